Background: an optimization exercise with open tools, aiming at small area and a short achievable clock period. Do not read the settings as production practice. Where RTL was checked, it was by simulation tests only, not by an equivalence proof against the original. Runs are listed by start time; runs that overlapped did not see each other's results, and the first one shown may already differ from the original design. Some runs may be left out. An edit can pass the tests and still lose a function that they never use. Only the layout flow was run in runs 1 to 7 and 20; the RTL was not checked for function there.

File: flow/config.mk
export PLATFORM = sky130hd
export DESIGN_NAME = goodness_tracker
export DESIGN_NICKNAME = goodness_tracker
export VERILOG_FILES = /design/flow/design.v
export SDC_FILE = /design/flow/constraint.sdc
export NUM_CORES = 4
export LEC_CHECK = 0
export CAP_MARGIN = 20
export CORE_MARGIN = 2
export CORE_UTILIZATION = 38
export SLEW_MARGIN = 20
export SYNTH_HIERARCHICAL = 1
export SYNTH_MINIMUM_KEEP_SIZE = 0
File: flow/constraint.sdc
create_clock -name core_clock -period 15.0 [get_ports {clk}]
set_input_delay 3.0000 -clock core_clock [delete_from_list [all_inputs] [get_ports {clk}]]
set_output_delay 3.0000 -clock core_clock [all_outputs]
set_load 0.01 [all_outputs]
File: flow/design.v
package goodness_pkg;
  typedef enum logic {
    MODE_RELU    = 1'b0,
    MODE_RELU_SQ = 1'b1
  } mode_e;
endpackage
module goodness_beat_reduce (
  input  logic [103:0] mem,
  input  logic        mode,
  input  logic [23:0] acc,
  output logic [27:0] sum_s,
  output logic [27:0] sum_c
);
  logic g0;
  logic h0;
  logic p0_0_0;
  logic p0_2_0;
  logic p0_2_1;
  logic p0_3_0;
  logic p0_4_0;
  logic p0_4_1;
  logic p0_4_2;
  logic p0_5_0;
  logic p0_5_1;
  logic p0_6_0;
  logic p0_6_1;
  logic p0_6_2;
  logic p0_6_3;
  logic p0_7_0;
  logic p0_7_1;
  logic p0_7_2;
  logic p0_8_0;
  logic p0_8_1;
  logic p0_8_2;
  logic p0_8_3;
  logic p0_8_4;
  logic p0_9_0;
  logic p0_9_1;
  logic p0_9_2;
  logic p0_9_3;
  logic p0_10_0;
  logic p0_10_1;
  logic p0_10_2;
  logic p0_10_3;
  logic p0_10_4;
  logic p0_10_5;
  logic p0_11_0;
  logic p0_11_1;
  logic p0_11_2;
  logic p0_11_3;
  logic p0_11_4;
  logic p0_12_0;
  logic p0_12_1;
  logic p0_12_2;
  logic p0_12_3;
  logic p0_12_4;
  logic p0_12_5;
  logic p0_12_6;
  logic p0_13_0;
  logic p0_13_1;
  logic p0_13_2;
  logic p0_13_3;
  logic p0_13_4;
  logic p0_14_0;
  logic p0_14_1;
  logic p0_14_2;
  logic p0_14_3;
  logic p0_14_4;
  logic p0_14_5;
  logic p0_15_0;
  logic p0_15_1;
  logic p0_15_2;
  logic p0_15_3;
  logic p0_16_0;
  logic p0_16_1;
  logic p0_16_2;
  logic p0_16_3;
  logic p0_16_4;
  logic p0_17_0;
  logic p0_17_1;
  logic p0_17_2;
  logic p0_18_0;
  logic p0_18_1;
  logic p0_18_2;
  logic p0_18_3;
  logic p0_19_0;
  logic p0_19_1;
  logic p0_20_0;
  logic p0_20_1;
  logic p0_20_2;
  logic p0_21_0;
  logic p0_22_0;
  logic p0_22_1;
  logic p0_1_l;
  logic g1;
  logic h1;
  logic p1_0_0;
  logic p1_2_0;
  logic p1_2_1;
  logic p1_3_0;
  logic p1_4_0;
  logic p1_4_1;
  logic p1_4_2;
  logic p1_5_0;
  logic p1_5_1;
  logic p1_6_0;
  logic p1_6_1;
  logic p1_6_2;
  logic p1_6_3;
  logic p1_7_0;
  logic p1_7_1;
  logic p1_7_2;
  logic p1_8_0;
  logic p1_8_1;
  logic p1_8_2;
  logic p1_8_3;
  logic p1_8_4;
  logic p1_9_0;
  logic p1_9_1;
  logic p1_9_2;
  logic p1_9_3;
  logic p1_10_0;
  logic p1_10_1;
  logic p1_10_2;
  logic p1_10_3;
  logic p1_10_4;
  logic p1_10_5;
  logic p1_11_0;
  logic p1_11_1;
  logic p1_11_2;
  logic p1_11_3;
  logic p1_11_4;
  logic p1_12_0;
  logic p1_12_1;
  logic p1_12_2;
  logic p1_12_3;
  logic p1_12_4;
  logic p1_12_5;
  logic p1_12_6;
  logic p1_13_0;
  logic p1_13_1;
  logic p1_13_2;
  logic p1_13_3;
  logic p1_13_4;
  logic p1_14_0;
  logic p1_14_1;
  logic p1_14_2;
  logic p1_14_3;
  logic p1_14_4;
  logic p1_14_5;
  logic p1_15_0;
  logic p1_15_1;
  logic p1_15_2;
  logic p1_15_3;
  logic p1_16_0;
  logic p1_16_1;
  logic p1_16_2;
  logic p1_16_3;
  logic p1_16_4;
  logic p1_17_0;
  logic p1_17_1;
  logic p1_17_2;
  logic p1_18_0;
  logic p1_18_1;
  logic p1_18_2;
  logic p1_18_3;
  logic p1_19_0;
  logic p1_19_1;
  logic p1_20_0;
  logic p1_20_1;
  logic p1_20_2;
  logic p1_21_0;
  logic p1_22_0;
  logic p1_22_1;
  logic p1_1_l;
  logic g2;
  logic h2;
  logic p2_0_0;
  logic p2_2_0;
  logic p2_2_1;
  logic p2_3_0;
  logic p2_4_0;
  logic p2_4_1;
  logic p2_4_2;
  logic p2_5_0;
  logic p2_5_1;
  logic p2_6_0;
  logic p2_6_1;
  logic p2_6_2;
  logic p2_6_3;
  logic p2_7_0;
  logic p2_7_1;
  logic p2_7_2;
  logic p2_8_0;
  logic p2_8_1;
  logic p2_8_2;
  logic p2_8_3;
  logic p2_8_4;
  logic p2_9_0;
  logic p2_9_1;
  logic p2_9_2;
  logic p2_9_3;
  logic p2_10_0;
  logic p2_10_1;
  logic p2_10_2;
  logic p2_10_3;
  logic p2_10_4;
  logic p2_10_5;
  logic p2_11_0;
  logic p2_11_1;
  logic p2_11_2;
  logic p2_11_3;
  logic p2_11_4;
  logic p2_12_0;
  logic p2_12_1;
  logic p2_12_2;
  logic p2_12_3;
  logic p2_12_4;
  logic p2_12_5;
  logic p2_12_6;
  logic p2_13_0;
  logic p2_13_1;
  logic p2_13_2;
  logic p2_13_3;
  logic p2_13_4;
  logic p2_14_0;
  logic p2_14_1;
  logic p2_14_2;
  logic p2_14_3;
  logic p2_14_4;
  logic p2_14_5;
  logic p2_15_0;
  logic p2_15_1;
  logic p2_15_2;
  logic p2_15_3;
  logic p2_16_0;
  logic p2_16_1;
  logic p2_16_2;
  logic p2_16_3;
  logic p2_16_4;
  logic p2_17_0;
  logic p2_17_1;
  logic p2_17_2;
  logic p2_18_0;
  logic p2_18_1;
  logic p2_18_2;
  logic p2_18_3;
  logic p2_19_0;
  logic p2_19_1;
  logic p2_20_0;
  logic p2_20_1;
  logic p2_20_2;
  logic p2_21_0;
  logic p2_22_0;
  logic p2_22_1;
  logic p2_1_l;
  logic g3;
  logic h3;
  logic p3_0_0;
  logic p3_2_0;
  logic p3_2_1;
  logic p3_3_0;
  logic p3_4_0;
  logic p3_4_1;
  logic p3_4_2;
  logic p3_5_0;
  logic p3_5_1;
  logic p3_6_0;
  logic p3_6_1;
  logic p3_6_2;
  logic p3_6_3;
  logic p3_7_0;
  logic p3_7_1;
  logic p3_7_2;
  logic p3_8_0;
  logic p3_8_1;
  logic p3_8_2;
  logic p3_8_3;
  logic p3_8_4;
  logic p3_9_0;
  logic p3_9_1;
  logic p3_9_2;
  logic p3_9_3;
  logic p3_10_0;
  logic p3_10_1;
  logic p3_10_2;
  logic p3_10_3;
  logic p3_10_4;
  logic p3_10_5;
  logic p3_11_0;
  logic p3_11_1;
  logic p3_11_2;
  logic p3_11_3;
  logic p3_11_4;
  logic p3_12_0;
  logic p3_12_1;
  logic p3_12_2;
  logic p3_12_3;
  logic p3_12_4;
  logic p3_12_5;
  logic p3_12_6;
  logic p3_13_0;
  logic p3_13_1;
  logic p3_13_2;
  logic p3_13_3;
  logic p3_13_4;
  logic p3_14_0;
  logic p3_14_1;
  logic p3_14_2;
  logic p3_14_3;
  logic p3_14_4;
  logic p3_14_5;
  logic p3_15_0;
  logic p3_15_1;
  logic p3_15_2;
  logic p3_15_3;
  logic p3_16_0;
  logic p3_16_1;
  logic p3_16_2;
  logic p3_16_3;
  logic p3_16_4;
  logic p3_17_0;
  logic p3_17_1;
  logic p3_17_2;
  logic p3_18_0;
  logic p3_18_1;
  logic p3_18_2;
  logic p3_18_3;
  logic p3_19_0;
  logic p3_19_1;
  logic p3_20_0;
  logic p3_20_1;
  logic p3_20_2;
  logic p3_21_0;
  logic p3_22_0;
  logic p3_22_1;
  logic p3_1_l;
  logic g4;
  logic h4;
  logic p4_0_0;
  logic p4_2_0;
  logic p4_2_1;
  logic p4_3_0;
  logic p4_4_0;
  logic p4_4_1;
  logic p4_4_2;
  logic p4_5_0;
  logic p4_5_1;
  logic p4_6_0;
  logic p4_6_1;
  logic p4_6_2;
  logic p4_6_3;
  logic p4_7_0;
  logic p4_7_1;
  logic p4_7_2;
  logic p4_8_0;
  logic p4_8_1;
  logic p4_8_2;
  logic p4_8_3;
  logic p4_8_4;
  logic p4_9_0;
  logic p4_9_1;
  logic p4_9_2;
  logic p4_9_3;
  logic p4_10_0;
  logic p4_10_1;
  logic p4_10_2;
  logic p4_10_3;
  logic p4_10_4;
  logic p4_10_5;
  logic p4_11_0;
  logic p4_11_1;
  logic p4_11_2;
  logic p4_11_3;
  logic p4_11_4;
  logic p4_12_0;
  logic p4_12_1;
  logic p4_12_2;
  logic p4_12_3;
  logic p4_12_4;
  logic p4_12_5;
  logic p4_12_6;
  logic p4_13_0;
  logic p4_13_1;
  logic p4_13_2;
  logic p4_13_3;
  logic p4_13_4;
  logic p4_14_0;
  logic p4_14_1;
  logic p4_14_2;
  logic p4_14_3;
  logic p4_14_4;
  logic p4_14_5;
  logic p4_15_0;
  logic p4_15_1;
  logic p4_15_2;
  logic p4_15_3;
  logic p4_16_0;
  logic p4_16_1;
  logic p4_16_2;
  logic p4_16_3;
  logic p4_16_4;
  logic p4_17_0;
  logic p4_17_1;
  logic p4_17_2;
  logic p4_18_0;
  logic p4_18_1;
  logic p4_18_2;
  logic p4_18_3;
  logic p4_19_0;
  logic p4_19_1;
  logic p4_20_0;
  logic p4_20_1;
  logic p4_20_2;
  logic p4_21_0;
  logic p4_22_0;
  logic p4_22_1;
  logic p4_1_l;
  logic g5;
  logic h5;
  logic p5_0_0;
  logic p5_2_0;
  logic p5_2_1;
  logic p5_3_0;
  logic p5_4_0;
  logic p5_4_1;
  logic p5_4_2;
  logic p5_5_0;
  logic p5_5_1;
  logic p5_6_0;
  logic p5_6_1;
  logic p5_6_2;
  logic p5_6_3;
  logic p5_7_0;
  logic p5_7_1;
  logic p5_7_2;
  logic p5_8_0;
  logic p5_8_1;
  logic p5_8_2;
  logic p5_8_3;
  logic p5_8_4;
  logic p5_9_0;
  logic p5_9_1;
  logic p5_9_2;
  logic p5_9_3;
  logic p5_10_0;
  logic p5_10_1;
  logic p5_10_2;
  logic p5_10_3;
  logic p5_10_4;
  logic p5_10_5;
  logic p5_11_0;
  logic p5_11_1;
  logic p5_11_2;
  logic p5_11_3;
  logic p5_11_4;
  logic p5_12_0;
  logic p5_12_1;
  logic p5_12_2;
  logic p5_12_3;
  logic p5_12_4;
  logic p5_12_5;
  logic p5_12_6;
  logic p5_13_0;
  logic p5_13_1;
  logic p5_13_2;
  logic p5_13_3;
  logic p5_13_4;
  logic p5_14_0;
  logic p5_14_1;
  logic p5_14_2;
  logic p5_14_3;
  logic p5_14_4;
  logic p5_14_5;
  logic p5_15_0;
  logic p5_15_1;
  logic p5_15_2;
  logic p5_15_3;
  logic p5_16_0;
  logic p5_16_1;
  logic p5_16_2;
  logic p5_16_3;
  logic p5_16_4;
  logic p5_17_0;
  logic p5_17_1;
  logic p5_17_2;
  logic p5_18_0;
  logic p5_18_1;
  logic p5_18_2;
  logic p5_18_3;
  logic p5_19_0;
  logic p5_19_1;
  logic p5_20_0;
  logic p5_20_1;
  logic p5_20_2;
  logic p5_21_0;
  logic p5_22_0;
  logic p5_22_1;
  logic p5_1_l;
  logic g6;
  logic h6;
  logic p6_0_0;
  logic p6_2_0;
  logic p6_2_1;
  logic p6_3_0;
  logic p6_4_0;
  logic p6_4_1;
  logic p6_4_2;
  logic p6_5_0;
  logic p6_5_1;
  logic p6_6_0;
  logic p6_6_1;
  logic p6_6_2;
  logic p6_6_3;
  logic p6_7_0;
  logic p6_7_1;
  logic p6_7_2;
  logic p6_8_0;
  logic p6_8_1;
  logic p6_8_2;
  logic p6_8_3;
  logic p6_8_4;
  logic p6_9_0;
  logic p6_9_1;
  logic p6_9_2;
  logic p6_9_3;
  logic p6_10_0;
  logic p6_10_1;
  logic p6_10_2;
  logic p6_10_3;
  logic p6_10_4;
  logic p6_10_5;
  logic p6_11_0;
  logic p6_11_1;
  logic p6_11_2;
  logic p6_11_3;
  logic p6_11_4;
  logic p6_12_0;
  logic p6_12_1;
  logic p6_12_2;
  logic p6_12_3;
  logic p6_12_4;
  logic p6_12_5;
  logic p6_12_6;
  logic p6_13_0;
  logic p6_13_1;
  logic p6_13_2;
  logic p6_13_3;
  logic p6_13_4;
  logic p6_14_0;
  logic p6_14_1;
  logic p6_14_2;
  logic p6_14_3;
  logic p6_14_4;
  logic p6_14_5;
  logic p6_15_0;
  logic p6_15_1;
  logic p6_15_2;
  logic p6_15_3;
  logic p6_16_0;
  logic p6_16_1;
  logic p6_16_2;
  logic p6_16_3;
  logic p6_16_4;
  logic p6_17_0;
  logic p6_17_1;
  logic p6_17_2;
  logic p6_18_0;
  logic p6_18_1;
  logic p6_18_2;
  logic p6_18_3;
  logic p6_19_0;
  logic p6_19_1;
  logic p6_20_0;
  logic p6_20_1;
  logic p6_20_2;
  logic p6_21_0;
  logic p6_22_0;
  logic p6_22_1;
  logic p6_1_l;
  logic g7;
  logic h7;
  logic p7_0_0;
  logic p7_2_0;
  logic p7_2_1;
  logic p7_3_0;
  logic p7_4_0;
  logic p7_4_1;
  logic p7_4_2;
  logic p7_5_0;
  logic p7_5_1;
  logic p7_6_0;
  logic p7_6_1;
  logic p7_6_2;
  logic p7_6_3;
  logic p7_7_0;
  logic p7_7_1;
  logic p7_7_2;
  logic p7_8_0;
  logic p7_8_1;
  logic p7_8_2;
  logic p7_8_3;
  logic p7_8_4;
  logic p7_9_0;
  logic p7_9_1;
  logic p7_9_2;
  logic p7_9_3;
  logic p7_10_0;
  logic p7_10_1;
  logic p7_10_2;
  logic p7_10_3;
  logic p7_10_4;
  logic p7_10_5;
  logic p7_11_0;
  logic p7_11_1;
  logic p7_11_2;
  logic p7_11_3;
  logic p7_11_4;
  logic p7_12_0;
  logic p7_12_1;
  logic p7_12_2;
  logic p7_12_3;
  logic p7_12_4;
  logic p7_12_5;
  logic p7_12_6;
  logic p7_13_0;
  logic p7_13_1;
  logic p7_13_2;
  logic p7_13_3;
  logic p7_13_4;
  logic p7_14_0;
  logic p7_14_1;
  logic p7_14_2;
  logic p7_14_3;
  logic p7_14_4;
  logic p7_14_5;
  logic p7_15_0;
  logic p7_15_1;
  logic p7_15_2;
  logic p7_15_3;
  logic p7_16_0;
  logic p7_16_1;
  logic p7_16_2;
  logic p7_16_3;
  logic p7_16_4;
  logic p7_17_0;
  logic p7_17_1;
  logic p7_17_2;
  logic p7_18_0;
  logic p7_18_1;
  logic p7_18_2;
  logic p7_18_3;
  logic p7_19_0;
  logic p7_19_1;
  logic p7_20_0;
  logic p7_20_1;
  logic p7_20_2;
  logic p7_21_0;
  logic p7_22_0;
  logic p7_22_1;
  logic p7_1_l;
  logic fs0;
  logic fc0;
  logic fs1;
  logic fc1;
  logic fs2;
  logic fc2;
  logic hs0;
  logic hc0;
  logic fs3;
  logic fc3;
  logic fs4;
  logic fc4;
  logic fs5;
  logic fc5;
  logic fs6;
  logic fc6;
  logic fs7;
  logic fc7;
  logic hs1;
  logic hc1;
  logic fs8;
  logic fc8;
  logic fs9;
  logic fc9;
  logic fs10;
  logic fc10;
  logic fs11;
  logic fc11;
  logic fs12;
  logic fc12;
  logic fs13;
  logic fc13;
  logic fs14;
  logic fc14;
  logic fs15;
  logic fc15;
  logic fs16;
  logic fc16;
  logic fs17;
  logic fc17;
  logic hs2;
  logic hc2;
  logic fs18;
  logic fc18;
  logic fs19;
  logic fc19;
  logic fs20;
  logic fc20;
  logic fs21;
  logic fc21;
  logic fs22;
  logic fc22;
  logic fs23;
  logic fc23;
  logic fs24;
  logic fc24;
  logic fs25;
  logic fc25;
  logic fs26;
  logic fc26;
  logic fs27;
  logic fc27;
  logic fs28;
  logic fc28;
  logic fs29;
  logic fc29;
  logic fs30;
  logic fc30;
  logic fs31;
  logic fc31;
  logic fs32;
  logic fc32;
  logic fs33;
  logic fc33;
  logic fs34;
  logic fc34;
  logic fs35;
  logic fc35;
  logic fs36;
  logic fc36;
  logic fs37;
  logic fc37;
  logic fs38;
  logic fc38;
  logic fs39;
  logic fc39;
  logic fs40;
  logic fc40;
  logic fs41;
  logic fc41;
  logic fs42;
  logic fc42;
  logic fs43;
  logic fc43;
  logic fs44;
  logic fc44;
  logic fs45;
  logic fc45;
  logic fs46;
  logic fc46;
  logic fs47;
  logic fc47;
  logic fs48;
  logic fc48;
  logic fs49;
  logic fc49;
  logic fs50;
  logic fc50;
  logic fs51;
  logic fc51;
  logic fs52;
  logic fc52;
  logic fs53;
  logic fc53;
  logic fs54;
  logic fc54;
  logic fs55;
  logic fc55;
  logic fs56;
  logic fc56;
  logic fs57;
  logic fc57;
  logic hs3;
  logic hc3;
  logic fs58;
  logic fc58;
  logic fs59;
  logic fc59;
  logic fs60;
  logic fc60;
  logic fs61;
  logic fc61;
  logic fs62;
  logic fc62;
  logic fs63;
  logic fc63;
  logic fs64;
  logic fc64;
  logic fs65;
  logic fc65;
  logic fs66;
  logic fc66;
  logic fs67;
  logic fc67;
  logic fs68;
  logic fc68;
  logic fs69;
  logic fc69;
  logic fs70;
  logic fc70;
  logic fs71;
  logic fc71;
  logic fs72;
  logic fc72;
  logic fs73;
  logic fc73;
  logic fs74;
  logic fc74;
  logic fs75;
  logic fc75;
  logic fs76;
  logic fc76;
  logic fs77;
  logic fc77;
  logic fs78;
  logic fc78;
  logic fs79;
  logic fc79;
  logic fs80;
  logic fc80;
  logic hs4;
  logic hc4;
  logic fs81;
  logic fc81;
  logic fs82;
  logic fc82;
  logic fs83;
  logic fc83;
  logic fs84;
  logic fc84;
  logic fs85;
  logic fc85;
  logic fs86;
  logic fc86;
  logic fs87;
  logic fc87;
  logic fs88;
  logic fc88;
  logic fs89;
  logic fc89;
  logic fs90;
  logic fc90;
  logic fs91;
  logic fc91;
  logic fs92;
  logic fc92;
  logic fs93;
  logic fc93;
  logic fs94;
  logic fc94;
  logic fs95;
  logic fc95;
  logic fs96;
  logic fc96;
  logic fs97;
  logic fc97;
  logic fs98;
  logic fc98;
  logic fs99;
  logic fc99;
  logic fs100;
  logic fc100;
  logic fs101;
  logic fc101;
  logic fs102;
  logic fc102;
  logic fs103;
  logic fc103;
  logic hs5;
  logic hc5;
  logic fs104;
  logic fc104;
  logic fs105;
  logic fc105;
  logic fs106;
  logic fc106;
  logic fs107;
  logic fc107;
  logic fs108;
  logic fc108;
  logic fs109;
  logic fc109;
  logic fs110;
  logic fc110;
  logic fs111;
  logic fc111;
  logic fs112;
  logic fc112;
  logic fs113;
  logic fc113;
  logic fs114;
  logic fc114;
  logic fs115;
  logic fc115;
  logic fs116;
  logic fc116;
  logic fs117;
  logic fc117;
  logic fs118;
  logic fc118;
  logic fs119;
  logic fc119;
  logic fs120;
  logic fc120;
  logic fs121;
  logic fc121;
  logic fs122;
  logic fc122;
  logic fs123;
  logic fc123;
  logic fs124;
  logic fc124;
  logic fs125;
  logic fc125;
  logic fs126;
  logic fc126;
  logic fs127;
  logic fc127;
  logic fs128;
  logic fc128;
  logic fs129;
  logic fc129;
  logic fs130;
  logic fc130;
  logic fs131;
  logic fc131;
  logic fs132;
  logic fc132;
  logic fs133;
  logic fc133;
  logic fs134;
  logic fc134;
  logic hs6;
  logic hc6;
  logic fs135;
  logic fc135;
  logic fs136;
  logic fc136;
  logic fs137;
  logic fc137;
  logic fs138;
  logic fc138;
  logic fs139;
  logic fc139;
  logic fs140;
  logic fc140;
  logic fs141;
  logic fc141;
  logic fs142;
  logic fc142;
  logic fs143;
  logic fc143;
  logic fs144;
  logic fc144;
  logic fs145;
  logic fc145;
  logic fs146;
  logic fc146;
  logic fs147;
  logic fc147;
  logic fs148;
  logic fc148;
  logic fs149;
  logic fc149;
  logic fs150;
  logic fc150;
  logic fs151;
  logic fc151;
  logic fs152;
  logic fc152;
  logic fs153;
  logic fc153;
  logic fs154;
  logic fc154;
  logic fs155;
  logic fc155;
  logic fs156;
  logic fc156;
  logic fs157;
  logic fc157;
  logic fs158;
  logic fc158;
  logic fs159;
  logic fc159;
  logic fs160;
  logic fc160;
  logic fs161;
  logic fc161;
  logic fs162;
  logic fc162;
  logic fs163;
  logic fc163;
  logic fs164;
  logic fc164;
  logic fs165;
  logic fc165;
  logic hs7;
  logic hc7;
  logic fs166;
  logic fc166;
  logic fs167;
  logic fc167;
  logic fs168;
  logic fc168;
  logic fs169;
  logic fc169;
  logic fs170;
  logic fc170;
  logic fs171;
  logic fc171;
  logic fs172;
  logic fc172;
  logic fs173;
  logic fc173;
  logic fs174;
  logic fc174;
  logic fs175;
  logic fc175;
  logic fs176;
  logic fc176;
  logic fs177;
  logic fc177;
  logic fs178;
  logic fc178;
  logic fs179;
  logic fc179;
  logic fs180;
  logic fc180;
  logic fs181;
  logic fc181;
  logic fs182;
  logic fc182;
  logic fs183;
  logic fc183;
  logic fs184;
  logic fc184;
  logic fs185;
  logic fc185;
  logic fs186;
  logic fc186;
  logic fs187;
  logic fc187;
  logic fs188;
  logic fc188;
  logic fs189;
  logic fc189;
  logic fs190;
  logic fc190;
  logic fs191;
  logic fc191;
  logic fs192;
  logic fc192;
  logic fs193;
  logic fc193;
  logic fs194;
  logic fc194;
  logic fs195;
  logic fc195;
  logic fs196;
  logic fc196;
  logic fs197;
  logic fc197;
  logic fs198;
  logic fc198;
  logic fs199;
  logic fc199;
  logic fs200;
  logic fc200;
  logic fs201;
  logic fc201;
  logic fs202;
  logic fc202;
  logic fs203;
  logic fc203;
  logic fs204;
  logic fc204;
  logic hs8;
  logic hc8;
  logic fs205;
  logic fc205;
  logic fs206;
  logic fc206;
  logic fs207;
  logic fc207;
  logic fs208;
  logic fc208;
  logic fs209;
  logic fc209;
  logic fs210;
  logic fc210;
  logic fs211;
  logic fc211;
  logic fs212;
  logic fc212;
  logic fs213;
  logic fc213;
  logic fs214;
  logic fc214;
  logic fs215;
  logic fc215;
  logic fs216;
  logic fc216;
  logic fs217;
  logic fc217;
  logic fs218;
  logic fc218;
  logic fs219;
  logic fc219;
  logic fs220;
  logic fc220;
  logic fs221;
  logic fc221;
  logic fs222;
  logic fc222;
  logic fs223;
  logic fc223;
  logic fs224;
  logic fc224;
  logic fs225;
  logic fc225;
  logic fs226;
  logic fc226;
  logic fs227;
  logic fc227;
  logic fs228;
  logic fc228;
  logic fs229;
  logic fc229;
  logic fs230;
  logic fc230;
  logic fs231;
  logic fc231;
  logic fs232;
  logic fc232;
  logic fs233;
  logic fc233;
  logic fs234;
  logic fc234;
  logic fs235;
  logic fc235;
  logic fs236;
  logic fc236;
  logic fs237;
  logic fc237;
  logic fs238;
  logic fc238;
  logic fs239;
  logic fc239;
  logic fs240;
  logic fc240;
  logic fs241;
  logic fc241;
  logic fs242;
  logic fc242;
  logic fs243;
  logic fc243;
  logic hs9;
  logic hc9;
  logic fs244;
  logic fc244;
  logic fs245;
  logic fc245;
  logic fs246;
  logic fc246;
  logic fs247;
  logic fc247;
  logic fs248;
  logic fc248;
  logic fs249;
  logic fc249;
  logic fs250;
  logic fc250;
  logic fs251;
  logic fc251;
  logic fs252;
  logic fc252;
  logic fs253;
  logic fc253;
  logic fs254;
  logic fc254;
  logic fs255;
  logic fc255;
  logic fs256;
  logic fc256;
  logic fs257;
  logic fc257;
  logic fs258;
  logic fc258;
  logic fs259;
  logic fc259;
  logic fs260;
  logic fc260;
  logic fs261;
  logic fc261;
  logic fs262;
  logic fc262;
  logic fs263;
  logic fc263;
  logic fs264;
  logic fc264;
  logic fs265;
  logic fc265;
  logic fs266;
  logic fc266;
  logic fs267;
  logic fc267;
  logic fs268;
  logic fc268;
  logic fs269;
  logic fc269;
  logic fs270;
  logic fc270;
  logic fs271;
  logic fc271;
  logic fs272;
  logic fc272;
  logic fs273;
  logic fc273;
  logic fs274;
  logic fc274;
  logic fs275;
  logic fc275;
  logic fs276;
  logic fc276;
  logic fs277;
  logic fc277;
  logic fs278;
  logic fc278;
  logic fs279;
  logic fc279;
  logic fs280;
  logic fc280;
  logic fs281;
  logic fc281;
  logic fs282;
  logic fc282;
  logic fs283;
  logic fc283;
  logic fs284;
  logic fc284;
  logic fs285;
  logic fc285;
  logic fs286;
  logic fc286;
  logic fs287;
  logic fc287;
  logic fs288;
  logic fc288;
  logic fs289;
  logic fc289;
  logic fs290;
  logic fc290;
  logic hs10;
  logic hc10;
  logic fs291;
  logic fc291;
  logic fs292;
  logic fc292;
  logic fs293;
  logic fc293;
  logic fs294;
  logic fc294;
  logic fs295;
  logic fc295;
  logic fs296;
  logic fc296;
  logic fs297;
  logic fc297;
  logic fs298;
  logic fc298;
  logic fs299;
  logic fc299;
  logic fs300;
  logic fc300;
  logic fs301;
  logic fc301;
  logic fs302;
  logic fc302;
  logic fs303;
  logic fc303;
  logic fs304;
  logic fc304;
  logic fs305;
  logic fc305;
  logic fs306;
  logic fc306;
  logic fs307;
  logic fc307;
  logic fs308;
  logic fc308;
  logic fs309;
  logic fc309;
  logic fs310;
  logic fc310;
  logic fs311;
  logic fc311;
  logic fs312;
  logic fc312;
  logic fs313;
  logic fc313;
  logic fs314;
  logic fc314;
  logic fs315;
  logic fc315;
  logic fs316;
  logic fc316;
  logic fs317;
  logic fc317;
  logic fs318;
  logic fc318;
  logic fs319;
  logic fc319;
  logic fs320;
  logic fc320;
  logic fs321;
  logic fc321;
  logic fs322;
  logic fc322;
  logic fs323;
  logic fc323;
  logic fs324;
  logic fc324;
  logic fs325;
  logic fc325;
  logic fs326;
  logic fc326;
  logic fs327;
  logic fc327;
  logic fs328;
  logic fc328;
  logic fs329;
  logic fc329;
  logic fs330;
  logic fc330;
  logic fs331;
  logic fc331;
  logic fs332;
  logic fc332;
  logic fs333;
  logic fc333;
  logic hs11;
  logic hc11;
  logic fs334;
  logic fc334;
  logic fs335;
  logic fc335;
  logic fs336;
  logic fc336;
  logic fs337;
  logic fc337;
  logic fs338;
  logic fc338;
  logic fs339;
  logic fc339;
  logic fs340;
  logic fc340;
  logic fs341;
  logic fc341;
  logic fs342;
  logic fc342;
  logic fs343;
  logic fc343;
  logic fs344;
  logic fc344;
  logic fs345;
  logic fc345;
  logic fs346;
  logic fc346;
  logic fs347;
  logic fc347;
  logic fs348;
  logic fc348;
  logic fs349;
  logic fc349;
  logic fs350;
  logic fc350;
  logic fs351;
  logic fc351;
  logic fs352;
  logic fc352;
  logic fs353;
  logic fc353;
  logic fs354;
  logic fc354;
  logic fs355;
  logic fc355;
  logic fs356;
  logic fc356;
  logic fs357;
  logic fc357;
  logic fs358;
  logic fc358;
  logic fs359;
  logic fc359;
  logic fs360;
  logic fc360;
  logic fs361;
  logic fc361;
  logic fs362;
  logic fc362;
  logic fs363;
  logic fc363;
  logic fs364;
  logic fc364;
  logic fs365;
  logic fc365;
  logic fs366;
  logic fc366;
  logic fs367;
  logic fc367;
  logic fs368;
  logic fc368;
  logic fs369;
  logic fc369;
  logic fs370;
  logic fc370;
  logic fs371;
  logic fc371;
  logic fs372;
  logic fc372;
  logic fs373;
  logic fc373;
  logic fs374;
  logic fc374;
  logic fs375;
  logic fc375;
  logic fs376;
  logic fc376;
  logic fs377;
  logic fc377;
  logic fs378;
  logic fc378;
  logic hs12;
  logic hc12;
  logic fs379;
  logic fc379;
  logic fs380;
  logic fc380;
  logic fs381;
  logic fc381;
  logic fs382;
  logic fc382;
  logic fs383;
  logic fc383;
  logic fs384;
  logic fc384;
  logic fs385;
  logic fc385;
  logic fs386;
  logic fc386;
  logic fs387;
  logic fc387;
  logic fs388;
  logic fc388;
  logic fs389;
  logic fc389;
  logic fs390;
  logic fc390;
  logic fs391;
  logic fc391;
  logic fs392;
  logic fc392;
  logic fs393;
  logic fc393;
  logic fs394;
  logic fc394;
  logic fs395;
  logic fc395;
  logic fs396;
  logic fc396;
  logic fs397;
  logic fc397;
  logic fs398;
  logic fc398;
  logic fs399;
  logic fc399;
  logic fs400;
  logic fc400;
  logic fs401;
  logic fc401;
  logic fs402;
  logic fc402;
  logic fs403;
  logic fc403;
  logic fs404;
  logic fc404;
  logic fs405;
  logic fc405;
  logic fs406;
  logic fc406;
  logic fs407;
  logic fc407;
  logic fs408;
  logic fc408;
  logic fs409;
  logic fc409;
  logic fs410;
  logic fc410;
  logic fs411;
  logic fc411;
  logic fs412;
  logic fc412;
  logic fs413;
  logic fc413;
  logic fs414;
  logic fc414;
  logic fs415;
  logic fc415;
  logic fs416;
  logic fc416;
  logic hs13;
  logic hc13;
  logic fs417;
  logic fc417;
  logic fs418;
  logic fc418;
  logic fs419;
  logic fc419;
  logic fs420;
  logic fc420;
  logic fs421;
  logic fc421;
  logic fs422;
  logic fc422;
  logic fs423;
  logic fc423;
  logic fs424;
  logic fc424;
  logic fs425;
  logic fc425;
  logic fs426;
  logic fc426;
  logic fs427;
  logic fc427;
  logic fs428;
  logic fc428;
  logic fs429;
  logic fc429;
  logic fs430;
  logic fc430;
  logic fs431;
  logic fc431;
  logic fs432;
  logic fc432;
  logic fs433;
  logic fc433;
  logic fs434;
  logic fc434;
  logic fs435;
  logic fc435;
  logic fs436;
  logic fc436;
  logic fs437;
  logic fc437;
  logic fs438;
  logic fc438;
  logic fs439;
  logic fc439;
  logic fs440;
  logic fc440;
  logic fs441;
  logic fc441;
  logic fs442;
  logic fc442;
  logic fs443;
  logic fc443;
  logic fs444;
  logic fc444;
  logic fs445;
  logic fc445;
  logic fs446;
  logic fc446;
  logic fs447;
  logic fc447;
  logic fs448;
  logic fc448;
  logic fs449;
  logic fc449;
  logic fs450;
  logic fc450;
  logic fs451;
  logic fc451;
  logic fs452;
  logic fc452;
  logic fs453;
  logic fc453;
  logic fs454;
  logic fc454;
  logic fs455;
  logic fc455;
  logic fs456;
  logic fc456;
  logic fs457;
  logic fc457;
  logic fs458;
  logic fc458;
  logic fs459;
  logic fc459;
  logic fs460;
  logic fc460;
  logic fs461;
  logic fc461;
  logic fs462;
  logic fc462;
  logic fs463;
  logic fc463;
  logic fs464;
  logic fc464;
  logic fs465;
  logic fc465;
  logic fs466;
  logic fc466;
  logic fs467;
  logic fc467;
  logic fs468;
  logic fc468;
  logic fs469;
  logic fc469;
  logic fs470;
  logic fc470;
  logic fs471;
  logic fc471;
  logic fs472;
  logic fc472;
  logic fs473;
  logic fc473;
  logic fs474;
  logic fc474;
  logic fs475;
  logic fc475;
  logic fs476;
  logic fc476;
  logic fs477;
  logic fc477;
  logic fs478;
  logic fc478;
  logic fs479;
  logic fc479;
  logic fs480;
  logic fc480;
  logic fs481;
  logic fc481;
  logic fs482;
  logic fc482;
  logic fs483;
  logic fc483;
  logic fs484;
  logic fc484;
  logic fs485;
  logic fc485;
  logic fs486;
  logic fc486;
  logic fs487;
  logic fc487;
  logic fs488;
  logic fc488;
  logic fs489;
  logic fc489;
  logic fs490;
  logic fc490;
  logic fs491;
  logic fc491;
  logic fs492;
  logic fc492;
  logic fs493;
  logic fc493;
  logic fs494;
  logic fc494;
  logic fs495;
  logic fc495;
  logic fs496;
  logic fc496;
  logic fs497;
  logic fc497;
  logic fs498;
  logic fc498;
  logic fs499;
  logic fc499;
  logic fs500;
  logic fc500;
  logic fs501;
  logic fc501;
  logic fs502;
  logic fc502;
  logic fs503;
  logic fc503;
  logic fs504;
  logic fc504;
  logic fs505;
  logic fc505;
  logic fs506;
  logic fc506;
  logic fs507;
  logic fc507;
  logic fs508;
  logic fc508;
  logic fs509;
  logic fc509;
  logic fs510;
  logic fc510;
  logic fs511;
  logic fc511;
  logic fs512;
  logic fc512;
  logic fs513;
  logic fc513;
  logic fs514;
  logic fc514;
  logic fs515;
  logic fc515;
  logic fs516;
  logic fc516;
  logic fs517;
  logic fc517;
  logic fs518;
  logic fc518;
  logic fs519;
  logic fc519;
  logic fs520;
  logic fc520;
  logic fs521;
  logic fc521;
  logic fs522;
  logic fc522;
  logic fs523;
  logic fc523;
  logic fs524;
  logic fc524;
  logic fs525;
  logic fc525;
  logic fs526;
  logic fc526;
  logic fs527;
  logic fc527;
  logic fs528;
  logic fc528;
  logic fs529;
  logic fc529;
  logic fs530;
  logic fc530;
  logic fs531;
  logic fc531;
  logic fs532;
  logic fc532;
  logic fs533;
  logic fc533;
  logic fs534;
  logic fc534;
  logic fs535;
  logic fc535;
  logic fs536;
  logic fc536;
  logic fs537;
  logic fc537;
  logic fs538;
  logic fc538;
  logic fs539;
  logic fc539;
  logic fs540;
  logic fc540;
  logic fs541;
  logic fc541;
  logic fs542;
  logic fc542;
  logic fs543;
  logic fc543;
  logic fs544;
  logic fc544;
  logic fs545;
  logic fc545;
  logic fs546;
  logic fc546;
  logic fs547;
  logic fc547;
  logic fs548;
  logic fc548;
  logic fs549;
  logic fc549;
  logic fs550;
  logic fc550;
  logic fs551;
  logic fc551;
  logic fs552;
  logic fc552;
  logic fs553;
  logic fc553;
  logic fs554;
  logic fc554;
  logic fs555;
  logic fc555;
  logic fs556;
  logic fc556;
  logic fs557;
  logic fc557;
  logic fs558;
  logic fc558;
  logic fs559;
  logic fc559;
  logic fs560;
  logic fc560;
  logic fs561;
  logic fc561;
  logic fs562;
  logic fc562;
  logic fs563;
  logic fc563;
  logic fs564;
  logic fc564;
  logic fs565;
  logic fc565;
  logic fs566;
  logic fc566;
  logic fs567;
  logic fc567;
  logic fs568;
  logic fc568;
  logic fs569;
  logic fc569;
  logic fs570;
  logic fc570;
  logic fs571;
  logic fc571;
  logic fs572;
  logic fc572;
  logic fs573;
  logic fc573;
  logic fs574;
  logic fc574;
  logic fs575;
  logic fc575;
  logic fs576;
  logic fc576;
  logic fs577;
  logic fc577;
  logic fs578;
  logic fc578;
  logic fs579;
  logic fc579;
  logic fs580;
  logic fc580;
  logic fs581;
  logic fc581;
  logic fs582;
  logic fc582;
  logic fs583;
  logic fc583;
  logic fs584;
  logic fc584;
  logic fs585;
  logic fc585;
  logic fs586;
  logic fc586;
  logic fs587;
  logic fc587;
  logic fs588;
  logic fc588;
  logic fs589;
  logic fc589;
  logic fs590;
  logic fc590;
  logic fs591;
  logic fc591;
  logic fs592;
  logic fc592;
  logic fs593;
  logic fc593;
  logic fs594;
  logic fc594;
  logic fs595;
  logic fc595;
  logic fs596;
  logic fc596;
  logic fs597;
  logic fc597;
  logic fs598;
  logic fc598;
  logic fs599;
  logic fc599;
  logic fs600;
  logic fc600;
  logic fs601;
  logic fc601;
  logic fs602;
  logic fc602;
  logic hs14;
  logic hc14;
  logic hs15;
  logic hc15;
  assign g0 = mode & ~mem[12];
  assign h0 = ~mode & ~mem[12];
  assign p0_0_0 = (mem[0] & g0) | (mem[0] & h0);
  assign p0_2_0 = (mem[1] & g0) | (mem[2] & h0);
  assign p0_2_1 = (mem[0] & mem[1] & g0);
  assign p0_3_0 = (mem[0] & mem[2] & g0) | (mem[3] & h0);
  assign p0_4_0 = (mem[2] & g0) | (mem[4] & h0);
  assign p0_4_1 = (mem[0] & mem[3] & g0);
  assign p0_4_2 = (mem[1] & mem[2] & g0);
  assign p0_5_0 = (mem[0] & mem[4] & g0) | (mem[5] & h0);
  assign p0_5_1 = (mem[1] & mem[3] & g0);
  assign p0_6_0 = (mem[3] & g0) | (mem[6] & h0);
  assign p0_6_1 = (mem[0] & mem[5] & g0);
  assign p0_6_2 = (mem[1] & mem[4] & g0);
  assign p0_6_3 = (mem[2] & mem[3] & g0);
  assign p0_7_0 = (mem[0] & mem[6] & g0) | (mem[7] & h0);
  assign p0_7_1 = (mem[1] & mem[5] & g0);
  assign p0_7_2 = (mem[2] & mem[4] & g0);
  assign p0_8_0 = (mem[4] & g0) | (mem[8] & h0);
  assign p0_8_1 = (mem[0] & mem[7] & g0);
  assign p0_8_2 = (mem[1] & mem[6] & g0);
  assign p0_8_3 = (mem[2] & mem[5] & g0);
  assign p0_8_4 = (mem[3] & mem[4] & g0);
  assign p0_9_0 = (mem[0] & mem[8] & g0) | (mem[9] & h0);
  assign p0_9_1 = (mem[1] & mem[7] & g0);
  assign p0_9_2 = (mem[2] & mem[6] & g0);
  assign p0_9_3 = (mem[3] & mem[5] & g0);
  assign p0_10_0 = (mem[5] & g0) | (mem[10] & h0);
  assign p0_10_1 = (mem[0] & mem[9] & g0);
  assign p0_10_2 = (mem[1] & mem[8] & g0);
  assign p0_10_3 = (mem[2] & mem[7] & g0);
  assign p0_10_4 = (mem[3] & mem[6] & g0);
  assign p0_10_5 = (mem[4] & mem[5] & g0);
  assign p0_11_0 = (mem[0] & mem[10] & g0) | (mem[11] & h0);
  assign p0_11_1 = (mem[1] & mem[9] & g0);
  assign p0_11_2 = (mem[2] & mem[8] & g0);
  assign p0_11_3 = (mem[3] & mem[7] & g0);
  assign p0_11_4 = (mem[4] & mem[6] & g0);
  assign p0_12_0 = (mem[6] & g0);
  assign p0_12_1 = (mem[0] & mem[11] & g0);
  assign p0_12_2 = (mem[1] & mem[10] & g0);
  assign p0_12_3 = (mem[2] & mem[9] & g0);
  assign p0_12_4 = (mem[3] & mem[8] & g0);
  assign p0_12_5 = (mem[4] & mem[7] & g0);
  assign p0_12_6 = (mem[5] & mem[6] & g0);
  assign p0_13_0 = (mem[1] & mem[11] & g0);
  assign p0_13_1 = (mem[2] & mem[10] & g0);
  assign p0_13_2 = (mem[3] & mem[9] & g0);
  assign p0_13_3 = (mem[4] & mem[8] & g0);
  assign p0_13_4 = (mem[5] & mem[7] & g0);
  assign p0_14_0 = (mem[7] & g0);
  assign p0_14_1 = (mem[2] & mem[11] & g0);
  assign p0_14_2 = (mem[3] & mem[10] & g0);
  assign p0_14_3 = (mem[4] & mem[9] & g0);
  assign p0_14_4 = (mem[5] & mem[8] & g0);
  assign p0_14_5 = (mem[6] & mem[7] & g0);
  assign p0_15_0 = (mem[3] & mem[11] & g0);
  assign p0_15_1 = (mem[4] & mem[10] & g0);
  assign p0_15_2 = (mem[5] & mem[9] & g0);
  assign p0_15_3 = (mem[6] & mem[8] & g0);
  assign p0_16_0 = (mem[8] & g0);
  assign p0_16_1 = (mem[4] & mem[11] & g0);
  assign p0_16_2 = (mem[5] & mem[10] & g0);
  assign p0_16_3 = (mem[6] & mem[9] & g0);
  assign p0_16_4 = (mem[7] & mem[8] & g0);
  assign p0_17_0 = (mem[5] & mem[11] & g0);
  assign p0_17_1 = (mem[6] & mem[10] & g0);
  assign p0_17_2 = (mem[7] & mem[9] & g0);
  assign p0_18_0 = (mem[9] & g0);
  assign p0_18_1 = (mem[6] & mem[11] & g0);
  assign p0_18_2 = (mem[7] & mem[10] & g0);
  assign p0_18_3 = (mem[8] & mem[9] & g0);
  assign p0_19_0 = (mem[7] & mem[11] & g0);
  assign p0_19_1 = (mem[8] & mem[10] & g0);
  assign p0_20_0 = (mem[10] & g0);
  assign p0_20_1 = (mem[8] & mem[11] & g0);
  assign p0_20_2 = (mem[9] & mem[10] & g0);
  assign p0_21_0 = (mem[9] & mem[11] & g0);
  assign p0_22_0 = (mem[11] & g0);
  assign p0_22_1 = (mem[10] & mem[11] & g0);
  assign p0_1_l = mem[1] & h0;
  assign g1 = mode & ~mem[25];
  assign h1 = ~mode & ~mem[25];
  assign p1_0_0 = (mem[13] & g1) | (mem[13] & h1);
  assign p1_2_0 = (mem[14] & g1) | (mem[15] & h1);
  assign p1_2_1 = (mem[13] & mem[14] & g1);
  assign p1_3_0 = (mem[13] & mem[15] & g1) | (mem[16] & h1);
  assign p1_4_0 = (mem[15] & g1) | (mem[17] & h1);
  assign p1_4_1 = (mem[13] & mem[16] & g1);
  assign p1_4_2 = (mem[14] & mem[15] & g1);
  assign p1_5_0 = (mem[13] & mem[17] & g1) | (mem[18] & h1);
  assign p1_5_1 = (mem[14] & mem[16] & g1);
  assign p1_6_0 = (mem[16] & g1) | (mem[19] & h1);
  assign p1_6_1 = (mem[13] & mem[18] & g1);
  assign p1_6_2 = (mem[14] & mem[17] & g1);
  assign p1_6_3 = (mem[15] & mem[16] & g1);
  assign p1_7_0 = (mem[13] & mem[19] & g1) | (mem[20] & h1);
  assign p1_7_1 = (mem[14] & mem[18] & g1);
  assign p1_7_2 = (mem[15] & mem[17] & g1);
  assign p1_8_0 = (mem[17] & g1) | (mem[21] & h1);
  assign p1_8_1 = (mem[13] & mem[20] & g1);
  assign p1_8_2 = (mem[14] & mem[19] & g1);
  assign p1_8_3 = (mem[15] & mem[18] & g1);
  assign p1_8_4 = (mem[16] & mem[17] & g1);
  assign p1_9_0 = (mem[13] & mem[21] & g1) | (mem[22] & h1);
  assign p1_9_1 = (mem[14] & mem[20] & g1);
  assign p1_9_2 = (mem[15] & mem[19] & g1);
  assign p1_9_3 = (mem[16] & mem[18] & g1);
  assign p1_10_0 = (mem[18] & g1) | (mem[23] & h1);
  assign p1_10_1 = (mem[13] & mem[22] & g1);
  assign p1_10_2 = (mem[14] & mem[21] & g1);
  assign p1_10_3 = (mem[15] & mem[20] & g1);
  assign p1_10_4 = (mem[16] & mem[19] & g1);
  assign p1_10_5 = (mem[17] & mem[18] & g1);
  assign p1_11_0 = (mem[13] & mem[23] & g1) | (mem[24] & h1);
  assign p1_11_1 = (mem[14] & mem[22] & g1);
  assign p1_11_2 = (mem[15] & mem[21] & g1);
  assign p1_11_3 = (mem[16] & mem[20] & g1);
  assign p1_11_4 = (mem[17] & mem[19] & g1);
  assign p1_12_0 = (mem[19] & g1);
  assign p1_12_1 = (mem[13] & mem[24] & g1);
  assign p1_12_2 = (mem[14] & mem[23] & g1);
  assign p1_12_3 = (mem[15] & mem[22] & g1);
  assign p1_12_4 = (mem[16] & mem[21] & g1);
  assign p1_12_5 = (mem[17] & mem[20] & g1);
  assign p1_12_6 = (mem[18] & mem[19] & g1);
  assign p1_13_0 = (mem[14] & mem[24] & g1);
  assign p1_13_1 = (mem[15] & mem[23] & g1);
  assign p1_13_2 = (mem[16] & mem[22] & g1);
  assign p1_13_3 = (mem[17] & mem[21] & g1);
  assign p1_13_4 = (mem[18] & mem[20] & g1);
  assign p1_14_0 = (mem[20] & g1);
  assign p1_14_1 = (mem[15] & mem[24] & g1);
  assign p1_14_2 = (mem[16] & mem[23] & g1);
  assign p1_14_3 = (mem[17] & mem[22] & g1);
  assign p1_14_4 = (mem[18] & mem[21] & g1);
  assign p1_14_5 = (mem[19] & mem[20] & g1);
  assign p1_15_0 = (mem[16] & mem[24] & g1);
  assign p1_15_1 = (mem[17] & mem[23] & g1);
  assign p1_15_2 = (mem[18] & mem[22] & g1);
  assign p1_15_3 = (mem[19] & mem[21] & g1);
  assign p1_16_0 = (mem[21] & g1);
  assign p1_16_1 = (mem[17] & mem[24] & g1);
  assign p1_16_2 = (mem[18] & mem[23] & g1);
  assign p1_16_3 = (mem[19] & mem[22] & g1);
  assign p1_16_4 = (mem[20] & mem[21] & g1);
  assign p1_17_0 = (mem[18] & mem[24] & g1);
  assign p1_17_1 = (mem[19] & mem[23] & g1);
  assign p1_17_2 = (mem[20] & mem[22] & g1);
  assign p1_18_0 = (mem[22] & g1);
  assign p1_18_1 = (mem[19] & mem[24] & g1);
  assign p1_18_2 = (mem[20] & mem[23] & g1);
  assign p1_18_3 = (mem[21] & mem[22] & g1);
  assign p1_19_0 = (mem[20] & mem[24] & g1);
  assign p1_19_1 = (mem[21] & mem[23] & g1);
  assign p1_20_0 = (mem[23] & g1);
  assign p1_20_1 = (mem[21] & mem[24] & g1);
  assign p1_20_2 = (mem[22] & mem[23] & g1);
  assign p1_21_0 = (mem[22] & mem[24] & g1);
  assign p1_22_0 = (mem[24] & g1);
  assign p1_22_1 = (mem[23] & mem[24] & g1);
  assign p1_1_l = mem[14] & h1;
  assign g2 = mode & ~mem[38];
  assign h2 = ~mode & ~mem[38];
  assign p2_0_0 = (mem[26] & g2) | (mem[26] & h2);
  assign p2_2_0 = (mem[27] & g2) | (mem[28] & h2);
  assign p2_2_1 = (mem[26] & mem[27] & g2);
  assign p2_3_0 = (mem[26] & mem[28] & g2) | (mem[29] & h2);
  assign p2_4_0 = (mem[28] & g2) | (mem[30] & h2);
  assign p2_4_1 = (mem[26] & mem[29] & g2);
  assign p2_4_2 = (mem[27] & mem[28] & g2);
  assign p2_5_0 = (mem[26] & mem[30] & g2) | (mem[31] & h2);
  assign p2_5_1 = (mem[27] & mem[29] & g2);
  assign p2_6_0 = (mem[29] & g2) | (mem[32] & h2);
  assign p2_6_1 = (mem[26] & mem[31] & g2);
  assign p2_6_2 = (mem[27] & mem[30] & g2);
  assign p2_6_3 = (mem[28] & mem[29] & g2);
  assign p2_7_0 = (mem[26] & mem[32] & g2) | (mem[33] & h2);
  assign p2_7_1 = (mem[27] & mem[31] & g2);
  assign p2_7_2 = (mem[28] & mem[30] & g2);
  assign p2_8_0 = (mem[30] & g2) | (mem[34] & h2);
  assign p2_8_1 = (mem[26] & mem[33] & g2);
  assign p2_8_2 = (mem[27] & mem[32] & g2);
  assign p2_8_3 = (mem[28] & mem[31] & g2);
  assign p2_8_4 = (mem[29] & mem[30] & g2);
  assign p2_9_0 = (mem[26] & mem[34] & g2) | (mem[35] & h2);
  assign p2_9_1 = (mem[27] & mem[33] & g2);
  assign p2_9_2 = (mem[28] & mem[32] & g2);
  assign p2_9_3 = (mem[29] & mem[31] & g2);
  assign p2_10_0 = (mem[31] & g2) | (mem[36] & h2);
  assign p2_10_1 = (mem[26] & mem[35] & g2);
  assign p2_10_2 = (mem[27] & mem[34] & g2);
  assign p2_10_3 = (mem[28] & mem[33] & g2);
  assign p2_10_4 = (mem[29] & mem[32] & g2);
  assign p2_10_5 = (mem[30] & mem[31] & g2);
  assign p2_11_0 = (mem[26] & mem[36] & g2) | (mem[37] & h2);
  assign p2_11_1 = (mem[27] & mem[35] & g2);
  assign p2_11_2 = (mem[28] & mem[34] & g2);
  assign p2_11_3 = (mem[29] & mem[33] & g2);
  assign p2_11_4 = (mem[30] & mem[32] & g2);
  assign p2_12_0 = (mem[32] & g2);
  assign p2_12_1 = (mem[26] & mem[37] & g2);
  assign p2_12_2 = (mem[27] & mem[36] & g2);
  assign p2_12_3 = (mem[28] & mem[35] & g2);
  assign p2_12_4 = (mem[29] & mem[34] & g2);
  assign p2_12_5 = (mem[30] & mem[33] & g2);
  assign p2_12_6 = (mem[31] & mem[32] & g2);
  assign p2_13_0 = (mem[27] & mem[37] & g2);
  assign p2_13_1 = (mem[28] & mem[36] & g2);
  assign p2_13_2 = (mem[29] & mem[35] & g2);
  assign p2_13_3 = (mem[30] & mem[34] & g2);
  assign p2_13_4 = (mem[31] & mem[33] & g2);
  assign p2_14_0 = (mem[33] & g2);
  assign p2_14_1 = (mem[28] & mem[37] & g2);
  assign p2_14_2 = (mem[29] & mem[36] & g2);
  assign p2_14_3 = (mem[30] & mem[35] & g2);
  assign p2_14_4 = (mem[31] & mem[34] & g2);
  assign p2_14_5 = (mem[32] & mem[33] & g2);
  assign p2_15_0 = (mem[29] & mem[37] & g2);
  assign p2_15_1 = (mem[30] & mem[36] & g2);
  assign p2_15_2 = (mem[31] & mem[35] & g2);
  assign p2_15_3 = (mem[32] & mem[34] & g2);
  assign p2_16_0 = (mem[34] & g2);
  assign p2_16_1 = (mem[30] & mem[37] & g2);
  assign p2_16_2 = (mem[31] & mem[36] & g2);
  assign p2_16_3 = (mem[32] & mem[35] & g2);
  assign p2_16_4 = (mem[33] & mem[34] & g2);
  assign p2_17_0 = (mem[31] & mem[37] & g2);
  assign p2_17_1 = (mem[32] & mem[36] & g2);
  assign p2_17_2 = (mem[33] & mem[35] & g2);
  assign p2_18_0 = (mem[35] & g2);
  assign p2_18_1 = (mem[32] & mem[37] & g2);
  assign p2_18_2 = (mem[33] & mem[36] & g2);
  assign p2_18_3 = (mem[34] & mem[35] & g2);
  assign p2_19_0 = (mem[33] & mem[37] & g2);
  assign p2_19_1 = (mem[34] & mem[36] & g2);
  assign p2_20_0 = (mem[36] & g2);
  assign p2_20_1 = (mem[34] & mem[37] & g2);
  assign p2_20_2 = (mem[35] & mem[36] & g2);
  assign p2_21_0 = (mem[35] & mem[37] & g2);
  assign p2_22_0 = (mem[37] & g2);
  assign p2_22_1 = (mem[36] & mem[37] & g2);
  assign p2_1_l = mem[27] & h2;
  assign g3 = mode & ~mem[51];
  assign h3 = ~mode & ~mem[51];
  assign p3_0_0 = (mem[39] & g3) | (mem[39] & h3);
  assign p3_2_0 = (mem[40] & g3) | (mem[41] & h3);
  assign p3_2_1 = (mem[39] & mem[40] & g3);
  assign p3_3_0 = (mem[39] & mem[41] & g3) | (mem[42] & h3);
  assign p3_4_0 = (mem[41] & g3) | (mem[43] & h3);
  assign p3_4_1 = (mem[39] & mem[42] & g3);
  assign p3_4_2 = (mem[40] & mem[41] & g3);
  assign p3_5_0 = (mem[39] & mem[43] & g3) | (mem[44] & h3);
  assign p3_5_1 = (mem[40] & mem[42] & g3);
  assign p3_6_0 = (mem[42] & g3) | (mem[45] & h3);
  assign p3_6_1 = (mem[39] & mem[44] & g3);
  assign p3_6_2 = (mem[40] & mem[43] & g3);
  assign p3_6_3 = (mem[41] & mem[42] & g3);
  assign p3_7_0 = (mem[39] & mem[45] & g3) | (mem[46] & h3);
  assign p3_7_1 = (mem[40] & mem[44] & g3);
  assign p3_7_2 = (mem[41] & mem[43] & g3);
  assign p3_8_0 = (mem[43] & g3) | (mem[47] & h3);
  assign p3_8_1 = (mem[39] & mem[46] & g3);
  assign p3_8_2 = (mem[40] & mem[45] & g3);
  assign p3_8_3 = (mem[41] & mem[44] & g3);
  assign p3_8_4 = (mem[42] & mem[43] & g3);
  assign p3_9_0 = (mem[39] & mem[47] & g3) | (mem[48] & h3);
  assign p3_9_1 = (mem[40] & mem[46] & g3);
  assign p3_9_2 = (mem[41] & mem[45] & g3);
  assign p3_9_3 = (mem[42] & mem[44] & g3);
  assign p3_10_0 = (mem[44] & g3) | (mem[49] & h3);
  assign p3_10_1 = (mem[39] & mem[48] & g3);
  assign p3_10_2 = (mem[40] & mem[47] & g3);
  assign p3_10_3 = (mem[41] & mem[46] & g3);
  assign p3_10_4 = (mem[42] & mem[45] & g3);
  assign p3_10_5 = (mem[43] & mem[44] & g3);
  assign p3_11_0 = (mem[39] & mem[49] & g3) | (mem[50] & h3);
  assign p3_11_1 = (mem[40] & mem[48] & g3);
  assign p3_11_2 = (mem[41] & mem[47] & g3);
  assign p3_11_3 = (mem[42] & mem[46] & g3);
  assign p3_11_4 = (mem[43] & mem[45] & g3);
  assign p3_12_0 = (mem[45] & g3);
  assign p3_12_1 = (mem[39] & mem[50] & g3);
  assign p3_12_2 = (mem[40] & mem[49] & g3);
  assign p3_12_3 = (mem[41] & mem[48] & g3);
  assign p3_12_4 = (mem[42] & mem[47] & g3);
  assign p3_12_5 = (mem[43] & mem[46] & g3);
  assign p3_12_6 = (mem[44] & mem[45] & g3);
  assign p3_13_0 = (mem[40] & mem[50] & g3);
  assign p3_13_1 = (mem[41] & mem[49] & g3);
  assign p3_13_2 = (mem[42] & mem[48] & g3);
  assign p3_13_3 = (mem[43] & mem[47] & g3);
  assign p3_13_4 = (mem[44] & mem[46] & g3);
  assign p3_14_0 = (mem[46] & g3);
  assign p3_14_1 = (mem[41] & mem[50] & g3);
  assign p3_14_2 = (mem[42] & mem[49] & g3);
  assign p3_14_3 = (mem[43] & mem[48] & g3);
  assign p3_14_4 = (mem[44] & mem[47] & g3);
  assign p3_14_5 = (mem[45] & mem[46] & g3);
  assign p3_15_0 = (mem[42] & mem[50] & g3);
  assign p3_15_1 = (mem[43] & mem[49] & g3);
  assign p3_15_2 = (mem[44] & mem[48] & g3);
  assign p3_15_3 = (mem[45] & mem[47] & g3);
  assign p3_16_0 = (mem[47] & g3);
  assign p3_16_1 = (mem[43] & mem[50] & g3);
  assign p3_16_2 = (mem[44] & mem[49] & g3);
  assign p3_16_3 = (mem[45] & mem[48] & g3);
  assign p3_16_4 = (mem[46] & mem[47] & g3);
  assign p3_17_0 = (mem[44] & mem[50] & g3);
  assign p3_17_1 = (mem[45] & mem[49] & g3);
  assign p3_17_2 = (mem[46] & mem[48] & g3);
  assign p3_18_0 = (mem[48] & g3);
  assign p3_18_1 = (mem[45] & mem[50] & g3);
  assign p3_18_2 = (mem[46] & mem[49] & g3);
  assign p3_18_3 = (mem[47] & mem[48] & g3);
  assign p3_19_0 = (mem[46] & mem[50] & g3);
  assign p3_19_1 = (mem[47] & mem[49] & g3);
  assign p3_20_0 = (mem[49] & g3);
  assign p3_20_1 = (mem[47] & mem[50] & g3);
  assign p3_20_2 = (mem[48] & mem[49] & g3);
  assign p3_21_0 = (mem[48] & mem[50] & g3);
  assign p3_22_0 = (mem[50] & g3);
  assign p3_22_1 = (mem[49] & mem[50] & g3);
  assign p3_1_l = mem[40] & h3;
  assign g4 = mode & ~mem[64];
  assign h4 = ~mode & ~mem[64];
  assign p4_0_0 = (mem[52] & g4) | (mem[52] & h4);
  assign p4_2_0 = (mem[53] & g4) | (mem[54] & h4);
  assign p4_2_1 = (mem[52] & mem[53] & g4);
  assign p4_3_0 = (mem[52] & mem[54] & g4) | (mem[55] & h4);
  assign p4_4_0 = (mem[54] & g4) | (mem[56] & h4);
  assign p4_4_1 = (mem[52] & mem[55] & g4);
  assign p4_4_2 = (mem[53] & mem[54] & g4);
  assign p4_5_0 = (mem[52] & mem[56] & g4) | (mem[57] & h4);
  assign p4_5_1 = (mem[53] & mem[55] & g4);
  assign p4_6_0 = (mem[55] & g4) | (mem[58] & h4);
  assign p4_6_1 = (mem[52] & mem[57] & g4);
  assign p4_6_2 = (mem[53] & mem[56] & g4);
  assign p4_6_3 = (mem[54] & mem[55] & g4);
  assign p4_7_0 = (mem[52] & mem[58] & g4) | (mem[59] & h4);
  assign p4_7_1 = (mem[53] & mem[57] & g4);
  assign p4_7_2 = (mem[54] & mem[56] & g4);
  assign p4_8_0 = (mem[56] & g4) | (mem[60] & h4);
  assign p4_8_1 = (mem[52] & mem[59] & g4);
  assign p4_8_2 = (mem[53] & mem[58] & g4);
  assign p4_8_3 = (mem[54] & mem[57] & g4);
  assign p4_8_4 = (mem[55] & mem[56] & g4);
  assign p4_9_0 = (mem[52] & mem[60] & g4) | (mem[61] & h4);
  assign p4_9_1 = (mem[53] & mem[59] & g4);
  assign p4_9_2 = (mem[54] & mem[58] & g4);
  assign p4_9_3 = (mem[55] & mem[57] & g4);
  assign p4_10_0 = (mem[57] & g4) | (mem[62] & h4);
  assign p4_10_1 = (mem[52] & mem[61] & g4);
  assign p4_10_2 = (mem[53] & mem[60] & g4);
  assign p4_10_3 = (mem[54] & mem[59] & g4);
  assign p4_10_4 = (mem[55] & mem[58] & g4);
  assign p4_10_5 = (mem[56] & mem[57] & g4);
  assign p4_11_0 = (mem[52] & mem[62] & g4) | (mem[63] & h4);
  assign p4_11_1 = (mem[53] & mem[61] & g4);
  assign p4_11_2 = (mem[54] & mem[60] & g4);
  assign p4_11_3 = (mem[55] & mem[59] & g4);
  assign p4_11_4 = (mem[56] & mem[58] & g4);
  assign p4_12_0 = (mem[58] & g4);
  assign p4_12_1 = (mem[52] & mem[63] & g4);
  assign p4_12_2 = (mem[53] & mem[62] & g4);
  assign p4_12_3 = (mem[54] & mem[61] & g4);
  assign p4_12_4 = (mem[55] & mem[60] & g4);
  assign p4_12_5 = (mem[56] & mem[59] & g4);
  assign p4_12_6 = (mem[57] & mem[58] & g4);
  assign p4_13_0 = (mem[53] & mem[63] & g4);
  assign p4_13_1 = (mem[54] & mem[62] & g4);
  assign p4_13_2 = (mem[55] & mem[61] & g4);
  assign p4_13_3 = (mem[56] & mem[60] & g4);
  assign p4_13_4 = (mem[57] & mem[59] & g4);
  assign p4_14_0 = (mem[59] & g4);
  assign p4_14_1 = (mem[54] & mem[63] & g4);
  assign p4_14_2 = (mem[55] & mem[62] & g4);
  assign p4_14_3 = (mem[56] & mem[61] & g4);
  assign p4_14_4 = (mem[57] & mem[60] & g4);
  assign p4_14_5 = (mem[58] & mem[59] & g4);
  assign p4_15_0 = (mem[55] & mem[63] & g4);
  assign p4_15_1 = (mem[56] & mem[62] & g4);
  assign p4_15_2 = (mem[57] & mem[61] & g4);
  assign p4_15_3 = (mem[58] & mem[60] & g4);
  assign p4_16_0 = (mem[60] & g4);
  assign p4_16_1 = (mem[56] & mem[63] & g4);
  assign p4_16_2 = (mem[57] & mem[62] & g4);
  assign p4_16_3 = (mem[58] & mem[61] & g4);
  assign p4_16_4 = (mem[59] & mem[60] & g4);
  assign p4_17_0 = (mem[57] & mem[63] & g4);
  assign p4_17_1 = (mem[58] & mem[62] & g4);
  assign p4_17_2 = (mem[59] & mem[61] & g4);
  assign p4_18_0 = (mem[61] & g4);
  assign p4_18_1 = (mem[58] & mem[63] & g4);
  assign p4_18_2 = (mem[59] & mem[62] & g4);
  assign p4_18_3 = (mem[60] & mem[61] & g4);
  assign p4_19_0 = (mem[59] & mem[63] & g4);
  assign p4_19_1 = (mem[60] & mem[62] & g4);
  assign p4_20_0 = (mem[62] & g4);
  assign p4_20_1 = (mem[60] & mem[63] & g4);
  assign p4_20_2 = (mem[61] & mem[62] & g4);
  assign p4_21_0 = (mem[61] & mem[63] & g4);
  assign p4_22_0 = (mem[63] & g4);
  assign p4_22_1 = (mem[62] & mem[63] & g4);
  assign p4_1_l = mem[53] & h4;
  assign g5 = mode & ~mem[77];
  assign h5 = ~mode & ~mem[77];
  assign p5_0_0 = (mem[65] & g5) | (mem[65] & h5);
  assign p5_2_0 = (mem[66] & g5) | (mem[67] & h5);
  assign p5_2_1 = (mem[65] & mem[66] & g5);
  assign p5_3_0 = (mem[65] & mem[67] & g5) | (mem[68] & h5);
  assign p5_4_0 = (mem[67] & g5) | (mem[69] & h5);
  assign p5_4_1 = (mem[65] & mem[68] & g5);
  assign p5_4_2 = (mem[66] & mem[67] & g5);
  assign p5_5_0 = (mem[65] & mem[69] & g5) | (mem[70] & h5);
  assign p5_5_1 = (mem[66] & mem[68] & g5);
  assign p5_6_0 = (mem[68] & g5) | (mem[71] & h5);
  assign p5_6_1 = (mem[65] & mem[70] & g5);
  assign p5_6_2 = (mem[66] & mem[69] & g5);
  assign p5_6_3 = (mem[67] & mem[68] & g5);
  assign p5_7_0 = (mem[65] & mem[71] & g5) | (mem[72] & h5);
  assign p5_7_1 = (mem[66] & mem[70] & g5);
  assign p5_7_2 = (mem[67] & mem[69] & g5);
  assign p5_8_0 = (mem[69] & g5) | (mem[73] & h5);
  assign p5_8_1 = (mem[65] & mem[72] & g5);
  assign p5_8_2 = (mem[66] & mem[71] & g5);
  assign p5_8_3 = (mem[67] & mem[70] & g5);
  assign p5_8_4 = (mem[68] & mem[69] & g5);
  assign p5_9_0 = (mem[65] & mem[73] & g5) | (mem[74] & h5);
  assign p5_9_1 = (mem[66] & mem[72] & g5);
  assign p5_9_2 = (mem[67] & mem[71] & g5);
  assign p5_9_3 = (mem[68] & mem[70] & g5);
  assign p5_10_0 = (mem[70] & g5) | (mem[75] & h5);
  assign p5_10_1 = (mem[65] & mem[74] & g5);
  assign p5_10_2 = (mem[66] & mem[73] & g5);
  assign p5_10_3 = (mem[67] & mem[72] & g5);
  assign p5_10_4 = (mem[68] & mem[71] & g5);
  assign p5_10_5 = (mem[69] & mem[70] & g5);
  assign p5_11_0 = (mem[65] & mem[75] & g5) | (mem[76] & h5);
  assign p5_11_1 = (mem[66] & mem[74] & g5);
  assign p5_11_2 = (mem[67] & mem[73] & g5);
  assign p5_11_3 = (mem[68] & mem[72] & g5);
  assign p5_11_4 = (mem[69] & mem[71] & g5);
  assign p5_12_0 = (mem[71] & g5);
  assign p5_12_1 = (mem[65] & mem[76] & g5);
  assign p5_12_2 = (mem[66] & mem[75] & g5);
  assign p5_12_3 = (mem[67] & mem[74] & g5);
  assign p5_12_4 = (mem[68] & mem[73] & g5);
  assign p5_12_5 = (mem[69] & mem[72] & g5);
  assign p5_12_6 = (mem[70] & mem[71] & g5);
  assign p5_13_0 = (mem[66] & mem[76] & g5);
  assign p5_13_1 = (mem[67] & mem[75] & g5);
  assign p5_13_2 = (mem[68] & mem[74] & g5);
  assign p5_13_3 = (mem[69] & mem[73] & g5);
  assign p5_13_4 = (mem[70] & mem[72] & g5);
  assign p5_14_0 = (mem[72] & g5);
  assign p5_14_1 = (mem[67] & mem[76] & g5);
  assign p5_14_2 = (mem[68] & mem[75] & g5);
  assign p5_14_3 = (mem[69] & mem[74] & g5);
  assign p5_14_4 = (mem[70] & mem[73] & g5);
  assign p5_14_5 = (mem[71] & mem[72] & g5);
  assign p5_15_0 = (mem[68] & mem[76] & g5);
  assign p5_15_1 = (mem[69] & mem[75] & g5);
  assign p5_15_2 = (mem[70] & mem[74] & g5);
  assign p5_15_3 = (mem[71] & mem[73] & g5);
  assign p5_16_0 = (mem[73] & g5);
  assign p5_16_1 = (mem[69] & mem[76] & g5);
  assign p5_16_2 = (mem[70] & mem[75] & g5);
  assign p5_16_3 = (mem[71] & mem[74] & g5);
  assign p5_16_4 = (mem[72] & mem[73] & g5);
  assign p5_17_0 = (mem[70] & mem[76] & g5);
  assign p5_17_1 = (mem[71] & mem[75] & g5);
  assign p5_17_2 = (mem[72] & mem[74] & g5);
  assign p5_18_0 = (mem[74] & g5);
  assign p5_18_1 = (mem[71] & mem[76] & g5);
  assign p5_18_2 = (mem[72] & mem[75] & g5);
  assign p5_18_3 = (mem[73] & mem[74] & g5);
  assign p5_19_0 = (mem[72] & mem[76] & g5);
  assign p5_19_1 = (mem[73] & mem[75] & g5);
  assign p5_20_0 = (mem[75] & g5);
  assign p5_20_1 = (mem[73] & mem[76] & g5);
  assign p5_20_2 = (mem[74] & mem[75] & g5);
  assign p5_21_0 = (mem[74] & mem[76] & g5);
  assign p5_22_0 = (mem[76] & g5);
  assign p5_22_1 = (mem[75] & mem[76] & g5);
  assign p5_1_l = mem[66] & h5;
  assign g6 = mode & ~mem[90];
  assign h6 = ~mode & ~mem[90];
  assign p6_0_0 = (mem[78] & g6) | (mem[78] & h6);
  assign p6_2_0 = (mem[79] & g6) | (mem[80] & h6);
  assign p6_2_1 = (mem[78] & mem[79] & g6);
  assign p6_3_0 = (mem[78] & mem[80] & g6) | (mem[81] & h6);
  assign p6_4_0 = (mem[80] & g6) | (mem[82] & h6);
  assign p6_4_1 = (mem[78] & mem[81] & g6);
  assign p6_4_2 = (mem[79] & mem[80] & g6);
  assign p6_5_0 = (mem[78] & mem[82] & g6) | (mem[83] & h6);
  assign p6_5_1 = (mem[79] & mem[81] & g6);
  assign p6_6_0 = (mem[81] & g6) | (mem[84] & h6);
  assign p6_6_1 = (mem[78] & mem[83] & g6);
  assign p6_6_2 = (mem[79] & mem[82] & g6);
  assign p6_6_3 = (mem[80] & mem[81] & g6);
  assign p6_7_0 = (mem[78] & mem[84] & g6) | (mem[85] & h6);
  assign p6_7_1 = (mem[79] & mem[83] & g6);
  assign p6_7_2 = (mem[80] & mem[82] & g6);
  assign p6_8_0 = (mem[82] & g6) | (mem[86] & h6);
  assign p6_8_1 = (mem[78] & mem[85] & g6);
  assign p6_8_2 = (mem[79] & mem[84] & g6);
  assign p6_8_3 = (mem[80] & mem[83] & g6);
  assign p6_8_4 = (mem[81] & mem[82] & g6);
  assign p6_9_0 = (mem[78] & mem[86] & g6) | (mem[87] & h6);
  assign p6_9_1 = (mem[79] & mem[85] & g6);
  assign p6_9_2 = (mem[80] & mem[84] & g6);
  assign p6_9_3 = (mem[81] & mem[83] & g6);
  assign p6_10_0 = (mem[83] & g6) | (mem[88] & h6);
  assign p6_10_1 = (mem[78] & mem[87] & g6);
  assign p6_10_2 = (mem[79] & mem[86] & g6);
  assign p6_10_3 = (mem[80] & mem[85] & g6);
  assign p6_10_4 = (mem[81] & mem[84] & g6);
  assign p6_10_5 = (mem[82] & mem[83] & g6);
  assign p6_11_0 = (mem[78] & mem[88] & g6) | (mem[89] & h6);
  assign p6_11_1 = (mem[79] & mem[87] & g6);
  assign p6_11_2 = (mem[80] & mem[86] & g6);
  assign p6_11_3 = (mem[81] & mem[85] & g6);
  assign p6_11_4 = (mem[82] & mem[84] & g6);
  assign p6_12_0 = (mem[84] & g6);
  assign p6_12_1 = (mem[78] & mem[89] & g6);
  assign p6_12_2 = (mem[79] & mem[88] & g6);
  assign p6_12_3 = (mem[80] & mem[87] & g6);
  assign p6_12_4 = (mem[81] & mem[86] & g6);
  assign p6_12_5 = (mem[82] & mem[85] & g6);
  assign p6_12_6 = (mem[83] & mem[84] & g6);
  assign p6_13_0 = (mem[79] & mem[89] & g6);
  assign p6_13_1 = (mem[80] & mem[88] & g6);
  assign p6_13_2 = (mem[81] & mem[87] & g6);
  assign p6_13_3 = (mem[82] & mem[86] & g6);
  assign p6_13_4 = (mem[83] & mem[85] & g6);
  assign p6_14_0 = (mem[85] & g6);
  assign p6_14_1 = (mem[80] & mem[89] & g6);
  assign p6_14_2 = (mem[81] & mem[88] & g6);
  assign p6_14_3 = (mem[82] & mem[87] & g6);
  assign p6_14_4 = (mem[83] & mem[86] & g6);
  assign p6_14_5 = (mem[84] & mem[85] & g6);
  assign p6_15_0 = (mem[81] & mem[89] & g6);
  assign p6_15_1 = (mem[82] & mem[88] & g6);
  assign p6_15_2 = (mem[83] & mem[87] & g6);
  assign p6_15_3 = (mem[84] & mem[86] & g6);
  assign p6_16_0 = (mem[86] & g6);
  assign p6_16_1 = (mem[82] & mem[89] & g6);
  assign p6_16_2 = (mem[83] & mem[88] & g6);
  assign p6_16_3 = (mem[84] & mem[87] & g6);
  assign p6_16_4 = (mem[85] & mem[86] & g6);
  assign p6_17_0 = (mem[83] & mem[89] & g6);
  assign p6_17_1 = (mem[84] & mem[88] & g6);
  assign p6_17_2 = (mem[85] & mem[87] & g6);
  assign p6_18_0 = (mem[87] & g6);
  assign p6_18_1 = (mem[84] & mem[89] & g6);
  assign p6_18_2 = (mem[85] & mem[88] & g6);
  assign p6_18_3 = (mem[86] & mem[87] & g6);
  assign p6_19_0 = (mem[85] & mem[89] & g6);
  assign p6_19_1 = (mem[86] & mem[88] & g6);
  assign p6_20_0 = (mem[88] & g6);
  assign p6_20_1 = (mem[86] & mem[89] & g6);
  assign p6_20_2 = (mem[87] & mem[88] & g6);
  assign p6_21_0 = (mem[87] & mem[89] & g6);
  assign p6_22_0 = (mem[89] & g6);
  assign p6_22_1 = (mem[88] & mem[89] & g6);
  assign p6_1_l = mem[79] & h6;
  assign g7 = mode & ~mem[103];
  assign h7 = ~mode & ~mem[103];
  assign p7_0_0 = (mem[91] & g7) | (mem[91] & h7);
  assign p7_2_0 = (mem[92] & g7) | (mem[93] & h7);
  assign p7_2_1 = (mem[91] & mem[92] & g7);
  assign p7_3_0 = (mem[91] & mem[93] & g7) | (mem[94] & h7);
  assign p7_4_0 = (mem[93] & g7) | (mem[95] & h7);
  assign p7_4_1 = (mem[91] & mem[94] & g7);
  assign p7_4_2 = (mem[92] & mem[93] & g7);
  assign p7_5_0 = (mem[91] & mem[95] & g7) | (mem[96] & h7);
  assign p7_5_1 = (mem[92] & mem[94] & g7);
  assign p7_6_0 = (mem[94] & g7) | (mem[97] & h7);
  assign p7_6_1 = (mem[91] & mem[96] & g7);
  assign p7_6_2 = (mem[92] & mem[95] & g7);
  assign p7_6_3 = (mem[93] & mem[94] & g7);
  assign p7_7_0 = (mem[91] & mem[97] & g7) | (mem[98] & h7);
  assign p7_7_1 = (mem[92] & mem[96] & g7);
  assign p7_7_2 = (mem[93] & mem[95] & g7);
  assign p7_8_0 = (mem[95] & g7) | (mem[99] & h7);
  assign p7_8_1 = (mem[91] & mem[98] & g7);
  assign p7_8_2 = (mem[92] & mem[97] & g7);
  assign p7_8_3 = (mem[93] & mem[96] & g7);
  assign p7_8_4 = (mem[94] & mem[95] & g7);
  assign p7_9_0 = (mem[91] & mem[99] & g7) | (mem[100] & h7);
  assign p7_9_1 = (mem[92] & mem[98] & g7);
  assign p7_9_2 = (mem[93] & mem[97] & g7);
  assign p7_9_3 = (mem[94] & mem[96] & g7);
  assign p7_10_0 = (mem[96] & g7) | (mem[101] & h7);
  assign p7_10_1 = (mem[91] & mem[100] & g7);
  assign p7_10_2 = (mem[92] & mem[99] & g7);
  assign p7_10_3 = (mem[93] & mem[98] & g7);
  assign p7_10_4 = (mem[94] & mem[97] & g7);
  assign p7_10_5 = (mem[95] & mem[96] & g7);
  assign p7_11_0 = (mem[91] & mem[101] & g7) | (mem[102] & h7);
  assign p7_11_1 = (mem[92] & mem[100] & g7);
  assign p7_11_2 = (mem[93] & mem[99] & g7);
  assign p7_11_3 = (mem[94] & mem[98] & g7);
  assign p7_11_4 = (mem[95] & mem[97] & g7);
  assign p7_12_0 = (mem[97] & g7);
  assign p7_12_1 = (mem[91] & mem[102] & g7);
  assign p7_12_2 = (mem[92] & mem[101] & g7);
  assign p7_12_3 = (mem[93] & mem[100] & g7);
  assign p7_12_4 = (mem[94] & mem[99] & g7);
  assign p7_12_5 = (mem[95] & mem[98] & g7);
  assign p7_12_6 = (mem[96] & mem[97] & g7);
  assign p7_13_0 = (mem[92] & mem[102] & g7);
  assign p7_13_1 = (mem[93] & mem[101] & g7);
  assign p7_13_2 = (mem[94] & mem[100] & g7);
  assign p7_13_3 = (mem[95] & mem[99] & g7);
  assign p7_13_4 = (mem[96] & mem[98] & g7);
  assign p7_14_0 = (mem[98] & g7);
  assign p7_14_1 = (mem[93] & mem[102] & g7);
  assign p7_14_2 = (mem[94] & mem[101] & g7);
  assign p7_14_3 = (mem[95] & mem[100] & g7);
  assign p7_14_4 = (mem[96] & mem[99] & g7);
  assign p7_14_5 = (mem[97] & mem[98] & g7);
  assign p7_15_0 = (mem[94] & mem[102] & g7);
  assign p7_15_1 = (mem[95] & mem[101] & g7);
  assign p7_15_2 = (mem[96] & mem[100] & g7);
  assign p7_15_3 = (mem[97] & mem[99] & g7);
  assign p7_16_0 = (mem[99] & g7);
  assign p7_16_1 = (mem[95] & mem[102] & g7);
  assign p7_16_2 = (mem[96] & mem[101] & g7);
  assign p7_16_3 = (mem[97] & mem[100] & g7);
  assign p7_16_4 = (mem[98] & mem[99] & g7);
  assign p7_17_0 = (mem[96] & mem[102] & g7);
  assign p7_17_1 = (mem[97] & mem[101] & g7);
  assign p7_17_2 = (mem[98] & mem[100] & g7);
  assign p7_18_0 = (mem[100] & g7);
  assign p7_18_1 = (mem[97] & mem[102] & g7);
  assign p7_18_2 = (mem[98] & mem[101] & g7);
  assign p7_18_3 = (mem[99] & mem[100] & g7);
  assign p7_19_0 = (mem[98] & mem[102] & g7);
  assign p7_19_1 = (mem[99] & mem[101] & g7);
  assign p7_20_0 = (mem[101] & g7);
  assign p7_20_1 = (mem[99] & mem[102] & g7);
  assign p7_20_2 = (mem[100] & mem[101] & g7);
  assign p7_21_0 = (mem[100] & mem[102] & g7);
  assign p7_22_0 = (mem[102] & g7);
  assign p7_22_1 = (mem[101] & mem[102] & g7);
  assign p7_1_l = mem[92] & h7;
  goodness_fa u_fa0 (.a(acc[0]), .b(p0_0_0), .c(p1_0_0), .s(fs0), .co(fc0));
  goodness_fa u_fa1 (.a(p2_0_0), .b(p3_0_0), .c(p4_0_0), .s(fs1), .co(fc1));
  goodness_fa u_fa2 (.a(p5_0_0), .b(p6_0_0), .c(p7_0_0), .s(fs2), .co(fc2));
  goodness_ha u_ha0 (.a(fs0), .b(fs1), .s(hs0), .co(hc0));
  goodness_fa u_fa3 (.a(acc[1]), .b(p0_1_l), .c(p1_1_l), .s(fs3), .co(fc3));
  goodness_fa u_fa4 (.a(p2_1_l), .b(p3_1_l), .c(p4_1_l), .s(fs4), .co(fc4));
  goodness_fa u_fa5 (.a(p5_1_l), .b(p6_1_l), .c(p7_1_l), .s(fs5), .co(fc5));
  goodness_fa u_fa6 (.a(fs3), .b(fs4), .c(fs5), .s(fs6), .co(fc6));
  goodness_fa u_fa7 (.a(fc0), .b(fc1), .c(fc2), .s(fs7), .co(fc7));
  goodness_ha u_ha1 (.a(hc0), .b(fs6), .s(hs1), .co(hc1));
  goodness_fa u_fa8 (.a(acc[2]), .b(p0_2_1), .c(p1_2_1), .s(fs8), .co(fc8));
  goodness_fa u_fa9 (.a(p2_2_1), .b(p3_2_1), .c(p4_2_1), .s(fs9), .co(fc9));
  goodness_fa u_fa10 (.a(p5_2_1), .b(p6_2_1), .c(p7_2_1), .s(fs10), .co(fc10));
  goodness_fa u_fa11 (.a(p0_2_0), .b(p1_2_0), .c(p2_2_0), .s(fs11), .co(fc11));
  goodness_fa u_fa12 (.a(p3_2_0), .b(p4_2_0), .c(p5_2_0), .s(fs12), .co(fc12));
  goodness_fa u_fa13 (.a(p6_2_0), .b(p7_2_0), .c(fc3), .s(fs13), .co(fc13));
  goodness_fa u_fa14 (.a(fc4), .b(fc5), .c(fs10), .s(fs14), .co(fc14));
  goodness_fa u_fa15 (.a(fs8), .b(fs9), .c(fs11), .s(fs15), .co(fc15));
  goodness_fa u_fa16 (.a(fs12), .b(fc6), .c(fs13), .s(fs16), .co(fc16));
  goodness_fa u_fa17 (.a(fc7), .b(fs14), .c(fs15), .s(fs17), .co(fc17));
  goodness_ha u_ha2 (.a(hc1), .b(fs16), .s(hs2), .co(hc2));
  goodness_fa u_fa18 (.a(acc[3]), .b(p0_3_0), .c(p1_3_0), .s(fs18), .co(fc18));
  goodness_fa u_fa19 (.a(p2_3_0), .b(p3_3_0), .c(p4_3_0), .s(fs19), .co(fc19));
  goodness_fa u_fa20 (.a(p5_3_0), .b(p6_3_0), .c(p7_3_0), .s(fs20), .co(fc20));
  goodness_fa u_fa21 (.a(fc10), .b(fc8), .c(fc9), .s(fs21), .co(fc21));
  goodness_fa u_fa22 (.a(fc11), .b(fc12), .c(fs18), .s(fs22), .co(fc22));
  goodness_fa u_fa23 (.a(fs19), .b(fs20), .c(fc13), .s(fs23), .co(fc23));
  goodness_fa u_fa24 (.a(fc14), .b(fs21), .c(fc15), .s(fs24), .co(fc24));
  goodness_fa u_fa25 (.a(fs22), .b(fc16), .c(fs23), .s(fs25), .co(fc25));
  goodness_fa u_fa26 (.a(fc17), .b(fs24), .c(hc2), .s(fs26), .co(fc26));
  goodness_fa u_fa27 (.a(acc[4]), .b(p0_4_1), .c(p0_4_2), .s(fs27), .co(fc27));
  goodness_fa u_fa28 (.a(p1_4_1), .b(p1_4_2), .c(p2_4_1), .s(fs28), .co(fc28));
  goodness_fa u_fa29 (.a(p2_4_2), .b(p3_4_1), .c(p3_4_2), .s(fs29), .co(fc29));
  goodness_fa u_fa30 (.a(p4_4_1), .b(p4_4_2), .c(p5_4_1), .s(fs30), .co(fc30));
  goodness_fa u_fa31 (.a(p5_4_2), .b(p6_4_1), .c(p6_4_2), .s(fs31), .co(fc31));
  goodness_fa u_fa32 (.a(p7_4_1), .b(p7_4_2), .c(p0_4_0), .s(fs32), .co(fc32));
  goodness_fa u_fa33 (.a(p1_4_0), .b(p2_4_0), .c(p3_4_0), .s(fs33), .co(fc33));
  goodness_fa u_fa34 (.a(p4_4_0), .b(p5_4_0), .c(p6_4_0), .s(fs34), .co(fc34));
  goodness_fa u_fa35 (.a(p7_4_0), .b(fs27), .c(fs28), .s(fs35), .co(fc35));
  goodness_fa u_fa36 (.a(fs29), .b(fs30), .c(fs31), .s(fs36), .co(fc36));
  goodness_fa u_fa37 (.a(fc18), .b(fc19), .c(fc20), .s(fs37), .co(fc37));
  goodness_fa u_fa38 (.a(fs32), .b(fs33), .c(fs34), .s(fs38), .co(fc38));
  goodness_fa u_fa39 (.a(fc21), .b(fs35), .c(fs36), .s(fs39), .co(fc39));
  goodness_fa u_fa40 (.a(fc22), .b(fs37), .c(fs38), .s(fs40), .co(fc40));
  goodness_fa u_fa41 (.a(fc23), .b(fc24), .c(fs39), .s(fs41), .co(fc41));
  goodness_fa u_fa42 (.a(fs40), .b(fc25), .c(fs41), .s(fs42), .co(fc42));
  goodness_fa u_fa43 (.a(acc[5]), .b(p0_5_1), .c(p1_5_1), .s(fs43), .co(fc43));
  goodness_fa u_fa44 (.a(p2_5_1), .b(p3_5_1), .c(p4_5_1), .s(fs44), .co(fc44));
  goodness_fa u_fa45 (.a(p5_5_1), .b(p6_5_1), .c(p7_5_1), .s(fs45), .co(fc45));
  goodness_fa u_fa46 (.a(p0_5_0), .b(p1_5_0), .c(p2_5_0), .s(fs46), .co(fc46));
  goodness_fa u_fa47 (.a(p3_5_0), .b(p4_5_0), .c(p5_5_0), .s(fs47), .co(fc47));
  goodness_fa u_fa48 (.a(p6_5_0), .b(p7_5_0), .c(fc27), .s(fs48), .co(fc48));
  goodness_fa u_fa49 (.a(fc28), .b(fc29), .c(fc30), .s(fs49), .co(fc49));
  goodness_fa u_fa50 (.a(fc31), .b(fs43), .c(fs44), .s(fs50), .co(fc50));
  goodness_fa u_fa51 (.a(fs45), .b(fc32), .c(fc33), .s(fs51), .co(fc51));
  goodness_fa u_fa52 (.a(fc34), .b(fs46), .c(fs47), .s(fs52), .co(fc52));
  goodness_fa u_fa53 (.a(fc35), .b(fc36), .c(fs48), .s(fs53), .co(fc53));
  goodness_fa u_fa54 (.a(fs49), .b(fc37), .c(fs50), .s(fs54), .co(fc54));
  goodness_fa u_fa55 (.a(fc38), .b(fs51), .c(fs52), .s(fs55), .co(fc55));
  goodness_fa u_fa56 (.a(fc39), .b(fs53), .c(fs54), .s(fs56), .co(fc56));
  goodness_fa u_fa57 (.a(fc40), .b(fs55), .c(fc41), .s(fs57), .co(fc57));
  goodness_ha u_ha3 (.a(fs56), .b(fc42), .s(hs3), .co(hc3));
  goodness_fa u_fa58 (.a(acc[6]), .b(p0_6_1), .c(p0_6_2), .s(fs58), .co(fc58));
  goodness_fa u_fa59 (.a(p0_6_3), .b(p1_6_1), .c(p1_6_2), .s(fs59), .co(fc59));
  goodness_fa u_fa60 (.a(p1_6_3), .b(p2_6_1), .c(p2_6_2), .s(fs60), .co(fc60));
  goodness_fa u_fa61 (.a(p2_6_3), .b(p3_6_1), .c(p3_6_2), .s(fs61), .co(fc61));
  goodness_fa u_fa62 (.a(p3_6_3), .b(p4_6_1), .c(p4_6_2), .s(fs62), .co(fc62));
  goodness_fa u_fa63 (.a(p4_6_3), .b(p5_6_1), .c(p5_6_2), .s(fs63), .co(fc63));
  goodness_fa u_fa64 (.a(p5_6_3), .b(p6_6_1), .c(p6_6_2), .s(fs64), .co(fc64));
  goodness_fa u_fa65 (.a(p6_6_3), .b(p7_6_1), .c(p7_6_2), .s(fs65), .co(fc65));
  goodness_fa u_fa66 (.a(p7_6_3), .b(p0_6_0), .c(p1_6_0), .s(fs66), .co(fc66));
  goodness_fa u_fa67 (.a(p2_6_0), .b(p3_6_0), .c(p4_6_0), .s(fs67), .co(fc67));
  goodness_fa u_fa68 (.a(p5_6_0), .b(p6_6_0), .c(p7_6_0), .s(fs68), .co(fc68));
  goodness_fa u_fa69 (.a(fc43), .b(fc44), .c(fc45), .s(fs69), .co(fc69));
  goodness_fa u_fa70 (.a(fs58), .b(fs59), .c(fs60), .s(fs70), .co(fc70));
  goodness_fa u_fa71 (.a(fs61), .b(fs62), .c(fs63), .s(fs71), .co(fc71));
  goodness_fa u_fa72 (.a(fs64), .b(fs65), .c(fc46), .s(fs72), .co(fc72));
  goodness_fa u_fa73 (.a(fc47), .b(fs66), .c(fs67), .s(fs73), .co(fc73));
  goodness_fa u_fa74 (.a(fs68), .b(fc48), .c(fc49), .s(fs74), .co(fc74));
  goodness_fa u_fa75 (.a(fc50), .b(fs69), .c(fc51), .s(fs75), .co(fc75));
  goodness_fa u_fa76 (.a(fs70), .b(fs71), .c(fc52), .s(fs76), .co(fc76));
  goodness_fa u_fa77 (.a(fs72), .b(fs73), .c(fc53), .s(fs77), .co(fc77));
  goodness_fa u_fa78 (.a(fs74), .b(fc54), .c(fs75), .s(fs78), .co(fc78));
  goodness_fa u_fa79 (.a(fc55), .b(fs76), .c(fs77), .s(fs79), .co(fc79));
  goodness_fa u_fa80 (.a(fc56), .b(fs78), .c(fc57), .s(fs80), .co(fc80));
  goodness_ha u_ha4 (.a(fs79), .b(hc3), .s(hs4), .co(hc4));
  goodness_fa u_fa81 (.a(acc[7]), .b(p0_7_1), .c(p0_7_2), .s(fs81), .co(fc81));
  goodness_fa u_fa82 (.a(p1_7_1), .b(p1_7_2), .c(p2_7_1), .s(fs82), .co(fc82));
  goodness_fa u_fa83 (.a(p2_7_2), .b(p3_7_1), .c(p3_7_2), .s(fs83), .co(fc83));
  goodness_fa u_fa84 (.a(p4_7_1), .b(p4_7_2), .c(p5_7_1), .s(fs84), .co(fc84));
  goodness_fa u_fa85 (.a(p5_7_2), .b(p6_7_1), .c(p6_7_2), .s(fs85), .co(fc85));
  goodness_fa u_fa86 (.a(p7_7_1), .b(p7_7_2), .c(p0_7_0), .s(fs86), .co(fc86));
  goodness_fa u_fa87 (.a(p1_7_0), .b(p2_7_0), .c(p3_7_0), .s(fs87), .co(fc87));
  goodness_fa u_fa88 (.a(p4_7_0), .b(p5_7_0), .c(p6_7_0), .s(fs88), .co(fc88));
  goodness_fa u_fa89 (.a(p7_7_0), .b(fc58), .c(fc59), .s(fs89), .co(fc89));
  goodness_fa u_fa90 (.a(fc60), .b(fc61), .c(fc62), .s(fs90), .co(fc90));
  goodness_fa u_fa91 (.a(fc63), .b(fc64), .c(fc65), .s(fs91), .co(fc91));
  goodness_fa u_fa92 (.a(fs81), .b(fs82), .c(fs83), .s(fs92), .co(fc92));
  goodness_fa u_fa93 (.a(fs84), .b(fs85), .c(fc66), .s(fs93), .co(fc93));
  goodness_fa u_fa94 (.a(fc67), .b(fc68), .c(fs86), .s(fs94), .co(fc94));
  goodness_fa u_fa95 (.a(fs87), .b(fs88), .c(fc69), .s(fs95), .co(fc95));
  goodness_fa u_fa96 (.a(fc70), .b(fc71), .c(fs89), .s(fs96), .co(fc96));
  goodness_fa u_fa97 (.a(fs90), .b(fs91), .c(fc72), .s(fs97), .co(fc97));
  goodness_fa u_fa98 (.a(fs92), .b(fc73), .c(fs93), .s(fs98), .co(fc98));
  goodness_fa u_fa99 (.a(fs94), .b(fc74), .c(fs95), .s(fs99), .co(fc99));
  goodness_fa u_fa100 (.a(fc75), .b(fs96), .c(fc76), .s(fs100), .co(fc100));
  goodness_fa u_fa101 (.a(fs97), .b(fs98), .c(fc77), .s(fs101), .co(fc101));
  goodness_fa u_fa102 (.a(fs99), .b(fc78), .c(fs100), .s(fs102), .co(fc102));
  goodness_fa u_fa103 (.a(fc79), .b(fs101), .c(fs102), .s(fs103), .co(fc103));
  goodness_ha u_ha5 (.a(fc80), .b(fs103), .s(hs5), .co(hc5));
  goodness_fa u_fa104 (.a(acc[8]), .b(p0_8_1), .c(p0_8_2), .s(fs104), .co(fc104));
  goodness_fa u_fa105 (.a(p0_8_3), .b(p0_8_4), .c(p1_8_1), .s(fs105), .co(fc105));
  goodness_fa u_fa106 (.a(p1_8_2), .b(p1_8_3), .c(p1_8_4), .s(fs106), .co(fc106));
  goodness_fa u_fa107 (.a(p2_8_1), .b(p2_8_2), .c(p2_8_3), .s(fs107), .co(fc107));
  goodness_fa u_fa108 (.a(p2_8_4), .b(p3_8_1), .c(p3_8_2), .s(fs108), .co(fc108));
  goodness_fa u_fa109 (.a(p3_8_3), .b(p3_8_4), .c(p4_8_1), .s(fs109), .co(fc109));
  goodness_fa u_fa110 (.a(p4_8_2), .b(p4_8_3), .c(p4_8_4), .s(fs110), .co(fc110));
  goodness_fa u_fa111 (.a(p5_8_1), .b(p5_8_2), .c(p5_8_3), .s(fs111), .co(fc111));
  goodness_fa u_fa112 (.a(p5_8_4), .b(p6_8_1), .c(p6_8_2), .s(fs112), .co(fc112));
  goodness_fa u_fa113 (.a(p6_8_3), .b(p6_8_4), .c(p7_8_1), .s(fs113), .co(fc113));
  goodness_fa u_fa114 (.a(p7_8_2), .b(p7_8_3), .c(p7_8_4), .s(fs114), .co(fc114));
  goodness_fa u_fa115 (.a(p0_8_0), .b(p1_8_0), .c(p2_8_0), .s(fs115), .co(fc115));
  goodness_fa u_fa116 (.a(p3_8_0), .b(p4_8_0), .c(p5_8_0), .s(fs116), .co(fc116));
  goodness_fa u_fa117 (.a(p6_8_0), .b(p7_8_0), .c(fc81), .s(fs117), .co(fc117));
  goodness_fa u_fa118 (.a(fc82), .b(fc83), .c(fc84), .s(fs118), .co(fc118));
  goodness_fa u_fa119 (.a(fc85), .b(fs104), .c(fs105), .s(fs119), .co(fc119));
  goodness_fa u_fa120 (.a(fs106), .b(fs107), .c(fs108), .s(fs120), .co(fc120));
  goodness_fa u_fa121 (.a(fs109), .b(fs110), .c(fs111), .s(fs121), .co(fc121));
  goodness_fa u_fa122 (.a(fs112), .b(fs113), .c(fs114), .s(fs122), .co(fc122));
  goodness_fa u_fa123 (.a(fc86), .b(fc87), .c(fc88), .s(fs123), .co(fc123));
  goodness_fa u_fa124 (.a(fs115), .b(fs116), .c(fc89), .s(fs124), .co(fc124));
  goodness_fa u_fa125 (.a(fc90), .b(fc91), .c(fc92), .s(fs125), .co(fc125));
  goodness_fa u_fa126 (.a(fs117), .b(fs118), .c(fc93), .s(fs126), .co(fc126));
  goodness_fa u_fa127 (.a(fs119), .b(fs120), .c(fs121), .s(fs127), .co(fc127));
  goodness_fa u_fa128 (.a(fs122), .b(fc94), .c(fs123), .s(fs128), .co(fc128));
  goodness_fa u_fa129 (.a(fc95), .b(fc96), .c(fs124), .s(fs129), .co(fc129));
  goodness_fa u_fa130 (.a(fc97), .b(fs125), .c(fc98), .s(fs130), .co(fc130));
  goodness_fa u_fa131 (.a(fs126), .b(fs127), .c(fs128), .s(fs131), .co(fc131));
  goodness_fa u_fa132 (.a(fc99), .b(fs129), .c(fc100), .s(fs132), .co(fc132));
  goodness_fa u_fa133 (.a(fs130), .b(fs131), .c(fc101), .s(fs133), .co(fc133));
  goodness_fa u_fa134 (.a(fc102), .b(fs132), .c(fs133), .s(fs134), .co(fc134));
  goodness_ha u_ha6 (.a(fc103), .b(fs134), .s(hs6), .co(hc6));
  goodness_fa u_fa135 (.a(acc[9]), .b(p0_9_1), .c(p0_9_2), .s(fs135), .co(fc135));
  goodness_fa u_fa136 (.a(p0_9_3), .b(p1_9_1), .c(p1_9_2), .s(fs136), .co(fc136));
  goodness_fa u_fa137 (.a(p1_9_3), .b(p2_9_1), .c(p2_9_2), .s(fs137), .co(fc137));
  goodness_fa u_fa138 (.a(p2_9_3), .b(p3_9_1), .c(p3_9_2), .s(fs138), .co(fc138));
  goodness_fa u_fa139 (.a(p3_9_3), .b(p4_9_1), .c(p4_9_2), .s(fs139), .co(fc139));
  goodness_fa u_fa140 (.a(p4_9_3), .b(p5_9_1), .c(p5_9_2), .s(fs140), .co(fc140));
  goodness_fa u_fa141 (.a(p5_9_3), .b(p6_9_1), .c(p6_9_2), .s(fs141), .co(fc141));
  goodness_fa u_fa142 (.a(p6_9_3), .b(p7_9_1), .c(p7_9_2), .s(fs142), .co(fc142));
  goodness_fa u_fa143 (.a(p7_9_3), .b(p0_9_0), .c(p1_9_0), .s(fs143), .co(fc143));
  goodness_fa u_fa144 (.a(p2_9_0), .b(p3_9_0), .c(p4_9_0), .s(fs144), .co(fc144));
  goodness_fa u_fa145 (.a(p5_9_0), .b(p6_9_0), .c(p7_9_0), .s(fs145), .co(fc145));
  goodness_fa u_fa146 (.a(fc104), .b(fc105), .c(fc106), .s(fs146), .co(fc146));
  goodness_fa u_fa147 (.a(fc107), .b(fc108), .c(fc109), .s(fs147), .co(fc147));
  goodness_fa u_fa148 (.a(fc110), .b(fc111), .c(fc112), .s(fs148), .co(fc148));
  goodness_fa u_fa149 (.a(fc113), .b(fc114), .c(fs135), .s(fs149), .co(fc149));
  goodness_fa u_fa150 (.a(fs136), .b(fs137), .c(fs138), .s(fs150), .co(fc150));
  goodness_fa u_fa151 (.a(fs139), .b(fs140), .c(fs141), .s(fs151), .co(fc151));
  goodness_fa u_fa152 (.a(fs142), .b(fc115), .c(fc116), .s(fs152), .co(fc152));
  goodness_fa u_fa153 (.a(fs143), .b(fs144), .c(fs145), .s(fs153), .co(fc153));
  goodness_fa u_fa154 (.a(fc117), .b(fc118), .c(fc119), .s(fs154), .co(fc154));
  goodness_fa u_fa155 (.a(fc120), .b(fc121), .c(fc122), .s(fs155), .co(fc155));
  goodness_fa u_fa156 (.a(fs146), .b(fs147), .c(fs148), .s(fs156), .co(fc156));
  goodness_fa u_fa157 (.a(fc123), .b(fs149), .c(fs150), .s(fs157), .co(fc157));
  goodness_fa u_fa158 (.a(fs151), .b(fs152), .c(fs153), .s(fs158), .co(fc158));
  goodness_fa u_fa159 (.a(fc124), .b(fc125), .c(fc126), .s(fs159), .co(fc159));
  goodness_fa u_fa160 (.a(fc127), .b(fs154), .c(fs155), .s(fs160), .co(fc160));
  goodness_fa u_fa161 (.a(fs156), .b(fc128), .c(fs157), .s(fs161), .co(fc161));
  goodness_fa u_fa162 (.a(fs158), .b(fc129), .c(fc130), .s(fs162), .co(fc162));
  goodness_fa u_fa163 (.a(fs159), .b(fs160), .c(fc131), .s(fs163), .co(fc163));
  goodness_fa u_fa164 (.a(fs161), .b(fc132), .c(fs162), .s(fs164), .co(fc164));
  goodness_fa u_fa165 (.a(fs163), .b(fc133), .c(fs164), .s(fs165), .co(fc165));
  goodness_ha u_ha7 (.a(fc134), .b(fs165), .s(hs7), .co(hc7));
  goodness_fa u_fa166 (.a(acc[10]), .b(p0_10_1), .c(p0_10_2), .s(fs166), .co(fc166));
  goodness_fa u_fa167 (.a(p0_10_3), .b(p0_10_4), .c(p0_10_5), .s(fs167), .co(fc167));
  goodness_fa u_fa168 (.a(p1_10_1), .b(p1_10_2), .c(p1_10_3), .s(fs168), .co(fc168));
  goodness_fa u_fa169 (.a(p1_10_4), .b(p1_10_5), .c(p2_10_1), .s(fs169), .co(fc169));
  goodness_fa u_fa170 (.a(p2_10_2), .b(p2_10_3), .c(p2_10_4), .s(fs170), .co(fc170));
  goodness_fa u_fa171 (.a(p2_10_5), .b(p3_10_1), .c(p3_10_2), .s(fs171), .co(fc171));
  goodness_fa u_fa172 (.a(p3_10_3), .b(p3_10_4), .c(p3_10_5), .s(fs172), .co(fc172));
  goodness_fa u_fa173 (.a(p4_10_1), .b(p4_10_2), .c(p4_10_3), .s(fs173), .co(fc173));
  goodness_fa u_fa174 (.a(p4_10_4), .b(p4_10_5), .c(p5_10_1), .s(fs174), .co(fc174));
  goodness_fa u_fa175 (.a(p5_10_2), .b(p5_10_3), .c(p5_10_4), .s(fs175), .co(fc175));
  goodness_fa u_fa176 (.a(p5_10_5), .b(p6_10_1), .c(p6_10_2), .s(fs176), .co(fc176));
  goodness_fa u_fa177 (.a(p6_10_3), .b(p6_10_4), .c(p6_10_5), .s(fs177), .co(fc177));
  goodness_fa u_fa178 (.a(p7_10_1), .b(p7_10_2), .c(p7_10_3), .s(fs178), .co(fc178));
  goodness_fa u_fa179 (.a(p7_10_4), .b(p7_10_5), .c(p0_10_0), .s(fs179), .co(fc179));
  goodness_fa u_fa180 (.a(p1_10_0), .b(p2_10_0), .c(p3_10_0), .s(fs180), .co(fc180));
  goodness_fa u_fa181 (.a(p4_10_0), .b(p5_10_0), .c(p6_10_0), .s(fs181), .co(fc181));
  goodness_fa u_fa182 (.a(p7_10_0), .b(fc135), .c(fc136), .s(fs182), .co(fc182));
  goodness_fa u_fa183 (.a(fc137), .b(fc138), .c(fc139), .s(fs183), .co(fc183));
  goodness_fa u_fa184 (.a(fc140), .b(fc141), .c(fc142), .s(fs184), .co(fc184));
  goodness_fa u_fa185 (.a(fs166), .b(fs167), .c(fs168), .s(fs185), .co(fc185));
  goodness_fa u_fa186 (.a(fs169), .b(fs170), .c(fs171), .s(fs186), .co(fc186));
  goodness_fa u_fa187 (.a(fs172), .b(fs173), .c(fs174), .s(fs187), .co(fc187));
  goodness_fa u_fa188 (.a(fs175), .b(fs176), .c(fs177), .s(fs188), .co(fc188));
  goodness_fa u_fa189 (.a(fs178), .b(fc143), .c(fc144), .s(fs189), .co(fc189));
  goodness_fa u_fa190 (.a(fc145), .b(fs179), .c(fs180), .s(fs190), .co(fc190));
  goodness_fa u_fa191 (.a(fs181), .b(fc146), .c(fc147), .s(fs191), .co(fc191));
  goodness_fa u_fa192 (.a(fc148), .b(fc149), .c(fc150), .s(fs192), .co(fc192));
  goodness_fa u_fa193 (.a(fc151), .b(fs182), .c(fs183), .s(fs193), .co(fc193));
  goodness_fa u_fa194 (.a(fs184), .b(fc152), .c(fs185), .s(fs194), .co(fc194));
  goodness_fa u_fa195 (.a(fs186), .b(fs187), .c(fs188), .s(fs195), .co(fc195));
  goodness_fa u_fa196 (.a(fc153), .b(fs189), .c(fs190), .s(fs196), .co(fc196));
  goodness_fa u_fa197 (.a(fc154), .b(fc155), .c(fc156), .s(fs197), .co(fc197));
  goodness_fa u_fa198 (.a(fs191), .b(fc157), .c(fs192), .s(fs198), .co(fc198));
  goodness_fa u_fa199 (.a(fs193), .b(fs194), .c(fs195), .s(fs199), .co(fc199));
  goodness_fa u_fa200 (.a(fc158), .b(fs196), .c(fc159), .s(fs200), .co(fc200));
  goodness_fa u_fa201 (.a(fc160), .b(fs197), .c(fc161), .s(fs201), .co(fc201));
  goodness_fa u_fa202 (.a(fs198), .b(fs199), .c(fs200), .s(fs202), .co(fc202));
  goodness_fa u_fa203 (.a(fc162), .b(fc163), .c(fs201), .s(fs203), .co(fc203));
  goodness_fa u_fa204 (.a(fs202), .b(fc164), .c(fs203), .s(fs204), .co(fc204));
  goodness_ha u_ha8 (.a(fc165), .b(fs204), .s(hs8), .co(hc8));
  goodness_fa u_fa205 (.a(acc[11]), .b(p0_11_1), .c(p0_11_2), .s(fs205), .co(fc205));
  goodness_fa u_fa206 (.a(p0_11_3), .b(p0_11_4), .c(p1_11_1), .s(fs206), .co(fc206));
  goodness_fa u_fa207 (.a(p1_11_2), .b(p1_11_3), .c(p1_11_4), .s(fs207), .co(fc207));
  goodness_fa u_fa208 (.a(p2_11_1), .b(p2_11_2), .c(p2_11_3), .s(fs208), .co(fc208));
  goodness_fa u_fa209 (.a(p2_11_4), .b(p3_11_1), .c(p3_11_2), .s(fs209), .co(fc209));
  goodness_fa u_fa210 (.a(p3_11_3), .b(p3_11_4), .c(p4_11_1), .s(fs210), .co(fc210));
  goodness_fa u_fa211 (.a(p4_11_2), .b(p4_11_3), .c(p4_11_4), .s(fs211), .co(fc211));
  goodness_fa u_fa212 (.a(p5_11_1), .b(p5_11_2), .c(p5_11_3), .s(fs212), .co(fc212));
  goodness_fa u_fa213 (.a(p5_11_4), .b(p6_11_1), .c(p6_11_2), .s(fs213), .co(fc213));
  goodness_fa u_fa214 (.a(p6_11_3), .b(p6_11_4), .c(p7_11_1), .s(fs214), .co(fc214));
  goodness_fa u_fa215 (.a(p7_11_2), .b(p7_11_3), .c(p7_11_4), .s(fs215), .co(fc215));
  goodness_fa u_fa216 (.a(p0_11_0), .b(p1_11_0), .c(p2_11_0), .s(fs216), .co(fc216));
  goodness_fa u_fa217 (.a(p3_11_0), .b(p4_11_0), .c(p5_11_0), .s(fs217), .co(fc217));
  goodness_fa u_fa218 (.a(p6_11_0), .b(p7_11_0), .c(fc166), .s(fs218), .co(fc218));
  goodness_fa u_fa219 (.a(fc167), .b(fc168), .c(fc169), .s(fs219), .co(fc219));
  goodness_fa u_fa220 (.a(fc170), .b(fc171), .c(fc172), .s(fs220), .co(fc220));
  goodness_fa u_fa221 (.a(fc173), .b(fc174), .c(fc175), .s(fs221), .co(fc221));
  goodness_fa u_fa222 (.a(fc176), .b(fc177), .c(fc178), .s(fs222), .co(fc222));
  goodness_fa u_fa223 (.a(fs205), .b(fs206), .c(fs207), .s(fs223), .co(fc223));
  goodness_fa u_fa224 (.a(fs208), .b(fs209), .c(fs210), .s(fs224), .co(fc224));
  goodness_fa u_fa225 (.a(fs211), .b(fs212), .c(fs213), .s(fs225), .co(fc225));
  goodness_fa u_fa226 (.a(fs214), .b(fs215), .c(fc179), .s(fs226), .co(fc226));
  goodness_fa u_fa227 (.a(fc180), .b(fc181), .c(fs216), .s(fs227), .co(fc227));
  goodness_fa u_fa228 (.a(fs217), .b(fc182), .c(fc183), .s(fs228), .co(fc228));
  goodness_fa u_fa229 (.a(fc184), .b(fc185), .c(fc186), .s(fs229), .co(fc229));
  goodness_fa u_fa230 (.a(fc187), .b(fc188), .c(fs218), .s(fs230), .co(fc230));
  goodness_fa u_fa231 (.a(fs219), .b(fs220), .c(fs221), .s(fs231), .co(fc231));
  goodness_fa u_fa232 (.a(fs222), .b(fc189), .c(fs223), .s(fs232), .co(fc232));
  goodness_fa u_fa233 (.a(fs224), .b(fs225), .c(fc190), .s(fs233), .co(fc233));
  goodness_fa u_fa234 (.a(fs226), .b(fs227), .c(fc191), .s(fs234), .co(fc234));
  goodness_fa u_fa235 (.a(fc192), .b(fc193), .c(fs228), .s(fs235), .co(fc235));
  goodness_fa u_fa236 (.a(fc194), .b(fc195), .c(fs229), .s(fs236), .co(fc236));
  goodness_fa u_fa237 (.a(fs230), .b(fs231), .c(fs232), .s(fs237), .co(fc237));
  goodness_fa u_fa238 (.a(fc196), .b(fs233), .c(fc197), .s(fs238), .co(fc238));
  goodness_fa u_fa239 (.a(fs234), .b(fc198), .c(fs235), .s(fs239), .co(fc239));
  goodness_fa u_fa240 (.a(fc199), .b(fs236), .c(fs237), .s(fs240), .co(fc240));
  goodness_fa u_fa241 (.a(fc200), .b(fs238), .c(fc201), .s(fs241), .co(fc241));
  goodness_fa u_fa242 (.a(fs239), .b(fs240), .c(fc202), .s(fs242), .co(fc242));
  goodness_fa u_fa243 (.a(fc203), .b(fs241), .c(fs242), .s(fs243), .co(fc243));
  goodness_ha u_ha9 (.a(fc204), .b(fs243), .s(hs9), .co(hc9));
  goodness_fa u_fa244 (.a(acc[12]), .b(p0_12_0), .c(p0_12_1), .s(fs244), .co(fc244));
  goodness_fa u_fa245 (.a(p0_12_2), .b(p0_12_3), .c(p0_12_4), .s(fs245), .co(fc245));
  goodness_fa u_fa246 (.a(p0_12_5), .b(p0_12_6), .c(p1_12_0), .s(fs246), .co(fc246));
  goodness_fa u_fa247 (.a(p1_12_1), .b(p1_12_2), .c(p1_12_3), .s(fs247), .co(fc247));
  goodness_fa u_fa248 (.a(p1_12_4), .b(p1_12_5), .c(p1_12_6), .s(fs248), .co(fc248));
  goodness_fa u_fa249 (.a(p2_12_0), .b(p2_12_1), .c(p2_12_2), .s(fs249), .co(fc249));
  goodness_fa u_fa250 (.a(p2_12_3), .b(p2_12_4), .c(p2_12_5), .s(fs250), .co(fc250));
  goodness_fa u_fa251 (.a(p2_12_6), .b(p3_12_0), .c(p3_12_1), .s(fs251), .co(fc251));
  goodness_fa u_fa252 (.a(p3_12_2), .b(p3_12_3), .c(p3_12_4), .s(fs252), .co(fc252));
  goodness_fa u_fa253 (.a(p3_12_5), .b(p3_12_6), .c(p4_12_0), .s(fs253), .co(fc253));
  goodness_fa u_fa254 (.a(p4_12_1), .b(p4_12_2), .c(p4_12_3), .s(fs254), .co(fc254));
  goodness_fa u_fa255 (.a(p4_12_4), .b(p4_12_5), .c(p4_12_6), .s(fs255), .co(fc255));
  goodness_fa u_fa256 (.a(p5_12_0), .b(p5_12_1), .c(p5_12_2), .s(fs256), .co(fc256));
  goodness_fa u_fa257 (.a(p5_12_3), .b(p5_12_4), .c(p5_12_5), .s(fs257), .co(fc257));
  goodness_fa u_fa258 (.a(p5_12_6), .b(p6_12_0), .c(p6_12_1), .s(fs258), .co(fc258));
  goodness_fa u_fa259 (.a(p6_12_2), .b(p6_12_3), .c(p6_12_4), .s(fs259), .co(fc259));
  goodness_fa u_fa260 (.a(p6_12_5), .b(p6_12_6), .c(p7_12_0), .s(fs260), .co(fc260));
  goodness_fa u_fa261 (.a(p7_12_1), .b(p7_12_2), .c(p7_12_3), .s(fs261), .co(fc261));
  goodness_fa u_fa262 (.a(p7_12_4), .b(p7_12_5), .c(p7_12_6), .s(fs262), .co(fc262));
  goodness_fa u_fa263 (.a(fc205), .b(fc206), .c(fc207), .s(fs263), .co(fc263));
  goodness_fa u_fa264 (.a(fc208), .b(fc209), .c(fc210), .s(fs264), .co(fc264));
  goodness_fa u_fa265 (.a(fc211), .b(fc212), .c(fc213), .s(fs265), .co(fc265));
  goodness_fa u_fa266 (.a(fc214), .b(fc215), .c(fs244), .s(fs266), .co(fc266));
  goodness_fa u_fa267 (.a(fs245), .b(fs246), .c(fs247), .s(fs267), .co(fc267));
  goodness_fa u_fa268 (.a(fs248), .b(fs249), .c(fs250), .s(fs268), .co(fc268));
  goodness_fa u_fa269 (.a(fs251), .b(fs252), .c(fs253), .s(fs269), .co(fc269));
  goodness_fa u_fa270 (.a(fs254), .b(fs255), .c(fs256), .s(fs270), .co(fc270));
  goodness_fa u_fa271 (.a(fs257), .b(fs258), .c(fs259), .s(fs271), .co(fc271));
  goodness_fa u_fa272 (.a(fs260), .b(fs261), .c(fs262), .s(fs272), .co(fc272));
  goodness_fa u_fa273 (.a(fc216), .b(fc217), .c(fc218), .s(fs273), .co(fc273));
  goodness_fa u_fa274 (.a(fc219), .b(fc220), .c(fc221), .s(fs274), .co(fc274));
  goodness_fa u_fa275 (.a(fc222), .b(fc223), .c(fc224), .s(fs275), .co(fc275));
  goodness_fa u_fa276 (.a(fc225), .b(fs263), .c(fs264), .s(fs276), .co(fc276));
  goodness_fa u_fa277 (.a(fs265), .b(fc226), .c(fs266), .s(fs277), .co(fc277));
  goodness_fa u_fa278 (.a(fs267), .b(fs268), .c(fs269), .s(fs278), .co(fc278));
  goodness_fa u_fa279 (.a(fs270), .b(fs271), .c(fs272), .s(fs279), .co(fc279));
  goodness_fa u_fa280 (.a(fc227), .b(fc228), .c(fc229), .s(fs280), .co(fc280));
  goodness_fa u_fa281 (.a(fc230), .b(fc231), .c(fs273), .s(fs281), .co(fc281));
  goodness_fa u_fa282 (.a(fs274), .b(fc232), .c(fs275), .s(fs282), .co(fc282));
  goodness_fa u_fa283 (.a(fs276), .b(fc233), .c(fs277), .s(fs283), .co(fc283));
  goodness_fa u_fa284 (.a(fs278), .b(fs279), .c(fc234), .s(fs284), .co(fc284));
  goodness_fa u_fa285 (.a(fc235), .b(fc236), .c(fs280), .s(fs285), .co(fc285));
  goodness_fa u_fa286 (.a(fs281), .b(fc237), .c(fs282), .s(fs286), .co(fc286));
  goodness_fa u_fa287 (.a(fs283), .b(fc238), .c(fs284), .s(fs287), .co(fc287));
  goodness_fa u_fa288 (.a(fc239), .b(fs285), .c(fc240), .s(fs288), .co(fc288));
  goodness_fa u_fa289 (.a(fs286), .b(fs287), .c(fc241), .s(fs289), .co(fc289));
  goodness_fa u_fa290 (.a(fs288), .b(fc242), .c(fs289), .s(fs290), .co(fc290));
  goodness_ha u_ha10 (.a(fc243), .b(fs290), .s(hs10), .co(hc10));
  goodness_fa u_fa291 (.a(acc[13]), .b(p0_13_0), .c(p0_13_1), .s(fs291), .co(fc291));
  goodness_fa u_fa292 (.a(p0_13_2), .b(p0_13_3), .c(p0_13_4), .s(fs292), .co(fc292));
  goodness_fa u_fa293 (.a(p1_13_0), .b(p1_13_1), .c(p1_13_2), .s(fs293), .co(fc293));
  goodness_fa u_fa294 (.a(p1_13_3), .b(p1_13_4), .c(p2_13_0), .s(fs294), .co(fc294));
  goodness_fa u_fa295 (.a(p2_13_1), .b(p2_13_2), .c(p2_13_3), .s(fs295), .co(fc295));
  goodness_fa u_fa296 (.a(p2_13_4), .b(p3_13_0), .c(p3_13_1), .s(fs296), .co(fc296));
  goodness_fa u_fa297 (.a(p3_13_2), .b(p3_13_3), .c(p3_13_4), .s(fs297), .co(fc297));
  goodness_fa u_fa298 (.a(p4_13_0), .b(p4_13_1), .c(p4_13_2), .s(fs298), .co(fc298));
  goodness_fa u_fa299 (.a(p4_13_3), .b(p4_13_4), .c(p5_13_0), .s(fs299), .co(fc299));
  goodness_fa u_fa300 (.a(p5_13_1), .b(p5_13_2), .c(p5_13_3), .s(fs300), .co(fc300));
  goodness_fa u_fa301 (.a(p5_13_4), .b(p6_13_0), .c(p6_13_1), .s(fs301), .co(fc301));
  goodness_fa u_fa302 (.a(p6_13_2), .b(p6_13_3), .c(p6_13_4), .s(fs302), .co(fc302));
  goodness_fa u_fa303 (.a(p7_13_0), .b(p7_13_1), .c(p7_13_2), .s(fs303), .co(fc303));
  goodness_fa u_fa304 (.a(p7_13_3), .b(p7_13_4), .c(fc244), .s(fs304), .co(fc304));
  goodness_fa u_fa305 (.a(fc245), .b(fc246), .c(fc247), .s(fs305), .co(fc305));
  goodness_fa u_fa306 (.a(fc248), .b(fc249), .c(fc250), .s(fs306), .co(fc306));
  goodness_fa u_fa307 (.a(fc251), .b(fc252), .c(fc253), .s(fs307), .co(fc307));
  goodness_fa u_fa308 (.a(fc254), .b(fc255), .c(fc256), .s(fs308), .co(fc308));
  goodness_fa u_fa309 (.a(fc257), .b(fc258), .c(fc259), .s(fs309), .co(fc309));
  goodness_fa u_fa310 (.a(fc260), .b(fc261), .c(fc262), .s(fs310), .co(fc310));
  goodness_fa u_fa311 (.a(fs291), .b(fs292), .c(fs293), .s(fs311), .co(fc311));
  goodness_fa u_fa312 (.a(fs294), .b(fs295), .c(fs296), .s(fs312), .co(fc312));
  goodness_fa u_fa313 (.a(fs297), .b(fs298), .c(fs299), .s(fs313), .co(fc313));
  goodness_fa u_fa314 (.a(fs300), .b(fs301), .c(fs302), .s(fs314), .co(fc314));
  goodness_fa u_fa315 (.a(fs303), .b(fc263), .c(fc264), .s(fs315), .co(fc315));
  goodness_fa u_fa316 (.a(fc265), .b(fc266), .c(fc267), .s(fs316), .co(fc316));
  goodness_fa u_fa317 (.a(fc268), .b(fc269), .c(fc270), .s(fs317), .co(fc317));
  goodness_fa u_fa318 (.a(fc271), .b(fc272), .c(fs304), .s(fs318), .co(fc318));
  goodness_fa u_fa319 (.a(fs305), .b(fs306), .c(fs307), .s(fs319), .co(fc319));
  goodness_fa u_fa320 (.a(fs308), .b(fs309), .c(fs310), .s(fs320), .co(fc320));
  goodness_fa u_fa321 (.a(fs311), .b(fs312), .c(fs313), .s(fs321), .co(fc321));
  goodness_fa u_fa322 (.a(fs314), .b(fc273), .c(fc274), .s(fs322), .co(fc322));
  goodness_fa u_fa323 (.a(fc275), .b(fc276), .c(fs315), .s(fs323), .co(fc323));
  goodness_fa u_fa324 (.a(fc277), .b(fc278), .c(fc279), .s(fs324), .co(fc324));
  goodness_fa u_fa325 (.a(fs316), .b(fs317), .c(fs318), .s(fs325), .co(fc325));
  goodness_fa u_fa326 (.a(fs319), .b(fs320), .c(fs321), .s(fs326), .co(fc326));
  goodness_fa u_fa327 (.a(fc280), .b(fc281), .c(fs322), .s(fs327), .co(fc327));
  goodness_fa u_fa328 (.a(fc282), .b(fs323), .c(fc283), .s(fs328), .co(fc328));
  goodness_fa u_fa329 (.a(fs324), .b(fs325), .c(fs326), .s(fs329), .co(fc329));
  goodness_fa u_fa330 (.a(fc284), .b(fc285), .c(fs327), .s(fs330), .co(fc330));
  goodness_fa u_fa331 (.a(fc286), .b(fs328), .c(fs329), .s(fs331), .co(fc331));
  goodness_fa u_fa332 (.a(fc287), .b(fs330), .c(fc288), .s(fs332), .co(fc332));
  goodness_fa u_fa333 (.a(fs331), .b(fc289), .c(fs332), .s(fs333), .co(fc333));
  goodness_ha u_ha11 (.a(fc290), .b(fs333), .s(hs11), .co(hc11));
  goodness_fa u_fa334 (.a(acc[14]), .b(p0_14_0), .c(p0_14_1), .s(fs334), .co(fc334));
  goodness_fa u_fa335 (.a(p0_14_2), .b(p0_14_3), .c(p0_14_4), .s(fs335), .co(fc335));
  goodness_fa u_fa336 (.a(p0_14_5), .b(p1_14_0), .c(p1_14_1), .s(fs336), .co(fc336));
  goodness_fa u_fa337 (.a(p1_14_2), .b(p1_14_3), .c(p1_14_4), .s(fs337), .co(fc337));
  goodness_fa u_fa338 (.a(p1_14_5), .b(p2_14_0), .c(p2_14_1), .s(fs338), .co(fc338));
  goodness_fa u_fa339 (.a(p2_14_2), .b(p2_14_3), .c(p2_14_4), .s(fs339), .co(fc339));
  goodness_fa u_fa340 (.a(p2_14_5), .b(p3_14_0), .c(p3_14_1), .s(fs340), .co(fc340));
  goodness_fa u_fa341 (.a(p3_14_2), .b(p3_14_3), .c(p3_14_4), .s(fs341), .co(fc341));
  goodness_fa u_fa342 (.a(p3_14_5), .b(p4_14_0), .c(p4_14_1), .s(fs342), .co(fc342));
  goodness_fa u_fa343 (.a(p4_14_2), .b(p4_14_3), .c(p4_14_4), .s(fs343), .co(fc343));
  goodness_fa u_fa344 (.a(p4_14_5), .b(p5_14_0), .c(p5_14_1), .s(fs344), .co(fc344));
  goodness_fa u_fa345 (.a(p5_14_2), .b(p5_14_3), .c(p5_14_4), .s(fs345), .co(fc345));
  goodness_fa u_fa346 (.a(p5_14_5), .b(p6_14_0), .c(p6_14_1), .s(fs346), .co(fc346));
  goodness_fa u_fa347 (.a(p6_14_2), .b(p6_14_3), .c(p6_14_4), .s(fs347), .co(fc347));
  goodness_fa u_fa348 (.a(p6_14_5), .b(p7_14_0), .c(p7_14_1), .s(fs348), .co(fc348));
  goodness_fa u_fa349 (.a(p7_14_2), .b(p7_14_3), .c(p7_14_4), .s(fs349), .co(fc349));
  goodness_fa u_fa350 (.a(p7_14_5), .b(fc291), .c(fc292), .s(fs350), .co(fc350));
  goodness_fa u_fa351 (.a(fc293), .b(fc294), .c(fc295), .s(fs351), .co(fc351));
  goodness_fa u_fa352 (.a(fc296), .b(fc297), .c(fc298), .s(fs352), .co(fc352));
  goodness_fa u_fa353 (.a(fc299), .b(fc300), .c(fc301), .s(fs353), .co(fc353));
  goodness_fa u_fa354 (.a(fc302), .b(fc303), .c(fs334), .s(fs354), .co(fc354));
  goodness_fa u_fa355 (.a(fs335), .b(fs336), .c(fs337), .s(fs355), .co(fc355));
  goodness_fa u_fa356 (.a(fs338), .b(fs339), .c(fs340), .s(fs356), .co(fc356));
  goodness_fa u_fa357 (.a(fs341), .b(fs342), .c(fs343), .s(fs357), .co(fc357));
  goodness_fa u_fa358 (.a(fs344), .b(fs345), .c(fs346), .s(fs358), .co(fc358));
  goodness_fa u_fa359 (.a(fs347), .b(fs348), .c(fs349), .s(fs359), .co(fc359));
  goodness_fa u_fa360 (.a(fc304), .b(fc305), .c(fc306), .s(fs360), .co(fc360));
  goodness_fa u_fa361 (.a(fc307), .b(fc308), .c(fc309), .s(fs361), .co(fc361));
  goodness_fa u_fa362 (.a(fc310), .b(fc311), .c(fc312), .s(fs362), .co(fc362));
  goodness_fa u_fa363 (.a(fc313), .b(fc314), .c(fs350), .s(fs363), .co(fc363));
  goodness_fa u_fa364 (.a(fs351), .b(fs352), .c(fs353), .s(fs364), .co(fc364));
  goodness_fa u_fa365 (.a(fs354), .b(fs355), .c(fs356), .s(fs365), .co(fc365));
  goodness_fa u_fa366 (.a(fs357), .b(fs358), .c(fs359), .s(fs366), .co(fc366));
  goodness_fa u_fa367 (.a(fc315), .b(fc316), .c(fc317), .s(fs367), .co(fc367));
  goodness_fa u_fa368 (.a(fc318), .b(fc319), .c(fc320), .s(fs368), .co(fc368));
  goodness_fa u_fa369 (.a(fs360), .b(fs361), .c(fc321), .s(fs369), .co(fc369));
  goodness_fa u_fa370 (.a(fs362), .b(fs363), .c(fs364), .s(fs370), .co(fc370));
  goodness_fa u_fa371 (.a(fs365), .b(fs366), .c(fc322), .s(fs371), .co(fc371));
  goodness_fa u_fa372 (.a(fc323), .b(fc324), .c(fc325), .s(fs372), .co(fc372));
  goodness_fa u_fa373 (.a(fs367), .b(fs368), .c(fc326), .s(fs373), .co(fc373));
  goodness_fa u_fa374 (.a(fs369), .b(fs370), .c(fc327), .s(fs374), .co(fc374));
  goodness_fa u_fa375 (.a(fs371), .b(fc328), .c(fs372), .s(fs375), .co(fc375));
  goodness_fa u_fa376 (.a(fc329), .b(fs373), .c(fc330), .s(fs376), .co(fc376));
  goodness_fa u_fa377 (.a(fs374), .b(fs375), .c(fc331), .s(fs377), .co(fc377));
  goodness_fa u_fa378 (.a(fs376), .b(fc332), .c(fs377), .s(fs378), .co(fc378));
  goodness_ha u_ha12 (.a(fc333), .b(fs378), .s(hs12), .co(hc12));
  goodness_fa u_fa379 (.a(acc[15]), .b(p0_15_0), .c(p0_15_1), .s(fs379), .co(fc379));
  goodness_fa u_fa380 (.a(p0_15_2), .b(p0_15_3), .c(p1_15_0), .s(fs380), .co(fc380));
  goodness_fa u_fa381 (.a(p1_15_1), .b(p1_15_2), .c(p1_15_3), .s(fs381), .co(fc381));
  goodness_fa u_fa382 (.a(p2_15_0), .b(p2_15_1), .c(p2_15_2), .s(fs382), .co(fc382));
  goodness_fa u_fa383 (.a(p2_15_3), .b(p3_15_0), .c(p3_15_1), .s(fs383), .co(fc383));
  goodness_fa u_fa384 (.a(p3_15_2), .b(p3_15_3), .c(p4_15_0), .s(fs384), .co(fc384));
  goodness_fa u_fa385 (.a(p4_15_1), .b(p4_15_2), .c(p4_15_3), .s(fs385), .co(fc385));
  goodness_fa u_fa386 (.a(p5_15_0), .b(p5_15_1), .c(p5_15_2), .s(fs386), .co(fc386));
  goodness_fa u_fa387 (.a(p5_15_3), .b(p6_15_0), .c(p6_15_1), .s(fs387), .co(fc387));
  goodness_fa u_fa388 (.a(p6_15_2), .b(p6_15_3), .c(p7_15_0), .s(fs388), .co(fc388));
  goodness_fa u_fa389 (.a(p7_15_1), .b(p7_15_2), .c(p7_15_3), .s(fs389), .co(fc389));
  goodness_fa u_fa390 (.a(fc334), .b(fc335), .c(fc336), .s(fs390), .co(fc390));
  goodness_fa u_fa391 (.a(fc337), .b(fc338), .c(fc339), .s(fs391), .co(fc391));
  goodness_fa u_fa392 (.a(fc340), .b(fc341), .c(fc342), .s(fs392), .co(fc392));
  goodness_fa u_fa393 (.a(fc343), .b(fc344), .c(fc345), .s(fs393), .co(fc393));
  goodness_fa u_fa394 (.a(fc346), .b(fc347), .c(fc348), .s(fs394), .co(fc394));
  goodness_fa u_fa395 (.a(fc349), .b(fs379), .c(fs380), .s(fs395), .co(fc395));
  goodness_fa u_fa396 (.a(fs381), .b(fs382), .c(fs383), .s(fs396), .co(fc396));
  goodness_fa u_fa397 (.a(fs384), .b(fs385), .c(fs386), .s(fs397), .co(fc397));
  goodness_fa u_fa398 (.a(fs387), .b(fs388), .c(fs389), .s(fs398), .co(fc398));
  goodness_fa u_fa399 (.a(fc350), .b(fc351), .c(fc352), .s(fs399), .co(fc399));
  goodness_fa u_fa400 (.a(fc353), .b(fc354), .c(fc355), .s(fs400), .co(fc400));
  goodness_fa u_fa401 (.a(fc356), .b(fc357), .c(fc358), .s(fs401), .co(fc401));
  goodness_fa u_fa402 (.a(fc359), .b(fs390), .c(fs391), .s(fs402), .co(fc402));
  goodness_fa u_fa403 (.a(fs392), .b(fs393), .c(fs394), .s(fs403), .co(fc403));
  goodness_fa u_fa404 (.a(fs395), .b(fs396), .c(fs397), .s(fs404), .co(fc404));
  goodness_fa u_fa405 (.a(fs398), .b(fc360), .c(fc361), .s(fs405), .co(fc405));
  goodness_fa u_fa406 (.a(fc362), .b(fc363), .c(fc364), .s(fs406), .co(fc406));
  goodness_fa u_fa407 (.a(fs399), .b(fc365), .c(fc366), .s(fs407), .co(fc407));
  goodness_fa u_fa408 (.a(fs400), .b(fs401), .c(fs402), .s(fs408), .co(fc408));
  goodness_fa u_fa409 (.a(fs403), .b(fs404), .c(fc367), .s(fs409), .co(fc409));
  goodness_fa u_fa410 (.a(fc368), .b(fs405), .c(fc369), .s(fs410), .co(fc410));
  goodness_fa u_fa411 (.a(fc370), .b(fs406), .c(fs407), .s(fs411), .co(fc411));
  goodness_fa u_fa412 (.a(fs408), .b(fc371), .c(fc372), .s(fs412), .co(fc412));
  goodness_fa u_fa413 (.a(fs409), .b(fc373), .c(fs410), .s(fs413), .co(fc413));
  goodness_fa u_fa414 (.a(fs411), .b(fc374), .c(fc375), .s(fs414), .co(fc414));
  goodness_fa u_fa415 (.a(fs412), .b(fs413), .c(fc376), .s(fs415), .co(fc415));
  goodness_fa u_fa416 (.a(fs414), .b(fc377), .c(fs415), .s(fs416), .co(fc416));
  goodness_ha u_ha13 (.a(fc378), .b(fs416), .s(hs13), .co(hc13));
  goodness_fa u_fa417 (.a(acc[16]), .b(p0_16_0), .c(p0_16_1), .s(fs417), .co(fc417));
  goodness_fa u_fa418 (.a(p0_16_2), .b(p0_16_3), .c(p0_16_4), .s(fs418), .co(fc418));
  goodness_fa u_fa419 (.a(p1_16_0), .b(p1_16_1), .c(p1_16_2), .s(fs419), .co(fc419));
  goodness_fa u_fa420 (.a(p1_16_3), .b(p1_16_4), .c(p2_16_0), .s(fs420), .co(fc420));
  goodness_fa u_fa421 (.a(p2_16_1), .b(p2_16_2), .c(p2_16_3), .s(fs421), .co(fc421));
  goodness_fa u_fa422 (.a(p2_16_4), .b(p3_16_0), .c(p3_16_1), .s(fs422), .co(fc422));
  goodness_fa u_fa423 (.a(p3_16_2), .b(p3_16_3), .c(p3_16_4), .s(fs423), .co(fc423));
  goodness_fa u_fa424 (.a(p4_16_0), .b(p4_16_1), .c(p4_16_2), .s(fs424), .co(fc424));
  goodness_fa u_fa425 (.a(p4_16_3), .b(p4_16_4), .c(p5_16_0), .s(fs425), .co(fc425));
  goodness_fa u_fa426 (.a(p5_16_1), .b(p5_16_2), .c(p5_16_3), .s(fs426), .co(fc426));
  goodness_fa u_fa427 (.a(p5_16_4), .b(p6_16_0), .c(p6_16_1), .s(fs427), .co(fc427));
  goodness_fa u_fa428 (.a(p6_16_2), .b(p6_16_3), .c(p6_16_4), .s(fs428), .co(fc428));
  goodness_fa u_fa429 (.a(p7_16_0), .b(p7_16_1), .c(p7_16_2), .s(fs429), .co(fc429));
  goodness_fa u_fa430 (.a(p7_16_3), .b(p7_16_4), .c(fc379), .s(fs430), .co(fc430));
  goodness_fa u_fa431 (.a(fc380), .b(fc381), .c(fc382), .s(fs431), .co(fc431));
  goodness_fa u_fa432 (.a(fc383), .b(fc384), .c(fc385), .s(fs432), .co(fc432));
  goodness_fa u_fa433 (.a(fc386), .b(fc387), .c(fc388), .s(fs433), .co(fc433));
  goodness_fa u_fa434 (.a(fc389), .b(fs417), .c(fs418), .s(fs434), .co(fc434));
  goodness_fa u_fa435 (.a(fs419), .b(fs420), .c(fs421), .s(fs435), .co(fc435));
  goodness_fa u_fa436 (.a(fs422), .b(fs423), .c(fs424), .s(fs436), .co(fc436));
  goodness_fa u_fa437 (.a(fs425), .b(fs426), .c(fs427), .s(fs437), .co(fc437));
  goodness_fa u_fa438 (.a(fs428), .b(fs429), .c(fc390), .s(fs438), .co(fc438));
  goodness_fa u_fa439 (.a(fc391), .b(fc392), .c(fc393), .s(fs439), .co(fc439));
  goodness_fa u_fa440 (.a(fc394), .b(fc395), .c(fc396), .s(fs440), .co(fc440));
  goodness_fa u_fa441 (.a(fc397), .b(fc398), .c(fs430), .s(fs441), .co(fc441));
  goodness_fa u_fa442 (.a(fs431), .b(fs432), .c(fs433), .s(fs442), .co(fc442));
  goodness_fa u_fa443 (.a(fs434), .b(fs435), .c(fs436), .s(fs443), .co(fc443));
  goodness_fa u_fa444 (.a(fs437), .b(fc399), .c(fc400), .s(fs444), .co(fc444));
  goodness_fa u_fa445 (.a(fc401), .b(fc402), .c(fc403), .s(fs445), .co(fc445));
  goodness_fa u_fa446 (.a(fs438), .b(fs439), .c(fc404), .s(fs446), .co(fc446));
  goodness_fa u_fa447 (.a(fs440), .b(fs441), .c(fs442), .s(fs447), .co(fc447));
  goodness_fa u_fa448 (.a(fs443), .b(fc405), .c(fc406), .s(fs448), .co(fc448));
  goodness_fa u_fa449 (.a(fc407), .b(fc408), .c(fs444), .s(fs449), .co(fc449));
  goodness_fa u_fa450 (.a(fs445), .b(fs446), .c(fs447), .s(fs450), .co(fc450));
  goodness_fa u_fa451 (.a(fc409), .b(fc410), .c(fs448), .s(fs451), .co(fc451));
  goodness_fa u_fa452 (.a(fc411), .b(fs449), .c(fs450), .s(fs452), .co(fc452));
  goodness_fa u_fa453 (.a(fc412), .b(fc413), .c(fs451), .s(fs453), .co(fc453));
  goodness_fa u_fa454 (.a(fs452), .b(fc414), .c(fs453), .s(fs454), .co(fc454));
  goodness_fa u_fa455 (.a(fc415), .b(fs454), .c(fc416), .s(fs455), .co(fc455));
  goodness_fa u_fa456 (.a(acc[17]), .b(p0_17_0), .c(p0_17_1), .s(fs456), .co(fc456));
  goodness_fa u_fa457 (.a(p0_17_2), .b(p1_17_0), .c(p1_17_1), .s(fs457), .co(fc457));
  goodness_fa u_fa458 (.a(p1_17_2), .b(p2_17_0), .c(p2_17_1), .s(fs458), .co(fc458));
  goodness_fa u_fa459 (.a(p2_17_2), .b(p3_17_0), .c(p3_17_1), .s(fs459), .co(fc459));
  goodness_fa u_fa460 (.a(p3_17_2), .b(p4_17_0), .c(p4_17_1), .s(fs460), .co(fc460));
  goodness_fa u_fa461 (.a(p4_17_2), .b(p5_17_0), .c(p5_17_1), .s(fs461), .co(fc461));
  goodness_fa u_fa462 (.a(p5_17_2), .b(p6_17_0), .c(p6_17_1), .s(fs462), .co(fc462));
  goodness_fa u_fa463 (.a(p6_17_2), .b(p7_17_0), .c(p7_17_1), .s(fs463), .co(fc463));
  goodness_fa u_fa464 (.a(p7_17_2), .b(fc417), .c(fc418), .s(fs464), .co(fc464));
  goodness_fa u_fa465 (.a(fc419), .b(fc420), .c(fc421), .s(fs465), .co(fc465));
  goodness_fa u_fa466 (.a(fc422), .b(fc423), .c(fc424), .s(fs466), .co(fc466));
  goodness_fa u_fa467 (.a(fc425), .b(fc426), .c(fc427), .s(fs467), .co(fc467));
  goodness_fa u_fa468 (.a(fc428), .b(fc429), .c(fs456), .s(fs468), .co(fc468));
  goodness_fa u_fa469 (.a(fs457), .b(fs458), .c(fs459), .s(fs469), .co(fc469));
  goodness_fa u_fa470 (.a(fs460), .b(fs461), .c(fs462), .s(fs470), .co(fc470));
  goodness_fa u_fa471 (.a(fs463), .b(fc430), .c(fc431), .s(fs471), .co(fc471));
  goodness_fa u_fa472 (.a(fc432), .b(fc433), .c(fc434), .s(fs472), .co(fc472));
  goodness_fa u_fa473 (.a(fc435), .b(fc436), .c(fc437), .s(fs473), .co(fc473));
  goodness_fa u_fa474 (.a(fs464), .b(fs465), .c(fs466), .s(fs474), .co(fc474));
  goodness_fa u_fa475 (.a(fs467), .b(fs468), .c(fs469), .s(fs475), .co(fc475));
  goodness_fa u_fa476 (.a(fs470), .b(fc438), .c(fc439), .s(fs476), .co(fc476));
  goodness_fa u_fa477 (.a(fc440), .b(fc441), .c(fc442), .s(fs477), .co(fc477));
  goodness_fa u_fa478 (.a(fs471), .b(fc443), .c(fs472), .s(fs478), .co(fc478));
  goodness_fa u_fa479 (.a(fs473), .b(fs474), .c(fs475), .s(fs479), .co(fc479));
  goodness_fa u_fa480 (.a(fc444), .b(fc445), .c(fs476), .s(fs480), .co(fc480));
  goodness_fa u_fa481 (.a(fc446), .b(fc447), .c(fs477), .s(fs481), .co(fc481));
  goodness_fa u_fa482 (.a(fs478), .b(fs479), .c(fc448), .s(fs482), .co(fc482));
  goodness_fa u_fa483 (.a(fc449), .b(fs480), .c(fc450), .s(fs483), .co(fc483));
  goodness_fa u_fa484 (.a(fs481), .b(fc451), .c(fs482), .s(fs484), .co(fc484));
  goodness_fa u_fa485 (.a(fc452), .b(fs483), .c(fc453), .s(fs485), .co(fc485));
  goodness_fa u_fa486 (.a(fs484), .b(fc454), .c(fs485), .s(fs486), .co(fc486));
  goodness_fa u_fa487 (.a(acc[18]), .b(p0_18_0), .c(p0_18_1), .s(fs487), .co(fc487));
  goodness_fa u_fa488 (.a(p0_18_2), .b(p0_18_3), .c(p1_18_0), .s(fs488), .co(fc488));
  goodness_fa u_fa489 (.a(p1_18_1), .b(p1_18_2), .c(p1_18_3), .s(fs489), .co(fc489));
  goodness_fa u_fa490 (.a(p2_18_0), .b(p2_18_1), .c(p2_18_2), .s(fs490), .co(fc490));
  goodness_fa u_fa491 (.a(p2_18_3), .b(p3_18_0), .c(p3_18_1), .s(fs491), .co(fc491));
  goodness_fa u_fa492 (.a(p3_18_2), .b(p3_18_3), .c(p4_18_0), .s(fs492), .co(fc492));
  goodness_fa u_fa493 (.a(p4_18_1), .b(p4_18_2), .c(p4_18_3), .s(fs493), .co(fc493));
  goodness_fa u_fa494 (.a(p5_18_0), .b(p5_18_1), .c(p5_18_2), .s(fs494), .co(fc494));
  goodness_fa u_fa495 (.a(p5_18_3), .b(p6_18_0), .c(p6_18_1), .s(fs495), .co(fc495));
  goodness_fa u_fa496 (.a(p6_18_2), .b(p6_18_3), .c(p7_18_0), .s(fs496), .co(fc496));
  goodness_fa u_fa497 (.a(p7_18_1), .b(p7_18_2), .c(p7_18_3), .s(fs497), .co(fc497));
  goodness_fa u_fa498 (.a(fc456), .b(fc457), .c(fc458), .s(fs498), .co(fc498));
  goodness_fa u_fa499 (.a(fc459), .b(fc460), .c(fc461), .s(fs499), .co(fc499));
  goodness_fa u_fa500 (.a(fc462), .b(fc463), .c(fs487), .s(fs500), .co(fc500));
  goodness_fa u_fa501 (.a(fs488), .b(fs489), .c(fs490), .s(fs501), .co(fc501));
  goodness_fa u_fa502 (.a(fs491), .b(fs492), .c(fs493), .s(fs502), .co(fc502));
  goodness_fa u_fa503 (.a(fs494), .b(fs495), .c(fs496), .s(fs503), .co(fc503));
  goodness_fa u_fa504 (.a(fs497), .b(fc464), .c(fc465), .s(fs504), .co(fc504));
  goodness_fa u_fa505 (.a(fc466), .b(fc467), .c(fc468), .s(fs505), .co(fc505));
  goodness_fa u_fa506 (.a(fc469), .b(fc470), .c(fs498), .s(fs506), .co(fc506));
  goodness_fa u_fa507 (.a(fs499), .b(fs500), .c(fs501), .s(fs507), .co(fc507));
  goodness_fa u_fa508 (.a(fs502), .b(fs503), .c(fc471), .s(fs508), .co(fc508));
  goodness_fa u_fa509 (.a(fc472), .b(fc473), .c(fc474), .s(fs509), .co(fc509));
  goodness_fa u_fa510 (.a(fs504), .b(fc475), .c(fs505), .s(fs510), .co(fc510));
  goodness_fa u_fa511 (.a(fs506), .b(fs507), .c(fc476), .s(fs511), .co(fc511));
  goodness_fa u_fa512 (.a(fc477), .b(fs508), .c(fc478), .s(fs512), .co(fc512));
  goodness_fa u_fa513 (.a(fs509), .b(fc479), .c(fs510), .s(fs513), .co(fc513));
  goodness_fa u_fa514 (.a(fc480), .b(fs511), .c(fc481), .s(fs514), .co(fc514));
  goodness_fa u_fa515 (.a(fs512), .b(fs513), .c(fc482), .s(fs515), .co(fc515));
  goodness_fa u_fa516 (.a(fc483), .b(fs514), .c(fc484), .s(fs516), .co(fc516));
  goodness_fa u_fa517 (.a(fs515), .b(fc485), .c(fs516), .s(fs517), .co(fc517));
  goodness_fa u_fa518 (.a(acc[19]), .b(p0_19_0), .c(p0_19_1), .s(fs518), .co(fc518));
  goodness_fa u_fa519 (.a(p1_19_0), .b(p1_19_1), .c(p2_19_0), .s(fs519), .co(fc519));
  goodness_fa u_fa520 (.a(p2_19_1), .b(p3_19_0), .c(p3_19_1), .s(fs520), .co(fc520));
  goodness_fa u_fa521 (.a(p4_19_0), .b(p4_19_1), .c(p5_19_0), .s(fs521), .co(fc521));
  goodness_fa u_fa522 (.a(p5_19_1), .b(p6_19_0), .c(p6_19_1), .s(fs522), .co(fc522));
  goodness_fa u_fa523 (.a(p7_19_0), .b(p7_19_1), .c(fc487), .s(fs523), .co(fc523));
  goodness_fa u_fa524 (.a(fc488), .b(fc489), .c(fc490), .s(fs524), .co(fc524));
  goodness_fa u_fa525 (.a(fc491), .b(fc492), .c(fc493), .s(fs525), .co(fc525));
  goodness_fa u_fa526 (.a(fc494), .b(fc495), .c(fc496), .s(fs526), .co(fc526));
  goodness_fa u_fa527 (.a(fc497), .b(fs518), .c(fs519), .s(fs527), .co(fc527));
  goodness_fa u_fa528 (.a(fs520), .b(fs521), .c(fs522), .s(fs528), .co(fc528));
  goodness_fa u_fa529 (.a(fc498), .b(fc499), .c(fc500), .s(fs529), .co(fc529));
  goodness_fa u_fa530 (.a(fc501), .b(fc502), .c(fc503), .s(fs530), .co(fc530));
  goodness_fa u_fa531 (.a(fs523), .b(fs524), .c(fs525), .s(fs531), .co(fc531));
  goodness_fa u_fa532 (.a(fs526), .b(fs527), .c(fs528), .s(fs532), .co(fc532));
  goodness_fa u_fa533 (.a(fc504), .b(fc505), .c(fc506), .s(fs533), .co(fc533));
  goodness_fa u_fa534 (.a(fc507), .b(fs529), .c(fs530), .s(fs534), .co(fc534));
  goodness_fa u_fa535 (.a(fs531), .b(fs532), .c(fc508), .s(fs535), .co(fc535));
  goodness_fa u_fa536 (.a(fc509), .b(fc510), .c(fs533), .s(fs536), .co(fc536));
  goodness_fa u_fa537 (.a(fs534), .b(fc511), .c(fs535), .s(fs537), .co(fc537));
  goodness_fa u_fa538 (.a(fc512), .b(fc513), .c(fs536), .s(fs538), .co(fc538));
  goodness_fa u_fa539 (.a(fc514), .b(fs537), .c(fs538), .s(fs539), .co(fc539));
  goodness_fa u_fa540 (.a(fc515), .b(fs539), .c(fc516), .s(fs540), .co(fc540));
  goodness_fa u_fa541 (.a(acc[20]), .b(p0_20_0), .c(p0_20_1), .s(fs541), .co(fc541));
  goodness_fa u_fa542 (.a(p0_20_2), .b(p1_20_0), .c(p1_20_1), .s(fs542), .co(fc542));
  goodness_fa u_fa543 (.a(p1_20_2), .b(p2_20_0), .c(p2_20_1), .s(fs543), .co(fc543));
  goodness_fa u_fa544 (.a(p2_20_2), .b(p3_20_0), .c(p3_20_1), .s(fs544), .co(fc544));
  goodness_fa u_fa545 (.a(p3_20_2), .b(p4_20_0), .c(p4_20_1), .s(fs545), .co(fc545));
  goodness_fa u_fa546 (.a(p4_20_2), .b(p5_20_0), .c(p5_20_1), .s(fs546), .co(fc546));
  goodness_fa u_fa547 (.a(p5_20_2), .b(p6_20_0), .c(p6_20_1), .s(fs547), .co(fc547));
  goodness_fa u_fa548 (.a(p6_20_2), .b(p7_20_0), .c(p7_20_1), .s(fs548), .co(fc548));
  goodness_fa u_fa549 (.a(p7_20_2), .b(fc518), .c(fc519), .s(fs549), .co(fc549));
  goodness_fa u_fa550 (.a(fc520), .b(fc521), .c(fc522), .s(fs550), .co(fc550));
  goodness_fa u_fa551 (.a(fs541), .b(fs542), .c(fs543), .s(fs551), .co(fc551));
  goodness_fa u_fa552 (.a(fs544), .b(fs545), .c(fs546), .s(fs552), .co(fc552));
  goodness_fa u_fa553 (.a(fs547), .b(fs548), .c(fc523), .s(fs553), .co(fc553));
  goodness_fa u_fa554 (.a(fc524), .b(fc525), .c(fc526), .s(fs554), .co(fc554));
  goodness_fa u_fa555 (.a(fc527), .b(fc528), .c(fs549), .s(fs555), .co(fc555));
  goodness_fa u_fa556 (.a(fs550), .b(fs551), .c(fs552), .s(fs556), .co(fc556));
  goodness_fa u_fa557 (.a(fc529), .b(fc530), .c(fc531), .s(fs557), .co(fc557));
  goodness_fa u_fa558 (.a(fs553), .b(fs554), .c(fc532), .s(fs558), .co(fc558));
  goodness_fa u_fa559 (.a(fs555), .b(fs556), .c(fc533), .s(fs559), .co(fc559));
  goodness_fa u_fa560 (.a(fc534), .b(fs557), .c(fs558), .s(fs560), .co(fc560));
  goodness_fa u_fa561 (.a(fc535), .b(fc536), .c(fs559), .s(fs561), .co(fc561));
  goodness_fa u_fa562 (.a(fs560), .b(fc537), .c(fc538), .s(fs562), .co(fc562));
  goodness_fa u_fa563 (.a(fs561), .b(fc539), .c(fs562), .s(fs563), .co(fc563));
  goodness_fa u_fa564 (.a(acc[21]), .b(p0_21_0), .c(p1_21_0), .s(fs564), .co(fc564));
  goodness_fa u_fa565 (.a(p2_21_0), .b(p3_21_0), .c(p4_21_0), .s(fs565), .co(fc565));
  goodness_fa u_fa566 (.a(p5_21_0), .b(p6_21_0), .c(p7_21_0), .s(fs566), .co(fc566));
  goodness_fa u_fa567 (.a(fc541), .b(fc542), .c(fc543), .s(fs567), .co(fc567));
  goodness_fa u_fa568 (.a(fc544), .b(fc545), .c(fc546), .s(fs568), .co(fc568));
  goodness_fa u_fa569 (.a(fc547), .b(fc548), .c(fs564), .s(fs569), .co(fc569));
  goodness_fa u_fa570 (.a(fs565), .b(fs566), .c(fc549), .s(fs570), .co(fc570));
  goodness_fa u_fa571 (.a(fc550), .b(fc551), .c(fc552), .s(fs571), .co(fc571));
  goodness_fa u_fa572 (.a(fs567), .b(fs568), .c(fs569), .s(fs572), .co(fc572));
  goodness_fa u_fa573 (.a(fc553), .b(fc554), .c(fc555), .s(fs573), .co(fc573));
  goodness_fa u_fa574 (.a(fs570), .b(fc556), .c(fs571), .s(fs574), .co(fc574));
  goodness_fa u_fa575 (.a(fs572), .b(fc557), .c(fc558), .s(fs575), .co(fc575));
  goodness_fa u_fa576 (.a(fs573), .b(fs574), .c(fc559), .s(fs576), .co(fc576));
  goodness_fa u_fa577 (.a(fc560), .b(fs575), .c(fc561), .s(fs577), .co(fc577));
  goodness_fa u_fa578 (.a(fs576), .b(fc562), .c(fs577), .s(fs578), .co(fc578));
  goodness_fa u_fa579 (.a(acc[22]), .b(p0_22_0), .c(p0_22_1), .s(fs579), .co(fc579));
  goodness_fa u_fa580 (.a(p1_22_0), .b(p1_22_1), .c(p2_22_0), .s(fs580), .co(fc580));
  goodness_fa u_fa581 (.a(p2_22_1), .b(p3_22_0), .c(p3_22_1), .s(fs581), .co(fc581));
  goodness_fa u_fa582 (.a(p4_22_0), .b(p4_22_1), .c(p5_22_0), .s(fs582), .co(fc582));
  goodness_fa u_fa583 (.a(p5_22_1), .b(p6_22_0), .c(p6_22_1), .s(fs583), .co(fc583));
  goodness_fa u_fa584 (.a(p7_22_0), .b(p7_22_1), .c(fc564), .s(fs584), .co(fc584));
  goodness_fa u_fa585 (.a(fc565), .b(fc566), .c(fs579), .s(fs585), .co(fc585));
  goodness_fa u_fa586 (.a(fs580), .b(fs581), .c(fs582), .s(fs586), .co(fc586));
  goodness_fa u_fa587 (.a(fs583), .b(fc567), .c(fc568), .s(fs587), .co(fc587));
  goodness_fa u_fa588 (.a(fc569), .b(fs584), .c(fs585), .s(fs588), .co(fc588));
  goodness_fa u_fa589 (.a(fs586), .b(fc570), .c(fc571), .s(fs589), .co(fc589));
  goodness_fa u_fa590 (.a(fs587), .b(fc572), .c(fs588), .s(fs590), .co(fc590));
  goodness_fa u_fa591 (.a(fc573), .b(fc574), .c(fs589), .s(fs591), .co(fc591));
  goodness_fa u_fa592 (.a(fs590), .b(fc575), .c(fs591), .s(fs592), .co(fc592));
  goodness_fa u_fa593 (.a(fc576), .b(fs592), .c(fc577), .s(fs593), .co(fc593));
  goodness_fa u_fa594 (.a(acc[23]), .b(fc579), .c(fc580), .s(fs594), .co(fc594));
  goodness_fa u_fa595 (.a(fc581), .b(fc582), .c(fc583), .s(fs595), .co(fc595));
  goodness_fa u_fa596 (.a(fc584), .b(fc585), .c(fc586), .s(fs596), .co(fc596));
  goodness_fa u_fa597 (.a(fs594), .b(fs595), .c(fc587), .s(fs597), .co(fc597));
  goodness_fa u_fa598 (.a(fc588), .b(fs596), .c(fc589), .s(fs598), .co(fc598));
  goodness_fa u_fa599 (.a(fs597), .b(fc590), .c(fc591), .s(fs599), .co(fc599));
  goodness_fa u_fa600 (.a(fs598), .b(fc592), .c(fs599), .s(fs600), .co(fc600));
  goodness_fa u_fa601 (.a(fc594), .b(fc595), .c(fc596), .s(fs601), .co(fc601));
  goodness_fa u_fa602 (.a(fc597), .b(fs601), .c(fc598), .s(fs602), .co(fc602));
  goodness_ha u_ha14 (.a(fc599), .b(fs602), .s(hs14), .co(hc14));
  goodness_ha u_ha15 (.a(fc601), .b(fc602), .s(hs15), .co(hc15));
  assign sum_s = {1'b0, hc15, hs15, hs14, fs600, fc578, fc563, fs563, fc517, fc486, fs486, hc13, hc12, hc11, hc10, hc9, hc8, hc7, hc6, hc5, hc4, fs80, fs57, fc26, fs25, fs17, fs7, fs2};
  assign sum_c = {1'b0, 1'b0, hc14, fc600, fc593, fs593, fs578, fc540, fs540, fs517, fc455, fs455, hs13, hs12, hs11, hs10, hs9, hs8, hs7, hs6, hs5, hs4, hs3, fs42, fs26, hs2, hs1, hs0};
endmodule
module goodness_fa (
  input  logic a, b, c,
  output logic s, co
);
  assign s  = a ^ b ^ c;
  assign co = (a & b) | (a & c) | (b & c);
endmodule
module goodness_ha (
  input  logic a, b,
  output logic s, co
);
  assign s  = a ^ b;
  assign co = a & b;
endmodule
module goodness_tracker
#(
  parameter int CORE_NUM            = 4,
  parameter int POST_NEUR_PARALLEL  = 8,
  parameter int POST_NEUR_MEM_WIDTH = 13,
  parameter int GOODNESS_WIDTH      = 24
) (
  input  logic                                                    clk,
  input  logic                                                    rst,
  input  logic [CORE_NUM-1:0]                                     core_valid,
  input  logic [CORE_NUM-1:0]                                     core_last,
  input  logic [CORE_NUM-1:0]                                     core_clear,
  input  logic [CORE_NUM*POST_NEUR_PARALLEL*POST_NEUR_MEM_WIDTH-1:0] core_mem_bus,
  input  logic                                                    mode,
  input  logic [3:0]                                              avg_shift,
  input  logic [GOODNESS_WIDTH-1:0]                               theta,
  output logic [CORE_NUM*GOODNESS_WIDTH-1:0]                      sample_bus,
  output logic [CORE_NUM*GOODNESS_WIDTH-1:0]                      avg_bus,
  output logic [CORE_NUM-1:0]                                     done,
  output logic [CORE_NUM-1:0]                                     above_theta
);
  localparam int P     = POST_NEUR_PARALLEL;
  localparam int M     = POST_NEUR_MEM_WIDTH;
  localparam int G     = GOODNESS_WIDTH;
  localparam int T_W   = 28;    
  localparam logic [G-1:0] G_MAX = '1;
  logic [CORE_NUM*P*M-1:0] mem_q;
  logic                    mode_q;
  always_ff @(posedge clk) begin
    mem_q  <= core_mem_bus;
    mode_q <= mode;
  end
  for (genvar c = 0; c < CORE_NUM; c++) begin : g_core
    logic             s1_valid;
    logic             s1_last;
    logic             s2_valid;    
    logic             seeded;
    logic             done_q;
    logic             above_q;
    logic [G-1:0]     acc_q;
    logic [G-1:0]     sample_q;
    logic [G-1:0]     avg_q;
    logic [T_W-1:0]   tot_s;
    logic [T_W-1:0]   tot_c;
    logic [T_W-1:0]   tot;
    logic [G-1:0]     acc_sat;
    logic [3:0]       sh;
    logic [G-1:0]     avg_dn;
    logic [G-1:0]     smp_dn;
    logic [G-1:0]     avg_next;
    goodness_beat_reduce u_reduce (
      .mem   (mem_q[c*P*M +: P*M]),
      .mode  (mode_q),
      .acc   (acc_q),
      .sum_s (tot_s),
      .sum_c (tot_c)
    );
    assign tot     = tot_s + tot_c;
    assign acc_sat = (|tot[T_W-1:G]) ? G_MAX : tot[G-1:0];
    assign sh       = seeded ? avg_shift : 4'd0;
    assign avg_dn   = avg_q >> sh;
    assign smp_dn   = sample_q >> sh;
    assign avg_next = avg_q - avg_dn + smp_dn;
    always_ff @(posedge clk or posedge rst) begin
      if (rst) begin
        s1_valid <= 1'b0;
        s1_last  <= 1'b0;
        s2_valid <= 1'b0;
        seeded   <= 1'b0;
        done_q   <= 1'b0;
        above_q  <= 1'b0;
        acc_q    <= '0;
        sample_q <= '0;
        avg_q    <= '0;
      end else if (core_clear[c]) begin
        s1_valid <= 1'b0;
        s1_last  <= 1'b0;
        s2_valid <= 1'b0;
        seeded   <= 1'b0;
        done_q   <= 1'b0;
        above_q  <= 1'b0;
        acc_q    <= '0;
        sample_q <= '0;
        avg_q    <= '0;
      end else begin
        s1_valid <= core_valid[c];
        s1_last  <= core_valid[c] & core_last[c];
        done_q   <= s2_valid;
        s2_valid <= s1_valid & s1_last;
        if (s2_valid) begin
          avg_q  <= avg_next;
          seeded <= 1'b1;
        end
        if (s1_valid) begin
          if (s1_last) begin
            sample_q <= acc_sat;
            above_q  <= (acc_sat > theta);
            acc_q    <= '0;
          end else begin
            acc_q    <= acc_sat;
          end
        end
      end
    end
    assign sample_bus[c*G +: G] = sample_q;
    assign avg_bus[c*G +: G]    = avg_q;
    assign done[c]              = done_q;
    assign above_theta[c]       = above_q;
  end
endmodule
File: flow/run.sh
#!/bin/bash
# synth_recipe.tcl (not shown) runs the flow's synth.tcl, then flattens the netlist and writes it again
# the make line also repeats each setting of config.mk as NAME=value (left out here)
make -C /OpenROAD-flow-scripts/flow DESIGN_CONFIG=/design/flow/config.mk WORK_HOME=/design/flow/orfs CLKGATE_MAP_FILE= SYNTH_SCRIPT=/design/flow/synth_recipe.tcl finish
==> out/results.txt, run 1 <==
The overall via count from detail_route was 88500; the number of clock sinks was 729. The count of synthesis-stage warnings from yosys was 7; the all-layer global routing usage was 0.295. Derived from the worst setup path, the maximum achievable clock frequency is 0.0824 GHz. The number of setup buffers added after CTS is 0. The largest stage delay on the critical path works out to 1.01 ns. The final worst-path cycle share is 0.809, and the number of setup violations in the final report is 0. Of all nets on the critical path, the largest fanout is 86. For the worst setup path, the data arrival time is 12.86 ns. For the number of hold violations in the final report, the log shows 0.

Yosys instantiated no cell more often than sky130_fd_sc_hd__fa_1. In this run the horizontal extent of the chip is 558 microns. The clock tree skew after final layout came out at 0.0557 ns.

After detailed routing, the number of vias per cell comes to 6.04. In this run, distinct cell masters in the synthesized netlist total 95. The final wirelength was 460000 microns.

Area share of the leading cell type in the synthesized netlist: 0.431. The number of instances in the synthesized netlist was 10700. The worst slew margin relative to its limit is 0.194, and the area of the core is 305000 sq um. The wire-length estimate of the detail-placed layout is 363000 microns. TritonCTS built the clock tree.

The worst setup slack before clock tree synthesis came out at 3.01 ns. The largest net degree at the start of global routing is 146. Relative to the synthesized area, the layout overhead comes to 8.35%. The H-tree generated during clock tree synthesis spans 3 levels. The slowest stage of the critical path belongs to the cell sky130_fd_sc_hd__dfxtp_4. Setup repair after global routing left no endpoint under its margin. The critical path startpoint category is a flop. At the later pin of the worst-skew pair, clock insertion delay measures 0.85 ns. The logs give 0 for the max-slew violation count and 4 for the maximum buffer depth of the clock tree.

By instance count, the cell type seen most on the critical path is sky130_fd_sc_hd__fa_1. For the worst setup path, the data required time is 15.73 ns. The run gives 13800 as the final-stage net count. The DRC violations left was 0; the slew at the pin with the worst max-slew slack was 1.21 ns. After synthesis, the cell types taking the most area are sky130_fd_sc_hd__fa_1, sky130_fd_sc_hd__and3_1, sky130_fd_sc_hd__dfxtp_1.

The synthesized design contains 0 enable-type register cells. In this run the register-to-register setup slack is 2.87 ns. The fraction of synthesis flops using an asynchronous set or reset pin is 0.428. The critical path is of the flop to flop type. For the portion of the post-synthesis area used by sequential elements, the log shows 0.139. The commonest cells after synthesis are sky130_fd_sc_hd__fa_1, sky130_fd_sc_hd__and3_1, sky130_fd_sc_hd__and2_1.

The count of buffers added on input and output ports is 658. Clock tree synthesis selected as its root buffer the cell sky130_fd_sc_hd__clkbuf_16. The number of antenna violations at the first check in global routing is 25. For the post-route antenna net violation count, the log shows 0.

The logs give 2.87 ns for the setup slack of the critical path after layout and 311000 sq um for the die area. The count of state elements after synthesis was 729. Number of iterations in the first detailed-routing pass: 8. The first global-routing pass estimated 668000 microns of wire.

The number of design-rule violations left by the first detailed-router iteration is 9210, and the buffer and inverter count on the worst path is 1. The average instance in the mapped netlist occupies 10.9 sq um. The tightest min-delay check is of the flop to flop type.

The floorplan step set the die height to 558 microns. The run finished with no timing, DRC or antenna violations. The logs give 96 for the number of clock buffers inserted by TritonCTS and 116000 sq um for the netlist area before placement.

Once the clock tree was built, the resizer swapped 0 gates to a different size. The run gives 0.381 as the initial core utilization. The tools report the element type at the critical path end as a flop. After detailed routing, the average wire length per cell comes to 31.4 microns. Among cell families on the critical path, the largest total delay comes from adder cells. Minimum clock period: 12.13 ns.

The tool flagged a number of max-cap violations equal to 0. For the total negative setup slack, the log shows 0 ns. The residual overflow from global routing was 0. sky130_fd_sc_hd__fa_1 takes more of the synthesized area than any other cell. In this run the count of I/O pins placed on the die edge is 659. Via count of the first global-routing pass: 95600. In the synthesized netlist the dominant register cell turns out to be sky130_fd_sc_hd__dfxtp_1. The clock-pin slew reported for the worst setup and hold paths after clock tree synthesis is 0.06 ns. The number of buffers inserted by hold repair at cts is 0, and the site row count is 203.

The fraction of final layout cells with drive strength greater than 1 works out to 0.0357. Final RePlAce weighted congestion: 0.990.
Yosys stat by module, one instance, submodules excluded:
module,flip-flops and latches,cells inside
goodness_beat_reduce,0,922
goodness_ha,0,1
goodness_fa,0,1
goodness_tracker,729,4513
layer usage:
layer | vias up | routed length, microns | track usage
met5 | - | 27 | 0
met4 | 4 | 35000 | 0.189
met3 | 1259 | 44100 | 0.0632
met2 | 5273 | 207000 | 0.456
met1 | 46200 | 174000 | 0.374
li1 | 35800 | - | -
placed cells by master (no fill, tap or decap), drive strengths merged, types with 263 or more instances in the layout:
master,instances
and2,752
nand2,387
ha,364
clkdlybuf4s50,653
and3,1518
inv,263
dfxtp,417
fa,2508
dfrtp,312
mux2i,601
a21oi,296
nor2,535
flip-flops by register name, summed over array words and instances (netlist names):
signal and count:
g_core.above_q 4, mem_q 416, g_core.s2_valid 4, mode_q 1
g_core.acc_q 96, g_core.done_q 4, g_core.s1_valid 4, g_core.s1_last 4
g_core.seeded 4, g_core.avg_q 96, g_core.sample_q 96
logic make-up after synthesis:
kind of cell,Yosys count,synth area share
buf+inv,1294,0.0605
fa+ha+maj,2872,0.470
compound gates,1270,0.0809
other cells,4,0.000129
mux,618,0.0542
flops,729,0.139
simple gates,3722,0.183
xor+xnor,168,0.0126
final cells by class:
| type | instances | area [sq um] |
|---|---|---|
| clock inverter | 42 | 558 |
| sequential | 729 | 16200 |
| antenna | 12 | 30.0 |
| timing repair buffer | 733 | 7180 |
| tap | 4100 | 5130 |
| clock buffer | 127 | 2770 |
| inverter | 249 | 942 |
| fill | 29100 | 179000 |
| multi-input combinational | 8662 | 93400 |
path summary, 6_finish.rpt:
kind | start | endpoint | depth (start not counted)
max | mode_q | g_core[3].above_q | 31
min in group asynchronous | rst | g_core[2].acc_q[3] | 2
min | g_core[2].above_q | g_core[2].above_q | 1
max in group asynchronous | rst | g_core[0].avg_q[20] | 3
max reg2reg | mode_q | g_core[3].above_q | 31
min reg2reg | g_core[2].above_q | g_core[2].above_q | 1
stage by stage:
| stage | instances | util | area (sq um) | hold WS, ns |
|---|---|---|---|---|
| 3_5_place_dp | 14500 | 0.402 | 123000 | 0.507 |
| 2_1_floorplan | 10700 | - | 116000 | 0.479 |
| 4_1_cts | 14600 | 0.413 | 126000 | 0.530 |
| 5_1_grt | 14600 | 0.413 | 126000 | 0.553 |
| 6_report | 14700 | 0.413 | 126000 | 0.531 |
| 3_3_place_gp | 14500 | 0.402 | 123000 | 0.512 |
Power of run 1 is left out: the tool's default activity adds up to more than one toggle a clock period on the data nets, which glitch-free logic cannot reach.
==> inputs of run 2 (changes only) <==
--- a/flow/design.v
+++ b/flow/design.v
@@ -7,4 +7,4 @@
 module goodness_beat_reduce (
-  input  logic [103:0] mem,
-  input  logic        mode,
+  input  logic [95:0] ny,
+  input  logic [95:0] nl,
   input  logic [23:0] acc,
@@ -13,4 +13,2 @@
 );
-  logic g0;
-  logic h0;
   logic p0_0_0;
@@ -94,4 +92,2 @@
   logic p0_1_l;
-  logic g1;
-  logic h1;
   logic p1_0_0;
@@ -175,4 +171,2 @@
   logic p1_1_l;
-  logic g2;
-  logic h2;
   logic p2_0_0;
@@ -256,4 +250,2 @@
   logic p2_1_l;
-  logic g3;
-  logic h3;
   logic p3_0_0;
@@ -337,4 +329,2 @@
   logic p3_1_l;
-  logic g4;
-  logic h4;
   logic p4_0_0;
@@ -418,4 +408,2 @@
   logic p4_1_l;
-  logic g5;
-  logic h5;
   logic p5_0_0;
@@ -499,4 +487,2 @@
   logic p5_1_l;
-  logic g6;
-  logic h6;
   logic p6_0_0;
@@ -580,4 +566,2 @@
   logic p6_1_l;
-  logic g7;
-  logic h7;
   logic p7_0_0;
@@ -1899,650 +1883,634 @@
   logic hc15;
-  assign g0 = mode & ~mem[12];
-  assign h0 = ~mode & ~mem[12];
-  assign p0_0_0 = (mem[0] & g0) | (mem[0] & h0);
-  assign p0_2_0 = (mem[1] & g0) | (mem[2] & h0);
-  assign p0_2_1 = (mem[0] & mem[1] & g0);
-  assign p0_3_0 = (mem[0] & mem[2] & g0) | (mem[3] & h0);
-  assign p0_4_0 = (mem[2] & g0) | (mem[4] & h0);
-  assign p0_4_1 = (mem[0] & mem[3] & g0);
-  assign p0_4_2 = (mem[1] & mem[2] & g0);
-  assign p0_5_0 = (mem[0] & mem[4] & g0) | (mem[5] & h0);
-  assign p0_5_1 = (mem[1] & mem[3] & g0);
-  assign p0_6_0 = (mem[3] & g0) | (mem[6] & h0);
-  assign p0_6_1 = (mem[0] & mem[5] & g0);
-  assign p0_6_2 = (mem[1] & mem[4] & g0);
-  assign p0_6_3 = (mem[2] & mem[3] & g0);
-  assign p0_7_0 = (mem[0] & mem[6] & g0) | (mem[7] & h0);
-  assign p0_7_1 = (mem[1] & mem[5] & g0);
-  assign p0_7_2 = (mem[2] & mem[4] & g0);
-  assign p0_8_0 = (mem[4] & g0) | (mem[8] & h0);
-  assign p0_8_1 = (mem[0] & mem[7] & g0);
-  assign p0_8_2 = (mem[1] & mem[6] & g0);
-  assign p0_8_3 = (mem[2] & mem[5] & g0);
-  assign p0_8_4 = (mem[3] & mem[4] & g0);
-  assign p0_9_0 = (mem[0] & mem[8] & g0) | (mem[9] & h0);
-  assign p0_9_1 = (mem[1] & mem[7] & g0);
-  assign p0_9_2 = (mem[2] & mem[6] & g0);
-  assign p0_9_3 = (mem[3] & mem[5] & g0);
-  assign p0_10_0 = (mem[5] & g0) | (mem[10] & h0);
-  assign p0_10_1 = (mem[0] & mem[9] & g0);
-  assign p0_10_2 = (mem[1] & mem[8] & g0);
-  assign p0_10_3 = (mem[2] & mem[7] & g0);
-  assign p0_10_4 = (mem[3] & mem[6] & g0);
-  assign p0_10_5 = (mem[4] & mem[5] & g0);
-  assign p0_11_0 = (mem[0] & mem[10] & g0) | (mem[11] & h0);
-  assign p0_11_1 = (mem[1] & mem[9] & g0);
-  assign p0_11_2 = (mem[2] & mem[8] & g0);
-  assign p0_11_3 = (mem[3] & mem[7] & g0);
-  assign p0_11_4 = (mem[4] & mem[6] & g0);
-  assign p0_12_0 = (mem[6] & g0);
-  assign p0_12_1 = (mem[0] & mem[11] & g0);
-  assign p0_12_2 = (mem[1] & mem[10] & g0);
-  assign p0_12_3 = (mem[2] & mem[9] & g0);
-  assign p0_12_4 = (mem[3] & mem[8] & g0);
-  assign p0_12_5 = (mem[4] & mem[7] & g0);
-  assign p0_12_6 = (mem[5] & mem[6] & g0);
-  assign p0_13_0 = (mem[1] & mem[11] & g0);
-  assign p0_13_1 = (mem[2] & mem[10] & g0);
-  assign p0_13_2 = (mem[3] & mem[9] & g0);
-  assign p0_13_3 = (mem[4] & mem[8] & g0);
-  assign p0_13_4 = (mem[5] & mem[7] & g0);
-  assign p0_14_0 = (mem[7] & g0);
-  assign p0_14_1 = (mem[2] & mem[11] & g0);
-  assign p0_14_2 = (mem[3] & mem[10] & g0);
-  assign p0_14_3 = (mem[4] & mem[9] & g0);
-  assign p0_14_4 = (mem[5] & mem[8] & g0);
-  assign p0_14_5 = (mem[6] & mem[7] & g0);
-  assign p0_15_0 = (mem[3] & mem[11] & g0);
-  assign p0_15_1 = (mem[4] & mem[10] & g0);
-  assign p0_15_2 = (mem[5] & mem[9] & g0);
-  assign p0_15_3 = (mem[6] & mem[8] & g0);
-  assign p0_16_0 = (mem[8] & g0);
-  assign p0_16_1 = (mem[4] & mem[11] & g0);
-  assign p0_16_2 = (mem[5] & mem[10] & g0);
-  assign p0_16_3 = (mem[6] & mem[9] & g0);
-  assign p0_16_4 = (mem[7] & mem[8] & g0);
-  assign p0_17_0 = (mem[5] & mem[11] & g0);
-  assign p0_17_1 = (mem[6] & mem[10] & g0);
-  assign p0_17_2 = (mem[7] & mem[9] & g0);
-  assign p0_18_0 = (mem[9] & g0);
-  assign p0_18_1 = (mem[6] & mem[11] & g0);
-  assign p0_18_2 = (mem[7] & mem[10] & g0);
-  assign p0_18_3 = (mem[8] & mem[9] & g0);
-  assign p0_19_0 = (mem[7] & mem[11] & g0);
-  assign p0_19_1 = (mem[8] & mem[10] & g0);
-  assign p0_20_0 = (mem[10] & g0);
-  assign p0_20_1 = (mem[8] & mem[11] & g0);
-  assign p0_20_2 = (mem[9] & mem[10] & g0);
-  assign p0_21_0 = (mem[9] & mem[11] & g0);
-  assign p0_22_0 = (mem[11] & g0);
-  assign p0_22_1 = (mem[10] & mem[11] & g0);
-  assign p0_1_l = mem[1] & h0;
-  assign g1 = mode & ~mem[25];
-  assign h1 = ~mode & ~mem[25];
-  assign p1_0_0 = (mem[13] & g1) | (mem[13] & h1);
-  assign p1_2_0 = (mem[14] & g1) | (mem[15] & h1);
-  assign p1_2_1 = (mem[13] & mem[14] & g1);
-  assign p1_3_0 = (mem[13] & mem[15] & g1) | (mem[16] & h1);
-  assign p1_4_0 = (mem[15] & g1) | (mem[17] & h1);
-  assign p1_4_1 = (mem[13] & mem[16] & g1);
-  assign p1_4_2 = (mem[14] & mem[15] & g1);
-  assign p1_5_0 = (mem[13] & mem[17] & g1) | (mem[18] & h1);
-  assign p1_5_1 = (mem[14] & mem[16] & g1);
-  assign p1_6_0 = (mem[16] & g1) | (mem[19] & h1);
-  assign p1_6_1 = (mem[13] & mem[18] & g1);
-  assign p1_6_2 = (mem[14] & mem[17] & g1);
-  assign p1_6_3 = (mem[15] & mem[16] & g1);
-  assign p1_7_0 = (mem[13] & mem[19] & g1) | (mem[20] & h1);
-  assign p1_7_1 = (mem[14] & mem[18] & g1);
-  assign p1_7_2 = (mem[15] & mem[17] & g1);
-  assign p1_8_0 = (mem[17] & g1) | (mem[21] & h1);
-  assign p1_8_1 = (mem[13] & mem[20] & g1);
-  assign p1_8_2 = (mem[14] & mem[19] & g1);
-  assign p1_8_3 = (mem[15] & mem[18] & g1);
-  assign p1_8_4 = (mem[16] & mem[17] & g1);
-  assign p1_9_0 = (mem[13] & mem[21] & g1) | (mem[22] & h1);
-  assign p1_9_1 = (mem[14] & mem[20] & g1);
-  assign p1_9_2 = (mem[15] & mem[19] & g1);
-  assign p1_9_3 = (mem[16] & mem[18] & g1);
-  assign p1_10_0 = (mem[18] & g1) | (mem[23] & h1);
-  assign p1_10_1 = (mem[13] & mem[22] & g1);
-  assign p1_10_2 = (mem[14] & mem[21] & g1);
-  assign p1_10_3 = (mem[15] & mem[20] & g1);
-  assign p1_10_4 = (mem[16] & mem[19] & g1);
-  assign p1_10_5 = (mem[17] & mem[18] & g1);
-  assign p1_11_0 = (mem[13] & mem[23] & g1) | (mem[24] & h1);
-  assign p1_11_1 = (mem[14] & mem[22] & g1);
-  assign p1_11_2 = (mem[15] & mem[21] & g1);
-  assign p1_11_3 = (mem[16] & mem[20] & g1);
-  assign p1_11_4 = (mem[17] & mem[19] & g1);
-  assign p1_12_0 = (mem[19] & g1);
-  assign p1_12_1 = (mem[13] & mem[24] & g1);
-  assign p1_12_2 = (mem[14] & mem[23] & g1);
-  assign p1_12_3 = (mem[15] & mem[22] & g1);
-  assign p1_12_4 = (mem[16] & mem[21] & g1);
-  assign p1_12_5 = (mem[17] & mem[20] & g1);
-  assign p1_12_6 = (mem[18] & mem[19] & g1);
-  assign p1_13_0 = (mem[14] & mem[24] & g1);
-  assign p1_13_1 = (mem[15] & mem[23] & g1);
-  assign p1_13_2 = (mem[16] & mem[22] & g1);
-  assign p1_13_3 = (mem[17] & mem[21] & g1);
-  assign p1_13_4 = (mem[18] & mem[20] & g1);
-  assign p1_14_0 = (mem[20] & g1);
-  assign p1_14_1 = (mem[15] & mem[24] & g1);
-  assign p1_14_2 = (mem[16] & mem[23] & g1);
-  assign p1_14_3 = (mem[17] & mem[22] & g1);
-  assign p1_14_4 = (mem[18] & mem[21] & g1);
-  assign p1_14_5 = (mem[19] & mem[20] & g1);
-  assign p1_15_0 = (mem[16] & mem[24] & g1);
-  assign p1_15_1 = (mem[17] & mem[23] & g1);
-  assign p1_15_2 = (mem[18] & mem[22] & g1);
-  assign p1_15_3 = (mem[19] & mem[21] & g1);
-  assign p1_16_0 = (mem[21] & g1);
-  assign p1_16_1 = (mem[17] & mem[24] & g1);
-  assign p1_16_2 = (mem[18] & mem[23] & g1);
-  assign p1_16_3 = (mem[19] & mem[22] & g1);
-  assign p1_16_4 = (mem[20] & mem[21] & g1);
-  assign p1_17_0 = (mem[18] & mem[24] & g1);
-  assign p1_17_1 = (mem[19] & mem[23] & g1);
-  assign p1_17_2 = (mem[20] & mem[22] & g1);
-  assign p1_18_0 = (mem[22] & g1);
-  assign p1_18_1 = (mem[19] & mem[24] & g1);
-  assign p1_18_2 = (mem[20] & mem[23] & g1);
-  assign p1_18_3 = (mem[21] & mem[22] & g1);
-  assign p1_19_0 = (mem[20] & mem[24] & g1);
-  assign p1_19_1 = (mem[21] & mem[23] & g1);
-  assign p1_20_0 = (mem[23] & g1);
-  assign p1_20_1 = (mem[21] & mem[24] & g1);
-  assign p1_20_2 = (mem[22] & mem[23] & g1);
-  assign p1_21_0 = (mem[22] & mem[24] & g1);
-  assign p1_22_0 = (mem[24] & g1);
-  assign p1_22_1 = (mem[23] & mem[24] & g1);
-  assign p1_1_l = mem[14] & h1;
-  assign g2 = mode & ~mem[38];
-  assign h2 = ~mode & ~mem[38];
-  assign p2_0_0 = (mem[26] & g2) | (mem[26] & h2);
-  assign p2_2_0 = (mem[27] & g2) | (mem[28] & h2);
-  assign p2_2_1 = (mem[26] & mem[27] & g2);
-  assign p2_3_0 = (mem[26] & mem[28] & g2) | (mem[29] & h2);
-  assign p2_4_0 = (mem[28] & g2) | (mem[30] & h2);
-  assign p2_4_1 = (mem[26] & mem[29] & g2);
-  assign p2_4_2 = (mem[27] & mem[28] & g2);
-  assign p2_5_0 = (mem[26] & mem[30] & g2) | (mem[31] & h2);
-  assign p2_5_1 = (mem[27] & mem[29] & g2);
-  assign p2_6_0 = (mem[29] & g2) | (mem[32] & h2);
-  assign p2_6_1 = (mem[26] & mem[31] & g2);
-  assign p2_6_2 = (mem[27] & mem[30] & g2);
-  assign p2_6_3 = (mem[28] & mem[29] & g2);
-  assign p2_7_0 = (mem[26] & mem[32] & g2) | (mem[33] & h2);
-  assign p2_7_1 = (mem[27] & mem[31] & g2);
-  assign p2_7_2 = (mem[28] & mem[30] & g2);
-  assign p2_8_0 = (mem[30] & g2) | (mem[34] & h2);
-  assign p2_8_1 = (mem[26] & mem[33] & g2);
-  assign p2_8_2 = (mem[27] & mem[32] & g2);
-  assign p2_8_3 = (mem[28] & mem[31] & g2);
-  assign p2_8_4 = (mem[29] & mem[30] & g2);
-  assign p2_9_0 = (mem[26] & mem[34] & g2) | (mem[35] & h2);
-  assign p2_9_1 = (mem[27] & mem[33] & g2);
-  assign p2_9_2 = (mem[28] & mem[32] & g2);
-  assign p2_9_3 = (mem[29] & mem[31] & g2);
-  assign p2_10_0 = (mem[31] & g2) | (mem[36] & h2);
-  assign p2_10_1 = (mem[26] & mem[35] & g2);
-  assign p2_10_2 = (mem[27] & mem[34] & g2);
-  assign p2_10_3 = (mem[28] & mem[33] & g2);
-  assign p2_10_4 = (mem[29] & mem[32] & g2);
-  assign p2_10_5 = (mem[30] & mem[31] & g2);
-  assign p2_11_0 = (mem[26] & mem[36] & g2) | (mem[37] & h2);
-  assign p2_11_1 = (mem[27] & mem[35] & g2);
-  assign p2_11_2 = (mem[28] & mem[34] & g2);
-  assign p2_11_3 = (mem[29] & mem[33] & g2);
-  assign p2_11_4 = (mem[30] & mem[32] & g2);
-  assign p2_12_0 = (mem[32] & g2);
-  assign p2_12_1 = (mem[26] & mem[37] & g2);
-  assign p2_12_2 = (mem[27] & mem[36] & g2);
-  assign p2_12_3 = (mem[28] & mem[35] & g2);
-  assign p2_12_4 = (mem[29] & mem[34] & g2);
-  assign p2_12_5 = (mem[30] & mem[33] & g2);
-  assign p2_12_6 = (mem[31] & mem[32] & g2);
-  assign p2_13_0 = (mem[27] & mem[37] & g2);
-  assign p2_13_1 = (mem[28] & mem[36] & g2);
-  assign p2_13_2 = (mem[29] & mem[35] & g2);
-  assign p2_13_3 = (mem[30] & mem[34] & g2);
-  assign p2_13_4 = (mem[31] & mem[33] & g2);
-  assign p2_14_0 = (mem[33] & g2);
-  assign p2_14_1 = (mem[28] & mem[37] & g2);
-  assign p2_14_2 = (mem[29] & mem[36] & g2);
-  assign p2_14_3 = (mem[30] & mem[35] & g2);
-  assign p2_14_4 = (mem[31] & mem[34] & g2);
-  assign p2_14_5 = (mem[32] & mem[33] & g2);
-  assign p2_15_0 = (mem[29] & mem[37] & g2);
-  assign p2_15_1 = (mem[30] & mem[36] & g2);
-  assign p2_15_2 = (mem[31] & mem[35] & g2);
-  assign p2_15_3 = (mem[32] & mem[34] & g2);
-  assign p2_16_0 = (mem[34] & g2);
-  assign p2_16_1 = (mem[30] & mem[37] & g2);
-  assign p2_16_2 = (mem[31] & mem[36] & g2);
-  assign p2_16_3 = (mem[32] & mem[35] & g2);
-  assign p2_16_4 = (mem[33] & mem[34] & g2);
-  assign p2_17_0 = (mem[31] & mem[37] & g2);
-  assign p2_17_1 = (mem[32] & mem[36] & g2);
-  assign p2_17_2 = (mem[33] & mem[35] & g2);
-  assign p2_18_0 = (mem[35] & g2);
-  assign p2_18_1 = (mem[32] & mem[37] & g2);
-  assign p2_18_2 = (mem[33] & mem[36] & g2);
-  assign p2_18_3 = (mem[34] & mem[35] & g2);
-  assign p2_19_0 = (mem[33] & mem[37] & g2);
-  assign p2_19_1 = (mem[34] & mem[36] & g2);
-  assign p2_20_0 = (mem[36] & g2);
-  assign p2_20_1 = (mem[34] & mem[37] & g2);
-  assign p2_20_2 = (mem[35] & mem[36] & g2);
-  assign p2_21_0 = (mem[35] & mem[37] & g2);
-  assign p2_22_0 = (mem[37] & g2);
-  assign p2_22_1 = (mem[36] & mem[37] & g2);
-  assign p2_1_l = mem[27] & h2;
-  assign g3 = mode & ~mem[51];
-  assign h3 = ~mode & ~mem[51];
-  assign p3_0_0 = (mem[39] & g3) | (mem[39] & h3);
-  assign p3_2_0 = (mem[40] & g3) | (mem[41] & h3);
-  assign p3_2_1 = (mem[39] & mem[40] & g3);
-  assign p3_3_0 = (mem[39] & mem[41] & g3) | (mem[42] & h3);
-  assign p3_4_0 = (mem[41] & g3) | (mem[43] & h3);
-  assign p3_4_1 = (mem[39] & mem[42] & g3);
-  assign p3_4_2 = (mem[40] & mem[41] & g3);
-  assign p3_5_0 = (mem[39] & mem[43] & g3) | (mem[44] & h3);
-  assign p3_5_1 = (mem[40] & mem[42] & g3);
-  assign p3_6_0 = (mem[42] & g3) | (mem[45] & h3);
-  assign p3_6_1 = (mem[39] & mem[44] & g3);
-  assign p3_6_2 = (mem[40] & mem[43] & g3);
-  assign p3_6_3 = (mem[41] & mem[42] & g3);
-  assign p3_7_0 = (mem[39] & mem[45] & g3) | (mem[46] & h3);
-  assign p3_7_1 = (mem[40] & mem[44] & g3);
-  assign p3_7_2 = (mem[41] & mem[43] & g3);
-  assign p3_8_0 = (mem[43] & g3) | (mem[47] & h3);
-  assign p3_8_1 = (mem[39] & mem[46] & g3);
-  assign p3_8_2 = (mem[40] & mem[45] & g3);
-  assign p3_8_3 = (mem[41] & mem[44] & g3);
-  assign p3_8_4 = (mem[42] & mem[43] & g3);
-  assign p3_9_0 = (mem[39] & mem[47] & g3) | (mem[48] & h3);
-  assign p3_9_1 = (mem[40] & mem[46] & g3);
-  assign p3_9_2 = (mem[41] & mem[45] & g3);
-  assign p3_9_3 = (mem[42] & mem[44] & g3);
-  assign p3_10_0 = (mem[44] & g3) | (mem[49] & h3);
-  assign p3_10_1 = (mem[39] & mem[48] & g3);
-  assign p3_10_2 = (mem[40] & mem[47] & g3);
-  assign p3_10_3 = (mem[41] & mem[46] & g3);
-  assign p3_10_4 = (mem[42] & mem[45] & g3);
-  assign p3_10_5 = (mem[43] & mem[44] & g3);
-  assign p3_11_0 = (mem[39] & mem[49] & g3) | (mem[50] & h3);
-  assign p3_11_1 = (mem[40] & mem[48] & g3);
-  assign p3_11_2 = (mem[41] & mem[47] & g3);
-  assign p3_11_3 = (mem[42] & mem[46] & g3);
-  assign p3_11_4 = (mem[43] & mem[45] & g3);
-  assign p3_12_0 = (mem[45] & g3);
-  assign p3_12_1 = (mem[39] & mem[50] & g3);
-  assign p3_12_2 = (mem[40] & mem[49] & g3);
-  assign p3_12_3 = (mem[41] & mem[48] & g3);
-  assign p3_12_4 = (mem[42] & mem[47] & g3);
-  assign p3_12_5 = (mem[43] & mem[46] & g3);
-  assign p3_12_6 = (mem[44] & mem[45] & g3);
-  assign p3_13_0 = (mem[40] & mem[50] & g3);
-  assign p3_13_1 = (mem[41] & mem[49] & g3);
-  assign p3_13_2 = (mem[42] & mem[48] & g3);
-  assign p3_13_3 = (mem[43] & mem[47] & g3);
-  assign p3_13_4 = (mem[44] & mem[46] & g3);
-  assign p3_14_0 = (mem[46] & g3);
-  assign p3_14_1 = (mem[41] & mem[50] & g3);
-  assign p3_14_2 = (mem[42] & mem[49] & g3);
-  assign p3_14_3 = (mem[43] & mem[48] & g3);
-  assign p3_14_4 = (mem[44] & mem[47] & g3);
-  assign p3_14_5 = (mem[45] & mem[46] & g3);
-  assign p3_15_0 = (mem[42] & mem[50] & g3);
-  assign p3_15_1 = (mem[43] & mem[49] & g3);
-  assign p3_15_2 = (mem[44] & mem[48] & g3);
-  assign p3_15_3 = (mem[45] & mem[47] & g3);
-  assign p3_16_0 = (mem[47] & g3);
-  assign p3_16_1 = (mem[43] & mem[50] & g3);
-  assign p3_16_2 = (mem[44] & mem[49] & g3);
-  assign p3_16_3 = (mem[45] & mem[48] & g3);
-  assign p3_16_4 = (mem[46] & mem[47] & g3);
-  assign p3_17_0 = (mem[44] & mem[50] & g3);
-  assign p3_17_1 = (mem[45] & mem[49] & g3);
-  assign p3_17_2 = (mem[46] & mem[48] & g3);
-  assign p3_18_0 = (mem[48] & g3);
-  assign p3_18_1 = (mem[45] & mem[50] & g3);
-  assign p3_18_2 = (mem[46] & mem[49] & g3);
-  assign p3_18_3 = (mem[47] & mem[48] & g3);
-  assign p3_19_0 = (mem[46] & mem[50] & g3);
-  assign p3_19_1 = (mem[47] & mem[49] & g3);
-  assign p3_20_0 = (mem[49] & g3);
-  assign p3_20_1 = (mem[47] & mem[50] & g3);
-  assign p3_20_2 = (mem[48] & mem[49] & g3);
-  assign p3_21_0 = (mem[48] & mem[50] & g3);
-  assign p3_22_0 = (mem[50] & g3);
-  assign p3_22_1 = (mem[49] & mem[50] & g3);
-  assign p3_1_l = mem[40] & h3;
-  assign g4 = mode & ~mem[64];
-  assign h4 = ~mode & ~mem[64];
-  assign p4_0_0 = (mem[52] & g4) | (mem[52] & h4);
-  assign p4_2_0 = (mem[53] & g4) | (mem[54] & h4);
-  assign p4_2_1 = (mem[52] & mem[53] & g4);
-  assign p4_3_0 = (mem[52] & mem[54] & g4) | (mem[55] & h4);
-  assign p4_4_0 = (mem[54] & g4) | (mem[56] & h4);
-  assign p4_4_1 = (mem[52] & mem[55] & g4);
-  assign p4_4_2 = (mem[53] & mem[54] & g4);
-  assign p4_5_0 = (mem[52] & mem[56] & g4) | (mem[57] & h4);
-  assign p4_5_1 = (mem[53] & mem[55] & g4);
-  assign p4_6_0 = (mem[55] & g4) | (mem[58] & h4);
-  assign p4_6_1 = (mem[52] & mem[57] & g4);
-  assign p4_6_2 = (mem[53] & mem[56] & g4);
-  assign p4_6_3 = (mem[54] & mem[55] & g4);
-  assign p4_7_0 = (mem[52] & mem[58] & g4) | (mem[59] & h4);
-  assign p4_7_1 = (mem[53] & mem[57] & g4);
-  assign p4_7_2 = (mem[54] & mem[56] & g4);
-  assign p4_8_0 = (mem[56] & g4) | (mem[60] & h4);
-  assign p4_8_1 = (mem[52] & mem[59] & g4);
-  assign p4_8_2 = (mem[53] & mem[58] & g4);
-  assign p4_8_3 = (mem[54] & mem[57] & g4);
-  assign p4_8_4 = (mem[55] & mem[56] & g4);
-  assign p4_9_0 = (mem[52] & mem[60] & g4) | (mem[61] & h4);
-  assign p4_9_1 = (mem[53] & mem[59] & g4);
-  assign p4_9_2 = (mem[54] & mem[58] & g4);
-  assign p4_9_3 = (mem[55] & mem[57] & g4);
-  assign p4_10_0 = (mem[57] & g4) | (mem[62] & h4);
-  assign p4_10_1 = (mem[52] & mem[61] & g4);
-  assign p4_10_2 = (mem[53] & mem[60] & g4);
-  assign p4_10_3 = (mem[54] & mem[59] & g4);
-  assign p4_10_4 = (mem[55] & mem[58] & g4);
-  assign p4_10_5 = (mem[56] & mem[57] & g4);
-  assign p4_11_0 = (mem[52] & mem[62] & g4) | (mem[63] & h4);
-  assign p4_11_1 = (mem[53] & mem[61] & g4);
-  assign p4_11_2 = (mem[54] & mem[60] & g4);
-  assign p4_11_3 = (mem[55] & mem[59] & g4);
-  assign p4_11_4 = (mem[56] & mem[58] & g4);
-  assign p4_12_0 = (mem[58] & g4);
-  assign p4_12_1 = (mem[52] & mem[63] & g4);
-  assign p4_12_2 = (mem[53] & mem[62] & g4);
-  assign p4_12_3 = (mem[54] & mem[61] & g4);
-  assign p4_12_4 = (mem[55] & mem[60] & g4);
-  assign p4_12_5 = (mem[56] & mem[59] & g4);
-  assign p4_12_6 = (mem[57] & mem[58] & g4);
-  assign p4_13_0 = (mem[53] & mem[63] & g4);
-  assign p4_13_1 = (mem[54] & mem[62] & g4);
-  assign p4_13_2 = (mem[55] & mem[61] & g4);
-  assign p4_13_3 = (mem[56] & mem[60] & g4);
-  assign p4_13_4 = (mem[57] & mem[59] & g4);
-  assign p4_14_0 = (mem[59] & g4);
-  assign p4_14_1 = (mem[54] & mem[63] & g4);
-  assign p4_14_2 = (mem[55] & mem[62] & g4);
-  assign p4_14_3 = (mem[56] & mem[61] & g4);
-  assign p4_14_4 = (mem[57] & mem[60] & g4);
-  assign p4_14_5 = (mem[58] & mem[59] & g4);
-  assign p4_15_0 = (mem[55] & mem[63] & g4);
-  assign p4_15_1 = (mem[56] & mem[62] & g4);
-  assign p4_15_2 = (mem[57] & mem[61] & g4);
-  assign p4_15_3 = (mem[58] & mem[60] & g4);
-  assign p4_16_0 = (mem[60] & g4);
-  assign p4_16_1 = (mem[56] & mem[63] & g4);
-  assign p4_16_2 = (mem[57] & mem[62] & g4);
-  assign p4_16_3 = (mem[58] & mem[61] & g4);
-  assign p4_16_4 = (mem[59] & mem[60] & g4);
-  assign p4_17_0 = (mem[57] & mem[63] & g4);
-  assign p4_17_1 = (mem[58] & mem[62] & g4);
-  assign p4_17_2 = (mem[59] & mem[61] & g4);
-  assign p4_18_0 = (mem[61] & g4);
-  assign p4_18_1 = (mem[58] & mem[63] & g4);
-  assign p4_18_2 = (mem[59] & mem[62] & g4);
-  assign p4_18_3 = (mem[60] & mem[61] & g4);
-  assign p4_19_0 = (mem[59] & mem[63] & g4);
-  assign p4_19_1 = (mem[60] & mem[62] & g4);
-  assign p4_20_0 = (mem[62] & g4);
-  assign p4_20_1 = (mem[60] & mem[63] & g4);
-  assign p4_20_2 = (mem[61] & mem[62] & g4);
-  assign p4_21_0 = (mem[61] & mem[63] & g4);
-  assign p4_22_0 = (mem[63] & g4);
-  assign p4_22_1 = (mem[62] & mem[63] & g4);
-  assign p4_1_l = mem[53] & h4;
-  assign g5 = mode & ~mem[77];
-  assign h5 = ~mode & ~mem[77];
-  assign p5_0_0 = (mem[65] & g5) | (mem[65] & h5);
-  assign p5_2_0 = (mem[66] & g5) | (mem[67] & h5);
-  assign p5_2_1 = (mem[65] & mem[66] & g5);
-  assign p5_3_0 = (mem[65] & mem[67] & g5) | (mem[68] & h5);
-  assign p5_4_0 = (mem[67] & g5) | (mem[69] & h5);
-  assign p5_4_1 = (mem[65] & mem[68] & g5);
-  assign p5_4_2 = (mem[66] & mem[67] & g5);
-  assign p5_5_0 = (mem[65] & mem[69] & g5) | (mem[70] & h5);
-  assign p5_5_1 = (mem[66] & mem[68] & g5);
-  assign p5_6_0 = (mem[68] & g5) | (mem[71] & h5);
-  assign p5_6_1 = (mem[65] & mem[70] & g5);
-  assign p5_6_2 = (mem[66] & mem[69] & g5);
-  assign p5_6_3 = (mem[67] & mem[68] & g5);
-  assign p5_7_0 = (mem[65] & mem[71] & g5) | (mem[72] & h5);
-  assign p5_7_1 = (mem[66] & mem[70] & g5);
-  assign p5_7_2 = (mem[67] & mem[69] & g5);
-  assign p5_8_0 = (mem[69] & g5) | (mem[73] & h5);
-  assign p5_8_1 = (mem[65] & mem[72] & g5);
-  assign p5_8_2 = (mem[66] & mem[71] & g5);
-  assign p5_8_3 = (mem[67] & mem[70] & g5);
-  assign p5_8_4 = (mem[68] & mem[69] & g5);
-  assign p5_9_0 = (mem[65] & mem[73] & g5) | (mem[74] & h5);
-  assign p5_9_1 = (mem[66] & mem[72] & g5);
-  assign p5_9_2 = (mem[67] & mem[71] & g5);
-  assign p5_9_3 = (mem[68] & mem[70] & g5);
-  assign p5_10_0 = (mem[70] & g5) | (mem[75] & h5);
-  assign p5_10_1 = (mem[65] & mem[74] & g5);
-  assign p5_10_2 = (mem[66] & mem[73] & g5);
-  assign p5_10_3 = (mem[67] & mem[72] & g5);
-  assign p5_10_4 = (mem[68] & mem[71] & g5);
-  assign p5_10_5 = (mem[69] & mem[70] & g5);
-  assign p5_11_0 = (mem[65] & mem[75] & g5) | (mem[76] & h5);
-  assign p5_11_1 = (mem[66] & mem[74] & g5);
-  assign p5_11_2 = (mem[67] & mem[73] & g5);
-  assign p5_11_3 = (mem[68] & mem[72] & g5);
-  assign p5_11_4 = (mem[69] & mem[71] & g5);
-  assign p5_12_0 = (mem[71] & g5);
-  assign p5_12_1 = (mem[65] & mem[76] & g5);
-  assign p5_12_2 = (mem[66] & mem[75] & g5);
-  assign p5_12_3 = (mem[67] & mem[74] & g5);
-  assign p5_12_4 = (mem[68] & mem[73] & g5);
-  assign p5_12_5 = (mem[69] & mem[72] & g5);
-  assign p5_12_6 = (mem[70] & mem[71] & g5);
-  assign p5_13_0 = (mem[66] & mem[76] & g5);
-  assign p5_13_1 = (mem[67] & mem[75] & g5);
-  assign p5_13_2 = (mem[68] & mem[74] & g5);
-  assign p5_13_3 = (mem[69] & mem[73] & g5);
-  assign p5_13_4 = (mem[70] & mem[72] & g5);
-  assign p5_14_0 = (mem[72] & g5);
-  assign p5_14_1 = (mem[67] & mem[76] & g5);
-  assign p5_14_2 = (mem[68] & mem[75] & g5);
-  assign p5_14_3 = (mem[69] & mem[74] & g5);
-  assign p5_14_4 = (mem[70] & mem[73] & g5);
-  assign p5_14_5 = (mem[71] & mem[72] & g5);
-  assign p5_15_0 = (mem[68] & mem[76] & g5);
-  assign p5_15_1 = (mem[69] & mem[75] & g5);
-  assign p5_15_2 = (mem[70] & mem[74] & g5);
-  assign p5_15_3 = (mem[71] & mem[73] & g5);
-  assign p5_16_0 = (mem[73] & g5);
-  assign p5_16_1 = (mem[69] & mem[76] & g5);
-  assign p5_16_2 = (mem[70] & mem[75] & g5);
-  assign p5_16_3 = (mem[71] & mem[74] & g5);
-  assign p5_16_4 = (mem[72] & mem[73] & g5);
-  assign p5_17_0 = (mem[70] & mem[76] & g5);
-  assign p5_17_1 = (mem[71] & mem[75] & g5);
-  assign p5_17_2 = (mem[72] & mem[74] & g5);
-  assign p5_18_0 = (mem[74] & g5);
-  assign p5_18_1 = (mem[71] & mem[76] & g5);
-  assign p5_18_2 = (mem[72] & mem[75] & g5);
-  assign p5_18_3 = (mem[73] & mem[74] & g5);
-  assign p5_19_0 = (mem[72] & mem[76] & g5);
-  assign p5_19_1 = (mem[73] & mem[75] & g5);
-  assign p5_20_0 = (mem[75] & g5);
-  assign p5_20_1 = (mem[73] & mem[76] & g5);
-  assign p5_20_2 = (mem[74] & mem[75] & g5);
-  assign p5_21_0 = (mem[74] & mem[76] & g5);
-  assign p5_22_0 = (mem[76] & g5);
-  assign p5_22_1 = (mem[75] & mem[76] & g5);
-  assign p5_1_l = mem[66] & h5;
-  assign g6 = mode & ~mem[90];
-  assign h6 = ~mode & ~mem[90];
-  assign p6_0_0 = (mem[78] & g6) | (mem[78] & h6);
-  assign p6_2_0 = (mem[79] & g6) | (mem[80] & h6);
-  assign p6_2_1 = (mem[78] & mem[79] & g6);
-  assign p6_3_0 = (mem[78] & mem[80] & g6) | (mem[81] & h6);
-  assign p6_4_0 = (mem[80] & g6) | (mem[82] & h6);
-  assign p6_4_1 = (mem[78] & mem[81] & g6);
-  assign p6_4_2 = (mem[79] & mem[80] & g6);
-  assign p6_5_0 = (mem[78] & mem[82] & g6) | (mem[83] & h6);
-  assign p6_5_1 = (mem[79] & mem[81] & g6);
-  assign p6_6_0 = (mem[81] & g6) | (mem[84] & h6);
-  assign p6_6_1 = (mem[78] & mem[83] & g6);
-  assign p6_6_2 = (mem[79] & mem[82] & g6);
-  assign p6_6_3 = (mem[80] & mem[81] & g6);
-  assign p6_7_0 = (mem[78] & mem[84] & g6) | (mem[85] & h6);
-  assign p6_7_1 = (mem[79] & mem[83] & g6);
-  assign p6_7_2 = (mem[80] & mem[82] & g6);
-  assign p6_8_0 = (mem[82] & g6) | (mem[86] & h6);
-  assign p6_8_1 = (mem[78] & mem[85] & g6);
-  assign p6_8_2 = (mem[79] & mem[84] & g6);
-  assign p6_8_3 = (mem[80] & mem[83] & g6);
-  assign p6_8_4 = (mem[81] & mem[82] & g6);
-  assign p6_9_0 = (mem[78] & mem[86] & g6) | (mem[87] & h6);
-  assign p6_9_1 = (mem[79] & mem[85] & g6);
-  assign p6_9_2 = (mem[80] & mem[84] & g6);
-  assign p6_9_3 = (mem[81] & mem[83] & g6);
-  assign p6_10_0 = (mem[83] & g6) | (mem[88] & h6);
-  assign p6_10_1 = (mem[78] & mem[87] & g6);
-  assign p6_10_2 = (mem[79] & mem[86] & g6);
-  assign p6_10_3 = (mem[80] & mem[85] & g6);
-  assign p6_10_4 = (mem[81] & mem[84] & g6);
-  assign p6_10_5 = (mem[82] & mem[83] & g6);
-  assign p6_11_0 = (mem[78] & mem[88] & g6) | (mem[89] & h6);
-  assign p6_11_1 = (mem[79] & mem[87] & g6);
-  assign p6_11_2 = (mem[80] & mem[86] & g6);
-  assign p6_11_3 = (mem[81] & mem[85] & g6);
-  assign p6_11_4 = (mem[82] & mem[84] & g6);
-  assign p6_12_0 = (mem[84] & g6);
-  assign p6_12_1 = (mem[78] & mem[89] & g6);
-  assign p6_12_2 = (mem[79] & mem[88] & g6);
-  assign p6_12_3 = (mem[80] & mem[87] & g6);
-  assign p6_12_4 = (mem[81] & mem[86] & g6);
-  assign p6_12_5 = (mem[82] & mem[85] & g6);
-  assign p6_12_6 = (mem[83] & mem[84] & g6);
-  assign p6_13_0 = (mem[79] & mem[89] & g6);
-  assign p6_13_1 = (mem[80] & mem[88] & g6);
-  assign p6_13_2 = (mem[81] & mem[87] & g6);
-  assign p6_13_3 = (mem[82] & mem[86] & g6);
-  assign p6_13_4 = (mem[83] & mem[85] & g6);
-  assign p6_14_0 = (mem[85] & g6);
-  assign p6_14_1 = (mem[80] & mem[89] & g6);
-  assign p6_14_2 = (mem[81] & mem[88] & g6);
-  assign p6_14_3 = (mem[82] & mem[87] & g6);
-  assign p6_14_4 = (mem[83] & mem[86] & g6);
-  assign p6_14_5 = (mem[84] & mem[85] & g6);
-  assign p6_15_0 = (mem[81] & mem[89] & g6);
-  assign p6_15_1 = (mem[82] & mem[88] & g6);
-  assign p6_15_2 = (mem[83] & mem[87] & g6);
-  assign p6_15_3 = (mem[84] & mem[86] & g6);
-  assign p6_16_0 = (mem[86] & g6);
-  assign p6_16_1 = (mem[82] & mem[89] & g6);
-  assign p6_16_2 = (mem[83] & mem[88] & g6);
-  assign p6_16_3 = (mem[84] & mem[87] & g6);
-  assign p6_16_4 = (mem[85] & mem[86] & g6);
-  assign p6_17_0 = (mem[83] & mem[89] & g6);
-  assign p6_17_1 = (mem[84] & mem[88] & g6);
-  assign p6_17_2 = (mem[85] & mem[87] & g6);
-  assign p6_18_0 = (mem[87] & g6);
-  assign p6_18_1 = (mem[84] & mem[89] & g6);
-  assign p6_18_2 = (mem[85] & mem[88] & g6);
-  assign p6_18_3 = (mem[86] & mem[87] & g6);
-  assign p6_19_0 = (mem[85] & mem[89] & g6);
-  assign p6_19_1 = (mem[86] & mem[88] & g6);
-  assign p6_20_0 = (mem[88] & g6);
-  assign p6_20_1 = (mem[86] & mem[89] & g6);
-  assign p6_20_2 = (mem[87] & mem[88] & g6);
-  assign p6_21_0 = (mem[87] & mem[89] & g6);
-  assign p6_22_0 = (mem[89] & g6);
-  assign p6_22_1 = (mem[88] & mem[89] & g6);
-  assign p6_1_l = mem[79] & h6;
-  assign g7 = mode & ~mem[103];
-  assign h7 = ~mode & ~mem[103];
-  assign p7_0_0 = (mem[91] & g7) | (mem[91] & h7);
-  assign p7_2_0 = (mem[92] & g7) | (mem[93] & h7);
-  assign p7_2_1 = (mem[91] & mem[92] & g7);
-  assign p7_3_0 = (mem[91] & mem[93] & g7) | (mem[94] & h7);
-  assign p7_4_0 = (mem[93] & g7) | (mem[95] & h7);
-  assign p7_4_1 = (mem[91] & mem[94] & g7);
-  assign p7_4_2 = (mem[92] & mem[93] & g7);
-  assign p7_5_0 = (mem[91] & mem[95] & g7) | (mem[96] & h7);
-  assign p7_5_1 = (mem[92] & mem[94] & g7);
-  assign p7_6_0 = (mem[94] & g7) | (mem[97] & h7);
-  assign p7_6_1 = (mem[91] & mem[96] & g7);
-  assign p7_6_2 = (mem[92] & mem[95] & g7);
-  assign p7_6_3 = (mem[93] & mem[94] & g7);
-  assign p7_7_0 = (mem[91] & mem[97] & g7) | (mem[98] & h7);
-  assign p7_7_1 = (mem[92] & mem[96] & g7);
-  assign p7_7_2 = (mem[93] & mem[95] & g7);
-  assign p7_8_0 = (mem[95] & g7) | (mem[99] & h7);
-  assign p7_8_1 = (mem[91] & mem[98] & g7);
-  assign p7_8_2 = (mem[92] & mem[97] & g7);
-  assign p7_8_3 = (mem[93] & mem[96] & g7);
-  assign p7_8_4 = (mem[94] & mem[95] & g7);
-  assign p7_9_0 = (mem[91] & mem[99] & g7) | (mem[100] & h7);
-  assign p7_9_1 = (mem[92] & mem[98] & g7);
-  assign p7_9_2 = (mem[93] & mem[97] & g7);
-  assign p7_9_3 = (mem[94] & mem[96] & g7);
-  assign p7_10_0 = (mem[96] & g7) | (mem[101] & h7);
-  assign p7_10_1 = (mem[91] & mem[100] & g7);
-  assign p7_10_2 = (mem[92] & mem[99] & g7);
-  assign p7_10_3 = (mem[93] & mem[98] & g7);
-  assign p7_10_4 = (mem[94] & mem[97] & g7);
-  assign p7_10_5 = (mem[95] & mem[96] & g7);
-  assign p7_11_0 = (mem[91] & mem[101] & g7) | (mem[102] & h7);
-  assign p7_11_1 = (mem[92] & mem[100] & g7);
-  assign p7_11_2 = (mem[93] & mem[99] & g7);
-  assign p7_11_3 = (mem[94] & mem[98] & g7);
-  assign p7_11_4 = (mem[95] & mem[97] & g7);
-  assign p7_12_0 = (mem[97] & g7);
-  assign p7_12_1 = (mem[91] & mem[102] & g7);
-  assign p7_12_2 = (mem[92] & mem[101] & g7);
-  assign p7_12_3 = (mem[93] & mem[100] & g7);
-  assign p7_12_4 = (mem[94] & mem[99] & g7);
-  assign p7_12_5 = (mem[95] & mem[98] & g7);
-  assign p7_12_6 = (mem[96] & mem[97] & g7);
-  assign p7_13_0 = (mem[92] & mem[102] & g7);
-  assign p7_13_1 = (mem[93] & mem[101] & g7);
-  assign p7_13_2 = (mem[94] & mem[100] & g7);
-  assign p7_13_3 = (mem[95] & mem[99] & g7);
-  assign p7_13_4 = (mem[96] & mem[98] & g7);
-  assign p7_14_0 = (mem[98] & g7);
-  assign p7_14_1 = (mem[93] & mem[102] & g7);
-  assign p7_14_2 = (mem[94] & mem[101] & g7);
-  assign p7_14_3 = (mem[95] & mem[100] & g7);
-  assign p7_14_4 = (mem[96] & mem[99] & g7);
-  assign p7_14_5 = (mem[97] & mem[98] & g7);
-  assign p7_15_0 = (mem[94] & mem[102] & g7);
-  assign p7_15_1 = (mem[95] & mem[101] & g7);
-  assign p7_15_2 = (mem[96] & mem[100] & g7);
-  assign p7_15_3 = (mem[97] & mem[99] & g7);
-  assign p7_16_0 = (mem[99] & g7);
-  assign p7_16_1 = (mem[95] & mem[102] & g7);
-  assign p7_16_2 = (mem[96] & mem[101] & g7);
-  assign p7_16_3 = (mem[97] & mem[100] & g7);
-  assign p7_16_4 = (mem[98] & mem[99] & g7);
-  assign p7_17_0 = (mem[96] & mem[102] & g7);
-  assign p7_17_1 = (mem[97] & mem[101] & g7);
-  assign p7_17_2 = (mem[98] & mem[100] & g7);
-  assign p7_18_0 = (mem[100] & g7);
-  assign p7_18_1 = (mem[97] & mem[102] & g7);
-  assign p7_18_2 = (mem[98] & mem[101] & g7);
-  assign p7_18_3 = (mem[99] & mem[100] & g7);
-  assign p7_19_0 = (mem[98] & mem[102] & g7);
-  assign p7_19_1 = (mem[99] & mem[101] & g7);
-  assign p7_20_0 = (mem[101] & g7);
-  assign p7_20_1 = (mem[99] & mem[102] & g7);
-  assign p7_20_2 = (mem[100] & mem[101] & g7);
-  assign p7_21_0 = (mem[100] & mem[102] & g7);
-  assign p7_22_0 = (mem[102] & g7);
-  assign p7_22_1 = (mem[101] & mem[102] & g7);
-  assign p7_1_l = mem[92] & h7;
+  assign p0_0_0 = ~((ny[0]) & nl[0]);
+  assign p0_2_0 = ~((ny[1]) & nl[2]);
+  assign p0_2_1 = ~(ny[0] | ny[1]);
+  assign p0_3_0 = ~((ny[0] | ny[2]) & nl[3]);
+  assign p0_4_0 = ~((ny[2]) & nl[4]);
+  assign p0_4_1 = ~(ny[0] | ny[3]);
+  assign p0_4_2 = ~(ny[1] | ny[2]);
+  assign p0_5_0 = ~((ny[0] | ny[4]) & nl[5]);
+  assign p0_5_1 = ~(ny[1] | ny[3]);
+  assign p0_6_0 = ~((ny[3]) & nl[6]);
+  assign p0_6_1 = ~(ny[0] | ny[5]);
+  assign p0_6_2 = ~(ny[1] | ny[4]);
+  assign p0_6_3 = ~(ny[2] | ny[3]);
+  assign p0_7_0 = ~((ny[0] | ny[6]) & nl[7]);
+  assign p0_7_1 = ~(ny[1] | ny[5]);
+  assign p0_7_2 = ~(ny[2] | ny[4]);
+  assign p0_8_0 = ~((ny[4]) & nl[8]);
+  assign p0_8_1 = ~(ny[0] | ny[7]);
+  assign p0_8_2 = ~(ny[1] | ny[6]);
+  assign p0_8_3 = ~(ny[2] | ny[5]);
+  assign p0_8_4 = ~(ny[3] | ny[4]);
+  assign p0_9_0 = ~((ny[0] | ny[8]) & nl[9]);
+  assign p0_9_1 = ~(ny[1] | ny[7]);
+  assign p0_9_2 = ~(ny[2] | ny[6]);
+  assign p0_9_3 = ~(ny[3] | ny[5]);
+  assign p0_10_0 = ~((ny[5]) & nl[10]);
+  assign p0_10_1 = ~(ny[0] | ny[9]);
+  assign p0_10_2 = ~(ny[1] | ny[8]);
+  assign p0_10_3 = ~(ny[2] | ny[7]);
+  assign p0_10_4 = ~(ny[3] | ny[6]);
+  assign p0_10_5 = ~(ny[4] | ny[5]);
+  assign p0_11_0 = ~((ny[0] | ny[10]) & nl[11]);
+  assign p0_11_1 = ~(ny[1] | ny[9]);
+  assign p0_11_2 = ~(ny[2] | ny[8]);
+  assign p0_11_3 = ~(ny[3] | ny[7]);
+  assign p0_11_4 = ~(ny[4] | ny[6]);
+  assign p0_12_0 = ~(ny[6]);
+  assign p0_12_1 = ~(ny[0] | ny[11]);
+  assign p0_12_2 = ~(ny[1] | ny[10]);
+  assign p0_12_3 = ~(ny[2] | ny[9]);
+  assign p0_12_4 = ~(ny[3] | ny[8]);
+  assign p0_12_5 = ~(ny[4] | ny[7]);
+  assign p0_12_6 = ~(ny[5] | ny[6]);
+  assign p0_13_0 = ~(ny[1] | ny[11]);
+  assign p0_13_1 = ~(ny[2] | ny[10]);
+  assign p0_13_2 = ~(ny[3] | ny[9]);
+  assign p0_13_3 = ~(ny[4] | ny[8]);
+  assign p0_13_4 = ~(ny[5] | ny[7]);
+  assign p0_14_0 = ~(ny[7]);
+  assign p0_14_1 = ~(ny[2] | ny[11]);
+  assign p0_14_2 = ~(ny[3] | ny[10]);
+  assign p0_14_3 = ~(ny[4] | ny[9]);
+  assign p0_14_4 = ~(ny[5] | ny[8]);
+  assign p0_14_5 = ~(ny[6] | ny[7]);
+  assign p0_15_0 = ~(ny[3] | ny[11]);
+  assign p0_15_1 = ~(ny[4] | ny[10]);
+  assign p0_15_2 = ~(ny[5] | ny[9]);
+  assign p0_15_3 = ~(ny[6] | ny[8]);
+  assign p0_16_0 = ~(ny[8]);
+  assign p0_16_1 = ~(ny[4] | ny[11]);
+  assign p0_16_2 = ~(ny[5] | ny[10]);
+  assign p0_16_3 = ~(ny[6] | ny[9]);
+  assign p0_16_4 = ~(ny[7] | ny[8]);
+  assign p0_17_0 = ~(ny[5] | ny[11]);
+  assign p0_17_1 = ~(ny[6] | ny[10]);
+  assign p0_17_2 = ~(ny[7] | ny[9]);
+  assign p0_18_0 = ~(ny[9]);
+  assign p0_18_1 = ~(ny[6] | ny[11]);
+  assign p0_18_2 = ~(ny[7] | ny[10]);
+  assign p0_18_3 = ~(ny[8] | ny[9]);
+  assign p0_19_0 = ~(ny[7] | ny[11]);
+  assign p0_19_1 = ~(ny[8] | ny[10]);
+  assign p0_20_0 = ~(ny[10]);
+  assign p0_20_1 = ~(ny[8] | ny[11]);
+  assign p0_20_2 = ~(ny[9] | ny[10]);
+  assign p0_21_0 = ~(ny[9] | ny[11]);
+  assign p0_22_0 = ~(ny[11]);
+  assign p0_22_1 = ~(ny[10] | ny[11]);
+  assign p0_1_l = ~nl[1];
+  assign p1_0_0 = ~((ny[12]) & nl[12]);
+  assign p1_2_0 = ~((ny[13]) & nl[14]);
+  assign p1_2_1 = ~(ny[12] | ny[13]);
+  assign p1_3_0 = ~((ny[12] | ny[14]) & nl[15]);
+  assign p1_4_0 = ~((ny[14]) & nl[16]);
+  assign p1_4_1 = ~(ny[12] | ny[15]);
+  assign p1_4_2 = ~(ny[13] | ny[14]);
+  assign p1_5_0 = ~((ny[12] | ny[16]) & nl[17]);
+  assign p1_5_1 = ~(ny[13] | ny[15]);
+  assign p1_6_0 = ~((ny[15]) & nl[18]);
+  assign p1_6_1 = ~(ny[12] | ny[17]);
+  assign p1_6_2 = ~(ny[13] | ny[16]);
+  assign p1_6_3 = ~(ny[14] | ny[15]);
+  assign p1_7_0 = ~((ny[12] | ny[18]) & nl[19]);
+  assign p1_7_1 = ~(ny[13] | ny[17]);
+  assign p1_7_2 = ~(ny[14] | ny[16]);
+  assign p1_8_0 = ~((ny[16]) & nl[20]);
+  assign p1_8_1 = ~(ny[12] | ny[19]);
+  assign p1_8_2 = ~(ny[13] | ny[18]);
+  assign p1_8_3 = ~(ny[14] | ny[17]);
+  assign p1_8_4 = ~(ny[15] | ny[16]);
+  assign p1_9_0 = ~((ny[12] | ny[20]) & nl[21]);
+  assign p1_9_1 = ~(ny[13] | ny[19]);
+  assign p1_9_2 = ~(ny[14] | ny[18]);
+  assign p1_9_3 = ~(ny[15] | ny[17]);
+  assign p1_10_0 = ~((ny[17]) & nl[22]);
+  assign p1_10_1 = ~(ny[12] | ny[21]);
+  assign p1_10_2 = ~(ny[13] | ny[20]);
+  assign p1_10_3 = ~(ny[14] | ny[19]);
+  assign p1_10_4 = ~(ny[15] | ny[18]);
+  assign p1_10_5 = ~(ny[16] | ny[17]);
+  assign p1_11_0 = ~((ny[12] | ny[22]) & nl[23]);
+  assign p1_11_1 = ~(ny[13] | ny[21]);
+  assign p1_11_2 = ~(ny[14] | ny[20]);
+  assign p1_11_3 = ~(ny[15] | ny[19]);
+  assign p1_11_4 = ~(ny[16] | ny[18]);
+  assign p1_12_0 = ~(ny[18]);
+  assign p1_12_1 = ~(ny[12] | ny[23]);
+  assign p1_12_2 = ~(ny[13] | ny[22]);
+  assign p1_12_3 = ~(ny[14] | ny[21]);
+  assign p1_12_4 = ~(ny[15] | ny[20]);
+  assign p1_12_5 = ~(ny[16] | ny[19]);
+  assign p1_12_6 = ~(ny[17] | ny[18]);
+  assign p1_13_0 = ~(ny[13] | ny[23]);
+  assign p1_13_1 = ~(ny[14] | ny[22]);
+  assign p1_13_2 = ~(ny[15] | ny[21]);
+  assign p1_13_3 = ~(ny[16] | ny[20]);
+  assign p1_13_4 = ~(ny[17] | ny[19]);
+  assign p1_14_0 = ~(ny[19]);
+  assign p1_14_1 = ~(ny[14] | ny[23]);
+  assign p1_14_2 = ~(ny[15] | ny[22]);
+  assign p1_14_3 = ~(ny[16] | ny[21]);
+  assign p1_14_4 = ~(ny[17] | ny[20]);
+  assign p1_14_5 = ~(ny[18] | ny[19]);
+  assign p1_15_0 = ~(ny[15] | ny[23]);
+  assign p1_15_1 = ~(ny[16] | ny[22]);
+  assign p1_15_2 = ~(ny[17] | ny[21]);
+  assign p1_15_3 = ~(ny[18] | ny[20]);
+  assign p1_16_0 = ~(ny[20]);
+  assign p1_16_1 = ~(ny[16] | ny[23]);
+  assign p1_16_2 = ~(ny[17] | ny[22]);
+  assign p1_16_3 = ~(ny[18] | ny[21]);
+  assign p1_16_4 = ~(ny[19] | ny[20]);
+  assign p1_17_0 = ~(ny[17] | ny[23]);
+  assign p1_17_1 = ~(ny[18] | ny[22]);
+  assign p1_17_2 = ~(ny[19] | ny[21]);
+  assign p1_18_0 = ~(ny[21]);
+  assign p1_18_1 = ~(ny[18] | ny[23]);
+  assign p1_18_2 = ~(ny[19] | ny[22]);
+  assign p1_18_3 = ~(ny[20] | ny[21]);
+  assign p1_19_0 = ~(ny[19] | ny[23]);
+  assign p1_19_1 = ~(ny[20] | ny[22]);
+  assign p1_20_0 = ~(ny[22]);
+  assign p1_20_1 = ~(ny[20] | ny[23]);
+  assign p1_20_2 = ~(ny[21] | ny[22]);
+  assign p1_21_0 = ~(ny[21] | ny[23]);
+  assign p1_22_0 = ~(ny[23]);
+  assign p1_22_1 = ~(ny[22] | ny[23]);
+  assign p1_1_l = ~nl[13];
+  assign p2_0_0 = ~((ny[24]) & nl[24]);
+  assign p2_2_0 = ~((ny[25]) & nl[26]);
+  assign p2_2_1 = ~(ny[24] | ny[25]);
+  assign p2_3_0 = ~((ny[24] | ny[26]) & nl[27]);
+  assign p2_4_0 = ~((ny[26]) & nl[28]);
+  assign p2_4_1 = ~(ny[24] | ny[27]);
+  assign p2_4_2 = ~(ny[25] | ny[26]);
+  assign p2_5_0 = ~((ny[24] | ny[28]) & nl[29]);
+  assign p2_5_1 = ~(ny[25] | ny[27]);
+  assign p2_6_0 = ~((ny[27]) & nl[30]);
+  assign p2_6_1 = ~(ny[24] | ny[29]);
+  assign p2_6_2 = ~(ny[25] | ny[28]);
+  assign p2_6_3 = ~(ny[26] | ny[27]);
+  assign p2_7_0 = ~((ny[24] | ny[30]) & nl[31]);
+  assign p2_7_1 = ~(ny[25] | ny[29]);
+  assign p2_7_2 = ~(ny[26] | ny[28]);
+  assign p2_8_0 = ~((ny[28]) & nl[32]);
+  assign p2_8_1 = ~(ny[24] | ny[31]);
+  assign p2_8_2 = ~(ny[25] | ny[30]);
+  assign p2_8_3 = ~(ny[26] | ny[29]);
+  assign p2_8_4 = ~(ny[27] | ny[28]);
+  assign p2_9_0 = ~((ny[24] | ny[32]) & nl[33]);
+  assign p2_9_1 = ~(ny[25] | ny[31]);
+  assign p2_9_2 = ~(ny[26] | ny[30]);
+  assign p2_9_3 = ~(ny[27] | ny[29]);
+  assign p2_10_0 = ~((ny[29]) & nl[34]);
+  assign p2_10_1 = ~(ny[24] | ny[33]);
+  assign p2_10_2 = ~(ny[25] | ny[32]);
+  assign p2_10_3 = ~(ny[26] | ny[31]);
+  assign p2_10_4 = ~(ny[27] | ny[30]);
+  assign p2_10_5 = ~(ny[28] | ny[29]);
+  assign p2_11_0 = ~((ny[24] | ny[34]) & nl[35]);
+  assign p2_11_1 = ~(ny[25] | ny[33]);
+  assign p2_11_2 = ~(ny[26] | ny[32]);
+  assign p2_11_3 = ~(ny[27] | ny[31]);
+  assign p2_11_4 = ~(ny[28] | ny[30]);
+  assign p2_12_0 = ~(ny[30]);
+  assign p2_12_1 = ~(ny[24] | ny[35]);
+  assign p2_12_2 = ~(ny[25] | ny[34]);
+  assign p2_12_3 = ~(ny[26] | ny[33]);
+  assign p2_12_4 = ~(ny[27] | ny[32]);
+  assign p2_12_5 = ~(ny[28] | ny[31]);
+  assign p2_12_6 = ~(ny[29] | ny[30]);
+  assign p2_13_0 = ~(ny[25] | ny[35]);
+  assign p2_13_1 = ~(ny[26] | ny[34]);
+  assign p2_13_2 = ~(ny[27] | ny[33]);
+  assign p2_13_3 = ~(ny[28] | ny[32]);
+  assign p2_13_4 = ~(ny[29] | ny[31]);
+  assign p2_14_0 = ~(ny[31]);
+  assign p2_14_1 = ~(ny[26] | ny[35]);
+  assign p2_14_2 = ~(ny[27] | ny[34]);
+  assign p2_14_3 = ~(ny[28] | ny[33]);
+  assign p2_14_4 = ~(ny[29] | ny[32]);
+  assign p2_14_5 = ~(ny[30] | ny[31]);
+  assign p2_15_0 = ~(ny[27] | ny[35]);
+  assign p2_15_1 = ~(ny[28] | ny[34]);
+  assign p2_15_2 = ~(ny[29] | ny[33]);
+  assign p2_15_3 = ~(ny[30] | ny[32]);
+  assign p2_16_0 = ~(ny[32]);
+  assign p2_16_1 = ~(ny[28] | ny[35]);
+  assign p2_16_2 = ~(ny[29] | ny[34]);
+  assign p2_16_3 = ~(ny[30] | ny[33]);
+  assign p2_16_4 = ~(ny[31] | ny[32]);
+  assign p2_17_0 = ~(ny[29] | ny[35]);
+  assign p2_17_1 = ~(ny[30] | ny[34]);
+  assign p2_17_2 = ~(ny[31] | ny[33]);
+  assign p2_18_0 = ~(ny[33]);
+  assign p2_18_1 = ~(ny[30] | ny[35]);
+  assign p2_18_2 = ~(ny[31] | ny[34]);
+  assign p2_18_3 = ~(ny[32] | ny[33]);
+  assign p2_19_0 = ~(ny[31] | ny[35]);
+  assign p2_19_1 = ~(ny[32] | ny[34]);
+  assign p2_20_0 = ~(ny[34]);
+  assign p2_20_1 = ~(ny[32] | ny[35]);
+  assign p2_20_2 = ~(ny[33] | ny[34]);
+  assign p2_21_0 = ~(ny[33] | ny[35]);
+  assign p2_22_0 = ~(ny[35]);
+  assign p2_22_1 = ~(ny[34] | ny[35]);
+  assign p2_1_l = ~nl[25];
+  assign p3_0_0 = ~((ny[36]) & nl[36]);
+  assign p3_2_0 = ~((ny[37]) & nl[38]);
+  assign p3_2_1 = ~(ny[36] | ny[37]);
+  assign p3_3_0 = ~((ny[36] | ny[38]) & nl[39]);
+  assign p3_4_0 = ~((ny[38]) & nl[40]);
+  assign p3_4_1 = ~(ny[36] | ny[39]);
+  assign p3_4_2 = ~(ny[37] | ny[38]);
+  assign p3_5_0 = ~((ny[36] | ny[40]) & nl[41]);
+  assign p3_5_1 = ~(ny[37] | ny[39]);
+  assign p3_6_0 = ~((ny[39]) & nl[42]);
+  assign p3_6_1 = ~(ny[36] | ny[41]);
+  assign p3_6_2 = ~(ny[37] | ny[40]);
+  assign p3_6_3 = ~(ny[38] | ny[39]);
+  assign p3_7_0 = ~((ny[36] | ny[42]) & nl[43]);
+  assign p3_7_1 = ~(ny[37] | ny[41]);
+  assign p3_7_2 = ~(ny[38] | ny[40]);
+  assign p3_8_0 = ~((ny[40]) & nl[44]);
+  assign p3_8_1 = ~(ny[36] | ny[43]);
+  assign p3_8_2 = ~(ny[37] | ny[42]);
+  assign p3_8_3 = ~(ny[38] | ny[41]);
+  assign p3_8_4 = ~(ny[39] | ny[40]);
+  assign p3_9_0 = ~((ny[36] | ny[44]) & nl[45]);
+  assign p3_9_1 = ~(ny[37] | ny[43]);
+  assign p3_9_2 = ~(ny[38] | ny[42]);
+  assign p3_9_3 = ~(ny[39] | ny[41]);
+  assign p3_10_0 = ~((ny[41]) & nl[46]);
+  assign p3_10_1 = ~(ny[36] | ny[45]);
+  assign p3_10_2 = ~(ny[37] | ny[44]);
+  assign p3_10_3 = ~(ny[38] | ny[43]);
+  assign p3_10_4 = ~(ny[39] | ny[42]);
+  assign p3_10_5 = ~(ny[40] | ny[41]);
+  assign p3_11_0 = ~((ny[36] | ny[46]) & nl[47]);
+  assign p3_11_1 = ~(ny[37] | ny[45]);
+  assign p3_11_2 = ~(ny[38] | ny[44]);
+  assign p3_11_3 = ~(ny[39] | ny[43]);
+  assign p3_11_4 = ~(ny[40] | ny[42]);
+  assign p3_12_0 = ~(ny[42]);
+  assign p3_12_1 = ~(ny[36] | ny[47]);
+  assign p3_12_2 = ~(ny[37] | ny[46]);
+  assign p3_12_3 = ~(ny[38] | ny[45]);
+  assign p3_12_4 = ~(ny[39] | ny[44]);
+  assign p3_12_5 = ~(ny[40] | ny[43]);
+  assign p3_12_6 = ~(ny[41] | ny[42]);
+  assign p3_13_0 = ~(ny[37] | ny[47]);
+  assign p3_13_1 = ~(ny[38] | ny[46]);
+  assign p3_13_2 = ~(ny[39] | ny[45]);
+  assign p3_13_3 = ~(ny[40] | ny[44]);
+  assign p3_13_4 = ~(ny[41] | ny[43]);
+  assign p3_14_0 = ~(ny[43]);
+  assign p3_14_1 = ~(ny[38] | ny[47]);
+  assign p3_14_2 = ~(ny[39] | ny[46]);
+  assign p3_14_3 = ~(ny[40] | ny[45]);
+  assign p3_14_4 = ~(ny[41] | ny[44]);
+  assign p3_14_5 = ~(ny[42] | ny[43]);
+  assign p3_15_0 = ~(ny[39] | ny[47]);
+  assign p3_15_1 = ~(ny[40] | ny[46]);
+  assign p3_15_2 = ~(ny[41] | ny[45]);
+  assign p3_15_3 = ~(ny[42] | ny[44]);
+  assign p3_16_0 = ~(ny[44]);
+  assign p3_16_1 = ~(ny[40] | ny[47]);
+  assign p3_16_2 = ~(ny[41] | ny[46]);
+  assign p3_16_3 = ~(ny[42] | ny[45]);
+  assign p3_16_4 = ~(ny[43] | ny[44]);
+  assign p3_17_0 = ~(ny[41] | ny[47]);
+  assign p3_17_1 = ~(ny[42] | ny[46]);
+  assign p3_17_2 = ~(ny[43] | ny[45]);
+  assign p3_18_0 = ~(ny[45]);
+  assign p3_18_1 = ~(ny[42] | ny[47]);
+  assign p3_18_2 = ~(ny[43] | ny[46]);
+  assign p3_18_3 = ~(ny[44] | ny[45]);
+  assign p3_19_0 = ~(ny[43] | ny[47]);
+  assign p3_19_1 = ~(ny[44] | ny[46]);
+  assign p3_20_0 = ~(ny[46]);
+  assign p3_20_1 = ~(ny[44] | ny[47]);
+  assign p3_20_2 = ~(ny[45] | ny[46]);
+  assign p3_21_0 = ~(ny[45] | ny[47]);
+  assign p3_22_0 = ~(ny[47]);
+  assign p3_22_1 = ~(ny[46] | ny[47]);
+  assign p3_1_l = ~nl[37];
+  assign p4_0_0 = ~((ny[48]) & nl[48]);
+  assign p4_2_0 = ~((ny[49]) & nl[50]);
+  assign p4_2_1 = ~(ny[48] | ny[49]);
+  assign p4_3_0 = ~((ny[48] | ny[50]) & nl[51]);
+  assign p4_4_0 = ~((ny[50]) & nl[52]);
+  assign p4_4_1 = ~(ny[48] | ny[51]);
+  assign p4_4_2 = ~(ny[49] | ny[50]);
+  assign p4_5_0 = ~((ny[48] | ny[52]) & nl[53]);
+  assign p4_5_1 = ~(ny[49] | ny[51]);
+  assign p4_6_0 = ~((ny[51]) & nl[54]);
+  assign p4_6_1 = ~(ny[48] | ny[53]);
+  assign p4_6_2 = ~(ny[49] | ny[52]);
+  assign p4_6_3 = ~(ny[50] | ny[51]);
+  assign p4_7_0 = ~((ny[48] | ny[54]) & nl[55]);
+  assign p4_7_1 = ~(ny[49] | ny[53]);
+  assign p4_7_2 = ~(ny[50] | ny[52]);
+  assign p4_8_0 = ~((ny[52]) & nl[56]);
+  assign p4_8_1 = ~(ny[48] | ny[55]);
+  assign p4_8_2 = ~(ny[49] | ny[54]);
+  assign p4_8_3 = ~(ny[50] | ny[53]);
+  assign p4_8_4 = ~(ny[51] | ny[52]);
+  assign p4_9_0 = ~((ny[48] | ny[56]) & nl[57]);
+  assign p4_9_1 = ~(ny[49] | ny[55]);
+  assign p4_9_2 = ~(ny[50] | ny[54]);
+  assign p4_9_3 = ~(ny[51] | ny[53]);
+  assign p4_10_0 = ~((ny[53]) & nl[58]);
+  assign p4_10_1 = ~(ny[48] | ny[57]);
+  assign p4_10_2 = ~(ny[49] | ny[56]);
+  assign p4_10_3 = ~(ny[50] | ny[55]);
+  assign p4_10_4 = ~(ny[51] | ny[54]);
+  assign p4_10_5 = ~(ny[52] | ny[53]);
+  assign p4_11_0 = ~((ny[48] | ny[58]) & nl[59]);
+  assign p4_11_1 = ~(ny[49] | ny[57]);
+  assign p4_11_2 = ~(ny[50] | ny[56]);
+  assign p4_11_3 = ~(ny[51] | ny[55]);
+  assign p4_11_4 = ~(ny[52] | ny[54]);
+  assign p4_12_0 = ~(ny[54]);
+  assign p4_12_1 = ~(ny[48] | ny[59]);
+  assign p4_12_2 = ~(ny[49] | ny[58]);
+  assign p4_12_3 = ~(ny[50] | ny[57]);
+  assign p4_12_4 = ~(ny[51] | ny[56]);
+  assign p4_12_5 = ~(ny[52] | ny[55]);
+  assign p4_12_6 = ~(ny[53] | ny[54]);
+  assign p4_13_0 = ~(ny[49] | ny[59]);
+  assign p4_13_1 = ~(ny[50] | ny[58]);
+  assign p4_13_2 = ~(ny[51] | ny[57]);
+  assign p4_13_3 = ~(ny[52] | ny[56]);
+  assign p4_13_4 = ~(ny[53] | ny[55]);
+  assign p4_14_0 = ~(ny[55]);
+  assign p4_14_1 = ~(ny[50] | ny[59]);
+  assign p4_14_2 = ~(ny[51] | ny[58]);
+  assign p4_14_3 = ~(ny[52] | ny[57]);
+  assign p4_14_4 = ~(ny[53] | ny[56]);
+  assign p4_14_5 = ~(ny[54] | ny[55]);
+  assign p4_15_0 = ~(ny[51] | ny[59]);
+  assign p4_15_1 = ~(ny[52] | ny[58]);
+  assign p4_15_2 = ~(ny[53] | ny[57]);
+  assign p4_15_3 = ~(ny[54] | ny[56]);
+  assign p4_16_0 = ~(ny[56]);
+  assign p4_16_1 = ~(ny[52] | ny[59]);
+  assign p4_16_2 = ~(ny[53] | ny[58]);
+  assign p4_16_3 = ~(ny[54] | ny[57]);
+  assign p4_16_4 = ~(ny[55] | ny[56]);
+  assign p4_17_0 = ~(ny[53] | ny[59]);
+  assign p4_17_1 = ~(ny[54] | ny[58]);
+  assign p4_17_2 = ~(ny[55] | ny[57]);
+  assign p4_18_0 = ~(ny[57]);
+  assign p4_18_1 = ~(ny[54] | ny[59]);
+  assign p4_18_2 = ~(ny[55] | ny[58]);
+  assign p4_18_3 = ~(ny[56] | ny[57]);
+  assign p4_19_0 = ~(ny[55] | ny[59]);
+  assign p4_19_1 = ~(ny[56] | ny[58]);
+  assign p4_20_0 = ~(ny[58]);
+  assign p4_20_1 = ~(ny[56] | ny[59]);
+  assign p4_20_2 = ~(ny[57] | ny[58]);
+  assign p4_21_0 = ~(ny[57] | ny[59]);
+  assign p4_22_0 = ~(ny[59]);
+  assign p4_22_1 = ~(ny[58] | ny[59]);
+  assign p4_1_l = ~nl[49];
+  assign p5_0_0 = ~((ny[60]) & nl[60]);
+  assign p5_2_0 = ~((ny[61]) & nl[62]);
+  assign p5_2_1 = ~(ny[60] | ny[61]);
+  assign p5_3_0 = ~((ny[60] | ny[62]) & nl[63]);
+  assign p5_4_0 = ~((ny[62]) & nl[64]);
+  assign p5_4_1 = ~(ny[60] | ny[63]);
+  assign p5_4_2 = ~(ny[61] | ny[62]);
+  assign p5_5_0 = ~((ny[60] | ny[64]) & nl[65]);
+  assign p5_5_1 = ~(ny[61] | ny[63]);
+  assign p5_6_0 = ~((ny[63]) & nl[66]);
+  assign p5_6_1 = ~(ny[60] | ny[65]);
+  assign p5_6_2 = ~(ny[61] | ny[64]);
+  assign p5_6_3 = ~(ny[62] | ny[63]);
+  assign p5_7_0 = ~((ny[60] | ny[66]) & nl[67]);
+  assign p5_7_1 = ~(ny[61] | ny[65]);
+  assign p5_7_2 = ~(ny[62] | ny[64]);
+  assign p5_8_0 = ~((ny[64]) & nl[68]);
+  assign p5_8_1 = ~(ny[60] | ny[67]);
+  assign p5_8_2 = ~(ny[61] | ny[66]);
+  assign p5_8_3 = ~(ny[62] | ny[65]);
+  assign p5_8_4 = ~(ny[63] | ny[64]);
+  assign p5_9_0 = ~((ny[60] | ny[68]) & nl[69]);
+  assign p5_9_1 = ~(ny[61] | ny[67]);
+  assign p5_9_2 = ~(ny[62] | ny[66]);
+  assign p5_9_3 = ~(ny[63] | ny[65]);
+  assign p5_10_0 = ~((ny[65]) & nl[70]);
+  assign p5_10_1 = ~(ny[60] | ny[69]);
+  assign p5_10_2 = ~(ny[61] | ny[68]);
+  assign p5_10_3 = ~(ny[62] | ny[67]);
+  assign p5_10_4 = ~(ny[63] | ny[66]);
+  assign p5_10_5 = ~(ny[64] | ny[65]);
+  assign p5_11_0 = ~((ny[60] | ny[70]) & nl[71]);
+  assign p5_11_1 = ~(ny[61] | ny[69]);
+  assign p5_11_2 = ~(ny[62] | ny[68]);
+  assign p5_11_3 = ~(ny[63] | ny[67]);
+  assign p5_11_4 = ~(ny[64] | ny[66]);
+  assign p5_12_0 = ~(ny[66]);
+  assign p5_12_1 = ~(ny[60] | ny[71]);
+  assign p5_12_2 = ~(ny[61] | ny[70]);
+  assign p5_12_3 = ~(ny[62] | ny[69]);
+  assign p5_12_4 = ~(ny[63] | ny[68]);
+  assign p5_12_5 = ~(ny[64] | ny[67]);
+  assign p5_12_6 = ~(ny[65] | ny[66]);
+  assign p5_13_0 = ~(ny[61] | ny[71]);
+  assign p5_13_1 = ~(ny[62] | ny[70]);
+  assign p5_13_2 = ~(ny[63] | ny[69]);
+  assign p5_13_3 = ~(ny[64] | ny[68]);
+  assign p5_13_4 = ~(ny[65] | ny[67]);
+  assign p5_14_0 = ~(ny[67]);
+  assign p5_14_1 = ~(ny[62] | ny[71]);
+  assign p5_14_2 = ~(ny[63] | ny[70]);
+  assign p5_14_3 = ~(ny[64] | ny[69]);
+  assign p5_14_4 = ~(ny[65] | ny[68]);
+  assign p5_14_5 = ~(ny[66] | ny[67]);
+  assign p5_15_0 = ~(ny[63] | ny[71]);
+  assign p5_15_1 = ~(ny[64] | ny[70]);
+  assign p5_15_2 = ~(ny[65] | ny[69]);
+  assign p5_15_3 = ~(ny[66] | ny[68]);
+  assign p5_16_0 = ~(ny[68]);
+  assign p5_16_1 = ~(ny[64] | ny[71]);
+  assign p5_16_2 = ~(ny[65] | ny[70]);
+  assign p5_16_3 = ~(ny[66] | ny[69]);
+  assign p5_16_4 = ~(ny[67] | ny[68]);
+  assign p5_17_0 = ~(ny[65] | ny[71]);
+  assign p5_17_1 = ~(ny[66] | ny[70]);
+  assign p5_17_2 = ~(ny[67] | ny[69]);
+  assign p5_18_0 = ~(ny[69]);
+  assign p5_18_1 = ~(ny[66] | ny[71]);
+  assign p5_18_2 = ~(ny[67] | ny[70]);
+  assign p5_18_3 = ~(ny[68] | ny[69]);
+  assign p5_19_0 = ~(ny[67] | ny[71]);
+  assign p5_19_1 = ~(ny[68] | ny[70]);
+  assign p5_20_0 = ~(ny[70]);
+  assign p5_20_1 = ~(ny[68] | ny[71]);
+  assign p5_20_2 = ~(ny[69] | ny[70]);
+  assign p5_21_0 = ~(ny[69] | ny[71]);
+  assign p5_22_0 = ~(ny[71]);
+  assign p5_22_1 = ~(ny[70] | ny[71]);
+  assign p5_1_l = ~nl[61];
+  assign p6_0_0 = ~((ny[72]) & nl[72]);
+  assign p6_2_0 = ~((ny[73]) & nl[74]);
+  assign p6_2_1 = ~(ny[72] | ny[73]);
+  assign p6_3_0 = ~((ny[72] | ny[74]) & nl[75]);
+  assign p6_4_0 = ~((ny[74]) & nl[76]);
+  assign p6_4_1 = ~(ny[72] | ny[75]);
+  assign p6_4_2 = ~(ny[73] | ny[74]);
+  assign p6_5_0 = ~((ny[72] | ny[76]) & nl[77]);
+  assign p6_5_1 = ~(ny[73] | ny[75]);
+  assign p6_6_0 = ~((ny[75]) & nl[78]);
+  assign p6_6_1 = ~(ny[72] | ny[77]);
+  assign p6_6_2 = ~(ny[73] | ny[76]);
+  assign p6_6_3 = ~(ny[74] | ny[75]);
+  assign p6_7_0 = ~((ny[72] | ny[78]) & nl[79]);
+  assign p6_7_1 = ~(ny[73] | ny[77]);
+  assign p6_7_2 = ~(ny[74] | ny[76]);
+  assign p6_8_0 = ~((ny[76]) & nl[80]);
+  assign p6_8_1 = ~(ny[72] | ny[79]);
+  assign p6_8_2 = ~(ny[73] | ny[78]);
+  assign p6_8_3 = ~(ny[74] | ny[77]);
+  assign p6_8_4 = ~(ny[75] | ny[76]);
+  assign p6_9_0 = ~((ny[72] | ny[80]) & nl[81]);
+  assign p6_9_1 = ~(ny[73] | ny[79]);
+  assign p6_9_2 = ~(ny[74] | ny[78]);
+  assign p6_9_3 = ~(ny[75] | ny[77]);
+  assign p6_10_0 = ~((ny[77]) & nl[82]);
+  assign p6_10_1 = ~(ny[72] | ny[81]);
+  assign p6_10_2 = ~(ny[73] | ny[80]);
+  assign p6_10_3 = ~(ny[74] | ny[79]);
+  assign p6_10_4 = ~(ny[75] | ny[78]);
+  assign p6_10_5 = ~(ny[76] | ny[77]);
+  assign p6_11_0 = ~((ny[72] | ny[82]) & nl[83]);
+  assign p6_11_1 = ~(ny[73] | ny[81]);
+  assign p6_11_2 = ~(ny[74] | ny[80]);
+  assign p6_11_3 = ~(ny[75] | ny[79]);
+  assign p6_11_4 = ~(ny[76] | ny[78]);
+  assign p6_12_0 = ~(ny[78]);
+  assign p6_12_1 = ~(ny[72] | ny[83]);
+  assign p6_12_2 = ~(ny[73] | ny[82]);
+  assign p6_12_3 = ~(ny[74] | ny[81]);
+  assign p6_12_4 = ~(ny[75] | ny[80]);
+  assign p6_12_5 = ~(ny[76] | ny[79]);
+  assign p6_12_6 = ~(ny[77] | ny[78]);
+  assign p6_13_0 = ~(ny[73] | ny[83]);
+  assign p6_13_1 = ~(ny[74] | ny[82]);
+  assign p6_13_2 = ~(ny[75] | ny[81]);
+  assign p6_13_3 = ~(ny[76] | ny[80]);
+  assign p6_13_4 = ~(ny[77] | ny[79]);
+  assign p6_14_0 = ~(ny[79]);
+  assign p6_14_1 = ~(ny[74] | ny[83]);
+  assign p6_14_2 = ~(ny[75] | ny[82]);
+  assign p6_14_3 = ~(ny[76] | ny[81]);
+  assign p6_14_4 = ~(ny[77] | ny[80]);
+  assign p6_14_5 = ~(ny[78] | ny[79]);
+  assign p6_15_0 = ~(ny[75] | ny[83]);
+  assign p6_15_1 = ~(ny[76] | ny[82]);
+  assign p6_15_2 = ~(ny[77] | ny[81]);
+  assign p6_15_3 = ~(ny[78] | ny[80]);
+  assign p6_16_0 = ~(ny[80]);
+  assign p6_16_1 = ~(ny[76] | ny[83]);
+  assign p6_16_2 = ~(ny[77] | ny[82]);
+  assign p6_16_3 = ~(ny[78] | ny[81]);
+  assign p6_16_4 = ~(ny[79] | ny[80]);
+  assign p6_17_0 = ~(ny[77] | ny[83]);
+  assign p6_17_1 = ~(ny[78] | ny[82]);
+  assign p6_17_2 = ~(ny[79] | ny[81]);
+  assign p6_18_0 = ~(ny[81]);
+  assign p6_18_1 = ~(ny[78] | ny[83]);
+  assign p6_18_2 = ~(ny[79] | ny[82]);
+  assign p6_18_3 = ~(ny[80] | ny[81]);
+  assign p6_19_0 = ~(ny[79] | ny[83]);
+  assign p6_19_1 = ~(ny[80] | ny[82]);
+  assign p6_20_0 = ~(ny[82]);
+  assign p6_20_1 = ~(ny[80] | ny[83]);
+  assign p6_20_2 = ~(ny[81] | ny[82]);
+  assign p6_21_0 = ~(ny[81] | ny[83]);
+  assign p6_22_0 = ~(ny[83]);
+  assign p6_22_1 = ~(ny[82] | ny[83]);
+  assign p6_1_l = ~nl[73];
+  assign p7_0_0 = ~((ny[84]) & nl[84]);
+  assign p7_2_0 = ~((ny[85]) & nl[86]);
+  assign p7_2_1 = ~(ny[84] | ny[85]);
+  assign p7_3_0 = ~((ny[84] | ny[86]) & nl[87]);
+  assign p7_4_0 = ~((ny[86]) & nl[88]);
+  assign p7_4_1 = ~(ny[84] | ny[87]);
+  assign p7_4_2 = ~(ny[85] | ny[86]);
+  assign p7_5_0 = ~((ny[84] | ny[88]) & nl[89]);
+  assign p7_5_1 = ~(ny[85] | ny[87]);
+  assign p7_6_0 = ~((ny[87]) & nl[90]);
+  assign p7_6_1 = ~(ny[84] | ny[89]);
+  assign p7_6_2 = ~(ny[85] | ny[88]);
+  assign p7_6_3 = ~(ny[86] | ny[87]);
+  assign p7_7_0 = ~((ny[84] | ny[90]) & nl[91]);
+  assign p7_7_1 = ~(ny[85] | ny[89]);
+  assign p7_7_2 = ~(ny[86] | ny[88]);
+  assign p7_8_0 = ~((ny[88]) & nl[92]);
+  assign p7_8_1 = ~(ny[84] | ny[91]);
+  assign p7_8_2 = ~(ny[85] | ny[90]);
+  assign p7_8_3 = ~(ny[86] | ny[89]);
+  assign p7_8_4 = ~(ny[87] | ny[88]);
+  assign p7_9_0 = ~((ny[84] | ny[92]) & nl[93]);
+  assign p7_9_1 = ~(ny[85] | ny[91]);
+  assign p7_9_2 = ~(ny[86] | ny[90]);
+  assign p7_9_3 = ~(ny[87] | ny[89]);
+  assign p7_10_0 = ~((ny[89]) & nl[94]);
+  assign p7_10_1 = ~(ny[84] | ny[93]);
+  assign p7_10_2 = ~(ny[85] | ny[92]);
+  assign p7_10_3 = ~(ny[86] | ny[91]);
+  assign p7_10_4 = ~(ny[87] | ny[90]);
+  assign p7_10_5 = ~(ny[88] | ny[89]);
+  assign p7_11_0 = ~((ny[84] | ny[94]) & nl[95]);
+  assign p7_11_1 = ~(ny[85] | ny[93]);
+  assign p7_11_2 = ~(ny[86] | ny[92]);
+  assign p7_11_3 = ~(ny[87] | ny[91]);
+  assign p7_11_4 = ~(ny[88] | ny[90]);
+  assign p7_12_0 = ~(ny[90]);
+  assign p7_12_1 = ~(ny[84] | ny[95]);
+  assign p7_12_2 = ~(ny[85] | ny[94]);
+  assign p7_12_3 = ~(ny[86] | ny[93]);
+  assign p7_12_4 = ~(ny[87] | ny[92]);
+  assign p7_12_5 = ~(ny[88] | ny[91]);
+  assign p7_12_6 = ~(ny[89] | ny[90]);
+  assign p7_13_0 = ~(ny[85] | ny[95]);
+  assign p7_13_1 = ~(ny[86] | ny[94]);
+  assign p7_13_2 = ~(ny[87] | ny[93]);
+  assign p7_13_3 = ~(ny[88] | ny[92]);
+  assign p7_13_4 = ~(ny[89] | ny[91]);
+  assign p7_14_0 = ~(ny[91]);
+  assign p7_14_1 = ~(ny[86] | ny[95]);
+  assign p7_14_2 = ~(ny[87] | ny[94]);
+  assign p7_14_3 = ~(ny[88] | ny[93]);
+  assign p7_14_4 = ~(ny[89] | ny[92]);
+  assign p7_14_5 = ~(ny[90] | ny[91]);
+  assign p7_15_0 = ~(ny[87] | ny[95]);
+  assign p7_15_1 = ~(ny[88] | ny[94]);
+  assign p7_15_2 = ~(ny[89] | ny[93]);
+  assign p7_15_3 = ~(ny[90] | ny[92]);
+  assign p7_16_0 = ~(ny[92]);
+  assign p7_16_1 = ~(ny[88] | ny[95]);
+  assign p7_16_2 = ~(ny[89] | ny[94]);
+  assign p7_16_3 = ~(ny[90] | ny[93]);
+  assign p7_16_4 = ~(ny[91] | ny[92]);
+  assign p7_17_0 = ~(ny[89] | ny[95]);
+  assign p7_17_1 = ~(ny[90] | ny[94]);
+  assign p7_17_2 = ~(ny[91] | ny[93]);
+  assign p7_18_0 = ~(ny[93]);
+  assign p7_18_1 = ~(ny[90] | ny[95]);
+  assign p7_18_2 = ~(ny[91] | ny[94]);
+  assign p7_18_3 = ~(ny[92] | ny[93]);
+  assign p7_19_0 = ~(ny[91] | ny[95]);
+  assign p7_19_1 = ~(ny[92] | ny[94]);
+  assign p7_20_0 = ~(ny[94]);
+  assign p7_20_1 = ~(ny[92] | ny[95]);
+  assign p7_20_2 = ~(ny[93] | ny[94]);
+  assign p7_21_0 = ~(ny[93] | ny[95]);
+  assign p7_22_0 = ~(ny[95]);
+  assign p7_22_1 = ~(ny[94] | ny[95]);
+  assign p7_1_l = ~nl[85];
   goodness_fa u_fa0 (.a(acc[0]), .b(p0_0_0), .c(p1_0_0), .s(fs0), .co(fc0));
@@ -3209,7 +3177,11 @@
   localparam logic [G-1:0] G_MAX = '1;
-  logic [CORE_NUM*P*M-1:0] mem_q;
-  logic                    mode_q;
-  always_ff @(posedge clk) begin
-    mem_q  <= core_mem_bus;
-    mode_q <= mode;
+  logic [CORE_NUM*P*(M-1)-1:0] mag_q;
+  logic [CORE_NUM*P-1:0]       g_q;
+  logic [CORE_NUM*P-1:0]       h_q;
+  for (genvar k = 0; k < CORE_NUM*P; k++) begin : g_in
+    always_ff @(posedge clk) begin
+      mag_q[k*(M-1) +: M-1] <= core_mem_bus[k*M +: M-1];
+      g_q[k]                <= mode & ~core_mem_bus[k*M + M-1];
+      h_q[k]                <= ~mode & ~core_mem_bus[k*M + M-1];
+    end
   end
@@ -3229,2 +3201,9 @@
     logic [G-1:0]     acc_sat;
+    logic             sat;
+    logic [G-1:0]     cmp_s;
+    logic [G-1:0]     cmp_c;
+    logic [G+1:0]     cmp;
+    logic             above_d;
+    logic [P*(M-1)-1:0] ny;
+    logic [P*(M-1)-1:0] nl;
     logic [3:0]       sh;
@@ -3233,5 +3212,11 @@
     logic [G-1:0]     avg_next;
+    for (genvar n = 0; n < P; n++) begin : g_neur
+      logic [M-2:0] x;
+      assign x = mag_q[(c*P+n)*(M-1) +: M-1];
+      assign ny[n*(M-1) +: M-1] = ~(x & {(M-1){g_q[c*P+n]}});
+      assign nl[n*(M-1) +: M-1] = ~(x & {(M-1){h_q[c*P+n]}});
+    end
     goodness_beat_reduce u_reduce (
-      .mem   (mem_q[c*P*M +: P*M]),
-      .mode  (mode_q),
+      .ny    (ny),
+      .nl    (nl),
       .acc   (acc_q),
@@ -3241,3 +3226,15 @@
     assign tot     = tot_s + tot_c;
-    assign acc_sat = (|tot[T_W-1:G]) ? G_MAX : tot[G-1:0];
+    assign sat     = |tot[T_W-1:G];
+    assign acc_sat = sat ? G_MAX : tot[G-1:0];
+    for (genvar i = 0; i < G; i++) begin : g_cmp
+      goodness_fa u_fa (
+        .a  (tot_s[i]),
+        .b  (tot_c[i]),
+        .c  (~theta[i]),
+        .s  (cmp_s[i]),
+        .co (cmp_c[i])
+      );
+    end
+    assign cmp     = {2'b00, cmp_s} + {1'b0, cmp_c, 1'b0};
+    assign above_d = sat ? ~&theta : |cmp[G+1:G];
     assign sh       = seeded ? avg_shift : 4'd0;
@@ -3279,3 +3276,3 @@
             sample_q <= acc_sat;
-            above_q  <= (acc_sat > theta);
+            above_q  <= above_d;
             acc_q    <= '0;
==> run 2 against run 1 <==
Still clean on timing, DRC and antenna. Flip-flop and latch count increased by 31. Critical path depth decreased by 8. Area after synthesis decreased by 3.4%. Global-route usage decreased by 0.23 points. Via count decreased by 6.2%. Utilization decreased by 0.26 points. Register-to-register slack improved by 2.8 ns. First-iteration DRC count increased by 2.0%. Worst hold slack got worse by 0.017 ns. Die area decreased by 3.4%. Critical endpoint is now g_core[0].acc_q[13]. Highest routed layer unchanged.
==> out/results.txt, run 2 <==
The worst slew margin relative to its limit came out at 0.293 (was 0.194). The fraction of synthesis flops using an asynchronous set or reset pin is 0.411 (was 0.428), and the buffer and inverter count on the worst path is 0 (was 1). Setup repair after global routing left no endpoint under its margin. The count of synthesis-stage warnings from yosys is 7 (unchanged). The flip-flop cell with the highest count after synthesis was sky130_fd_sc_hd__dfxtp_1 (unchanged).

The worst reg-to-reg path cell count is 23 (was 31). The site row count was 199 (was 203). The launch point of the worst hold path is g_core[0].above_q (was g_core[2].above_q).

Number of input and output port buffers inserted: 658 (unchanged). The tools report the DRC violations left as 0 (unchanged). Most common library cell in the layout ignoring fill and taps: sky130_fd_sc_hd__fa_1 (unchanged).

Top register by number of flip-flops: mag_q (was mem_q). The maximum fanout along the worst path was 25 (was 86). Maximum buffer depth of the clock tree: 4 (unchanged). TritonCTS built the clock tree.

Largest stage delay on the critical path: 0.61 ns (was 1.01 ns). The area of the core was 294000 sq um (was 305000 sq um). The most common cell in the netlist is sky130_fd_sc_hd__fa_1 (unchanged). The minimum clock period came out at 9.31 ns (was 12.13 ns). The path type of the worst setup path is flop to flop (unchanged). The logs give 5.69 ns (was 2.87 ns) for the setup slack of the most critical reg-to-reg path and 15.67 ns (was 15.73 ns) for the critical path required time. The number of clock sinks is 760 (was 729). The number of setup violations in the final report was 0 (unchanged). The logs give 11000 (was 10700) for the number of instances in the synthesized netlist and 9.98 ns (was 12.86 ns) for the data arrival time of the critical path. The final-stage net count was 14400 (was 13800). The run gives 96 (was 95) as the number of library cell types mapped by synthesis.

The reg-to-reg critical path endpoint is g_core[0].acc_q[13] (was g_core[3].above_q). The most common cell type on the critical path was sky130_fd_sc_hd__fa_1 (unchanged). For the combined area of the multi-input logic cells, the log shows 87400 sq um (was 93400 sq um). The clock tree skew after final layout was 0.0743 ns (was 0.0557 ns); the top-level port count was 659 (unchanged). The number of clock buffers inserted by TritonCTS was 94 (was 96); the slew at the pin with the worst max-slew slack was 1.06 ns (was 1.21 ns). The layout filler cell count was 28900 (was 29100). Initial core utilization: 0.382 (was 0.381). The launch point of the worst path was g_q[2] (was mode_q). The number of synthesized flops with an enable pin was 0 (unchanged).

Class of the most critical hold timing path: flop to flop (unchanged). The deepest level of the CTS H-tree is 3 (unchanged), and the peak clock frequency supported by timing is 0.107 GHz (was 0.0824 GHz). The layout overhead on the synthesized area was 7.44% (was 8.35%).

The vertical die dimension works out to 548 microns (was 558 microns). The number of instances on the worst hold path works out to 1 (unchanged). The tools report the number of iterations in the first detailed-routing pass as 8 (unchanged).

The vias per cell is 5.54 (was 6.04). Buffer type at the clock tree root: sky130_fd_sc_hd__clkbuf_16 (unchanged). The all-layer global routing usage came out at 0.292 (was 0.295). Clock-pin slew reported for the worst setup and hold paths after clock tree synthesis: 0.06 ns (about the same).

The flow ran to the end and the layout has no timing, DRC or antenna violations. The final RePlAce weighted congestion was 1.03 (was 0.990). The storage element area is 16800 sq um (was 16200 sq um), and the via count of the first global-routing pass is 87200 (was 95600). Terminating pin of the worst hold path: g_core[0].above_q (was g_core[2].above_q). The fraction of final layout cells with drive strength greater than 1 came out at 0.0399 (was 0.0357). Standard cell with the maximum stage delay on the critical path: sky130_fd_sc_hd__dfxtp_1 (was sky130_fd_sc_hd__dfxtp_4). The run gives 0 (unchanged) as the post-route antenna net violation count.

The overall via count from detail_route was 83100 (was 88500). The run gives 0.149 (was 0.139) as the portion of the post-synthesis area used by sequential elements. Biggest area consumer among synthesized cells: sky130_fd_sc_hd__fa_1 (unchanged). For the clock latency on the worst-skew pair, the log shows 0.85 ns (about the same).

Largest net degree at the start of global routing: 119 (was 146). Number of gates resized after cts: 0 (unchanged). The area share of the leading cell type in the synthesized netlist is 0.463 (was 0.431), and the number of antenna violations at the first check in global routing is 31 (was 25). The number of design-rule violations left by the first detailed-router iteration is 9390 (was 9210).

The final wirelength was 441000 microns (was 460000 microns); the die area was 300000 sq um (was 311000 sq um). Floorplan die width: 548 microns (was 558 microns). The number of setup buffers added after CTS was 0 (unchanged); the mean cell area of the mapped netlist was 10.2 sq um (was 10.9 sq um). Highest-count cells in the layout ignoring fill and taps: sky130_fd_sc_hd__fa_1, sky130_fd_sc_hd__nor2_1, sky130_fd_sc_hd__nand2_1 (was sky130_fd_sc_hd__fa_1, sky130_fd_sc_hd__and3_1, sky130_fd_sc_hd__and2_1). The critical path goes through nand2_1 > nor2_1 > fa_1 > fa_1 > fa_1 > fa_1 > fa_1 > fa_1 > fa_1 > fa_1 > fa_1 > ha_1 > ha_1 > and4_1 > nand2_1 > a211oi_1 > o21a_1 > nand3b_1 > nand3_1 > a221oi_2 > o2111ai_2 > or2_2 > a22o_1. The first-pass GRT wire length came out at 632000 microns (was 668000 microns). The tools report the critical path startpoint category as a flop (unchanged). The count of state elements after synthesis is 760 (was 729), and the number of hold violations in the final report is 0 (unchanged).

The wire length per cell was 29.4 microns (was 31.4 microns); the number of maximum-capacitance constraint violations was 0 (unchanged). The total negative setup slack was 0 ns (unchanged). The launching point of the worst reg2reg path was g_q[2] (was mode_q). The residual overflow from global routing is 0 (unchanged).

Cells taking the most area after synthesis: sky130_fd_sc_hd__fa_1, sky130_fd_sc_hd__dfxtp_1, sky130_fd_sc_hd__nor2_1 (was sky130_fd_sc_hd__fa_1, sky130_fd_sc_hd__and3_1, sky130_fd_sc_hd__dfxtp_1). The element type at the critical path end is a flop (unchanged). Most frequent cells after synthesis: sky130_fd_sc_hd__fa_1, sky130_fd_sc_hd__nor2_1, sky130_fd_sc_hd__nand2_1 (was sky130_fd_sc_hd__fa_1, sky130_fd_sc_hd__and3_1, sky130_fd_sc_hd__and2_1). The netlist area before placement was 112000 sq um (was 116000 sq um).

The max-slew violation count was 0 (unchanged). The final worst-path cycle share came out at 0.621 (was 0.809). The flip-flop count of the largest register, all copies and words added is 384 (was 416), and the half-perimeter wire length after detailed placement is 372000 microns (was 363000 microns). The number of buffers inserted by hold repair at cts came out at 0 (unchanged). The cell class contributing the biggest share of worst-path delay is adder cells (unchanged).
## run 2: cell count changes after synthesis, moves of 192 or more
| cell | previous run | this run |
|---|---|---|
| sky130_fd_sc_hd__and3_1 | 1518 | 59 |
| sky130_fd_sc_hd__mux2i_1 | 601 | 409 |
| sky130_fd_sc_hd__and2_1 | 751 | 28 |
| sky130_fd_sc_hd__nor2_1 | 535 | 2286 |
| sky130_fd_sc_hd__clkbuf_1 | 545 | 223 |
| sky130_fd_sc_hd__nand2_1 | 387 | 1458 |
## run 2: per-stage QoR
stage / area (sq um) / setup slack, ns / hold WS (ns) / utilization / instances
final: 121000 / 5.69 / 0.514 / 0.411 / 15000
after global routing: 121000 / 5.22 / 0.568 / 0.411 / 15000
after CTS: 121000 / 5.73 / 0.523 / 0.410 / 15000
after detailed placement: 118000 / 5.75 / 0.511 / 0.400 / 14800
after global placement: 118000 / 5.82 / 0.494 / 0.400 / 14800
after floorplan: 113000 / 3.37 / 0.467 / - / 11000
## run 2: kinds of logic after synthesis
family,synth area share
AND/OR/NAND/NOR,0.152
AO/OA/AOI/OAI,0.0712
flip-flops,0.149
multiplexers,0.0382
XOR/XNOR,0.0122
adder cells (fa/ha/maj),0.503
other,0.000133
buffers and inverters,0.0743
## run 2: layer usage
layer,track usage,wire [microns],part of all wire,up-vias
met5,0,136,0.00031,-
met2,0.444,194000,0.44,4464
met1,0.389,177000,0.40,43000
met4,0.148,26400,0.060,18
li1,-,-,-,34800
met3,0.0709,43100,0.098,794
## run 2: worst max path at each step
stage                     slack, ns  depth (start not counted)             endpoint
after floorplan                3.37                          1    g_core[0].above_q
after CTS                      5.73                         23  g_core[0].acc_q[13]
final                          5.69                         23  g_core[0].acc_q[13]
after global placement         5.82                         22  g_core[0].acc_q[13]
after detailed placement       5.75                         23  g_core[0].acc_q[13]
after global routing           5.22                         23  g_core[0].acc_q[13]
## run 2: worst register-to-register path: stages (launching register included)
cell and delay [ns]:
sky130_fd_sc_hd__dfxtp_1 0.61, sky130_fd_sc_hd__nand2_1 0.58, sky130_fd_sc_hd__nor2_1 0.32, sky130_fd_sc_hd__fa_1 0.50
sky130_fd_sc_hd__fa_1 0.51, sky130_fd_sc_hd__fa_1 0.50, sky130_fd_sc_hd__fa_1 0.43, sky130_fd_sc_hd__fa_1 0.45
sky130_fd_sc_hd__fa_1 0.47, sky130_fd_sc_hd__fa_1 0.41, sky130_fd_sc_hd__fa_1 0.52, sky130_fd_sc_hd__fa_1 0.42
sky130_fd_sc_hd__ha_1 0.32, sky130_fd_sc_hd__ha_1 0.40, sky130_fd_sc_hd__and4_1 0.25, sky130_fd_sc_hd__nand2_1 0.07
sky130_fd_sc_hd__a211oi_1 0.43, sky130_fd_sc_hd__o21a_1 0.23, sky130_fd_sc_hd__nand3b_1 0.14, sky130_fd_sc_hd__nand3_1 0.09
sky130_fd_sc_hd__a221oi_2 0.24, sky130_fd_sc_hd__o2111ai_2 0.55, sky130_fd_sc_hd__or2_2 0.54, sky130_fd_sc_hd__a22o_1 0.20
## run 2: cell type report
cell class | count | area share
well taps | 3919 | 0.0406
diodes | 16 | 0.000331
clock buffers | 131 | 0.0232
flip-flops and latches | 760 | 0.139
inverters | 393 | 0.0123
repair buffers | 728 | 0.0589
clock inverters | 36 | 0.00240
multi-input cells | 9003 | 0.723
## run 2: modules after synthesis (local to each module, per instance)
module                copies in the design  cell area (sq um)  cells  flip-flops and latches
goodness_fa                           2508               20.0      1                       0
goodness_beat_reduce                     4               3980    785                       0
goodness_ha                             64               12.5      1                       0
goodness_tracker                         1              45500   5323                     760
Power of run 2 is not shown: the default activity estimate is doubtful for this run.
==> inputs of run 3 (changes only) <==
--- a/flow/design.v
+++ b/flow/design.v
@@ -3181,6 +3181,15 @@
   for (genvar k = 0; k < CORE_NUM*P; k++) begin : g_in
+    logic en;
+    assign en = core_valid[k/P] & ~core_clear[k/P] & ~core_mem_bus[k*M + M-1];
     always_ff @(posedge clk) begin
       mag_q[k*(M-1) +: M-1] <= core_mem_bus[k*M +: M-1];
-      g_q[k]                <= mode & ~core_mem_bus[k*M + M-1];
-      h_q[k]                <= ~mode & ~core_mem_bus[k*M + M-1];
+    end
+    always_ff @(posedge clk or posedge rst) begin
+      if (rst) begin
+        g_q[k] <= 1'b0;
+        h_q[k] <= 1'b0;
+      end else begin
+        g_q[k] <= en & mode;
+        h_q[k] <= en & ~mode;
+      end
     end
@@ -3188,4 +3197,3 @@
   for (genvar c = 0; c < CORE_NUM; c++) begin : g_core
-    logic             s1_valid;
-    logic             s1_last;
+    logic             s1_last;     
     logic             s2_valid;    
@@ -3209,4 +3217,6 @@
     logic [3:0]       sh;
-    logic [G-1:0]     avg_dn;
-    logic [G-1:0]     smp_dn;
+    logic [G:0]       dif;
+    logic [G:0]       dif_sh;
+    logic [G-1:0]     lt;
+    logic [G:0]       avg_sum;
     logic [G-1:0]     avg_next;
@@ -3240,8 +3250,9 @@
     assign sh       = seeded ? avg_shift : 4'd0;
-    assign avg_dn   = avg_q >> sh;
-    assign smp_dn   = sample_q >> sh;
-    assign avg_next = avg_q - avg_dn + smp_dn;
+    assign dif      = {1'b0, sample_q} - {1'b0, avg_q};
+    assign dif_sh   = $signed(dif) >>> sh;
+    assign lt       = dif[G-1:0] ^ sample_q ^ avg_q;
+    assign avg_sum  = {avg_q, 1'b1} + {dif_sh[G-1:0], lt[sh]};
+    assign avg_next = avg_sum[G:1];
     always_ff @(posedge clk or posedge rst) begin
       if (rst) begin
-        s1_valid <= 1'b0;
         s1_last  <= 1'b0;
@@ -3255,3 +3266,2 @@
       end else if (core_clear[c]) begin
-        s1_valid <= 1'b0;
         s1_last  <= 1'b0;
@@ -3265,6 +3275,5 @@
       end else begin
-        s1_valid <= core_valid[c];
         s1_last  <= core_valid[c] & core_last[c];
         done_q   <= s2_valid;
-        s2_valid <= s1_valid & s1_last;
+        s2_valid <= s1_last;
         if (s2_valid) begin
@@ -3273,10 +3282,8 @@
         end
-        if (s1_valid) begin
-          if (s1_last) begin
-            sample_q <= acc_sat;
-            above_q  <= above_d;
-            acc_q    <= '0;
-          end else begin
-            acc_q    <= acc_sat;
-          end
+        if (s1_last) begin
+          sample_q <= acc_sat;
+          above_q  <= above_d;
+          acc_q    <= '0;
+        end else begin
+          acc_q    <= acc_sat;
         end
--- a/flow/config.mk
+++ b/flow/config.mk
@@ -10,2 +10,3 @@
 export CORE_UTILIZATION = 38
+export SETUP_SLACK_MARGIN = 5
 export SLEW_MARGIN = 20
==> run 3 against run 2 <==
Die area increased by 1.4%. Fmax fell by 2.7%. Global-route usage is 0.45 points higher. First-iteration DRC count up 2.1%. Utilization is 0.079 points lower. Critical path type unchanged. Wire length rose by 2.8%. Critical path depth is the same. Largest cell class unchanged.
==> out/results.txt, run 3 <==
The launch point of the worst path was g_q[7] (was g_q[2]). For the largest net degree at the start of global routing, the log shows 130 (was 119). The portion of the post-synthesis area used by sequential elements is 0.149 (about the same). Series of cell instances along the critical path: nand2_1 > nor2_1 > fa_1 > fa_1 > fa_1 > fa_1 > fa_1 > fa_1 > fa_1 > fa_1 > fa_1 > fa_1 > ha_1 > nand3_1 > a211oi_1 > o311ai_0 > a31oi_1 > a31oi_1 > a21oi_1 > o211ai_1 > and3_1 > buf_4 > o221ai_1 (was nand2_1 > nor2_1 > fa_1 > fa_1 > fa_1 > fa_1 > fa_1 > fa_1 > fa_1 > fa_1 > fa_1 > ha_1 > ha_1 > and4_1 > nand2_1 > a211oi_1 > o21a_1 > nand3b_1 > nand3_1 > a221oi_2 > o2111ai_2 > or2_2 > a22o_1). The tools report the final wirelength as 453000 microns (was 441000 microns).

The run gives 15400 (was 15000) as the number of cells in the finished layout apart from fillers. The most common cell type on the critical path is sky130_fd_sc_hd__fa_1 (unchanged). The run gives 10.25 ns (was 9.98 ns) as the data arrival time of the critical path.

The maximum fanout along the worst path was 49 (was 25). For the initial core utilization, the log shows 0.381 (was 0.382). The worst slew margin relative to its limit is 0.110 (was 0.293), and the overall via count from detail_route is 86600 (was 83100). The logs give 0 (unchanged) for the DRC violations left and 5.52 ns (was 5.75 ns) for the worst setup slack before clock tree synthesis. The number of iterations in the first detailed-routing pass was 6 (was 8); the max-slew violation count was 0 (unchanged). The logs give 4 (unchanged) for the maximum buffer depth of the clock tree and 299000 sq um (was 294000 sq um) for the area of the core.

The count of state elements after synthesis came out at 756 (was 760). The end point of the critical path is g_core[0].above_q (was g_core[0].acc_q[13]). Clock tree skew after final layout: 0.0474 ns (was 0.0743 ns). Flip-flop count of the largest register, all copies and words added: 384 (unchanged). The element type at the critical path end was a flop (unchanged). The site row count was 201 (was 199).

The number of input and output port buffers inserted was 658 (unchanged); the number of setup buffers added after CTS was 0 (unchanged). The tools report the half-perimeter wire length after detailed placement as 377000 microns (was 372000 microns). The total number of cells along the worst setup path came out at 23 (unchanged). The run gives 0 (unchanged) as the post-route antenna net violation count. The via count of the first global-routing pass was 89800 (was 87200); the number of antenna violations at the first check in global routing was 29 (was 31). Launching point of the worst reg2reg path: g_q[7] (was g_q[2]).

The cell class contributing the biggest share of worst-path delay was adder cells (unchanged). The number of library cell types mapped by synthesis was 103 (was 96). The logs give 659 (unchanged) for the top-level port count and 0.297 (was 0.292) for the all-layer global routing usage.

The tools report the peak clock frequency supported by timing as 0.104 GHz (was 0.107 GHz). The tools report the total negative setup slack as 0 ns (unchanged). Highest-count cells in the layout ignoring fill and taps: sky130_fd_sc_hd__nor2_1, sky130_fd_sc_hd__fa_1, sky130_fd_sc_hd__nand2_1 (was sky130_fd_sc_hd__fa_1, sky130_fd_sc_hd__nor2_1, sky130_fd_sc_hd__nand2_1). Most common cell in the netlist: sky130_fd_sc_hd__nor2_1 (was sky130_fd_sc_hd__fa_1). The buffer and inverter count on the worst path works out to 1 (was 0).

Most frequent cells after synthesis: sky130_fd_sc_hd__nor2_1, sky130_fd_sc_hd__fa_1, sky130_fd_sc_hd__nand2_1 (was sky130_fd_sc_hd__fa_1, sky130_fd_sc_hd__nor2_1, sky130_fd_sc_hd__nand2_1). The tools report the number of buffers inserted by hold repair at cts as 0 (unchanged). The slew at the pin with the worst max-slew slack is 1.33 ns (was 1.06 ns), and the number of gates resized after cts is 0 (unchanged). The tools report the final-stage net count as 14800 (was 14400). Number of clock buffers inserted by TritonCTS: 98 (was 94). The flip-flop cell with the highest count after synthesis is sky130_fd_sc_hd__dfxtp_1 (unchanged).

The die area is 305000 sq um (was 300000 sq um), and the number of maximum-capacitance constraint violations is 0 (unchanged). Number of synthesized flops with an enable pin: 0 (unchanged). The setup slack of the most critical reg-to-reg path was 5.43 ns (was 5.69 ns). Setup repair after global routing left no endpoint under its margin.

The tools report the reg-to-reg critical path endpoint as g_core[0].above_q (was g_core[0].acc_q[13]). The wire length per cell was 29.4 microns (about the same). The minimum clock period is 9.57 ns (was 9.31 ns), and the fraction of synthesis flops using an asynchronous set or reset pin is 0.492 (was 0.411). The path type of the worst setup path was flop to flop (unchanged). The clock-pin slew reported for the worst setup and hold paths after clock tree synthesis is 0.06 ns (about the same).

For the number of instances in the synthesized netlist, the log shows 11400 (was 11000). The buffer type at the clock tree root was sky130_fd_sc_hd__clkbuf_16 (unchanged). The vertical die dimension was 552 microns (was 548 microns).

Cells taking the most area after synthesis: sky130_fd_sc_hd__fa_1, sky130_fd_sc_hd__nor2_1, sky130_fd_sc_hd__dfrtp_1 (was sky130_fd_sc_hd__fa_1, sky130_fd_sc_hd__dfxtp_1, sky130_fd_sc_hd__nor2_1). The final instance area came out at 123000 sq um (was 121000 sq um). The setup slack of the critical path after layout is 5.43 ns (was 5.69 ns).

The area share of the leading cell type in the synthesized netlist works out to 0.442 (was 0.463). The flow ran to the end and the layout has no timing, DRC or antenna violations. The standard cell with the maximum stage delay on the critical path was sky130_fd_sc_hd__o311ai_0 (was sky130_fd_sc_hd__dfxtp_1). The final RePlAce weighted congestion is 1.05 (was 1.03).

Layout overhead on the synthesized area: 7.52% (was 7.44%). Biggest area consumer among synthesized cells: sky130_fd_sc_hd__fa_1 (unchanged). Fraction of final layout cells with drive strength greater than 1: 0.0389 (was 0.0399). Most common library cell in the layout ignoring fill and taps: sky130_fd_sc_hd__nor2_1 (was sky130_fd_sc_hd__fa_1).

The top register by number of flip-flops was mag_q (unchanged). The final worst-path cycle share was 0.638 (was 0.621). The number of hold violations in the final report was 0 (unchanged); the largest stage delay on the critical path was 0.77 ns (was 0.61 ns).

The tools report the cell area reported after detailed placement as 119000 sq um (was 118000 sq um). The logs give 0.85 ns (about the same) for the clock latency on the worst-skew pair and 114000 sq um (was 112000 sq um) for the netlist area before placement. The mean cell area of the mapped netlist came out at 9.99 sq um (was 10.2 sq um). Floorplan die width: 552 microns (was 548 microns).

The vias per cell is 5.61 (was 5.54), and the residual overflow from global routing is 0 (unchanged). The critical path startpoint category is a flop (unchanged). The number of setup violations in the final report was 0 (unchanged).

The class of the most critical hold timing path was flop to flop (unchanged). The count of synthesis-stage warnings from yosys was 7 (unchanged). The number of design-rule violations left by the first detailed-router iteration is 9589 (was 9390), and the number of clock sinks is 756 (was 760). The tools report the number of placed instances, taps included as 15200 (was 14800). TritonCTS built the clock tree. The first-pass GRT wire length is 646000 microns (was 632000 microns), and the deepest level of the CTS H-tree is 3 (unchanged). The tools report the critical path required time as 15.68 ns (was 15.67 ns).

The worst reg-to-reg path cell count was 23 (unchanged).
[run 3: Yosys stat by module (local to each module, per instance)]
module,area [sq um],flip-flops and latches,copies in the design
goodness_beat_reduce,3980,0,4
goodness_tracker,47100,756,1
goodness_fa,20.0,0,2508
goodness_ha,12.5,0,64
[run 3: cell type report]
type                    count  area [sq um]
diodes                     48           120
clock buffers             124          2720
clock inverters            55           612
fillers                 29600        177000
inverters                 468          1760
multi-input cells        9322         88500
flip-flops and latches    756         17000
well taps                3958          4950
repair buffers            712          6960
[run 3: per-layer routing]
layer  up-vias  wire length (microns)  part of all wire  GRT usage
met5         -                    140           0.00031          0
met4        22                  30100             0.066      0.158
met3       992                  45500              0.10     0.0755
met2      4892                 204000              0.45      0.466
met1     44300                 173000              0.38      0.377
li1      36400                      -                 -          -
[run 3: worst min-delay path by stage]
stage | to | startpoint | cells after the start | slack [ns]
final | g_core[3].above_q | g_core[3].above_q | 1 | 0.50
after CTS | g_core[3].above_q | g_core[3].above_q | 1 | 0.50
after global routing | g_core[3].above_q | g_core[3].above_q | 1 | 0.52
after detailed placement | g_core[3].above_q | g_core[3].above_q | 1 | 0.48
after global placement | g_core[3].above_q | g_core[3].above_q | 1 | 0.48
after floorplan | g_core[3].above_q | g_core[3].above_q | 1 | 0.47
[run 3: cells by family (layout without fill, tap and decap cells)]
group,count (synthesis),in the layout,synth area share
AO/OA/AOI/OAI,1512,1512,0.0884
XOR/XNOR,322,322,0.0261
adder cells (fa/ha/maj),2981,2981,0.493
buffers and inverters,1350,1359,0.0754
flip-flops,756,756,0.149
multiplexers,158,158,0.0148
other,4,60,0.000132
AND/OR/NAND/NOR,4337,4337,0.153
[run 3: per-stage QoR]
step	hold slack, ns	utilization
after detailed placement	0.485	0.398
final	0.505	0.410
after CTS	0.501	0.409
after global placement	0.476	0.398
after global routing	0.522	0.410
after floorplan	0.467	-
[run 3: worst register-to-register path, cell delays in order (launching register included)]
cell and delay (ns):
sky130_fd_sc_hd__dfrtp_1 0.55, sky130_fd_sc_hd__nand2_1 0.72, sky130_fd_sc_hd__nor2_1 0.38, sky130_fd_sc_hd__fa_1 0.48, sky130_fd_sc_hd__fa_1 0.50, sky130_fd_sc_hd__fa_1 0.44, sky130_fd_sc_hd__fa_1 0.45, sky130_fd_sc_hd__fa_1 0.50
sky130_fd_sc_hd__fa_1 0.44, sky130_fd_sc_hd__fa_1 0.42, sky130_fd_sc_hd__fa_1 0.46, sky130_fd_sc_hd__fa_1 0.39, sky130_fd_sc_hd__fa_1 0.50, sky130_fd_sc_hd__ha_1 0.36, sky130_fd_sc_hd__nand3_1 0.20, sky130_fd_sc_hd__a211oi_1 0.11
sky130_fd_sc_hd__o311ai_0 0.77, sky130_fd_sc_hd__a31oi_1 0.27, sky130_fd_sc_hd__a31oi_1 0.33, sky130_fd_sc_hd__a21oi_1 0.11, sky130_fd_sc_hd__o211ai_1 0.15, sky130_fd_sc_hd__and3_1 0.21, sky130_fd_sc_hd__buf_4 0.46, sky130_fd_sc_hd__o221ai_1 0.23
Power of run 3 is not shown: the default activity estimate is doubtful for this run.
==> run 4: too many edits to list; what changed since run 3 <==
flow/design.v: 3297 -> 3307 lines; modules unchanged: 2
  goodness_beat_reduce: edited, 3131 -> 2858 lines, shown in part
  goodness_acc_tree: new, 279 lines, not shown
  goodness_tracker: edited, 146 -> 150 lines
==> module goodness_beat_reduce as of run 4, first 107 of 2858 lines <==
module goodness_beat_reduce (
  input  logic [95:0] ny,
  input  logic [95:0] nl,
  output logic [102:0] cut
);
  logic p0_0_0;
  logic p0_2_0;
  logic p0_2_1;
  logic p0_3_0;
  logic p0_4_0;
  logic p0_4_1;
  logic p0_4_2;
  logic p0_5_0;
  logic p0_5_1;
  logic p0_6_0;
  logic p0_6_1;
  logic p0_6_2;
  logic p0_6_3;
  logic p0_7_0;
  logic p0_7_1;
  logic p0_7_2;
  logic p0_8_0;
  logic p0_8_1;
  logic p0_8_2;
  logic p0_8_3;
  logic p0_8_4;
  logic p0_9_0;
  logic p0_9_1;
  logic p0_9_2;
  logic p0_9_3;
  logic p0_10_0;
  logic p0_10_1;
  logic p0_10_2;
  logic p0_10_3;
  logic p0_10_4;
  logic p0_10_5;
  logic p0_11_0;
  logic p0_11_1;
  logic p0_11_2;
  logic p0_11_3;
  logic p0_11_4;
  logic p0_12_0;
  logic p0_12_1;
  logic p0_12_2;
  logic p0_12_3;
  logic p0_12_4;
  logic p0_12_5;
  logic p0_12_6;
  logic p0_13_0;
  logic p0_13_1;
  logic p0_13_2;
  logic p0_13_3;
  logic p0_13_4;
  logic p0_14_0;
  logic p0_14_1;
  logic p0_14_2;
  logic p0_14_3;
  logic p0_14_4;
  logic p0_14_5;
  logic p0_15_0;
  logic p0_15_1;
  logic p0_15_2;
  logic p0_15_3;
  logic p0_16_0;
  logic p0_16_1;
  logic p0_16_2;
  logic p0_16_3;
  logic p0_16_4;
  logic p0_17_0;
  logic p0_17_1;
  logic p0_17_2;
  logic p0_18_0;
  logic p0_18_1;
  logic p0_18_2;
  logic p0_18_3;
  logic p0_19_0;
  logic p0_19_1;
  logic p0_20_0;
  logic p0_20_1;
  logic p0_20_2;
  logic p0_21_0;
  logic p0_22_0;
  logic p0_22_1;
  logic p0_1_l;
  logic p1_0_0;
  logic p1_2_0;
  logic p1_2_1;
  logic p1_3_0;
  logic p1_4_0;
  logic p1_4_1;
  logic p1_4_2;
  logic p1_5_0;
  logic p1_5_1;
  logic p1_6_0;
  logic p1_6_1;
  logic p1_6_2;
  logic p1_6_3;
  logic p1_7_0;
  logic p1_7_1;
  logic p1_7_2;
  logic p1_8_0;
  logic p1_8_1;
  logic p1_8_2;
  logic p1_8_3;
  logic p1_8_4;
  logic p1_9_0;
  logic p1_9_1;
==> module goodness_tracker as of run 4 <==
module goodness_tracker
#(
  parameter int CORE_NUM            = 4,
  parameter int POST_NEUR_PARALLEL  = 8,
  parameter int POST_NEUR_MEM_WIDTH = 13,
  parameter int GOODNESS_WIDTH      = 24
) (
  input  logic                                                    clk,
  input  logic                                                    rst,
  input  logic [CORE_NUM-1:0]                                     core_valid,
  input  logic [CORE_NUM-1:0]                                     core_last,
  input  logic [CORE_NUM-1:0]                                     core_clear,
  input  logic [CORE_NUM*POST_NEUR_PARALLEL*POST_NEUR_MEM_WIDTH-1:0] core_mem_bus,
  input  logic                                                    mode,
  input  logic [3:0]                                              avg_shift,
  input  logic [GOODNESS_WIDTH-1:0]                               theta,
  output logic [CORE_NUM*GOODNESS_WIDTH-1:0]                      sample_bus,
  output logic [CORE_NUM*GOODNESS_WIDTH-1:0]                      avg_bus,
  output logic [CORE_NUM-1:0]                                     done,
  output logic [CORE_NUM-1:0]                                     above_theta
);
  localparam int P     = POST_NEUR_PARALLEL;
  localparam int M     = POST_NEUR_MEM_WIDTH;
  localparam int G     = GOODNESS_WIDTH;
  localparam int T_W   = 28;    
  localparam int NCUT  = 103;   
  localparam logic [G-1:0] G_MAX = '1;
  for (genvar c = 0; c < CORE_NUM; c++) begin : g_core
    logic             s1_valid;
    logic             s1_last;     
    logic             s2_valid;    
    logic             seeded;
    logic             done_q;
    logic             above_q;
    logic [G-1:0]     acc_q;
    logic [G-1:0]     sample_q;
    logic [G-1:0]     avg_q;
    logic [NCUT-1:0]  cut_q;       
    logic [P*(M-1)-1:0] ny;
    logic [P*(M-1)-1:0] nl;
    logic [NCUT-1:0]  cut;
    logic [T_W-1:0]   tot_s;
    logic [T_W-1:0]   tot_c;
    logic [T_W-1:0]   tot;
    logic [G-1:0]     acc_sat;
    logic             sat;
    logic [G-1:0]     cmp_s;
    logic [G-1:0]     cmp_c;
    logic [G+1:0]     cmp;
    logic             above_d;
    logic [3:0]       sh;
    logic [G-1:0]     avg_dn;
    logic [G-1:0]     smp_dn;
    logic [G-1:0]     ema_s;
    logic [G-1:0]     ema_c;
    logic [G-1:0]     avg_next;
    for (genvar n = 0; n < P; n++) begin : g_neur
      logic [M-1:0] v;
      assign v = core_mem_bus[(c*P+n)*M +: M];
      assign ny[n*(M-1) +: M-1] = ~(v[M-2:0] & {(M-1){mode & ~v[M-1]}});
      assign nl[n*(M-1) +: M-1] = ~(v[M-2:0] & {(M-1){~mode & ~v[M-1]}});
    end
    goodness_beat_reduce u_reduce (
      .ny  (ny),
      .nl  (nl),
      .cut (cut)
    );
    always_ff @(posedge clk) begin
      cut_q <= cut;
    end
    goodness_acc_tree u_acc (
      .cut   (cut_q),
      .acc   (acc_q),
      .sum_s (tot_s),
      .sum_c (tot_c)
    );
    assign tot     = tot_s + tot_c;
    assign sat     = |tot[T_W-1:G];
    assign acc_sat = sat ? G_MAX : tot[G-1:0];
    for (genvar i = 0; i < G; i++) begin : g_cmp
      goodness_fa u_fa (
        .a  (tot_s[i]),
        .b  (tot_c[i]),
        .c  (~theta[i]),
        .s  (cmp_s[i]),
        .co (cmp_c[i])
      );
    end
    assign cmp     = {2'b00, cmp_s} + {1'b0, cmp_c, 1'b0};
    assign above_d = sat ? ~&theta : |cmp[G+1:G];
    assign sh       = seeded ? avg_shift : 4'd0;
    assign avg_dn   = avg_q >> sh;
    assign smp_dn   = sample_q >> sh;
    for (genvar i = 0; i < G; i++) begin : g_ema
      goodness_fa u_fa (
        .a  (avg_q[i]),
        .b  (smp_dn[i]),
        .c  (~avg_dn[i]),
        .s  (ema_s[i]),
        .co (ema_c[i])
      );
    end
    assign avg_next = ema_s + {ema_c[G-2:0], 1'b1};
    always_ff @(posedge clk or posedge rst) begin
      if (rst) begin
        s1_valid <= 1'b0;
        s1_last  <= 1'b0;
        s2_valid <= 1'b0;
        seeded   <= 1'b0;
        done_q   <= 1'b0;
        above_q  <= 1'b0;
        acc_q    <= '0;
        sample_q <= '0;
        avg_q    <= '0;
      end else if (core_clear[c]) begin
        s1_valid <= 1'b0;
        s1_last  <= 1'b0;
        s2_valid <= 1'b0;
        seeded   <= 1'b0;
        done_q   <= 1'b0;
        above_q  <= 1'b0;
        acc_q    <= '0;
        sample_q <= '0;
        avg_q    <= '0;
      end else begin
        s1_valid <= core_valid[c];
        s1_last  <= core_valid[c] & core_last[c];
        done_q   <= s2_valid;
        s2_valid <= s1_last;
        if (s2_valid) begin
          avg_q  <= avg_next;
          seeded <= 1'b1;
        end
        if (s1_valid) begin
          if (s1_last) begin
            sample_q <= acc_sat;
            above_q  <= above_d;
            acc_q    <= '0;
          end else begin
            acc_q    <= acc_sat;
          end
        end
      end
    end
    assign sample_bus[c*G +: G] = sample_q;
    assign avg_bus[c*G +: G]    = avg_q;
    assign done[c]              = done_q;
    assign above_theta[c]       = above_q;
  end
endmodule
==> run 4 against run 3 <==
Still clean on timing, DRC and antenna. Wire length decreased by 8.3%. Worst hold slack lost 0.0061 ns. Global-route usage down 2.4 points. Cell count fell by 4.1%.
==> out/results.txt, run 4 <==
The die area came out at 305000 sq um (about the same). Path type of the worst setup path: primary input to flop (was flop to flop). The run finished with no timing, DRC or antenna violations. The run gives 8465 (was 9589) as the number of design-rule violations left by the first detailed-router iteration.

Layout overhead on the synthesized area: 4.89% (was 7.52%). The logs give 6 (unchanged) for the number of iterations in the first detailed-routing pass and 0 (unchanged) for the number of gates resized after cts. The run gives 0.73 ns (was 0.85 ns) as the clock latency on the worst-skew pair.

The run gives 29400 (was 29600) as the layout filler cell count. Maximum buffer depth of the clock tree: 3 (was 4). The run gives 82000 (was 86600) as the overall via count from detail_route. For the final-stage net count, the log shows 14200 (was 14800). The first-pass GRT wire length is 607000 microns (was 646000 microns). The number of antenna violations at the first check in global routing came out at 21 (was 29). The fraction of synthesis flops using an asynchronous set or reset pin was 0.431 (was 0.492); the deepest level of the CTS H-tree was 3 (unchanged).

The number of clock sinks is 724 (was 756), and the count of state elements after synthesis is 724 (was 756). For the data arrival time of the critical path, the log shows 8.99 ns (was 10.25 ns). Highest-count cells in the layout ignoring fill and taps: sky130_fd_sc_hd__fa_1, sky130_fd_sc_hd__nor2_1, sky130_fd_sc_hd__nand2_1 (was sky130_fd_sc_hd__nor2_1, sky130_fd_sc_hd__fa_1, sky130_fd_sc_hd__nand2_1). For the initial core utilization, the log shows 0.382 (was 0.381). The run gives 8.09 ns (was 5.43 ns) as the setup slack of the most critical reg-to-reg path. For the half-perimeter wire length after detailed placement, the log shows 344000 microns (was 377000 microns). Final worst-path cycle share: 0.559 (was 0.638). The worst reg-to-reg path cell count was 15 (was 23). Area of the core: 300000 sq um (was 299000 sq um). Most frequent cells after synthesis: sky130_fd_sc_hd__fa_1, sky130_fd_sc_hd__nor2_1, sky130_fd_sc_hd__nand2_1 (was sky130_fd_sc_hd__nor2_1, sky130_fd_sc_hd__fa_1, sky130_fd_sc_hd__nand2_1). The via count of the first global-routing pass was 88100 (was 89800); the flip-flop count of the largest register, all copies and words added was 412 (was 384). The logs give 201 (unchanged) for the site row count and 88 (was 98) for the number of clock buffers inserted by TritonCTS.

The most common cell in the netlist was sky130_fd_sc_hd__fa_1 (was sky130_fd_sc_hd__nor2_1). The mean cell area of the mapped netlist is 10.2 sq um (was 9.99 sq um), and the final RePlAce weighted congestion is 1.01 (was 1.05). The area share of the leading cell type in the synthesized netlist works out to 0.457 (was 0.442). The launching point of the worst reg2reg path was g_core[2].acc_q[13] (was g_q[7]). The flip-flop cell with the highest count after synthesis is sky130_fd_sc_hd__dfxtp_1 (unchanged). The count of synthesis-stage warnings from yosys is 7 (unchanged). The number of instances on the worst hold path came out at 2 (was 1). The launch point of the worst hold path was g_core[0].acc_q[1] (was g_core[3].above_q).

Biggest area consumer among synthesized cells: sky130_fd_sc_hd__fa_1 (unchanged). The run gives 0.140 (was 0.149) as the portion of the post-synthesis area used by sequential elements. The fraction of final layout cells with drive strength greater than 1 works out to 0.0420 (was 0.0389).

TritonCTS built the clock tree. The logs give 11200 (was 11400) for the number of instances in the synthesized netlist and 0.272 (was 0.297) for the all-layer global routing usage. Setup repair after global routing left no endpoint under its margin. The slew at the pin with the worst max-slew slack was 1.10 ns (was 1.33 ns); the number of synthesized flops with an enable pin was 0 (unchanged). Number of hold violations in the final report: 0 (unchanged).

The critical path startpoint category was a primary input (was a flop). The run gives 0 (unchanged) as the DRC violations left. The number of input and output port buffers inserted is 658 (unchanged). The largest net degree at the start of global routing came out at 139 (was 130). The wire length per cell was 28.1 microns (was 29.4 microns); the number of maximum-capacitance constraint violations was 0 (unchanged). The most common library cell in the layout ignoring fill and taps is sky130_fd_sc_hd__fa_1 (was sky130_fd_sc_hd__nor2_1). The clock-pin slew reported for the worst setup and hold paths after clock tree synthesis is 0.06 ns (about the same), and the final wirelength is 416000 microns (was 453000 microns). The buffer type at the clock tree root is sky130_fd_sc_hd__clkbuf_16 (unchanged). The max-slew violation count was 0 (unchanged); the top-level port count was 659 (unchanged). The tools report the terminating pin of the worst hold path as g_core[0].acc_q[1] (was g_core[3].above_q).

The vias per cell was 5.54 (was 5.61); the netlist area before placement was 114000 sq um (about the same). The worst slew margin relative to its limit is 0.264 (was 0.110). The tools report the post-route antenna net violation count as 0 (unchanged). Reg-to-reg critical path endpoint: g_core[2].above_q (was g_core[0].above_q). Cells taking the most area after synthesis: sky130_fd_sc_hd__fa_1, sky130_fd_sc_hd__nor2_1, sky130_fd_sc_hd__dfxtp_1 (was sky130_fd_sc_hd__fa_1, sky130_fd_sc_hd__nor2_1, sky130_fd_sc_hd__dfrtp_1).

The maximum fanout along the worst path is 24 (was 49). The clock tree skew after final layout was 0.0482 ns (was 0.0474 ns); the floorplan die width was 552 microns (about the same). The class of the most critical hold timing path is flop to flop (unchanged). The residual overflow from global routing came out at 0 (unchanged). For the number of library cell types mapped by synthesis, the log shows 92 (was 103). The minimum clock period is 8.38 ns (was 9.57 ns). The tools report the element type at the critical path end as a flop (unchanged). The tools report the peak clock frequency supported by timing as 0.119 GHz (was 0.104 GHz).

The critical path required time is 15.61 ns (was 15.68 ns), and the number of setup buffers added after CTS is 0 (unchanged). The number of setup violations in the final report is 0 (unchanged), and the total negative setup slack is 0 ns (unchanged). The number of buffers inserted by hold repair at cts was 0 (unchanged); the vertical die dimension was 552 microns (about the same). The top register by number of flip-flops is g_core.cut_q (was mag_q).
run 4: cells by family after synthesis:
family                     share of synthesized area
adders and majority gates                      0.496
DFF                                            0.140
xor gates and xnor gates                      0.0129
buffers and inverters                         0.0970
and+or+nand+nor                                0.146
AOI/OAI and AO/OA                             0.0667
other                                       0.000131
muxes                                         0.0410
run 4: Yosys stat by module (local to each module, per instance):
| module | cell area [sq um] | flip-flops and latches | cells | copies in the design |
|---|---|---|---|---|
| goodness_beat_reduce | 4330 | 0 | 831 | 4 |
| goodness_ha | 12.5 | 0 | 1 | 64 |
| goodness_acc_tree | 424 | 0 | 57 | 4 |
| goodness_fa | 20.0 | 0 | 1 | 2604 |
| goodness_tracker | 42400 | 724 | 4993 | 1 |
run 4: critical path: stages:
cell and delay, ns:
sky130_fd_sc_hd__clkdlybuf4s50_1 1.13, sky130_fd_sc_hd__nand2_1 0.77, sky130_fd_sc_hd__o311a_1 0.29, sky130_fd_sc_hd__a21oi_1 0.23, sky130_fd_sc_hd__fa_1 0.50, sky130_fd_sc_hd__fa_1 0.44
sky130_fd_sc_hd__a21o_1 0.19, sky130_fd_sc_hd__a21o_1 0.21, sky130_fd_sc_hd__a21oi_1 0.26, sky130_fd_sc_hd__o31ai_1 0.16, sky130_fd_sc_hd__o41ai_1 0.75, sky130_fd_sc_hd__o21ai_0 0.29
sky130_fd_sc_hd__a21o_1 0.23, sky130_fd_sc_hd__a21oi_1 0.18, sky130_fd_sc_hd__nor4b_1 0.08, sky130_fd_sc_hd__a211o_1 0.24
run 4: how the worst max path moves through the flow:
stage / cells after the start / start / slack, ns / endpoint
6_report: 16 / avg_shift[3] / 6.62 / g_core[3].avg_q[16]
5_1_grt: 16 / avg_shift[3] / 6.44 / g_core[3].avg_q[16]
4_1_cts: 16 / avg_shift[3] / 6.74 / g_core[3].avg_q[16]
3_5_place_dp: 16 / avg_shift[3] / 5.97 / g_core[3].avg_q[16]
3_3_place_gp: 16 / avg_shift[3] / 5.99 / g_core[3].avg_q[16]
2_1_floorplan: 18 / avg_shift[0] / 7.49 / g_core[3].avg_q[16]
run 4: through the flow:
step	hold slack [ns]	std cells	utilization	instance area, sq um	setup WS, ns
global route	0.524	14800	0.400	120000	6.44
global placement	0.478	14600	0.390	117000	5.99
detailed placement	0.489	14600	0.390	117000	5.97
finish	0.499	14800	0.400	120000	6.62
floorplan	0.456	11200	-	114000	7.49
CTS	0.509	14800	0.400	120000	6.74
run 4: cell type report:
cell class              instances  area (sq um)  share of cell area
clock buffers                 112          2510              0.0209
flip-flops and latches        724         16100               0.134
well taps                    3958          4950              0.0413
inverters                     302          1140             0.00949
multi-input cells            8902         87300               0.728
clock inverters                52           631             0.00526
diodes                         13          32.5            0.000271
repair buffers                753          7300              0.0609
run 4: routing by layer:
metal,part of all wire,global-route usage
met2,0.45,0.422
met1,0.39,0.347
met5,0.00014,0
met4,0.063,0.141
met3,0.11,0.0781
Power of run 4 is not shown: the default activity estimate is doubtful for this run.
==> inputs of run 5 (changes only) <==
==> flow/flow/run.sh (new file) <==
#!/bin/bash
set -euo pipefail
bash standard.sh SETUP_SLACK_MARGIN=9 finish > standard_flow.log 2>&1
==> flow/standard.sh (new file) <==
#!/bin/bash
# synth_recipe.tcl (not shown) runs the flow's synth.tcl, then flattens the netlist and writes it again
# the make line also repeats each setting of config.mk as NAME=value (left out here)
make -C /OpenROAD-flow-scripts/flow DESIGN_CONFIG=/design/flow/config.mk WORK_HOME=/design/flow/orfs CLKGATE_MAP_FILE= SYNTH_SCRIPT=/design/flow/synth_recipe.tcl "${@:-finish}"
removed: flow/run.sh
==> run 5 against run 4 <==
Utilization grew 8.7 points. Non-clock buffer count grew 616. Synthesized cell count is the same. Die area is the same. Register-to-register slack gained 1.1 ns. Cell count grew 4.8%. Flip-flop and latch count is the same. Count of clock-buffer cells in the layout is the same. Cell area grew 22%. Clock skew grew 0.0042 ns. Critical endpoint is now g_core[0].avg_q[20].
==> out/results.txt, run 5 <==
The logs give 15500 (was 14800) for the number of cells in the finished layout apart from fillers and 0.140 (unchanged) for the portion of the post-synthesis area used by sequential elements. The run gives 114000 sq um (unchanged) as the netlist area before placement. The standard cell with the maximum stage delay on the critical path was sky130_fd_sc_hd__fa_1 (was sky130_fd_sc_hd__clkdlybuf4s50_1). The half-perimeter wire length after detailed placement was 368000 microns (was 344000 microns); the fraction of final layout cells with drive strength greater than 1 was 0.393 (was 0.0420). The fraction of synthesis flops using an asynchronous set or reset pin works out to 0.431 (unchanged). Number of placed instances, taps included: 14600 (about the same). The critical path startpoint category was a primary input (unchanged). The number of synthesized flops with an enable pin was 0 (unchanged); the residual overflow from global routing was 0 (unchanged).

The layout filler cell count is 26400 (was 29400), and the number of library cell types mapped by synthesis is 92 (unchanged). The run gives 8181 (was 8465) as the number of design-rule violations left by the first detailed-router iteration. The post-route antenna net violation count came out at 0 (unchanged).

The top register by number of flip-flops is g_core.cut_q (unchanged). The all-layer global routing usage is 0.309 (was 0.272), and the wire length per cell is 30.8 microns (was 28.1 microns). For the final RePlAce weighted congestion, the log shows 1.00 (was 1.01). The class of the most critical hold timing path was flop to flop (unchanged).

The area of the core is 300000 sq um (unchanged). The buffer type at the clock tree root is sky130_fd_sc_hd__clkbuf_16 (unchanged). Cell class contributing the biggest share of worst-path delay: compound AO/OA/AOI/OAI gates (unchanged). The count of state elements after synthesis is 724 (unchanged). The final wirelength is 479000 microns (was 416000 microns), and the clock latency on the worst-skew pair is 0.76 ns (was 0.73 ns). Highest-count cells in the layout ignoring fill and taps: sky130_fd_sc_hd__fa_2, sky130_fd_sc_hd__fa_1, sky130_fd_sc_hd__nor2_1 (was sky130_fd_sc_hd__fa_1, sky130_fd_sc_hd__nor2_1, sky130_fd_sc_hd__nand2_1). The floorplan die width was 552 microns (unchanged); the clock tree skew after final layout was 0.0524 ns (was 0.0482 ns). The flip-flop cell with the highest count after synthesis was sky130_fd_sc_hd__dfxtp_1 (unchanged). The maximum fanout along the worst path works out to 12 (was 24).

The tools report the number of antenna violations at the first check in global routing as 23 (was 21). The data arrival time of the critical path was 7.25 ns (was 8.99 ns); the maximum buffer depth of the clock tree was 3 (unchanged). The number of clock sinks was 724 (unchanged).

The first-pass GRT wire length was 683000 microns (was 607000 microns); the combined area of the multi-input logic cells was 106000 sq um (was 87300 sq um). The flip-flop count of the largest register, all copies and words added came out at 412 (unchanged). The run gives 96000 (was 88100) as the via count of the first global-routing pass. The number of clock buffers inserted by TritonCTS is 89 (was 88). The minimum clock period was 6.62 ns (was 8.38 ns). For the number of iterations in the first detailed-routing pass, the log shows 6 (unchanged). The run gives 0.373 (was 0.264) as the worst slew margin relative to its limit. The vertical die dimension was 552 microns (unchanged); the slew at the pin with the worst max-slew slack was 0.940 ns (was 1.10 ns). Biggest area consumer among synthesized cells: sky130_fd_sc_hd__fa_1 (unchanged). The number of setup violations in the final report was 0 (unchanged). The run gives 0 (unchanged) as the max-slew violation count. The overall via count from detail_route was 88300 (was 82000); the largest net degree at the start of global routing was 69 (was 139). Largest stage delay on the critical path: 0.48 ns (was 1.13 ns). The path type of the worst setup path was primary input to flop (unchanged). The tools report the critical path required time as 15.63 ns (was 15.61 ns). The number of instances in the synthesized netlist is 11200 (unchanged), and the count of synthesis-stage warnings from yosys is 7 (unchanged). Setup repair after global routing could not meet its margin everywhere. Cells taking the most area after synthesis: sky130_fd_sc_hd__fa_1, sky130_fd_sc_hd__nor2_1, sky130_fd_sc_hd__dfxtp_1 (unchanged).

For the initial core utilization, the log shows 0.382 (unchanged). The clock-pin slew reported for the worst setup and hold paths after clock tree synthesis was 0.06 ns (about the same). The final worst-path cycle share works out to 0.442 (was 0.559). The peak clock frequency supported by timing was 0.151 GHz (was 0.119 GHz); the number of input and output port buffers inserted was 658 (unchanged). The run gives 201 (unchanged) as the site row count.

The logs give 0 (unchanged) for the number of hold violations in the final report and 16100 sq um (about the same) for the storage element area. The layout overhead on the synthesized area was 27.6% (was 4.89%). Series of cell instances along the critical path: buf_12 > buf_16 > buf_16 > buf_4 > nand2_8 > mux2i_2 > mux2i_1 > buf_4 > nand2_1 > nand3_1 > nand2_1 > fa_1 > ha_4 > a21o_1 > a21o_1 > a21oi_4 > o211a_1 > or3_4 > nand4_1 > a31oi_1 > o31ai_1 > xnor2_1 > o21ai_1 (was clkdlybuf4s50_1 > nand2_1 > o311a_1 > a21oi_1 > fa_1 > fa_1 > a21o_1 > a21o_1 > a21oi_1 > o31ai_1 > o41ai_1 > o21ai_0 > a21o_1 > a21oi_1 > nor4b_1 > a211o_1). The vias per cell works out to 5.69 (was 5.54). DRC violations left: 0 (unchanged).

Most frequent cells after synthesis: sky130_fd_sc_hd__fa_1, sky130_fd_sc_hd__nor2_1, sky130_fd_sc_hd__nand2_1 (unchanged). The mean cell area of the mapped netlist was 10.2 sq um (unchanged); the deepest level of the CTS H-tree was 3 (unchanged). The number of maximum-capacitance constraint violations is 0 (unchanged). TritonCTS built the clock tree. The most common library cell in the layout ignoring fill and taps is sky130_fd_sc_hd__fa_2 (was sky130_fd_sc_hd__fa_1). The total negative setup slack was 0 ns (unchanged); the area share of the leading cell type in the synthesized netlist was 0.457 (unchanged).

The buffer and inverter count on the worst path is 5 (was 1). The top-level port count was 659 (unchanged). The logs give 14900 (was 14200) for the final-stage net count and 305000 sq um (unchanged) for the die area. Element type at the critical path end: a flop (unchanged). The flow ran to the end and the layout has no timing, DRC or antenna violations. Most common cell in the netlist: sky130_fd_sc_hd__fa_1 (unchanged).
[run 5: changes by cell type in the layout (fill, tap and decap cells not counted), sizes merged]
| cell | delta |
|---|---|
| buf | +606 |
| nand2 | +79 |
| clkdlybuf4s50 | -48 |
| dlygate4sd2 | +36 |
| clkbuf | +9 |
| dlymetal6s2s | +7 |
| and2 | +6 |
| bufbuf | +6 |
| clkinv | +5 |
| diode | +5 |
| bufinv | -4 |
[run 5: path summary, 6_finish.rpt]
| check | startpoint | end | slack, ns | cells after the start |
|---|---|---|---|---|
| max | avg_shift[1] | g_core[0].avg_q[20] | 8.38 | 23 |
| min | g_core[1].acc_q[0] | g_core[1].acc_q[0] | 0.49 | 2 |
| max reg2reg | g_core[1].acc_q[14] | g_core[1].acc_q[20] | 9.17 | 17 |
| min reg2reg | g_core[1].acc_q[0] | g_core[1].acc_q[0] | 0.49 | 2 |
| max in group asynchronous | rst | g_core[0].acc_q[19] | 9.62 | 5 |
| min in group asynchronous | rst | g_core[2].avg_q[20] | 2.69 | 2 |
[run 5: stage by stage]
stage,cell area (sq um),utilization,worst slack [ns],hold WS [ns]
floorplan,127000,-,7.85,0.456
global placement,127000,0.423,6.28,0.482
detailed placement,127000,0.423,6.22,0.485
CTS,141000,0.470,8.42,0.498
global route,146000,0.487,8.27,0.527
finish,146000,0.487,8.38,0.494
[run 5: layout make-up]
class / instances / share of cell area
multi-input combinational: 8987 / 0.726
sequential: 724 / 0.110
timing repair buffer: 1369 / 0.101
tap: 3958 / 0.0340
clock buffer: 112 / 0.0171
inverter: 302 / 0.00793
clock inverter: 53 / 0.00350
antenna: 18 / 0.000309
[run 5: kinds of logic (layout without fill, tap and decap cells)]
logic type	count (synthesis)	count (layout)	share of synthesized area
XOR/XNOR	168	168	0.0129
buffers and inverters	1595	1836	0.0970
adder cells (fa/ha/maj)	2960	2960	0.496
AND/OR/NAND/NOR	4166	4251	0.146
AO/OA/AOI/OAI	1138	1138	0.0667
multiplexers	458	458	0.0410
other	4	30	0.000131
flip-flops	724	724	0.140
[run 5: Yosys stat by module (local to each module, per instance)]
module	flops+latches	copies in the design	cells
goodness_ha	0	64	1
goodness_beat_reduce	0	4	831
goodness_tracker	724	1	4993
goodness_fa	0	2604	1
goodness_acc_tree	0	4	57
[run 5: routing by layer]
layer	vias to the layer above	track usage	share of wire
li1	36000	-	-
met1	46300	0.391	0.39
met3	1333	0.0679	0.085
met5	-	0	0.00020
met2	4676	0.482	0.45
met4	16	0.191	0.077
[run 5: worst register-to-register path, stage by stage (launching register included)]
cell and delay (ns):
sky130_fd_sc_hd__dfrtp_1 0.46, sky130_fd_sc_hd__fa_1 0.55, sky130_fd_sc_hd__fa_1 0.41, sky130_fd_sc_hd__fa_1 0.43, sky130_fd_sc_hd__fa_1 0.47, sky130_fd_sc_hd__fa_1 0.46, sky130_fd_sc_hd__ha_1 0.43, sky130_fd_sc_hd__a21o_1 0.23
sky130_fd_sc_hd__a21o_1 0.18, sky130_fd_sc_hd__a21o_1 0.19, sky130_fd_sc_hd__a221o_1 0.37, sky130_fd_sc_hd__or3_1 0.32, sky130_fd_sc_hd__a21oi_1 0.16, sky130_fd_sc_hd__nor3_1 0.07, sky130_fd_sc_hd__nand3b_1 0.17, sky130_fd_sc_hd__buf_4 0.26
sky130_fd_sc_hd__nor3_2 0.38, sky130_fd_sc_hd__o21ai_0 0.15
[run 5: what timing repair did]
item                                    4_1_cts  5_1_grt
hold buffers                                  0        0
setup buffers                               426      187
cloned                                       80       29
endpoints found under the hold margin         0        0
gates resized for setup                    1307      623
pin swaps                                   209      330
endpoints found under the setup margin      527      299
Power of run 5 is not shown: the default activity estimate is doubtful for this run.
==> inputs of run 6 (changes only) <==
==> flow/flow/run.sh (replaced) <==
#!/bin/bash
set -euo pipefail
bash standard.sh SETUP_SLACK_MARGIN=8 finish > standard_flow.log 2>&1
==> run 6 against run 5 <==
Still clean on timing, DRC and antenna. Utilization fell by 7.7 points. First-iteration DRC count grew 2.5%. Critical path depth shrank 14. Largest cell class unchanged.
==> out/results.txt, run 6 <==
The flow ran to the end and the layout has no timing, DRC or antenna violations. The tools report the overall via count from detail_route as 82800 (was 88300). The number of synthesized flops with an enable pin was 0 (unchanged); the die area was 305000 sq um (unchanged). For the maximum buffer depth of the clock tree, the log shows 3 (unchanged). The max-slew violation count is 0 (unchanged), and the peak clock frequency supported by timing is 0.144 GHz (was 0.151 GHz).

The run gives 0 (unchanged) as the number of hold violations in the final report. Setup repair after global routing could not meet its margin everywhere. The fraction of final layout cells with drive strength greater than 1 was 0.0805 (was 0.393); the residual overflow from global routing was 0 (unchanged). The logs give 14300 (was 14900) for the final-stage net count and 3 (unchanged) for the deepest level of the CTS H-tree. Count of synthesis-stage warnings from yosys: 7 (unchanged). The logs give 87700 (was 96000) for the via count of the first global-routing pass and 0.0356 ns (was 0.0524 ns) for the clock tree skew after final layout. For the worst slew margin relative to its limit, the log shows 0.258 (was 0.373).

The most common cell in the netlist is sky130_fd_sc_hd__fa_1 (unchanged). The biggest area consumer among synthesized cells is sky130_fd_sc_hd__fa_1 (unchanged). The final worst-path cycle share was 0.464 (was 0.442); the number of design-rule violations left by the first detailed-router iteration was 8385 (was 8181).

The most common library cell in the layout ignoring fill and taps is sky130_fd_sc_hd__fa_1 (was sky130_fd_sc_hd__fa_2). The layout filler cell count came out at 29200 (was 26400). The run gives 88800 sq um (was 106000 sq um) as the combined area of the multi-input logic cells.

The half-perimeter wire length after detailed placement came out at 343000 microns (was 368000 microns). The post-route antenna net violation count is 0 (unchanged). The class of the most critical hold timing path was flop to flop (unchanged). The critical path startpoint category is a primary input (unchanged).

The number of antenna violations at the first check in global routing came out at 37 (was 23). For the clock latency on the worst-skew pair, the log shows 0.72 ns (was 0.76 ns). Flip-flop cell with the highest count after synthesis: sky130_fd_sc_hd__dfxtp_1 (unchanged). The slew at the pin with the worst max-slew slack is 1.11 ns (was 0.940 ns), and the DRC violations left is 0 (unchanged). The run gives 114000 sq um (unchanged) as the netlist area before placement. The number of placed instances, taps included came out at 14700 (was 14600). The storage element area is 16100 sq um (about the same), and the number of setup violations in the final report is 0 (unchanged).

The tools report the buffer type at the clock tree root as sky130_fd_sc_hd__clkbuf_16 (unchanged). The number of library cell types mapped by synthesis came out at 92 (unchanged). The count of state elements after synthesis is 724 (unchanged), and the number of iterations in the first detailed-routing pass is 7 (was 6).

TritonCTS built the clock tree. The fraction of synthesis flops using an asynchronous set or reset pin works out to 0.431 (unchanged). The all-layer global routing usage is 0.271 (was 0.309).

The tools report the largest net degree at the start of global routing as 122 (was 69). Highest-count cells in the layout ignoring fill and taps: sky130_fd_sc_hd__fa_1, sky130_fd_sc_hd__nor2_1, sky130_fd_sc_hd__nand2_1 (was sky130_fd_sc_hd__fa_2, sky130_fd_sc_hd__fa_1, sky130_fd_sc_hd__nor2_1). The logs give 659 (unchanged) for the top-level port count and 6.19 ns (was 6.22 ns) for the worst setup slack before clock tree synthesis. The number of cells in the finished layout apart from fillers was 14900 (was 15500). The tools report the total negative setup slack as 0 ns (unchanged). The area share of the leading cell type in the synthesized netlist was 0.457 (unchanged); the number of maximum-capacitance constraint violations was 0 (unchanged). The layout overhead on the synthesized area is 7.41% (was 27.6%), and the portion of the post-synthesis area used by sequential elements is 0.140 (unchanged). The run gives 8.04 ns (was 8.38 ns) as the setup slack of the critical path after layout.

The number of input and output port buffers inserted is 658 (unchanged), and the final RePlAce weighted congestion is 1.01 (was 1.00). The tools report the data arrival time of the critical path as 7.56 ns (was 7.25 ns). The mean cell area of the mapped netlist works out to 10.2 sq um (unchanged).

Cells taking the most area after synthesis: sky130_fd_sc_hd__fa_1, sky130_fd_sc_hd__nor2_1, sky130_fd_sc_hd__dfxtp_1 (unchanged). The top register by number of flip-flops was g_core.cut_q (unchanged). The initial core utilization is 0.382 (unchanged). The flip-flop count of the largest register, all copies and words added works out to 412 (unchanged). The final wirelength came out at 417000 microns (was 479000 microns). The minimum clock period is 6.96 ns (was 6.62 ns). The number of instances in the synthesized netlist was 11200 (unchanged); the maximum fanout along the worst path was 12 (unchanged). Critical path required time: 15.60 ns (was 15.63 ns). Site row count: 201 (unchanged). The clock-pin slew reported for the worst setup and hold paths after clock tree synthesis is 0.06 ns (about the same), and the first-pass GRT wire length is 603000 microns (was 683000 microns). Path type of the worst setup path: primary input to flop (unchanged). The tools report the number of clock sinks as 724 (unchanged). Most frequent cells after synthesis: sky130_fd_sc_hd__fa_1, sky130_fd_sc_hd__nor2_1, sky130_fd_sc_hd__nand2_1 (unchanged). The wire length per cell is 28.0 microns (was 30.8 microns). The vias per cell was 5.55 (was 5.69).

Floorplan die width: 552 microns (unchanged). The tools report the number of clock buffers inserted by TritonCTS as 91 (was 89). The vertical die dimension is 552 microns (unchanged). The element type at the critical path end is a flop (unchanged).

For the area of the core, the log shows 300000 sq um (unchanged).
## run 6: cell types whose count changed in the layout (fill, tap and decap cells not counted), sizes merged, moves of 5 or more
cell | before | now
dlygate4sd2 | 36 | 0
inv | 317 | 312
nand2 | 1469 | 1393
and2 | 37 | 31
buf | 705 | 173
dlymetal6s2s | 7 | 0
clkbuf | 121 | 133
clkdlybuf4s50 | 606 | 653
## run 6: metal layers
metal | global-route usage | wire length, microns | vias to the layer above | share of wire
met5 | 0 | 219 | - | 0.00053
met4 | 0.123 | 21100 | 34 | 0.051
met3 | 0.0816 | 45700 | 963 | 0.11
met2 | 0.419 | 188000 | 4655 | 0.45
met1 | 0.348 | 162000 | 42800 | 0.39
li1 | - | - | 34400 | -
## run 6: final timing paths
kind                                          start             endpoint  slack (ns)  depth (start not counted)
max in group asynchronous                       rst   g_core[1].acc_q[1]        9.91                          5
worst max register to register  g_core[2].acc_q[13]    g_core[2].above_q        8.38                         15
worst min-delay path             g_core[0].acc_q[0]   g_core[0].acc_q[0]        0.50                          2
worst max-delay path              core_mem_bus[298]  g_core[2].cut_q[35]        8.04                          9
min in group asynchronous                       rst   g_core[0].avg_q[2]        2.68                          2
worst min register to register   g_core[0].acc_q[0]   g_core[0].acc_q[0]        0.50                          2
## run 6: repair_timing
item | 4_1_cts | 5_1_grt
hold buffers | 0 | 0
setup endpoints to repair | 384 | 158
endpoints found under the hold margin | 0 | 0
pin swaps | 6 | 22
gates cloned | 9 | 15
gates resized for setup | 189 | 257
setup buffers | 12 | 35
## run 6: cells by family (layout without fill, tap and decap cells)
family / after synthesis / count (layout) / synth area share
other: 4 / 29 / 0.000131
DFF: 724 / 724 / 0.140
buffers and inverters: 1595 / 1312 / 0.0970
xor gates and xnor gates: 168 / 168 / 0.0129
AOI/OAI and AO/OA: 1138 / 1138 / 0.0667
and+or+nand+nor: 4166 / 4169 / 0.146
adders and majority gates: 2960 / 2960 / 0.496
muxes: 458 / 458 / 0.0410
## run 6: cell type report
| type | instances | share of cell area |
|---|---|---|
| inverter | 302 | 0.00926 |
| multi-input combinational | 8905 | 0.723 |
| clock buffer | 121 | 0.0220 |
| tap | 3958 | 0.0403 |
| clock inverter | 47 | 0.00441 |
| sequential | 724 | 0.131 |
| timing repair buffer | 842 | 0.0700 |
| antenna | 17 | 0.000346 |
## run 6: Yosys stat by module, one instance, submodules excluded
module                copies in the design  area (sq um)
goodness_fa                           2604          20.0
goodness_beat_reduce                     4          4330
goodness_ha                             64          12.5
goodness_acc_tree                        4           424
goodness_tracker                         1         42400
## run 6: per-stage QoR
step	hold slack [ns]	instance area (sq um)	util
floorplan	0.456	115000	-
global placement	0.482	117000	0.390
detailed placement	0.491	117000	0.390
CTS	0.505	121000	0.404
global route	0.534	123000	0.410
finish	0.498	123000	0.410
## run 6: critical path, cell delays in order
cell,delay (ns)
sky130_fd_sc_hd__clkdlybuf4s50_1,0.44
sky130_fd_sc_hd__nor2b_2,0.47
sky130_fd_sc_hd__nand2_1,0.63
sky130_fd_sc_hd__o21ai_0,0.63
sky130_fd_sc_hd__fa_1,0.52
sky130_fd_sc_hd__fa_1,0.42
sky130_fd_sc_hd__fa_1,0.46
sky130_fd_sc_hd__fa_1,0.57
sky130_fd_sc_hd__fa_1,0.41
Power of run 6 is not shown: the default activity estimate is doubtful for this run.
--- run 7: outline of the changes from run 6 ---
flow/design.v: 3307 -> 3307 lines; modules unchanged: 2
  goodness_beat_reduce: edited, 2858 -> 2636 lines, shown in part
  goodness_acc_tree: edited, 279 -> 501 lines, not shown
  goodness_tracker: edited, 150 -> 150 lines
==> module goodness_beat_reduce as of run 7, first 107 of 2636 lines <==
module goodness_beat_reduce (
  input  logic [95:0] ny,
  input  logic [95:0] nl,
  output logic [176:0] cut
);
  logic p0_0_0;
  logic p0_2_0;
  logic p0_2_1;
  logic p0_3_0;
  logic p0_4_0;
  logic p0_4_1;
  logic p0_4_2;
  logic p0_5_0;
  logic p0_5_1;
  logic p0_6_0;
  logic p0_6_1;
  logic p0_6_2;
  logic p0_6_3;
  logic p0_7_0;
  logic p0_7_1;
  logic p0_7_2;
  logic p0_8_0;
  logic p0_8_1;
  logic p0_8_2;
  logic p0_8_3;
  logic p0_8_4;
  logic p0_9_0;
  logic p0_9_1;
  logic p0_9_2;
  logic p0_9_3;
  logic p0_10_0;
  logic p0_10_1;
  logic p0_10_2;
  logic p0_10_3;
  logic p0_10_4;
  logic p0_10_5;
  logic p0_11_0;
  logic p0_11_1;
  logic p0_11_2;
  logic p0_11_3;
  logic p0_11_4;
  logic p0_12_0;
  logic p0_12_1;
  logic p0_12_2;
  logic p0_12_3;
  logic p0_12_4;
  logic p0_12_5;
  logic p0_12_6;
  logic p0_13_0;
  logic p0_13_1;
  logic p0_13_2;
  logic p0_13_3;
  logic p0_13_4;
  logic p0_14_0;
  logic p0_14_1;
  logic p0_14_2;
  logic p0_14_3;
  logic p0_14_4;
  logic p0_14_5;
  logic p0_15_0;
  logic p0_15_1;
  logic p0_15_2;
  logic p0_15_3;
  logic p0_16_0;
  logic p0_16_1;
  logic p0_16_2;
  logic p0_16_3;
  logic p0_16_4;
  logic p0_17_0;
  logic p0_17_1;
  logic p0_17_2;
  logic p0_18_0;
  logic p0_18_1;
  logic p0_18_2;
  logic p0_18_3;
  logic p0_19_0;
  logic p0_19_1;
  logic p0_20_0;
  logic p0_20_1;
  logic p0_20_2;
  logic p0_21_0;
  logic p0_22_0;
  logic p0_22_1;
  logic p0_1_l;
  logic p1_0_0;
  logic p1_2_0;
  logic p1_2_1;
  logic p1_3_0;
  logic p1_4_0;
  logic p1_4_1;
  logic p1_4_2;
  logic p1_5_0;
  logic p1_5_1;
  logic p1_6_0;
  logic p1_6_1;
  logic p1_6_2;
  logic p1_6_3;
  logic p1_7_0;
  logic p1_7_1;
  logic p1_7_2;
  logic p1_8_0;
  logic p1_8_1;
  logic p1_8_2;
  logic p1_8_3;
  logic p1_8_4;
  logic p1_9_0;
  logic p1_9_1;
==> module goodness_tracker, changes in run 7 <==
@@ -25,3 +25,3 @@
   localparam int T_W   = 28;    
-  localparam int NCUT  = 103;   
+  localparam int NCUT  = 177;   
   localparam logic [G-1:0] G_MAX = '1;
@@ -90,3 +90,3 @@
     assign above_d = sat ? ~&theta : |cmp[G+1:G];
-    assign sh       = seeded ? avg_shift : 4'd0;
+    assign sh       = avg_shift;
     assign avg_dn   = avg_q >> sh;
@@ -130,3 +130,3 @@
         if (s2_valid) begin
-          avg_q  <= avg_next;
+          avg_q  <= seeded ? avg_next : sample_q;
           seeded <= 1'b1;
==> flow/flow/run.sh (replaced) <==
#!/bin/bash
set -euo pipefail
bash standard.sh SETUP_SLACK_MARGIN=9 finish > standard_flow.log 2>&1
--- a/flow/config.mk
+++ b/flow/config.mk
@@ -14 +14,2 @@
 export SYNTH_MINIMUM_KEEP_SIZE = 0
+export TNS_END_PERCENT = 10
==> run 7 against run 6 <==
Worst setup slack gained 0.43 ns. Clock skew shrank 0.0027 ns. Largest cell class unchanged. Flip-flop and latch count grew 296. Sequential share of layout area grew 3.5 points. Fmax grew 6.6%. Area after synthesis grew 8.0%. Critical endpoint is now g_core[1].avg_q[19].
==> out/results.txt, run 7 <==
The biggest area consumer among synthesized cells is sky130_fd_sc_hd__fa_1 (unchanged). The tools report the die area as 329000 sq um (was 305000 sq um). The portion of the post-synthesis area used by sequential elements is 0.178 (was 0.140). Buffer type at the clock tree root: sky130_fd_sc_hd__clkbuf_16 (unchanged). The tools report the number of maximum-capacitance constraint violations as 0 (unchanged). The flip-flop count of the largest register, all copies and words added was 708 (was 412). The vertical die dimension is 574 microns (was 552 microns), and the minimum clock period is 6.53 ns (was 6.96 ns). The number of hold violations in the final report is 0 (unchanged), and the vias per cell is 5.54 (was 5.55). The run gives 0 (unchanged) as the number of setup violations in the final report. Critical path startpoint category: a primary input (unchanged). The number of buffers inserted by hold repair at cts is 0 (unchanged), and the maximum fanout along the worst path is 7 (was 12).

The number of synthesized flops with an enable pin is 0 (unchanged). Critical path required time: 15.67 ns (was 15.60 ns). The all-layer global routing usage was 0.273 (was 0.271). The routed length on met1 was 173000 microns (was 162000 microns); the final instance area was 133000 sq um (was 123000 sq um). The run gives 7 (unchanged) as the count of synthesis-stage warnings from yosys. For the overall via count from detail_route, the log shows 88100 (was 82800). The number of input and output port buffers inserted came out at 658 (unchanged). The tools report the layout filler cell count as 31400 (was 29200). Most frequent cells after synthesis: sky130_fd_sc_hd__fa_1, sky130_fd_sc_hd__nor2_1, sky130_fd_sc_hd__nand2_1 (unchanged).

For the number of antenna violations at the first check in global routing, the log shows 30 (was 37). Setup repair after global routing could not meet its margin everywhere. Clock latency on the worst-skew pair: 0.76 ns (was 0.72 ns). The class of the most critical hold timing path was flop to flop (unchanged).

The total negative setup slack came out at 0 ns (unchanged). The residual overflow from global routing was 0 (unchanged). The number of instances on the worst hold path is 2 (unchanged), and the final wirelength is 456000 microns (was 417000 microns).

The met2 wirelength from detailed routing was 211000 microns (was 188000 microns). TritonCTS built the clock tree. The fraction of final layout cells with drive strength greater than 1 was 0.108 (was 0.0805); the initial core utilization was 0.381 (was 0.382). The fraction of synthesis flops using an asynchronous set or reset pin works out to 0.306 (was 0.431). The terminating pin of the worst hold path was g_core[2].above_q (was g_core[0].acc_q[0]). Half-perimeter wire length after detailed placement: 364000 microns (was 343000 microns). The run gives 7.20 ns (was 7.56 ns) as the data arrival time of the critical path. The mean cell area of the mapped netlist was 10.3 sq um (was 10.2 sq um).

The flow ran to the end and the layout has no timing, DRC or antenna violations. Reg-to-reg critical path endpoint: g_core[1].sample_q[16] (was g_core[2].above_q). The wire length per cell is 28.7 microns (was 28.0 microns), and the via count of the first global-routing pass is 93000 (was 87700).

Setup slack of the most critical reg-to-reg path: 8.70 ns (was 8.38 ns). The flip-flop cell with the highest count after synthesis was sky130_fd_sc_hd__dfxtp_1 (unchanged). For the number of design-rule violations left by the first detailed-router iteration, the log shows 9997 (was 8385). The site row count is 209 (was 201), and the maximum buffer depth of the clock tree is 3 (unchanged). The clock tree skew after final layout is 0.0329 ns (was 0.0356 ns). The count of state elements after synthesis was 1020 (was 724).

The uppermost layer routed was met5 (unchanged). Highest-count cells in the layout ignoring fill and taps: sky130_fd_sc_hd__fa_1, sky130_fd_sc_hd__nor2_1, sky130_fd_sc_hd__nand2_1 (unchanged). Element type at the critical path end: a flop (unchanged). The floorplan die width is 574 microns (was 552 microns), and the final-stage net count is 14900 (was 14300). The layout overhead on the synthesized area is 7.58% (was 7.41%), and the clock-pin slew reported for the worst setup and hold paths after clock tree synthesis is 0.06 ns (about the same). For the area of the core, the log shows 324000 sq um (was 300000 sq um). The first-pass GRT wire length is 655000 microns (was 603000 microns). The multiplexer area fraction after synthesis is 0.0326 (was 0.0410).

The most common library cell in the layout ignoring fill and taps was sky130_fd_sc_hd__fa_1 (unchanged). The post-route antenna net violation count is 0 (unchanged), and the area share of the leading cell type in the synthesized netlist is 0.424 (was 0.457). The DRC violations left is 0 (unchanged), and the share of synthesized cell area in and, or, nand and nor gates is 0.138 (was 0.146). Fraction of the mapped netlist area in compound gates: 0.0717 (was 0.0667). The tools report the number of iterations in the first detailed-routing pass as 6 (was 7). Launch point of the worst hold path: g_core[2].above_q (was g_core[0].acc_q[0]).

Top-level port count: 659 (unchanged). Cells taking the most area after synthesis: sky130_fd_sc_hd__fa_1, sky130_fd_sc_hd__dfxtp_1, sky130_fd_sc_hd__nor2_1 (was sky130_fd_sc_hd__fa_1, sky130_fd_sc_hd__nor2_1, sky130_fd_sc_hd__dfxtp_1). The max-slew violation count was 0 (unchanged).

The number of clock buffers inserted by TritonCTS came out at 114 (was 91). The final worst-path cycle share came out at 0.435 (was 0.464). The tools report the largest net degree at the start of global routing as 83 (was 122). The tools report the launching point of the worst reg2reg path as g_core[1].acc_q[14] (was g_core[2].acc_q[13]). The most common cell in the netlist was sky130_fd_sc_hd__fa_1 (unchanged). The final RePlAce weighted congestion was 1.01 (about the same); the slew at the pin with the worst max-slew slack was 1.10 ns (was 1.11 ns).

For the number of library cell types mapped by synthesis, the log shows 98 (was 92). The number of instances in the synthesized netlist is 12000 (was 11200). The worst reg-to-reg path cell count came out at 18 (was 15). The xor/xnor share of the synthesized area came out at 0.0111 (was 0.0129). The top register by number of flip-flops was g_core.cut_q (unchanged). The path type of the worst setup path was primary input to flop (unchanged). The post-synthesis share of cell area spent on full adders, half adders and majority gates is 0.459 (was 0.496). The combinational family with the most area after synthesis was adder cells (unchanged). The wire length on met3 is 45900 microns (was 45700 microns), and the number of clock sinks is 1020 (was 724).

The tools report the peak clock frequency supported by timing as 0.153 GHz (was 0.144 GHz). The netlist area before placement is 123000 sq um (was 114000 sq um), and the deepest level of the CTS H-tree is 3 (unchanged). The cell area reported after detailed placement is 124000 sq um (was 117000 sq um). For the worst slew margin relative to its limit, the log shows 0.261 (was 0.258).
-- run 7: changes by cell type after synthesis, moves of 25 or more --
cell,before,now
sky130_fd_sc_hd__nor2b_1,57,104
sky130_fd_sc_hd__a211oi_1,72,132
sky130_fd_sc_hd__a22o_1,101,47
sky130_fd_sc_hd__inv_1,300,335
sky130_fd_sc_hd__o21ai_0,257,374
sky130_fd_sc_hd__a21oi_1,253,292
sky130_fd_sc_hd__mux4_2,8,80
sky130_fd_sc_hd__nand3_1,93,42
sky130_fd_sc_hd__nand2_1,1390,1448
sky130_fd_sc_hd__dfxtp_1,412,708
sky130_fd_sc_hd__mux2i_1,450,203
sky130_fd_sc_hd__nand4_1,50,25
sky130_fd_sc_hd__buf_4,704,1000
-- run 7: cell type report --
cell class / instances / area [sq um] / share of cell area
Timing Repair inverter: 5 / 43.8 / 0.000330
Inverter: 337 / 1310 / 0.00984
Clock buffer: 146 / 3250 / 0.0245
Antenna cell: 27 / 67.6 / 0.000509
Multi-Input combinational cell: 9017 / 90200 / 0.679
Timing Repair Buffer: 945 / 9820 / 0.0740
Sequential cell: 1020 / 22000 / 0.166
Tap cell: 4325 / 5410 / 0.0407
Clock inverter: 67 / 711 / 0.00535
-- run 7: metal layers --
metal  vias to the layer above  track usage
met5                         -            0
met3                       979       0.0664
met1                     45600        0.346
li1                      36300            -
met4                        22        0.124
met2                      5212        0.442
-- run 7: what timing repair did --
action                     4_1_cts  5_1_grt
pin swaps                      138      110
resized for setup              497      168
cloned                          29        4
setup buffers                  118       37
setup endpoints to repair      896      379
-- run 7: kinds of logic after synthesis --
logic type,after synthesis
AO/OA/AOI/OAI,1351
XOR/XNOR,156
adder cells (fa/ha/maj),2960
buffers and inverters,1946
flip-flops,1020
multiplexers,300
other,4
AND/OR/NAND/NOR,4235
-- run 7: metrics by stage --
stage	hold slack [ns]	utilization	std cells	worst slack (ns)
after floorplan	0.450	-	12000	7.85
after global placement	0.465	0.383	15500	6.10
after detailed placement	0.481	0.383	15500	6.26
after CTS	0.495	0.407	15800	8.59
after global routing	0.519	0.410	15900	8.38
final	0.487	0.410	15900	8.47
-- run 7: worst max path at each step --
stage	startpoint	to	slack, ns	depth (start not counted)
global route	avg_shift[0]	g_core[3].avg_q[14]	8.38	17
global placement	avg_shift[1]	g_core[2].avg_q[20]	6.10	20
detailed placement	avg_shift[1]	g_core[2].avg_q[20]	6.26	20
floorplan	rst	g_core[0].above_q	7.85	1
CTS	avg_shift[0]	g_core[3].avg_q[22]	8.59	15
finish	avg_shift[0]	g_core[1].avg_q[19]	8.47	16
-- run 7: Yosys stat by module (local to each module, per instance) --
module	flip-flops and latches	area, sq um	times used
goodness_tracker	1020	49300	1
goodness_beat_reduce	0	4890	4
goodness_acc_tree	0	424	4
goodness_fa	0	20.0	2604
goodness_ha	0	12.5	64
-- run 7: critical path, stage by stage --
cell and delay, ns:
sky130_fd_sc_hd__buf_16 0.18, sky130_fd_sc_hd__buf_6 0.12, sky130_fd_sc_hd__mux4_2 0.58, sky130_fd_sc_hd__mux4_2 0.50
sky130_fd_sc_hd__fa_1 0.55, sky130_fd_sc_hd__ha_4 0.23, sky130_fd_sc_hd__o21ai_2 0.13, sky130_fd_sc_hd__o211ai_1 0.16
sky130_fd_sc_hd__a31o_1 0.24, sky130_fd_sc_hd__o41a_1 0.41, sky130_fd_sc_hd__a41o_1 0.22, sky130_fd_sc_hd__or2_1 0.25
sky130_fd_sc_hd__a21oi_2 0.14, sky130_fd_sc_hd__xnor2_1 0.12, sky130_fd_sc_hd__mux2i_1 0.09, sky130_fd_sc_hd__a211oi_1 0.24
Power of run 7 is not shown: the default activity estimate is doubtful for this run.
## Run 8: large edit since run 7, in outline
flow/design.v: 3307 -> 3307 lines; modules unchanged: 2
  goodness_beat_reduce: edited, 2636 -> 2765 lines, shown in part
  goodness_acc_tree: edited, 501 -> 372 lines, not shown
  goodness_tracker: edited, 150 -> 150 lines
==> module goodness_beat_reduce, changes in run 8, first 97 of 1018 lines <==
@@ -3,3 +3,3 @@
   input  logic [95:0] nl,
-  output logic [176:0] cut
+  output logic [133:0] cut
 );
@@ -1547,2 +1547,88 @@
   logic fc454;
+  logic fs455;
+  logic fc455;
+  logic fs456;
+  logic fc456;
+  logic fs457;
+  logic fc457;
+  logic fs458;
+  logic fc458;
+  logic fs459;
+  logic fc459;
+  logic fs460;
+  logic fc460;
+  logic fs461;
+  logic fc461;
+  logic fs462;
+  logic fc462;
+  logic fs463;
+  logic fc463;
+  logic fs464;
+  logic fc464;
+  logic fs465;
+  logic fc465;
+  logic fs466;
+  logic fc466;
+  logic fs467;
+  logic fc467;
+  logic fs468;
+  logic fc468;
+  logic fs469;
+  logic fc469;
+  logic fs470;
+  logic fc470;
+  logic fs471;
+  logic fc471;
+  logic fs472;
+  logic fc472;
+  logic fs473;
+  logic fc473;
+  logic fs474;
+  logic fc474;
+  logic fs475;
+  logic fc475;
+  logic fs476;
+  logic fc476;
+  logic fs477;
+  logic fc477;
+  logic fs478;
+  logic fc478;
+  logic fs479;
+  logic fc479;
+  logic fs480;
+  logic fc480;
+  logic fs481;
+  logic fc481;
+  logic fs482;
+  logic fc482;
+  logic fs483;
+  logic fc483;
+  logic fs484;
+  logic fc484;
+  logic fs485;
+  logic fc485;
+  logic fs486;
+  logic fc486;
+  logic fs487;
+  logic fc487;
+  logic fs488;
+  logic fc488;
+  logic fs489;
+  logic fc489;
+  logic fs490;
+  logic fc490;
+  logic fs491;
+  logic fc491;
+  logic fs492;
+  logic fc492;
+  logic fs493;
+  logic fc493;
+  logic fs494;
+  logic fc494;
+  logic fs495;
+  logic fc495;
+  logic fs496;
+  logic fc496;
+  logic fs497;
+  logic fc497;
   assign p0_0_0 = ~((ny[0]) & nl[0]);
@@ -2196,441 +2282,484 @@
   goodness_fa u_fa16 (.a(fc6), .b(fs13), .c(fs14), .s(fs16), .co(fc16));
-  goodness_fa u_fa17 (.a(p0_3_0), .b(p1_3_0), .c(p2_3_0), .s(fs17), .co(fc17));
==> module goodness_tracker, changes in run 8 <==
@@ -25,3 +25,3 @@
   localparam int T_W   = 28;    
-  localparam int NCUT  = 177;   
+  localparam int NCUT  = 134;   
   localparam logic [G-1:0] G_MAX = '1;
==> flow/flow/run.sh (replaced) <==
#!/bin/bash
set -euo pipefail
bash standard.sh SETUP_SLACK_MARGIN=8.5 finish > standard_flow.log 2>&1
==> run 8 against run 7 <==
Count of clock-buffer cells in the layout shrank 9. Synthesized cell count decreased by 2.9%. Highest routed layer unchanged. Flip-flop and latch count fell by 172. Critical path type unchanged.
==> out/results.txt, run 8 <==
The flow ran to the end and the layout has no timing, DRC or antenna violations. TritonCTS built the clock tree. The top register by number of flip-flops was g_core.cut_q (unchanged). The logs give 100 (was 114) for the number of clock buffers inserted by TritonCTS and 8.32 ns (was 8.47 ns) for the setup slack of the critical path after layout. The buffer type at the clock tree root was sky130_fd_sc_hd__clkbuf_16 (unchanged). Cells taking the most area after synthesis: sky130_fd_sc_hd__fa_1, sky130_fd_sc_hd__dfxtp_1, sky130_fd_sc_hd__nor2_1 (unchanged). For the first-pass GRT wire length, the log shows 637000 microns (was 655000 microns).

Highest-count cells in the layout ignoring fill and taps: sky130_fd_sc_hd__fa_1, sky130_fd_sc_hd__nor2_1, sky130_fd_sc_hd__nand2_1 (unchanged). The maximum fanout along the worst path works out to 9 (was 7). The run gives 30300 (was 31400) as the layout filler cell count. For the number of antenna violations at the first check in global routing, the log shows 30 (unchanged).

The DRC violations left was 0 (unchanged); the fraction of final layout cells with drive strength greater than 1 was 0.0950 (was 0.108). The biggest area consumer among synthesized cells was sky130_fd_sc_hd__fa_1 (unchanged). The clock-pin slew reported for the worst setup and hold paths after clock tree synthesis is 0.06 ns (about the same). Flip-flop cell with the highest count after synthesis: sky130_fd_sc_hd__dfxtp_1 (unchanged). Via count of the first global-routing pass: 91100 (was 93000). The run gives 0 (unchanged) as the post-route antenna net violation count. The tools report the count of synthesis-stage warnings from yosys as 7 (unchanged).

The mean cell area of the mapped netlist came out at 10.2 sq um (was 10.3 sq um). The most common library cell in the layout ignoring fill and taps was sky130_fd_sc_hd__fa_1 (unchanged). The deepest level of the CTS H-tree was 3 (unchanged). Number of design-rule violations left by the first detailed-router iteration: 8711 (was 9997).

For the largest net degree at the start of global routing, the log shows 71 (was 83). Most frequent cells after synthesis: sky130_fd_sc_hd__fa_1, sky130_fd_sc_hd__nor2_1, sky130_fd_sc_hd__nand2_1 (unchanged). The maximum buffer depth of the clock tree is 3 (unchanged), and the final instance area is 127000 sq um (was 133000 sq um). The path type of the worst setup path is primary input to flop (unchanged). For the critical path required time, the log shows 15.64 ns (was 15.67 ns). Site row count: 205 (was 209). Element type at the critical path end: a flop (unchanged).

The final worst-path cycle share was 0.446 (was 0.435). Setup repair after global routing could not meet its margin everywhere. The logs give 0 (unchanged) for the residual overflow from global routing and 18500 sq um (was 22000 sq um) for the storage element area. The number of hold violations in the final report is 0 (unchanged), and the number of buffers inserted by hold repair at cts is 0 (unchanged).

The area share of the leading cell type in the synthesized netlist was 0.440 (was 0.424); the portion of the post-synthesis area used by sequential elements was 0.156 (was 0.178). The combined area of the multi-input logic cells is 89600 sq um (was 90200 sq um), and the layout overhead on the synthesized area is 7.22% (was 7.58%). Class of the most critical hold timing path: flop to flop (unchanged). The fraction of synthesis flops using an asynchronous set or reset pin is 0.368 (was 0.306), and the number of library cell types mapped by synthesis is 98 (unchanged). The tools report the final wirelength as 441000 microns (was 456000 microns). The tools report the area of the core as 311000 sq um (was 324000 sq um). The tools report the total negative setup slack as 0 ns (unchanged). The vertical die dimension is 563 microns (was 574 microns), and the final core utilization is 0.409 (was 0.410).

The logs give 0 (unchanged) for the number of maximum-capacitance constraint violations and 1.03 (was 1.01) for the final RePlAce weighted congestion. The number of instances in the synthesized netlist is 11600 (was 12000), and the cell area reported after detailed placement is 120000 sq um (was 124000 sq um). The vias per cell is 5.58 (was 5.54), and the clock latency on the worst-skew pair is 0.76 ns (about the same).

The all-layer global routing usage is 0.277 (was 0.273), and the floorplan die width is 563 microns (was 574 microns). The run gives 848 (was 1020) as the number of clock sinks. The half-perimeter wire length after detailed placement was 358000 microns (was 364000 microns); the wire length per cell was 28.6 microns (was 28.7 microns). The number of setup violations in the final report is 0 (unchanged), and the count of state elements after synthesis is 848 (was 1020). The tools report the number of iterations in the first detailed-routing pass as 6 (unchanged).

For the final-stage net count, the log shows 14600 (was 14900). The number of input and output port buffers inserted came out at 658 (unchanged). The run gives 85900 (was 88100) as the overall via count from detail_route. The most common cell in the netlist is sky130_fd_sc_hd__fa_1 (unchanged). For the data arrival time of the critical path, the log shows 7.32 ns (was 7.20 ns).

The max-slew violation count was 0 (unchanged). The tools report the die area as 317000 sq um (was 329000 sq um). Critical path startpoint category: a primary input (unchanged). The tools report the worst setup slack before clock tree synthesis as 5.77 ns (was 6.26 ns).

The peak clock frequency supported by timing came out at 0.150 GHz (was 0.153 GHz). For the worst slew margin relative to its limit, the log shows 0.271 (was 0.261). The clock tree skew after final layout was 0.0438 ns (was 0.0329 ns). The minimum clock period is 6.68 ns (was 6.53 ns), and the initial core utilization is 0.381 (about the same). The netlist area before placement is 119000 sq um (was 123000 sq um). The slew at the pin with the worst max-slew slack was 1.09 ns (was 1.10 ns); the top-level port count was 659 (unchanged).

The number of synthesized flops with an enable pin is 0 (unchanged), and the flip-flop count of the largest register, all copies and words added is 536 (was 708).
==> run 8: changes by cell type in the layout (fill, tap and decap cells not counted), sizes merged <==
cell           delta
inv              -13
diode            -18
bufbuf            +8
clkdlybuf4s50     -1
dfxtp           -172
clkinvlp          -3
bufinv            -2
clkinv            -5
nand4             -1
clkbuf           -10
buf              -88
or3               -2
==> run 8: final timing paths <==
path	startpoint	to	slack, ns	cells after the start
max	avg_shift[1]	g_core[1].avg_q[19]	8.32	18
min	g_core[2].above_q	g_core[2].above_q	0.49	2
max reg2reg	g_core[2].acc_q[12]	g_core[2].sample_q[23]	8.54	17
min reg2reg	g_core[2].above_q	g_core[2].above_q	0.49	2
max in group asynchronous	rst	g_core[0].s1_valid	9.73	5
min in group asynchronous	rst	g_core[1].avg_q[15]	2.61	2
==> run 8: final cells by class <==
class,instances,area share
Timing Repair Buffer,863,0.0724
Antenna cell,9,0.000177
Sequential cell,848,0.146
Tap cell,4140,0.0407
Timing Repair inverter,2,0.000138
Clock buffer,137,0.0233
Clock inverter,47,0.00337
Multi-Input combinational cell,9014,0.704
Inverter,337,0.0102
==> run 8: routing by layer <==
layer  global-route usage  routed length [microns]  up-vias
met5                    0                      190        -
met4                0.147                    28600       28
met3               0.0657                    43000      967
met2                0.434                   198000     4910
met1                0.356                   170000    44500
li1                     -                        -    35500
==> run 8: per-stage QoR <==
step | instances | hold WS, ns
finish | 15400 | 0.491
global route | 15400 | 0.529
CTS | 15400 | 0.498
detailed placement | 15100 | 0.484
global placement | 15100 | 0.470
floorplan | 11600 | 0.450
==> run 8: what timing repair did <==
action	CTS	global route
resized for setup	380	161
setup endpoints to repair	576	266
setup buffers	83	14
endpoints found under the hold margin	0	0
pin swaps	68	57
gates cloned	23	2
==> run 8: cells by family after synthesis <==
kind of cell	synth area share
compound gates	0.0746
xor+xnor	0.0115
fa+ha+maj	0.477
buf+inv	0.103
flops	0.156
mux	0.0339
other cells	0.000126
simple gates	0.144
==> run 8: critical path, cell delays in order <==
cell,delay (ns)
sky130_fd_sc_hd__buf_16,0.14
sky130_fd_sc_hd__buf_12,0.14
sky130_fd_sc_hd__buf_16,0.15
sky130_fd_sc_hd__buf_8,0.14
sky130_fd_sc_hd__mux4_2,0.35
sky130_fd_sc_hd__mux4_2,0.51
sky130_fd_sc_hd__fa_1,0.53
sky130_fd_sc_hd__ha_2,0.30
sky130_fd_sc_hd__o21ai_1,0.15
sky130_fd_sc_hd__o211ai_1,0.15
sky130_fd_sc_hd__a31o_1,0.24
sky130_fd_sc_hd__o41a_1,0.41
sky130_fd_sc_hd__a41o_1,0.22
sky130_fd_sc_hd__or2_1,0.25
sky130_fd_sc_hd__a21oi_2,0.16
sky130_fd_sc_hd__xnor2_1,0.12
sky130_fd_sc_hd__mux2i_1,0.09
sky130_fd_sc_hd__a211oi_1,0.27
==> run 8: Yosys stat by module, one instance, submodules excluded <==
module                flops+latches  times used  cell area [sq um]
goodness_beat_reduce              0           4               4560
goodness_tracker                848           1              45800
goodness_fa                       0        2604               20.0
goodness_acc_tree                 0           4                424
goodness_ha                       0          64               12.5
Power of run 8 is not shown: the default activity estimate is doubtful for this run.
==> inputs of run 9 (changes only) <==
--- a/flow/config.mk
+++ b/flow/config.mk
@@ -9,3 +9,3 @@
 export CORE_MARGIN = 2
-export CORE_UTILIZATION = 38
+export CORE_UTILIZATION = 55
 export SETUP_SLACK_MARGIN = 5
==> run 9 against run 8 <==
Still clean. Worst hold slack improved by 0.0092 ns. Die area fell by 31%. Largest cell class unchanged. Flip-flop and latch count did not move.
==> out/results.txt, run 9 <==
For the clock tree skew after final layout, the log shows 0.0371 ns (was 0.0438 ns). The tools report the half-perimeter wire length after detailed placement as 361000 microns (was 358000 microns). The number of hold violations in the final report came out at 0 (unchanged). Post-route antenna net violation count: 0 (unchanged).

The logs give 0 (unchanged) for the residual overflow from global routing and 119000 sq um (unchanged) for the netlist area before placement. The logs give 6 (unchanged) for the number of iterations in the first detailed-routing pass and 18500 (was 30300) for the layout filler cell count. The mean cell area of the mapped netlist came out at 10.2 sq um (unchanged). The maximum fanout along the worst path was 12 (was 9); the critical path required time was 15.63 ns (was 15.64 ns). The total negative setup slack is 0 ns (unchanged).

Clock-pin slew reported for the worst setup and hold paths after clock tree synthesis: 0.06 ns (about the same). Portion of the post-synthesis area used by sequential elements: 0.156 (unchanged). Top register by number of flip-flops: g_core.cut_q (unchanged). Highest-count cells in the layout ignoring fill and taps: sky130_fd_sc_hd__fa_1, sky130_fd_sc_hd__nor2_1, sky130_fd_sc_hd__nand2_1 (unchanged).

The vertical die dimension was 469 microns (was 563 microns). The standard cell with the maximum stage delay on the critical path was sky130_fd_sc_hd__o21ai_0 (was sky130_fd_sc_hd__fa_1). The element type at the critical path end is a flop (unchanged). The tools report the final RePlAce weighted congestion as 1.07 (was 1.03).

The run gives 659 (unchanged) as the top-level port count. Class of the most critical hold timing path: flop to flop (unchanged). Number of instances on the worst hold path: 2 (unchanged). The number of synthesized flops with an enable pin was 0 (unchanged). The layout overhead on the synthesized area works out to 6.07% (was 7.22%).

For the clock latency on the worst-skew pair, the log shows 0.77 ns (was 0.76 ns). The number of setup violations in the final report is 0 (unchanged), and the minimum clock period is 6.82 ns (was 6.68 ns). The fraction of final layout cells with drive strength greater than 1 works out to 0.0959 (was 0.0950). The site row count is 170 (was 205), and the wire length per cell is 32.4 microns (was 28.6 microns). The run gives 95 (was 100) as the number of clock buffers inserted by TritonCTS.

Data arrival time of the critical path: 7.45 ns (was 7.32 ns). The slew at the pin with the worst max-slew slack was 1.26 ns (was 1.09 ns). The biggest area consumer among synthesized cells was sky130_fd_sc_hd__fa_1 (unchanged).

The worst reg-to-reg path cell count works out to 18 (was 17). The tools report the initial core utilization as 0.553 (was 0.381). The final core utilization is 0.587 (was 0.409). The final-stage net count is 14600 (about the same). TritonCTS built the clock tree. The launching point of the worst reg2reg path was g_core[1].acc_q[12] (was g_core[2].acc_q[12]). Number of input and output port buffers inserted: 658 (unchanged).

Number of cells in the finished layout apart from fillers: 14100 (was 15400). Max-slew violation count: 0 (unchanged). The all-layer global routing usage was 0.419 (was 0.277).

The flip-flop count of the largest register, all copies and words added is 536 (unchanged), and the first-pass GRT wire length is 656000 microns (was 637000 microns). Series of cell instances along the critical path: clkdlybuf4s50_1 > nor2b_1 > nand2_1 > o21ai_0 > fa_1 > fa_1 > fa_1 > fa_1 (was buf_16 > buf_12 > buf_16 > buf_8 > mux4_2 > mux4_2 > fa_1 > ha_2 > o21ai_1 > o211ai_1 > a31o_1 > o41a_1 > a41o_1 > or2_1 > a21oi_2 > xnor2_1 > mux2i_1 > a211oi_1). Floorplan die width: 469 microns (was 563 microns). The via count of the first global-routing pass came out at 94500 (was 91100). The number of library cell types mapped by synthesis is 98 (unchanged), and the number of clock sinks is 848 (unchanged). The vias per cell is 6.31 (was 5.58), and the die area is 220000 sq um (was 317000 sq um). The reg-to-reg critical path endpoint is g_core[1].sample_q[4] (was g_core[2].sample_q[23]). The tools report the critical path startpoint category as a primary input (unchanged). Setup repair after global routing could not meet its margin everywhere.

For the setup slack of the most critical reg-to-reg path, the log shows 8.56 ns (was 8.54 ns). The flip-flop cell with the highest count after synthesis was sky130_fd_sc_hd__dfxtp_1 (unchanged). The number of placed instances, taps included was 13800 (was 15100). The fraction of synthesis flops using an asynchronous set or reset pin was 0.368 (unchanged).

The worst slew margin relative to its limit is 0.157 (was 0.271). The area share of the leading cell type in the synthesized netlist was 0.440 (unchanged); the number of design-rule violations left by the first detailed-router iteration was 10600 (was 8711). The largest stage delay on the critical path was 0.82 ns (was 0.53 ns).

The final worst-path cycle share works out to 0.454 (was 0.446). Buffer type at the clock tree root: sky130_fd_sc_hd__clkbuf_16 (unchanged). Most frequent cells after synthesis: sky130_fd_sc_hd__fa_1, sky130_fd_sc_hd__nor2_1, sky130_fd_sc_hd__nand2_1 (unchanged).

The tools report the final wirelength as 458000 microns (was 441000 microns). Terminating pin of the worst hold path: g_core[0].acc_q[2] (was g_core[2].above_q). Cells taking the most area after synthesis: sky130_fd_sc_hd__fa_1, sky130_fd_sc_hd__dfxtp_1, sky130_fd_sc_hd__nor2_1 (unchanged). For the DRC violations left, the log shows 0 (unchanged). The launch point of the worst hold path is g_core[0].acc_q[2] (was g_core[2].above_q). The number of antenna violations at the first check in global routing is 20 (was 30), and the count of synthesis-stage warnings from yosys is 7 (unchanged).

Overall via count from detail_route: 89000 (was 85900). The path type of the worst setup path is primary input to flop (unchanged). The worst hold margin is 0.500 ns (was 0.491 ns), and the largest net degree at the start of global routing is 129 (was 71).

The maximum buffer depth of the clock tree is 3 (unchanged), and the deepest level of the CTS H-tree is 3 (unchanged). The peak clock frequency supported by timing came out at 0.147 GHz (was 0.150 GHz). The most common cell in the netlist was sky130_fd_sc_hd__fa_1 (unchanged). Number of maximum-capacitance constraint violations: 0 (unchanged). The most common cell type on the critical path was sky130_fd_sc_hd__fa_1. The most common library cell in the layout ignoring fill and taps was sky130_fd_sc_hd__fa_1 (unchanged).

The logs give 215000 sq um (was 311000 sq um) for the area of the core and 11600 (unchanged) for the number of instances in the synthesized netlist. The count of state elements after synthesis is 848 (unchanged). The flow ran to the end and the layout has no timing, DRC or antenna violations.
run 9: worst max path at each step:
stage,start,to,slack (ns),cells past startpoint
detailed placement,avg_shift[2],g_core[3].avg_q[22],6.10,15
finish,core_mem_bus[220],g_core[2].cut_q[47],8.18,8
floorplan,rst,g_core[0].above_q,7.85,1
global route,avg_shift[0],g_core[1].avg_q[19],8.16,19
global placement,avg_shift[0],g_core[2].avg_q[20],6.15,18
CTS,g_core[1].acc_q[12],g_core[1].sample_q[16],8.34,17
run 9: timing repair:
item	in CTS	in global routing
cloned	25	7
endpoints found under the hold margin	0	0
setup endpoints to repair	552	239
hold buffers	0	0
setup buffers	53	48
gates resized for setup	388	170
pin swaps	43	60
run 9: metal layers:
layer  vias to the layer above  global-route usage  share of wire
met1                     45900               0.554           0.38
met3                      1337               0.136           0.12
met2                      6261               0.597           0.42
li1                      35500                   -              -
met5                         -            0.000649        0.00011
met4                        10               0.262          0.076
run 9: logic make-up after synthesis:
logic type,synth area share
other,0.000126
buffers and inverters,0.103
XOR/XNOR,0.0115
flip-flops,0.156
adder cells (fa/ha/maj),0.477
AND/OR/NAND/NOR,0.144
AO/OA/AOI/OAI,0.0746
multiplexers,0.0339
run 9: area by class of cell:
| type | count | area (sq um) | share of cell area |
|---|---|---|---|
| timing repair inverter | 4 | 42.5 | 0.000338 |
| multi-input combinational | 9015 | 89800 | 0.713 |
| clock buffer | 128 | 2760 | 0.0219 |
| tap | 2838 | 3550 | 0.0282 |
| inverter | 337 | 1340 | 0.0106 |
| timing repair buffer | 878 | 9240 | 0.0733 |
| antenna | 17 | 42.5 | 0.000338 |
| clock inverter | 51 | 598 | 0.00475 |
| sequential | 848 | 18500 | 0.147 |
run 9: critical path: cells and delay by family:
kind	cells	cell delay, ns
adders and majority gates	4	2.06
and+or+nand+nor	2	1.12
buffers and inverters	1	0.44
AOI/OAI and AO/OA	1	0.82
run 9: per-module statistics from Yosys (local to each module, per instance):
module                cells  cell area [sq um]
goodness_tracker       5284              45800
goodness_beat_reduce    862               4560
goodness_acc_tree        57                424
goodness_fa               1               20.0
goodness_ha               1               12.5
run 9: metrics by stage:
step           setup WS [ns]  cell area, sq um
3_5_place_dp            6.10            119000
4_1_cts                 8.34            125000
2_1_floorplan           7.85            119000
3_3_place_gp            6.15            119000
6_report                8.18            126000
5_1_grt                 8.16            126000
Power of run 9 is not shown: the default activity estimate is doubtful for this run.
==> inputs of run 10 (changes only) <==
==> flow/flow/run.sh (replaced) <==
#!/bin/bash
set -euo pipefail
bash standard.sh SETUP_SLACK_MARGIN=8.5 \
  "BUFFER_PORTS_ARGS=-buffer_cell sky130_fd_sc_hd__buf_1" finish > standard_flow.log 2>&1
--- a/flow/config.mk
+++ b/flow/config.mk
@@ -9,3 +9,3 @@
 export CORE_MARGIN = 2
-export CORE_UTILIZATION = 55
+export CORE_UTILIZATION = 38
 export SETUP_SLACK_MARGIN = 5
==> run 10 against run 9 <==
Global-route usage is 14 points lower. Critical endpoint is now g_core[2].cut_q[118]. Worst setup slack better by 0.14 ns. Flip-flop and latch count stayed put. Count of clock-buffer cells in the layout is 4 higher. Largest cell class unchanged. Synthesized cell count stayed put. Die area is 44% higher. Worst hold slack worse by 0.024 ns. Via count is 3.3% lower.
==> out/results.txt, run 10 <==
Most common cell type on the critical path: sky130_fd_sc_hd__fa_1 (unchanged). Path type of the worst setup path: primary input to flop (unchanged). The standard cell with the maximum stage delay on the critical path was sky130_fd_sc_hd__nand2_1 (was sky130_fd_sc_hd__o21ai_0).

For the number of cells in the finished layout apart from fillers, the log shows 15400 (was 14100). The minimum clock period was 6.68 ns (was 6.82 ns). The run gives 0.312 (was 0.157) as the worst slew margin relative to its limit. The flip-flop cell with the highest count after synthesis is sky130_fd_sc_hd__dfxtp_1 (unchanged).

The floorplan die width is 563 microns (was 469 microns). The site row count is 205 (was 170), and the number of clock buffers inserted by TritonCTS is 101 (was 95). The most common library cell in the layout ignoring fill and taps was sky130_fd_sc_hd__fa_1 (unchanged). The slew at the pin with the worst max-slew slack is 1.03 ns (was 1.26 ns), and the flip-flop count of the largest register, all copies and words added is 536 (unchanged).

Number of design-rule violations left by the first detailed-router iteration: 9142 (was 10600). The tools report the met1 track demand over resource as 0.359 (was 0.554). The count of state elements after synthesis was 848 (unchanged). The area share of the leading cell type in the synthesized netlist came out at 0.440 (unchanged). The worst hold margin was 0.476 ns (was 0.500 ns). The number of clock sinks is 848 (unchanged). Series of cell instances along the critical path: clkbuf_16 > nor2b_1 > nand2_1 > nor2_1 > fa_1 > fa_1 > fa_1 > fa_1 > fa_1 (was clkdlybuf4s50_1 > nor2b_1 > nand2_1 > o21ai_0 > fa_1 > fa_1 > fa_1 > fa_1). The number of instances in the synthesized netlist was 11600 (unchanged). Most frequent cells after synthesis: sky130_fd_sc_hd__fa_1, sky130_fd_sc_hd__nor2_1, sky130_fd_sc_hd__nand2_1 (unchanged).

The tools report the buffer type at the clock tree root as sky130_fd_sc_hd__clkbuf_16 (unchanged). For the number of iterations in the first detailed-routing pass, the log shows 9 (was 6). The half-perimeter wire length after detailed placement was 359000 microns (was 361000 microns). The combined area of the multi-input logic cells is 89700 sq um (was 89800 sq um), and the total negative setup slack is 0 ns (unchanged). The class of the most critical hold timing path is flop to flop (unchanged). The combinational family with the most area after synthesis was adder cells (unchanged). Top-level port count: 659 (unchanged). Cells taking the most area after synthesis: sky130_fd_sc_hd__fa_1, sky130_fd_sc_hd__dfxtp_1, sky130_fd_sc_hd__nor2_1 (unchanged). Biggest area consumer among synthesized cells: sky130_fd_sc_hd__fa_1 (unchanged). Highest-count cells in the layout ignoring fill and taps: sky130_fd_sc_hd__fa_1, sky130_fd_sc_hd__nor2_1, sky130_fd_sc_hd__nand2_1 (unchanged). The final worst-path cycle share was 0.445 (was 0.454). The element type at the critical path end is a flop (unchanged).

The multiplexer area fraction after synthesis works out to 0.0339 (unchanged). The logs give 7.29 ns (was 7.45 ns) for the data arrival time of the critical path and 0.0415 ns (was 0.0371 ns) for the clock tree skew after final layout. The deepest level of the CTS H-tree came out at 3 (unchanged).

The fraction of the mapped netlist area in compound gates is 0.0746 (unchanged), and the vias per cell is 5.57 (was 6.31). Number of antenna violations at the first check in global routing: 31 (was 20). The run finished with no timing, DRC or antenna violations. The final RePlAce weighted congestion is 1.04 (was 1.07), and the clock-pin slew reported for the worst setup and hold paths after clock tree synthesis is 0.06 ns (about the same).

The run gives 15100 (was 13800) as the number of placed instances, taps included. The count of synthesis-stage warnings from yosys is 7 (unchanged). The met2 track demand over resource in global routing is 0.434 (was 0.597). The tools report the DRC violations left as 0 (unchanged). The met3 demand-to-capacity share in global routing was 0.0728 (was 0.136); the all-layer global routing usage was 0.279 (was 0.419). The critical path required time was 15.61 ns (was 15.63 ns); the layout filler cell count was 30600 (was 18500). The residual overflow from global routing was 0 (unchanged). The tools report the final-stage net count as 14600 (about the same). For the number of hold violations in the final report, the log shows 0 (unchanged). The number of buffers inserted by hold repair at cts is 0 (unchanged), and the number of input and output port buffers inserted is 658 (unchanged). The first-pass GRT wire length was 641000 microns (was 656000 microns); the netlist area before placement was 119000 sq um (unchanged). The number of maximum-capacitance constraint violations was 0 (unchanged). The wire length per cell is 28.9 microns (was 32.4 microns).

The setup slack of the most critical reg-to-reg path came out at 8.59 ns (was 8.56 ns). The tools report the initial core utilization as 0.381 (was 0.553). The post-synthesis share of cell area spent on full adders, half adders and majority gates was 0.477 (unchanged); the largest stage delay on the critical path was 0.75 ns (was 0.82 ns). The layer carrying the most global-route usage is met2 (unchanged).

The max-slew violation count is 0 (unchanged), and the mean cell area of the mapped netlist is 10.2 sq um (unchanged). The storage element area was 18500 sq um (unchanged). The final wirelength was 447000 microns (was 458000 microns); the clock latency on the worst-skew pair was 0.77 ns (about the same).

The die area was 317000 sq um (was 220000 sq um); the peak clock frequency supported by timing was 0.150 GHz (was 0.147 GHz). The fraction of synthesis flops using an asynchronous set or reset pin is 0.368 (unchanged), and the via count of the first global-routing pass is 91000 (was 94500). The area of the core was 311000 sq um (was 215000 sq um).

The most common cell in the netlist is sky130_fd_sc_hd__fa_1 (unchanged). The tools report the post-route antenna net violation count as 0 (unchanged). For the final core utilization, the log shows 0.398 (was 0.587).

The largest net degree at the start of global routing is 114 (was 129). The maximum fanout along the worst path was 35 (was 12). Setup repair after global routing could not meet its margin everywhere. For the portion of the post-synthesis area used by sequential elements, the log shows 0.156 (unchanged). The number of synthesized flops with an enable pin was 0 (unchanged); the maximum buffer depth of the clock tree was 3 (unchanged).

Critical path startpoint category: a primary input (unchanged). Number of library cell types mapped by synthesis: 98 (unchanged). The layout overhead on the synthesized area is 4.29% (was 6.07%). TritonCTS built the clock tree. The fraction of final layout cells with drive strength greater than 1 came out at 0.0943 (was 0.0959).

The vertical die dimension was 563 microns (was 469 microns). The number of setup violations in the final report was 0 (unchanged). The share of synthesized cell area in and, or, nand and nor gates is 0.144 (unchanged). The top register by number of flip-flops is g_core.cut_q (unchanged). The tools report the overall via count from detail_route as 86100 (was 89000). The xor/xnor share of the synthesized area was 0.0115 (unchanged).
[run 10: cell counts after synthesis]
Identical to the previous run, type by type.
[run 10: cell families after synthesis]
family,count (synthesis)
xor gates and xnor gates,156
DFF,848
other,4
and+or+nand+nor,4235
buffers and inverters,1774
AOI/OAI and AO/OA,1351
muxes,300
adders and majority gates,2960
[run 10: stage by stage]
stage / cell area [sq um] / setup WS (ns)
after floorplan: 119000 / 7.85
after global placement: 116000 / 5.40
after detailed placement: 116000 / 5.36
after CTS: 122000 / 8.40
after global routing: 124000 / 8.22
final: 124000 / 8.32
[run 10: modules after synthesis (local to each module, per instance)]
module	flops+latches	cells	area, sq um	copies in the design
goodness_acc_tree	0	57	424	4
goodness_beat_reduce	0	862	4560	4
goodness_fa	0	1	20.0	2604
goodness_ha	0	1	12.5	64
goodness_tracker	848	5284	45800	1
[run 10: area by class of cell]
| cell class | instances | area share |
|---|---|---|
| multi-input combinational | 9014 | 0.725 |
| sequential | 848 | 0.150 |
| timing repair buffer | 897 | 0.0432 |
| tap | 4140 | 0.0418 |
| clock buffer | 132 | 0.0234 |
| inverter | 337 | 0.0107 |
| clock inverter | 59 | 0.00564 |
| antenna | 15 | 0.000303 |
| timing repair inverter | 4 | 0.000283 |
[run 10: per-layer routing]
layer	wire, microns	part of all wire	vias to the layer above
met5	85	0.00019	-
met4	28400	0.064	14
met3	45500	0.10	983
met2	199000	0.45	4992
met1	173000	0.39	44600
li1	-	-	35600
[run 10: final timing paths]
path | endpoint | cells past startpoint | startpoint
worst max-delay path | g_core[2].cut_q[118] | 9 | mode
worst min-delay path | g_core[2].above_q | 2 | g_core[2].above_q
worst max register to register | g_core[2].sample_q[23] | 17 | g_core[2].acc_q[12]
worst min register to register | g_core[2].above_q | 2 | g_core[2].above_q
max in group asynchronous | g_core[2].acc_q[19] | 4 | rst
min in group asynchronous | g_core[1].avg_q[22] | 2 | rst
[run 10: critical path: cells and delay by family]
family	cells	cell delay [ns]
AND/OR/NAND/NOR	3	1.85
adder cells (fa/ha/maj)	5	2.17
buffers and inverters	1	0.22
[run 10: timing repair]
action	CTS	global route
gates resized for setup	318	198
endpoints found under the setup margin	588	209
pin swaps	77	88
setup buffers	75	40
cloned	28	6
Power of run 10 is not shown: the default activity estimate is doubtful for this run.
==> inputs of run 11 (changes only) <==
--- a/flow/config.mk
+++ b/flow/config.mk
@@ -10,2 +10,3 @@
 export CORE_UTILIZATION = 38
+export CTS_CLUSTER_SIZE = 30
 export SETUP_SLACK_MARGIN = 5
==> run 11 against run 10 <==
Still clean on timing, DRC and antenna. Via count stayed put. Flip-flop and latch count stayed put. Non-clock buffer count stayed put. Clock skew stayed put. Fmax stayed put. Wire length stayed put. Area after synthesis stayed put. Register-to-register slack hardly changed. Sequential share of layout area stayed put. Largest cell class unchanged.
==> out/results.txt, run 11 <==
The run finished with no timing, DRC or antenna violations. The minimum clock period is 6.68 ns (unchanged). The DRC violations left is 0 (unchanged), and the fraction of final layout cells with drive strength greater than 1 is 0.0943 (unchanged). Critical path required time: 15.61 ns (about the same). Half-perimeter wire length after detailed placement: 359000 microns (unchanged).

The logs give 0.0415 ns (unchanged) for the clock tree skew after final layout and 7.29 ns (about the same) for the data arrival time of the critical path. The number of clock sinks was 848 (unchanged). Critical path startpoint category: a primary input (unchanged).

The met1 track demand over resource is 0.359 (unchanged), and the fraction of synthesis flops using an asynchronous set or reset pin is 0.368 (unchanged). The netlist area before placement was 119000 sq um (unchanged). The run gives 0 (unchanged) as the max-slew violation count. Most frequent cells after synthesis: sky130_fd_sc_hd__fa_1, sky130_fd_sc_hd__nor2_1, sky130_fd_sc_hd__nand2_1 (unchanged). The final wirelength is 447000 microns (unchanged).

The initial core utilization came out at 0.381 (unchanged). The run gives 0 (unchanged) as the post-route antenna net violation count. Area of the core: 311000 sq um (unchanged). Top-level port count: 659 (unchanged).

The tools report the number of setup violations in the final report as 0 (unchanged). Area share of the leading cell type in the synthesized netlist: 0.440 (unchanged). Multiplexer area fraction after synthesis: 0.0339 (unchanged). The buffer type at the clock tree root was sky130_fd_sc_hd__clkbuf_16 (unchanged).

The number of input and output port buffers inserted is 658 (unchanged), and the total negative setup slack is 0 ns (unchanged). The tools report the final-stage net count as 14600 (unchanged). For the number of hold violations in the final report, the log shows 0 (unchanged). The number of synthesized flops with an enable pin is 0 (unchanged), and the flip-flop count of the largest register, all copies and words added is 536 (unchanged).

The biggest area consumer among synthesized cells is sky130_fd_sc_hd__fa_1 (unchanged). The number of maximum-capacitance constraint violations was 0 (unchanged). Cells taking the most area after synthesis: sky130_fd_sc_hd__fa_1, sky130_fd_sc_hd__dfxtp_1, sky130_fd_sc_hd__nor2_1 (unchanged). Setup repair after global routing could not meet its margin everywhere. For the first-pass GRT wire length, the log shows 641000 microns (unchanged).

The met2 track demand over resource in global routing was 0.434 (unchanged). The count of state elements after synthesis came out at 848 (unchanged). The vias per cell works out to 5.57 (unchanged). Clock-pin slew reported for the worst setup and hold paths after clock tree synthesis: 0.06 ns (about the same).

Slew at the pin with the worst max-slew slack: 1.03 ns (unchanged). Element type at the critical path end: a flop (unchanged). The die area came out at 317000 sq um (unchanged). Path type of the worst setup path: primary input to flop (unchanged).

The worst slew margin relative to its limit is 0.312 (unchanged). The post-synthesis share of cell area spent on full adders, half adders and majority gates was 0.477 (unchanged); the deepest level of the CTS H-tree was 3 (unchanged). TritonCTS built the clock tree.

The number of antenna violations at the first check in global routing was 31 (unchanged). The layer carrying the most global-route usage was met2 (unchanged). Maximum buffer depth of the clock tree: 3 (unchanged).

The maximum fanout along the worst path works out to 35 (unchanged). The fraction of the mapped netlist area in compound gates was 0.0746 (unchanged); the number of clock buffers inserted by TritonCTS was 101 (unchanged). The number of instances in the synthesized netlist was 11600 (unchanged). The layout overhead on the synthesized area came out at 4.29% (unchanged). The mean cell area of the mapped netlist came out at 10.2 sq um (unchanged). The run gives 0.0728 (unchanged) as the met3 demand-to-capacity share in global routing.

The combinational family with the most area after synthesis is adder cells (unchanged). The number of buffers inserted by hold repair at cts is 0 (unchanged), and the xor/xnor share of the synthesized area is 0.0115 (unchanged). Number of design-rule violations left by the first detailed-router iteration: 9142 (unchanged).

The site row count was 205 (unchanged); the portion of the post-synthesis area used by sequential elements was 0.156 (unchanged). The wire length per cell works out to 28.9 microns (unchanged). Class of the most critical hold timing path: flop to flop (unchanged). The floorplan die width was 563 microns (unchanged).

The tools report the number of library cell types mapped by synthesis as 98 (unchanged). The most common library cell in the layout ignoring fill and taps is sky130_fd_sc_hd__fa_1 (unchanged). The most common cell in the netlist was sky130_fd_sc_hd__fa_1 (unchanged). The vertical die dimension was 563 microns (unchanged); the via count of the first global-routing pass was 91000 (unchanged).

The overall via count from detail_route was 86100 (unchanged); the residual overflow from global routing was 0 (unchanged). The final RePlAce weighted congestion was 1.04 (unchanged). The largest net degree at the start of global routing is 114 (unchanged). The final core utilization was 0.398 (unchanged). For the count of synthesis-stage warnings from yosys, the log shows 7 (unchanged). The top register by number of flip-flops was g_core.cut_q (unchanged).

The all-layer global routing usage was 0.279 (unchanged). The clock latency on the worst-skew pair was 0.77 ns (about the same); the share of synthesized cell area in and, or, nand and nor gates was 0.144 (unchanged). The tools report the peak clock frequency supported by timing as 0.150 GHz (unchanged).

The flip-flop cell with the highest count after synthesis is sky130_fd_sc_hd__dfxtp_1 (unchanged). The tools report the number of iterations in the first detailed-routing pass as 9 (unchanged). The final worst-path cycle share came out at 0.445 (unchanged).

Highest-count cells in the layout ignoring fill and taps: sky130_fd_sc_hd__fa_1, sky130_fd_sc_hd__nor2_1, sky130_fd_sc_hd__nand2_1 (unchanged).
-- run 11: cell counts after synthesis --
No cell type changed its count.
-- run 11: layer usage --
| layer | vias up | wire length [microns] |
|---|---|---|
| met5 | - | 85 |
| li1 | 35600 | - |
| met1 | 44600 | 173000 |
| met2 | 4992 | 199000 |
| met3 | 983 | 45500 |
| met4 | 14 | 28400 |
-- run 11: area by class of cell --
cell class              instances  area [sq um]
repair inverters                4          35.0
diodes                         15          37.5
repair buffers                897          5340
clock buffers                 132          2900
well taps                    4140          5180
fillers                     30600        188000
clock inverters                59           698
multi-input cells            9014         89700
flip-flops and latches        848         18500
inverters                     337          1320
-- run 11: worst paths after layout --
| path | from | to | slack, ns | cells after the start |
|---|---|---|---|---|
| min | g_core[2].above_q | g_core[2].above_q | 0.48 | 2 |
| max in group asynchronous | rst | g_core[2].acc_q[19] | 10.47 | 4 |
| max | mode | g_core[2].cut_q[118] | 8.32 | 9 |
| max reg2reg | g_core[2].acc_q[12] | g_core[2].sample_q[23] | 8.59 | 17 |
| min in group asynchronous | rst | g_core[1].avg_q[22] | 2.33 | 2 |
| min reg2reg | g_core[2].above_q | g_core[2].above_q | 0.48 | 2 |
-- run 11: kinds of logic after synthesis --
family / count (synthesis)
AND/OR/NAND/NOR: 4235
adder cells (fa/ha/maj): 2960
buffers and inverters: 1774
AO/OA/AOI/OAI: 1351
flip-flops: 848
multiplexers: 300
XOR/XNOR: 156
other: 4
-- run 11: what timing repair did --
action                                  4_1_cts  5_1_grt
resized for setup                           318      198
setup buffers                                75       40
gates cloned                                 28        6
pin swaps                                    77       88
endpoints found under the setup margin      588      209
-- run 11: metrics by stage --
stage / hold slack, ns / instances / cell area (sq um) / setup slack [ns]
2_1_floorplan: 0.450 / 11600 / 119000 / 7.85
3_3_place_gp: 0.471 / 15100 / 116000 / 5.40
3_5_place_dp: 0.472 / 15100 / 116000 / 5.36
4_1_cts: 0.485 / 15400 / 122000 / 8.40
5_1_grt: 0.539 / 15400 / 124000 / 8.22
6_report: 0.476 / 15400 / 124000 / 8.32
-- run 11: Yosys stat by module (local to each module, per instance) --
module | copies in the design | cell area [sq um] | cells | flip-flops and latches
goodness_fa | 2604 | 20.0 | 1 | 0
goodness_beat_reduce | 4 | 4560 | 862 | 0
goodness_tracker | 1 | 45800 | 5284 | 848
goodness_ha | 64 | 12.5 | 1 | 0
goodness_acc_tree | 4 | 424 | 57 | 0
-- run 11: worst max-delay path, stage by stage --
cell and delay, ns:
sky130_fd_sc_hd__clkbuf_16 0.22, sky130_fd_sc_hd__nor2b_1 0.72, sky130_fd_sc_hd__nand2_1 0.75, sky130_fd_sc_hd__nor2_1 0.38, sky130_fd_sc_hd__fa_1 0.48, sky130_fd_sc_hd__fa_1 0.40
sky130_fd_sc_hd__fa_1 0.45, sky130_fd_sc_hd__fa_1 0.41, sky130_fd_sc_hd__fa_1 0.43
Power of run 11 is not shown: the default activity estimate is doubtful for this run.
## Run 12: large edit since run 11, in outline
flow/design.v: 3307 -> 3307 lines; modules unchanged: 2
  goodness_beat_reduce: edited, 2765 -> 2858 lines, shown in part
  goodness_acc_tree: edited, 372 -> 279 lines, not shown
  goodness_tracker: edited, 150 -> 150 lines
==> module goodness_beat_reduce, changes in run 12, first 78 of 1018 lines <==
@@ -3,3 +3,3 @@
   input  logic [95:0] nl,
-  output logic [133:0] cut
+  output logic [102:0] cut
 );
@@ -1633,2 +1633,64 @@
   logic fc497;
+  logic fs498;
+  logic fc498;
+  logic fs499;
+  logic fc499;
+  logic fs500;
+  logic fc500;
+  logic fs501;
+  logic fc501;
+  logic fs502;
+  logic fc502;
+  logic fs503;
+  logic fc503;
+  logic fs504;
+  logic fc504;
+  logic fs505;
+  logic fc505;
+  logic fs506;
+  logic fc506;
+  logic fs507;
+  logic fc507;
+  logic fs508;
+  logic fc508;
+  logic fs509;
+  logic fc509;
+  logic fs510;
+  logic fc510;
+  logic fs511;
+  logic fc511;
+  logic fs512;
+  logic fc512;
+  logic fs513;
+  logic fc513;
+  logic fs514;
+  logic fc514;
+  logic fs515;
+  logic fc515;
+  logic fs516;
+  logic fc516;
+  logic fs517;
+  logic fc517;
+  logic fs518;
+  logic fc518;
+  logic fs519;
+  logic fc519;
+  logic fs520;
+  logic fc520;
+  logic fs521;
+  logic fc521;
+  logic fs522;
+  logic fc522;
+  logic fs523;
+  logic fc523;
+  logic fs524;
+  logic fc524;
+  logic fs525;
+  logic fc525;
+  logic fs526;
+  logic fc526;
+  logic fs527;
+  logic fc527;
+  logic fs528;
+  logic fc528;
   assign p0_0_0 = ~((ny[0]) & nl[0]);
@@ -2305,461 +2367,492 @@
   goodness_fa u_fa39 (.a(fs36), .b(fc23), .c(fs37), .s(fs39), .co(fc39));
-  goodness_fa u_fa40 (.a(p0_5_0), .b(p0_5_1), .c(p1_5_0), .s(fs40), .co(fc40));
-  goodness_fa u_fa41 (.a(p1_5_1), .b(p2_5_0), .c(p2_5_1), .s(fs41), .co(fc41));
-  goodness_fa u_fa42 (.a(p3_5_0), .b(p3_5_1), .c(p4_5_0), .s(fs42), .co(fc42));
-  goodness_fa u_fa43 (.a(p4_5_1), .b(p5_5_0), .c(p5_5_1), .s(fs43), .co(fc43));
-  goodness_fa u_fa44 (.a(p6_5_0), .b(p6_5_1), .c(p7_5_0), .s(fs44), .co(fc44));
-  goodness_fa u_fa45 (.a(p7_5_1), .b(fc26), .c(fc27), .s(fs45), .co(fc45));
==> module goodness_tracker, changes in run 12 <==
@@ -25,3 +25,3 @@
   localparam int T_W   = 28;    
-  localparam int NCUT  = 134;   
+  localparam int NCUT  = 103;   
   localparam logic [G-1:0] G_MAX = '1;
--- a/flow/config.mk
+++ b/flow/config.mk
@@ -10,3 +10,2 @@
 export CORE_UTILIZATION = 38
-export CTS_CLUSTER_SIZE = 30
 export SETUP_SLACK_MARGIN = 5
==> run 12 against run 11 <==
Die area down 2.8%. Clock skew increased by 0.0012 ns. Sequential share of layout area is 1.8 points lower. Fmax down 0.95%. Area after synthesis is 2.8% lower. First-iteration DRC count grew 8.3%. Count of clock-buffer cells in the layout fell by 10. Cell count down 2.5%. Non-clock buffer count up 37. Utilization is 0.47 points higher. Worst hold slack improved by 0.015 ns. Still clean. Critical path depth rose by 2.
==> out/results.txt, run 12 <==
The run finished with no timing, DRC or antenna violations. The most common cell in the netlist was sky130_fd_sc_hd__fa_1 (unchanged). The floorplan die width is 555 microns (was 563 microns). The clock latency on the worst-skew pair is 0.77 ns (about the same). The max-slew violation count is 0 (unchanged), and the count of state elements after synthesis is 724 (was 848).

The tools report the number of maximum-capacitance constraint violations as 0 (unchanged). For the DRC violations left, the log shows 0 (unchanged). The number of clock buffers inserted by TritonCTS was 90 (was 101); the via count of the first global-routing pass was 90200 (was 91000).

The number of instances in the synthesized netlist was 11300 (was 11600); the number of input and output port buffers inserted was 658 (unchanged). The maximum buffer depth of the clock tree is 3 (unchanged). The post-route antenna net violation count was 0 (unchanged); the portion of the post-synthesis area used by sequential elements was 0.139 (was 0.156). The fraction of synthesis flops using an asynchronous set or reset pin was 0.431 (was 0.368); the area of the core was 303000 sq um (was 311000 sq um).

The initial core utilization is 0.381 (about the same), and the slew at the pin with the worst max-slew slack is 1.20 ns (was 1.03 ns). The logs give 115000 sq um (was 119000 sq um) for the netlist area before placement and 0 ns (unchanged) for the total negative setup slack. The final-stage net count came out at 14400 (was 14600). The count of synthesis-stage warnings from yosys came out at 7 (unchanged).

The tools report the final RePlAce weighted congestion as 1.02 (was 1.04). Top register by number of flip-flops: g_core.cut_q (unchanged). Most common library cell in the layout ignoring fill and taps: sky130_fd_sc_hd__fa_1 (unchanged). For the deepest level of the CTS H-tree, the log shows 3 (unchanged). Highest-count cells in the layout ignoring fill and taps: sky130_fd_sc_hd__fa_1, sky130_fd_sc_hd__nor2_1, sky130_fd_sc_hd__nand2_1 (unchanged). The run gives 87 (was 98) as the number of library cell types mapped by synthesis.

The logs give 308000 sq um (was 317000 sq um) for the die area and 0 (unchanged) for the number of buffers inserted by hold repair at cts. The run gives 0.289 (was 0.279) as the all-layer global routing usage. Setup repair after global routing could not meet its margin everywhere. Standard cell with the maximum stage delay on the critical path: sky130_fd_sc_hd__nand2_1 (unchanged). The overall via count from detail_route came out at 86300 (was 86100).

The run gives 0.148 GHz (was 0.150 GHz) as the peak clock frequency supported by timing. The worst slew margin relative to its limit is 0.201 (was 0.312), and the clock-pin slew reported for the worst setup and hold paths after clock tree synthesis is 0.06 ns (about the same). For the top-level port count, the log shows 659 (unchanged). The element type at the critical path end is a flop (unchanged). Largest net degree at the start of global routing: 81 (was 114). The layout overhead on the synthesized area was 5.49% (was 4.29%).

The data arrival time of the critical path was 7.37 ns (was 7.29 ns). Critical path startpoint category: a primary input (unchanged). Cells taking the most area after synthesis: sky130_fd_sc_hd__fa_1, sky130_fd_sc_hd__nor2_1, sky130_fd_sc_hd__dfxtp_1 (was sky130_fd_sc_hd__fa_1, sky130_fd_sc_hd__dfxtp_1, sky130_fd_sc_hd__nor2_1). The run gives 449000 microns (was 447000 microns) as the final wirelength. Vertical die dimension: 555 microns (was 563 microns). Most frequent cells after synthesis: sky130_fd_sc_hd__fa_1, sky130_fd_sc_hd__nor2_1, sky130_fd_sc_hd__nand2_1 (unchanged).

The largest stage delay on the critical path works out to 0.60 ns (was 0.75 ns). The wire length per cell was 29.8 microns (was 28.9 microns). The maximum fanout along the worst path works out to 35 (unchanged). TritonCTS built the clock tree. Series of cell instances along the critical path: clkbuf_16 > nor2b_1 > buf_4 > nand2_1 > nor2_1 > fa_1 > fa_1 > fa_1 > fa_1 > fa_1 > fa_1 (was clkbuf_16 > nor2b_1 > nand2_1 > nor2_1 > fa_1 > fa_1 > fa_1 > fa_1 > fa_1). The run gives 0 (unchanged) as the number of setup violations in the final report.

The number of synthesized flops with an enable pin works out to 0 (unchanged). The final worst-path cycle share works out to 0.450 (was 0.445). The clock tree skew after final layout was 0.0428 ns (was 0.0415 ns). Flip-flop cell with the highest count after synthesis: sky130_fd_sc_hd__dfxtp_1 (unchanged).

The half-perimeter wire length after detailed placement came out at 357000 microns (was 359000 microns). The minimum clock period is 6.74 ns (was 6.68 ns). The number of hold violations in the final report was 0 (unchanged); the number of design-rule violations left by the first detailed-router iteration was 9900 (was 9142). The most common cell type on the critical path is sky130_fd_sc_hd__fa_1 (unchanged).

The number of antenna violations at the first check in global routing was 46 (was 31); the flip-flop count of the largest register, all copies and words added was 412 (was 536). The first-pass GRT wire length is 642000 microns (was 641000 microns). The tools report the layout filler cell count as 29700 (was 30600). The vias per cell is 5.73 (was 5.57), and the site row count is 202 (was 205).

The fraction of final layout cells with drive strength greater than 1 is 0.110 (was 0.0943). The buffer type at the clock tree root was sky130_fd_sc_hd__clkbuf_16 (unchanged). Number of cells in the finished layout apart from fillers: 15100 (was 15400). The critical path required time came out at 15.62 ns (was 15.61 ns). The mean cell area of the mapped netlist was 10.2 sq um (about the same); the area share of the leading cell type in the synthesized netlist was 0.453 (was 0.440). The path type of the worst setup path was primary input to flop (unchanged). Biggest area consumer among synthesized cells: sky130_fd_sc_hd__fa_1 (unchanged).

The residual overflow from global routing was 0 (unchanged); the number of clock sinks was 724 (was 848). The number of iterations in the first detailed-routing pass is 6 (was 9), and the number of placed instances, taps included is 14700 (was 15100). The class of the most critical hold timing path was flop to flop (unchanged).
## run 12: metal layers
metal	track usage	part of all wire	vias up
met5	0	0.0011	-
li1	-	-	35100
met3	0.0706	0.11	1036
met1	0.380	0.39	44900
met4	0.159	0.070	44
met2	0.438	0.44	5202
## run 12: per-module statistics from Yosys (local to each module, per instance)
module                copies in the design  cell area, sq um  cells
goodness_tracker                         1             43400   5043
goodness_beat_reduce                     4              4330    831
goodness_acc_tree                        4               424     57
goodness_fa                           2604              20.0      1
goodness_ha                             64              12.5      1
## run 12: stage by stage
step | cell area, sq um | setup WS [ns] | util | hold slack (ns)
3_3_place_gp | 114000 | 5.31 | 0.376 | 0.462
4_1_cts | 120000 | 8.31 | 0.396 | 0.489
2_1_floorplan | 116000 | 7.85 | - | 0.450
6_report | 122000 | 8.26 | 0.402 | 0.491
5_1_grt | 122000 | 8.18 | 0.402 | 0.507
3_5_place_dp | 114000 | 5.62 | 0.376 | 0.477
## run 12: what timing repair did
action / in CTS / in global routing
resized for setup: 458 / 240
gates cloned: 24 / 11
setup buffers: 73 / 63
pin swaps: 55 / 99
setup endpoints to repair: 483 / 240
## run 12: worst paths after layout
path / cells after the start / slack [ns] / endpoint / from
worst min register to register: 2 / 0.49 / g_core[2].acc_q[2] / g_core[2].acc_q[2]
worst min-delay path: 2 / 0.49 / g_core[2].acc_q[2] / g_core[2].acc_q[2]
worst max-delay path: 11 / 8.26 / g_core[3].cut_q[91] / mode
min in group asynchronous: 2 / 2.38 / g_core[2].done_q / rst
max in group asynchronous: 4 / 10.50 / g_core[0].s2_valid / rst
worst max register to register: 16 / 8.50 / g_core[0].acc_q[15] / g_core[0].acc_q[14]
## run 12: logic make-up (layout without fill, tap and decap cells)
| family | count (synthesis) | count (layout) | synth area share |
|---|---|---|---|
| AO/OA/AOI/OAI | 1340 | 1340 | 0.0800 |
| buffers and inverters | 1639 | 1425 | 0.0974 |
| multiplexers | 312 | 312 | 0.0359 |
| other | 4 | 40 | 0.000130 |
| XOR/XNOR | 162 | 162 | 0.0123 |
| adder cells (fa/ha/maj) | 2960 | 2960 | 0.491 |
| AND/OR/NAND/NOR | 4122 | 4122 | 0.144 |
| flip-flops | 724 | 724 | 0.139 |
## run 12: critical path: cells and delay by family
kind / cells / cell delay [ns]
adder cells (fa/ha/maj): 6 / 2.60
buffers and inverters: 2 / 0.55
AND/OR/NAND/NOR: 3 / 1.14
## run 12: layout make-up
type	count	area, sq um	area share
Timing Repair Buffer	934	5810	0.0478
Inverter	321	1250	0.0103
Sequential cell	724	16100	0.132
Multi-Input combinational cell	8908	90300	0.742
Timing Repair inverter	2	20.0	0.000164
Clock buffer	122	2640	0.0217
Clock inverter	46	581	0.00477
Antenna cell	28	70.1	0.000576
Tap cell	3978	4980	0.0409
Power of run 12 is not shown: the default activity estimate is doubtful for this run.
==> inputs of run 13 (changes only) <==
==> flow/flow/run.sh (replaced) <==
#!/bin/bash
set -euo pipefail
bash standard.sh SETUP_SLACK_MARGIN=9 \
  "BUFFER_PORTS_ARGS=-buffer_cell sky130_fd_sc_hd__buf_1" finish > standard_flow.log 2>&1
--- a/flow/config.mk
+++ b/flow/config.mk
@@ -14,2 +14,2 @@
 export SYNTH_MINIMUM_KEEP_SIZE = 0
-export TNS_END_PERCENT = 10
+export TNS_END_PERCENT = 3
==> run 13 against run 12 <==
Still clean on timing, DRC and antenna. Critical path type unchanged. Highest routed layer unchanged. Die area unchanged. Count of clock-buffer cells in the layout unchanged. Area after synthesis unchanged.
==> out/results.txt, run 13 <==
The met2 track demand over resource in global routing came out at 0.440 (was 0.438). The buffer type at the clock tree root is sky130_fd_sc_hd__clkbuf_16 (unchanged). The run gives 308000 sq um (unchanged) as the die area. The worst slew margin relative to its limit came out at 0.188 (was 0.201). Setup repair after global routing could not meet its margin everywhere.

The fraction of synthesis flops using an asynchronous set or reset pin works out to 0.431 (unchanged). Flip-flop cell with the highest count after synthesis: sky130_fd_sc_hd__dfxtp_1 (unchanged). The path type of the worst setup path is primary input to flop (unchanged). The clock tree skew after final layout was 0.0447 ns (was 0.0428 ns); the total negative setup slack was 0 ns (unchanged). The slew at the pin with the worst max-slew slack works out to 1.22 ns (was 1.20 ns). The logs give 29300 (was 29700) for the layout filler cell count and 0 (unchanged) for the DRC violations left. The run gives 0.149 GHz (was 0.148 GHz) as the peak clock frequency supported by timing.

The tools report the launch point of the worst path as avg_shift[1] (was mode). The met3 demand-to-capacity share in global routing is 0.0719 (was 0.0706). The end point of the critical path was g_core[2].avg_q[23] (was g_core[3].cut_q[91]).

The element type at the critical path end is a flop (unchanged). The run gives 3 (unchanged) as the deepest level of the CTS H-tree. Layer carrying the most global-route usage: met2 (unchanged). The met1 track demand over resource was 0.379 (was 0.380).

The final-stage net count was 14500 (was 14400). For the site row count, the log shows 202 (unchanged). Mean cell area of the mapped netlist: 10.2 sq um (unchanged). The fraction of final layout cells with drive strength greater than 1 was 0.137 (was 0.110); the netlist area before placement was 115000 sq um (unchanged).

The run gives 642000 microns (about the same) as the first-pass GRT wire length. The critical path startpoint category was a primary input (unchanged). Vias per cell: 5.74 (was 5.73). The cell class contributing the biggest share of worst-path delay is compound AO/OA/AOI/OAI gates (was adder cells). The run gives 0.289 (about the same) as the all-layer global routing usage. The run gives 0 (unchanged) as the max-slew violation count. The number of hold violations in the final report was 0 (unchanged); the initial core utilization was 0.381 (unchanged). Most common cell in the netlist: sky130_fd_sc_hd__fa_1 (unchanged).

The maximum fanout along the worst path was 7 (was 35). TritonCTS built the clock tree. The number of input and output port buffers inserted is 658 (unchanged), and the setup slack of the most critical reg-to-reg path is 8.39 ns (was 8.50 ns). The total number of cells along the worst setup path is 20 (was 11), and the clock latency on the worst-skew pair is 0.76 ns (was 0.77 ns).

The number of instances in the synthesized netlist came out at 11300 (unchanged). The minimum clock period was 6.72 ns (was 6.74 ns). The run gives 455000 microns (was 449000 microns) as the final wirelength. The run gives 0.412 (was 0.402) as the final core utilization.

The floorplan die width works out to 555 microns (unchanged). The final RePlAce weighted congestion is 1.02 (unchanged). The final worst-path cycle share was 0.448 (was 0.450); the area share of the leading cell type in the synthesized netlist was 0.453 (unchanged). The biggest area consumer among synthesized cells is sky130_fd_sc_hd__fa_1 (unchanged). The half-perimeter wire length after detailed placement was 357000 microns (unchanged). The flip-flop count of the largest register, all copies and words added is 412 (unchanged), and the overall via count from detail_route is 87100 (was 86300). The number of clock buffers inserted by TritonCTS is 90 (unchanged), and the wire length per cell is 30.0 microns (was 29.8 microns). The number of antenna violations at the first check in global routing was 48 (was 46). The number of design-rule violations left by the first detailed-router iteration is 10400 (was 9900). The reg-to-reg critical path endpoint was g_core[0].acc_q[15] (unchanged). Highest-count cells in the layout ignoring fill and taps: sky130_fd_sc_hd__fa_1, sky130_fd_sc_hd__nor2_1, sky130_fd_sc_hd__nand2_1 (unchanged).

The number of library cell types mapped by synthesis is 87 (unchanged), and the residual overflow from global routing is 0 (unchanged). Series of cell instances along the critical path: clkbuf_16 > buf_16 > buf_12 > buf_16 > mux4_2 > mux2i_1 > nor2_1 > a21oi_2 > fa_1 > ha_4 > o21ai_2 > a21boi_1 > o211ai_1 > a31oi_1 > or4_1 > a31o_2 > a31oi_4 > o21bai_1 > mux2i_1 > o22ai_1 (was clkbuf_16 > nor2b_1 > buf_4 > nand2_1 > nor2_1 > fa_1 > fa_1 > fa_1 > fa_1 > fa_1 > fa_1). The count of state elements after synthesis is 724 (unchanged), and the maximum buffer depth of the clock tree is 3 (unchanged). The data arrival time of the critical path came out at 7.31 ns (was 7.37 ns). The tools report the launching point of the worst reg2reg path as g_core[0].acc_q[14] (unchanged). The largest stage delay on the critical path was 0.52 ns (was 0.60 ns); the clock-pin slew reported for the worst setup and hold paths after clock tree synthesis was 0.06 ns (about the same).

The most common library cell in the layout ignoring fill and taps is sky130_fd_sc_hd__fa_1 (unchanged). The area of the core came out at 303000 sq um (unchanged). The layout overhead on the synthesized area works out to 8.05% (was 5.49%). The tools report the critical path required time as 15.59 ns (was 15.62 ns).

For the number of iterations in the first detailed-routing pass, the log shows 6 (unchanged). The class of the most critical hold timing path was flop to flop (unchanged). Cells taking the most area after synthesis: sky130_fd_sc_hd__fa_1, sky130_fd_sc_hd__nor2_1, sky130_fd_sc_hd__dfxtp_1 (unchanged). The number of maximum-capacitance constraint violations was 0 (unchanged). The top-level port count is 659 (unchanged). The vertical die dimension was 555 microns (unchanged).

Via count of the first global-routing pass: 90400 (was 90200). The top register by number of flip-flops is g_core.cut_q (unchanged). The flow ran to the end and the layout has no timing, DRC or antenna violations. The run gives 724 (unchanged) as the number of clock sinks.

The worst reg-to-reg path cell count was 16 (unchanged); the buffer and inverter count on the worst path was 4 (was 2). The largest net degree at the start of global routing was 71 (was 81); the worst hold margin was 0.490 ns (was 0.491 ns). The logs give 0.139 (unchanged) for the portion of the post-synthesis area used by sequential elements and 0 (unchanged) for the number of setup violations in the final report. The count of synthesis-stage warnings from yosys is 7 (unchanged), and the number of synthesized flops with an enable pin is 0 (unchanged).

For the post-route antenna net violation count, the log shows 0 (unchanged). The standard cell with the maximum stage delay on the critical path was sky130_fd_sc_hd__mux4_2 (was sky130_fd_sc_hd__nand2_1). Most frequent cells after synthesis: sky130_fd_sc_hd__fa_1, sky130_fd_sc_hd__nor2_1, sky130_fd_sc_hd__nand2_1 (unchanged).
## run 13: worst min-delay path by stage
stage / start / endpoint / slack (ns) / cells past startpoint
global route: g_core[0].above_q / g_core[0].above_q / 0.51 / 2
global placement: g_core[0].above_q / g_core[0].above_q / 0.46 / 2
detailed placement: g_core[0].above_q / g_core[0].above_q / 0.48 / 2
finish: g_core[0].above_q / g_core[0].above_q / 0.49 / 2
floorplan: g_core[2].above_q / g_core[2].above_q / 0.45 / 2
CTS: g_core[0].above_q / g_core[0].above_q / 0.49 / 2
## run 13: worst reg2reg max path: cells and delay by family (launching register included)
kind,cells,cell delay [ns]
AO/OA/AOI/OAI,5,1.51
multiplexers,1,0.20
flip-flops,1,0.43
adder cells (fa/ha/maj),6,2.84
buffers and inverters,1,0.29
AND/OR/NAND/NOR,3,1.18
## run 13: cells by family after synthesis
kind of cell	synth area share
AO/OA/AOI/OAI	0.0800
AND/OR/NAND/NOR	0.144
buffers and inverters	0.0974
other	0.000130
XOR/XNOR	0.0123
adder cells (fa/ha/maj)	0.491
multiplexers	0.0359
flip-flops	0.139
## run 13: through the flow
| stage | setup WS, ns | instance area (sq um) | instances |
|---|---|---|---|
| global route | 8.12 | 125000 | 15200 |
| CTS | 8.30 | 120000 | 15000 |
| global placement | 5.31 | 114000 | 14700 |
| floorplan | 7.85 | 116000 | 11300 |
| detailed placement | 5.62 | 114000 | 14700 |
| finish | 8.28 | 125000 | 15200 |
## run 13: what timing repair did
action | in CTS | in global routing
pin swaps | 89 | 81
hold buffers | 0 | 0
gates cloned | 25 | 19
setup buffers | 107 | 127
resized for setup | 505 | 675
endpoints found under the setup margin | 635 | 558
## run 13: layer usage
| layer | part of all wire | routed length (microns) |
|---|---|---|
| met5 | 0.00059 | 270 |
| met2 | 0.44 | 199000 |
| met1 | 0.39 | 176000 |
| met3 | 0.10 | 47700 |
| met4 | 0.069 | 31600 |
## run 13: cell type report
cell class                      count  area, sq um  area share
Clock buffer                      122         2640      0.0212
Inverter                          321         1250      0.0100
Timing Repair Buffer             1036         6960      0.0559
Antenna cell                       27         67.6    0.000542
Sequential cell                   724        16100       0.129
Tap cell                         3978         4980      0.0399
Multi-Input combinational cell   8913        92100       0.739
Timing Repair inverter              2         20.0    0.000161
Clock inverter                     46          581     0.00466
## run 13: Yosys stat by module, one instance, submodules excluded
module,cells inside,flip-flops and latches
goodness_acc_tree,57,0
goodness_beat_reduce,831,0
goodness_ha,1,0
goodness_tracker,5043,724
goodness_fa,1,0
Power of run 13 is not shown: the default activity estimate is doubtful for this run.
==> inputs of run 14 (changes only) <==
==> flow/flow/run.sh (replaced) <==
#!/bin/bash
set -euo pipefail
bash standard.sh SETUP_SLACK_MARGIN=8.5 \
  "BUFFER_PORTS_ARGS=-buffer_cell sky130_fd_sc_hd__buf_1" finish > standard_flow.log 2>&1
--- a/flow/config.mk
+++ b/flow/config.mk
@@ -10,2 +10,4 @@
 export CORE_UTILIZATION = 38
+export CTS_CLUSTER_DIAMETER = 200
+export CTS_CLUSTER_SIZE = 18
 export SETUP_SLACK_MARGIN = 5
@@ -14,2 +16,2 @@
 export SYNTH_MINIMUM_KEEP_SIZE = 0
-export TNS_END_PERCENT = 3
+export TNS_END_PERCENT = 10
==> run 14 against run 13 <==
Register-to-register slack improved by 0.28 ns. Wire length shrank 1.5%. Critical path depth down 2. First-iteration DRC count shrank 2.7%. Critical endpoint is now g_core[1].avg_q[19].
==> out/results.txt, run 14 <==
Number of hold violations in the final report: 0 (unchanged). The die area is 308000 sq um (unchanged), and the number of input and output port buffers inserted is 658 (unchanged). The area of the core is 303000 sq um (unchanged), and the total negative setup slack is 0 ns (unchanged). The run gives 14700 (unchanged) as the number of placed instances, taps included. The tools report the initial core utilization as 0.381 (unchanged). Series of cell instances along the critical path: clkbuf_16 > buf_16 > buf_8 > a211oi_1 > a31oi_1 > fa_1 > ha_1 > inv_1 > o21a_1 > o211ai_1 > a41o_1 > o41ai_4 > buf_4 > nor2_1 > nor2_1 > buf_4 > xor2_1 > o22ai_1 (was clkbuf_16 > buf_16 > buf_12 > buf_16 > mux4_2 > mux2i_1 > nor2_1 > a21oi_2 > fa_1 > ha_4 > o21ai_2 > a21boi_1 > o211ai_1 > a31oi_1 > or4_1 > a31o_2 > a31oi_4 > o21bai_1 > mux2i_1 > o22ai_1).

Post-route antenna net violation count: 0 (unchanged). The peak clock frequency supported by timing was 0.147 GHz (was 0.149 GHz); the met3 demand-to-capacity share in global routing was 0.0693 (was 0.0719). The clock-pin slew reported for the worst setup and hold paths after clock tree synthesis is 0.09 ns (was 0.06 ns). The tools report the met2 track demand over resource in global routing as 0.437 (was 0.440). The logs give 29900 (was 29300) for the layout filler cell count and 7 (unchanged) for the count of synthesis-stage warnings from yosys. The maximum fanout along the worst path came out at 70 (was 7).

The most common cell in the netlist was sky130_fd_sc_hd__fa_1 (unchanged). The run gives 0.393 (was 0.412) as the final core utilization. For the final instance area, the log shows 119000 sq um (was 125000 sq um).

The tools report the buffer type at the clock tree root as sky130_fd_sc_hd__clkbuf_16 (unchanged). The max-slew violation count is 0 (unchanged). The wire length per cell was 30.0 microns (about the same); the netlist area before placement was 115000 sq um (unchanged). The number of iterations in the first detailed-routing pass came out at 6 (unchanged). The via count of the first global-routing pass is 89700 (was 90400), and the portion of the post-synthesis area used by sequential elements is 0.139 (unchanged). Class of the most critical hold timing path: flop to flop (unchanged). The final worst-path cycle share came out at 0.455 (was 0.448). The area share of the leading cell type in the synthesized netlist was 0.453 (unchanged); the residual overflow from global routing was 0 (unchanged). The deepest level of the CTS H-tree came out at 2 (was 3). The standard cell with the maximum stage delay on the critical path was sky130_fd_sc_hd__fa_1 (was sky130_fd_sc_hd__mux4_2). The logs give 0 (unchanged) for the number of maximum-capacitance constraint violations and 14900 (was 15200) for the number of cells in the finished layout apart from fillers. Path type of the worst setup path: primary input to flop (unchanged).

The tools report the final RePlAce weighted congestion as 1.02 (unchanged). The logs give 0 (unchanged) for the DRC violations left and 357000 microns (unchanged) for the half-perimeter wire length after detailed placement. Setup repair after global routing could not meet its margin everywhere. The fraction of synthesis flops using an asynchronous set or reset pin is 0.431 (unchanged), and the vias per cell is 5.73 (was 5.74). The data arrival time of the critical path was 7.36 ns (was 7.31 ns); the largest net degree at the start of global routing was 71 (unchanged). The number of setup violations in the final report was 0 (unchanged); the met1 track demand over resource was 0.379 (about the same).

The critical path startpoint category was a primary input (unchanged). The vertical die dimension is 555 microns (unchanged). The clock latency on the worst-skew pair is 0.69 ns (was 0.76 ns).

The biggest area consumer among synthesized cells was sky130_fd_sc_hd__fa_1 (unchanged). TritonCTS built the clock tree. The largest stage delay on the critical path was 0.51 ns (was 0.52 ns); the mean cell area of the mapped netlist was 10.2 sq um (unchanged). The critical path required time came out at 15.54 ns (was 15.59 ns). Number of library cell types mapped by synthesis: 87 (unchanged). Final-stage net count: 14300 (was 14500). The site row count was 202 (unchanged).

The tools report the number of clock sinks as 724 (unchanged). Most common library cell in the layout ignoring fill and taps: sky130_fd_sc_hd__fa_1 (unchanged). The run gives 44 (was 48) as the number of antenna violations at the first check in global routing. The minimum clock period came out at 6.82 ns (was 6.72 ns). The cell area reported after detailed placement is 114000 sq um (unchanged). The final wirelength came out at 448000 microns (was 455000 microns). Most frequent cells after synthesis: sky130_fd_sc_hd__fa_1, sky130_fd_sc_hd__nor2_1, sky130_fd_sc_hd__nand2_1 (unchanged).

The run gives 89800 sq um (was 92100 sq um) as the combined area of the multi-input logic cells. Highest-count cells in the layout ignoring fill and taps: sky130_fd_sc_hd__fa_1, sky130_fd_sc_hd__nor2_1, sky130_fd_sc_hd__nand2_1 (unchanged). The count of state elements after synthesis was 724 (unchanged); the number of clock buffers inserted by TritonCTS was 48 (was 90). Layout overhead on the synthesized area: 3.10% (was 8.05%).

The floorplan die width is 555 microns (unchanged). Top register by number of flip-flops: g_core.cut_q (unchanged). The element type at the critical path end was a flop (unchanged). The logs give 10100 (was 10400) for the number of design-rule violations left by the first detailed-router iteration and 3 (unchanged) for the maximum buffer depth of the clock tree.

Number of instances in the synthesized netlist: 11300 (unchanged). Fraction of final layout cells with drive strength greater than 1: 0.0885 (was 0.137). The flow ran to the end and the layout has no timing, DRC or antenna violations. The flip-flop count of the largest register, all copies and words added is 412 (unchanged).

Layer carrying the most global-route usage: met2 (unchanged). The slew at the pin with the worst max-slew slack was 1.18 ns (was 1.22 ns); the all-layer global routing usage was 0.289 (about the same). The top-level port count was 659 (unchanged).

The number of synthesized flops with an enable pin was 0 (unchanged). The flip-flop cell with the highest count after synthesis was sky130_fd_sc_hd__dfxtp_1 (unchanged). Cells taking the most area after synthesis: sky130_fd_sc_hd__fa_1, sky130_fd_sc_hd__nor2_1, sky130_fd_sc_hd__dfxtp_1 (unchanged). The overall via count from detail_route was 85600 (was 87100).

The storage element area was 16100 sq um (unchanged). The run gives 0.213 (was 0.188) as the worst slew margin relative to its limit. The tools report the clock tree skew after final layout as 0.0350 ns (was 0.0447 ns). The first-pass GRT wire length is 641000 microns (was 642000 microns).
-- run 14: changes by cell type in the layout (fill, tap and decap cells not counted), sizes merged, moves of 5 or more --
cell	delta
buf	-145
clkbuf	-52
clkinv	-16
inv	-14
bufinv	-7
nor2b	-5
-- run 14: final cells by class --
type,count,area share
Timing Repair Buffer,887,0.0445
Tap cell,3978,0.0418
Clock inverter,6,0.000799
Sequential cell,724,0.135
Clock buffer,76,0.0115
Antenna cell,25,0.000526
Inverter,321,0.0107
Multi-Input combinational cell,8908,0.755
Timing Repair inverter,3,0.000242
-- run 14: worst max-delay path: cells and delay by family --
family | cells | cell delay (ns)
buf+inv | 6 | 1.41
fa+ha+maj | 2 | 0.87
simple gates | 2 | 0.20
compound gates | 7 | 1.51
xor+xnor | 1 | 0.16
-- run 14: path summary, 6_finish.rpt --
check,end,depth (start not counted),startpoint,slack [ns]
worst max register to register,g_core[3].sample_q[13],15,g_core[3].acc_q[14],8.67
min in group asynchronous,g_core[2].done_q,2,rst,2.47
worst min register to register,g_core[0].above_q,2,g_core[0].above_q,0.49
worst max-delay path,g_core[1].avg_q[19],18,avg_shift[3],8.18
worst min-delay path,g_core[0].above_q,2,g_core[0].above_q,0.49
max in group asynchronous,g_core[0].s2_valid,4,rst,10.44
-- run 14: cells by family (layout without fill, tap and decap cells) --
logic type                 count (synthesis)  count (layout)  share of synthesized area
muxes                                    312             312                     0.0359
and+or+nand+nor                         4122            4122                      0.144
AOI/OAI and AO/OA                       1340            1340                     0.0800
xor gates and xnor gates                 162             162                     0.0123
adders and majority gates               2960            2960                      0.491
DFF                                      724             724                      0.139
other                                      4              37                   0.000130
buffers and inverters                   1639            1293                     0.0974
-- run 14: metal layers --
layer / wire length (microns) / vias to the layer above
li1: - / 34800
met1: 175000 / 44500
met2: 196000 / 5179
met3: 46200 / 1004
met4: 30500 / 36
met5: 259 / -
-- run 14: timing repair --
item	CTS	global route
endpoints found under the setup margin	484	255
hold buffers	0	0
cloned	25	5
pin swaps	69	52
setup buffers	77	17
gates resized for setup	452	101
-- run 14: per-module statistics from Yosys, one instance, submodules excluded --
module | cell area [sq um] | cells
goodness_tracker | 43400 | 5043
goodness_beat_reduce | 4330 | 831
goodness_acc_tree | 424 | 57
goodness_fa | 20.0 | 1
goodness_ha | 12.5 | 1
-- run 14: per-stage QoR --
stage	setup WS [ns]	hold WS [ns]
6_report	8.18	0.494
5_1_grt	8.12	0.516
4_1_cts	8.26	0.497
3_5_place_dp	5.62	0.477
3_3_place_gp	5.31	0.462
2_1_floorplan	7.85	0.450
Power of run 14 is not shown: the default activity estimate is doubtful for this run.
==> inputs of run 15 (changes only) <==
==> flow/flow/run.sh (replaced) <==
#!/bin/bash
set -euo pipefail
bash standard.sh SETUP_SLACK_MARGIN=8.2 \
  "BUFFER_PORTS_ARGS=-buffer_cell sky130_fd_sc_hd__buf_1" finish > standard_flow.log 2>&1
--- a/flow/config.mk
+++ b/flow/config.mk
@@ -10,4 +10,2 @@
 export CORE_UTILIZATION = 38
-export CTS_CLUSTER_DIAMETER = 200
-export CTS_CLUSTER_SIZE = 18
 export SETUP_SLACK_MARGIN = 5
==> run 15 against run 14 <==
Die area stayed put. Wire length is 1.2% lower. Largest cell class unchanged. Cell count is 0.34% higher. Via count is 0.12% lower. Worst hold slack worse by 0.0032 ns. Non-clock buffer count is 36 lower. Register-to-register slack worse by 0.25 ns. Area after synthesis stayed put.
==> out/results.txt, run 15 <==
The run gives 90 (was 48) as the number of clock buffers inserted by TritonCTS. The clock-pin slew reported for the worst setup and hold paths after clock tree synthesis was 0.06 ns (was 0.09 ns). The layout overhead on the synthesized area was 3.70% (was 3.10%). The overall via count from detail_route is 85500 (was 85600), and the setup slack of the most critical reg-to-reg path is 8.42 ns (was 8.67 ns).

Highest-count cells in the layout ignoring fill and taps: sky130_fd_sc_hd__fa_1, sky130_fd_sc_hd__nor2_1, sky130_fd_sc_hd__nand2_1 (unchanged). The flip-flop cell with the highest count after synthesis is sky130_fd_sc_hd__dfxtp_1 (unchanged). The flip-flop count of the largest register, all copies and words added came out at 412 (unchanged).

The number of setup violations in the final report was 0 (unchanged). The layer carrying the most global-route usage was met2 (unchanged). Reg-to-reg critical path endpoint: g_core[0].acc_q[15] (was g_core[3].sample_q[13]). The fraction of final layout cells with drive strength greater than 1 works out to 0.0857 (was 0.0885). The max-slew violation count was 0 (unchanged).

The top register by number of flip-flops is g_core.cut_q (unchanged). Maximum fanout along the worst path: 33 (was 70). The most common library cell in the layout ignoring fill and taps was sky130_fd_sc_hd__fa_1 (unchanged). The minimum clock period was 6.84 ns (was 6.82 ns). The run gives 0 (unchanged) as the DRC violations left. The portion of the post-synthesis area used by sequential elements is 0.139 (unchanged). The number of iterations in the first detailed-routing pass was 8 (was 6). The top-level port count was 659 (unchanged); the final-stage net count was 14300 (about the same).

The number of maximum-capacitance constraint violations was 0 (unchanged). The tools report the launch point of the worst hold path as g_core[0].above_q (unchanged). The netlist area before placement was 115000 sq um (unchanged); the layout filler cell count was 29800 (was 29900).

The tools report the clock tree skew after final layout as 0.0440 ns (was 0.0350 ns). The standard cell with the maximum stage delay on the critical path is sky130_fd_sc_hd__nand2_1 (was sky130_fd_sc_hd__fa_1). For the data arrival time of the critical path, the log shows 7.47 ns (was 7.36 ns). The most common cell in the netlist was sky130_fd_sc_hd__fa_1 (unchanged). The largest stage delay on the critical path was 0.59 ns (was 0.51 ns); the peak clock frequency supported by timing was 0.146 GHz (was 0.147 GHz). The met2 track demand over resource in global routing came out at 0.433 (was 0.437).

The tools report the number of instances in the synthesized netlist as 11300 (unchanged). The class of the most critical hold timing path was flop to flop (unchanged). The slew at the pin with the worst max-slew slack is 1.21 ns (was 1.18 ns).

The tools report the half-perimeter wire length after detailed placement as 357000 microns (unchanged). Mean cell area of the mapped netlist: 10.2 sq um (unchanged). The path type of the worst setup path was primary input to flop (unchanged). The clock latency on the worst-skew pair was 0.76 ns (was 0.69 ns); the fraction of synthesis flops using an asynchronous set or reset pin was 0.431 (unchanged). The logs give 3 (unchanged) for the maximum buffer depth of the clock tree and 87 (unchanged) for the number of library cell types mapped by synthesis. Biggest area consumer among synthesized cells: sky130_fd_sc_hd__fa_1 (unchanged). The count of state elements after synthesis was 724 (unchanged).

The run gives 81 (was 71) as the largest net degree at the start of global routing. Cells taking the most area after synthesis: sky130_fd_sc_hd__fa_1, sky130_fd_sc_hd__nor2_1, sky130_fd_sc_hd__dfxtp_1 (unchanged). The number of synthesized flops with an enable pin is 0 (unchanged).

The number of instances on the worst hold path works out to 2 (unchanged). The via count of the first global-routing pass is 89500 (was 89700), and the critical path required time is 15.63 ns (was 15.54 ns). The run gives 3 (was 2) as the deepest level of the CTS H-tree.

Most frequent cells after synthesis: sky130_fd_sc_hd__fa_1, sky130_fd_sc_hd__nor2_1, sky130_fd_sc_hd__nand2_1 (unchanged). For the post-route antenna net violation count, the log shows 0 (unchanged). The site row count came out at 202 (unchanged). TritonCTS built the clock tree. The area of the core was 303000 sq um (unchanged); the met1 track demand over resource was 0.377 (was 0.379). For the final RePlAce weighted congestion, the log shows 1.02 (unchanged).

Worst reg-to-reg path cell count: 16 (was 15). The launching point of the worst reg2reg path is g_core[0].acc_q[14] (was g_core[3].acc_q[14]). Element type at the critical path end: a flop (unchanged). Series of cell instances along the critical path: clkbuf_8 > nor2b_1 > nand2_1 > nor2_1 > fa_1 > fa_1 > fa_1 > fa_1 > fa_1 > fa_1 (was clkbuf_16 > buf_16 > buf_8 > a211oi_1 > a31oi_1 > fa_1 > ha_1 > inv_1 > o21a_1 > o211ai_1 > a41o_1 > o41ai_4 > buf_4 > nor2_1 > nor2_1 > buf_4 > xor2_1 > o22ai_1).

For the number of antenna violations at the first check in global routing, the log shows 46 (was 44). The tools report the worst hold margin as 0.491 ns (was 0.494 ns). For the number of hold violations in the final report, the log shows 0 (unchanged). The logs give 636000 microns (was 641000 microns) for the first-pass GRT wire length and 0 (unchanged) for the residual overflow from global routing. The area share of the leading cell type in the synthesized netlist was 0.453 (unchanged); the count of synthesis-stage warnings from yosys was 7 (unchanged).

Final worst-path cycle share: 0.456 (was 0.455). The final wirelength is 443000 microns (was 448000 microns), and the all-layer global routing usage is 0.286 (was 0.289). The tools report the critical path startpoint category as a primary input (unchanged). Vertical die dimension: 555 microns (unchanged). The buffer type at the clock tree root is sky130_fd_sc_hd__clkbuf_16 (unchanged). The total negative setup slack came out at 0 ns (unchanged). Met3 demand-to-capacity share in global routing: 0.0682 (was 0.0693). The number of design-rule violations left by the first detailed-router iteration was 10100 (about the same). Terminating pin of the worst hold path: g_core[0].above_q (unchanged). The flow ran to the end and the layout has no timing, DRC or antenna violations. Setup repair after global routing could not meet its margin everywhere.

The floorplan die width came out at 555 microns (unchanged). In this design, the critical path's most frequently occurring cell is sky130_fd_sc_hd__fa_1. The number of input and output port buffers inserted was 658 (unchanged).

The run gives 0.193 (was 0.213) as the worst slew margin relative to its limit. The number of clock sinks was 724 (unchanged); the initial core utilization was 0.381 (unchanged). The wire length per cell came out at 29.6 microns (was 30.0 microns).

The vias per cell was 5.71 (was 5.73). The tools report the die area as 308000 sq um (unchanged).
[run 15: cell types whose count changed in the layout (fill, tap and decap cells not counted), sizes merged]
cell / before / now
clkinvlp: 2 / 4
buf: 866 / 836
diode: 25 / 26
inv: 321 / 336
clkbuf: 92 / 135
clkinv: 6 / 22
bufbuf: 5 / 2
bufinv: 1 / 8
[run 15: how the worst max path moves through the flow]
stage                 start                   to  slack, ns
6_report               mode  g_core[3].cut_q[12]       8.16
5_1_grt        avg_shift[1]  g_core[1].avg_q[18]       8.10
3_5_place_dp   avg_shift[2]  g_core[3].avg_q[20]       5.62
2_1_floorplan           rst    g_core[0].above_q       7.85
3_3_place_gp   avg_shift[2]  g_core[1].avg_q[22]       5.31
4_1_cts                mode  g_core[2].cut_q[73]       8.11
[run 15: per-stage QoR]
| step | worst slack [ns] | area (sq um) | std cells | util |
|---|---|---|---|---|
| after floorplan | 7.85 | 116000 | 11300 | - |
| after global placement | 5.31 | 114000 | 14700 | 0.376 |
| after detailed placement | 5.62 | 114000 | 14700 | 0.376 |
| after CTS | 8.11 | 118000 | 14900 | 0.391 |
| after global routing | 8.10 | 120000 | 15000 | 0.395 |
| final | 8.16 | 120000 | 15000 | 0.395 |
[run 15: critical path, delay by kind of cell]
family                     cells  cell delay [ns]
adders and majority gates      6             2.76
buffers and inverters          1             0.28
and+or+nand+nor                3             1.34
[run 15: kinds of logic (layout without fill, tap and decap cells)]
family | after synthesis | after routing | share of synthesized area
buf+inv | 1639 | 1343 | 0.0974
fa+ha+maj | 2960 | 2960 | 0.491
other cells | 4 | 38 | 0.000130
mux | 312 | 312 | 0.0359
xor+xnor | 162 | 162 | 0.0123
flops | 724 | 724 | 0.139
simple gates | 4122 | 4122 | 0.144
compound gates | 1340 | 1340 | 0.0800
[run 15: Yosys stat by module (local to each module, per instance)]
module / flops+latches / times used
goodness_tracker: 724 / 1
goodness_fa: 0 / 2604
goodness_ha: 0 / 64
goodness_beat_reduce: 0 / 4
goodness_acc_tree: 0 / 4
[run 15: timing repair]
item | 4_1_cts | 5_1_grt
gates resized for setup | 204 | 206
gates cloned | 12 | 8
pin swaps | 12 | 35
setup buffers | 29 | 40
hold buffers | 0 | 0
endpoints found under the setup margin | 450 | 185
[run 15: per-layer routing]
layer | up-vias | share of wire
met5 | - | 0.00052
met4 | 34 | 0.066
met3 | 1021 | 0.10
met2 | 5034 | 0.44
met1 | 44500 | 0.39
li1 | 34900 | -
[run 15: final cells by class]
class / count / area (sq um) / area share
Tap cell: 3978 / 4980 / 0.0416
Clock inverter: 46 / 581 / 0.00485
Timing Repair Buffer: 851 / 4690 / 0.0392
Antenna cell: 26 / 65.1 / 0.000544
Sequential cell: 724 / 16100 / 0.134
Multi-Input combinational cell: 8908 / 89300 / 0.747
Clock buffer: 122 / 2640 / 0.0221
Inverter: 321 / 1260 / 0.0106
Timing Repair inverter: 3 / 31.3 / 0.000261
Power of run 15 is not shown: the default activity estimate is doubtful for this run.
==> inputs of run 16 (changes only) <==
==> flow/flow/run.sh (replaced) <==
#!/bin/bash
set -euo pipefail
bash standard.sh SETUP_SLACK_MARGIN=8.5 \
  "BUFFER_PORTS_ARGS=-buffer_cell sky130_fd_sc_hd__buf_1" finish > standard_flow.log 2>&1
--- a/flow/config.mk
+++ b/flow/config.mk
@@ -10,2 +10,4 @@
 export CORE_UTILIZATION = 38
+export CTS_CLUSTER_DIAMETER = 150
+export CTS_CLUSTER_SIZE = 14
 export SETUP_SLACK_MARGIN = 5
==> run 16 against run 15 <==
Count of clock-buffer cells in the layout down 27. Worst hold slack better by 0.0027 ns. Cell count about the same. Synthesized cell count unchanged. Flip-flop and latch count unchanged. Largest cell class unchanged. Die area unchanged. Clock skew down 0.0060 ns. Cell area about the same.
==> out/results.txt, run 16 <==
The flow ran to the end and the layout has no timing, DRC or antenna violations. The critical path startpoint category is a primary input (unchanged). The logs give 3 (unchanged) for the maximum buffer depth of the clock tree and 0.381 (unchanged) for the initial core utilization.

The minimum clock period works out to 6.90 ns (was 6.84 ns). The tools report the buffer type at the clock tree root as sky130_fd_sc_hd__clkbuf_16 (unchanged). The run gives 8.52 ns (was 8.42 ns) as the setup slack of the most critical reg-to-reg path. The run gives 90100 sq um (was 89300 sq um) as the combined area of the multi-input logic cells. The die area came out at 308000 sq um (unchanged). The portion of the post-synthesis area used by sequential elements came out at 0.139 (unchanged). The final worst-path cycle share was 0.460 (was 0.456); the number of hold violations in the final report was 0 (unchanged). The run gives 659 (unchanged) as the top-level port count. The number of synthesized flops with an enable pin works out to 0 (unchanged).

Class of the most critical hold timing path: flop to flop (unchanged). The overall via count from detail_route was 85900 (was 85500); the number of design-rule violations left by the first detailed-router iteration was 10200 (was 10100). The via count of the first global-routing pass was 89700 (was 89500).

The reg-to-reg critical path endpoint is g_core[0].acc_q[2] (was g_core[0].acc_q[15]). The area share of the leading cell type in the synthesized netlist works out to 0.453 (unchanged). Final-stage net count: 14300 (about the same). The clock-pin slew reported for the worst setup and hold paths after clock tree synthesis came out at 0.07 ns (was 0.06 ns). The launch point of the worst hold path is g_core[2].acc_q[2] (was g_core[0].above_q).

The slew at the pin with the worst max-slew slack came out at 1.26 ns (was 1.21 ns). The worst reg-to-reg path cell count is 16 (unchanged), and the clock tree skew after final layout is 0.0380 ns (was 0.0440 ns). The buffer and inverter count on the worst path was 3 (was 1); the number of iterations in the first detailed-routing pass was 6 (was 8).

The number of instances on the worst hold path is 2 (unchanged). The run gives 45500 microns (was 46100 microns) as the wire length on met3. The tools report the residual overflow from global routing as 0 (unchanged). Highest-count cells in the layout ignoring fill and taps: sky130_fd_sc_hd__fa_1, sky130_fd_sc_hd__nor2_1, sky130_fd_sc_hd__nand2_1 (unchanged). Total negative setup slack: 0 ns (unchanged). For the netlist area before placement, the log shows 115000 sq um (unchanged). The run gives 0.72 ns (was 0.76 ns) as the clock latency on the worst-skew pair. The worst slew margin relative to its limit is 0.156 (was 0.193).

The all-layer global routing usage was 0.286 (about the same). Terminating pin of the worst hold path: g_core[2].acc_q[2] (was g_core[0].above_q). The mean cell area of the mapped netlist was 10.2 sq um (unchanged); the site row count was 202 (unchanged). The storage element area was 16100 sq um (unchanged). Final RePlAce weighted congestion: 1.02 (unchanged). The uppermost layer routed was met5 (unchanged). The run gives 29800 (about the same) as the layout filler cell count. The fraction of final layout cells with drive strength greater than 1 is 0.0964 (was 0.0857), and the number of library cell types mapped by synthesis is 87 (unchanged). Max-slew violation count: 0 (unchanged). Series of cell instances along the critical path: buf_1 > clkinv_1 > fa_1 > ha_1 > and3_1 > o211ai_1 > or3_1 > a211oi_1 > o221ai_1 > a21boi_0 > o311ai_0 > buf_4 > nand3_1 (was clkbuf_8 > nor2b_1 > nand2_1 > nor2_1 > fa_1 > fa_1 > fa_1 > fa_1 > fa_1 > fa_1). The wire length per cell was 29.8 microns (was 29.6 microns); the flip-flop count of the largest register, all copies and words added was 412 (unchanged). The layout overhead on the synthesized area was 3.75% (was 3.70%). The most common cell in the netlist is sky130_fd_sc_hd__fa_1 (unchanged). The maximum fanout along the worst path was 5 (was 33).

Setup repair after global routing could not meet its margin everywhere. The DRC violations left came out at 0 (unchanged). The launching point of the worst reg2reg path was g_core[0].acc_q[14] (unchanged). The vertical die dimension is 555 microns (unchanged), and the critical path required time is 15.65 ns (was 15.63 ns). The run gives 303000 sq um (unchanged) as the area of the core. Cells taking the most area after synthesis: sky130_fd_sc_hd__fa_1, sky130_fd_sc_hd__nor2_1, sky130_fd_sc_hd__dfxtp_1 (unchanged). The peak clock frequency supported by timing was 0.145 GHz (was 0.146 GHz); the count of synthesis-stage warnings from yosys was 7 (unchanged). For the deepest level of the CTS H-tree, the log shows 2 (was 3). The largest stage delay on the critical path was 0.96 ns (was 0.59 ns). The path type of the worst setup path is primary input to flop (unchanged). Standard cell with the maximum stage delay on the critical path: sky130_fd_sc_hd__clkinv_1 (was sky130_fd_sc_hd__nand2_1). The biggest area consumer among synthesized cells was sky130_fd_sc_hd__fa_1 (unchanged). The tools report the first-pass GRT wire length as 638000 microns (was 636000 microns). The number of antenna violations at the first check in global routing is 46 (unchanged). The logs give 81 (unchanged) for the largest net degree at the start of global routing and 0 (unchanged) for the post-route antenna net violation count. The half-perimeter wire length after detailed placement was 357000 microns (unchanged); the vias per cell was 5.74 (was 5.71). TritonCTS built the clock tree. The cell class contributing the biggest share of worst-path delay was buffers and inverters (was adder cells). The tools report the element type at the critical path end as a flop (unchanged).

The number of clock sinks was 724 (unchanged). For the number of maximum-capacitance constraint violations, the log shows 0 (unchanged). The final wirelength is 446000 microns (was 443000 microns), and the count of state elements after synthesis is 724 (unchanged).

The logs give 174000 microns (was 173000 microns) for the routed length on met1 and 0 (unchanged) for the number of setup violations in the final report. Flip-flop cell with the highest count after synthesis: sky130_fd_sc_hd__dfxtp_1 (unchanged). The floorplan die width is 555 microns (unchanged), and the number of clock buffers inserted by TritonCTS is 61 (was 90). For the number of instances in the synthesized netlist, the log shows 11300 (unchanged).

The number of input and output port buffers inserted was 658 (unchanged); the worst hold margin was 0.494 ns (was 0.491 ns). Top register by number of flip-flops: g_core.cut_q (unchanged). The tools report the data arrival time of the critical path as 7.55 ns (was 7.47 ns). The met2 wirelength from detailed routing came out at 196000 microns (was 194000 microns). The fraction of synthesis flops using an asynchronous set or reset pin is 0.431 (unchanged). Most common library cell in the layout ignoring fill and taps: sky130_fd_sc_hd__fa_1 (unchanged). Most frequent cells after synthesis: sky130_fd_sc_hd__fa_1, sky130_fd_sc_hd__nor2_1, sky130_fd_sc_hd__nand2_1 (unchanged).
[run 16: worst max-delay path by stage]
stage / cells after the start / slack (ns) / end / start
2_1_floorplan: 1 / 7.85 / g_core[0].above_q / rst
3_3_place_gp: 17 / 5.31 / g_core[1].avg_q[22] / avg_shift[2]
3_5_place_dp: 18 / 5.62 / g_core[3].avg_q[20] / avg_shift[2]
4_1_cts: 21 / 8.29 / g_core[2].avg_q[21] / avg_shift[1]
5_1_grt: 22 / 8.12 / g_core[2].avg_q[23] / avg_shift[1]
6_report: 13 / 8.10 / g_core[0].above_q / theta[14]
[run 16: layout make-up]
cell class,instances,area share
Inverter,321,0.0104
Multi-Input combinational cell,8908,0.753
Timing Repair inverter,1,0.0000732
Tap cell,3978,0.0416
Timing Repair Buffer,910,0.0456
Sequential cell,724,0.134
Clock inverter,8,0.000669
Clock buffer,95,0.0143
Antenna cell,23,0.000481
[run 16: worst register-to-register path: stages (launching register included)]
cell and delay, ns:
sky130_fd_sc_hd__dfrtp_1 0.42, sky130_fd_sc_hd__fa_1 0.54, sky130_fd_sc_hd__fa_1 0.44, sky130_fd_sc_hd__fa_1 0.42, sky130_fd_sc_hd__fa_1 0.46, sky130_fd_sc_hd__fa_1 0.53
sky130_fd_sc_hd__ha_1 0.44, sky130_fd_sc_hd__nand3_1 0.16, sky130_fd_sc_hd__a211o_1 0.37, sky130_fd_sc_hd__o21ai_0 0.55, sky130_fd_sc_hd__o31ai_1 0.17, sky130_fd_sc_hd__mux2i_1 0.19
sky130_fd_sc_hd__o21ai_1 0.10, sky130_fd_sc_hd__nor3_2 0.85, sky130_fd_sc_hd__nor2_1 0.12, sky130_fd_sc_hd__buf_4 0.28, sky130_fd_sc_hd__a221o_1 0.32
[run 16: timing repair]
action | 4_1_cts | 5_1_grt
hold buffers | 0 | 0
setup buffers | 69 | 48
endpoints found under the setup margin | 484 | 264
hold endpoints to repair | 0 | 0
cloned | 19 | 11
resized for setup | 459 | 168
pin swaps | 52 | 98
[run 16: per-stage QoR]
stage               setup WS [ns]  std cells   util  area, sq um
floorplan                    7.85      11300      -       116000
global placement             5.31      14700  0.376       114000
detailed placement           5.62      14700  0.376       114000
CTS                          8.29      14900  0.391       118000
global route                 8.12      15000  0.395       120000
finish                       8.10      15000  0.396       120000
[run 16: per-layer routing]
metal  vias to the layer above  global-route usage
met5                         -                   0
met4                        34               0.158
met3                      1024              0.0677
met2                      5109               0.434
met1                     44900               0.377
li1                      34900                   -
[run 16: modules after synthesis (local to each module, per instance)]
module                copies in the design  cell area (sq um)  flip-flops and latches
goodness_tracker                         1              43400                     724
goodness_beat_reduce                     4               4330                       0
goodness_acc_tree                        4                424                       0
goodness_ha                             64               12.5                       0
goodness_fa                           2604               20.0                       0
[run 16: cell families after synthesis]
| kind of cell | Yosys count | synth area share |
|---|---|---|
| buffers and inverters | 1639 | 0.0974 |
| multiplexers | 312 | 0.0359 |
| AO/OA/AOI/OAI | 1340 | 0.0800 |
| flip-flops | 724 | 0.139 |
| AND/OR/NAND/NOR | 4122 | 0.144 |
| XOR/XNOR | 162 | 0.0123 |
| other | 4 | 0.000130 |
| adder cells (fa/ha/maj) | 2960 | 0.491 |
Power of run 16 is not shown: the default activity estimate is doubtful for this run.
==> inputs of run 17 (changes only) <==
--- a/flow/design.v
+++ b/flow/design.v
@@ -3143,2 +3143,416 @@
 endmodule
+module goodness_total (
+  input  logic [27:0] s,
+  input  logic [27:0] c,
+  output logic [23:0] y,
+  output logic sat
+);
+  logic [23:0] p, g;
+  assign p = s[23:0] ^ c[23:0];
+  assign g = s[23:0] & c[23:0];
+  logic kg0, kp0;
+  assign kg0 = g[1] | (p[1] & g[0]);
+  assign kp0 = p[1] & p[0];
+  logic kg1, kp1;
+  assign kg1 = g[3] | (p[3] & g[2]);
+  assign kp1 = p[3] & p[2];
+  logic kg2, kp2;
+  assign kg2 = g[5] | (p[5] & g[4]);
+  assign kp2 = p[5] & p[4];
+  logic kg3, kp3;
+  assign kg3 = g[7] | (p[7] & g[6]);
+  assign kp3 = p[7] & p[6];
+  logic kg4, kp4;
+  assign kg4 = g[9] | (p[9] & g[8]);
+  assign kp4 = p[9] & p[8];
+  logic kg5, kp5;
+  assign kg5 = g[11] | (p[11] & g[10]);
+  assign kp5 = p[11] & p[10];
+  logic kg6, kp6;
+  assign kg6 = g[13] | (p[13] & g[12]);
+  assign kp6 = p[13] & p[12];
+  logic kg7, kp7;
+  assign kg7 = g[15] | (p[15] & g[14]);
+  assign kp7 = p[15] & p[14];
+  logic kg8, kp8;
+  assign kg8 = g[17] | (p[17] & g[16]);
+  assign kp8 = p[17] & p[16];
+  logic kg9, kp9;
+  assign kg9 = g[19] | (p[19] & g[18]);
+  assign kp9 = p[19] & p[18];
+  logic kg10, kp10;
+  assign kg10 = g[21] | (p[21] & g[20]);
+  assign kp10 = p[21] & p[20];
+  logic kg11, kp11;
+  assign kg11 = g[23] | (p[23] & g[22]);
+  assign kp11 = p[23] & p[22];
+  logic kg12, kp12;
+  assign kg12 = g[2] | (p[2] & kg0);
+  assign kp12 = p[2] & kp0;
+  logic kg13, kp13;
+  assign kg13 = kg1 | (kp1 & kg0);
+  assign kp13 = kp1 & kp0;
+  logic kg14, kp14;
+  assign kg14 = g[6] | (p[6] & kg2);
+  assign kp14 = p[6] & kp2;
+  logic kg15, kp15;
+  assign kg15 = kg3 | (kp3 & kg2);
+  assign kp15 = kp3 & kp2;
+  logic kg16, kp16;
+  assign kg16 = g[10] | (p[10] & kg4);
+  assign kp16 = p[10] & kp4;
+  logic kg17, kp17;
+  assign kg17 = kg5 | (kp5 & kg4);
+  assign kp17 = kp5 & kp4;
+  logic kg18, kp18;
+  assign kg18 = g[14] | (p[14] & kg6);
+  assign kp18 = p[14] & kp6;
+  logic kg19, kp19;
+  assign kg19 = kg7 | (kp7 & kg6);
+  assign kp19 = kp7 & kp6;
+  logic kg20, kp20;
+  assign kg20 = g[18] | (p[18] & kg8);
+  assign kp20 = p[18] & kp8;
+  logic kg21, kp21;
+  assign kg21 = kg9 | (kp9 & kg8);
+  assign kp21 = kp9 & kp8;
+  logic kg22, kp22;
+  assign kg22 = g[22] | (p[22] & kg10);
+  assign kp22 = p[22] & kp10;
+  logic kg23, kp23;
+  assign kg23 = kg11 | (kp11 & kg10);
+  assign kp23 = kp11 & kp10;
+  logic kg24, kp24;
+  assign kg24 = g[4] | (p[4] & kg13);
+  assign kp24 = p[4] & kp13;
+  logic kg25, kp25;
+  assign kg25 = kg2 | (kp2 & kg13);
+  assign kp25 = kp2 & kp13;
+  logic kg26, kp26;
+  assign kg26 = kg14 | (kp14 & kg13);
+  assign kp26 = kp14 & kp13;
+  logic kg27, kp27;
+  assign kg27 = kg15 | (kp15 & kg13);
+  assign kp27 = kp15 & kp13;
+  logic kg28, kp28;
+  assign kg28 = g[12] | (p[12] & kg17);
+  assign kp28 = p[12] & kp17;
+  logic kg29, kp29;
+  assign kg29 = kg6 | (kp6 & kg17);
+  assign kp29 = kp6 & kp17;
+  logic kg30, kp30;
+  assign kg30 = kg18 | (kp18 & kg17);
+  assign kp30 = kp18 & kp17;
+  logic kg31, kp31;
+  assign kg31 = kg19 | (kp19 & kg17);
+  assign kp31 = kp19 & kp17;
+  logic kg32, kp32;
+  assign kg32 = g[20] | (p[20] & kg21);
+  assign kp32 = p[20] & kp21;
+  logic kg33, kp33;
+  assign kg33 = kg10 | (kp10 & kg21);
+  assign kp33 = kp10 & kp21;
+  logic kg34, kp34;
+  assign kg34 = kg22 | (kp22 & kg21);
+  assign kp34 = kp22 & kp21;
+  logic kg35, kp35;
+  assign kg35 = kg23 | (kp23 & kg21);
+  assign kp35 = kp23 & kp21;
+  logic kg36, kp36;
+  assign kg36 = g[8] | (p[8] & kg27);
+  assign kp36 = p[8] & kp27;
+  logic kg37, kp37;
+  assign kg37 = kg4 | (kp4 & kg27);
+  assign kp37 = kp4 & kp27;
+  logic kg38, kp38;
+  assign kg38 = kg16 | (kp16 & kg27);
+  assign kp38 = kp16 & kp27;
+  logic kg39, kp39;
+  assign kg39 = kg17 | (kp17 & kg27);
+  assign kp39 = kp17 & kp27;
+  logic kg40, kp40;
+  assign kg40 = kg28 | (kp28 & kg27);
+  assign kp40 = kp28 & kp27;
+  logic kg41, kp41;
+  assign kg41 = kg29 | (kp29 & kg27);
+  assign kp41 = kp29 & kp27;
+  logic kg42, kp42;
+  assign kg42 = kg30 | (kp30 & kg27);
+  assign kp42 = kp30 & kp27;
+  logic kg43, kp43;
+  assign kg43 = kg31 | (kp31 & kg27);
+  assign kp43 = kp31 & kp27;
+  logic kg44, kp44;
+  assign kg44 = g[16] | (p[16] & kg43);
+  assign kp44 = p[16] & kp43;
+  logic kg45, kp45;
+  assign kg45 = kg8 | (kp8 & kg43);
+  assign kp45 = kp8 & kp43;
+  logic kg46, kp46;
+  assign kg46 = kg20 | (kp20 & kg43);
+  assign kp46 = kp20 & kp43;
+  logic kg47, kp47;
+  assign kg47 = kg21 | (kp21 & kg43);
+  assign kp47 = kp21 & kp43;
+  logic kg48, kp48;
+  assign kg48 = kg32 | (kp32 & kg43);
+  assign kp48 = kp32 & kp43;
+  logic kg49, kp49;
+  assign kg49 = kg33 | (kp33 & kg43);
+  assign kp49 = kp33 & kp43;
+  logic kg50, kp50;
+  assign kg50 = kg34 | (kp34 & kg43);
+  assign kp50 = kp34 & kp43;
+  logic kg51, kp51;
+  assign kg51 = kg35 | (kp35 & kg43);
+  assign kp51 = kp35 & kp43;
+  assign y = p ^ {kg50, kg49, kg48, kg47, kg46, kg45, kg44, kg43, kg42, kg41, kg40, kg39, kg38, kg37, kg36, kg27, kg26, kg25, kg24, kg13, kg12, kg0, g[0], 1'b0};
+  assign sat = (|s[27:24]) | (|c[27:24]) | kg51;
+endmodule
+module goodness_gt (
+  input  logic [23:0] a,
+  input  logic [23:0] b,
+  output logic gt
+);
+  logic [23:0] b2, p, g;
+  assign b2 = {b[22:0], 1'b0};
+  assign p = a ^ b2;
+  assign g = a & b2;
+  logic tg0, tp0;
+  assign tg0 = g[1] | (p[1] & g[0]);
+  assign tp0 = p[1] & p[0];
+  logic tg1, tp1;
+  assign tg1 = g[3] | (p[3] & g[2]);
+  assign tp1 = p[3] & p[2];
+  logic tg2, tp2;
+  assign tg2 = g[5] | (p[5] & g[4]);
+  assign tp2 = p[5] & p[4];
+  logic tg3, tp3;
+  assign tg3 = g[7] | (p[7] & g[6]);
+  assign tp3 = p[7] & p[6];
+  logic tg4, tp4;
+  assign tg4 = g[9] | (p[9] & g[8]);
+  assign tp4 = p[9] & p[8];
+  logic tg5, tp5;
+  assign tg5 = g[11] | (p[11] & g[10]);
+  assign tp5 = p[11] & p[10];
+  logic tg6, tp6;
+  assign tg6 = g[13] | (p[13] & g[12]);
+  assign tp6 = p[13] & p[12];
+  logic tg7, tp7;
+  assign tg7 = g[15] | (p[15] & g[14]);
+  assign tp7 = p[15] & p[14];
+  logic tg8, tp8;
+  assign tg8 = g[17] | (p[17] & g[16]);
+  assign tp8 = p[17] & p[16];
+  logic tg9, tp9;
+  assign tg9 = g[19] | (p[19] & g[18]);
+  assign tp9 = p[19] & p[18];
+  logic tg10, tp10;
+  assign tg10 = g[21] | (p[21] & g[20]);
+  assign tp10 = p[21] & p[20];
+  logic tg11, tp11;
+  assign tg11 = g[23] | (p[23] & g[22]);
+  assign tp11 = p[23] & p[22];
+  logic tg12, tp12;
+  assign tg12 = tg1 | (tp1 & tg0);
+  assign tp12 = tp1 & tp0;
+  logic tg13, tp13;
+  assign tg13 = tg3 | (tp3 & tg2);
+  assign tp13 = tp3 & tp2;
+  logic tg14, tp14;
+  assign tg14 = tg5 | (tp5 & tg4);
+  assign tp14 = tp5 & tp4;
+  logic tg15, tp15;
+  assign tg15 = tg7 | (tp7 & tg6);
+  assign tp15 = tp7 & tp6;
+  logic tg16, tp16;
+  assign tg16 = tg9 | (tp9 & tg8);
+  assign tp16 = tp9 & tp8;
+  logic tg17, tp17;
+  assign tg17 = tg11 | (tp11 & tg10);
+  assign tp17 = tp11 & tp10;
+  logic tg18, tp18;
+  assign tg18 = tg13 | (tp13 & tg12);
+  assign tp18 = tp13 & tp12;
+  logic tg19, tp19;
+  assign tg19 = tg15 | (tp15 & tg14);
+  assign tp19 = tp15 & tp14;
+  logic tg20, tp20;
+  assign tg20 = tg17 | (tp17 & tg16);
+  assign tp20 = tp17 & tp16;
+  logic tg21, tp21;
+  assign tg21 = tg19 | (tp19 & tg18);
+  assign tp21 = tp19 & tp18;
+  logic tg22, tp22;
+  assign tg22 = tg20 | (tp20 & tg21);
+  assign tp22 = tp20 & tp21;
+  assign gt = b[23] | tg22;
+endmodule
+module goodness_add24 (
+  input  logic [23:0] a,
+  input  logic [23:0] b,
+  output logic [23:0] y
+);
+  logic [23:0] p, g;
+  assign p = a ^ b;
+  assign g = a & b;
+  logic kg0, kp0;
+  assign kg0 = g[1] | (p[1] & g[0]);
+  assign kp0 = p[1] & p[0];
+  logic kg1, kp1;
+  assign kg1 = g[3] | (p[3] & g[2]);
+  assign kp1 = p[3] & p[2];
+  logic kg2, kp2;
+  assign kg2 = g[5] | (p[5] & g[4]);
+  assign kp2 = p[5] & p[4];
+  logic kg3, kp3;
+  assign kg3 = g[7] | (p[7] & g[6]);
+  assign kp3 = p[7] & p[6];
+  logic kg4, kp4;
+  assign kg4 = g[9] | (p[9] & g[8]);
+  assign kp4 = p[9] & p[8];
+  logic kg5, kp5;
+  assign kg5 = g[11] | (p[11] & g[10]);
+  assign kp5 = p[11] & p[10];
+  logic kg6, kp6;
+  assign kg6 = g[13] | (p[13] & g[12]);
+  assign kp6 = p[13] & p[12];
+  logic kg7, kp7;
+  assign kg7 = g[15] | (p[15] & g[14]);
+  assign kp7 = p[15] & p[14];
+  logic kg8, kp8;
+  assign kg8 = g[17] | (p[17] & g[16]);
+  assign kp8 = p[17] & p[16];
+  logic kg9, kp9;
+  assign kg9 = g[19] | (p[19] & g[18]);
+  assign kp9 = p[19] & p[18];
+  logic kg10, kp10;
+  assign kg10 = g[21] | (p[21] & g[20]);
+  assign kp10 = p[21] & p[20];
+  logic kg11, kp11;
+  assign kg11 = g[23] | (p[23] & g[22]);
+  assign kp11 = p[23] & p[22];
+  logic kg12, kp12;
+  assign kg12 = g[2] | (p[2] & kg0);
+  assign kp12 = p[2] & kp0;
+  logic kg13, kp13;
+  assign kg13 = kg1 | (kp1 & kg0);
+  assign kp13 = kp1 & kp0;
+  logic kg14, kp14;
+  assign kg14 = g[6] | (p[6] & kg2);
+  assign kp14 = p[6] & kp2;
+  logic kg15, kp15;
+  assign kg15 = kg3 | (kp3 & kg2);
+  assign kp15 = kp3 & kp2;
+  logic kg16, kp16;
+  assign kg16 = g[10] | (p[10] & kg4);
+  assign kp16 = p[10] & kp4;
+  logic kg17, kp17;
+  assign kg17 = kg5 | (kp5 & kg4);
+  assign kp17 = kp5 & kp4;
+  logic kg18, kp18;
+  assign kg18 = g[14] | (p[14] & kg6);
+  assign kp18 = p[14] & kp6;
+  logic kg19, kp19;
+  assign kg19 = kg7 | (kp7 & kg6);
+  assign kp19 = kp7 & kp6;
+  logic kg20, kp20;
+  assign kg20 = g[18] | (p[18] & kg8);
+  assign kp20 = p[18] & kp8;
+  logic kg21, kp21;
+  assign kg21 = kg9 | (kp9 & kg8);
+  assign kp21 = kp9 & kp8;
+  logic kg22, kp22;
+  assign kg22 = g[22] | (p[22] & kg10);
+  assign kp22 = p[22] & kp10;
+  logic kg23, kp23;
+  assign kg23 = kg11 | (kp11 & kg10);
+  assign kp23 = kp11 & kp10;
+  logic kg24, kp24;
+  assign kg24 = g[4] | (p[4] & kg13);
+  assign kp24 = p[4] & kp13;
+  logic kg25, kp25;
+  assign kg25 = kg2 | (kp2 & kg13);
+  assign kp25 = kp2 & kp13;
+  logic kg26, kp26;
+  assign kg26 = kg14 | (kp14 & kg13);
+  assign kp26 = kp14 & kp13;
+  logic kg27, kp27;
+  assign kg27 = kg15 | (kp15 & kg13);
+  assign kp27 = kp15 & kp13;
+  logic kg28, kp28;
+  assign kg28 = g[12] | (p[12] & kg17);
+  assign kp28 = p[12] & kp17;
+  logic kg29, kp29;
+  assign kg29 = kg6 | (kp6 & kg17);
+  assign kp29 = kp6 & kp17;
+  logic kg30, kp30;
+  assign kg30 = kg18 | (kp18 & kg17);
+  assign kp30 = kp18 & kp17;
+  logic kg31, kp31;
+  assign kg31 = kg19 | (kp19 & kg17);
+  assign kp31 = kp19 & kp17;
+  logic kg32, kp32;
+  assign kg32 = g[20] | (p[20] & kg21);
+  assign kp32 = p[20] & kp21;
+  logic kg33, kp33;
+  assign kg33 = kg10 | (kp10 & kg21);
+  assign kp33 = kp10 & kp21;
+  logic kg34, kp34;
+  assign kg34 = kg22 | (kp22 & kg21);
+  assign kp34 = kp22 & kp21;
+  logic kg35, kp35;
+  assign kg35 = kg23 | (kp23 & kg21);
+  assign kp35 = kp23 & kp21;
+  logic kg36, kp36;
+  assign kg36 = g[8] | (p[8] & kg27);
+  assign kp36 = p[8] & kp27;
+  logic kg37, kp37;
+  assign kg37 = kg4 | (kp4 & kg27);
+  assign kp37 = kp4 & kp27;
+  logic kg38, kp38;
+  assign kg38 = kg16 | (kp16 & kg27);
+  assign kp38 = kp16 & kp27;
+  logic kg39, kp39;
+  assign kg39 = kg17 | (kp17 & kg27);
+  assign kp39 = kp17 & kp27;
+  logic kg40, kp40;
+  assign kg40 = kg28 | (kp28 & kg27);
+  assign kp40 = kp28 & kp27;
+  logic kg41, kp41;
+  assign kg41 = kg29 | (kp29 & kg27);
+  assign kp41 = kp29 & kp27;
+  logic kg42, kp42;
+  assign kg42 = kg30 | (kp30 & kg27);
+  assign kp42 = kp30 & kp27;
+  logic kg43, kp43;
+  assign kg43 = kg31 | (kp31 & kg27);
+  assign kp43 = kp31 & kp27;
+  logic kg44, kp44;
+  assign kg44 = g[16] | (p[16] & kg43);
+  assign kp44 = p[16] & kp43;
+  logic kg45, kp45;
+  assign kg45 = kg8 | (kp8 & kg43);
+  assign kp45 = kp8 & kp43;
+  logic kg46, kp46;
+  assign kg46 = kg20 | (kp20 & kg43);
+  assign kp46 = kp20 & kp43;
+  logic kg47, kp47;
+  assign kg47 = kg21 | (kp21 & kg43);
+  assign kp47 = kp21 & kp43;
+  logic kg48, kp48;
+  assign kg48 = kg32 | (kp32 & kg43);
+  assign kp48 = kp32 & kp43;
+  logic kg49, kp49;
+  assign kg49 = kg33 | (kp33 & kg43);
+  assign kp49 = kp33 & kp43;
+  logic kg50, kp50;
+  assign kg50 = kg34 | (kp34 & kg43);
+  assign kp50 = kp34 & kp43;
+  logic kg51, kp51;
+  assign kg51 = kg35 | (kp35 & kg43);
+  assign kp51 = kp35 & kp43;
+  assign y = p ^ {kg50, kg49, kg48, kg47, kg46, kg45, kg44, kg43, kg42, kg41, kg40, kg39, kg38, kg37, kg36, kg27, kg26, kg25, kg24, kg13, kg12, kg0, g[0], 1'b0};
+endmodule
 module goodness_fa (
@@ -3205,3 +3619,3 @@
     logic [G-1:0]     cmp_c;
-    logic [G+1:0]     cmp;
+    logic             gt;
     logic             above_d;
@@ -3245,4 +3659,8 @@
     end
-    assign cmp     = {2'b00, cmp_s} + {1'b0, cmp_c, 1'b0};
-    assign above_d = sat ? ~&theta : |cmp[G+1:G];
+    goodness_gt u_gt (
+      .a  (cmp_s),
+      .b  (cmp_c),
+      .gt (gt)
+    );
+    assign above_d = sat ? ~&theta : gt;
     assign sh       = avg_shift;
@@ -3259,3 +3677,7 @@
     end
-    assign avg_next = ema_s + {ema_c[G-2:0], 1'b1};
+    goodness_add24 u_ema_add (
+      .a (ema_s),
+      .b ({ema_c[G-2:0], 1'b1}),
+      .y (avg_next)
+    );
     always_ff @(posedge clk or posedge rst) begin
--- a/flow/config.mk
+++ b/flow/config.mk
@@ -10,4 +10,2 @@
 export CORE_UTILIZATION = 38
-export CTS_CLUSTER_DIAMETER = 150
-export CTS_CLUSTER_SIZE = 14
 export SETUP_SLACK_MARGIN = 5
==> run 17 against run 16 <==
Still clean. Clock skew up 0.010 ns. Global-route usage shrank 0.59 points. Register-to-register slack gained 0.56 ns. Cell count is 0.51% higher. Non-clock buffer count down 10. Critical path depth decreased by 2. Synthesized cell count increased by 0.27%. Worst setup slack better by 0.27 ns. Largest cell class unchanged. Highest routed layer unchanged.
==> out/results.txt, run 17 <==
The run finished with no timing, DRC or antenna violations. The post-synthesis share of cell area spent on full adders, half adders and majority gates was 0.494 (was 0.491). Combinational family with the most area after synthesis: adder cells (unchanged). Overall via count from detail_route: 85300 (was 85900).

The logs give 0 (unchanged) for the number of maximum-capacitance constraint violations and 0.78 ns (was 0.72 ns) for the clock latency on the worst-skew pair. The tools report the via count of the first global-routing pass as 89700 (about the same). The critical path required time is 15.61 ns (was 15.65 ns), and the xor/xnor share of the synthesized area is 0.0123 (about the same). Share of synthesized cell area in and, or, nand and nor gates: 0.143 (was 0.144). The tools report the final RePlAce weighted congestion as 1.01 (was 1.02). The launch point of the worst path is mode (was theta[14]).

The total negative setup slack came out at 0 ns (unchanged). The run gives 115000 sq um (about the same) as the netlist area before placement. The top-level port count was 659 (unchanged); the initial core utilization was 0.381 (about the same). Cells taking the most area after synthesis: sky130_fd_sc_hd__fa_1, sky130_fd_sc_hd__nor2_1, sky130_fd_sc_hd__dfxtp_1 (unchanged).

The vias per cell was 5.67 (was 5.74). The number of input and output port buffers inserted is 658 (unchanged). The number of design-rule violations left by the first detailed-router iteration was 8820 (was 10200). The launching point of the worst reg2reg path is g_core[2].acc_q[13] (was g_core[0].acc_q[14]). The final core utilization was 0.399 (was 0.396); the max-slew violation count was 0 (unchanged). The number of hold violations in the final report came out at 0 (unchanged). The vertical die dimension is 555 microns (about the same). The element type at the critical path end is a flop (unchanged). The maximum buffer depth of the clock tree is 3 (unchanged). The critical path startpoint category is a primary input (unchanged). The final worst-path cycle share was 0.442 (was 0.460); the maximum fanout along the worst path was 33 (was 5). The run gives 0 (unchanged) as the number of buffers inserted by hold repair at cts. The biggest area consumer among synthesized cells is sky130_fd_sc_hd__fa_1 (unchanged). The most common cell in the netlist was sky130_fd_sc_hd__fa_1 (unchanged).

The tools report the buffer type at the clock tree root as sky130_fd_sc_hd__clkbuf_16 (unchanged). The run gives 0.151 GHz (was 0.145 GHz) as the peak clock frequency supported by timing. The residual overflow from global routing came out at 0 (unchanged). Most frequent cells after synthesis: sky130_fd_sc_hd__fa_1, sky130_fd_sc_hd__nor2_1, sky130_fd_sc_hd__nand2_1 (unchanged). The fraction of synthesis flops using an asynchronous set or reset pin was 0.431 (unchanged); the worst hold margin was 0.492 ns (was 0.494 ns). The portion of the post-synthesis area used by sequential elements was 0.139 (about the same). The combined area of the multi-input logic cells is 89500 sq um (was 90100 sq um). The run gives 3 (was 2) as the deepest level of the CTS H-tree. The site row count is 202 (unchanged), and the clock tree skew after final layout is 0.0480 ns (was 0.0380 ns).

The number of iterations in the first detailed-routing pass was 8 (was 6). Count of state elements after synthesis: 724 (unchanged). The flip-flop cell with the highest count after synthesis was sky130_fd_sc_hd__dfxtp_1 (unchanged). The class of the most critical hold timing path was flop to flop (unchanged). The run gives 16100 sq um (about the same) as the storage element area. The largest net degree at the start of global routing came out at 137 (was 81). The number of instances in the synthesized netlist is 11300 (about the same). The count of synthesis-stage warnings from yosys came out at 7 (unchanged). The number of antenna violations at the first check in global routing is 20 (was 46), and the wire length per cell is 29.1 microns (was 29.8 microns).

The tools report the all-layer global routing usage as 0.280 (was 0.286). The tools report the number of clock buffers inserted by TritonCTS as 91 (was 61). The minimum clock period was 6.63 ns (was 6.90 ns). The area share of the leading cell type in the synthesized netlist is 0.456 (was 0.453).

The tools report the launch point of the worst hold path as g_core[2].above_q (was g_core[2].acc_q[2]). TritonCTS built the clock tree. Setup repair after global routing could not meet its margin everywhere. The area of the core was 303000 sq um (unchanged). The number of setup violations in the final report is 0 (unchanged), and the data arrival time of the critical path is 7.24 ns (was 7.55 ns). The fraction of final layout cells with drive strength greater than 1 came out at 0.0994 (was 0.0964). The number of library cell types mapped by synthesis came out at 86 (was 87). The final wirelength was 438000 microns (was 446000 microns); the slew at the pin with the worst max-slew slack was 1.20 ns (was 1.26 ns). The run gives 0 (unchanged) as the post-route antenna net violation count. The tools report the first-pass GRT wire length as 628000 microns (was 638000 microns). The most common library cell in the layout ignoring fill and taps is sky130_fd_sc_hd__fa_1 (unchanged). The die area was 308000 sq um (about the same); the DRC violations left was 0 (unchanged). The layout overhead on the synthesized area came out at 4.49% (was 3.75%).

The number of synthesized flops with an enable pin was 0 (unchanged); the flip-flop count of the largest register, all copies and words added was 412 (unchanged). The mean cell area of the mapped netlist came out at 10.2 sq um (about the same). The clock-pin slew reported for the worst setup and hold paths after clock tree synthesis was 0.06 ns (was 0.07 ns); the multiplexer area fraction after synthesis was 0.0375 (was 0.0359).

The path type of the worst setup path was primary input to flop (unchanged). The tools report the final-stage net count as 14400 (was 14300). Top register by number of flip-flops: g_core.cut_q (unchanged). Highest-count cells in the layout ignoring fill and taps: sky130_fd_sc_hd__fa_1, sky130_fd_sc_hd__nor2_1, sky130_fd_sc_hd__nand2_1 (unchanged). The floorplan die width works out to 555 microns (about the same). The number of clock sinks is 724 (unchanged), and the layout filler cell count is 29700 (was 29800). The fraction of the mapped netlist area in compound gates is 0.0759 (was 0.0800). For the worst slew margin relative to its limit, the log shows 0.198 (was 0.156).

Half-perimeter wire length after detailed placement: 354000 microns (was 357000 microns).
## run 17: kinds of logic after synthesis
family,count (synthesis)
DFF,724
other,5
buffers and inverters,1659
muxes,328
adders and majority gates,2976
xor gates and xnor gates,162
AOI/OAI and AO/OA,1320
and+or+nand+nor,4119
## run 17: metrics by stage
step                std cells  cell area, sq um  worst slack [ns]
floorplan               11300            115000              7.85
global placement        14700            114000              6.07
detailed placement      14700            114000              6.02
CTS                     15000            119000              8.48
global route            15000            121000              8.28
finish                  15000            121000              8.37
## run 17: cell type report
class                           count  share of cell area
Antenna cell                       10            0.000208
Clock buffer                      117              0.0219
Clock inverter                     54             0.00531
Inverter                          338              0.0109
Multi-Input combinational cell   8921               0.742
Sequential cell                   724               0.133
Tap cell                         3978              0.0413
Timing Repair Buffer              900              0.0448
Timing Repair inverter              2            0.000166
## run 17: worst paths after layout
path | depth (start not counted) | to | slack, ns
min | 2 | g_core[2].above_q | 0.49
max | 11 | g_core[0].cut_q[19] | 8.37
max in group asynchronous | 4 | g_core[1].acc_q[23] | 10.49
min reg2reg | 2 | g_core[2].above_q | 0.49
max reg2reg | 17 | g_core[2].sample_q[18] | 9.08
min in group asynchronous | 2 | g_core[3].avg_q[16] | 2.35
## run 17: worst max-delay path: stages
cell,delay (ns)
sky130_fd_sc_hd__clkbuf_16,0.20
sky130_fd_sc_hd__nor2b_1,0.17
sky130_fd_sc_hd__buf_4,0.19
sky130_fd_sc_hd__nand2_1,0.59
sky130_fd_sc_hd__o21ai_2,0.15
sky130_fd_sc_hd__fa_1,0.56
sky130_fd_sc_hd__fa_1,0.53
sky130_fd_sc_hd__fa_1,0.46
sky130_fd_sc_hd__fa_1,0.41
sky130_fd_sc_hd__fa_1,0.43
sky130_fd_sc_hd__fa_1,0.49
## run 17: per-layer routing
| metal | vias to the layer above | share of wire | global-route usage |
|---|---|---|---|
| li1 | 34900 | - | - |
| met1 | 44300 | 0.38 | 0.363 |
| met2 | 4981 | 0.44 | 0.430 |
| met3 | 1084 | 0.10 | 0.0683 |
| met4 | 12 | 0.069 | 0.157 |
| met5 | - | 0.00020 | 0 |
## run 17: modules after synthesis (local to each module, per instance)
| module | times used | flip-flops and latches | cells | area (sq um) |
|---|---|---|---|---|
| goodness_add24 | 4 | 0 | 125 | 975 |
| goodness_gt | 4 | 0 | 50 | 464 |
| goodness_fa | 2604 | 0 | 1 | 20.0 |
| goodness_acc_tree | 4 | 0 | 57 | 424 |
| goodness_beat_reduce | 4 | 0 | 831 | 4330 |
| goodness_ha | 64 | 0 | 1 | 12.5 |
| goodness_tracker | 1 | 724 | 4373 | 37700 |
## run 17: repair_timing
action                                 4_1_cts  5_1_grt
pin swaps                                   25       81
cloned                                      16       18
endpoints found under the hold margin        0        0
setup endpoints to repair                  484      168
gates resized for setup                    355      166
setup buffers                               61       45
Power of run 17 is not shown: the default activity estimate is doubtful for this run.
==> inputs of run 18 (changes only) <==
--- a/flow/config.mk
+++ b/flow/config.mk
@@ -10,2 +10,3 @@
 export CORE_UTILIZATION = 38
+export PLACE_DENSITY = 0.75
 export SETUP_SLACK_MARGIN = 5
==> run 18 against run 17 <==
Critical path type unchanged. Cell area down 0.20%. Global-route usage down 0.95 points. Area after synthesis unchanged. Worst setup slack worse by 0.13 ns. Sequential share of layout area about the same. Clock skew up 0.012 ns. First-iteration DRC count up 19%. Still clean on timing, DRC and antenna. Cell count down 0.13%. Fmax down 1.9%. Wire length down 3.2%.
==> out/results.txt, run 18 <==
The flow ran to the end and the layout has no timing, DRC or antenna violations. For the all-layer global routing usage, the log shows 0.271 (was 0.280). The run gives 3 (unchanged) as the deepest level of the CTS H-tree. The maximum fanout along the worst path came out at 23 (was 33). Site row count: 202 (unchanged). The number of clock buffers inserted by TritonCTS is 85 (was 91), and the slew at the pin with the worst max-slew slack is 1.11 ns (was 1.20 ns).

The vertical die dimension is 555 microns (unchanged). Vias per cell: 5.76 (was 5.67). The number of instances in the synthesized netlist was 11300 (unchanged). The fraction of final layout cells with drive strength greater than 1 is 0.101 (was 0.0994). The class of the most critical hold timing path was flop to flop (unchanged). The number of library cell types mapped by synthesis is 86 (unchanged). The logs give 724 (unchanged) for the number of clock sinks and 0 (unchanged) for the number of maximum-capacitance constraint violations. For the layout filler cell count, the log shows 29100 (was 29700).

The overall via count from detail_route came out at 86600 (was 85300). The number of synthesized flops with an enable pin is 0 (unchanged). The residual overflow from global routing was 0 (unchanged). Setup repair after global routing could not meet its margin everywhere. Most common library cell in the layout ignoring fill and taps: sky130_fd_sc_hd__fa_1 (unchanged). The critical path startpoint category was a primary input (unchanged). The layout overhead on the synthesized area works out to 4.29% (was 4.49%). The logs give 0 (unchanged) for the post-route antenna net violation count and 614000 microns (was 628000 microns) for the first-pass GRT wire length.

The floorplan die width is 555 microns (unchanged), and the minimum clock period is 6.76 ns (was 6.63 ns). The mean cell area of the mapped netlist is 10.2 sq um (unchanged). The DRC violations left was 0 (unchanged). Biggest area consumer among synthesized cells: sky130_fd_sc_hd__fa_1 (unchanged). The count of state elements after synthesis came out at 724 (unchanged). The flip-flop count of the largest register, all copies and words added was 412 (unchanged). The final RePlAce weighted congestion is 1.05 (was 1.01), and the final worst-path cycle share is 0.450 (was 0.442). The logs give 659 (unchanged) for the top-level port count and 0 (unchanged) for the max-slew violation count. The run gives 303000 sq um (unchanged) as the area of the core.

The top register by number of flip-flops was g_core.cut_q (unchanged). The data arrival time of the critical path came out at 7.39 ns (was 7.24 ns). Most frequent cells after synthesis: sky130_fd_sc_hd__fa_1, sky130_fd_sc_hd__nor2_1, sky130_fd_sc_hd__nand2_1 (unchanged). The number of setup violations in the final report was 0 (unchanged).

The tools report the final-stage net count as 14400 (about the same). The final wirelength was 424000 microns (was 438000 microns). The path type of the worst setup path was primary input to flop (unchanged). The logs give 0 ns (unchanged) for the total negative setup slack and 10500 (was 8820) for the number of design-rule violations left by the first detailed-router iteration. For the number of hold violations in the final report, the log shows 0 (unchanged). The worst hold margin is 0.490 ns (was 0.492 ns), and the worst slew margin relative to its limit is 0.258 (was 0.198).

The die area was 308000 sq um (unchanged); the portion of the post-synthesis area used by sequential elements was 0.139 (unchanged). The critical path required time is 15.63 ns (was 15.61 ns). The logs give 115000 sq um (unchanged) for the netlist area before placement and 0 (unchanged) for the number of buffers inserted by hold repair at cts. Largest net degree at the start of global routing: 137 (unchanged). The clock-pin slew reported for the worst setup and hold paths after clock tree synthesis was 0.06 ns (about the same).

TritonCTS built the clock tree. The element type at the critical path end was a flop (unchanged). The clock tree skew after final layout is 0.0598 ns (was 0.0480 ns), and the initial core utilization is 0.381 (unchanged). Area share of the leading cell type in the synthesized netlist: 0.456 (unchanged). The run gives 27 (was 20) as the number of antenna violations at the first check in global routing. Cells taking the most area after synthesis: sky130_fd_sc_hd__fa_1, sky130_fd_sc_hd__nor2_1, sky130_fd_sc_hd__dfxtp_1 (unchanged).

The half-perimeter wire length after detailed placement was 335000 microns (was 354000 microns); the number of input and output port buffers inserted was 658 (unchanged). The number of iterations in the first detailed-routing pass was 8 (unchanged); the fraction of synthesis flops using an asynchronous set or reset pin was 0.431 (unchanged). The wire length per cell works out to 28.2 microns (was 29.1 microns).

Highest-count cells in the layout ignoring fill and taps: sky130_fd_sc_hd__fa_1, sky130_fd_sc_hd__nor2_1, sky130_fd_sc_hd__nand2_1 (unchanged). The run gives 0.148 GHz (was 0.151 GHz) as the peak clock frequency supported by timing. For the count of synthesis-stage warnings from yosys, the log shows 7 (unchanged). For the clock latency on the worst-skew pair, the log shows 0.76 ns (was 0.78 ns). The flip-flop cell with the highest count after synthesis was sky130_fd_sc_hd__dfxtp_1 (unchanged). The buffer type at the clock tree root was sky130_fd_sc_hd__clkbuf_16 (unchanged).

The via count of the first global-routing pass is 90700 (was 89700). Most common cell in the netlist: sky130_fd_sc_hd__fa_1 (unchanged). The maximum buffer depth of the clock tree is 3 (unchanged).
## run 18: cell count changes in the layout (fill, tap and decap cells not counted), sizes merged
| cell | delta |
|---|---|
| clkbuf | -13 |
| buf | -12 |
| inv | +8 |
| diode | +5 |
| bufbuf | +4 |
| bufinv | -4 |
| clkinv | -4 |
| clkinvlp | -4 |
| nand4 | +1 |
## run 18: cell type report
| type | instances | area, sq um | share of cell area |
|---|---|---|---|
| diodes | 15 | 37.5 | 0.000312 |
| flip-flops and latches | 724 | 16100 | 0.133 |
| inverters | 338 | 1310 | 0.0109 |
| clock buffers | 109 | 2370 | 0.0197 |
| repair buffers | 887 | 5360 | 0.0445 |
| well taps | 3978 | 4980 | 0.0414 |
| repair inverters | 2 | 22.5 | 0.000187 |
| clock inverters | 50 | 532 | 0.00442 |
| multi-input cells | 8922 | 89700 | 0.745 |
## run 18: worst max-delay path, cell delays in order
cell and delay, ns:
sky130_fd_sc_hd__clkbuf_16 0.21, sky130_fd_sc_hd__bufbuf_16 0.38, sky130_fd_sc_hd__nor2_1 0.88, sky130_fd_sc_hd__nand2_1 0.13, sky130_fd_sc_hd__nand2_1 0.12, sky130_fd_sc_hd__fa_1 0.44, sky130_fd_sc_hd__fa_1 0.40, sky130_fd_sc_hd__fa_1 0.46
sky130_fd_sc_hd__fa_1 0.46, sky130_fd_sc_hd__fa_1 0.40, sky130_fd_sc_hd__fa_1 0.46
## run 18: Yosys stat by module (local to each module, per instance)
module,area (sq um),copies in the design
goodness_acc_tree,424,4
goodness_tracker,37700,1
goodness_fa,20.0,2604
goodness_gt,464,4
goodness_beat_reduce,4330,4
goodness_ha,12.5,64
goodness_add24,975,4
## run 18: logic make-up after synthesis
family,after synthesis,synth area share
buffers and inverters,1659,0.0981
and+or+nand+nor,4119,0.143
muxes,328,0.0375
DFF,724,0.139
other,5,0.000163
AOI/OAI and AO/OA,1320,0.0759
adders and majority gates,2976,0.494
xor gates and xnor gates,162,0.0123
## run 18: repair_timing
item	in CTS	in global routing
gates resized for setup	422	172
gates cloned	18	12
setup buffers	58	42
endpoints found under the hold margin	0	0
pin swaps	27	92
setup endpoints to repair	481	222
## run 18: path summary, 6_finish.rpt
check	to	start	cells after the start	slack [ns]
min in group asynchronous	g_core[2].avg_q[11]	rst	3	2.54
min reg2reg	g_core[3].acc_q[1]	g_core[3].acc_q[1]	2	0.49
max	g_core[1].cut_q[12]	mode	11	8.24
min	g_core[3].acc_q[1]	g_core[3].acc_q[1]	2	0.49
max in group asynchronous	g_core[1].done_q	rst	5	10.52
max reg2reg	g_core[2].acc_q[7]	g_core[2].acc_q[13]	15	8.79
## run 18: metrics by stage
step	instances	worst slack [ns]	util	area [sq um]
after floorplan	11300	7.85	-	115000
after detailed placement	14700	5.87	0.376	114000
final	15000	8.24	0.398	120000
after global placement	14700	5.85	0.376	114000
after global routing	15000	8.25	0.398	120000
after CTS	15000	8.43	0.393	119000
## run 18: per-layer routing
layer | routed length, microns | global-route usage | vias to the layer above
met2 | 189000 | 0.421 | 6385
met3 | 53600 | 0.0838 | 1358
met4 | 27000 | 0.131 | 22
met5 | 178 | 0.00125 | -
met1 | 155000 | 0.342 | 43900
li1 | - | - | 34900
Power of run 18 is not shown: the default activity estimate is doubtful for this run.
==> inputs of run 19 (changes only) <==
--- a/flow/config.mk
+++ b/flow/config.mk
@@ -10,3 +10,3 @@
 export CORE_UTILIZATION = 38
-export PLACE_DENSITY = 0.75
+export GPL_ROUTABILITY_DRIVEN = 0
 export SETUP_SLACK_MARGIN = 5
==> run 19 against run 18 <==
Critical path depth shrank 2. Cell count rose by 0.37%. Worst hold slack got worse by 0.0061 ns. First-iteration DRC count down 3.7%. Die area is the same. Via count increased by 0.20%. Non-clock buffer count up 41. Count of clock-buffer cells in the layout up 5. Utilization is 0.30 points higher. Wire length rose by 2.0%. Area after synthesis did not move. Sequential share of layout area fell by 0.098 points.
==> out/results.txt, run 19 <==
The netlist area before placement was 115000 sq um (unchanged); the count of state elements after synthesis was 724 (unchanged). The count of synthesis-stage warnings from yosys came out at 7 (unchanged). The tools report the area of the core as 303000 sq um (unchanged). The flip-flop count of the largest register, all copies and words added was 412 (unchanged). Most common library cell in the layout ignoring fill and taps: sky130_fd_sc_hd__fa_1 (unchanged). Peak clock frequency supported by timing: 0.148 GHz (about the same). For the clock tree skew after final layout, the log shows 0.0516 ns (was 0.0598 ns). The initial core utilization is 0.381 (unchanged). The biggest area consumer among synthesized cells is sky130_fd_sc_hd__fa_1 (unchanged).

The run gives 0.226 (was 0.258) as the worst slew margin relative to its limit. The largest net degree at the start of global routing is 132 (was 137). The critical path startpoint category was a primary input (unchanged).

The most common cell type on the critical path is sky130_fd_sc_hd__fa_1 (unchanged). Clock-pin slew reported for the worst setup and hold paths after clock tree synthesis: 0.06 ns (about the same). The setup slack of the most critical reg-to-reg path is 8.49 ns (was 8.79 ns), and the top-level port count is 659 (unchanged). The top register by number of flip-flops was g_core.cut_q (unchanged). The minimum clock period was 6.78 ns (was 6.76 ns); the final wirelength was 432000 microns (was 424000 microns). The post-route antenna net violation count was 0 (unchanged).

The most common cell in the netlist was sky130_fd_sc_hd__fa_1 (unchanged). The worst hold margin was 0.484 ns (was 0.490 ns); the data arrival time of the critical path was 7.41 ns (was 7.39 ns). The run gives 14400 (about the same) as the final-stage net count. The tools report the worst setup slack before clock tree synthesis as 6.33 ns (was 5.87 ns).

The first-pass GRT wire length came out at 621000 microns (was 614000 microns). The flip-flop cell with the highest count after synthesis is sky130_fd_sc_hd__dfxtp_1 (unchanged). The residual overflow from global routing came out at 0 (unchanged). The layout overhead on the synthesized area came out at 5.09% (was 4.29%). The element type at the critical path end was a flop (unchanged). The flow ran to the end and the layout has no timing, DRC or antenna violations. Most frequent cells after synthesis: sky130_fd_sc_hd__fa_1, sky130_fd_sc_hd__nor2_1, sky130_fd_sc_hd__nand2_1 (unchanged). Fraction of synthesis flops using an asynchronous set or reset pin: 0.431 (unchanged).

The logs give 202 (unchanged) for the site row count and 21 (was 27) for the number of antenna violations at the first check in global routing. The maximum buffer depth of the clock tree was 3 (unchanged); the slew at the pin with the worst max-slew slack was 1.16 ns (was 1.11 ns). Clock latency on the worst-skew pair: 0.77 ns (was 0.76 ns). For the number of setup violations in the final report, the log shows 0 (unchanged).

The number of clock sinks was 724 (unchanged); the mean cell area of the mapped netlist was 10.2 sq um (unchanged). The run gives 10100 (was 10500) as the number of design-rule violations left by the first detailed-router iteration. The tools report the buffer type at the clock tree root as sky130_fd_sc_hd__clkbuf_16 (unchanged).

The largest stage delay on the critical path is 0.66 ns (was 0.88 ns). The tools report the number of hold violations in the final report as 0 (unchanged). The number of iterations in the first detailed-routing pass is 6 (was 8). The maximum fanout along the worst path is 32 (was 23), and the via count of the first global-routing pass is 89800 (was 90700). The run gives 15.63 ns (about the same) as the critical path required time. Standard cell with the maximum stage delay on the critical path: sky130_fd_sc_hd__o21ai_0 (was sky130_fd_sc_hd__nor2_1).

The wire length per cell works out to 28.7 microns (was 28.2 microns). Series of cell instances along the critical path: clkbuf_16 > nor2b_4 > nand2_1 > o21ai_0 > fa_1 > fa_1 > fa_1 > fa_1 > fa_1 (was clkbuf_16 > bufbuf_16 > nor2_1 > nand2_1 > nand2_1 > fa_1 > fa_1 > fa_1 > fa_1 > fa_1 > fa_1). The run gives 0 (unchanged) as the max-slew violation count. The class of the most critical hold timing path was flop to flop (unchanged). The number of maximum-capacitance constraint violations is 0 (unchanged). The final worst-path cycle share is 0.452 (was 0.450), and the number of synthesized flops with an enable pin is 0 (unchanged).

The number of clock buffers inserted by TritonCTS is 91 (was 85), and the DRC violations left is 0 (unchanged). TritonCTS built the clock tree. The floorplan die width was 555 microns (unchanged); the vias per cell was 5.75 (was 5.76).

The total negative setup slack is 0 ns (unchanged), and the number of input and output port buffers inserted is 658 (unchanged). Number of instances in the synthesized netlist: 11300 (unchanged). The vertical die dimension is 555 microns (unchanged).

The fraction of final layout cells with drive strength greater than 1 works out to 0.106 (was 0.101). The logs give 86700 (was 86600) for the overall via count from detail_route and 344000 microns (was 335000 microns) for the half-perimeter wire length after detailed placement. The portion of the post-synthesis area used by sequential elements came out at 0.139 (unchanged). Setup repair after global routing could not meet its margin everywhere.

The area share of the leading cell type in the synthesized netlist came out at 0.456 (unchanged). The die area was 308000 sq um (unchanged). The run gives 0.276 (was 0.271) as the all-layer global routing usage. The number of buffers inserted by hold repair at cts was 0 (unchanged); the setup slack of the critical path after layout was 8.22 ns (was 8.24 ns).

For the number of library cell types mapped by synthesis, the log shows 86 (unchanged). Cells taking the most area after synthesis: sky130_fd_sc_hd__fa_1, sky130_fd_sc_hd__nor2_1, sky130_fd_sc_hd__dfxtp_1 (unchanged). The run gives 3 (unchanged) as the deepest level of the CTS H-tree. Highest-count cells in the layout ignoring fill and taps: sky130_fd_sc_hd__fa_1, sky130_fd_sc_hd__nor2_1, sky130_fd_sc_hd__nand2_1 (unchanged).

Path type of the worst setup path: primary input to flop (unchanged).
-- run 19: area by class of cell --
| class | count | area [sq um] |
|---|---|---|
| fill | 29600 | 181000 |
| multi-input combinational | 8922 | 89800 |
| sequential | 724 | 16100 |
| timing repair buffer | 928 | 5790 |
| tap | 3978 | 4980 |
| clock buffer | 114 | 2490 |
| inverter | 338 | 1320 |
| clock inverter | 57 | 723 |
| antenna | 17 | 42.5 |
| timing repair inverter | 2 | 17.5 |
-- run 19: cells by family (layout without fill, tap and decap cells) --
kind of cell,after synthesis,after routing,share of synthesized area
DFF,724,724,0.139
muxes,328,328,0.0375
adders and majority gates,2976,2976,0.494
other,5,33,0.000163
AOI/OAI and AO/OA,1320,1320,0.0759
buffers and inverters,1659,1439,0.0981
and+or+nand+nor,4119,4120,0.143
xor gates and xnor gates,162,162,0.0123
-- run 19: path summary, 6_finish.rpt --
| path | startpoint | to | depth (start not counted) |
|---|---|---|---|
| min | g_core[1].above_q | g_core[1].above_q | 2 |
| max | mode | g_core[2].cut_q[40] | 9 |
| min reg2reg | g_core[1].above_q | g_core[1].above_q | 2 |
| max reg2reg | g_core[2].acc_q[13] | g_core[2].sample_q[20] | 15 |
| max in group asynchronous | rst | g_core[0].acc_q[20] | 4 |
| min in group asynchronous | rst | g_core[2].avg_q[12] | 2 |
-- run 19: routing by layer --
layer | wire length [microns] | global-route usage | vias up
li1 | - | - | 35000
met1 | 161000 | 0.354 | 44500
met2 | 188000 | 0.416 | 5935
met3 | 50600 | 0.0779 | 1327
met4 | 32300 | 0.165 | 12
met5 | 148 | 0.00203 | -
-- run 19: critical path, delay by kind of cell --
family | cells | cell delay (ns)
adder cells (fa/ha/maj) | 5 | 2.48
AND/OR/NAND/NOR | 2 | 0.97
AO/OA/AOI/OAI | 1 | 0.66
buffers and inverters | 1 | 0.25
-- run 19: per-module statistics from Yosys (local to each module, per instance) --
| module | area (sq um) | cells inside |
|---|---|---|
| goodness_add24 | 975 | 125 |
| goodness_gt | 464 | 50 |
| goodness_beat_reduce | 4330 | 831 |
| goodness_acc_tree | 424 | 57 |
| goodness_ha | 12.5 | 1 |
| goodness_fa | 20.0 | 1 |
| goodness_tracker | 37700 | 4373 |
-- run 19: stage by stage --
step,instances,instance area [sq um],util
after floorplan,11300,115000,-
after global placement,14700,114000,0.376
after detailed placement,14700,114000,0.376
after CTS,15000,119000,0.394
after global routing,15100,121000,0.401
final,15100,121000,0.401
-- run 19: what timing repair did --
item	CTS	global route
resized for setup	362	236
setup buffers	70	77
endpoints found under the setup margin	503	240
cloned	21	14
pin swaps	41	106
Power of run 19 is not shown: the default activity estimate is doubtful for this run.
==> run 20: too many edits to list; what changed since run 19 <==
flow/design.v: 3729 -> 3728 lines; modules unchanged: 4
  goodness_beat_reduce: edited, 2858 -> 2846 lines, shown in part
  goodness_acc_tree: edited, 279 -> 291 lines, not shown
  goodness_gt: edited, 80 -> 85 lines
  goodness_tracker: edited, 158 -> 152 lines
==> module goodness_beat_reduce as of run 20, first 107 of 2846 lines <==
module goodness_beat_reduce (
  input  logic [95:0] ny,
  input  logic [95:0] nl,
  output logic [106:0] cut
);
  logic p0_0_0;
  logic p0_2_0;
  logic p0_2_1;
  logic p0_3_0;
  logic p0_4_0;
  logic p0_4_1;
  logic p0_4_2;
  logic p0_5_0;
  logic p0_5_1;
  logic p0_6_0;
  logic p0_6_1;
  logic p0_6_2;
  logic p0_6_3;
  logic p0_7_0;
  logic p0_7_1;
  logic p0_7_2;
  logic p0_8_0;
  logic p0_8_1;
  logic p0_8_2;
  logic p0_8_3;
  logic p0_8_4;
  logic p0_9_0;
  logic p0_9_1;
  logic p0_9_2;
  logic p0_9_3;
  logic p0_10_0;
  logic p0_10_1;
  logic p0_10_2;
  logic p0_10_3;
  logic p0_10_4;
  logic p0_10_5;
  logic p0_11_0;
  logic p0_11_1;
  logic p0_11_2;
  logic p0_11_3;
  logic p0_11_4;
  logic p0_12_0;
  logic p0_12_1;
  logic p0_12_2;
  logic p0_12_3;
  logic p0_12_4;
  logic p0_12_5;
  logic p0_12_6;
  logic p0_13_0;
  logic p0_13_1;
  logic p0_13_2;
  logic p0_13_3;
  logic p0_13_4;
  logic p0_14_0;
  logic p0_14_1;
  logic p0_14_2;
  logic p0_14_3;
  logic p0_14_4;
  logic p0_14_5;
  logic p0_15_0;
  logic p0_15_1;
  logic p0_15_2;
  logic p0_15_3;
  logic p0_16_0;
  logic p0_16_1;
  logic p0_16_2;
  logic p0_16_3;
  logic p0_16_4;
  logic p0_17_0;
  logic p0_17_1;
  logic p0_17_2;
  logic p0_18_0;
  logic p0_18_1;
  logic p0_18_2;
  logic p0_18_3;
  logic p0_19_0;
  logic p0_19_1;
  logic p0_20_0;
  logic p0_20_1;
  logic p0_20_2;
  logic p0_21_0;
  logic p0_22_0;
  logic p0_22_1;
  logic p0_1_l;
  logic p1_0_0;
  logic p1_2_0;
  logic p1_2_1;
  logic p1_3_0;
  logic p1_4_0;
  logic p1_4_1;
  logic p1_4_2;
  logic p1_5_0;
  logic p1_5_1;
  logic p1_6_0;
  logic p1_6_1;
  logic p1_6_2;
  logic p1_6_3;
  logic p1_7_0;
  logic p1_7_1;
  logic p1_7_2;
  logic p1_8_0;
  logic p1_8_1;
  logic p1_8_2;
  logic p1_8_3;
  logic p1_8_4;
  logic p1_9_0;
  logic p1_9_1;
==> module goodness_gt, changes in run 20 <==
@@ -1,6 +1,11 @@
 module goodness_gt (
-  input  logic [23:0] a,
-  input  logic [23:0] b,
+  input  logic [23:0] s,
+  input  logic [23:0] c,
+  input  logic [23:0] theta,
   output logic gt
 );
+  logic [23:0] a, b;
+  for (genvar i = 0; i < 24; i++) begin : g_csa
+    goodness_fa u_fa (.a(s[i]), .b(c[i]), .c(~theta[i]), .s(a[i]), .co(b[i]));
+  end
   logic [23:0] b2, p, g;
==> module goodness_tracker, changes in run 20 <==
@@ -25,3 +25,3 @@
   localparam int T_W   = 28;    
-  localparam int NCUT  = 103;   
+  localparam int NCUT  = 107;   
   localparam logic [G-1:0] G_MAX = '1;
@@ -43,7 +43,5 @@
     logic [T_W-1:0]   tot_c;
-    logic [T_W-1:0]   tot;
+    logic [G-1:0]     tot;
     logic [G-1:0]     acc_sat;
     logic             sat;
-    logic [G-1:0]     cmp_s;
-    logic [G-1:0]     cmp_c;
     logic             gt;
@@ -76,18 +74,14 @@
     );
-    assign tot     = tot_s + tot_c;
-    assign sat     = |tot[T_W-1:G];
-    assign acc_sat = sat ? G_MAX : tot[G-1:0];
-    for (genvar i = 0; i < G; i++) begin : g_cmp
-      goodness_fa u_fa (
-        .a  (tot_s[i]),
-        .b  (tot_c[i]),
-        .c  (~theta[i]),
-        .s  (cmp_s[i]),
-        .co (cmp_c[i])
-      );
-    end
+    goodness_total u_total (
+      .s   (tot_s),
+      .c   (tot_c),
+      .y   (tot),
+      .sat (sat)
+    );
+    assign acc_sat = sat ? G_MAX : tot;
     goodness_gt u_gt (
-      .a  (cmp_s),
-      .b  (cmp_c),
-      .gt (gt)
+      .s     (tot_s[G-1:0]),
+      .c     (tot_c[G-1:0]),
+      .theta (theta),
+      .gt    (gt)
     );
--- a/flow/config.mk
+++ b/flow/config.mk
@@ -10,3 +10,2 @@
 export CORE_UTILIZATION = 38
-export GPL_ROUTABILITY_DRIVEN = 0
 export SETUP_SLACK_MARGIN = 5
==> run 20 against run 19 <==
Worst setup slack improved by 0.10 ns. Utilization fell by 0.055 points. Synthesized cell count fell by 1.6%. Flip-flop and latch count rose by 16. Wire length rose by 4.1%. Critical path depth rose by 8. First-iteration DRC count fell by 0.90%. Die area rose by 0.59%. Cell count fell by 1.4%. Highest routed layer unchanged.
==> out/results.txt, run 20 <==
The number of input and output port buffers inserted was 658 (unchanged). The most common library cell in the layout ignoring fill and taps was sky130_fd_sc_hd__fa_1 (unchanged). The number of clock sinks is 740 (was 724), and the area share of the leading cell type in the synthesized netlist is 0.456 (about the same). For the cell area reported after detailed placement, the log shows 114000 sq um (about the same). Clock tree skew after final layout: 0.0325 ns (was 0.0516 ns).

The worst reg-to-reg path cell count is 15 (unchanged), and the worst slew margin relative to its limit is 0.272 (was 0.226). The post-route antenna net violation count is 0 (unchanged), and the clock-pin slew reported for the worst setup and hold paths after clock tree synthesis is 0.06 ns (about the same). The class of the most critical hold timing path is flop to flop (unchanged). Flip-flop count of the largest register, all copies and words added: 428 (was 412).

The wire length per cell was 30.3 microns (was 28.7 microns); the floorplan die width was 557 microns (was 555 microns). The logs give 202 (unchanged) for the site row count and 303000 sq um (about the same) for the area of the core. The fraction of synthesis flops using an asynchronous set or reset pin is 0.422 (was 0.431), and the slew at the pin with the worst max-slew slack is 1.09 ns (was 1.16 ns). The end point of the critical path was g_core[1].avg_q[16] (was g_core[2].cut_q[40]). The logs give 0.287 (was 0.276) for the all-layer global routing usage and 0 (unchanged) for the residual overflow from global routing. The run finished with no timing, DRC or antenna violations. The run gives 11100 (was 11300) as the number of instances in the synthesized netlist. The run gives 7 (unchanged) as the count of synthesis-stage warnings from yosys. The number of iterations in the first detailed-routing pass was 9 (was 6).

The run gives 0 (unchanged) as the max-slew violation count. The total negative setup slack was 0 ns (unchanged). The tools report the number of design-rule violations left by the first detailed-router iteration as 10100 (about the same). The fraction of final layout cells with drive strength greater than 1 is 0.112 (was 0.106). The final wirelength came out at 450000 microns (was 432000 microns).

Minimum clock period: 6.67 ns (was 6.78 ns). The most common cell in the netlist was sky130_fd_sc_hd__fa_1 (unchanged). The half-perimeter wire length after detailed placement was 352000 microns (was 344000 microns). For the netlist area before placement, the log shows 116000 sq um (was 115000 sq um).

The die area is 310000 sq um (was 308000 sq um). Storage element area: 16400 sq um (was 16100 sq um). Most frequent cells after synthesis: sky130_fd_sc_hd__fa_1, sky130_fd_sc_hd__nor2_1, sky130_fd_sc_hd__nand2_1 (unchanged). Standard cell with the maximum stage delay on the critical path: sky130_fd_sc_hd__fa_1 (was sky130_fd_sc_hd__o21ai_0). The tools report the worst hold margin as 0.492 ns (was 0.484 ns).

The tools report the buffer type at the clock tree root as sky130_fd_sc_hd__clkbuf_16 (unchanged). The count of state elements after synthesis came out at 740 (was 724). The flip-flop cell with the highest count after synthesis is sky130_fd_sc_hd__dfxtp_1 (unchanged). For the peak clock frequency supported by timing, the log shows 0.150 GHz (was 0.148 GHz). For the top-level port count, the log shows 659 (unchanged).

The run gives 7.30 ns (was 7.41 ns) as the data arrival time of the critical path. The tools report the number of hold violations in the final report as 0 (unchanged). Highest-count cells in the layout ignoring fill and taps: sky130_fd_sc_hd__fa_1, sky130_fd_sc_hd__nor2_1, sky130_fd_sc_hd__nand2_1 (unchanged).

Launch point of the worst path: avg_shift[2] (was mode). The mean cell area of the mapped netlist came out at 10.4 sq um (was 10.2 sq um). Series of cell instances along the critical path: clkbuf_16 > buf_16 > buf_16 > buf_4 > mux4_2 > a22oi_1 > o21ai_0 > fa_1 > ha_1 > a211o_1 > a21oi_1 > o21ai_4 > a221oi_4 > fa_1 > inv_1 > mux2i_1 > a211oi_1 (was clkbuf_16 > nor2b_4 > nand2_1 > o21ai_0 > fa_1 > fa_1 > fa_1 > fa_1 > fa_1). The via count of the first global-routing pass is 88900 (was 89800). Cells taking the most area after synthesis: sky130_fd_sc_hd__fa_1, sky130_fd_sc_hd__nor2_1, sky130_fd_sc_hd__dfxtp_1 (unchanged). The logs give 3 (unchanged) for the deepest level of the CTS H-tree and 95 (was 91) for the number of clock buffers inserted by TritonCTS. The tools report the element type at the critical path end as a flop (unchanged). The number of antenna violations at the first check in global routing is 37 (was 21).

Setup repair after global routing could not meet its margin everywhere. The run gives 29700 (was 29600) as the layout filler cell count. The critical path startpoint category was a primary input (unchanged).

The vias per cell is 5.73 (was 5.75), and the final worst-path cycle share is 0.445 (was 0.452). The portion of the post-synthesis area used by sequential elements was 0.141 (was 0.139); the final RePlAce weighted congestion was 1.04. Largest stage delay on the critical path: 0.55 ns (was 0.66 ns). The tools report the launching point of the worst reg2reg path as g_core[2].acc_q[12] (was g_core[2].acc_q[13]). The vertical die dimension works out to 557 microns (was 555 microns).

The number of synthesized flops with an enable pin was 0 (unchanged); the critical path required time was 15.62 ns (was 15.63 ns). The logs give 0 (unchanged) for the number of setup violations in the final report and 0 (unchanged) for the number of maximum-capacitance constraint violations. The run gives 0.383 (was 0.381) as the initial core utilization. The maximum fanout along the worst path works out to 7 (was 32). The combined area of the multi-input logic cells is 89500 sq um (was 89800 sq um). The final-stage net count is 14200 (was 14400), and the final instance area is 121000 sq um (about the same). The run gives 0.75 ns (was 0.77 ns) as the clock latency on the worst-skew pair.

The run gives 3 (unchanged) as the maximum buffer depth of the clock tree. The run gives 114 (was 132) as the largest net degree at the start of global routing. The biggest area consumer among synthesized cells is sky130_fd_sc_hd__fa_1 (unchanged).

For the overall via count from detail_route, the log shows 85200 (was 86700). TritonCTS built the clock tree. The path type of the worst setup path was primary input to flop (unchanged). The layout overhead on the synthesized area was 4.58% (was 5.09%); the first-pass GRT wire length was 639000 microns (was 621000 microns).

The top register by number of flip-flops was g_core.cut_q (unchanged). The setup slack of the most critical reg-to-reg path was 9.06 ns (was 8.49 ns). The number of library cell types mapped by synthesis is 77 (was 86), and the DRC violations left is 0 (unchanged). The reg-to-reg critical path endpoint was g_core[2].sample_q[13] (was g_core[2].sample_q[20]).
## run 20: cell types whose count changed after synthesis, moves of 49 or more
cell                       previous run  this run
sky130_fd_sc_hd__a211oi_1           179       108
sky130_fd_sc_hd__buf_2               11        60
sky130_fd_sc_hd__a22o_1              88        24
sky130_fd_sc_hd__a21oi_1            293       164
sky130_fd_sc_hd__nand2_1           1382      1326
sky130_fd_sc_hd__clkbuf_1           242       186
sky130_fd_sc_hd__inv_1              338       430
## run 20: worst min path at each step
| stage | from | end | slack, ns | cells past startpoint |
|---|---|---|---|---|
| after global placement | g_core[1].sample_q[11] | g_core[1].sample_q[11] | 0.46 | 2 |
| after detailed placement | g_core[2].sample_q[12] | g_core[2].sample_q[12] | 0.48 | 2 |
| after global routing | g_core[3].acc_q[1] | g_core[3].acc_q[1] | 0.52 | 2 |
| after floorplan | g_core[0].acc_q[0] | g_core[0].acc_q[0] | 0.46 | 2 |
| after CTS | g_core[2].sample_q[12] | g_core[2].sample_q[12] | 0.49 | 2 |
| final | g_core[2].sample_q[12] | g_core[2].sample_q[12] | 0.49 | 2 |
## run 20: what timing repair did
item                       4_1_cts  5_1_grt
pin swaps                       43       42
hold buffers                     0        0
gates resized for setup        472      130
cloned                          27        6
setup endpoints to repair      489      249
setup buffers                   88       34
## run 20: cells by family (layout without fill, tap and decap cells)
group,Yosys count,after routing,share of synthesized area
AO/OA/AOI/OAI,1156,1156,0.0694
XOR/XNOR,112,112,0.00845
adder cells (fa/ha/maj),2976,2976,0.492
buffers and inverters,1770,1497,0.104
flip-flops,740,740,0.141
multiplexers,436,436,0.0519
other,5,54,0.000162
AND/OR/NAND/NOR,3921,3925,0.133
## run 20: metal layers
metal | routed length (microns) | global-route usage | share of wire | vias to the layer above
met5 | 354 | 0 | 0.00079 | -
met1 | 172000 | 0.372 | 0.38 | 43900
li1 | - | - | - | 34200
met4 | 31100 | 0.159 | 0.069 | 46
met2 | 195000 | 0.428 | 0.43 | 5747
met3 | 52200 | 0.0883 | 0.12 | 1232
## run 20: modules after synthesis (local to each module, per instance)
module / flops+latches / copies in the design / cells inside
goodness_gt: 0 / 4 / 80
goodness_acc_tree: 0 / 4 / 57
goodness_fa: 0 / 2604 / 1
goodness_ha: 0 / 64 / 1
goodness_total: 0 / 4 / 128
goodness_tracker: 740 / 1 / 3504
goodness_beat_reduce: 0 / 4 / 835
goodness_add24: 0 / 4 / 136
## run 20: layout make-up
cell class / count / area share
Multi-Input combinational cell: 8621 / 0.737
Inverter: 432 / 0.0134
Clock buffer: 132 / 0.0237
Timing Repair Buffer: 889 / 0.0452
Tap cell: 3978 / 0.0410
Sequential cell: 740 / 0.135
Clock inverter: 44 / 0.00404
Antenna cell: 38 / 0.000783
## run 20: critical path: cells and delay by family
| family | cells | cell delay (ns) |
|---|---|---|
| AO/OA/AOI/OAI | 7 | 1.60 |
| adder cells (fa/ha/maj) | 3 | 1.42 |
| buffers and inverters | 5 | 0.67 |
| multiplexers | 2 | 0.58 |
## run 20: stage by stage
step	cells	util	setup WS, ns
detailed placement	14500	0.376	5.62
CTS	14800	0.397	8.41
global placement	14500	0.376	5.58
finish	14900	0.400	8.33
floorplan	11100	-	7.85
global route	14900	0.400	8.22
Power of run 20 is not shown: the default activity estimate is doubtful for this run.
## Run 21: large edit since run 20, in outline
flow/design.v: 3728 -> 3729 lines; modules unchanged: 4
  goodness_beat_reduce: edited, 2846 -> 2858 lines, shown in part
  goodness_acc_tree: edited, 291 -> 279 lines, not shown
  goodness_gt: edited, 85 -> 80 lines
  goodness_tracker: edited, 152 -> 158 lines
==> module goodness_beat_reduce, changes in run 21, first 35 of 923 lines <==
@@ -3,3 +3,3 @@
   input  logic [95:0] nl,
-  output logic [106:0] cut
+  output logic [102:0] cut
 );
@@ -1687,2 +1687,10 @@
   logic fc524;
+  logic fs525;
+  logic fc525;
+  logic fs526;
+  logic fc526;
+  logic fs527;
+  logic fc527;
+  logic fs528;
+  logic fc528;
   assign p0_0_0 = ~((ny[0]) & nl[0]);
@@ -2395,452 +2403,456 @@
   goodness_fa u_fa75 (.a(fs71), .b(fs72), .c(fs73), .s(fs75), .co(fc75));
-  goodness_fa u_fa76 (.a(p0_7_0), .b(p0_7_1), .c(p0_7_2), .s(fs76), .co(fc76));
-  goodness_fa u_fa77 (.a(p1_7_0), .b(p1_7_1), .c(p1_7_2), .s(fs77), .co(fc77));
-  goodness_fa u_fa78 (.a(p2_7_0), .b(p2_7_1), .c(p2_7_2), .s(fs78), .co(fc78));
-  goodness_fa u_fa79 (.a(p3_7_0), .b(p3_7_1), .c(p3_7_2), .s(fs79), .co(fc79));
-  goodness_fa u_fa80 (.a(p4_7_0), .b(p4_7_1), .c(p4_7_2), .s(fs80), .co(fc80));
-  goodness_fa u_fa81 (.a(p5_7_0), .b(p5_7_1), .c(p5_7_2), .s(fs81), .co(fc81));
-  goodness_fa u_fa82 (.a(p6_7_0), .b(p6_7_1), .c(p6_7_2), .s(fs82), .co(fc82));
-  goodness_fa u_fa83 (.a(p7_7_0), .b(p7_7_1), .c(p7_7_2), .s(fs83), .co(fc83));
-  goodness_fa u_fa84 (.a(fc55), .b(fc56), .c(fc57), .s(fs84), .co(fc84));
-  goodness_fa u_fa85 (.a(fc58), .b(fc59), .c(fc60), .s(fs85), .co(fc85));
-  goodness_fa u_fa86 (.a(fc61), .b(fc62), .c(fc63), .s(fs86), .co(fc86));
-  goodness_fa u_fa87 (.a(fc64), .b(fs76), .c(fs77), .s(fs87), .co(fc87));
-  goodness_fa u_fa88 (.a(fs78), .b(fs79), .c(fs80), .s(fs88), .co(fc88));
-  goodness_fa u_fa89 (.a(fs81), .b(fs82), .c(fs83), .s(fs89), .co(fc89));
-  goodness_fa u_fa90 (.a(fc65), .b(fc66), .c(fc67), .s(fs90), .co(fc90));
-  goodness_fa u_fa91 (.a(fc68), .b(fc69), .c(fs84), .s(fs91), .co(fc91));
-  goodness_fa u_fa92 (.a(fs85), .b(fs86), .c(fs87), .s(fs92), .co(fc92));
==> module goodness_gt, changes in run 21 <==
@@ -1,11 +1,6 @@
 module goodness_gt (
-  input  logic [23:0] s,
-  input  logic [23:0] c,
-  input  logic [23:0] theta,
+  input  logic [23:0] a,
+  input  logic [23:0] b,
   output logic gt
 );
-  logic [23:0] a, b;
-  for (genvar i = 0; i < 24; i++) begin : g_csa
-    goodness_fa u_fa (.a(s[i]), .b(c[i]), .c(~theta[i]), .s(a[i]), .co(b[i]));
-  end
   logic [23:0] b2, p, g;
==> module goodness_tracker, changes in run 21 <==
@@ -25,3 +25,3 @@
   localparam int T_W   = 28;    
-  localparam int NCUT  = 107;   
+  localparam int NCUT  = 103;   
   localparam logic [G-1:0] G_MAX = '1;
@@ -43,5 +43,7 @@
     logic [T_W-1:0]   tot_c;
-    logic [G-1:0]     tot;
+    logic [T_W-1:0]   tot;
     logic [G-1:0]     acc_sat;
     logic             sat;
+    logic [G-1:0]     cmp_s;
+    logic [G-1:0]     cmp_c;
     logic             gt;
@@ -74,18 +76,22 @@
     );
-    goodness_total u_total (
-      .s   (tot_s),
-      .c   (tot_c),
-      .y   (tot),
-      .sat (sat)
-    );
-    assign acc_sat = sat ? G_MAX : tot;
+    assign tot     = tot_s + tot_c;
+    assign sat     = |tot[T_W-1:G];
+    assign acc_sat = sat ? G_MAX : tot[G-1:0];
+    for (genvar i = 0; i < G; i++) begin : g_cmp
+      goodness_fa u_fa (
+        .a  (tot_s[i]),
+        .b  (tot_c[i]),
+        .c  (~theta[i]),
+        .s  (cmp_s[i]),
+        .co (cmp_c[i])
+      );
+    end
     goodness_gt u_gt (
-      .s     (tot_s[G-1:0]),
-      .c     (tot_c[G-1:0]),
-      .theta (theta),
-      .gt    (gt)
+      .a  (cmp_s),
+      .b  (cmp_c),
+      .gt (gt)
     );
     assign above_d = sat ? ~&theta : gt;
-    assign sh       = avg_shift;
-    assign avg_dn   = avg_q >> sh;
+    assign sh       = avg_shift & {4{seeded}};
+    assign avg_dn   = avg_q >> avg_shift;
     assign smp_dn   = sample_q >> sh;
@@ -132,3 +138,3 @@
         if (s2_valid) begin
-          avg_q  <= seeded ? avg_next : sample_q;
+          avg_q  <= avg_next;
           seeded <= 1'b1;
==> run 21 against run 20 <==
Still clean. First-iteration DRC count decreased by 8.4%. Count of clock-buffer cells in the layout decreased by 11. Global-route usage decreased by 1.7 points. Worst setup slack improved by 0.016 ns. Synthesized cell count increased by 1.6%. Critical path depth decreased by 6. Cell count increased by 1.1%.
==> out/results.txt, run 21 <==
Number of synthesized flops with an enable pin: 0 (unchanged). The worst slew margin relative to its limit came out at 0.155 (was 0.272). Most frequent cells after synthesis: sky130_fd_sc_hd__fa_1, sky130_fd_sc_hd__nor2_1, sky130_fd_sc_hd__nand2_1 (unchanged). TritonCTS built the clock tree. The deepest level of the CTS H-tree was 3 (unchanged); the fraction of synthesis flops using an asynchronous set or reset pin was 0.431 (was 0.422). For the number of cells in the finished layout apart from fillers, the log shows 15000 (was 14900).

The final core utilization was 0.399 (was 0.400); the all-layer global routing usage was 0.271 (was 0.287). The critical path startpoint category was a primary input (unchanged). Residual overflow from global routing: 0 (unchanged).

The logs give 0.382 (was 0.383) for the initial core utilization and 29600 (was 29700) for the layout filler cell count. The number of library cell types mapped by synthesis is 92 (was 77), and the mean cell area of the mapped netlist is 10.2 sq um (was 10.4 sq um). Element type at the critical path end: a flop (unchanged). The overall via count from detail_route is 83700 (was 85200).

For the maximum buffer depth of the clock tree, the log shows 3 (unchanged). The biggest area consumer among synthesized cells is sky130_fd_sc_hd__fa_1 (unchanged). The count of synthesis-stage warnings from yosys was 7 (unchanged).

The number of placed instances, taps included is 14700 (was 14500), and the clock tree skew after final layout is 0.0433 ns (was 0.0325 ns). The flow ran to the end and the layout has no timing, DRC or antenna violations. The tools report the die area as 306000 sq um (was 310000 sq um). The fraction of final layout cells with drive strength greater than 1 works out to 0.0973 (was 0.112).

The number of antenna violations at the first check in global routing is 16 (was 37). The top register by number of flip-flops was g_core.cut_q (unchanged). Most common cell in the netlist: sky130_fd_sc_hd__fa_1 (unchanged). The wire length per cell was 27.9 microns (was 30.3 microns); the count of state elements after synthesis was 724 (was 740). The number of input and output port buffers inserted works out to 658 (unchanged). For the number of clock sinks, the log shows 724 (was 740). The total negative setup slack is 0 ns (unchanged). Setup repair after global routing could not meet its margin everywhere. The site row count was 201 (was 202).

The tools report the via count of the first global-routing pass as 86900 (was 88900). Number of instances in the synthesized netlist: 11300 (was 11100). The vias per cell was 5.56 (was 5.73); the number of clock buffers inserted by TritonCTS was 90 (was 95). The number of maximum-capacitance constraint violations came out at 0 (unchanged).

The run gives 0 (unchanged) as the DRC violations left. For the final-stage net count, the log shows 14400 (was 14200). The vertical die dimension came out at 553 microns (was 557 microns).

The number of iterations in the first detailed-routing pass is 6 (was 9), and the final RePlAce weighted congestion is 1.04 (about the same). The final wirelength is 420000 microns (was 450000 microns). The number of hold violations in the final report is 0 (unchanged). The run gives 0 (unchanged) as the max-slew violation count.

The logs give 346000 microns (was 352000 microns) for the half-perimeter wire length after detailed placement and 9208 (was 10100) for the number of design-rule violations left by the first detailed-router iteration. Floorplan die width: 553 microns (was 557 microns). The most common library cell in the layout ignoring fill and taps was sky130_fd_sc_hd__fa_1 (unchanged). The tools report the netlist area before placement as 115000 sq um (was 116000 sq um). The class of the most critical hold timing path was flop to flop (unchanged). The clock-pin slew reported for the worst setup and hold paths after clock tree synthesis was 0.06 ns (about the same). The standard cell with the maximum stage delay on the critical path is sky130_fd_sc_hd__nand2_1 (was sky130_fd_sc_hd__fa_1). The maximum fanout along the worst path is 19 (was 7). Minimum clock period: 6.66 ns (was 6.67 ns). The number of buffers inserted by hold repair at cts is 0 (unchanged). The run gives 659 (unchanged) as the top-level port count. Peak clock frequency supported by timing: 0.150 GHz (about the same). Highest-count cells in the layout ignoring fill and taps: sky130_fd_sc_hd__fa_1, sky130_fd_sc_hd__nor2_1, sky130_fd_sc_hd__nand2_1 (unchanged). The largest stage delay on the critical path was 0.58 ns (was 0.55 ns).

The area share of the leading cell type in the synthesized netlist works out to 0.459 (was 0.456). The portion of the post-synthesis area used by sequential elements was 0.140 (was 0.141). For the critical path required time, the log shows 15.61 ns (was 15.62 ns).

Post-route antenna net violation count: 0 (unchanged). The most common cell type on the critical path was sky130_fd_sc_hd__fa_1. The largest net degree at the start of global routing is 66 (was 114). The area of the core is 300000 sq um (was 303000 sq um), and the final worst-path cycle share is 0.444 (was 0.445).

The data arrival time of the critical path is 7.26 ns (was 7.30 ns), and the number of setup violations in the final report is 0 (unchanged). Series of cell instances along the critical path: clkbuf_16 > buf_16 > nor2b_4 > nand2_1 > nor2_1 > fa_1 > fa_1 > fa_1 > fa_1 > fa_1 > fa_1 (was clkbuf_16 > buf_16 > buf_16 > buf_4 > mux4_2 > a22oi_1 > o21ai_0 > fa_1 > ha_1 > a211o_1 > a21oi_1 > o21ai_4 > a221oi_4 > fa_1 > inv_1 > mux2i_1 > a211oi_1). The tools report the first-pass GRT wire length as 606000 microns (was 639000 microns). The clock latency on the worst-skew pair is 0.74 ns (was 0.75 ns), and the slew at the pin with the worst max-slew slack is 1.27 ns (was 1.09 ns).

The flip-flop count of the largest register, all copies and words added was 412 (was 428). Flip-flop cell with the highest count after synthesis: sky130_fd_sc_hd__dfxtp_1 (unchanged). The tools report the buffer type at the clock tree root as sky130_fd_sc_hd__clkbuf_16 (unchanged). The path type of the worst setup path is primary input to flop (unchanged).

The worst hold margin was 0.486 ns (was 0.492 ns); the layout overhead on the synthesized area was 4.34% (was 4.58%). Cells taking the most area after synthesis: sky130_fd_sc_hd__fa_1, sky130_fd_sc_hd__nor2_1, sky130_fd_sc_hd__dfxtp_1 (unchanged).
run 21: cell types whose count changed in the layout (fill, tap and decap cells not counted), sizes merged, moves of 66 or more:
cell    previous run  this run
mux4             126        40
a211oi           116        44
mux2i            256       370
inv              444       348
a21oi            168       295
nor3              12        78
nand2           1326      1452
run 21: per-module statistics from Yosys, one instance, submodules excluded:
module,area [sq um],cells,flip-flops and latches,times used
goodness_gt,464,50,0,4
goodness_add24,975,125,0,4
goodness_tracker,37000,4371,724,1
goodness_ha,12.5,1,0,64
goodness_beat_reduce,4330,831,0,4
goodness_acc_tree,424,57,0,4
goodness_fa,20.0,1,0,2604
run 21: cell type report:
cell class                      count  area [sq um]  share of cell area
Multi-Input combinational cell   8952         89100               0.744
Sequential cell                   724         16100               0.134
Timing Repair Buffer              900          5220              0.0436
Tap cell                         3958          4950              0.0414
Clock buffer                      121          2580              0.0216
Inverter                          333          1270              0.0106
Clock inverter                     48           494             0.00413
Antenna cell                        6          15.0            0.000125
run 21: worst paths after layout:
check                                          from                   to  slack (ns)  cells past startpoint
worst max-delay path                           mode  g_core[2].cut_q[73]        8.34                     11
worst min-delay path              g_core[0].above_q    g_core[0].above_q        0.49                      2
worst max register to register  g_core[3].acc_q[13]  g_core[3].acc_q[21]        8.80                     14
worst min register to register    g_core[0].above_q    g_core[0].above_q        0.49                      2
max in group asynchronous                       rst  g_core[1].acc_q[19]       10.44                      4
min in group asynchronous                       rst   g_core[0].avg_q[3]        2.38                      2
run 21: through the flow:
| step | worst slack [ns] | instance area [sq um] |
|---|---|---|
| 2_1_floorplan | 7.85 | 115000 |
| 3_3_place_gp | 6.05 | 113000 |
| 3_5_place_dp | 5.99 | 113000 |
| 4_1_cts | 8.44 | 118000 |
| 5_1_grt | 8.33 | 120000 |
| 6_report | 8.34 | 120000 |
run 21: logic make-up after synthesis:
group	after synthesis	synth area share
AND/OR/NAND/NOR	4208	0.147
adder cells (fa/ha/maj)	2976	0.497
buffers and inverters	1628	0.0977
AO/OA/AOI/OAI	1163	0.0641
flip-flops	724	0.140
multiplexers	428	0.0419
XOR/XNOR	159	0.0121
other	5	0.000164
run 21: worst max-delay path: cells and delay by family:
| family | cells | cell delay, ns |
|---|---|---|
| and+or+nand+nor | 3 | 0.97 |
| buffers and inverters | 2 | 0.42 |
| adders and majority gates | 6 | 2.83 |
run 21: timing repair:
action / CTS / global route
gates cloned: 11 / 10
setup buffers: 55 / 78
resized for setup: 412 / 141
endpoints found under the setup margin: 480 / 131
pin swaps: 5 / 50
run 21: routing by layer:
| metal | part of all wire | wire length (microns) | GRT usage | up-vias |
|---|---|---|---|---|
| met5 | 0.00027 | 114 | 0 | - |
| met4 | 0.050 | 20900 | 0.111 | 18 |
| met3 | 0.11 | 47500 | 0.0730 | 783 |
| met2 | 0.43 | 182000 | 0.402 | 4867 |
| met1 | 0.40 | 170000 | 0.373 | 43400 |
| li1 | - | - | - | 34700 |
Power of run 21 is not shown: the default activity estimate is doubtful for this run.
==> run 22: too many edits to list; what changed since run 21 <==
flow/design.v: 3729 -> 3729 lines; modules unchanged: 5
  goodness_beat_reduce: edited, 2858 -> 2846 lines, shown in part
  goodness_acc_tree: edited, 279 -> 291 lines, not shown
  goodness_tracker: edited, 158 -> 158 lines
==> module goodness_beat_reduce as of run 22, first 107 of 2846 lines <==
module goodness_beat_reduce (
  input  logic [95:0] ny,
  input  logic [95:0] nl,
  output logic [106:0] cut
);
  logic p0_0_0;
  logic p0_2_0;
  logic p0_2_1;
  logic p0_3_0;
  logic p0_4_0;
  logic p0_4_1;
  logic p0_4_2;
  logic p0_5_0;
  logic p0_5_1;
  logic p0_6_0;
  logic p0_6_1;
  logic p0_6_2;
  logic p0_6_3;
  logic p0_7_0;
  logic p0_7_1;
  logic p0_7_2;
  logic p0_8_0;
  logic p0_8_1;
  logic p0_8_2;
  logic p0_8_3;
  logic p0_8_4;
  logic p0_9_0;
  logic p0_9_1;
  logic p0_9_2;
  logic p0_9_3;
  logic p0_10_0;
  logic p0_10_1;
  logic p0_10_2;
  logic p0_10_3;
  logic p0_10_4;
  logic p0_10_5;
  logic p0_11_0;
  logic p0_11_1;
  logic p0_11_2;
  logic p0_11_3;
  logic p0_11_4;
  logic p0_12_0;
  logic p0_12_1;
  logic p0_12_2;
  logic p0_12_3;
  logic p0_12_4;
  logic p0_12_5;
  logic p0_12_6;
  logic p0_13_0;
  logic p0_13_1;
  logic p0_13_2;
  logic p0_13_3;
  logic p0_13_4;
  logic p0_14_0;
  logic p0_14_1;
  logic p0_14_2;
  logic p0_14_3;
  logic p0_14_4;
  logic p0_14_5;
  logic p0_15_0;
  logic p0_15_1;
  logic p0_15_2;
  logic p0_15_3;
  logic p0_16_0;
  logic p0_16_1;
  logic p0_16_2;
  logic p0_16_3;
  logic p0_16_4;
  logic p0_17_0;
  logic p0_17_1;
  logic p0_17_2;
  logic p0_18_0;
  logic p0_18_1;
  logic p0_18_2;
  logic p0_18_3;
  logic p0_19_0;
  logic p0_19_1;
  logic p0_20_0;
  logic p0_20_1;
  logic p0_20_2;
  logic p0_21_0;
  logic p0_22_0;
  logic p0_22_1;
  logic p0_1_l;
  logic p1_0_0;
  logic p1_2_0;
  logic p1_2_1;
  logic p1_3_0;
  logic p1_4_0;
  logic p1_4_1;
  logic p1_4_2;
  logic p1_5_0;
  logic p1_5_1;
  logic p1_6_0;
  logic p1_6_1;
  logic p1_6_2;
  logic p1_6_3;
  logic p1_7_0;
  logic p1_7_1;
  logic p1_7_2;
  logic p1_8_0;
  logic p1_8_1;
  logic p1_8_2;
  logic p1_8_3;
  logic p1_8_4;
  logic p1_9_0;
  logic p1_9_1;
==> module goodness_tracker, changes in run 22 <==
@@ -25,3 +25,3 @@
   localparam int T_W   = 28;    
-  localparam int NCUT  = 103;   
+  localparam int NCUT  = 107;   
   localparam logic [G-1:0] G_MAX = '1;
==> run 22 against run 21 <==
Die area grew 0.60%. Fmax rose by 0.39%. Worst setup slack improved by 0.026 ns. Sequential share of layout area is 0.38 points higher. Flip-flop and latch count is 16 higher. Critical path type unchanged. Still clean on timing, DRC and antenna. Clock skew rose by 0.019 ns. Worst hold slack improved by 0.0078 ns. First-iteration DRC count shrank 5.7%. Global-route usage down 0.64 points.
==> out/results.txt, run 22 <==
The flow ran to the end and the layout has no timing, DRC or antenna violations. The number of setup violations in the final report is 0 (unchanged). The met2 wirelength from detailed routing was 178000 microns (was 182000 microns); the routed length on met1 was 166000 microns (was 170000 microns). The number of buffers inserted by hold repair at cts came out at 0 (unchanged). The number of cells in the finished layout apart from fillers is 15000 (about the same), and the layout overhead on the synthesized area is 2.91% (was 4.34%).

The final instance area was 119000 sq um (was 120000 sq um). The half-perimeter wire length after detailed placement was 343000 microns (was 346000 microns). The number of placed instances, taps included came out at 14700 (about the same).

The biggest area consumer among synthesized cells is sky130_fd_sc_hd__fa_1 (unchanged). The top register by number of flip-flops is g_core.cut_q (unchanged). The clock-pin slew reported for the worst setup and hold paths after clock tree synthesis is 0.06 ns (about the same). TritonCTS built the clock tree.

Maximum buffer depth of the clock tree: 3 (unchanged). The tools report the end point of the critical path as g_core[3].above_q (was g_core[2].cut_q[73]). The all-layer global routing usage was 0.264 (was 0.271).

The logs give 3 (unchanged) for the deepest level of the CTS H-tree and 0 (unchanged) for the number of maximum-capacitance constraint violations. The DRC violations left is 0 (unchanged), and the slew at the pin with the worst max-slew slack is 1.14 ns (was 1.27 ns). The peak clock frequency supported by timing was 0.151 GHz (was 0.150 GHz); the number of clock sinks was 740 (was 724). For the setup slack of the most critical reg-to-reg path, the log shows 8.66 ns (was 8.80 ns). The critical path required time was 15.60 ns (was 15.61 ns); the portion of the post-synthesis area used by sequential elements was 0.142 (was 0.140).

The wire length per cell works out to 27.4 microns (was 27.9 microns). Count of state elements after synthesis: 740 (was 724). The worst slew margin relative to its limit was 0.243 (was 0.155).

The via count of the first global-routing pass is 86700 (was 86900), and the total negative setup slack is 0 ns (unchanged). Number of hold violations in the final report: 0 (unchanged). The count of synthesis-stage warnings from yosys is 7 (unchanged).

Cells taking the most area after synthesis: sky130_fd_sc_hd__fa_1, sky130_fd_sc_hd__dfxtp_1, sky130_fd_sc_hd__nor2_1 (was sky130_fd_sc_hd__fa_1, sky130_fd_sc_hd__nor2_1, sky130_fd_sc_hd__dfxtp_1). The tools report the element type at the critical path end as a flop (unchanged). The data arrival time of the critical path is 7.24 ns (was 7.26 ns), and the maximum fanout along the worst path is 4 (was 19).

The fraction of synthesis flops using an asynchronous set or reset pin is 0.422 (was 0.431). Top-level port count: 659 (unchanged). The launch point of the worst path is theta[18] (was mode). Floorplan die width: 555 microns (was 553 microns). Flip-flop cell with the highest count after synthesis: sky130_fd_sc_hd__dfxtp_1 (unchanged). The number of design-rule violations left by the first detailed-router iteration was 8687 (was 9208); the wire length on met3 was 44400 microns (was 47500 microns). The number of synthesized flops with an enable pin was 0 (unchanged). The vertical die dimension is 555 microns (was 553 microns).

The run gives 6 (unchanged) as the number of iterations in the first detailed-routing pass. Highest-count cells in the layout ignoring fill and taps: sky130_fd_sc_hd__fa_1, sky130_fd_sc_hd__nor2_1, sky130_fd_sc_hd__nand2_1 (unchanged). The run gives 308000 sq um (was 306000 sq um) as the die area. The number of antenna violations at the first check in global routing came out at 17 (was 16). Mean cell area of the mapped netlist: 10.2 sq um (about the same). Most common library cell in the layout ignoring fill and taps: sky130_fd_sc_hd__fa_1 (unchanged). Clock latency on the worst-skew pair: 0.74 ns (about the same).

Setup repair after global routing could not meet its margin everywhere. For the largest net degree at the start of global routing, the log shows 65 (was 66). The final RePlAce weighted congestion was 1.03 (was 1.04); the first-pass GRT wire length was 596000 microns (was 606000 microns).

The fraction of final layout cells with drive strength greater than 1 works out to 0.0848 (was 0.0973). The critical path startpoint category was a primary input (unchanged). The minimum clock period came out at 6.63 ns (was 6.66 ns). The residual overflow from global routing came out at 0 (unchanged). The launching point of the worst reg2reg path was g_core[1].acc_q[13] (was g_core[3].acc_q[13]). The path type of the worst setup path was primary input to flop (unchanged).

The class of the most critical hold timing path is flop to flop (unchanged). The clock tree skew after final layout was 0.0626 ns (was 0.0433 ns); the flip-flop count of the largest register, all copies and words added was 428 (was 412). The overall via count from detail_route is 83000 (was 83700), and the number of library cell types mapped by synthesis is 98 (was 92).

The buffer type at the clock tree root is sky130_fd_sc_hd__clkbuf_16 (unchanged). The tools report the number of clock buffers inserted by TritonCTS as 86 (was 90). The initial core utilization is 0.381 (was 0.382), and the area share of the leading cell type in the synthesized netlist is 0.456 (was 0.459). The number of input and output port buffers inserted came out at 658 (unchanged). The netlist area before placement is 115000 sq um (about the same).

Most frequent cells after synthesis: sky130_fd_sc_hd__fa_1, sky130_fd_sc_hd__nor2_1, sky130_fd_sc_hd__nand2_1 (unchanged). The number of instances in the synthesized netlist came out at 11300 (about the same). The max-slew violation count came out at 0 (unchanged). The vias per cell is 5.55 (was 5.56). The run gives 14300 (was 14400) as the final-stage net count.

The site row count was 202 (was 201); the final worst-path cycle share was 0.442 (was 0.444). For the final wirelength, the log shows 410000 microns (was 420000 microns). The post-route antenna net violation count was 0 (unchanged); the area of the core was 303000 sq um (was 300000 sq um). The worst reg-to-reg path cell count works out to 16 (was 14).

The most common cell in the netlist was sky130_fd_sc_hd__fa_1 (unchanged). The uppermost layer routed is met5 (unchanged). The launch point of the worst hold path was g_core[2].acc_q[0] (was g_core[0].above_q). The tools report the cell area reported after detailed placement as 113000 sq um (about the same). The tools report the reg-to-reg critical path endpoint as g_core[1].above_q (was g_core[3].acc_q[21]).
## run 22: worst min path at each step
stage	slack [ns]	endpoint	cells past startpoint
global placement	0.47	g_core[2].acc_q[0]	2
CTS	0.50	g_core[2].acc_q[0]	2
global route	0.51	g_core[0].acc_q[0]	2
detailed placement	0.48	g_core[2].acc_q[0]	2
floorplan	0.45	g_core[0].above_q	2
finish	0.49	g_core[2].acc_q[0]	2
## run 22: Yosys stat by module (local to each module, per instance)
| module | area (sq um) | times used | cells |
|---|---|---|---|
| goodness_beat_reduce | 4360 | 4 | 835 |
| goodness_add24 | 975 | 4 | 125 |
| goodness_ha | 12.5 | 64 | 1 |
| goodness_acc_tree | 424 | 4 | 57 |
| goodness_gt | 464 | 4 | 50 |
| goodness_tracker | 37500 | 1 | 4386 |
| goodness_fa | 20.0 | 2604 | 1 |
## run 22: routing by layer
metal,vias up,GRT usage
li1,34500,-
met1,43100,0.356
met2,4630,0.392
met3,765,0.0785
met4,24,0.118
met5,-,0
## run 22: final cells by class
type / instances / area [sq um]
Tap cell: 3978 / 4980
Inverter: 336 / 1280
Clock inverter: 50 / 608
Fill cell: 29700 / 184000
Multi-Input combinational cell: 8944 / 88900
Antenna cell: 9 / 22.5
Clock buffer: 110 / 2390
Sequential cell: 740 / 16400
Timing Repair Buffer: 799 / 4140
## run 22: timing repair
| item | in CTS | in global routing |
|---|---|---|
| pin swaps | 5 | 31 |
| setup buffers | 37 | 29 |
| endpoints found under the setup margin | 502 | 191 |
| gates resized for setup | 290 | 158 |
| gates cloned | 7 | 6 |
## run 22: critical path, cell delays in order
cell and delay, ns:
sky130_fd_sc_hd__buf_1 0.36, sky130_fd_sc_hd__inv_1 0.60, sky130_fd_sc_hd__fa_1 0.70, sky130_fd_sc_hd__ha_1 0.22, sky130_fd_sc_hd__and2_0 0.18, sky130_fd_sc_hd__a221o_1 0.36, sky130_fd_sc_hd__a2111oi_2 0.69, sky130_fd_sc_hd__o21ai_1 0.22
sky130_fd_sc_hd__a211o_1 0.28, sky130_fd_sc_hd__or3_1 0.36, sky130_fd_sc_hd__a32o_1 0.24
## run 22: cell families after synthesis
| logic type | after synthesis | share of synthesized area |
|---|---|---|
| AO/OA/AOI/OAI | 1154 | 0.0636 |
| XOR/XNOR | 158 | 0.0120 |
| adder cells (fa/ha/maj) | 2976 | 0.494 |
| buffers and inverters | 1651 | 0.0987 |
| flip-flops | 740 | 0.142 |
| multiplexers | 431 | 0.0419 |
| other | 5 | 0.000163 |
| AND/OR/NAND/NOR | 4207 | 0.148 |
## run 22: metrics by stage
step / utilization / setup WS (ns) / hold slack [ns]
floorplan: - / 7.85 / 0.451
global placement: 0.374 / 6.50 / 0.473
detailed placement: 0.374 / 6.44 / 0.481
CTS: 0.389 / 8.45 / 0.496
global route: 0.392 / 8.39 / 0.514
finish: 0.392 / 8.37 / 0.494
Power of run 22 is not shown: the default activity estimate is doubtful for this run.

port drivers added, routing unchanged:
In the flow no input, the clock included, has a driving cell. The finished layouts below were timed again as built, in two steps.
Step 1 (the two cells are an assumption about what drives the block):
set clk [get_ports {clk}]
set_driving_cell -lib_cell sky130_fd_sc_hd__clkbuf_16 $clk
set_driving_cell -lib_cell sky130_fd_sc_hd__buf_2 [delete_from_list [all_inputs] $clk]
Step 2 moves the port delays by t, midway between the first and last clock arrival at a register: inputs arrive t later, outputs are due t later. That takes back most of the time a late clock gives input paths.
Slacks: ideal / step 1 / step 2; pairs: ideal / step 1.
| run | t (ns) | slack for setup (ns) | latest minus earliest clock arrival (ns) | pins driven straight from the clock port |
|---|---|---|---|---|
| run 1 | 0.923 | 2.871 / 2.871 / 2.871 | 0.065 / 0.065 | 1 |
| run 2 | 0.911 | 5.687 / 5.687 / 5.687 | 0.075 / 0.075 | 1 |
| run 3 | 0.911 | 5.428 / 5.428 / 5.428 | 0.051 / 0.051 | 1 |
| run 4 | 0.798 | 6.619 / 6.682 / 5.884 | 0.056 / 0.057 | 1 |
| run 5 | 0.826 | 8.375 / 8.374 / 7.549 | 0.062 / 0.063 | 1 |
| run 6 | 0.818 | 8.043 / 8.122 / 7.304 | 0.052 / 0.051 | 1 |
| run 7 | 0.845 | 8.473 / 8.097 / 7.252 | 0.037 / 0.037 | 1 |
| run 8 | 0.832 | 8.316 / 8.079 / 7.247 | 0.050 / 0.050 | 1 |
| run 9 | 0.855 | 8.183 / 8.002 / 7.147 | 0.039 / 0.039 | 1 |
| run 10 | 0.832 | 8.320 / 8.103 / 7.271 | 0.063 / 0.064 | 1 |
| run 11 | 0.832 | 8.320 / 8.103 / 7.271 | 0.063 / 0.064 | 1 |
| run 12 | 0.841 | 8.256 / 8.087 / 7.245 | 0.055 / 0.055 | 1 |
| run 13 | 0.836 | 8.283 / 8.021 / 7.185 | 0.055 / 0.056 | 1 |
| run 14 | 0.774 | 8.181 / 7.981 / 7.207 | 0.046 / 0.045 | 1 |
| run 15 | 0.847 | 8.158 / 8.054 / 7.207 | 0.055 / 0.055 | 1 |
| run 16 | 0.808 | 8.102 / 8.049 / 7.241 | 0.038 / 0.038 | 1 |
| run 17 | 0.817 | 8.371 / 8.159 / 7.342 | 0.069 / 0.070 | 1 |
| run 18 | 0.829 | 8.244 / 8.212 / 7.383 | 0.068 / 0.068 | 1 |
| run 19 | 0.825 | 8.222 / 8.107 / 7.282 | 0.054 / 0.054 | 1 |
| run 20 | 0.810 | 8.326 / 8.239 / 7.428 | 0.048 / 0.049 | 1 |
| run 21 | 0.818 | 8.343 / 8.265 / 7.447 | 0.050 / 0.050 | 1 |
| run 22 | 0.798 | 8.369 / 8.402 / 7.604 | 0.070 / 0.070 | 1 |
After both steps setup and hold are still met in every run listed. For run 7, which loses most, drivers alone change the setup slack by -0.376 ns; drivers and shift together by -1.221 ns.
